Background: an optimization exercise with open tools, aiming at small area, a short achievable clock period and few clock cycles per item. Do not read the settings as production practice. Function was checked by simulation only, so behaviour that the tests miss may differ from the original. Order is by start time. A run may have started before the one above it ended, and the first run may already hold edits. Some runs may be left out. An edit can pass the tests and still lose a function that they never use.

[design.v]
`timescale 1ns / 1ps
package lfo_pkg;
  localparam int MaxPeriodDef = 4096;
  localparam int LevelBitsDef = 16;
  localparam logic [12:0] PeriodRst = 13'd256;
  localparam logic [32:0] TwoPi = 33'd6746518852;
  localparam logic [30:0] One   = 31'h4000_0000;
  function automatic logic [32:0] horner_recip(input logic [3:0] k);
    logic [32:0] r;
    case (k)
      4'd9:    r = 33'(((66'd1 << 41) + 66'd305) / 66'd306);
      4'd8:    r = 33'(((66'd1 << 40) + 66'd239) / 66'd240);
      4'd7:    r = 33'(((66'd1 << 40) + 66'd181) / 66'd182);
      4'd6:    r = 33'(((66'd1 << 40) + 66'd131) / 66'd132);
      4'd5:    r = 33'(((66'd1 << 39) + 66'd89) / 66'd90);
      4'd4:    r = 33'(((66'd1 << 38) + 66'd55) / 66'd56);
      4'd3:    r = 33'(((66'd1 << 37) + 66'd29) / 66'd30);
      4'd2:    r = 33'(((66'd1 << 36) + 66'd11) / 66'd12);
      4'd1:    r = 33'(((66'd1 << 33) + 66'd1) / 66'd2);
      default: r = 33'd0;
    endcase
    horner_recip = r;
  endfunction
  function automatic logic [5:0] horner_shift(input logic [3:0] k);
    logic [5:0] s;
    case (k)
      4'd9:    s = 6'd41;
      4'd8:    s = 6'd40;
      4'd7:    s = 6'd40;
      4'd6:    s = 6'd40;
      4'd5:    s = 6'd39;
      4'd4:    s = 6'd38;
      4'd3:    s = 6'd37;
      4'd2:    s = 6'd36;
      4'd1:    s = 6'd33;
      default: s = 6'd33;
    endcase
    horner_shift = s;
  endfunction
  localparam int AmbLo = 8;
  localparam int AmbHi = 65524;
  function automatic logic [30:0] rom_q0(input logic [5:0] j);
    case (j)
      6'd0: rom_q0 = 31'd1073660973;
      6'd1: rom_q0 = 31'd1073014240;
      6'd2: rom_q0 = 31'd1071721163;
      6'd3: rom_q0 = 31'd1069782521;
      6'd4: rom_q0 = 31'd1067199483;
      6'd5: rom_q0 = 31'd1063973603;
      6'd6: rom_q0 = 31'd1060106825;
      6'd7: rom_q0 = 31'd1055601479;
      6'd8: rom_q0 = 31'd1050460278;
      6'd9: rom_q0 = 31'd1044686319;
      6'd10: rom_q0 = 31'd1038283080;
      6'd11: rom_q0 = 31'd1031254418;
      6'd12: rom_q0 = 31'd1023604566;
      6'd13: rom_q0 = 31'd1015338134;
      6'd14: rom_q0 = 31'd1006460100;
      6'd15: rom_q0 = 31'd996975812;
      6'd16: rom_q0 = 31'd986890983;
      6'd17: rom_q0 = 31'd976211688;
      6'd18: rom_q0 = 31'd964944360;
      6'd19: rom_q0 = 31'd953095785;
      6'd20: rom_q0 = 31'd940673101;
      6'd21: rom_q0 = 31'd927683790;
      6'd22: rom_q0 = 31'd914135678;
      6'd23: rom_q0 = 31'd900036924;
      6'd24: rom_q0 = 31'd885396022;
      6'd25: rom_q0 = 31'd870221790;
      6'd26: rom_q0 = 31'd854523369;
      6'd27: rom_q0 = 31'd838310216;
      6'd28: rom_q0 = 31'd821592095;
      6'd29: rom_q0 = 31'd804379079;
      6'd30: rom_q0 = 31'd786681534;
      6'd31: rom_q0 = 31'd768510122;
      6'd32: rom_q0 = 31'd749875788;
      6'd33: rom_q0 = 31'd730789757;
      6'd34: rom_q0 = 31'd711263525;
      6'd35: rom_q0 = 31'd691308855;
      6'd36: rom_q0 = 31'd670937766;
      6'd37: rom_q0 = 31'd650162530;
      6'd38: rom_q0 = 31'd628995660;
      6'd39: rom_q0 = 31'd607449906;
      6'd40: rom_q0 = 31'd585538248;
      6'd41: rom_q0 = 31'd563273883;
      6'd42: rom_q0 = 31'd540670223;
      6'd43: rom_q0 = 31'd517740883;
      6'd44: rom_q0 = 31'd494499675;
      6'd45: rom_q0 = 31'd470960600;
      6'd46: rom_q0 = 31'd447137835;
      6'd47: rom_q0 = 31'd423045732;
      6'd48: rom_q0 = 31'd398698801;
      6'd49: rom_q0 = 31'd374111709;
      6'd50: rom_q0 = 31'd349299266;
      6'd51: rom_q0 = 31'd324276419;
      6'd52: rom_q0 = 31'd299058239;
      6'd53: rom_q0 = 31'd273659918;
      6'd54: rom_q0 = 31'd248096755;
      6'd55: rom_q0 = 31'd222384147;
      6'd56: rom_q0 = 31'd196537583;
      6'd57: rom_q0 = 31'd170572633;
      6'd58: rom_q0 = 31'd144504935;
      6'd59: rom_q0 = 31'd118350194;
      6'd60: rom_q0 = 31'd92124163;
      6'd61: rom_q0 = 31'd65842639;
      6'd62: rom_q0 = 31'd39521455;
      6'd63: rom_q0 = 31'd13176464;
      default: rom_q0 = '0;
    endcase
  endfunction
  function automatic logic [22:0] rom_q1(input logic [5:0] j);
    case (j)
      6'd0: rom_q1 = 23'd80850;
      6'd1: rom_q1 = 23'd242501;
      6'd2: rom_q1 = 23'd404005;
      6'd3: rom_q1 = 23'd565267;
      6'd4: rom_q1 = 23'd726188;
      6'd5: rom_q1 = 23'd886671;
      6'd6: rom_q1 = 23'd1046621;
      6'd7: rom_q1 = 23'd1205940;
      6'd8: rom_q1 = 23'd1364532;
      6'd9: rom_q1 = 23'd1522303;
      6'd10: rom_q1 = 23'd1679156;
      6'd11: rom_q1 = 23'd1834998;
      6'd12: rom_q1 = 23'd1989735;
      6'd13: rom_q1 = 23'd2143273;
      6'd14: rom_q1 = 23'd2295521;
      6'd15: rom_q1 = 23'd2446385;
      6'd16: rom_q1 = 23'd2595776;
      6'd17: rom_q1 = 23'd2743603;
      6'd18: rom_q1 = 23'd2889778;
      6'd19: rom_q1 = 23'd3034212;
      6'd20: rom_q1 = 23'd3176818;
      6'd21: rom_q1 = 23'd3317511;
      6'd22: rom_q1 = 23'd3456205;
      6'd23: rom_q1 = 23'd3592818;
      6'd24: rom_q1 = 23'd3727266;
      6'd25: rom_q1 = 23'd3859469;
      6'd26: rom_q1 = 23'd3989347;
      6'd27: rom_q1 = 23'd4116823;
      6'd28: rom_q1 = 23'd4241818;
      6'd29: rom_q1 = 23'd4364258;
      6'd30: rom_q1 = 23'd4484070;
      6'd31: rom_q1 = 23'd4601180;
      6'd32: rom_q1 = 23'd4715519;
      6'd33: rom_q1 = 23'd4827017;
      6'd34: rom_q1 = 23'd4935608;
      6'd35: rom_q1 = 23'd5041226;
      6'd36: rom_q1 = 23'd5143807;
      6'd37: rom_q1 = 23'd5243290;
      6'd38: rom_q1 = 23'd5339614;
      6'd39: rom_q1 = 23'd5432722;
      6'd40: rom_q1 = 23'd5522557;
      6'd41: rom_q1 = 23'd5609066;
      6'd42: rom_q1 = 23'd5692196;
      6'd43: rom_q1 = 23'd5771898;
      6'd44: rom_q1 = 23'd5848122;
      6'd45: rom_q1 = 23'd5920824;
      6'd46: rom_q1 = 23'd5989960;
      6'd47: rom_q1 = 23'd6055487;
      6'd48: rom_q1 = 23'd6117367;
      6'd49: rom_q1 = 23'd6175562;
      6'd50: rom_q1 = 23'd6230037;
      6'd51: rom_q1 = 23'd6280759;
      6'd52: rom_q1 = 23'd6327698;
      6'd53: rom_q1 = 23'd6370825;
      6'd54: rom_q1 = 23'd6410115;
      6'd55: rom_q1 = 23'd6445544;
      6'd56: rom_q1 = 23'd6477090;
      6'd57: rom_q1 = 23'd6504734;
      6'd58: rom_q1 = 23'd6528460;
      6'd59: rom_q1 = 23'd6548254;
      6'd60: rom_q1 = 23'd6564103;
      6'd61: rom_q1 = 23'd6575999;
      6'd62: rom_q1 = 23'd6583933;
      6'd63: rom_q1 = 23'd6587901;
      default: rom_q1 = '0;
    endcase
  endfunction
  function automatic logic [15:0] rom_q2(input logic [5:0] j);
    case (j)
      6'd0: rom_q2 = 16'd40422;
      6'd1: rom_q2 = 16'd40398;
      6'd2: rom_q2 = 16'd40349;
      6'd3: rom_q2 = 16'd40276;
      6'd4: rom_q2 = 16'd40179;
      6'd5: rom_q2 = 16'd40058;
      6'd6: rom_q2 = 16'd39912;
      6'd7: rom_q2 = 16'd39742;
      6'd8: rom_q2 = 16'd39549;
      6'd9: rom_q2 = 16'd39331;
      6'd10: rom_q2 = 16'd39090;
      6'd11: rom_q2 = 16'd38826;
      6'd12: rom_q2 = 16'd38538;
      6'd13: rom_q2 = 16'd38227;
      6'd14: rom_q2 = 16'd37892;
      6'd15: rom_q2 = 16'd37535;
      6'd16: rom_q2 = 16'd37156;
      6'd17: rom_q2 = 16'd36753;
      6'd18: rom_q2 = 16'd36329;
      6'd19: rom_q2 = 16'd35883;
      6'd20: rom_q2 = 16'd35415;
      6'd21: rom_q2 = 16'd34926;
      6'd22: rom_q2 = 16'd34416;
      6'd23: rom_q2 = 16'd33886;
      6'd24: rom_q2 = 16'd33334;
      6'd25: rom_q2 = 16'd32763;
      6'd26: rom_q2 = 16'd32172;
      6'd27: rom_q2 = 16'd31562;
      6'd28: rom_q2 = 16'd30932;
      6'd29: rom_q2 = 16'd30284;
      6'd30: rom_q2 = 16'd29618;
      6'd31: rom_q2 = 16'd28934;
      6'd32: rom_q2 = 16'd28232;
      6'd33: rom_q2 = 16'd27514;
      6'd34: rom_q2 = 16'd26778;
      6'd35: rom_q2 = 16'd26027;
      6'd36: rom_q2 = 16'd25260;
      6'd37: rom_q2 = 16'd24478;
      6'd38: rom_q2 = 16'd23681;
      6'd39: rom_q2 = 16'd22870;
      6'd40: rom_q2 = 16'd22045;
      6'd41: rom_q2 = 16'd21207;
      6'd42: rom_q2 = 16'd20356;
      6'd43: rom_q2 = 16'd19492;
      6'd44: rom_q2 = 16'd18617;
      6'd45: rom_q2 = 16'd17731;
      6'd46: rom_q2 = 16'd16834;
      6'd47: rom_q2 = 16'd15927;
      6'd48: rom_q2 = 16'd15011;
      6'd49: rom_q2 = 16'd14085;
      6'd50: rom_q2 = 16'd13151;
      6'd51: rom_q2 = 16'd12209;
      6'd52: rom_q2 = 16'd11259;
      6'd53: rom_q2 = 16'd10303;
      6'd54: rom_q2 = 16'd9341;
      6'd55: rom_q2 = 16'd8373;
      6'd56: rom_q2 = 16'd7399;
      6'd57: rom_q2 = 16'd6422;
      6'd58: rom_q2 = 16'd5440;
      6'd59: rom_q2 = 16'd4456;
      6'd60: rom_q2 = 16'd3468;
      6'd61: rom_q2 = 16'd2479;
      6'd62: rom_q2 = 16'd1488;
      6'd63: rom_q2 = 16'd496;
      default: rom_q2 = '0;
    endcase
  endfunction
  function automatic logic [7:0] rom_q3(input logic [5:0] j);
    case (j)
      6'd0: rom_q3 = 8'd2;
      6'd1: rom_q3 = 8'd6;
      6'd2: rom_q3 = 8'd10;
      6'd3: rom_q3 = 8'd14;
      6'd4: rom_q3 = 8'd18;
      6'd5: rom_q3 = 8'd22;
      6'd6: rom_q3 = 8'd26;
      6'd7: rom_q3 = 8'd30;
      6'd8: rom_q3 = 8'd34;
      6'd9: rom_q3 = 8'd38;
      6'd10: rom_q3 = 8'd42;
      6'd11: rom_q3 = 8'd46;
      6'd12: rom_q3 = 8'd50;
      6'd13: rom_q3 = 8'd54;
      6'd14: rom_q3 = 8'd58;
      6'd15: rom_q3 = 8'd61;
      6'd16: rom_q3 = 8'd65;
      6'd17: rom_q3 = 8'd69;
      6'd18: rom_q3 = 8'd73;
      6'd19: rom_q3 = 8'd76;
      6'd20: rom_q3 = 8'd80;
      6'd21: rom_q3 = 8'd83;
      6'd22: rom_q3 = 8'd87;
      6'd23: rom_q3 = 8'd90;
      6'd24: rom_q3 = 8'd94;
      6'd25: rom_q3 = 8'd97;
      6'd26: rom_q3 = 8'd100;
      6'd27: rom_q3 = 8'd103;
      6'd28: rom_q3 = 8'd106;
      6'd29: rom_q3 = 8'd110;
      6'd30: rom_q3 = 8'd113;
      6'd31: rom_q3 = 8'd115;
      6'd32: rom_q3 = 8'd118;
      6'd33: rom_q3 = 8'd121;
      6'd34: rom_q3 = 8'd124;
      6'd35: rom_q3 = 8'd127;
      6'd36: rom_q3 = 8'd129;
      6'd37: rom_q3 = 8'd132;
      6'd38: rom_q3 = 8'd134;
      6'd39: rom_q3 = 8'd136;
      6'd40: rom_q3 = 8'd139;
      6'd41: rom_q3 = 8'd141;
      6'd42: rom_q3 = 8'd143;
      6'd43: rom_q3 = 8'd145;
      6'd44: rom_q3 = 8'd147;
      6'd45: rom_q3 = 8'd149;
      6'd46: rom_q3 = 8'd150;
      6'd47: rom_q3 = 8'd152;
      6'd48: rom_q3 = 8'd154;
      6'd49: rom_q3 = 8'd155;
      6'd50: rom_q3 = 8'd156;
      6'd51: rom_q3 = 8'd158;
      6'd52: rom_q3 = 8'd159;
      6'd53: rom_q3 = 8'd160;
      6'd54: rom_q3 = 8'd161;
      6'd55: rom_q3 = 8'd162;
      6'd56: rom_q3 = 8'd163;
      6'd57: rom_q3 = 8'd163;
      6'd58: rom_q3 = 8'd164;
      6'd59: rom_q3 = 8'd164;
      6'd60: rom_q3 = 8'd165;
      6'd61: rom_q3 = 8'd165;
      6'd62: rom_q3 = 8'd165;
      6'd63: rom_q3 = 8'd165;
      default: rom_q3 = '0;
    endcase
  endfunction
endpackage
`timescale 1ns / 1ps
module lfo_div (
  input  logic [11:0] rem_i,
  input  logic [31:0] num_i,
  input  logic [12:0] den_i,
  output logic [11:0] rem_o,
  output logic [31:0] num_o
);
  always_comb begin
    logic [12:0] t;
    logic [11:0] r;
    logic [31:0] n;
    logic        ge;
    r = rem_i;
    n = num_i;
    for (int s = 0; s < 4; s++) begin
      t  = {r, n[31]};
      ge = (t >= den_i);
      r  = ge ? 12'(t - den_i) : t[11:0];
      n  = {n[30:0], ge};
    end
    rem_o = r;
    num_o = n;
  end
endmodule
`timescale 1ns / 1ps
module lfo_wave_generator #(
  parameter int MAX_PERIOD = lfo_pkg::MaxPeriodDef,
  parameter int LEVEL_BITS = lfo_pkg::LevelBitsDef
) (
  input  logic                        clk_i,
  input  logic                        rst_ni,
  input  logic                        cfg_we_i,
  input  logic [0:0]                  cfg_idx_i,
  input  logic [12:0]                 cfg_data_i,
  input  logic                        in_valid_i,
  output logic                        in_ready_o,
  input  logic                        restart_i,
  output logic                        out_valid_o,
  input  logic                        out_ready_i,
  output logic [LEVEL_BITS-1:0]       level_o,
  output logic [$clog2(MAX_PERIOD)-1:0] position_o
);
  localparam logic [30:0] One = lfo_pkg::One;
  logic        wave_q;
  logic [12:0] per_q;
  logic [12:0] per_wr;
  always_comb begin
    if (cfg_data_i == 13'd0) per_wr = 13'd1;
    else if (cfg_data_i > 13'd4096) per_wr = 13'd4096;
    else per_wr = cfg_data_i;
  end
  always_ff @(posedge clk_i or negedge rst_ni) begin
    if (!rst_ni) begin
      wave_q <= 1'b0;
      per_q  <= lfo_pkg::PeriodRst;
    end else if (cfg_we_i) begin
      if (cfg_idx_i == 1'b0) wave_q <= cfg_data_i[0];
      else per_q <= per_wr;
    end
  end
  logic [11:0] pos_q;
  logic        dirty_q;           
  logic        take;
  logic        pos_ge;
  logic [12:0] pos_p1;
  logic [11:0] nx_pos, nx_zero, tick_i;
  logic        rs_eff;
  assign pos_ge  = {1'b0, pos_q} >= per_q;
  assign pos_p1  = {1'b0, pos_q} + 13'd1;
  assign nx_pos  = (pos_p1 >= per_q) ? 12'd0 : pos_p1[11:0];
  assign nx_zero = (per_q == 13'd1) ? 12'd0 : 12'd1;
  assign rs_eff  = restart_i | pos_ge;
  assign tick_i  = rs_eff ? 12'd0 : pos_q;
  logic        tv_q, sv_q;
  logic [11:0] ti_q, si_q;
  logic        tinit_q, sinit_q;
  logic [12:0] tp_q, sp_q;
  logic        tw_q, sw_q;
  assign in_ready_o = !sv_q;
  assign take       = in_valid_i & !sv_q;
  always_ff @(posedge clk_i or negedge rst_ni) begin
    if (!rst_ni) begin
      pos_q   <= '0;
      dirty_q <= 1'b1;
    end else begin
      if (take) pos_q <= rs_eff ? nx_zero : nx_pos;
      if (cfg_we_i) dirty_q <= 1'b1;
      else if (take) dirty_q <= 1'b0;
    end
  end
  logic [31:0] acc_q, inc_q;
  logic [11:0] rem_q, rinc_q;
  logic [12:0] pd_q;              
  logic        md_q;              
  logic        div_busy_q;
  logic [2:0]  div_cnt_q;
  logic [11:0] hd;
  logic [12:0] den;
  assign hd  = pd_q[12:1];
  assign den = md_q ? {1'b0, hd} : pd_q;
  logic [11:0] ht, mt, hmt;
  logic [11:0] remA0, remB0;
  logic [31:0] numA0, numB0;
  always_comb begin
    ht  = tp_q[12:1];
    mt  = (ti_q <= ht) ? ti_q : 12'((ht << 1) - ti_q);
    hmt = ht - mt;
    if (!tw_q) begin
      remA0 = ti_q;
      numA0 = {20'd0, ht};
      remB0 = 12'd1;
      numB0 = '0;
    end else begin
      remA0 = {1'b0, hmt[11:1]};
      numA0 = {hmt[0], 4'd0, ht[11:1], 16'd0};
      remB0 = 12'd0;
      numB0 = {16'h8000, 16'd0};
    end
  end
  logic [11:0] remA1, remB1;
  logic [31:0] numA1, numB1;
  lfo_div u_div_a (.rem_i(rem_q),  .num_i(acc_q), .den_i(den), .rem_o(remA1), .num_o(numA1));
  lfo_div u_div_b (.rem_i(rinc_q), .num_i(inc_q), .den_i(den), .rem_o(remB1), .num_o(numB1));
  logic        t_start, t_go, adv;
  logic [31:0] a_sel, acc_n;
  logic [11:0] r_sel, rem_n;
  logic        tri_up;
  logic [12:0] s_add;
  logic        cy, bw;
  always_comb begin
    if (ti_q == 12'd0) begin
      a_sel = md_q ? 32'h0000_8000 : 32'd0;
      r_sel = md_q ? {1'b0, hd[11:1]} : hd;
    end else begin
      a_sel = acc_q;
      r_sel = rem_q;
    end
    tri_up = md_q & (ti_q < hd);
    s_add  = {1'b0, r_sel} + {1'b0, rinc_q};
    cy     = s_add >= den;
    bw     = r_sel < rinc_q;
    if (tri_up) begin
      acc_n = a_sel - inc_q - 32'(bw);
      rem_n = r_sel - rinc_q + (bw ? den[11:0] : 12'd0);
    end else begin
      acc_n = a_sel + inc_q + 32'(cy);
      rem_n = cy ? 12'(s_add - den) : s_add[11:0];
    end
  end
  assign t_start = tv_q & tinit_q & !div_busy_q;
  assign t_go    = tv_q & !tinit_q & adv;
  always_ff @(posedge clk_i or negedge rst_ni) begin
    if (!rst_ni) begin
      tv_q       <= 1'b0;
      sv_q       <= 1'b0;
      tinit_q    <= 1'b0;
      div_busy_q <= 1'b0;
      div_cnt_q  <= '0;
    end else begin
      if (!tv_q || t_go) begin
        tv_q    <= sv_q | take;
        tinit_q <= sv_q ? sinit_q : dirty_q;
        sv_q    <= 1'b0;
      end else begin
        if (take) sv_q <= 1'b1;
        if (div_busy_q && div_cnt_q == 3'd0) tinit_q <= 1'b0;
      end
      if (t_start) begin
        div_busy_q <= 1'b1;
        div_cnt_q  <= tw_q ? 3'd3 : 3'd7;
      end else if (div_busy_q) begin
        div_cnt_q <= div_cnt_q - 3'd1;
        if (div_cnt_q == 3'd0) div_busy_q <= 1'b0;
      end
    end
  end
  always_ff @(posedge clk_i) begin
    if (!tv_q || t_go) begin
      ti_q <= sv_q ? si_q : tick_i;
      tp_q <= sv_q ? sp_q : per_q;
      tw_q <= sv_q ? sw_q : wave_q;
    end else if (take) begin
      si_q    <= tick_i;
      sinit_q <= dirty_q;
      sp_q    <= per_q;
      sw_q    <= wave_q;
    end
    if (t_start) begin
      pd_q   <= tp_q;
      md_q   <= tw_q;
      acc_q  <= numA0;
      rem_q  <= remA0;
      inc_q  <= numB0;
      rinc_q <= remB0;
    end else if (div_busy_q) begin
      acc_q  <= numA1;
      rem_q  <= remA1;
      inc_q  <= numB1;
      rinc_q <= remB1;
    end else if (t_go) begin
      acc_q <= acc_n;
      rem_q <= rem_n;
    end
  end
  logic        v1_q, v2_q, v3_q, v4_q;
  logic        m1_q, m2_q, m3_q, m4_q;
  logic [11:0] i1_q, i2_q, i3_q, i4_q;
  logic [31:0] x1_q;
  logic [1:0]  q2_q, q3_q, q4_q;
  logic [30:0] u2_q, u3_q, u4_q;    
  logic [16:0] w2_q;
  logic [23:0] w1_q;
  logic [32:0] c4_q;
  logic [1:0]  q1;
  logic [30:0] up1;
  logic signed [8:0]  k3;
  logic signed [10:0] b3;
  logic signed [16:0] k2;
  logic signed [19:0] mul3, w2_s;
  logic [16:0] w2_n;
  always_comb begin
    q1   = x1_q[31:30];
    up1  = q1[0] ? (31'(One) - {1'b0, x1_q[29:0]}) : {1'b0, x1_q[29:0]};
    k3   = {1'b0, lfo_pkg::rom_q3(up1[29:24])};
    b3   = {~up1[23], up1[22:13]};
    k2   = {1'b0, lfo_pkg::rom_q2(up1[29:24])};
    mul3 = k3 * b3;
    w2_s = k2 - (mul3 >>> 10);
    w2_n = w2_s[16:0];
  end
  logic signed [16:0] w2s;
  logic signed [15:0] b2;
  logic signed [23:0] k1;
  logic signed [32:0] mul2, w1_s;
  logic [23:0] w1_n;
  always_comb begin
    w2s  = w2_q;
    b2   = {~u2_q[23], u2_q[22:8]};
    k1   = {1'b0, lfo_pkg::rom_q1(u2_q[29:24])};
    mul2 = w2s * b2;
    w1_s = k1 + (mul2 >>> 15);
    w1_n = w1_s[23:0];
  end
  logic signed [23:0] w1s, b1;
  logic signed [32:0] k0;
  logic signed [47:0] mul1, c_s;
  logic [32:0] c_n;
  always_comb begin
    w1s  = w1_q;
    b1   = {~u3_q[23], u3_q[22:0]};
    k0   = {2'b0, lfo_pkg::rom_q0(u3_q[29:24])};
    mul1 = w1s * b1;
    c_s  = k0 - (mul1 >>> 22);
    if (u3_q[30]) c_n = '0;
    else c_n = c_s[32:0];
  end
  logic [15:0] r4;
  logic        amb4;
  logic        slow_busy_q, slow_done_q;
  logic [30:0] slow_c_q;
  logic [32:0] c_use;
  logic [34:0] v4;
  logic [15:0] lvl4;
  logic        slow_stall, push;
  logic        o0v_q, o1v_q;
  logic [15:0] o0l_q, o1l_q;
  logic [11:0] o0p_q, o1p_q;
  always_comb begin
    r4    = c4_q[15:0] + 16'h8000;
    amb4  = (r4 <= 16'(lfo_pkg::AmbLo)) || (r4 >= 16'(lfo_pkg::AmbHi));
    c_use = slow_done_q ? {2'b0, slow_c_q} : c4_q;
    if (q4_q == 2'd0 || q4_q == 2'd3) v4 = 35'(One) + {{2{c_use[32]}}, c_use};
    else v4 = 35'(One) - {{2{c_use[32]}}, c_use};
    v4   = v4 + 35'h8000;
    lvl4 = m4_q ? u4_q[15:0] : v4[31:16];
  end
  assign slow_stall = v4_q & !m4_q & amb4 & !slow_done_q;
  assign adv        = !o1v_q & !slow_stall;
  assign push       = v4_q & adv;
  always_ff @(posedge clk_i or negedge rst_ni) begin
    if (!rst_ni) begin
      v1_q <= 1'b0;
      v2_q <= 1'b0;
      v3_q <= 1'b0;
      v4_q <= 1'b0;
    end else if (adv) begin
      v1_q <= t_go;
      v2_q <= v1_q;
      v3_q <= v2_q;
      v4_q <= v3_q;
    end
  end
  always_ff @(posedge clk_i) begin
    if (adv) begin
      m1_q <= md_q;
      i1_q <= ti_q;
      x1_q <= a_sel;
      m2_q <= m1_q;
      i2_q <= i1_q;
      q2_q <= q1;
      u2_q <= m1_q ? {15'd0, x1_q[15:0]} : up1;
      w2_q <= w2_n;
      m3_q <= m2_q;
      i3_q <= i2_q;
      q3_q <= q2_q;
      u3_q <= u2_q;
      w1_q <= w1_n;
      m4_q <= m3_q;
      i4_q <= i3_q;
      q4_q <= q3_q;
      u4_q <= u3_q;
      c4_q <= c_n;
    end
  end
  always_ff @(posedge clk_i or negedge rst_ni) begin
    if (!rst_ni) begin
      o0v_q <= 1'b0;
      o1v_q <= 1'b0;
    end else begin
      if (!o0v_q || out_ready_i) begin
        if (o1v_q) begin
          o0v_q <= 1'b1;
          o1v_q <= 1'b0;
        end else begin
          o0v_q <= push;
        end
      end else if (push) begin
        o1v_q <= 1'b1;
      end
    end
  end
  always_ff @(posedge clk_i) begin
    if (!o0v_q || out_ready_i) begin
      if (o1v_q) begin
        o0l_q <= o1l_q;
        o0p_q <= o1p_q;
      end else begin
        o0l_q <= lvl4;
        o0p_q <= i4_q;
      end
    end else if (push) begin
      o1l_q <= lvl4;
      o1p_q <= i4_q;
    end
  end
  assign out_valid_o = o0v_q;
  assign level_o     = o0l_q;
  assign position_o  = o0p_q;
  logic [2:0]  sl_ph_q;           
  logic [5:0]  sl_cnt_q;
  logic [3:0]  sl_k_q;
  logic [31:0] sl_a_q;
  logic [33:0] sl_acc_q;
  logic [32:0] sl_b_q;
  logic [32:0] sl_aop;
  logic [34:0] sl_sum;
  logic [30:0] sl_term, sl_t;
  always_comb begin
    case (sl_ph_q)
      3'd1:    sl_aop = lfo_pkg::TwoPi;
      3'd4:    sl_aop = lfo_pkg::horner_recip(sl_k_q);
      default: sl_aop = {sl_a_q, 1'b0};
    endcase
    sl_sum  = {1'b0, sl_acc_q} + (sl_b_q[0] ? {2'b0, sl_aop} : 35'd0);
    sl_term = (sl_acc_q > 34'(One)) ? One : sl_acc_q[30:0];
    sl_t    = One - sl_term;
  end
  always_ff @(posedge clk_i or negedge rst_ni) begin
    if (!rst_ni) begin
      sl_ph_q     <= 3'd0;
      slow_done_q <= 1'b0;
    end else begin
      if (adv) slow_done_q <= 1'b0;
      if (sl_ph_q == 3'd0) begin
        if (slow_stall) sl_ph_q <= 3'd1;
      end else if (sl_cnt_q == 6'd0) begin
        case (sl_ph_q)
          3'd1:    sl_ph_q <= 3'd2;
          3'd2:    sl_ph_q <= 3'd3;
          3'd3:    sl_ph_q <= 3'd4;
          default: begin
            if (sl_k_q == 4'd1) begin
              sl_ph_q     <= 3'd0;
              slow_done_q <= 1'b1;
            end else begin
              sl_ph_q <= 3'd3;
            end
          end
        endcase
      end
    end
  end
  always_ff @(posedge clk_i) begin
    if (sl_ph_q == 3'd0) begin
      sl_acc_q <= '0;
      sl_b_q   <= {2'b0, u4_q};
      sl_cnt_q <= 6'd32;
    end else if (sl_cnt_q != 6'd0) begin
      sl_acc_q <= sl_sum[34:1];
      sl_b_q   <= {1'b0, sl_b_q[32:1]};
      sl_cnt_q <= sl_cnt_q - 6'd1;
    end else begin
      sl_acc_q <= '0;
      case (sl_ph_q)
        3'd1: begin
          sl_a_q   <= sl_acc_q[31:0];
          sl_b_q   <= sl_acc_q[32:0];
          sl_cnt_q <= 6'd31;
        end
        3'd2: begin
          sl_a_q   <= sl_acc_q[31:0];
          sl_k_q   <= 4'd9;
          sl_b_q   <= {2'b0, One};
          sl_cnt_q <= 6'd31;
        end
        3'd3: begin
          sl_b_q   <= sl_acc_q[32:0];
          sl_cnt_q <= lfo_pkg::horner_shift(sl_k_q);
        end
        default: begin
          slow_c_q <= sl_t;
          sl_k_q   <= sl_k_q - 4'd1;
          sl_b_q   <= {2'b0, sl_t};
          sl_cnt_q <= 6'd31;
        end
      endcase
    end
  end
endmodule
[run.sh]
#!/bin/bash
# synth_recipe.tcl (not shown) runs the flow's synth.tcl, then flattens the netlist and writes it again
# the make line also repeats each setting of config.mk as NAME=value (left out here)
make -C /OpenROAD-flow-scripts/flow DESIGN_CONFIG=/design/flow/config.mk WORK_HOME=/design/flow/orfs CLKGATE_MAP_FILE= SYNTH_SCRIPT=/design/flow/synth_recipe.tcl finish
[config.mk]
export PLATFORM = sky130hd
export DESIGN_NAME = lfo_wave_generator
export DESIGN_NICKNAME = lfo_wave_generator
export VERILOG_FILES = /design/flow/design.v
export SDC_FILE = /design/flow/constraint.sdc
export NUM_CORES = 4
export LEC_CHECK = 0
export CAP_MARGIN = 20
export CORE_MARGIN = 2
export CORE_UTILIZATION = 40
export SLEW_MARGIN = 20
[constraint.sdc]
create_clock -name core_clock -period 11.0 [get_ports {clk_i}]
set_input_delay 2.2000 -clock core_clock [delete_from_list [all_inputs] [get_ports {clk_i}]]
set_output_delay 2.2000 -clock core_clock [all_outputs]
set_load 0.01 [all_outputs]
==> flow_summary_export.csv, run 1 <==
group,metric,value,unit
min_path,hold_depth,1,
synth,yosysTopAreaCellShare,23.1,%
detailed_routing,drt_first_pass_iters,7,
clock_network,clkSinkCount,730,
status,status,"no timing/DRC/antenna violations",
placed_design,dpl.cell_count,12100,
sta,skew,0.0782,ns
detailed_routing,wl_per_cell,20.7,µm
placed_design,portBuffers,49,
synth,synth_flop_cell,"edfxtp_1",
detailed_routing,drc,0,
floorplanning,coreArea,0.212,mm²
critical_path,critical_path.max_fanout,12,
grt,grt_pass1_vias,68900,
critical_path,setup.worst_path.start_class,"register",
critical_path,critPathArrivalTime,11.07,ns
placed_design,dp_hpwl,199000,µm
critical_path,crit_path_end_kind,"register",
layout,drive_gt1_share,8.15,%
clock_network,path_clk_slew,0.06,ns
detailed_routing,drt_wl_total,255000,µm
sta,min_period,10.58,ns
layout,layout.nets,11100,
floorplanning,die-area,0.217,mm²
sta,worst_slack,0.422,ns
detailed_routing,wl_met3,13100,µm
floorplanning,initial_core_util,40.2,%
clock_network,cts_root_buf,"clkbuf_16",
synth,netlist_area,0.0852,mm²
sta,tightest_slew,1.04,ns
sta,slew_headroom,30.3,%
clock_network,max-clock-path-buffers,3,
synth,netlist_instances,9332,
clock_network,numCtsBuffers,88,
synth,synth_cell_types,93,
floorplanning,die_h,466,µm
sta,setup_violations,0,
critical_path,r2r_end,"rinc_q[8]",
sta,post-route-period-util,96.2,%
flow_run,cap_violations,0,
grt,grt_pass1_wl,399000,µm
clock_network,cts_tree,"done",
detailed_routing,top_layer,"met5",
synth,yosysMostFrequentCell,"inv_1",
detailed_routing,route.met2.wl,126000,µm
clock_network,holdBufCountCts,0,
grt,overflow,0,
synth,syn_area_per_cell,9.13,µm²
layout,area_growth_syn_to_layout,10.2,%
sta,max_freq,0.0945,GHz
synth,yosys-top-cells-count,"inv_1, nand2_1, fa_1",
synth,synth_seq_area_share,23.7,%
floorplanning,die_x,466,µm
critical_path,timing.critical_path.mode_cell,"o21ai_2",
sta,timing.final.max_slew_violations,0,
critical_path,crit_slowest_cell,"edfxtp_1",
clock_network,insertion_delay,0.74,ns
detailed_routing,drt-met1-wl,106000,µm
synth,synth.top_cells.by_area,"fa_1, edfxtp_1, ha_1, inv_1, nand2_1",
critical_path,worstPathRequired,11.49,ns
synth,synth_edf_count,534,
synth,async_reset_ff_share,6.03,%
sta,rsz0062_at_grt,"true",
grt,track_usage,23.3,%
placed_design,postPlaceCellArea,0.0903,mm²
detailed_routing,dr_total_vias,67600,
sta,hold_viol_final,0,
detailed_routing,drtIter0Drc,5624,
placed_design,dp_slack,-0.196,ns
min_path,worstHoldStart,"sl_b_q[2]",
layout,design_area,0.0939,mm²
layout,fin_util,44.3,%
floorplanning,row_count,169,
clock_network,h-tree-depth,3,
min_path,hold_class,"reg2reg",
critical_path,cpPeakStageDelay,0.48,ns
grt,grt_max_degree,94,
detailed_routing,ant_nets,0,
layout,final-instance-count-excl-fill,12300,
floorplanning,pin_count,50,
synth,ys_seq_elements,730,
critical_path,path_class,"reg2reg",
synth,yosys_warnings,2,
min_path,hold_end,"sl_b_q[1]",
detailed_routing,vias_per_cell,5.50,
critical_path,ff2ff_setup_slack,0.42,ns
critical_path,worstReg2RegStart,"md_q",
placed_design,gp_congestion,0.931,
critical_path,worst-r2r-cell-count,60,
synth,synthesis.nets,11000,
synth,synth_top_cell_by_area,"fa_1",
grt,antenna_found_initial,6,
==> metal layers <==
layer	vias up	track usage, %
met5	-	0
met1	33800	30.0
li1	31200	-
met2	2138	40.6
met4	2	8.37
met3	470	2.44
==> cells by family (layout without fill, tap and decap cells) <==
| logic type | after synthesis | after routing | share of synthesized area (%) |
|---|---|---|---|
| AO/OA/AOI/OAI | 1751 | 1751 | 13.3 |
| XOR/XNOR | 397 | 397 | 4.10 |
| adder cells (fa/ha/maj) | 1692 | 1692 | 33.5 |
| buffers and inverters | 1810 | 1945 | 7.98 |
| flip-flops | 730 | 730 | 23.7 |
| multiplexers | 160 | 160 | 2.06 |
| other | 0 | 2 | 0 |
| AND/OR/NAND/NOR | 2792 | 2792 | 15.4 |
==> final cells by class <==
type / instances / area [µm²]
flip-flops and latches: 730 / 20200
clock buffers: 117 / 2460
clock inverters: 49 / 455
well taps: 2821 / 3530
multi-input cells: 6792 / 58800
diodes: 2 / 5.00
inverters: 1369 / 5150
fillers: 20500 / 118000
repair buffers: 410 / 3290
==> flip-flops by register name (all words and copies together), names as in the netlist, 32 cells and up, named ones only <==
name / count
sl_a_q: 32
sl_b_q: 33
inc_q: 32
sl_acc_q: 34
x1_q: 32
c4_q: 32
acc_q: 32
==> metrics by stage <==
stage                     TNS, ns  hold WS [ns]
after global routing        -2.09         0.423
final                           0         0.411
after detailed placement    -1.92         0.405
after floorplan                 0         0.400
after CTS                       0         0.399
after global placement      -1.60         0.401
==> repair_timing <==
action,4_1_cts,5_1_grt
hold endpoints to repair,0,0
pin swaps,4,36
endpoints found under the setup margin,27,34
resized for setup,12,102
gates cloned,0,2
setup buffers,6,25
==> critical path: cells and delay by family, from the launching register on <==
| kind | cells | cell delay [ns] |
|---|---|---|
| compound gates | 37 | 5.65 |
| mux | 3 | 0.98 |
| simple gates | 8 | 1.00 |
| fa+ha+maj | 4 | 1.01 |
| flops | 1 | 0.48 |
| buf+inv | 8 | 1.19 |
==> worst max path at each step <==
| stage | startpoint | to | cells after the start |
|---|---|---|---|
| 4_1_cts | md_q | rem_q[1] | 55 |
| 6_report | md_q | rinc_q[8] | 60 |
| 5_1_grt | md_q | rinc_q[8] | 58 |
| 2_1_floorplan | md_q | rinc_q[10] | 61 |
| 3_3_place_gp | md_q | rinc_q[5] | 59 |
| 3_5_place_dp | md_q | rem_q[1] | 55 |
==> placed cells by master, fill, tap and decap left out, drive strengths merged, types with 32 or more instances in the layout <==
cell           Yosys  layout
a22oi             32      32
fa               983     983
nand2           1003    1003
dfrtp             42      42
nand2b            65      65
o211ai            63      63
inv             1361    1369
clkbuf           400     119
nand3            156     156
a21o             112     112
xnor2            274     274
ha               707     707
and2             444     444
nor2b             75      75
nand4             54      54
nor2             623     623
o21bai            47      47
mux2i             63      63
o31ai             38      38
edfxtp           534     534
clkdlybuf4s50      0      48
a21oi            425     425
o21a              50      50
o21ai            454     454
a211oi            99      99
clkinv             8      41
xor2             123     123
dfxtp            152     152
a31oi             91      91
or2               40      40
a221o             35      35
mux2              94      94
nor4              43      43
buf               41     359
nor3             172     172
a21boi            50      50
Testbench counts, summed over its fixed seeds: cycles 3,429, items 1,818.
Power of run 1 is left out: the tool's default activity adds up to more than one toggle a clock period on the data nets, which glitch-free logic cannot reach.
==> run 2, diff against run 1 <==
--- a/config.mk
+++ b/config.mk
@@ -5,7 +5,9 @@
 export SDC_FILE = /design/flow/constraint.sdc
 export NUM_CORES = 4
 export LEC_CHECK = 0
+export ABC_CLOCK_PERIOD_IN_PS = 5000
 export CAP_MARGIN = 20
 export CORE_MARGIN = 2
-export CORE_UTILIZATION = 40
+export CORE_UTILIZATION = 50
+export SETUP_SLACK_MARGIN = 5
 export SLEW_MARGIN = 20
==> flow_summary_export.csv, run 2 <==
group,metric,value,unit
clock_network,cts_tree,"done",
critical_path,r2r_end,"rem_q[4]",
clock_network,numCtsBuffers,88,
critical_path,worstPathRequired,11.44,ns
layout,area_growth_syn_to_layout,14.5,%
floorplanning,die_x,417,µm
flow_run,cap_violations,0,
placed_design,dpl.cell_count,11400,
critical_path,crit_path_end_kind,"register",
synth,synth_edf_count,534,
sta,setup_tns,0,ns
clock_network,insertion_delay,0.75,ns
grt,grt_max_degree,138,
min_path,worstHoldStart,"u2_q[30]",
synth,synth_cell_types,93,
sta,timing.final.max_slew_violations,0,
layout,layout.nets,11300,
floorplanning,pin_count,50,
sta,skew,0.0613,ns
synth,synth_top_cell_by_area,"fa_1",
grt,overflow,0,
detailed_routing,wl_per_cell,22.5,µm
critical_path,crit_slowest_cell,"edfxtp_1",
placed_design,dp_hpwl,201000,µm
critical_path,cpPeakStageDelay,0.52,ns
critical_path,critPathArrivalTime,10.51,ns
clock_network,clkSinkCount,730,
critical_path,setup.worst_path.start,"md_q",
synth,async_reset_ff_share,6.03,%
sta,post-route-period-util,91.6,%
synth,netlist_instances,9332,
sta,slew_headroom,24.9,%
floorplanning,initial_core_util,50.3,%
critical_path,timing.critical_path.mode_cell,"buf_4",
critical_path,critical_path.max_fanout,4,
sta,rsz0062_at_grt,"true",
synth,synth.top_cells.by_area,"fa_1, edfxtp_1, ha_1, inv_1, nand2_1",
detailed_routing,dr_total_vias,69300,
floorplanning,coreArea,0.169,mm²
grt,track_usage,30.5,%
critical_path,path_delay_family,"buffers and inverters",
layout,design_area,0.0976,mm²
critical_path,worst-r2r-cell-count,63,
floorplanning,die-area,0.174,mm²
placed_design,postPlaceCellArea,0.0895,mm²
detailed_routing,drc,0,
layout,drive_gt1_share,13.9,%
synth,netlist_area,0.0852,mm²
synth,yosys_warnings,2,
detailed_routing,drt_wl_total,268000,µm
critical_path,ff2ff_setup_slack,0.93,ns
synth,syn_area_per_cell,9.13,µm²
placed_design,portBuffers,49,
grt,antenna_found_initial,1,
synth,yosysTopAreaCellShare,23.1,%
critical_path,setup.worst_path.start_class,"register",
grt,grt_pass1_vias,69300,
layout,largest_register,"sl_acc_q",
min_path,hold_class,"reg2reg",
grt,grt_pass1_wl,412000,µm
detailed_routing,drtIter0Drc,6366,
status,status,"no timing/DRC/antenna violations",
clock_network,h-tree-depth,3,
min_path,hold_end,"u3_q[30]",
critical_path,worstReg2RegStart,"md_q",
sta,setup_violations,0,
synth,synth_flop_cell,"edfxtp_1",
sta,holdWs,0.396,ns
min_path,hold_depth,0,
layout,final_cell_mix,"inv_1, nand2_1, fa_1",
synth,synth_seq_area_share,23.7,%
layout,final_common_cell,"inv_1",
detailed_routing,vias_per_cell,5.82,
sta,max_freq,0.0993,GHz
synth,ys_seq_elements,730,
synth,yosysMostFrequentCell,"inv_1",
layout,largest_register_ffs,34,
synth,yosys-top-cells-count,"inv_1, nand2_1, fa_1",
floorplanning,die_h,417,µm
sta,tightest_slew,1.12,ns
layout,final-instance-count-excl-fill,11900,
critical_path,worst-path-stages,63,
clock_network,path_clk_slew,0.06,ns
detailed_routing,ant_nets,0,
floorplanning,row_count,151,
sta,hold_viol_final,0,
sta,min_period,10.07,ns
critical_path,path_class,"reg2reg",
placed_design,gp_congestion,0.976,
clock_network,cts_root_buf,"clkbuf_16",
clock_network,max-clock-path-buffers,3,
critical_path,cp_num_buf_inv,28,
detailed_routing,drt_first_pass_iters,5,
layout,fillers,14900,
synth,synthesis.nets,11000,
layout,reg_top3,"sl_acc_q (34), sl_b_q (33)",
==> run 2: layout make-up <==
type | count | area [µm²] | area share [%]
clock inverters | 53 | 668 | 0.684
repair buffers | 625 | 5290 | 5.41
flip-flops and latches | 730 | 20200 | 20.7
multi-input cells | 6794 | 61000 | 62.5
clock buffers | 113 | 2500 | 2.57
inverters | 1369 | 5170 | 5.30
well taps | 2218 | 2780 | 2.84
diodes | 1 | 2.50 | 0.00256
==> run 2: kinds of logic after synthesis <==
| kind of cell | count (synthesis) | synth area share (%) |
|---|---|---|
| AND/OR/NAND/NOR | 2792 | 15.4 |
| buffers and inverters | 1810 | 7.98 |
| AO/OA/AOI/OAI | 1751 | 13.3 |
| adder cells (fa/ha/maj) | 1692 | 33.5 |
| flip-flops | 730 | 23.7 |
| XOR/XNOR | 397 | 4.10 |
| multiplexers | 160 | 2.06 |
==> run 2: worst max-delay path by stage <==
stage	endpoint	slack [ns]
after floorplan	rinc_q[10]	0.57
after global placement	rinc_q[5]	0.14
after detailed placement	rinc_q[8]	-0.03
after CTS	rinc_q[8]	0.82
after global routing	rinc_q[8]	0.39
final	rem_q[4]	0.93
==> run 2: metrics by stage <==
step	worst slack (ns)	utilization, %
global route	0.385	57.7
detailed placement	-0.0275	52.9
finish	0.926	57.7
floorplan	0.568	-
global placement	0.135	52.9
CTS	0.824	56.1
==> run 2: timing repair <==
| action | 4_1_cts | 5_1_grt |
|---|---|---|
| setup endpoints to repair | 151 | 159 |
| gates cloned | 4 | 4 |
| hold buffers | 0 | 0 |
| pin swaps | 113 | 163 |
| setup buffers | 197 | 142 |
| gates resized for setup | 160 | 298 |
==> run 2: routing by layer <==
layer	global-route usage, %	vias to the layer above	wire length, µm
li1	-	31700	-
met5	0	-	0
met2	50.1	2488	126000
met4	11.4	0	11700
met3	4.09	578	17500
met1	41.2	34500	113000
Power of run 2 is left out for the same reason.
==> run 3, diff against run 2 <==
==> design.v (replaced) <==
`timescale 1ns / 1ps
package lfo_pkg;
  localparam int MaxPeriodDef = 4096;
  localparam int LevelBitsDef = 16;
  localparam logic [12:0] PeriodRst = 13'd256;
  localparam logic [32:0] TwoPi = 33'd6746518852;
  localparam logic [30:0] One   = 31'h4000_0000;
  function automatic logic [32:0] horner_recip(input logic [3:0] k);
    logic [32:0] r;
    case (k)
      4'd9:    r = 33'(((66'd1 << 41) + 66'd305) / 66'd306);
      4'd8:    r = 33'(((66'd1 << 40) + 66'd239) / 66'd240);
      4'd7:    r = 33'(((66'd1 << 40) + 66'd181) / 66'd182);
      4'd6:    r = 33'(((66'd1 << 40) + 66'd131) / 66'd132);
      4'd5:    r = 33'(((66'd1 << 39) + 66'd89) / 66'd90);
      4'd4:    r = 33'(((66'd1 << 38) + 66'd55) / 66'd56);
      4'd3:    r = 33'(((66'd1 << 37) + 66'd29) / 66'd30);
      4'd2:    r = 33'(((66'd1 << 36) + 66'd11) / 66'd12);
      4'd1:    r = 33'(((66'd1 << 33) + 66'd1) / 66'd2);
      default: r = 33'd0;
    endcase
    horner_recip = r;
  endfunction
  function automatic logic [5:0] horner_shift(input logic [3:0] k);
    logic [5:0] s;
    case (k)
      4'd9:    s = 6'd41;
      4'd8:    s = 6'd40;
      4'd7:    s = 6'd40;
      4'd6:    s = 6'd40;
      4'd5:    s = 6'd39;
      4'd4:    s = 6'd38;
      4'd3:    s = 6'd37;
      4'd2:    s = 6'd36;
      4'd1:    s = 6'd33;
      default: s = 6'd33;
    endcase
    horner_shift = s;
  endfunction
  localparam int AmbLo = 9;
  localparam int AmbHi = 65524;
  function automatic logic [30:0] rom_q0(input logic [5:0] j);
    logic [30:0] r;
    case (j)
      6'd0: r = 31'd1073660973;
      6'd1: r = 31'd1073014240;
      6'd2: r = 31'd1071721163;
      6'd3: r = 31'd1069782521;
      6'd4: r = 31'd1067199483;
      6'd5: r = 31'd1063973603;
      6'd6: r = 31'd1060106825;
      6'd7: r = 31'd1055601479;
      6'd8: r = 31'd1050460278;
      6'd9: r = 31'd1044686319;
      6'd10: r = 31'd1038283080;
      6'd11: r = 31'd1031254418;
      6'd12: r = 31'd1023604566;
      6'd13: r = 31'd1015338134;
      6'd14: r = 31'd1006460100;
      6'd15: r = 31'd996975812;
      6'd16: r = 31'd986890983;
      6'd17: r = 31'd976211688;
      6'd18: r = 31'd964944360;
      6'd19: r = 31'd953095785;
      6'd20: r = 31'd940673101;
      6'd21: r = 31'd927683790;
      6'd22: r = 31'd914135678;
      6'd23: r = 31'd900036924;
      6'd24: r = 31'd885396022;
      6'd25: r = 31'd870221790;
      6'd26: r = 31'd854523369;
      6'd27: r = 31'd838310216;
      6'd28: r = 31'd821592095;
      6'd29: r = 31'd804379079;
      6'd30: r = 31'd786681534;
      6'd31: r = 31'd768510122;
      6'd32: r = 31'd749875788;
      6'd33: r = 31'd730789757;
      6'd34: r = 31'd711263525;
      6'd35: r = 31'd691308855;
      6'd36: r = 31'd670937766;
      6'd37: r = 31'd650162530;
      6'd38: r = 31'd628995660;
      6'd39: r = 31'd607449906;
      6'd40: r = 31'd585538248;
      6'd41: r = 31'd563273883;
      6'd42: r = 31'd540670223;
      6'd43: r = 31'd517740883;
      6'd44: r = 31'd494499675;
      6'd45: r = 31'd470960600;
      6'd46: r = 31'd447137835;
      6'd47: r = 31'd423045732;
      6'd48: r = 31'd398698801;
      6'd49: r = 31'd374111709;
      6'd50: r = 31'd349299266;
      6'd51: r = 31'd324276419;
      6'd52: r = 31'd299058239;
      6'd53: r = 31'd273659918;
      6'd54: r = 31'd248096755;
      6'd55: r = 31'd222384147;
      6'd56: r = 31'd196537583;
      6'd57: r = 31'd170572633;
      6'd58: r = 31'd144504935;
      6'd59: r = 31'd118350194;
      6'd60: r = 31'd92124163;
      6'd61: r = 31'd65842639;
      6'd62: r = 31'd39521455;
      6'd63: r = 31'd13176464;
      default: r = '0;
    endcase
    rom_q0 = r;
  endfunction
  function automatic logic [22:0] rom_q1(input logic [5:0] j);
    logic [22:0] r;
    case (j)
      6'd0: r = 23'd80850;
      6'd1: r = 23'd242501;
      6'd2: r = 23'd404005;
      6'd3: r = 23'd565267;
      6'd4: r = 23'd726188;
      6'd5: r = 23'd886671;
      6'd6: r = 23'd1046621;
      6'd7: r = 23'd1205940;
      6'd8: r = 23'd1364532;
      6'd9: r = 23'd1522303;
      6'd10: r = 23'd1679156;
      6'd11: r = 23'd1834998;
      6'd12: r = 23'd1989735;
      6'd13: r = 23'd2143273;
      6'd14: r = 23'd2295521;
      6'd15: r = 23'd2446385;
      6'd16: r = 23'd2595776;
      6'd17: r = 23'd2743603;
      6'd18: r = 23'd2889778;
      6'd19: r = 23'd3034212;
      6'd20: r = 23'd3176818;
      6'd21: r = 23'd3317511;
      6'd22: r = 23'd3456205;
      6'd23: r = 23'd3592818;
      6'd24: r = 23'd3727266;
      6'd25: r = 23'd3859469;
      6'd26: r = 23'd3989347;
      6'd27: r = 23'd4116823;
      6'd28: r = 23'd4241818;
      6'd29: r = 23'd4364258;
      6'd30: r = 23'd4484070;
      6'd31: r = 23'd4601180;
      6'd32: r = 23'd4715519;
      6'd33: r = 23'd4827017;
      6'd34: r = 23'd4935608;
      6'd35: r = 23'd5041226;
      6'd36: r = 23'd5143807;
      6'd37: r = 23'd5243290;
      6'd38: r = 23'd5339614;
      6'd39: r = 23'd5432722;
      6'd40: r = 23'd5522557;
      6'd41: r = 23'd5609066;
      6'd42: r = 23'd5692196;
      6'd43: r = 23'd5771898;
      6'd44: r = 23'd5848122;
      6'd45: r = 23'd5920824;
      6'd46: r = 23'd5989960;
      6'd47: r = 23'd6055487;
      6'd48: r = 23'd6117367;
      6'd49: r = 23'd6175562;
      6'd50: r = 23'd6230037;
      6'd51: r = 23'd6280759;
      6'd52: r = 23'd6327698;
      6'd53: r = 23'd6370825;
      6'd54: r = 23'd6410115;
      6'd55: r = 23'd6445544;
      6'd56: r = 23'd6477090;
      6'd57: r = 23'd6504734;
      6'd58: r = 23'd6528460;
      6'd59: r = 23'd6548254;
      6'd60: r = 23'd6564103;
      6'd61: r = 23'd6575999;
      6'd62: r = 23'd6583933;
      6'd63: r = 23'd6587901;
      default: r = '0;
    endcase
    rom_q1 = r;
  endfunction
  function automatic logic [15:0] rom_q2(input logic [5:0] j);
    logic [15:0] r;
    case (j)
      6'd0: r = 16'd40422;
      6'd1: r = 16'd40398;
      6'd2: r = 16'd40349;
      6'd3: r = 16'd40276;
      6'd4: r = 16'd40179;
      6'd5: r = 16'd40058;
      6'd6: r = 16'd39912;
      6'd7: r = 16'd39742;
      6'd8: r = 16'd39549;
      6'd9: r = 16'd39331;
      6'd10: r = 16'd39090;
      6'd11: r = 16'd38826;
      6'd12: r = 16'd38538;
      6'd13: r = 16'd38227;
      6'd14: r = 16'd37892;
      6'd15: r = 16'd37535;
      6'd16: r = 16'd37156;
      6'd17: r = 16'd36753;
      6'd18: r = 16'd36329;
      6'd19: r = 16'd35883;
      6'd20: r = 16'd35415;
      6'd21: r = 16'd34926;
      6'd22: r = 16'd34416;
      6'd23: r = 16'd33886;
      6'd24: r = 16'd33334;
      6'd25: r = 16'd32763;
      6'd26: r = 16'd32172;
      6'd27: r = 16'd31562;
      6'd28: r = 16'd30932;
      6'd29: r = 16'd30284;
      6'd30: r = 16'd29618;
      6'd31: r = 16'd28934;
      6'd32: r = 16'd28232;
      6'd33: r = 16'd27514;
      6'd34: r = 16'd26778;
      6'd35: r = 16'd26027;
      6'd36: r = 16'd25260;
      6'd37: r = 16'd24478;
      6'd38: r = 16'd23681;
      6'd39: r = 16'd22870;
      6'd40: r = 16'd22045;
      6'd41: r = 16'd21207;
      6'd42: r = 16'd20356;
      6'd43: r = 16'd19492;
      6'd44: r = 16'd18617;
      6'd45: r = 16'd17731;
      6'd46: r = 16'd16834;
      6'd47: r = 16'd15927;
      6'd48: r = 16'd15011;
      6'd49: r = 16'd14085;
      6'd50: r = 16'd13151;
      6'd51: r = 16'd12209;
      6'd52: r = 16'd11259;
      6'd53: r = 16'd10303;
      6'd54: r = 16'd9341;
      6'd55: r = 16'd8373;
      6'd56: r = 16'd7399;
      6'd57: r = 16'd6422;
      6'd58: r = 16'd5440;
      6'd59: r = 16'd4456;
      6'd60: r = 16'd3468;
      6'd61: r = 16'd2479;
      6'd62: r = 16'd1488;
      6'd63: r = 16'd496;
      default: r = '0;
    endcase
    rom_q2 = r;
  endfunction
  function automatic logic [7:0] rom_q3(input logic [5:0] j);
    logic [7:0] r;
    case (j)
      6'd0: r = 8'd2;
      6'd1: r = 8'd6;
      6'd2: r = 8'd10;
      6'd3: r = 8'd14;
      6'd4: r = 8'd18;
      6'd5: r = 8'd22;
      6'd6: r = 8'd26;
      6'd7: r = 8'd30;
      6'd8: r = 8'd34;
      6'd9: r = 8'd38;
      6'd10: r = 8'd42;
      6'd11: r = 8'd46;
      6'd12: r = 8'd50;
      6'd13: r = 8'd54;
      6'd14: r = 8'd58;
      6'd15: r = 8'd61;
      6'd16: r = 8'd65;
      6'd17: r = 8'd69;
      6'd18: r = 8'd73;
      6'd19: r = 8'd76;
      6'd20: r = 8'd80;
      6'd21: r = 8'd83;
      6'd22: r = 8'd87;
      6'd23: r = 8'd90;
      6'd24: r = 8'd94;
      6'd25: r = 8'd97;
      6'd26: r = 8'd100;
      6'd27: r = 8'd103;
      6'd28: r = 8'd106;
      6'd29: r = 8'd110;
      6'd30: r = 8'd113;
      6'd31: r = 8'd115;
      6'd32: r = 8'd118;
      6'd33: r = 8'd121;
      6'd34: r = 8'd124;
      6'd35: r = 8'd127;
      6'd36: r = 8'd129;
      6'd37: r = 8'd132;
      6'd38: r = 8'd134;
      6'd39: r = 8'd136;
      6'd40: r = 8'd139;
      6'd41: r = 8'd141;
      6'd42: r = 8'd143;
      6'd43: r = 8'd145;
      6'd44: r = 8'd147;
      6'd45: r = 8'd149;
      6'd46: r = 8'd150;
      6'd47: r = 8'd152;
      6'd48: r = 8'd154;
      6'd49: r = 8'd155;
      6'd50: r = 8'd156;
      6'd51: r = 8'd158;
      6'd52: r = 8'd159;
      6'd53: r = 8'd160;
      6'd54: r = 8'd161;
      6'd55: r = 8'd162;
      6'd56: r = 8'd163;
      6'd57: r = 8'd163;
      6'd58: r = 8'd164;
      6'd59: r = 8'd164;
      6'd60: r = 8'd165;
      6'd61: r = 8'd165;
      6'd62: r = 8'd165;
      6'd63: r = 8'd165;
      default: r = '0;
    endcase
    rom_q3 = r;
  endfunction
endpackage
`timescale 1ns / 1ps
module lfo_div (
  input  logic [11:0] rem_i,
  input  logic [31:0] num_i,
  input  logic [12:0] den_i,
  input  logic [14:0] den3_i,
  output logic [11:0] rem_o,
  output logic [31:0] num_o
);
  always_comb begin
    logic [15:0] e1, e2, e3;
    logic [13:0] t;
    logic [11:0] r;
    logic [31:0] n;
    r = rem_i;
    n = num_i;
    for (int s = 0; s < 2; s++) begin
      t  = {r, n[31:30]};
      e1 = {2'b0, t} - {3'b0, den_i};
      e2 = {2'b0, t} - {2'b0, den_i, 1'b0};
      e3 = {2'b0, t} - {1'b0, den3_i};
      if (!e3[15]) begin
        r = e3[11:0];
        n = {n[29:0], 2'd3};
      end else if (!e2[15]) begin
        r = e2[11:0];
        n = {n[29:0], 2'd2};
      end else if (!e1[15]) begin
        r = e1[11:0];
        n = {n[29:0], 2'd1};
      end else begin
        r = t[11:0];
        n = {n[29:0], 2'd0};
      end
    end
    rem_o = r;
    num_o = n;
  end
endmodule
module lfo_mac3 (
  input logic [8:0] a,
  input logic [10:0] b,
  input logic [15:0] k,
  output logic [26:10] y
);
  logic [12:0] bx;
  assign bx = {{2{b[10]}}, b, 1'b0};
  logic [9:0] p0;
  logic n0;
  always_comb begin
    case (bx[2:0])
      3'b001, 3'b010: begin p0 = ~{a[8], a}; n0 = 1'b1; end
      3'b011:         begin p0 = ~{a, 1'b0}; n0 = 1'b1; end
      3'b100:         begin p0 = {a, 1'b0}; n0 = 1'b0; end
      3'b101, 3'b110: begin p0 = {a[8], a}; n0 = 1'b0; end
      default:        begin p0 = '0; n0 = 1'b0; end
    endcase
  end
  logic [9:0] p1;
  logic n1;
  always_comb begin
    case (bx[4:2])
      3'b001, 3'b010: begin p1 = ~{a[8], a}; n1 = 1'b1; end
      3'b011:         begin p1 = ~{a, 1'b0}; n1 = 1'b1; end
      3'b100:         begin p1 = {a, 1'b0}; n1 = 1'b0; end
      3'b101, 3'b110: begin p1 = {a[8], a}; n1 = 1'b0; end
      default:        begin p1 = '0; n1 = 1'b0; end
    endcase
  end
  logic [9:0] p2;
  logic n2;
  always_comb begin
    case (bx[6:4])
      3'b001, 3'b010: begin p2 = ~{a[8], a}; n2 = 1'b1; end
      3'b011:         begin p2 = ~{a, 1'b0}; n2 = 1'b1; end
      3'b100:         begin p2 = {a, 1'b0}; n2 = 1'b0; end
      3'b101, 3'b110: begin p2 = {a[8], a}; n2 = 1'b0; end
      default:        begin p2 = '0; n2 = 1'b0; end
    endcase
  end
  logic [9:0] p3;
  logic n3;
  always_comb begin
    case (bx[8:6])
      3'b001, 3'b010: begin p3 = ~{a[8], a}; n3 = 1'b1; end
      3'b011:         begin p3 = ~{a, 1'b0}; n3 = 1'b1; end
      3'b100:         begin p3 = {a, 1'b0}; n3 = 1'b0; end
      3'b101, 3'b110: begin p3 = {a[8], a}; n3 = 1'b0; end
      default:        begin p3 = '0; n3 = 1'b0; end
    endcase
  end
  logic [9:0] p4;
  logic n4;
  always_comb begin
    case (bx[10:8])
      3'b001, 3'b010: begin p4 = ~{a[8], a}; n4 = 1'b1; end
      3'b011:         begin p4 = ~{a, 1'b0}; n4 = 1'b1; end
      3'b100:         begin p4 = {a, 1'b0}; n4 = 1'b0; end
      3'b101, 3'b110: begin p4 = {a[8], a}; n4 = 1'b0; end
      default:        begin p4 = '0; n4 = 1'b0; end
    endcase
  end
  logic [9:0] p5;
  logic n5;
  always_comb begin
    case (bx[12:10])
      3'b001, 3'b010: begin p5 = ~{a[8], a}; n5 = 1'b1; end
      3'b011:         begin p5 = ~{a, 1'b0}; n5 = 1'b1; end
      3'b100:         begin p5 = {a, 1'b0}; n5 = 1'b0; end
      3'b101, 3'b110: begin p5 = {a[8], a}; n5 = 1'b0; end
      default:        begin p5 = '0; n5 = 1'b0; end
    endcase
  end
  logic t1, t2, t3, t4, t5, t6, t7, t8, t9, t10, t11, t12, t13, t14, t15, t16, t17, t18, t19, t20, t21, t22, t23, t24, t25, t26, t27, t28, t29, t30, t31, t32, t33, t34, t35, t36, t37, t38, t39, t40, t41, t42, t43, t44, t45, t46, t47, t48, t49, t50, t51, t52, t53, t54, t55, t56, t57, t58, t59, t60, t61, t62, t63, t64, t65, t66, t67, t68, t69, t70, t71, t72, t73, t74, t75, t76, t77, t78, t79, t80, t81, t82, t83, t84, t85, t86, t87, t88, t89, t90, t91, t92, t93, t94, t95, t96, t97, t98, t99, t100, t101, t102, t103, t104, t105, t106, t107, t108, t109, t110, t111, t112, t113, t114, t115, t116;
  assign t1 = p1[8] ^ p2[6] ^ p3[4];
  assign t2 = (p1[8] & p2[6]) | (p1[8] & p3[4]) | (p2[6] & p3[4]);
  assign t3 = ~p1[9] ^ p2[7];
  assign t4 = ~p1[9] & p2[7];
  assign t5 = p2[8] ^ p3[6];
  assign t6 = p2[8] & p3[6];
  assign t7 = p0[6] ^ p1[4];
  assign t8 = p0[6] & p1[4];
  assign t9 = p0[7] ^ p1[5];
  assign t10 = p0[7] & p1[5];
  assign t11 = p0[8] ^ p1[6] ^ p2[4];
  assign t12 = (p0[8] & p1[6]) | (p0[8] & p2[4]) | (p1[6] & p2[4]);
  assign t13 = p3[2] ^ p4[0];
  assign t14 = p3[2] & p4[0];
  assign t15 = ~p0[9] ^ p1[7] ^ p2[5];
  assign t16 = (~p0[9] & p1[7]) | (~p0[9] & p2[5]) | (p1[7] & p2[5]);
  assign t17 = p3[3] ^ p4[1] ^ 1'b1;
  assign t18 = (p3[3] & p4[1]) | (p3[3] & 1'b1) | (p4[1] & 1'b1);
  assign t19 = p4[2] ^ p5[0] ^ n5;
  assign t20 = (p4[2] & p5[0]) | (p4[2] & n5) | (p5[0] & n5);
  assign t21 = k[0] ^ 1'b1 ^ t1;
  assign t22 = (k[0] & 1'b1) | (k[0] & t1) | (1'b1 & t1);
  assign t23 = p3[5] ^ p4[3] ^ p5[1];
  assign t24 = (p3[5] & p4[3]) | (p3[5] & p5[1]) | (p4[3] & p5[1]);
  assign t25 = k[1] ^ t2 ^ t3;
  assign t26 = (k[1] & t2) | (k[1] & t3) | (t2 & t3);
  assign t27 = p4[4] ^ p5[2] ^ k[2];
  assign t28 = (p4[4] & p5[2]) | (p4[4] & k[2]) | (p5[2] & k[2]);
  assign t29 = 1'b1 ^ t4 ^ t5;
  assign t30 = (1'b1 & t4) | (1'b1 & t5) | (t4 & t5);
  assign t31 = ~p2[9] ^ p3[7] ^ p4[5];
  assign t32 = (~p2[9] & p3[7]) | (~p2[9] & p4[5]) | (p3[7] & p4[5]);
  assign t33 = p5[3] ^ k[3] ^ t6;
  assign t34 = (p5[3] & k[3]) | (p5[3] & t6) | (k[3] & t6);
  assign t35 = p3[8] ^ p4[6] ^ p5[4];
  assign t36 = (p3[8] & p4[6]) | (p3[8] & p5[4]) | (p4[6] & p5[4]);
  assign t37 = k[4] ^ 1'b1;
  assign t38 = k[4] & 1'b1;
  assign t39 = ~p3[9] ^ p4[7] ^ p5[5];
  assign t40 = (~p3[9] & p4[7]) | (~p3[9] & p5[5]) | (p4[7] & p5[5]);
  assign t41 = p4[8] ^ p5[6];
  assign t42 = p4[8] & p5[6];
  assign t43 = p0[4] ^ p1[2];
  assign t44 = p0[4] & p1[2];
  assign t45 = p0[5] ^ p1[3];
  assign t46 = p0[5] & p1[3];
  assign t47 = p2[2] ^ p3[0] ^ n3;
  assign t48 = (p2[2] & p3[0]) | (p2[2] & n3) | (p3[0] & n3);
  assign t49 = p2[3] ^ p3[1] ^ t8;
  assign t50 = (p2[3] & p3[1]) | (p2[3] & t8) | (p3[1] & t8);
  assign t51 = n4 ^ t10 ^ t11;
  assign t52 = (n4 & t10) | (n4 & t11) | (t10 & t11);
  assign t53 = t12 ^ t14 ^ t15;
  assign t54 = (t12 & t14) | (t12 & t15) | (t14 & t15);
  assign t55 = t16 ^ t18 ^ t19;
  assign t56 = (t16 & t18) | (t16 & t19) | (t18 & t19);
  assign t57 = t20 ^ t22 ^ t23;
  assign t58 = (t20 & t22) | (t20 & t23) | (t22 & t23);
  assign t59 = t24 ^ t26 ^ t27;
  assign t60 = (t24 & t26) | (t24 & t27) | (t26 & t27);
  assign t61 = t28 ^ t30 ^ t31;
  assign t62 = (t28 & t30) | (t28 & t31) | (t30 & t31);
  assign t63 = t32 ^ t34 ^ t35;
  assign t64 = (t32 & t34) | (t32 & t35) | (t34 & t35);
  assign t65 = k[5] ^ t36 ^ t38;
  assign t66 = (k[5] & t36) | (k[5] & t38) | (t36 & t38);
  assign t67 = k[6] ^ 1'b1 ^ t40;
  assign t68 = (k[6] & 1'b1) | (k[6] & t40) | (1'b1 & t40);
  assign t69 = ~p4[9] ^ p5[7] ^ k[7];
  assign t70 = (~p4[9] & p5[7]) | (~p4[9] & k[7]) | (p5[7] & k[7]);
  assign t71 = p5[8] ^ k[8];
  assign t72 = p5[8] & k[8];
  assign t73 = p2[0] ^ n2;
  assign t74 = p2[0] & n2;
  assign t75 = p2[1] ^ t44 ^ t45;
  assign t76 = (p2[1] & t44) | (p2[1] & t45) | (t44 & t45);
  assign t77 = t7 ^ t46 ^ t47;
  assign t78 = (t7 & t46) | (t7 & t47) | (t46 & t47);
  assign t79 = t9 ^ t48 ^ t49;
  assign t80 = (t9 & t48) | (t9 & t49) | (t48 & t49);
  assign t81 = t13 ^ t50 ^ t51;
  assign t82 = (t13 & t50) | (t13 & t51) | (t50 & t51);
  assign t83 = t17 ^ t52 ^ t53;
  assign t84 = (t17 & t52) | (t17 & t53) | (t52 & t53);
  assign t85 = t21 ^ t54 ^ t55;
  assign t86 = (t21 & t54) | (t21 & t55) | (t54 & t55);
  assign t87 = t25 ^ t56 ^ t57;
  assign t88 = (t25 & t56) | (t25 & t57) | (t56 & t57);
  assign t89 = t29 ^ t58 ^ t59;
  assign t90 = (t29 & t58) | (t29 & t59) | (t58 & t59);
  assign t91 = t33 ^ t60 ^ t61;
  assign t92 = (t33 & t60) | (t33 & t61) | (t60 & t61);
  assign t93 = t37 ^ t62 ^ t63;
  assign t94 = (t37 & t62) | (t37 & t63) | (t62 & t63);
  assign t95 = t39 ^ t64 ^ t65;
  assign t96 = (t39 & t64) | (t39 & t65) | (t64 & t65);
  assign t97 = t41 ^ t66 ^ t67;
  assign t98 = (t41 & t66) | (t41 & t67) | (t66 & t67);
  assign t99 = t42 ^ t68 ^ t69;
  assign t100 = (t42 & t68) | (t42 & t69) | (t68 & t69);
  assign t101 = 1'b1 ^ t70 ^ t71;
  assign t102 = (1'b1 & t70) | (1'b1 & t71) | (t70 & t71);
  assign t103 = ~p5[9] ^ k[9] ^ t72;
  assign t104 = (~p5[9] & k[9]) | (~p5[9] & t72) | (k[9] & t72);
  assign t105 = k[10] ^ 1'b1;
  assign t106 = k[10] & 1'b1;
  assign t107 = k[11] ^ 1'b1;
  assign t108 = k[11] & 1'b1;
  assign t109 = k[12] ^ 1'b1;
  assign t110 = k[12] & 1'b1;
  assign t111 = k[13] ^ 1'b1;
  assign t112 = k[13] & 1'b1;
  assign t113 = k[14] ^ 1'b1;
  assign t114 = k[14] & 1'b1;
  assign t115 = k[15] ^ 1'b1;
  assign t116 = k[15] & 1'b1;
  logic [26:4] r0, r1, s;
  assign r0 = {1'b1, t114, t112, t110, t108, t106, t104, t102, t100, t98, t96, t94, t92, t90, t88, t86, t84, t82, t80, t78, t76, t74, t43};
  assign r1 = {t116, t115, t113, t111, t109, t107, t105, t103, t101, t99, t97, t95, t93, t91, t89, t87, t85, t83, t81, t79, t77, t75, t73};
  assign s = r0 + r1;
  assign y = s[26:10];
endmodule
module lfo_mac2 (
  input logic [16:0] a,
  input logic [15:0] b,
  input logic [22:0] k,
  output logic [38:15] y
);
  logic [16:0] bx;
  assign bx = {{1{b[15]}}, b, 1'b0};
  logic [17:0] p0;
  logic n0;
  always_comb begin
    case (bx[2:0])
      3'b001, 3'b010: begin p0 = {a[16], a}; n0 = 1'b0; end
      3'b011:         begin p0 = {a, 1'b0}; n0 = 1'b0; end
      3'b100:         begin p0 = ~{a, 1'b0}; n0 = 1'b1; end
      3'b101, 3'b110: begin p0 = ~{a[16], a}; n0 = 1'b1; end
      default:        begin p0 = '0; n0 = 1'b0; end
    endcase
  end
  logic [17:0] p1;
  logic n1;
  always_comb begin
    case (bx[4:2])
      3'b001, 3'b010: begin p1 = {a[16], a}; n1 = 1'b0; end
      3'b011:         begin p1 = {a, 1'b0}; n1 = 1'b0; end
      3'b100:         begin p1 = ~{a, 1'b0}; n1 = 1'b1; end
      3'b101, 3'b110: begin p1 = ~{a[16], a}; n1 = 1'b1; end
      default:        begin p1 = '0; n1 = 1'b0; end
    endcase
  end
  logic [17:0] p2;
  logic n2;
  always_comb begin
    case (bx[6:4])
      3'b001, 3'b010: begin p2 = {a[16], a}; n2 = 1'b0; end
      3'b011:         begin p2 = {a, 1'b0}; n2 = 1'b0; end
      3'b100:         begin p2 = ~{a, 1'b0}; n2 = 1'b1; end
      3'b101, 3'b110: begin p2 = ~{a[16], a}; n2 = 1'b1; end
      default:        begin p2 = '0; n2 = 1'b0; end
    endcase
  end
  logic [17:0] p3;
  logic n3;
  always_comb begin
    case (bx[8:6])
      3'b001, 3'b010: begin p3 = {a[16], a}; n3 = 1'b0; end
      3'b011:         begin p3 = {a, 1'b0}; n3 = 1'b0; end
      3'b100:         begin p3 = ~{a, 1'b0}; n3 = 1'b1; end
      3'b101, 3'b110: begin p3 = ~{a[16], a}; n3 = 1'b1; end
      default:        begin p3 = '0; n3 = 1'b0; end
    endcase
  end
  logic [17:0] p4;
  logic n4;
  always_comb begin
    case (bx[10:8])
      3'b001, 3'b010: begin p4 = {a[16], a}; n4 = 1'b0; end
      3'b011:         begin p4 = {a, 1'b0}; n4 = 1'b0; end
      3'b100:         begin p4 = ~{a, 1'b0}; n4 = 1'b1; end
      3'b101, 3'b110: begin p4 = ~{a[16], a}; n4 = 1'b1; end
      default:        begin p4 = '0; n4 = 1'b0; end
    endcase
  end
  logic [17:0] p5;
  logic n5;
  always_comb begin
    case (bx[12:10])
      3'b001, 3'b010: begin p5 = {a[16], a}; n5 = 1'b0; end
      3'b011:         begin p5 = {a, 1'b0}; n5 = 1'b0; end
      3'b100:         begin p5 = ~{a, 1'b0}; n5 = 1'b1; end
      3'b101, 3'b110: begin p5 = ~{a[16], a}; n5 = 1'b1; end
      default:        begin p5 = '0; n5 = 1'b0; end
    endcase
  end
  logic [17:0] p6;
  logic n6;
  always_comb begin
    case (bx[14:12])
      3'b001, 3'b010: begin p6 = {a[16], a}; n6 = 1'b0; end
      3'b011:         begin p6 = {a, 1'b0}; n6 = 1'b0; end
      3'b100:         begin p6 = ~{a, 1'b0}; n6 = 1'b1; end
      3'b101, 3'b110: begin p6 = ~{a[16], a}; n6 = 1'b1; end
      default:        begin p6 = '0; n6 = 1'b0; end
    endcase
  end
  logic [17:0] p7;
  logic n7;
  always_comb begin
    case (bx[16:14])
      3'b001, 3'b010: begin p7 = {a[16], a}; n7 = 1'b0; end
      3'b011:         begin p7 = {a, 1'b0}; n7 = 1'b0; end
      3'b100:         begin p7 = ~{a, 1'b0}; n7 = 1'b1; end
      3'b101, 3'b110: begin p7 = ~{a[16], a}; n7 = 1'b1; end
      default:        begin p7 = '0; n7 = 1'b0; end
    endcase
  end
  logic t1, t2, t3, t4, t5, t6, t7, t8, t9, t10, t11, t12, t13, t14, t15, t16, t17, t18, t19, t20, t21, t22, t23, t24, t25, t26, t27, t28, t29, t30, t31, t32, t33, t34, t35, t36, t37, t38, t39, t40, t41, t42, t43, t44, t45, t46, t47, t48, t49, t50, t51, t52, t53, t54, t55, t56, t57, t58, t59, t60, t61, t62, t63, t64, t65, t66, t67, t68, t69, t70, t71, t72, t73, t74, t75, t76, t77, t78, t79, t80, t81, t82, t83, t84, t85, t86, t87, t88, t89, t90, t91, t92, t93, t94, t95, t96, t97, t98, t99, t100, t101, t102, t103, t104, t105, t106, t107, t108, t109, t110, t111, t112, t113, t114, t115, t116, t117, t118, t119, t120, t121, t122, t123, t124, t125, t126, t127, t128, t129, t130, t131, t132, t133, t134, t135, t136, t137, t138, t139, t140, t141, t142, t143, t144, t145, t146, t147, t148, t149, t150, t151, t152, t153, t154, t155, t156, t157, t158, t159, t160, t161, t162, t163, t164, t165, t166, t167, t168, t169, t170, t171, t172, t173, t174, t175, t176, t177, t178, t179, t180, t181, t182, t183, t184, t185, t186, t187, t188, t189, t190, t191, t192, t193, t194, t195, t196, t197, t198, t199, t200, t201, t202, t203, t204, t205, t206, t207, t208, t209, t210, t211, t212, t213, t214, t215, t216, t217, t218, t219, t220, t221, t222, t223, t224, t225, t226, t227, t228, t229, t230, t231, t232, t233, t234, t235, t236, t237, t238, t239, t240, t241, t242, t243, t244, t245, t246;
  assign t1 = ~p0[17] ^ p1[15];
  assign t2 = ~p0[17] & p1[15];
  assign t3 = p1[16] ^ p2[14];
  assign t4 = p1[16] & p2[14];
  assign t5 = p0[10] ^ p1[8];
  assign t6 = p0[10] & p1[8];
  assign t7 = p0[11] ^ p1[9];
  assign t8 = p0[11] & p1[9];
  assign t9 = p0[12] ^ p1[10] ^ p2[8];
  assign t10 = (p0[12] & p1[10]) | (p0[12] & p2[8]) | (p1[10] & p2[8]);
  assign t11 = p3[6] ^ p4[4];
  assign t12 = p3[6] & p4[4];
  assign t13 = p0[13] ^ p1[11] ^ p2[9];
  assign t14 = (p0[13] & p1[11]) | (p0[13] & p2[9]) | (p1[11] & p2[9]);
  assign t15 = p3[7] ^ p4[5];
  assign t16 = p3[7] & p4[5];
  assign t17 = p0[14] ^ p1[12] ^ p2[10];
  assign t18 = (p0[14] & p1[12]) | (p0[14] & p2[10]) | (p1[12] & p2[10]);
  assign t19 = p3[8] ^ p4[6] ^ p5[4];
  assign t20 = (p3[8] & p4[6]) | (p3[8] & p5[4]) | (p4[6] & p5[4]);
  assign t21 = p6[2] ^ p7[0];
  assign t22 = p6[2] & p7[0];
  assign t23 = p0[15] ^ p1[13] ^ p2[11];
  assign t24 = (p0[15] & p1[13]) | (p0[15] & p2[11]) | (p1[13] & p2[11]);
  assign t25 = p3[9] ^ p4[7] ^ p5[5];
  assign t26 = (p3[9] & p4[7]) | (p3[9] & p5[5]) | (p4[7] & p5[5]);
  assign t27 = p6[3] ^ p7[1] ^ k[0];
  assign t28 = (p6[3] & p7[1]) | (p6[3] & k[0]) | (p7[1] & k[0]);
  assign t29 = p0[16] ^ p1[14] ^ p2[12];
  assign t30 = (p0[16] & p1[14]) | (p0[16] & p2[12]) | (p1[14] & p2[12]);
  assign t31 = p3[10] ^ p4[8] ^ p5[6];
  assign t32 = (p3[10] & p4[8]) | (p3[10] & p5[6]) | (p4[8] & p5[6]);
  assign t33 = p6[4] ^ p7[2] ^ k[1];
  assign t34 = (p6[4] & p7[2]) | (p6[4] & k[1]) | (p7[2] & k[1]);
  assign t35 = p2[13] ^ p3[11] ^ p4[9];
  assign t36 = (p2[13] & p3[11]) | (p2[13] & p4[9]) | (p3[11] & p4[9]);
  assign t37 = p5[7] ^ p6[5] ^ p7[3];
  assign t38 = (p5[7] & p6[5]) | (p5[7] & p7[3]) | (p6[5] & p7[3]);
  assign t39 = k[2] ^ 1'b1 ^ t1;
  assign t40 = (k[2] & 1'b1) | (k[2] & t1) | (1'b1 & t1);
  assign t41 = p3[12] ^ p4[10] ^ p5[8];
  assign t42 = (p3[12] & p4[10]) | (p3[12] & p5[8]) | (p4[10] & p5[8]);
  assign t43 = p6[6] ^ p7[4] ^ k[3];
  assign t44 = (p6[6] & p7[4]) | (p6[6] & k[3]) | (p7[4] & k[3]);
  assign t45 = 1'b1 ^ t2 ^ t3;
  assign t46 = (1'b1 & t2) | (1'b1 & t3) | (t2 & t3);
  assign t47 = ~p1[17] ^ p2[15] ^ p3[13];
  assign t48 = (~p1[17] & p2[15]) | (~p1[17] & p3[13]) | (p2[15] & p3[13]);
  assign t49 = p4[11] ^ p5[9] ^ p6[7];
  assign t50 = (p4[11] & p5[9]) | (p4[11] & p6[7]) | (p5[9] & p6[7]);
  assign t51 = p7[5] ^ k[4] ^ t4;
  assign t52 = (p7[5] & k[4]) | (p7[5] & t4) | (k[4] & t4);
  assign t53 = p2[16] ^ p3[14] ^ p4[12];
  assign t54 = (p2[16] & p3[14]) | (p2[16] & p4[12]) | (p3[14] & p4[12]);
  assign t55 = p5[10] ^ p6[8] ^ p7[6];
  assign t56 = (p5[10] & p6[8]) | (p5[10] & p7[6]) | (p6[8] & p7[6]);
  assign t57 = k[5] ^ 1'b1;
  assign t58 = k[5] & 1'b1;
  assign t59 = ~p2[17] ^ p3[15] ^ p4[13];
  assign t60 = (~p2[17] & p3[15]) | (~p2[17] & p4[13]) | (p3[15] & p4[13]);
  assign t61 = p5[11] ^ p6[9] ^ p7[7];
  assign t62 = (p5[11] & p6[9]) | (p5[11] & p7[7]) | (p6[9] & p7[7]);
  assign t63 = p3[16] ^ p4[14] ^ p5[12];
  assign t64 = (p3[16] & p4[14]) | (p3[16] & p5[12]) | (p4[14] & p5[12]);
  assign t65 = p6[10] ^ p7[8];
  assign t66 = p6[10] & p7[8];
  assign t67 = ~p3[17] ^ p4[15] ^ p5[13];
  assign t68 = (~p3[17] & p4[15]) | (~p3[17] & p5[13]) | (p4[15] & p5[13]);
  assign t69 = p4[16] ^ p5[14];
  assign t70 = p4[16] & p5[14];
  assign t71 = p0[9] ^ p1[7];
  assign t72 = p0[9] & p1[7];
  assign t73 = p2[6] ^ p3[4] ^ p4[2];
  assign t74 = (p2[6] & p3[4]) | (p2[6] & p4[2]) | (p3[4] & p4[2]);
  assign t75 = p5[0] ^ n5;
  assign t76 = p5[0] & n5;
  assign t77 = p2[7] ^ p3[5] ^ p4[3];
  assign t78 = (p2[7] & p3[5]) | (p2[7] & p4[3]) | (p3[5] & p4[3]);
  assign t79 = p5[1] ^ t6 ^ t7;
  assign t80 = (p5[1] & t6) | (p5[1] & t7) | (t6 & t7);
  assign t81 = p5[2] ^ p6[0] ^ n6;
  assign t82 = (p5[2] & p6[0]) | (p5[2] & n6) | (p6[0] & n6);
  assign t83 = t8 ^ t9 ^ t11;
  assign t84 = (t8 & t9) | (t8 & t11) | (t9 & t11);
  assign t85 = p5[3] ^ p6[1] ^ t10;
  assign t86 = (p5[3] & p6[1]) | (p5[3] & t10) | (p6[1] & t10);
  assign t87 = t12 ^ t13 ^ t15;
  assign t88 = (t12 & t13) | (t12 & t15) | (t13 & t15);
  assign t89 = n7 ^ t14 ^ t16;
  assign t90 = (n7 & t14) | (n7 & t16) | (t14 & t16);
  assign t91 = t17 ^ t19 ^ t21;
  assign t92 = (t17 & t19) | (t17 & t21) | (t19 & t21);
  assign t93 = t18 ^ t20 ^ t22;
  assign t94 = (t18 & t20) | (t18 & t22) | (t20 & t22);
  assign t95 = t23 ^ t25 ^ t27;
  assign t96 = (t23 & t25) | (t23 & t27) | (t25 & t27);
  assign t97 = t24 ^ t26 ^ t28;
  assign t98 = (t24 & t26) | (t24 & t28) | (t26 & t28);
  assign t99 = t29 ^ t31 ^ t33;
  assign t100 = (t29 & t31) | (t29 & t33) | (t31 & t33);
  assign t101 = t30 ^ t32 ^ t34;
  assign t102 = (t30 & t32) | (t30 & t34) | (t32 & t34);
  assign t103 = t35 ^ t37 ^ t39;
  assign t104 = (t35 & t37) | (t35 & t39) | (t37 & t39);
  assign t105 = t36 ^ t38 ^ t40;
  assign t106 = (t36 & t38) | (t36 & t40) | (t38 & t40);
  assign t107 = t41 ^ t43 ^ t45;
  assign t108 = (t41 & t43) | (t41 & t45) | (t43 & t45);
  assign t109 = t42 ^ t44 ^ t46;
  assign t110 = (t42 & t44) | (t42 & t46) | (t44 & t46);
  assign t111 = t47 ^ t49 ^ t51;
  assign t112 = (t47 & t49) | (t47 & t51) | (t49 & t51);
  assign t113 = t48 ^ t50 ^ t52;
  assign t114 = (t48 & t50) | (t48 & t52) | (t50 & t52);
  assign t115 = t53 ^ t55 ^ t57;
  assign t116 = (t53 & t55) | (t53 & t57) | (t55 & t57);
  assign t117 = k[6] ^ t54 ^ t56;
  assign t118 = (k[6] & t54) | (k[6] & t56) | (t54 & t56);
  assign t119 = t58 ^ t59 ^ t61;
  assign t120 = (t58 & t59) | (t58 & t61) | (t59 & t61);
  assign t121 = k[7] ^ 1'b1 ^ t60;
  assign t122 = (k[7] & 1'b1) | (k[7] & t60) | (1'b1 & t60);
  assign t123 = t62 ^ t63 ^ t65;
  assign t124 = (t62 & t63) | (t62 & t65) | (t63 & t65);
  assign t125 = p6[11] ^ p7[9] ^ k[8];
  assign t126 = (p6[11] & p7[9]) | (p6[11] & k[8]) | (p7[9] & k[8]);
  assign t127 = t64 ^ t66 ^ t67;
  assign t128 = (t64 & t66) | (t64 & t67) | (t66 & t67);
  assign t129 = p6[12] ^ p7[10] ^ k[9];
  assign t130 = (p6[12] & p7[10]) | (p6[12] & k[9]) | (p7[10] & k[9]);
  assign t131 = 1'b1 ^ t68 ^ t69;
  assign t132 = (1'b1 & t68) | (1'b1 & t69) | (t68 & t69);
  assign t133 = ~p4[17] ^ p5[15] ^ p6[13];
  assign t134 = (~p4[17] & p5[15]) | (~p4[17] & p6[13]) | (p5[15] & p6[13]);
  assign t135 = p7[11] ^ k[10] ^ t70;
  assign t136 = (p7[11] & k[10]) | (p7[11] & t70) | (k[10] & t70);
  assign t137 = p5[16] ^ p6[14] ^ p7[12];
  assign t138 = (p5[16] & p6[14]) | (p5[16] & p7[12]) | (p6[14] & p7[12]);
  assign t139 = k[11] ^ 1'b1;
  assign t140 = k[11] & 1'b1;
  assign t141 = ~p5[17] ^ p6[15] ^ p7[13];
  assign t142 = (~p5[17] & p6[15]) | (~p5[17] & p7[13]) | (p6[15] & p7[13]);
  assign t143 = p6[16] ^ p7[14];
  assign t144 = p6[16] & p7[14];
  assign t145 = p2[5] ^ p3[3];
  assign t146 = p2[5] & p3[3];
  assign t147 = t5 ^ t72 ^ t73;
  assign t148 = (t5 & t72) | (t5 & t73) | (t72 & t73);
  assign t149 = t74 ^ t76 ^ t77;
  assign t150 = (t74 & t76) | (t74 & t77) | (t76 & t77);
  assign t151 = t78 ^ t80 ^ t81;
  assign t152 = (t78 & t80) | (t78 & t81) | (t80 & t81);
  assign t153 = t82 ^ t84 ^ t85;
  assign t154 = (t82 & t84) | (t82 & t85) | (t84 & t85);
  assign t155 = t86 ^ t88 ^ t89;
  assign t156 = (t86 & t88) | (t86 & t89) | (t88 & t89);
  assign t157 = t90 ^ t92 ^ t93;
  assign t158 = (t90 & t92) | (t90 & t93) | (t92 & t93);
  assign t159 = t94 ^ t96 ^ t97;
  assign t160 = (t94 & t96) | (t94 & t97) | (t96 & t97);
  assign t161 = t98 ^ t100 ^ t101;
  assign t162 = (t98 & t100) | (t98 & t101) | (t100 & t101);
  assign t163 = t102 ^ t104 ^ t105;
  assign t164 = (t102 & t104) | (t102 & t105) | (t104 & t105);
  assign t165 = t106 ^ t108 ^ t109;
  assign t166 = (t106 & t108) | (t106 & t109) | (t108 & t109);
  assign t167 = t110 ^ t112 ^ t113;
  assign t168 = (t110 & t112) | (t110 & t113) | (t112 & t113);
  assign t169 = t114 ^ t116 ^ t117;
  assign t170 = (t114 & t116) | (t114 & t117) | (t116 & t117);
  assign t171 = t118 ^ t120 ^ t121;
  assign t172 = (t118 & t120) | (t118 & t121) | (t120 & t121);
  assign t173 = t122 ^ t124 ^ t125;
  assign t174 = (t122 & t124) | (t122 & t125) | (t124 & t125);
  assign t175 = t126 ^ t128 ^ t129;
  assign t176 = (t126 & t128) | (t126 & t129) | (t128 & t129);
  assign t177 = t130 ^ t132 ^ t133;
  assign t178 = (t130 & t132) | (t130 & t133) | (t132 & t133);
  assign t179 = t134 ^ t136 ^ t137;
  assign t180 = (t134 & t136) | (t134 & t137) | (t136 & t137);
  assign t181 = k[12] ^ t138 ^ t140;
  assign t182 = (k[12] & t138) | (k[12] & t140) | (t138 & t140);
  assign t183 = k[13] ^ 1'b1 ^ t142;
  assign t184 = (k[13] & 1'b1) | (k[13] & t142) | (1'b1 & t142);
  assign t185 = ~p6[17] ^ p7[15] ^ k[14];
  assign t186 = (~p6[17] & p7[15]) | (~p6[17] & k[14]) | (p7[15] & k[14]);
  assign t187 = p7[16] ^ k[15];
  assign t188 = p7[16] & k[15];
  assign t189 = p4[1] ^ t71;
  assign t190 = p4[1] & t71;
  assign t191 = t75 ^ t146 ^ t147;
  assign t192 = (t75 & t146) | (t75 & t147) | (t146 & t147);
  assign t193 = t79 ^ t148 ^ t149;
  assign t194 = (t79 & t148) | (t79 & t149) | (t148 & t149);
  assign t195 = t83 ^ t150 ^ t151;
  assign t196 = (t83 & t150) | (t83 & t151) | (t150 & t151);
  assign t197 = t87 ^ t152 ^ t153;
  assign t198 = (t87 & t152) | (t87 & t153) | (t152 & t153);
  assign t199 = t91 ^ t154 ^ t155;
  assign t200 = (t91 & t154) | (t91 & t155) | (t154 & t155);
  assign t201 = t95 ^ t156 ^ t157;
  assign t202 = (t95 & t156) | (t95 & t157) | (t156 & t157);
  assign t203 = t99 ^ t158 ^ t159;
  assign t204 = (t99 & t158) | (t99 & t159) | (t158 & t159);
  assign t205 = t103 ^ t160 ^ t161;
  assign t206 = (t103 & t160) | (t103 & t161) | (t160 & t161);
  assign t207 = t107 ^ t162 ^ t163;
  assign t208 = (t107 & t162) | (t107 & t163) | (t162 & t163);
  assign t209 = t111 ^ t164 ^ t165;
  assign t210 = (t111 & t164) | (t111 & t165) | (t164 & t165);
  assign t211 = t115 ^ t166 ^ t167;
  assign t212 = (t115 & t166) | (t115 & t167) | (t166 & t167);
  assign t213 = t119 ^ t168 ^ t169;
  assign t214 = (t119 & t168) | (t119 & t169) | (t168 & t169);
  assign t215 = t123 ^ t170 ^ t171;
  assign t216 = (t123 & t170) | (t123 & t171) | (t170 & t171);
  assign t217 = t127 ^ t172 ^ t173;
  assign t218 = (t127 & t172) | (t127 & t173) | (t172 & t173);
  assign t219 = t131 ^ t174 ^ t175;
  assign t220 = (t131 & t174) | (t131 & t175) | (t174 & t175);
  assign t221 = t135 ^ t176 ^ t177;
  assign t222 = (t135 & t176) | (t135 & t177) | (t176 & t177);
  assign t223 = t139 ^ t178 ^ t179;
  assign t224 = (t139 & t178) | (t139 & t179) | (t178 & t179);
  assign t225 = t141 ^ t180 ^ t181;
  assign t226 = (t141 & t180) | (t141 & t181) | (t180 & t181);
  assign t227 = t143 ^ t182 ^ t183;
  assign t228 = (t143 & t182) | (t143 & t183) | (t182 & t183);
  assign t229 = t144 ^ t184 ^ t185;
  assign t230 = (t144 & t184) | (t144 & t185) | (t184 & t185);
  assign t231 = 1'b1 ^ t186 ^ t187;
  assign t232 = (1'b1 & t186) | (1'b1 & t187) | (t186 & t187);
  assign t233 = ~p7[17] ^ k[16] ^ t188;
  assign t234 = (~p7[17] & k[16]) | (~p7[17] & t188) | (k[16] & t188);
  assign t235 = k[17] ^ 1'b1;
  assign t236 = k[17] & 1'b1;
  assign t237 = k[18] ^ 1'b1;
  assign t238 = k[18] & 1'b1;
  assign t239 = k[19] ^ 1'b1;
  assign t240 = k[19] & 1'b1;
  assign t241 = k[20] ^ 1'b1;
  assign t242 = k[20] & 1'b1;
  assign t243 = k[21] ^ 1'b1;
  assign t244 = k[21] & 1'b1;
  assign t245 = k[22] ^ 1'b1;
  assign t246 = k[22] & 1'b1;
  logic [38:9] r0, r1, s;
  assign r0 = {1'b1, t244, t242, t240, t238, t236, t234, t232, t230, t228, t226, t224, t222, t220, t218, t216, t214, t212, t210, t208, t206, t204, t202, t200, t198, t196, t194, t192, t190, t145};
  assign r1 = {t246, t245, t243, t241, t239, t237, t235, t233, t231, t229, t227, t225, t223, t221, t219, t217, t215, t213, t211, t209, t207, t205, t203, t201, t199, t197, t195, t193, t191, t189};
  assign s = r0 + r1;
  assign y = s[38:15];
endmodule
module lfo_mac1 (
  input logic [23:0] a,
  input logic [23:0] b,
  input logic [30:0] k,
  output logic [54:22] y
);
  logic [24:0] bx;
  assign bx = {{1{b[23]}}, b, 1'b0};
  logic [24:0] p0;
  logic n0;
  always_comb begin
    case (bx[2:0])
      3'b001, 3'b010: begin p0 = ~{a[23], a}; n0 = 1'b1; end
      3'b011:         begin p0 = ~{a, 1'b0}; n0 = 1'b1; end
      3'b100:         begin p0 = {a, 1'b0}; n0 = 1'b0; end
      3'b101, 3'b110: begin p0 = {a[23], a}; n0 = 1'b0; end
      default:        begin p0 = '0; n0 = 1'b0; end
    endcase
  end
  logic [24:0] p1;
  logic n1;
  always_comb begin
    case (bx[4:2])
      3'b001, 3'b010: begin p1 = ~{a[23], a}; n1 = 1'b1; end
      3'b011:         begin p1 = ~{a, 1'b0}; n1 = 1'b1; end
      3'b100:         begin p1 = {a, 1'b0}; n1 = 1'b0; end
      3'b101, 3'b110: begin p1 = {a[23], a}; n1 = 1'b0; end
      default:        begin p1 = '0; n1 = 1'b0; end
    endcase
  end
  logic [24:0] p2;
  logic n2;
  always_comb begin
    case (bx[6:4])
      3'b001, 3'b010: begin p2 = ~{a[23], a}; n2 = 1'b1; end
      3'b011:         begin p2 = ~{a, 1'b0}; n2 = 1'b1; end
      3'b100:         begin p2 = {a, 1'b0}; n2 = 1'b0; end
      3'b101, 3'b110: begin p2 = {a[23], a}; n2 = 1'b0; end
      default:        begin p2 = '0; n2 = 1'b0; end
    endcase
  end
  logic [24:0] p3;
  logic n3;
  always_comb begin
    case (bx[8:6])
      3'b001, 3'b010: begin p3 = ~{a[23], a}; n3 = 1'b1; end
      3'b011:         begin p3 = ~{a, 1'b0}; n3 = 1'b1; end
      3'b100:         begin p3 = {a, 1'b0}; n3 = 1'b0; end
      3'b101, 3'b110: begin p3 = {a[23], a}; n3 = 1'b0; end
      default:        begin p3 = '0; n3 = 1'b0; end
    endcase
  end
  logic [24:0] p4;
  logic n4;
  always_comb begin
    case (bx[10:8])
      3'b001, 3'b010: begin p4 = ~{a[23], a}; n4 = 1'b1; end
      3'b011:         begin p4 = ~{a, 1'b0}; n4 = 1'b1; end
      3'b100:         begin p4 = {a, 1'b0}; n4 = 1'b0; end
      3'b101, 3'b110: begin p4 = {a[23], a}; n4 = 1'b0; end
      default:        begin p4 = '0; n4 = 1'b0; end
    endcase
  end
  logic [24:0] p5;
  logic n5;
  always_comb begin
    case (bx[12:10])
      3'b001, 3'b010: begin p5 = ~{a[23], a}; n5 = 1'b1; end
      3'b011:         begin p5 = ~{a, 1'b0}; n5 = 1'b1; end
      3'b100:         begin p5 = {a, 1'b0}; n5 = 1'b0; end
      3'b101, 3'b110: begin p5 = {a[23], a}; n5 = 1'b0; end
      default:        begin p5 = '0; n5 = 1'b0; end
    endcase
  end
  logic [24:0] p6;
  logic n6;
  always_comb begin
    case (bx[14:12])
      3'b001, 3'b010: begin p6 = ~{a[23], a}; n6 = 1'b1; end
      3'b011:         begin p6 = ~{a, 1'b0}; n6 = 1'b1; end
      3'b100:         begin p6 = {a, 1'b0}; n6 = 1'b0; end
      3'b101, 3'b110: begin p6 = {a[23], a}; n6 = 1'b0; end
      default:        begin p6 = '0; n6 = 1'b0; end
    endcase
  end
  logic [24:0] p7;
  logic n7;
  always_comb begin
    case (bx[16:14])
      3'b001, 3'b010: begin p7 = ~{a[23], a}; n7 = 1'b1; end
      3'b011:         begin p7 = ~{a, 1'b0}; n7 = 1'b1; end
      3'b100:         begin p7 = {a, 1'b0}; n7 = 1'b0; end
      3'b101, 3'b110: begin p7 = {a[23], a}; n7 = 1'b0; end
      default:        begin p7 = '0; n7 = 1'b0; end
    endcase
  end
  logic [24:0] p8;
  logic n8;
  always_comb begin
    case (bx[18:16])
      3'b001, 3'b010: begin p8 = ~{a[23], a}; n8 = 1'b1; end
      3'b011:         begin p8 = ~{a, 1'b0}; n8 = 1'b1; end
      3'b100:         begin p8 = {a, 1'b0}; n8 = 1'b0; end
      3'b101, 3'b110: begin p8 = {a[23], a}; n8 = 1'b0; end
      default:        begin p8 = '0; n8 = 1'b0; end
    endcase
  end
  logic [24:0] p9;
  logic n9;
  always_comb begin
    case (bx[20:18])
      3'b001, 3'b010: begin p9 = ~{a[23], a}; n9 = 1'b1; end
      3'b011:         begin p9 = ~{a, 1'b0}; n9 = 1'b1; end
      3'b100:         begin p9 = {a, 1'b0}; n9 = 1'b0; end
      3'b101, 3'b110: begin p9 = {a[23], a}; n9 = 1'b0; end
      default:        begin p9 = '0; n9 = 1'b0; end
    endcase
  end
  logic [24:0] p10;
  logic n10;
  always_comb begin
    case (bx[22:20])
      3'b001, 3'b010: begin p10 = ~{a[23], a}; n10 = 1'b1; end
      3'b011:         begin p10 = ~{a, 1'b0}; n10 = 1'b1; end
      3'b100:         begin p10 = {a, 1'b0}; n10 = 1'b0; end
      3'b101, 3'b110: begin p10 = {a[23], a}; n10 = 1'b0; end
      default:        begin p10 = '0; n10 = 1'b0; end
    endcase
  end
  logic [24:0] p11;
  logic n11;
  always_comb begin
    case (bx[24:22])
      3'b001, 3'b010: begin p11 = ~{a[23], a}; n11 = 1'b1; end
      3'b011:         begin p11 = ~{a, 1'b0}; n11 = 1'b1; end
      3'b100:         begin p11 = {a, 1'b0}; n11 = 1'b0; end
      3'b101, 3'b110: begin p11 = {a[23], a}; n11 = 1'b0; end
      default:        begin p11 = '0; n11 = 1'b0; end
    endcase
  end
  logic t1, t2, t3, t4, t5, t6, t7, t8, t9, t10, t11, t12, t13, t14, t15, t16, t17, t18, t19, t20, t21, t22, t23, t24, t25, t26, t27, t28, t29, t30, t31, t32, t33, t34, t35, t36, t37, t38, t39, t40, t41, t42, t43, t44, t45, t46, t47, t48, t49, t50, t51, t52, t53, t54, t55, t56, t57, t58, t59, t60, t61, t62, t63, t64, t65, t66, t67, t68, t69, t70, t71, t72, t73, t74, t75, t76, t77, t78, t79, t80, t81, t82, t83, t84, t85, t86, t87, t88, t89, t90, t91, t92, t93, t94, t95, t96, t97, t98, t99, t100, t101, t102, t103, t104, t105, t106, t107, t108, t109, t110, t111, t112, t113, t114, t115, t116, t117, t118, t119, t120, t121, t122, t123, t124, t125, t126, t127, t128, t129, t130, t131, t132, t133, t134, t135, t136, t137, t138, t139, t140, t141, t142, t143, t144, t145, t146, t147, t148, t149, t150, t151, t152, t153, t154, t155, t156, t157, t158, t159, t160, t161, t162, t163, t164, t165, t166, t167, t168, t169, t170, t171, t172, t173, t174, t175, t176, t177, t178, t179, t180, t181, t182, t183, t184, t185, t186, t187, t188, t189, t190, t191, t192, t193, t194, t195, t196, t197, t198, t199, t200, t201, t202, t203, t204, t205, t206, t207, t208, t209, t210, t211, t212, t213, t214, t215, t216, t217, t218, t219, t220, t221, t222, t223, t224, t225, t226, t227, t228, t229, t230, t231, t232, t233, t234, t235, t236, t237, t238, t239, t240, t241, t242, t243, t244, t245, t246, t247, t248, t249, t250, t251, t252, t253, t254, t255, t256, t257, t258, t259, t260, t261, t262, t263, t264, t265, t266, t267, t268, t269, t270, t271, t272, t273, t274, t275, t276, t277, t278, t279, t280, t281, t282, t283, t284, t285, t286, t287, t288, t289, t290, t291, t292, t293, t294, t295, t296, t297, t298, t299, t300, t301, t302, t303, t304, t305, t306, t307, t308, t309, t310, t311, t312, t313, t314, t315, t316, t317, t318, t319, t320, t321, t322, t323, t324, t325, t326, t327, t328, t329, t330, t331, t332, t333, t334, t335, t336, t337, t338, t339, t340, t341, t342, t343, t344, t345, t346, t347, t348, t349, t350, t351, t352, t353, t354, t355, t356, t357, t358, t359, t360, t361, t362, t363, t364, t365, t366, t367, t368, t369, t370, t371, t372, t373, t374, t375, t376, t377, t378, t379, t380, t381, t382, t383, t384, t385, t386, t387, t388, t389, t390, t391, t392, t393, t394, t395, t396, t397, t398, t399, t400, t401, t402, t403, t404, t405, t406, t407, t408, t409, t410, t411, t412, t413, t414, t415, t416, t417, t418, t419, t420, t421, t422, t423, t424, t425, t426, t427, t428, t429, t430, t431, t432, t433, t434, t435, t436, t437, t438, t439, t440, t441, t442, t443, t444, t445, t446, t447, t448, t449, t450, t451, t452, t453, t454, t455, t456, t457, t458, t459, t460, t461, t462, t463, t464, t465, t466, t467, t468, t469, t470, t471, t472, t473, t474;
  assign t1 = p0[22] ^ p1[20];
  assign t2 = p0[22] & p1[20];
  assign t3 = p0[23] ^ p1[21];
  assign t4 = p0[23] & p1[21];
  assign t5 = ~p0[24] ^ p1[22] ^ p2[20];
  assign t6 = (~p0[24] & p1[22]) | (~p0[24] & p2[20]) | (p1[22] & p2[20]);
  assign t7 = p1[23] ^ p2[21];
  assign t8 = p1[23] & p2[21];
  assign t9 = p0[16] ^ p1[14];
  assign t10 = p0[16] & p1[14];
  assign t11 = p0[17] ^ p1[15];
  assign t12 = p0[17] & p1[15];
  assign t13 = p0[18] ^ p1[16] ^ p2[14];
  assign t14 = (p0[18] & p1[16]) | (p0[18] & p2[14]) | (p1[16] & p2[14]);
  assign t15 = p3[12] ^ p4[10];
  assign t16 = p3[12] & p4[10];
  assign t17 = p0[19] ^ p1[17] ^ p2[15];
  assign t18 = (p0[19] & p1[17]) | (p0[19] & p2[15]) | (p1[17] & p2[15]);
  assign t19 = p3[13] ^ p4[11];
  assign t20 = p3[13] & p4[11];
  assign t21 = p0[20] ^ p1[18] ^ p2[16];
  assign t22 = (p0[20] & p1[18]) | (p0[20] & p2[16]) | (p1[18] & p2[16]);
  assign t23 = p3[14] ^ p4[12] ^ p5[10];
  assign t24 = (p3[14] & p4[12]) | (p3[14] & p5[10]) | (p4[12] & p5[10]);
  assign t25 = p6[8] ^ p7[6];
  assign t26 = p6[8] & p7[6];
  assign t27 = p0[21] ^ p1[19] ^ p2[17];
  assign t28 = (p0[21] & p1[19]) | (p0[21] & p2[17]) | (p1[19] & p2[17]);
  assign t29 = p3[15] ^ p4[13] ^ p5[11];
  assign t30 = (p3[15] & p4[13]) | (p3[15] & p5[11]) | (p4[13] & p5[11]);
  assign t31 = p6[9] ^ p7[7];
  assign t32 = p6[9] & p7[7];
  assign t33 = p2[18] ^ p3[16] ^ p4[14];
  assign t34 = (p2[18] & p3[16]) | (p2[18] & p4[14]) | (p3[16] & p4[14]);
  assign t35 = p5[12] ^ p6[10] ^ p7[8];
  assign t36 = (p5[12] & p6[10]) | (p5[12] & p7[8]) | (p6[10] & p7[8]);
  assign t37 = p8[6] ^ p9[4] ^ p10[2];
  assign t38 = (p8[6] & p9[4]) | (p8[6] & p10[2]) | (p9[4] & p10[2]);
  assign t39 = p11[0] ^ n11;
  assign t40 = p11[0] & n11;
  assign t41 = p2[19] ^ p3[17] ^ p4[15];
  assign t42 = (p2[19] & p3[17]) | (p2[19] & p4[15]) | (p3[17] & p4[15]);
  assign t43 = p5[13] ^ p6[11] ^ p7[9];
  assign t44 = (p5[13] & p6[11]) | (p5[13] & p7[9]) | (p6[11] & p7[9]);
  assign t45 = p8[7] ^ p9[5] ^ p10[3];
  assign t46 = (p8[7] & p9[5]) | (p8[7] & p10[3]) | (p9[5] & p10[3]);
  assign t47 = p11[1] ^ k[1] ^ t2;
  assign t48 = (p11[1] & k[1]) | (p11[1] & t2) | (k[1] & t2);
  assign t49 = p3[18] ^ p4[16] ^ p5[14];
  assign t50 = (p3[18] & p4[16]) | (p3[18] & p5[14]) | (p4[16] & p5[14]);
  assign t51 = p6[12] ^ p7[10] ^ p8[8];
  assign t52 = (p6[12] & p7[10]) | (p6[12] & p8[8]) | (p7[10] & p8[8]);
  assign t53 = p9[6] ^ p10[4] ^ p11[2];
  assign t54 = (p9[6] & p10[4]) | (p9[6] & p11[2]) | (p10[4] & p11[2]);
  assign t55 = k[2] ^ 1'b1 ^ t4;
  assign t56 = (k[2] & 1'b1) | (k[2] & t4) | (1'b1 & t4);
  assign t57 = p3[19] ^ p4[17] ^ p5[15];
  assign t58 = (p3[19] & p4[17]) | (p3[19] & p5[15]) | (p4[17] & p5[15]);
  assign t59 = p6[13] ^ p7[11] ^ p8[9];
  assign t60 = (p6[13] & p7[11]) | (p6[13] & p8[9]) | (p7[11] & p8[9]);
  assign t61 = p9[7] ^ p10[5] ^ p11[3];
  assign t62 = (p9[7] & p10[5]) | (p9[7] & p11[3]) | (p10[5] & p11[3]);
  assign t63 = k[3] ^ 1'b1 ^ t6;
  assign t64 = (k[3] & 1'b1) | (k[3] & t6) | (1'b1 & t6);
  assign t65 = ~p1[24] ^ p2[22] ^ p3[20];
  assign t66 = (~p1[24] & p2[22]) | (~p1[24] & p3[20]) | (p2[22] & p3[20]);
  assign t67 = p4[18] ^ p5[16] ^ p6[14];
  assign t68 = (p4[18] & p5[16]) | (p4[18] & p6[14]) | (p5[16] & p6[14]);
  assign t69 = p7[12] ^ p8[10] ^ p9[8];
  assign t70 = (p7[12] & p8[10]) | (p7[12] & p9[8]) | (p8[10] & p9[8]);
  assign t71 = p10[6] ^ p11[4] ^ k[4];
  assign t72 = (p10[6] & p11[4]) | (p10[6] & k[4]) | (p11[4] & k[4]);
  assign t73 = p2[23] ^ p3[21] ^ p4[19];
  assign t74 = (p2[23] & p3[21]) | (p2[23] & p4[19]) | (p3[21] & p4[19]);
  assign t75 = p5[17] ^ p6[15] ^ p7[13];
  assign t76 = (p5[17] & p6[15]) | (p5[17] & p7[13]) | (p6[15] & p7[13]);
  assign t77 = p8[11] ^ p9[9] ^ p10[7];
  assign t78 = (p8[11] & p9[9]) | (p8[11] & p10[7]) | (p9[9] & p10[7]);
  assign t79 = p11[5] ^ k[5];
  assign t80 = p11[5] & k[5];
  assign t81 = ~p2[24] ^ p3[22] ^ p4[20];
  assign t82 = (~p2[24] & p3[22]) | (~p2[24] & p4[20]) | (p3[22] & p4[20]);
  assign t83 = p5[18] ^ p6[16] ^ p7[14];
  assign t84 = (p5[18] & p6[16]) | (p5[18] & p7[14]) | (p6[16] & p7[14]);
  assign t85 = p8[12] ^ p9[10] ^ p10[8];
  assign t86 = (p8[12] & p9[10]) | (p8[12] & p10[8]) | (p9[10] & p10[8]);
  assign t87 = p3[23] ^ p4[21] ^ p5[19];
  assign t88 = (p3[23] & p4[21]) | (p3[23] & p5[19]) | (p4[21] & p5[19]);
  assign t89 = p6[17] ^ p7[15] ^ p8[13];
  assign t90 = (p6[17] & p7[15]) | (p6[17] & p8[13]) | (p7[15] & p8[13]);
  assign t91 = p9[11] ^ p10[9];
  assign t92 = p9[11] & p10[9];
  assign t93 = ~p3[24] ^ p4[22] ^ p5[20];
  assign t94 = (~p3[24] & p4[22]) | (~p3[24] & p5[20]) | (p4[22] & p5[20]);
  assign t95 = p6[18] ^ p7[16] ^ p8[14];
  assign t96 = (p6[18] & p7[16]) | (p6[18] & p8[14]) | (p7[16] & p8[14]);
  assign t97 = p4[23] ^ p5[21] ^ p6[19];
  assign t98 = (p4[23] & p5[21]) | (p4[23] & p6[19]) | (p5[21] & p6[19]);
  assign t99 = p7[17] ^ p8[15];
  assign t100 = p7[17] & p8[15];
  assign t101 = ~p4[24] ^ p5[22] ^ p6[20];
  assign t102 = (~p4[24] & p5[22]) | (~p4[24] & p6[20]) | (p5[22] & p6[20]);
  assign t103 = p5[23] ^ p6[21];
  assign t104 = p5[23] & p6[21];
  assign t105 = p2[12] ^ p3[10] ^ p4[8];
  assign t106 = (p2[12] & p3[10]) | (p2[12] & p4[8]) | (p3[10] & p4[8]);
  assign t107 = p5[6] ^ p6[4];
  assign t108 = p5[6] & p6[4];
  assign t109 = p2[13] ^ p3[11] ^ p4[9];
  assign t110 = (p2[13] & p3[11]) | (p2[13] & p4[9]) | (p3[11] & p4[9]);
  assign t111 = p5[7] ^ p6[5] ^ p7[3];
  assign t112 = (p5[7] & p6[5]) | (p5[7] & p7[3]) | (p6[5] & p7[3]);
  assign t113 = p8[1] ^ t10;
  assign t114 = p8[1] & t10;
  assign t115 = p5[8] ^ p6[6] ^ p7[4];
  assign t116 = (p5[8] & p6[6]) | (p5[8] & p7[4]) | (p6[6] & p7[4]);
  assign t117 = p8[2] ^ p9[0] ^ n9;
  assign t118 = (p8[2] & p9[0]) | (p8[2] & n9) | (p9[0] & n9);
  assign t119 = t12 ^ t13 ^ t15;
  assign t120 = (t12 & t13) | (t12 & t15) | (t13 & t15);
  assign t121 = p5[9] ^ p6[7] ^ p7[5];
  assign t122 = (p5[9] & p6[7]) | (p5[9] & p7[5]) | (p6[7] & p7[5]);
  assign t123 = p8[3] ^ p9[1] ^ t14;
  assign t124 = (p8[3] & p9[1]) | (p8[3] & t14) | (p9[1] & t14);
  assign t125 = t16 ^ t17 ^ t19;
  assign t126 = (t16 & t17) | (t16 & t19) | (t17 & t19);
  assign t127 = p8[4] ^ p9[2] ^ p10[0];
  assign t128 = (p8[4] & p9[2]) | (p8[4] & p10[0]) | (p9[2] & p10[0]);
  assign t129 = n10 ^ t18 ^ t20;
  assign t130 = (n10 & t18) | (n10 & t20) | (t18 & t20);
  assign t131 = t21 ^ t23 ^ t25;
  assign t132 = (t21 & t23) | (t21 & t25) | (t23 & t25);
  assign t133 = p8[5] ^ p9[3] ^ p10[1];
  assign t134 = (p8[5] & p9[3]) | (p8[5] & p10[1]) | (p9[3] & p10[1]);
  assign t135 = t22 ^ t24 ^ t26;
  assign t136 = (t22 & t24) | (t22 & t26) | (t24 & t26);
  assign t137 = t27 ^ t29 ^ t31;
  assign t138 = (t27 & t29) | (t27 & t31) | (t29 & t31);
  assign t139 = k[0] ^ t1 ^ t28;
  assign t140 = (k[0] & t1) | (k[0] & t28) | (t1 & t28);
  assign t141 = t30 ^ t32 ^ t33;
  assign t142 = (t30 & t32) | (t30 & t33) | (t32 & t33);
  assign t143 = t35 ^ t37 ^ t39;
  assign t144 = (t35 & t37) | (t35 & t39) | (t37 & t39);
  assign t145 = t3 ^ t34 ^ t36;
  assign t146 = (t3 & t34) | (t3 & t36) | (t34 & t36);
  assign t147 = t38 ^ t40 ^ t41;
  assign t148 = (t38 & t40) | (t38 & t41) | (t40 & t41);
  assign t149 = t43 ^ t45 ^ t47;
  assign t150 = (t43 & t45) | (t43 & t47) | (t45 & t47);
  assign t151 = t5 ^ t42 ^ t44;
  assign t152 = (t5 & t42) | (t5 & t44) | (t42 & t44);
  assign t153 = t46 ^ t48 ^ t49;
  assign t154 = (t46 & t48) | (t46 & t49) | (t48 & t49);
  assign t155 = t51 ^ t53 ^ t55;
  assign t156 = (t51 & t53) | (t51 & t55) | (t53 & t55);
  assign t157 = t7 ^ t50 ^ t52;
  assign t158 = (t7 & t50) | (t7 & t52) | (t50 & t52);
  assign t159 = t54 ^ t56 ^ t57;
  assign t160 = (t54 & t56) | (t54 & t57) | (t56 & t57);
  assign t161 = t59 ^ t61 ^ t63;
  assign t162 = (t59 & t61) | (t59 & t63) | (t61 & t63);
  assign t163 = t8 ^ t58 ^ t60;
  assign t164 = (t8 & t58) | (t8 & t60) | (t58 & t60);
  assign t165 = t62 ^ t64 ^ t65;
  assign t166 = (t62 & t64) | (t62 & t65) | (t64 & t65);
  assign t167 = t67 ^ t69 ^ t71;
  assign t168 = (t67 & t69) | (t67 & t71) | (t69 & t71);
  assign t169 = 1'b1 ^ t66 ^ t68;
  assign t170 = (1'b1 & t66) | (1'b1 & t68) | (t66 & t68);
  assign t171 = t70 ^ t72 ^ t73;
  assign t172 = (t70 & t72) | (t70 & t73) | (t72 & t73);
  assign t173 = t75 ^ t77 ^ t79;
  assign t174 = (t75 & t77) | (t75 & t79) | (t77 & t79);
  assign t175 = p11[6] ^ k[6] ^ t74;
  assign t176 = (p11[6] & k[6]) | (p11[6] & t74) | (k[6] & t74);
  assign t177 = t76 ^ t78 ^ t80;
  assign t178 = (t76 & t78) | (t76 & t80) | (t78 & t80);
  assign t179 = t81 ^ t83 ^ t85;
  assign t180 = (t81 & t83) | (t81 & t85) | (t83 & t85);
  assign t181 = p11[7] ^ k[7] ^ 1'b1;
  assign t182 = (p11[7] & k[7]) | (p11[7] & 1'b1) | (k[7] & 1'b1);
  assign t183 = t82 ^ t84 ^ t86;
  assign t184 = (t82 & t84) | (t82 & t86) | (t84 & t86);
  assign t185 = t87 ^ t89 ^ t91;
  assign t186 = (t87 & t89) | (t87 & t91) | (t89 & t91);
  assign t187 = p9[12] ^ p10[10] ^ p11[8];
  assign t188 = (p9[12] & p10[10]) | (p9[12] & p11[8]) | (p10[10] & p11[8]);
  assign t189 = k[8] ^ t88 ^ t90;
  assign t190 = (k[8] & t88) | (k[8] & t90) | (t88 & t90);
  assign t191 = t92 ^ t93 ^ t95;
  assign t192 = (t92 & t93) | (t92 & t95) | (t93 & t95);
  assign t193 = p9[13] ^ p10[11] ^ p11[9];
  assign t194 = (p9[13] & p10[11]) | (p9[13] & p11[9]) | (p10[11] & p11[9]);
  assign t195 = k[9] ^ 1'b1 ^ t94;
  assign t196 = (k[9] & 1'b1) | (k[9] & t94) | (1'b1 & t94);
  assign t197 = t96 ^ t97 ^ t99;
  assign t198 = (t96 & t97) | (t96 & t99) | (t97 & t99);
  assign t199 = p7[18] ^ p8[16] ^ p9[14];
  assign t200 = (p7[18] & p8[16]) | (p7[18] & p9[14]) | (p8[16] & p9[14]);
  assign t201 = p10[12] ^ p11[10] ^ k[10];
  assign t202 = (p10[12] & p11[10]) | (p10[12] & k[10]) | (p11[10] & k[10]);
  assign t203 = t98 ^ t100 ^ t101;
  assign t204 = (t98 & t100) | (t98 & t101) | (t100 & t101);
  assign t205 = p7[19] ^ p8[17] ^ p9[15];
  assign t206 = (p7[19] & p8[17]) | (p7[19] & p9[15]) | (p8[17] & p9[15]);
  assign t207 = p10[13] ^ p11[11] ^ k[11];
  assign t208 = (p10[13] & p11[11]) | (p10[13] & k[11]) | (p11[11] & k[11]);
  assign t209 = 1'b1 ^ t102 ^ t103;
  assign t210 = (1'b1 & t102) | (1'b1 & t103) | (t102 & t103);
  assign t211 = ~p5[24] ^ p6[22] ^ p7[20];
  assign t212 = (~p5[24] & p6[22]) | (~p5[24] & p7[20]) | (p6[22] & p7[20]);
  assign t213 = p8[18] ^ p9[16] ^ p10[14];
  assign t214 = (p8[18] & p9[16]) | (p8[18] & p10[14]) | (p9[16] & p10[14]);
  assign t215 = p11[12] ^ k[12] ^ t104;
  assign t216 = (p11[12] & k[12]) | (p11[12] & t104) | (k[12] & t104);
  assign t217 = p6[23] ^ p7[21] ^ p8[19];
  assign t218 = (p6[23] & p7[21]) | (p6[23] & p8[19]) | (p7[21] & p8[19]);
  assign t219 = p9[17] ^ p10[15] ^ p11[13];
  assign t220 = (p9[17] & p10[15]) | (p9[17] & p11[13]) | (p10[15] & p11[13]);
  assign t221 = k[13] ^ 1'b1;
  assign t222 = k[13] & 1'b1;
  assign t223 = ~p6[24] ^ p7[22] ^ p8[20];
  assign t224 = (~p6[24] & p7[22]) | (~p6[24] & p8[20]) | (p7[22] & p8[20]);
  assign t225 = p9[18] ^ p10[16] ^ p11[14];
  assign t226 = (p9[18] & p10[16]) | (p9[18] & p11[14]) | (p10[16] & p11[14]);
  assign t227 = p7[23] ^ p8[21] ^ p9[19];
  assign t228 = (p7[23] & p8[21]) | (p7[23] & p9[19]) | (p8[21] & p9[19]);
  assign t229 = p10[17] ^ p11[15];
  assign t230 = p10[17] & p11[15];
  assign t231 = ~p7[24] ^ p8[22] ^ p9[20];
  assign t232 = (~p7[24] & p8[22]) | (~p7[24] & p9[20]) | (p8[22] & p9[20]);
  assign t233 = p8[23] ^ p9[21];
  assign t234 = p8[23] & p9[21];
  assign t235 = p7[2] ^ p8[0] ^ n8;
  assign t236 = (p7[2] & p8[0]) | (p7[2] & n8) | (p8[0] & n8);
  assign t237 = t11 ^ t106 ^ t108;
  assign t238 = (t11 & t106) | (t11 & t108) | (t106 & t108);
  assign t239 = t109 ^ t111;
  assign t240 = t109 & t111;
  assign t241 = t110 ^ t112 ^ t114;
  assign t242 = (t110 & t112) | (t110 & t114) | (t112 & t114);
  assign t243 = t115 ^ t117 ^ t119;
  assign t244 = (t115 & t117) | (t115 & t119) | (t117 & t119);
  assign t245 = t116 ^ t118 ^ t120;
  assign t246 = (t116 & t118) | (t116 & t120) | (t118 & t120);
  assign t247 = t121 ^ t123 ^ t125;
  assign t248 = (t121 & t123) | (t121 & t125) | (t123 & t125);
  assign t249 = t122 ^ t124 ^ t126;
  assign t250 = (t122 & t124) | (t122 & t126) | (t124 & t126);
  assign t251 = t127 ^ t129 ^ t131;
  assign t252 = (t127 & t129) | (t127 & t131) | (t129 & t131);
  assign t253 = t128 ^ t130 ^ t132;
  assign t254 = (t128 & t130) | (t128 & t132) | (t130 & t132);
  assign t255 = t133 ^ t135 ^ t137;
  assign t256 = (t133 & t135) | (t133 & t137) | (t135 & t137);
  assign t257 = t134 ^ t136 ^ t138;
  assign t258 = (t134 & t136) | (t134 & t138) | (t136 & t138);
  assign t259 = t139 ^ t141 ^ t143;
  assign t260 = (t139 & t141) | (t139 & t143) | (t141 & t143);
  assign t261 = t140 ^ t142 ^ t144;
  assign t262 = (t140 & t142) | (t140 & t144) | (t142 & t144);
  assign t263 = t145 ^ t147 ^ t149;
  assign t264 = (t145 & t147) | (t145 & t149) | (t147 & t149);
  assign t265 = t146 ^ t148 ^ t150;
  assign t266 = (t146 & t148) | (t146 & t150) | (t148 & t150);
  assign t267 = t151 ^ t153 ^ t155;
  assign t268 = (t151 & t153) | (t151 & t155) | (t153 & t155);
  assign t269 = t152 ^ t154 ^ t156;
  assign t270 = (t152 & t154) | (t152 & t156) | (t154 & t156);
  assign t271 = t157 ^ t159 ^ t161;
  assign t272 = (t157 & t159) | (t157 & t161) | (t159 & t161);
  assign t273 = t158 ^ t160 ^ t162;
  assign t274 = (t158 & t160) | (t158 & t162) | (t160 & t162);
  assign t275 = t163 ^ t165 ^ t167;
  assign t276 = (t163 & t165) | (t163 & t167) | (t165 & t167);
  assign t277 = t164 ^ t166 ^ t168;
  assign t278 = (t164 & t166) | (t164 & t168) | (t166 & t168);
  assign t279 = t169 ^ t171 ^ t173;
  assign t280 = (t169 & t171) | (t169 & t173) | (t171 & t173);
  assign t281 = t170 ^ t172 ^ t174;
  assign t282 = (t170 & t172) | (t170 & t174) | (t172 & t174);
  assign t283 = t175 ^ t177 ^ t179;
  assign t284 = (t175 & t177) | (t175 & t179) | (t177 & t179);
  assign t285 = t176 ^ t178 ^ t180;
  assign t286 = (t176 & t178) | (t176 & t180) | (t178 & t180);
  assign t287 = t181 ^ t183 ^ t185;
  assign t288 = (t181 & t183) | (t181 & t185) | (t183 & t185);
  assign t289 = t182 ^ t184 ^ t186;
  assign t290 = (t182 & t184) | (t182 & t186) | (t184 & t186);
  assign t291 = t187 ^ t189 ^ t191;
  assign t292 = (t187 & t189) | (t187 & t191) | (t189 & t191);
  assign t293 = t188 ^ t190 ^ t192;
  assign t294 = (t188 & t190) | (t188 & t192) | (t190 & t192);
  assign t295 = t193 ^ t195 ^ t197;
  assign t296 = (t193 & t195) | (t193 & t197) | (t195 & t197);
  assign t297 = t194 ^ t196 ^ t198;
  assign t298 = (t194 & t196) | (t194 & t198) | (t196 & t198);
  assign t299 = t199 ^ t201 ^ t203;
  assign t300 = (t199 & t201) | (t199 & t203) | (t201 & t203);
  assign t301 = t200 ^ t202 ^ t204;
  assign t302 = (t200 & t202) | (t200 & t204) | (t202 & t204);
  assign t303 = t205 ^ t207 ^ t209;
  assign t304 = (t205 & t207) | (t205 & t209) | (t207 & t209);
  assign t305 = t206 ^ t208 ^ t210;
  assign t306 = (t206 & t208) | (t206 & t210) | (t208 & t210);
  assign t307 = t211 ^ t213 ^ t215;
  assign t308 = (t211 & t213) | (t211 & t215) | (t213 & t215);
  assign t309 = t212 ^ t214 ^ t216;
  assign t310 = (t212 & t214) | (t212 & t216) | (t214 & t216);
  assign t311 = t217 ^ t219 ^ t221;
  assign t312 = (t217 & t219) | (t217 & t221) | (t219 & t221);
  assign t313 = k[14] ^ t218 ^ t220;
  assign t314 = (k[14] & t218) | (k[14] & t220) | (t218 & t220);
  assign t315 = t222 ^ t223 ^ t225;
  assign t316 = (t222 & t223) | (t222 & t225) | (t223 & t225);
  assign t317 = k[15] ^ 1'b1 ^ t224;
  assign t318 = (k[15] & 1'b1) | (k[15] & t224) | (1'b1 & t224);
  assign t319 = t226 ^ t227 ^ t229;
  assign t320 = (t226 & t227) | (t226 & t229) | (t227 & t229);
  assign t321 = p10[18] ^ p11[16] ^ k[16];
  assign t322 = (p10[18] & p11[16]) | (p10[18] & k[16]) | (p11[16] & k[16]);
  assign t323 = t228 ^ t230 ^ t231;
  assign t324 = (t228 & t230) | (t228 & t231) | (t230 & t231);
  assign t325 = p10[19] ^ p11[17] ^ k[17];
  assign t326 = (p10[19] & p11[17]) | (p10[19] & k[17]) | (p11[17] & k[17]);
  assign t327 = 1'b1 ^ t232 ^ t233;
  assign t328 = (1'b1 & t232) | (1'b1 & t233) | (t232 & t233);
  assign t329 = ~p8[24] ^ p9[22] ^ p10[20];
  assign t330 = (~p8[24] & p9[22]) | (~p8[24] & p10[20]) | (p9[22] & p10[20]);
  assign t331 = p11[18] ^ k[18] ^ t234;
  assign t332 = (p11[18] & k[18]) | (p11[18] & t234) | (k[18] & t234);
  assign t333 = p9[23] ^ p10[21] ^ p11[19];
  assign t334 = (p9[23] & p10[21]) | (p9[23] & p11[19]) | (p10[21] & p11[19]);
  assign t335 = k[19] ^ 1'b1;
  assign t336 = k[19] & 1'b1;
  assign t337 = ~p9[24] ^ p10[22] ^ p11[20];
  assign t338 = (~p9[24] & p10[22]) | (~p9[24] & p11[20]) | (p10[22] & p11[20]);
  assign t339 = p10[23] ^ p11[21];
  assign t340 = p10[23] & p11[21];
  assign t341 = t9 ^ t105;
  assign t342 = t9 & t105;
  assign t343 = t113 ^ t236 ^ t237;
  assign t344 = (t113 & t236) | (t113 & t237) | (t236 & t237);
  assign t345 = t238 ^ t240 ^ t241;
  assign t346 = (t238 & t240) | (t238 & t241) | (t240 & t241);
  assign t347 = t242 ^ t244 ^ t245;
  assign t348 = (t242 & t244) | (t242 & t245) | (t244 & t245);
  assign t349 = t246 ^ t248 ^ t249;
  assign t350 = (t246 & t248) | (t246 & t249) | (t248 & t249);
  assign t351 = t250 ^ t252 ^ t253;
  assign t352 = (t250 & t252) | (t250 & t253) | (t252 & t253);
  assign t353 = t254 ^ t256 ^ t257;
  assign t354 = (t254 & t256) | (t254 & t257) | (t256 & t257);
  assign t355 = t258 ^ t260 ^ t261;
  assign t356 = (t258 & t260) | (t258 & t261) | (t260 & t261);
  assign t357 = t262 ^ t264 ^ t265;
  assign t358 = (t262 & t264) | (t262 & t265) | (t264 & t265);
  assign t359 = t266 ^ t268 ^ t269;
  assign t360 = (t266 & t268) | (t266 & t269) | (t268 & t269);
  assign t361 = t270 ^ t272 ^ t273;
  assign t362 = (t270 & t272) | (t270 & t273) | (t272 & t273);
  assign t363 = t274 ^ t276 ^ t277;
  assign t364 = (t274 & t276) | (t274 & t277) | (t276 & t277);
  assign t365 = t278 ^ t280 ^ t281;
  assign t366 = (t278 & t280) | (t278 & t281) | (t280 & t281);
  assign t367 = t282 ^ t284 ^ t285;
  assign t368 = (t282 & t284) | (t282 & t285) | (t284 & t285);
  assign t369 = t286 ^ t288 ^ t289;
  assign t370 = (t286 & t288) | (t286 & t289) | (t288 & t289);
  assign t371 = t290 ^ t292 ^ t293;
  assign t372 = (t290 & t292) | (t290 & t293) | (t292 & t293);
  assign t373 = t294 ^ t296 ^ t297;
  assign t374 = (t294 & t296) | (t294 & t297) | (t296 & t297);
  assign t375 = t298 ^ t300 ^ t301;
  assign t376 = (t298 & t300) | (t298 & t301) | (t300 & t301);
  assign t377 = t302 ^ t304 ^ t305;
  assign t378 = (t302 & t304) | (t302 & t305) | (t304 & t305);
  assign t379 = t306 ^ t308 ^ t309;
  assign t380 = (t306 & t308) | (t306 & t309) | (t308 & t309);
  assign t381 = t310 ^ t312 ^ t313;
  assign t382 = (t310 & t312) | (t310 & t313) | (t312 & t313);
  assign t383 = t314 ^ t316 ^ t317;
  assign t384 = (t314 & t316) | (t314 & t317) | (t316 & t317);
  assign t385 = t318 ^ t320 ^ t321;
  assign t386 = (t318 & t320) | (t318 & t321) | (t320 & t321);
  assign t387 = t322 ^ t324 ^ t325;
  assign t388 = (t322 & t324) | (t322 & t325) | (t324 & t325);
  assign t389 = t326 ^ t328 ^ t329;
  assign t390 = (t326 & t328) | (t326 & t329) | (t328 & t329);
  assign t391 = t330 ^ t332 ^ t333;
  assign t392 = (t330 & t332) | (t330 & t333) | (t332 & t333);
  assign t393 = k[20] ^ t334 ^ t336;
  assign t394 = (k[20] & t334) | (k[20] & t336) | (t334 & t336);
  assign t395 = k[21] ^ 1'b1 ^ t338;
  assign t396 = (k[21] & 1'b1) | (k[21] & t338) | (1'b1 & t338);
  assign t397 = ~p10[24] ^ p11[22] ^ k[22];
  assign t398 = (~p10[24] & p11[22]) | (~p10[24] & k[22]) | (p11[22] & k[22]);
  assign t399 = p11[23] ^ k[23];
  assign t400 = p11[23] & k[23];
  assign t401 = t107 ^ t235;
  assign t402 = t107 & t235;
  assign t403 = t239 ^ t342 ^ t343;
  assign t404 = (t239 & t342) | (t239 & t343) | (t342 & t343);
  assign t405 = t243 ^ t344 ^ t345;
  assign t406 = (t243 & t344) | (t243 & t345) | (t344 & t345);
  assign t407 = t247 ^ t346 ^ t347;
  assign t408 = (t247 & t346) | (t247 & t347) | (t346 & t347);
  assign t409 = t251 ^ t348 ^ t349;
  assign t410 = (t251 & t348) | (t251 & t349) | (t348 & t349);
  assign t411 = t255 ^ t350 ^ t351;
  assign t412 = (t255 & t350) | (t255 & t351) | (t350 & t351);
  assign t413 = t259 ^ t352 ^ t353;
  assign t414 = (t259 & t352) | (t259 & t353) | (t352 & t353);
  assign t415 = t263 ^ t354 ^ t355;
  assign t416 = (t263 & t354) | (t263 & t355) | (t354 & t355);
  assign t417 = t267 ^ t356 ^ t357;
  assign t418 = (t267 & t356) | (t267 & t357) | (t356 & t357);
  assign t419 = t271 ^ t358 ^ t359;
  assign t420 = (t271 & t358) | (t271 & t359) | (t358 & t359);
  assign t421 = t275 ^ t360 ^ t361;
  assign t422 = (t275 & t360) | (t275 & t361) | (t360 & t361);
  assign t423 = t279 ^ t362 ^ t363;
  assign t424 = (t279 & t362) | (t279 & t363) | (t362 & t363);
  assign t425 = t283 ^ t364 ^ t365;
  assign t426 = (t283 & t364) | (t283 & t365) | (t364 & t365);
  assign t427 = t287 ^ t366 ^ t367;
  assign t428 = (t287 & t366) | (t287 & t367) | (t366 & t367);
  assign t429 = t291 ^ t368 ^ t369;
  assign t430 = (t291 & t368) | (t291 & t369) | (t368 & t369);
  assign t431 = t295 ^ t370 ^ t371;
  assign t432 = (t295 & t370) | (t295 & t371) | (t370 & t371);
  assign t433 = t299 ^ t372 ^ t373;
  assign t434 = (t299 & t372) | (t299 & t373) | (t372 & t373);
  assign t435 = t303 ^ t374 ^ t375;
  assign t436 = (t303 & t374) | (t303 & t375) | (t374 & t375);
  assign t437 = t307 ^ t376 ^ t377;
  assign t438 = (t307 & t376) | (t307 & t377) | (t376 & t377);
  assign t439 = t311 ^ t378 ^ t379;
  assign t440 = (t311 & t378) | (t311 & t379) | (t378 & t379);
  assign t441 = t315 ^ t380 ^ t381;
  assign t442 = (t315 & t380) | (t315 & t381) | (t380 & t381);
  assign t443 = t319 ^ t382 ^ t383;
  assign t444 = (t319 & t382) | (t319 & t383) | (t382 & t383);
  assign t445 = t323 ^ t384 ^ t385;
  assign t446 = (t323 & t384) | (t323 & t385) | (t384 & t385);
  assign t447 = t327 ^ t386 ^ t387;
  assign t448 = (t327 & t386) | (t327 & t387) | (t386 & t387);
  assign t449 = t331 ^ t388 ^ t389;
  assign t450 = (t331 & t388) | (t331 & t389) | (t388 & t389);
  assign t451 = t335 ^ t390 ^ t391;
  assign t452 = (t335 & t390) | (t335 & t391) | (t390 & t391);
  assign t453 = t337 ^ t392 ^ t393;
  assign t454 = (t337 & t392) | (t337 & t393) | (t392 & t393);
  assign t455 = t339 ^ t394 ^ t395;
  assign t456 = (t339 & t394) | (t339 & t395) | (t394 & t395);
  assign t457 = t340 ^ t396 ^ t397;
  assign t458 = (t340 & t396) | (t340 & t397) | (t396 & t397);
  assign t459 = 1'b1 ^ t398 ^ t399;
  assign t460 = (1'b1 & t398) | (1'b1 & t399) | (t398 & t399);
  assign t461 = ~p11[24] ^ k[24] ^ t400;
  assign t462 = (~p11[24] & k[24]) | (~p11[24] & t400) | (k[24] & t400);
  assign t463 = k[25] ^ 1'b1;
  assign t464 = k[25] & 1'b1;
  assign t465 = k[26] ^ 1'b1;
  assign t466 = k[26] & 1'b1;
  assign t467 = k[27] ^ 1'b1;
  assign t468 = k[27] & 1'b1;
  assign t469 = k[28] ^ 1'b1;
  assign t470 = k[28] & 1'b1;
  assign t471 = k[29] ^ 1'b1;
  assign t472 = k[29] & 1'b1;
  assign t473 = k[30] ^ 1'b1;
  assign t474 = k[30] & 1'b1;
  logic [54:16] r0, r1, s;
  assign r0 = {1'b1, 1'b1, t472, t470, t468, t466, t464, t462, t460, t458, t456, t454, t452, t450, t448, t446, t444, t442, t440, t438, t436, t434, t432, t430, t428, t426, t424, t422, t420, t418, t416, t414, t412, t410, t408, t406, t404, t402, t341};
  assign r1 = {1'b0, t474, t473, t471, t469, t467, t465, t463, t461, t459, t457, t455, t453, t451, t449, t447, t445, t443, t441, t439, t437, t435, t433, t431, t429, t427, t425, t423, t421, t419, t417, t415, t413, t411, t409, t407, t405, t403, t401};
  assign s = r0 + r1;
  assign y = s[54:22];
endmodule
`timescale 1ns / 1ps
module lfo_wave_generator #(
  parameter int MAX_PERIOD = lfo_pkg::MaxPeriodDef,
  parameter int LEVEL_BITS = lfo_pkg::LevelBitsDef
) (
  input  logic                        clk_i,
  input  logic                        rst_ni,
  input  logic                        cfg_we_i,
  input  logic [0:0]                  cfg_idx_i,
  input  logic [12:0]                 cfg_data_i,
  input  logic                        in_valid_i,
  output logic                        in_ready_o,
  input  logic                        restart_i,
  output logic                        out_valid_o,
  input  logic                        out_ready_i,
  output logic [LEVEL_BITS-1:0]       level_o,
  output logic [$clog2(MAX_PERIOD)-1:0] position_o
);
  localparam logic [30:0] One = lfo_pkg::One;
  logic        wave_q;
  logic [12:0] per_q;
  logic [12:0] per_wr;
  always_comb begin
    if (cfg_data_i == 13'd0) per_wr = 13'd1;
    else if (cfg_data_i > 13'd4096) per_wr = 13'd4096;
    else per_wr = cfg_data_i;
  end
  always_ff @(posedge clk_i or negedge rst_ni) begin
    if (!rst_ni) begin
      wave_q <= 1'b0;
      per_q  <= lfo_pkg::PeriodRst;
    end else if (cfg_we_i) begin
      if (cfg_idx_i == 1'b0) wave_q <= cfg_data_i[0];
      else per_q <= per_wr;
    end
  end
  logic [11:0] pos_q;
  logic        dirty_q;           
  logic        take;
  logic        pos_ge;
  logic [12:0] pos_p1;
  logic [11:0] nx_pos, nx_zero, tick_i;
  logic        rs_eff;
  assign pos_ge  = {1'b0, pos_q} >= per_q;
  assign pos_p1  = {1'b0, pos_q} + 13'd1;
  assign nx_pos  = (pos_p1 >= per_q) ? 12'd0 : pos_p1[11:0];
  assign nx_zero = (per_q == 13'd1) ? 12'd0 : 12'd1;
  assign rs_eff  = restart_i | pos_ge;
  assign tick_i  = rs_eff ? 12'd0 : pos_q;
  logic        tv_q, sv_q;
  logic [11:0] ti_q, si_q;
  logic        tinit_q, sinit_q;
  logic [12:0] tp_q, sp_q;
  logic        tw_q, sw_q;
  logic        launch, t_start, t_go, adv;
  assign in_ready_o = !sv_q;
  assign take       = in_valid_i & !sv_q;
  always_ff @(posedge clk_i or negedge rst_ni) begin
    if (!rst_ni) begin
      pos_q   <= '0;
      dirty_q <= 1'b1;
    end else begin
      if (take) pos_q <= rs_eff ? nx_zero : nx_pos;
      if (cfg_we_i) dirty_q <= 1'b1;
      else if (take || launch) dirty_q <= 1'b0;
    end
  end
  logic [31:0] acc_q, inc_q;
  logic [11:0] rem_q, rinc_q;
  logic [12:0] pd_q;              
  logic        md_q;              
  logic [12:0] den_q;             
  logic [14:0] den3_q;
  logic        div_busy_q;
  logic [2:0]  div_cnt_q;
  logic [11:0] hd;
  assign hd = pd_q[12:1];
  logic [11:0] src_i, ht, mt, hmt;
  logic [12:0] src_p, den0;
  logic        src_w;
  logic [11:0] remA0, remB0;
  logic [31:0] numA0, numB0;
  always_comb begin
    src_i = launch ? (pos_ge ? 12'd0 : pos_q) : ti_q;
    src_p = launch ? per_q : tp_q;
    src_w = launch ? wave_q : tw_q;
    ht    = src_p[12:1];
    mt    = (src_i <= ht) ? src_i : 12'((ht << 1) - src_i);
    hmt   = ht - mt;
    if (!src_w) begin
      remA0 = src_i;
      numA0 = {20'd0, ht};
      remB0 = 12'd1;
      numB0 = '0;
      den0  = src_p;
    end else begin
      remA0 = {1'b0, hmt[11:1]};
      numA0 = {hmt[0], 4'd0, ht[11:1], 16'd0};
      remB0 = 12'd0;
      numB0 = {16'h8000, 16'd0};
      den0  = {1'b0, ht};
    end
  end
  logic [11:0] remA1, remB1;
  logic [31:0] numA1, numB1;
  lfo_div u_div_a (.rem_i(rem_q), .num_i(acc_q), .den_i(den_q), .den3_i(den3_q),
                   .rem_o(remA1), .num_o(numA1));
  lfo_div u_div_b (.rem_i(rinc_q), .num_i(inc_q), .den_i(den_q), .den3_i(den3_q),
                   .rem_o(remB1), .num_o(numB1));
  logic [31:0] a_sel, incx, sum0, sum1, acc_n;
  logic [11:0] r_sel, rem_n;
  logic        tri_up, cin;
  logic [12:0] s_add;
  logic [13:0] rmd, dmr, d_add, d_sub, d_sub2;
  logic        cy, bw;
  always_comb begin
    if (ti_q == 12'd0) begin
      a_sel = md_q ? 32'h0000_8000 : 32'd0;
      r_sel = md_q ? {1'b0, hd[11:1]} : hd;
    end else begin
      a_sel = acc_q;
      r_sel = rem_q;
    end
    tri_up = md_q & (ti_q < hd);
    rmd    = {2'b0, rinc_q} - {1'b0, den_q};
    dmr    = {1'b0, den_q} - {2'b0, rinc_q};
    s_add  = {1'b0, r_sel} + {1'b0, rinc_q};
    d_add  = {2'b0, r_sel} + rmd;
    d_sub  = {2'b0, r_sel} - {2'b0, rinc_q};
    d_sub2 = {2'b0, r_sel} + dmr;
    cy     = !d_add[13];
    bw     = d_sub[13];
    incx   = tri_up ? ~inc_q : inc_q;
    cin    = tri_up ? !bw : cy;
    sum0   = a_sel + incx;
    sum1   = a_sel + incx + 32'd1;
    acc_n  = cin ? sum1 : sum0;
    if (tri_up) rem_n = bw ? d_sub2[11:0] : d_sub[11:0];
    else rem_n = cy ? d_add[11:0] : s_add[11:0];
  end
  assign launch  = dirty_q & !tv_q & !sv_q;
  assign t_start = tv_q & tinit_q & !div_busy_q;
  assign t_go    = tv_q & !tinit_q & !div_busy_q & adv;
  always_ff @(posedge clk_i or negedge rst_ni) begin
    if (!rst_ni) begin
      tv_q       <= 1'b0;
      sv_q       <= 1'b0;
      tinit_q    <= 1'b0;
      div_busy_q <= 1'b0;
      div_cnt_q  <= '0;
    end else begin
      if (!tv_q || t_go) begin
        tv_q    <= sv_q | take;
        tinit_q <= sv_q ? sinit_q : (dirty_q & !launch);
        sv_q    <= 1'b0;
      end else begin
        if (take) sv_q <= 1'b1;
        if (t_start) tinit_q <= 1'b0;
      end
      if (t_start || launch) begin
        div_busy_q <= 1'b1;
        div_cnt_q  <= src_w ? 3'd3 : 3'd7;
      end else if (div_busy_q) begin
        div_cnt_q <= div_cnt_q - 3'd1;
        if (div_cnt_q == 3'd0) div_busy_q <= 1'b0;
      end
    end
  end
  always_ff @(posedge clk_i) begin
    if (!tv_q || t_go) begin
      ti_q <= sv_q ? si_q : tick_i;
      tp_q <= sv_q ? sp_q : per_q;
      tw_q <= sv_q ? sw_q : wave_q;
    end else if (take) begin
      si_q    <= tick_i;
      sinit_q <= dirty_q & !launch;
      sp_q    <= per_q;
      sw_q    <= wave_q;
    end
    if (t_start || launch) begin
      pd_q   <= src_p;
      md_q   <= src_w;
      den_q  <= den0;
      den3_q <= {2'b0, den0} + {1'b0, den0, 1'b0};
      acc_q  <= numA0;
      rem_q  <= remA0;
      inc_q  <= numB0;
      rinc_q <= remB0;
    end else if (div_busy_q) begin
      acc_q  <= numA1;
      rem_q  <= remA1;
      inc_q  <= numB1;
      rinc_q <= remB1;
    end else if (t_go) begin
      acc_q <= acc_n;
      rem_q <= rem_n;
    end
  end
  logic        v1_q, v2_q, v3_q, v4_q;
  logic        m1_q, m2_q, m3_q, m4_q;
  logic [11:0] i1_q, i2_q, i3_q, i4_q;
  logic [31:0] x1_q;
  logic [7:0]  k3_q;
  logic [15:0] k2_q;
  logic [5:0]  j0;
  logic [1:0]  q2_q, q3_q, q4_q;
  logic [29:0] u2_q, u3_q, u4_q;
  logic [16:0] w2_q;
  logic [23:0] w1_q;
  logic [32:0] c4_q;
  logic [29:0] up1;
  logic [23:0] bv1, bv2, bv3;
  logic [16:0] w2_n;
  logic [23:0] w1_n;
  logic [32:0] c_n;
  assign j0  = a_sel[30] ? ~a_sel[29:24] : a_sel[29:24];
  assign up1 = x1_q[30] ? ~x1_q[29:0] : x1_q[29:0];
  assign bv1 = {~up1[23], up1[22:0]};
  assign bv2 = {~u2_q[23], u2_q[22:0]};
  assign bv3 = {~u3_q[23], u3_q[22:0]};
  lfo_mac3 u_mac3 (.a({1'b0, k3_q}), .b(bv1[23:13]), .k(k2_q), .y(w2_n));
  lfo_mac2 u_mac2 (.a(w2_q), .b(bv2[23:8]), .k(lfo_pkg::rom_q1(u2_q[29:24])), .y(w1_n));
  lfo_mac1 u_mac1 (.a(w1_q), .b(bv3), .k(lfo_pkg::rom_q0(u3_q[29:24])), .y(c_n));
  logic [15:0] r4;
  logic        amb4;
  logic        slow_done_q;
  logic [30:0] slow_c_q;
  logic [32:0] c_use;
  logic [34:0] v4;
  logic [15:0] lvl4;
  logic        slow_stall, push;
  logic        o0v_q, o1v_q;
  logic [15:0] o0l_q, o1l_q;
  logic [11:0] o0p_q, o1p_q;
  always_comb begin
    r4    = c4_q[15:0] + 16'h8000;
    amb4  = (r4 <= 16'(lfo_pkg::AmbLo)) || (r4 >= 16'(lfo_pkg::AmbHi));
    c_use = slow_done_q ? {2'b0, slow_c_q} : c4_q;
    if (q4_q == 2'd0 || q4_q == 2'd3) v4 = 35'(One) + {{2{c_use[32]}}, c_use};
    else v4 = 35'(One) - {{2{c_use[32]}}, c_use};
    v4   = v4 + 35'h8000;
    lvl4 = m4_q ? u4_q[15:0] : v4[31:16];
  end
  assign slow_stall = v4_q & !m4_q & amb4 & !slow_done_q;
  assign adv        = !o1v_q & !slow_stall;
  assign push       = v4_q & adv;
  always_ff @(posedge clk_i or negedge rst_ni) begin
    if (!rst_ni) begin
      v1_q <= 1'b0;
      v2_q <= 1'b0;
      v3_q <= 1'b0;
      v4_q <= 1'b0;
    end else if (adv) begin
      v1_q <= t_go;
      v2_q <= v1_q;
      v3_q <= v2_q;
      v4_q <= v3_q;
    end
  end
  always_ff @(posedge clk_i) begin
    if (adv) begin
      m1_q <= md_q;
      i1_q <= ti_q;
      x1_q <= a_sel;
      k3_q <= lfo_pkg::rom_q3(j0);
      k2_q <= lfo_pkg::rom_q2(j0);
      m2_q <= m1_q;
      i2_q <= i1_q;
      q2_q <= x1_q[31:30];
      u2_q <= m1_q ? {14'd0, x1_q[15:0]} : up1;
      w2_q <= w2_n;
      m3_q <= m2_q;
      i3_q <= i2_q;
      q3_q <= q2_q;
      u3_q <= u2_q;
      w1_q <= w1_n;
      m4_q <= m3_q;
      i4_q <= i3_q;
      q4_q <= q3_q;
      u4_q <= u3_q;
      c4_q <= c_n;
    end
  end
  always_ff @(posedge clk_i or negedge rst_ni) begin
    if (!rst_ni) begin
      o0v_q <= 1'b0;
      o1v_q <= 1'b0;
    end else begin
      if (!o0v_q || out_ready_i) begin
        if (o1v_q) begin
          o0v_q <= 1'b1;
          o1v_q <= 1'b0;
        end else begin
          o0v_q <= push;
        end
      end else if (push) begin
        o1v_q <= 1'b1;
      end
    end
  end
  always_ff @(posedge clk_i) begin
    if (!o0v_q || out_ready_i) begin
      if (o1v_q) begin
        o0l_q <= o1l_q;
        o0p_q <= o1p_q;
      end else begin
        o0l_q <= lvl4;
        o0p_q <= i4_q;
      end
    end else if (push) begin
      o1l_q <= lvl4;
      o1p_q <= i4_q;
    end
  end
  assign out_valid_o = o0v_q;
  assign level_o     = o0l_q;
  assign position_o  = o0p_q;
  logic [2:0]  sl_ph_q;           
  logic [4:0]  sl_cnt_q;
  logic [3:0]  sl_k_q;
  logic [31:0] sl_a_q;
  logic [33:0] sl_acc_q;
  logic [32:0] sl_b_q;
  logic [33:0] sl_aop;
  logic [35:0] sl_a3, sl_pp, sl_sum;
  logic [30:0] sl_term, sl_t, sl_u;
  logic [5:0]  sl_sh;
  logic [32:0] sl_rc;
  always_comb begin
    sl_u  = {1'b0, u4_q} + {30'd0, q4_q[0]};
    sl_rc = lfo_pkg::horner_recip(sl_k_q);
    sl_sh = lfo_pkg::horner_shift(sl_k_q);
    case (sl_ph_q)
      3'd1:    sl_aop = {1'b0, lfo_pkg::TwoPi};
      3'd2:    sl_aop = {sl_a_q[31:0], 2'b0};
      3'd3:    sl_aop = {sl_a_q[31:0], 2'b0};
      default: sl_aop = sl_sh[0] ? {sl_rc, 1'b0} : {1'b0, sl_rc};
    endcase
    sl_a3 = {2'b0, sl_aop} + {1'b0, sl_aop, 1'b0};
    case (sl_b_q[1:0])
      2'd0:    sl_pp = '0;
      2'd1:    sl_pp = {2'b0, sl_aop};
      2'd2:    sl_pp = {1'b0, sl_aop, 1'b0};
      default: sl_pp = sl_a3;
    endcase
    sl_sum  = {2'b0, sl_acc_q} + sl_pp;
    sl_term = (sl_acc_q > 34'(One)) ? One : sl_acc_q[30:0];
    sl_t    = One - sl_term;
  end
  always_ff @(posedge clk_i or negedge rst_ni) begin
    if (!rst_ni) begin
      sl_ph_q     <= 3'd0;
      slow_done_q <= 1'b0;
    end else begin
      if (adv) slow_done_q <= 1'b0;
      if (sl_ph_q == 3'd0) begin
        if (slow_stall) sl_ph_q <= 3'd1;
      end else if (sl_cnt_q == 5'd0) begin
        case (sl_ph_q)
          3'd1:    sl_ph_q <= 3'd2;
          3'd2:    sl_ph_q <= 3'd3;
          3'd3:    sl_ph_q <= 3'd4;
          default: begin
            if (sl_k_q == 4'd1) begin
              sl_ph_q     <= 3'd0;
              slow_done_q <= 1'b1;
            end else begin
              sl_ph_q <= 3'd3;
            end
          end
        endcase
      end
    end
  end
  always_ff @(posedge clk_i) begin
    if (sl_ph_q == 3'd0) begin
      sl_acc_q <= '0;
      sl_b_q   <= {2'b0, sl_u};
      sl_cnt_q <= 5'd16;
    end else if (sl_cnt_q != 5'd0) begin
      sl_acc_q <= sl_sum[35:2];
      sl_b_q   <= {2'b0, sl_b_q[32:2]};
      sl_cnt_q <= sl_cnt_q - 5'd1;
    end else begin
      sl_acc_q <= '0;
      case (sl_ph_q)
        3'd1: begin
          sl_a_q   <= sl_acc_q[31:0];
          sl_b_q   <= sl_acc_q[32:0];
          sl_cnt_q <= 5'd16;
        end
        3'd2: begin
          sl_a_q   <= sl_acc_q[31:0];
          sl_k_q   <= 4'd9;
          sl_b_q   <= {2'b0, One};
          sl_cnt_q <= 5'd16;
        end
        3'd3: begin
          sl_b_q   <= sl_acc_q[32:0];
          sl_cnt_q <= 5'((sl_sh + 6'd1) >> 1);
        end
        default: begin
          slow_c_q <= sl_t;
          sl_k_q   <= sl_k_q - 4'd1;
          sl_b_q   <= {2'b0, sl_t};
          sl_cnt_q <= 5'd16;
        end
      endcase
    end
  end
endmodule
--- a/config.mk
+++ b/config.mk
@@ -5,9 +5,7 @@
 export SDC_FILE = /design/flow/constraint.sdc
 export NUM_CORES = 4
 export LEC_CHECK = 0
-export ABC_CLOCK_PERIOD_IN_PS = 5000
 export CAP_MARGIN = 20
 export CORE_MARGIN = 2
-export CORE_UTILIZATION = 50
-export SETUP_SLACK_MARGIN = 5
+export CORE_UTILIZATION = 40
 export SLEW_MARGIN = 20
==> flow_summary_export.csv, run 3 <==
group,metric,value,unit
status,status,"no timing/DRC/antenna violations",
detailed_routing,drtIter0Drc,7095,
floorplanning,row_count,162,
sta,post-route-period-util,69.8,%
layout,largest_register_ffs,34,
sta,max_freq,0.130,GHz
synth,yosysMostFrequentCell,"nor2_1",
synth,async_reset_ff_share,5.67,%
critical_path,crit_chain,"and2_0 > a221oi_1 > fa_1 > fa_1 > inv_1 > fa_1 > fa_1 > inv_1 > fa_1 > inv_1 > ha_1 > a21oi_1 > nand2_1 > a211o_1 > a21oi_1 > o31a_1 > nor2_1 > o2111ai_1 > a21oi_1 > nor3_1 > o21bai_1 > xnor2_1",
grt,track_usage,25.0,%
sta,skew,0.0654,ns
detailed_routing,drt_wl_total,256000,µm
synth,netlist_area,0.0779,mm²
clock_network,clkSinkCount,776,
layout,final-instance-count-excl-fill,11300,
critical_path,critPathArrivalTime,8.19,ns
grt,antenna_found_initial,2,
critical_path,crit_slowest_cell,"edfxtp_1",
layout,final_cell_mix,"nor2_1, nand2_1, inv_1",
placed_design,portBuffers,49,
critical_path,ff2ff_setup_slack,3.32,ns
grt,grt_pass1_vias,63600,
synth,syn_area_per_cell,8.72,µm²
sta,timing.final.max_slew_violations,0,
layout,design_area,0.0841,mm²
clock_network,numCtsBuffers,92,
sta,slew_headroom,16.6,%
synth,netlist_instances,8935,
detailed_routing,drc,0,
synth,yosysTopAreaCellShare,22.4,%
critical_path,setup.worst_path.start_class,"register",
synth,synth_seq_area_share,27.7,%
sta,tightest_slew,1.24,ns
flow_run,cap_violations,0,
clock_network,h-tree-depth,3,
synth,ys_seq_elements,776,
clock_network,cts_tree,"done",
critical_path,worstPathRequired,11.50,ns
synth,synth_cell_types,103,
layout,drive_gt1_share,5.52,%
floorplanning,coreArea,0.194,mm²
clock_network,insertion_delay,0.76,ns
clock_network,path_clk_slew,0.06,ns
placed_design,postPlaceCellArea,0.0807,mm²
critical_path,crit_path_end_kind,"register",
sta,rsz0062_at_grt,"false",
layout,fillers,19000,
floorplanning,pin_count,50,
critical_path,worstReg2RegStart,"u3_q[7]",
layout,layout.nets,9629,
grt,grt_pass1_wl,389000,µm
clock_network,ctsResizeCount,0,
synth,synth.top_cells.by_area,"edfxtp_1, ha_1, fa_1, xnor2_1, nor2_1",
synth,synthesis.nets,9919,
synth,yosys_warnings,5,
detailed_routing,dr_total_vias,67300,
critical_path,timing.critical_path.mode_cell,"fa_1",
layout,largest_register,"sl_acc_q",
sta,setup_tns,0,ns
placed_design,dp_hpwl,191000,µm
clock_network,cts_setup_buffers,0,
floorplanning,die_x,445,µm
critical_path,r2r_end,"c4_q[29]",
min_path,hold_end,"q3_q[0]",
layout,final_common_cell,"nor2_1",
placed_design,gp_congestion,0.945,
floorplanning,die_h,445,µm
detailed_routing,drt_first_pass_iters,8,
clock_network,max-clock-path-buffers,3,
min_path,worstHoldStart,"q2_q[0]",
layout,fin_util,43.3,%
critical_path,critical_path.max_fanout,22,
floorplanning,initial_core_util,40.1,%
layout,area_growth_syn_to_layout,7.89,%
synth,synth_flop_cell,"edfxtp_1",
layout,reg_top3,"sl_acc_q (34), sl_b_q (33)",
critical_path,cpPeakStageDelay,1.04,ns
sta,min_period,7.68,ns
min_path,hold_class,"reg2reg",
detailed_routing,vias_per_cell,5.98,
critical_path,worst-r2r-cell-count,22,
min_path,hold_depth,0,
clock_network,holdBufCountCts,0,
floorplanning,die-area,0.198,mm²
detailed_routing,wl_per_cell,22.7,µm
synth,synth_top_cell_by_area,"edfxtp_1",
sta,hold_viol_final,0,
critical_path,path_class,"reg2reg",
synth,synth_edf_count,581,
placed_design,dpl.cell_count,11100,
grt,overflow,0,
sta,setup_violations,0,
detailed_routing,ant_nets,0,
clock_network,cts_root_buf,"clkbuf_16",
synth,yosys-top-cells-count,"nor2_1, nand2_1, inv_1",
grt,grt_max_degree,74,
==> run 3: changes by cell type after synthesis, sizes merged, moves of 140 or more <==
| cell | previous run | this run |
|---|---|---|
| and2 | 444 | 113 |
| fa | 983 | 368 |
| xor2 | 123 | 263 |
| inv | 1361 | 698 |
| nor2 | 623 | 850 |
| xnor2 | 274 | 560 |
| nand2 | 1003 | 725 |
==> run 3: logic make-up (layout without fill, tap and decap cells) <==
| kind of cell | count (synthesis) | in the layout | share of synthesized area (%) |
|---|---|---|---|
| xor gates and xnor gates | 823 | 823 | 9.25 |
| other | 0 | 1 | 0 |
| adders and majority gates | 965 | 965 | 19.0 |
| buffers and inverters | 1283 | 1072 | 6.23 |
| and+or+nand+nor | 2478 | 2478 | 14.5 |
| muxes | 203 | 203 | 2.77 |
| DFF | 776 | 776 | 27.7 |
| AOI/OAI and AO/OA | 2407 | 2407 | 20.6 |
==> run 3: area by class of cell <==
class	count	area, µm²	area share (%)
Antenna cell	1	2.50	0.00298
Clock buffer	112	2420	2.88
Clock inverter	61	973	1.16
Inverter	701	2630	3.13
Multi-Input combinational cell	6876	51700	61.5
Sequential cell	776	21600	25.7
Tap cell	2542	3180	3.78
Timing Repair Buffer	198	1600	1.91
==> run 3: metal layers <==
| metal | track usage [%] | vias to the layer above | routed length [µm] |
|---|---|---|---|
| met3 | 3.34 | 432 | 18300 |
| li1 | - | 31300 | - |
| met1 | 35.1 | 32900 | 113000 |
| met4 | 7.65 | 2 | 8630 |
| met2 | 40.0 | 2647 | 117000 |
| met5 | 0 | - | 13 |
==> run 3: worst max-delay path by stage <==
stage                      startpoint      endpoint  depth (start not counted)
after floorplan           slow_done_q       si_q[0]                          9
after global placement        u3_q[7]      c4_q[29]                         22
after detailed placement      u3_q[7]      c4_q[29]                         21
after CTS                     u3_q[7]      c4_q[29]                         22
after global routing       sl_ph_q[0]  sl_acc_q[33]                         27
final                         u3_q[7]      c4_q[29]                         22
==> run 3: metrics by stage <==
stage,setup WS [ns],hold slack [ns]
detailed placement,3.26,0.405
global placement,3.26,0.403
floorplan,4.25,0.400
finish,3.32,0.401
global route,2.91,0.396
CTS,3.27,0.388
==> run 3: critical path, delay by kind of cell (launching register included) <==
| kind | cells | cell delay (ns) |
|---|---|---|
| compound gates | 8 | 2.02 |
| xor+xnor | 1 | 0.14 |
| fa+ha+maj | 6 | 2.80 |
| buf+inv | 3 | 0.15 |
| flops | 1 | 1.04 |
| simple gates | 4 | 1.28 |
Testbench counts for the RTL of run 3, summed over its fixed seeds: cycles 2,997, items 1,818.
Power of run 3 is left out for the same reason.
==> run 4, diff against run 3 <==
--- a/config.mk
+++ b/config.mk
@@ -8,4 +8,5 @@
 export CAP_MARGIN = 20
 export CORE_MARGIN = 2
 export CORE_UTILIZATION = 40
+export SETUP_SLACK_MARGIN = 4.5
 export SLEW_MARGIN = 20
==> flow_summary_export.csv, run 4 <==
group,metric,value,unit
detailed_routing,drtIter0Drc,6906,
synth,netlist_area,0.0779,mm²
synth,synth_seq_area_share,27.7,%
sta,min_period,6.53,ns
synth,async_reset_ff_share,5.67,%
grt,overflow,0,
floorplanning,initial_core_util,40.1,%
layout,diodes,0,
synth,yosys-top-cells-count,"nor2_1, nand2_1, inv_1",
layout,fillers,18600,
synth,synth_flop_cell,"edfxtp_1",
detailed_routing,ant_nets,0,
critical_path,worstPathRequired,11.50,ns
sta,hold_viol_final,0,
sta,setup_violations,0,
detailed_routing,vias_per_cell,5.98,
sta,setup_tns,0,ns
sta,post-route-period-util,59.4,%
sta,slew_headroom,21.7,%
layout,area_growth_syn_to_layout,12.8,%
placed_design,portBuffers,49,
synth,ys_seq_elements,776,
placed_design,dp_slack,2.98,ns
floorplanning,die_x,445,µm
clock_network,insertion_delay,0.75,ns
floorplanning,die-area,0.198,mm²
sta,rsz0062_at_grt,"true",
grt,antenna_found_initial,1,
flow_run,cap_violations,0,
critical_path,ff2ff_setup_slack,4.47,ns
layout,reg_top3,"sl_acc_q (34), sl_b_q (33)",
min_path,hold_depth,0,
synth,synth.top_cells.by_area,"edfxtp_1, ha_1, fa_1, xnor2_1, nor2_1",
layout,drive_gt1_share,11.1,%
grt,grt_max_degree,136,
critical_path,setup.worst_path.start_class,"register",
floorplanning,die_h,445,µm
sta,tightest_slew,1.16,ns
status,status,"no timing/DRC/antenna violations",
synth,synth_edf_count,581,
sta,skew,0.0611,ns
clock_network,h-tree-depth,3,
detailed_routing,dr_total_vias,68900,
clock_network,numCtsBuffers,89,
critical_path,path_delay_family,"adder cells",
critical_path,cp_num_buf_inv,5,
clock_network,cts_tree,"done",
synth,yosys_warnings,5,
placed_design,gp_congestion,0.939,
clock_network,max-clock-path-buffers,3,
grt,track_usage,25.0,%
detailed_routing,drc,0,
synth,syn_area_per_cell,8.72,µm²
critical_path,worst-r2r-cell-count,25,
sta,timing.final.max_slew_violations,0,
min_path,hold_end,"u3_q[0]",
critical_path,r2r_end,"c4_q[30]",
critical_path,worstReg2RegStart,"u3_q[5]",
grt,grt_pass1_vias,64200,
floorplanning,row_count,162,
floorplanning,pin_count,50,
layout,largest_register_ffs,34,
detailed_routing,drt_first_pass_iters,6,
layout,final_cell_mix,"nor2_1, nand2_1, inv_1",
sta,max_freq,0.153,GHz
synth,netlist_instances,8935,
grt,grt_pass1_wl,390000,µm
synth,yosysMostFrequentCell,"nor2_1",
synth,yosysTopAreaCellShare,22.4,%
clock_network,cts_root_buf,"clkbuf_16",
layout,final_common_cell,"nor2_1",
critical_path,path_class,"reg2reg",
critical_path,cpPeakStageDelay,0.54,ns
min_path,worstHoldStart,"u2_q[0]",
min_path,hold_class,"reg2reg",
clock_network,path_clk_slew,0.07,ns
critical_path,critical_path.max_fanout,7,
detailed_routing,wl_per_cell,22.7,µm
layout,layout.nets,9875,
synth,synth_top_cell_by_area,"edfxtp_1",
critical_path,crit_path_end_kind,"register",
synth,synth_cell_types,103,
placed_design,dp_hpwl,188000,µm
layout,largest_register,"sl_acc_q",
floorplanning,coreArea,0.194,mm²
synth,synthesis.nets,9919,
critical_path,crit_slowest_cell,"fa_1",
detailed_routing,drt_wl_total,262000,µm
clock_network,clkSinkCount,776,
sta,worst_slack,4.47,ns
critical_path,critPathArrivalTime,7.03,ns
## run 4: cell counts after synthesis
Identical to the previous run, type by type.
## run 4: area by class of cell
cell class	count	area (µm²)	share of cell area, %
multi-input cells	6888	53300	60.6
flip-flops and latches	776	21600	24.6
repair buffers	435	4150	4.72
well taps	2542	3180	3.62
inverters	701	2640	3.00
clock buffers	118	2500	2.84
clock inverters	49	543	0.618
## run 4: per-stage QoR
step           cell area, µm²  utilization [%]  instances  hold slack, ns
3_5_place_dp            80800             41.6      11100           0.405
4_1_cts                 85300             43.9      11300           0.400
3_3_place_gp            80800             41.6      11100           0.402
5_1_grt                 87900             45.3      11500           0.415
2_1_floorplan           77900                -       8935           0.400
6_report                87900             45.3      11500           0.407
## run 4: worst max-delay path by stage
stage / startpoint / endpoint / slack, ns / depth (start not counted)
2_1_floorplan: u2_q[13] / w1_q[23] / 4.53 / 21
3_3_place_gp: u3_q[19] / c4_q[29] / 3.11 / 24
3_5_place_dp: u3_q[19] / c4_q[29] / 2.98 / 23
4_1_cts: sl_ph_q[0] / sl_acc_q[33] / 4.50 / 30
5_1_grt: u3_q[17] / c4_q[30] / 4.27 / 25
6_report: u3_q[5] / c4_q[30] / 4.47 / 25
## run 4: per-layer routing
metal  GRT usage [%]  vias up  share of wire, %
li1                -    31900                 -
met1            34.1    33500                43
met2            40.3     2906                46
met3            3.66      550               7.3
met4            8.89        0               4.2
met5               0        -                 0
## run 4: cell families (layout without fill, tap and decap cells)
family,Yosys count,count (layout),synth area share (%)
compound gates,2407,2407,20.6
mux,203,203,2.77
fa+ha+maj,965,965,19.0
xor+xnor,823,824,9.25
flops,776,776,27.7
buf+inv,1283,1303,6.23
simple gates,2478,2489,14.5
## run 4: what timing repair did
action                                  CTS  global route
pin swaps                                24            99
cloned                                    8            19
hold buffers                              0             0
setup buffers                            68           145
resized for setup                       177           272
endpoints found under the setup margin   94            72
Power of run 4 is left out for the same reason.
--- run 5: outline of the changes from run 4 ---
design.v: 1943 -> 1769 lines; modules unchanged: 1
  lfo_mac3: edited, 197 -> 175 lines
  lfo_mac2: edited, 349 -> 305 lines, not shown
  lfo_mac1: edited, 621 -> 527 lines, shown in part
  lfo_wave_generator: edited, 410 -> 396 lines
  code outside the modules changed too, not shown
==> module lfo_mac3 as of run 5 <==
module lfo_mac3 (
  input logic [8:0] a,
  input logic [10:0] b,
  input logic [15:0] k,
  output logic [26:10] y
);
  logic [12:0] bx;
  assign bx = {{2{b[10]}}, b, 1'b0};
  logic [9:0] p0;
  logic n0;
  always_comb begin
    case (bx[2:0])
      3'b001, 3'b010: begin p0 = ~{a[8], a}; n0 = 1'b1; end
      3'b011:         begin p0 = ~{a, 1'b0}; n0 = 1'b1; end
      3'b100:         begin p0 = {a, 1'b0}; n0 = 1'b0; end
      3'b101, 3'b110: begin p0 = {a[8], a}; n0 = 1'b0; end
      default:        begin p0 = '0; n0 = 1'b0; end
    endcase
  end
  logic [9:0] p1;
  logic n1;
  always_comb begin
    case (bx[4:2])
      3'b001, 3'b010: begin p1 = ~{a[8], a}; n1 = 1'b1; end
      3'b011:         begin p1 = ~{a, 1'b0}; n1 = 1'b1; end
      3'b100:         begin p1 = {a, 1'b0}; n1 = 1'b0; end
      3'b101, 3'b110: begin p1 = {a[8], a}; n1 = 1'b0; end
      default:        begin p1 = '0; n1 = 1'b0; end
    endcase
  end
  logic [9:0] p2;
  logic n2;
  always_comb begin
    case (bx[6:4])
      3'b001, 3'b010: begin p2 = ~{a[8], a}; n2 = 1'b1; end
      3'b011:         begin p2 = ~{a, 1'b0}; n2 = 1'b1; end
      3'b100:         begin p2 = {a, 1'b0}; n2 = 1'b0; end
      3'b101, 3'b110: begin p2 = {a[8], a}; n2 = 1'b0; end
      default:        begin p2 = '0; n2 = 1'b0; end
    endcase
  end
  logic [9:0] p3;
  logic n3;
  always_comb begin
    case (bx[8:6])
      3'b001, 3'b010: begin p3 = ~{a[8], a}; n3 = 1'b1; end
      3'b011:         begin p3 = ~{a, 1'b0}; n3 = 1'b1; end
      3'b100:         begin p3 = {a, 1'b0}; n3 = 1'b0; end
      3'b101, 3'b110: begin p3 = {a[8], a}; n3 = 1'b0; end
      default:        begin p3 = '0; n3 = 1'b0; end
    endcase
  end
  logic [9:0] p4;
  logic n4;
  always_comb begin
    case (bx[10:8])
      3'b001, 3'b010: begin p4 = ~{a[8], a}; n4 = 1'b1; end
      3'b011:         begin p4 = ~{a, 1'b0}; n4 = 1'b1; end
      3'b100:         begin p4 = {a, 1'b0}; n4 = 1'b0; end
      3'b101, 3'b110: begin p4 = {a[8], a}; n4 = 1'b0; end
      default:        begin p4 = '0; n4 = 1'b0; end
    endcase
  end
  logic [9:0] p5;
  logic n5;
  always_comb begin
    case (bx[12:10])
      3'b001, 3'b010: begin p5 = ~{a[8], a}; n5 = 1'b1; end
      3'b011:         begin p5 = ~{a, 1'b0}; n5 = 1'b1; end
      3'b100:         begin p5 = {a, 1'b0}; n5 = 1'b0; end
      3'b101, 3'b110: begin p5 = {a[8], a}; n5 = 1'b0; end
      default:        begin p5 = '0; n5 = 1'b0; end
    endcase
  end
  logic t1, t2, t3, t4, t5, t6, t7, t8, t9, t10, t11, t12, t13, t14, t15, t16, t17, t18, t19, t20, t21, t22, t23, t24, t25, t26, t27, t28, t29, t30, t31, t32, t33, t34, t35, t36, t37, t38, t39, t40, t41, t42, t43, t44, t45, t46, t47, t48, t49, t50, t51, t52, t53, t54, t55, t56, t57, t58, t59, t60, t61, t62, t63, t64, t65, t66, t67, t68, t69, t70, t71, t72, t73, t74, t75, t76, t77, t78, t79, t80, t81, t82, t83, t84, t85, t86, t87, t88, t89, t90, t91, t92, t93, t94;
  assign t1 = p1[8] ^ p2[6] ^ p3[4];
  assign t2 = (p1[8] & p2[6]) | (p1[8] & p3[4]) | (p2[6] & p3[4]);
  assign t3 = ~p1[9] ^ p2[7];
  assign t4 = ~p1[9] & p2[7];
  assign t5 = p2[8] ^ p3[6];
  assign t6 = p2[8] & p3[6];
  assign t7 = p0[8] ^ p1[6] ^ p2[4];
  assign t8 = (p0[8] & p1[6]) | (p0[8] & p2[4]) | (p1[6] & p2[4]);
  assign t9 = ~p0[9] ^ p1[7] ^ p2[5];
  assign t10 = (~p0[9] & p1[7]) | (~p0[9] & p2[5]) | (p1[7] & p2[5]);
  assign t11 = p3[3] ^ p4[1];
  assign t12 = p3[3] & p4[1];
  assign t13 = p4[2] ^ p5[0] ^ n5;
  assign t14 = (p4[2] & p5[0]) | (p4[2] & n5) | (p5[0] & n5);
  assign t15 = k[0] ^ 1'b1 ^ t1;
  assign t16 = (k[0] & 1'b1) | (k[0] & t1) | (1'b1 & t1);
  assign t17 = p3[5] ^ p4[3] ^ p5[1];
  assign t18 = (p3[5] & p4[3]) | (p3[5] & p5[1]) | (p4[3] & p5[1]);
  assign t19 = k[1] ^ t2 ^ t3;
  assign t20 = (k[1] & t2) | (k[1] & t3) | (t2 & t3);
  assign t21 = p4[4] ^ p5[2] ^ k[2];
  assign t22 = (p4[4] & p5[2]) | (p4[4] & k[2]) | (p5[2] & k[2]);
  assign t23 = 1'b1 ^ t4 ^ t5;
  assign t24 = (1'b1 & t4) | (1'b1 & t5) | (t4 & t5);
  assign t25 = ~p2[9] ^ p3[7] ^ p4[5];
  assign t26 = (~p2[9] & p3[7]) | (~p2[9] & p4[5]) | (p3[7] & p4[5]);
  assign t27 = p5[3] ^ k[3] ^ t6;
  assign t28 = (p5[3] & k[3]) | (p5[3] & t6) | (k[3] & t6);
  assign t29 = p3[8] ^ p4[6] ^ p5[4];
  assign t30 = (p3[8] & p4[6]) | (p3[8] & p5[4]) | (p4[6] & p5[4]);
  assign t31 = k[4] ^ 1'b1;
  assign t32 = k[4] & 1'b1;
  assign t33 = ~p3[9] ^ p4[7] ^ p5[5];
  assign t34 = (~p3[9] & p4[7]) | (~p3[9] & p5[5]) | (p4[7] & p5[5]);
  assign t35 = p4[8] ^ p5[6];
  assign t36 = p4[8] & p5[6];
  assign t37 = p3[2] ^ p4[0];
  assign t38 = p3[2] & p4[0];
  assign t39 = 1'b1 ^ t8 ^ t9;
  assign t40 = (1'b1 & t8) | (1'b1 & t9) | (t8 & t9);
  assign t41 = t10 ^ t12 ^ t13;
  assign t42 = (t10 & t12) | (t10 & t13) | (t12 & t13);
  assign t43 = t14 ^ t16 ^ t17;
  assign t44 = (t14 & t16) | (t14 & t17) | (t16 & t17);
  assign t45 = t18 ^ t20 ^ t21;
  assign t46 = (t18 & t20) | (t18 & t21) | (t20 & t21);
  assign t47 = t22 ^ t24 ^ t25;
  assign t48 = (t22 & t24) | (t22 & t25) | (t24 & t25);
  assign t49 = t26 ^ t28 ^ t29;
  assign t50 = (t26 & t28) | (t26 & t29) | (t28 & t29);
  assign t51 = k[5] ^ t30 ^ t32;
  assign t52 = (k[5] & t30) | (k[5] & t32) | (t30 & t32);
  assign t53 = k[6] ^ 1'b1 ^ t34;
  assign t54 = (k[6] & 1'b1) | (k[6] & t34) | (1'b1 & t34);
  assign t55 = ~p4[9] ^ p5[7] ^ k[7];
  assign t56 = (~p4[9] & p5[7]) | (~p4[9] & k[7]) | (p5[7] & k[7]);
  assign t57 = p5[8] ^ k[8];
  assign t58 = p5[8] & k[8];
  assign t59 = n4 ^ t7;
  assign t60 = n4 & t7;
  assign t61 = t11 ^ t38 ^ t39;
  assign t62 = (t11 & t38) | (t11 & t39) | (t38 & t39);
  assign t63 = t15 ^ t40 ^ t41;
  assign t64 = (t15 & t40) | (t15 & t41) | (t40 & t41);
  assign t65 = t19 ^ t42 ^ t43;
  assign t66 = (t19 & t42) | (t19 & t43) | (t42 & t43);
  assign t67 = t23 ^ t44 ^ t45;
  assign t68 = (t23 & t44) | (t23 & t45) | (t44 & t45);
  assign t69 = t27 ^ t46 ^ t47;
  assign t70 = (t27 & t46) | (t27 & t47) | (t46 & t47);
  assign t71 = t31 ^ t48 ^ t49;
  assign t72 = (t31 & t48) | (t31 & t49) | (t48 & t49);
  assign t73 = t33 ^ t50 ^ t51;
  assign t74 = (t33 & t50) | (t33 & t51) | (t50 & t51);
  assign t75 = t35 ^ t52 ^ t53;
  assign t76 = (t35 & t52) | (t35 & t53) | (t52 & t53);
  assign t77 = t36 ^ t54 ^ t55;
  assign t78 = (t36 & t54) | (t36 & t55) | (t54 & t55);
  assign t79 = 1'b1 ^ t56 ^ t57;
  assign t80 = (1'b1 & t56) | (1'b1 & t57) | (t56 & t57);
  assign t81 = ~p5[9] ^ k[9] ^ t58;
  assign t82 = (~p5[9] & k[9]) | (~p5[9] & t58) | (k[9] & t58);
  assign t83 = k[10] ^ 1'b1;
  assign t84 = k[10] & 1'b1;
  assign t85 = k[11] ^ 1'b1;
  assign t86 = k[11] & 1'b1;
  assign t87 = k[12] ^ 1'b1;
  assign t88 = k[12] & 1'b1;
  assign t89 = k[13] ^ 1'b1;
  assign t90 = k[13] & 1'b1;
  assign t91 = k[14] ^ 1'b1;
  assign t92 = k[14] & 1'b1;
  assign t93 = k[15] ^ 1'b1;
  assign t94 = k[15] & 1'b1;
  logic [26:8] r0, r1, s;
  assign r0 = {1'b1, t92, t90, t88, t86, t84, t82, t80, t78, t76, t74, t72, t70, t68, t66, t64, t62, t60, t37};
  assign r1 = {t94, t93, t91, t89, t87, t85, t83, t81, t79, t77, t75, t73, t71, t69, t67, t65, t63, t61, t59};
  assign s = r0 + r1;
  assign y = s[26:10];
endmodule
==> module lfo_mac1 as of run 5, first 56 of 527 lines <==
module lfo_mac1 (
  input logic [23:0] a,
  input logic [23:0] b,
  input logic [30:0] k,
  output logic [54:22] y
);
  logic [24:0] bx;
  assign bx = {{1{b[23]}}, b, 1'b0};
  logic [24:0] p0;
  logic n0;
  always_comb begin
    case (bx[2:0])
      3'b001, 3'b010: begin p0 = ~{a[23], a}; n0 = 1'b1; end
      3'b011:         begin p0 = ~{a, 1'b0}; n0 = 1'b1; end
      3'b100:         begin p0 = {a, 1'b0}; n0 = 1'b0; end
      3'b101, 3'b110: begin p0 = {a[23], a}; n0 = 1'b0; end
      default:        begin p0 = '0; n0 = 1'b0; end
    endcase
  end
  logic [24:0] p1;
  logic n1;
  always_comb begin
    case (bx[4:2])
      3'b001, 3'b010: begin p1 = ~{a[23], a}; n1 = 1'b1; end
      3'b011:         begin p1 = ~{a, 1'b0}; n1 = 1'b1; end
      3'b100:         begin p1 = {a, 1'b0}; n1 = 1'b0; end
      3'b101, 3'b110: begin p1 = {a[23], a}; n1 = 1'b0; end
      default:        begin p1 = '0; n1 = 1'b0; end
    endcase
  end
  logic [24:0] p2;
  logic n2;
  always_comb begin
    case (bx[6:4])
      3'b001, 3'b010: begin p2 = ~{a[23], a}; n2 = 1'b1; end
      3'b011:         begin p2 = ~{a, 1'b0}; n2 = 1'b1; end
      3'b100:         begin p2 = {a, 1'b0}; n2 = 1'b0; end
      3'b101, 3'b110: begin p2 = {a[23], a}; n2 = 1'b0; end
      default:        begin p2 = '0; n2 = 1'b0; end
    endcase
  end
  logic [24:0] p3;
  logic n3;
  always_comb begin
    case (bx[8:6])
      3'b001, 3'b010: begin p3 = ~{a[23], a}; n3 = 1'b1; end
      3'b011:         begin p3 = ~{a, 1'b0}; n3 = 1'b1; end
      3'b100:         begin p3 = {a, 1'b0}; n3 = 1'b0; end
      3'b101, 3'b110: begin p3 = {a[23], a}; n3 = 1'b0; end
      default:        begin p3 = '0; n3 = 1'b0; end
    endcase
  end
  logic [24:0] p4;
  logic n4;
  always_comb begin
    case (bx[10:8])
==> module lfo_wave_generator, changes in run 5 <==
@@ -201,14 +201,17 @@
   logic [31:0] x1_q;
   logic [7:0]  k3_q;
   logic [15:0] k2_q;
+  logic [22:0] k1_q;
+  logic [30:0] k0_q;
   logic [5:0]  j0;
   logic [1:0]  q2_q, q3_q, q4_q;
-  logic [29:0] u2_q, u3_q, u4_q;
+  logic [29:0] u2_q, u3_q;
   logic [16:0] w2_q;
   logic [23:0] w1_q;
   logic [32:0] c4_q;
   logic [29:0] up1;
   logic [23:0] bv1, bv2, bv3;
+  logic [5:0]  j2, j3;
   logic [16:0] w2_n;
   logic [23:0] w1_n;
   logic [32:0] c_n;
@@ -217,31 +220,33 @@
   assign bv1 = {~up1[23], up1[22:0]};
   assign bv2 = {~u2_q[23], u2_q[22:0]};
   assign bv3 = {~u3_q[23], u3_q[22:0]};
+  assign j2  = u2_q[29:24] ^ {6{q2_q[0]}};
+  assign j3  = u3_q[29:24] ^ {6{q3_q[0]}};
   lfo_mac3 u_mac3 (.a({1'b0, k3_q}), .b(bv1[23:13]), .k(k2_q), .y(w2_n));
-  lfo_mac2 u_mac2 (.a(w2_q), .b(bv2[23:8]), .k(lfo_pkg::rom_q1(u2_q[29:24])), .y(w1_n));
-  lfo_mac1 u_mac1 (.a(w1_q), .b(bv3), .k(lfo_pkg::rom_q0(u3_q[29:24])), .y(c_n));
+  lfo_mac2 u_mac2 (.a(w2_q), .b(bv2[23:8]), .k(k1_q), .y(w1_n));
+  lfo_mac1 u_mac1 (.a(w1_q), .b(bv3), .k(k0_q), .y(c_n));
   logic [15:0] r4;
   logic        amb4;
   logic        slow_done_q;
-  logic [30:0] slow_c_q;
+  logic [32:0] sl_b_q;            
   logic [32:0] c_use;
   logic [34:0] v4;
   logic [15:0] lvl4;
   logic        slow_stall, push;
-  logic        o0v_q, o1v_q;
-  logic [15:0] o0l_q, o1l_q;
-  logic [11:0] o0p_q, o1p_q;
+  logic        o0v_q;
+  logic [15:0] o0l_q;
+  logic [11:0] o0p_q;
   always_comb begin
     r4    = c4_q[15:0] + 16'h8000;
     amb4  = (r4 <= 16'(lfo_pkg::AmbLo)) || (r4 >= 16'(lfo_pkg::AmbHi));
-    c_use = slow_done_q ? {2'b0, slow_c_q} : c4_q;
+    c_use = slow_done_q ? {2'b0, sl_b_q[30:0]} : c4_q;
     if (q4_q == 2'd0 || q4_q == 2'd3) v4 = 35'(One) + {{2{c_use[32]}}, c_use};
     else v4 = 35'(One) - {{2{c_use[32]}}, c_use};
     v4   = v4 + 35'h8000;
-    lvl4 = m4_q ? u4_q[15:0] : v4[31:16];
+    lvl4 = m4_q ? sl_b_q[15:0] : v4[31:16];
   end
   assign slow_stall = v4_q & !m4_q & amb4 & !slow_done_q;
-  assign adv        = !o1v_q & !slow_stall;
+  assign adv        = (!o0v_q | out_ready_i) & !slow_stall;
   assign push       = v4_q & adv;
   always_ff @(posedge clk_i or negedge rst_ni) begin
     if (!rst_ni) begin
@@ -266,49 +271,32 @@
       m2_q <= m1_q;
       i2_q <= i1_q;
       q2_q <= x1_q[31:30];
-      u2_q <= m1_q ? {14'd0, x1_q[15:0]} : up1;
+      u2_q <= m1_q ? {14'd0, x1_q[15:0]} : {x1_q[29:24], up1[23:0]};
       w2_q <= w2_n;
+      k1_q <= lfo_pkg::rom_q1(up1[29:24]);
       m3_q <= m2_q;
       i3_q <= i2_q;
       q3_q <= q2_q;
       u3_q <= u2_q;
       w1_q <= w1_n;
+      k0_q <= lfo_pkg::rom_q0(j2);
       m4_q <= m3_q;
       i4_q <= i3_q;
       q4_q <= q3_q;
-      u4_q <= u3_q;
       c4_q <= c_n;
     end
   end
   always_ff @(posedge clk_i or negedge rst_ni) begin
     if (!rst_ni) begin
       o0v_q <= 1'b0;
-      o1v_q <= 1'b0;
-    end else begin
-      if (!o0v_q || out_ready_i) begin
-        if (o1v_q) begin
-          o0v_q <= 1'b1;
-          o1v_q <= 1'b0;
-        end else begin
-          o0v_q <= push;
-        end
-      end else if (push) begin
-        o1v_q <= 1'b1;
-      end
+    end else if (!o0v_q || out_ready_i) begin
+      o0v_q <= push;
     end
   end
   always_ff @(posedge clk_i) begin
-    if (!o0v_q || out_ready_i) begin
-      if (o1v_q) begin
-        o0l_q <= o1l_q;
-        o0p_q <= o1p_q;
-      end else begin
-        o0l_q <= lvl4;
-        o0p_q <= i4_q;
-      end
-    end else if (push) begin
-      o1l_q <= lvl4;
-      o1p_q <= i4_q;
+    if (adv) begin
+      o0l_q <= lvl4;
+      o0p_q <= i4_q;
     end
   end
   assign out_valid_o = o0v_q;
@@ -319,16 +307,15 @@
   logic [3:0]  sl_k_q;
   logic [31:0] sl_a_q;
   logic [33:0] sl_acc_q;
-  logic [32:0] sl_b_q;
   logic [33:0] sl_aop;
   logic [35:0] sl_a3, sl_pp, sl_sum;
   logic [30:0] sl_term, sl_t, sl_u;
   logic [5:0]  sl_sh;
   logic [32:0] sl_rc;
   always_comb begin
-    sl_u  = {1'b0, u4_q} + {30'd0, q4_q[0]};
-    sl_rc = lfo_pkg::horner_recip(sl_k_q);
-    sl_sh = lfo_pkg::horner_shift(sl_k_q);
+    sl_u  = {1'b0, j3, u3_q[23:0]} + {30'd0, q3_q[0]};
+    sl_rc = lfo_pkg::horner_recip((sl_ph_q == 3'd4) ? sl_k_q : 4'd0);
+    sl_sh = lfo_pkg::horner_shift(sl_ph_q[2] | (sl_ph_q == 3'd3) ? sl_k_q : 4'd0);
     case (sl_ph_q)
       3'd1:    sl_aop = {1'b0, lfo_pkg::TwoPi};
       3'd2:    sl_aop = {sl_a_q[31:0], 2'b0};
@@ -374,8 +361,8 @@
   always_ff @(posedge clk_i) begin
     if (sl_ph_q == 3'd0) begin
       sl_acc_q <= '0;
-      sl_b_q   <= {2'b0, sl_u};
       sl_cnt_q <= 5'd16;
+      if (adv) sl_b_q <= {2'b0, sl_u};
     end else if (sl_cnt_q != 5'd0) begin
       sl_acc_q <= sl_sum[35:2];
       sl_b_q   <= {2'b0, sl_b_q[32:2]};
@@ -399,7 +386,6 @@
           sl_cnt_q <= 5'((sl_sh + 6'd1) >> 1);
         end
         default: begin
-          slow_c_q <= sl_t;
           sl_k_q   <= sl_k_q - 4'd1;
           sl_b_q   <= {2'b0, sl_t};
           sl_cnt_q <= 5'd16;
--- a/config.mk
+++ b/config.mk
@@ -8,5 +8,5 @@
 export CAP_MARGIN = 20
 export CORE_MARGIN = 2
 export CORE_UTILIZATION = 40
-export SETUP_SLACK_MARGIN = 4.5
+export SETUP_SLACK_MARGIN = 5
 export SLEW_MARGIN = 20
==> flow_summary_export.csv, run 5 <==
group,metric,value,unit
clock_network,cts_tree,"done",
synth,async_reset_ff_share,6.52,%
critical_path,cpPeakStageDelay,0.56,ns
critical_path,worstReg2RegStart,"u3_q[18]",
detailed_routing,drtIter0Drc,7208,
sta,post-route-period-util,58.5,%
synth,synth_cell_types,105,
clock_network,cts_root_buf,"clkbuf_16",
placed_design,dpl.cell_count,10200,
sta,max_freq,0.155,GHz
synth,synth.top_cells.by_area,"edfxtp_1, ha_1, fa_1, xnor2_1, o21ai_0",
detailed_routing,dr_total_vias,64200,
sta,setup_violations,0,
floorplanning,row_count,154,
clock_network,numCtsBuffers,79,
critical_path,crit_slowest_cell,"fa_1",
synth,synth_top_cell_by_area,"edfxtp_1",
layout,largest_register,"sl_acc_q",
detailed_routing,wl_per_cell,22.9,µm
sta,min_period,6.43,ns
critical_path,worstPathRequired,11.46,ns
synth,synthesis.nets,9110,
floorplanning,die-area,0.180,mm²
min_path,hold_depth,0,
clock_network,max-clock-path-buffers,3,
critical_path,worst-path-stages,26,
sta,setup_tns,0,ns
synth,ys_seq_elements,660,
layout,design_area,0.0836,mm²
grt,grt_pass1_vias,60800,
critical_path,path_class,"reg2reg",
critical_path,timing.critical_path.mode_cell,"fa_1",
floorplanning,die_x,425,µm
synth,yosys-top-cells-count,"nor2_1, nand2_1, inv_1",
grt,track_usage,26.3,%
clock_network,holdBufCountCts,0,
synth,synth_flop_cell,"edfxtp_1",
critical_path,crit_path_end_kind,"register",
floorplanning,pin_count,50,
sta,slew_headroom,25.4,%
layout,final-instance-count-excl-fill,10800,
grt,grt_max_degree,157,
critical_path,cp_num_buf_inv,6,
layout,area_growth_syn_to_layout,18.0,%
layout,final_common_cell,"nand2_1",
layout,largest_register_ffs,34,
grt,grt_pass1_wl,371000,µm
layout,layout.nets,9322,
placed_design,gp_congestion,0.970,
sta,tightest_slew,1.11,ns
layout,final_cell_mix,"nand2_1, nor2_1, inv_1",
placed_design,dp_hpwl,175000,µm
synth,synth_edf_count,578,
synth,yosysTopAreaCellShare,24.5,%
grt,antenna_found_initial,2,
sta,rsz0062_at_grt,"true",
detailed_routing,drt_first_pass_iters,6,
floorplanning,initial_core_util,40.2,%
synth,netlist_area,0.0708,mm²
clock_network,insertion_delay,0.72,ns
synth,yosys_warnings,5,
critical_path,path_delay_family,"adder cells",
detailed_routing,drt_wl_total,248000,µm
flow_run,cap_violations,0,
min_path,worstHoldStart,"x1_q[31]",
grt,overflow,0,
layout,drive_gt1_share,16.1,%
clock_network,h-tree-depth,3,
critical_path,r2r_end,"c4_q[30]",
critical_path,ff2ff_setup_slack,4.57,ns
synth,netlist_instances,8220,
sta,timing.final.max_slew_violations,0,
critical_path,critical_path.max_fanout,11,
synth,yosysMostFrequentCell,"nor2_1",
critical_path,setup.worst_path.start_class,"register",
detailed_routing,drc,0,
clock_network,path_clk_slew,0.06,ns
placed_design,portBuffers,49,
sta,skew,0.0516,ns
synth,syn_area_per_cell,8.62,µm²
layout,reg_top3,"sl_acc_q (34), sl_b_q (33)",
detailed_routing,ant_nets,0,
clock_network,clkSinkCount,660,
floorplanning,coreArea,0.176,mm²
critical_path,worst-r2r-cell-count,26,
min_path,hold_end,"q2_q[1]",
sta,hold_viol_final,0,
synth,synth_seq_area_share,27.1,%
floorplanning,die_h,425,µm
min_path,hold_class,"reg2reg",
placed_design,postPlaceCellArea,0.0735,mm²
detailed_routing,vias_per_cell,5.93,
critical_path,critPathArrivalTime,6.89,ns
status,status,"no timing/DRC/antenna violations",
## run 5: changes by cell type after synthesis, moves of 42 or more
cell      change
o21ai_0      +69
o21ai_1      -52
fa_1         -67
xor2_1       +76
xnor2_1     -120
clkbuf_1     -42
dfxtp_1     -112
nand2_1      -53
nor2_1      -173
## run 5: worst max-delay path by stage
| stage | to | slack (ns) | from |
|---|---|---|---|
| final | c4_q[30] | 4.57 | u3_q[18] |
| after global routing | c4_q[30] | 4.34 | u3_q[21] |
| after global placement | sl_acc_q[33] | 3.28 | sl_k_q[2] |
| after floorplan | c4_q[0] | 3.23 | out_ready_i |
| after CTS | c4_q[30] | 4.57 | u3_q[8] |
| after detailed placement | sl_acc_q[33] | 3.24 | sl_k_q[2] |
## run 5: final cells by class
cell class	count	area [µm²]
Sequential cell	660	19200
Multi-Input combinational cell	6371	50400
Inverter	663	2530
Fill cell	16600	92500
Antenna cell	1	2.50
Tap cell	2340	2930
Clock inverter	49	515
Timing Repair Buffer	657	5870
Clock buffer	94	2120
## run 5: timing repair
item / in CTS / in global routing
endpoints found under the setup margin: 133 / 92
setup buffers: 308 / 159
gates resized for setup: 484 / 321
pin swaps: 155 / 180
cloned: 22 / 6
## run 5: metrics by stage
stage | hold slack, ns | util [%] | setup WS, ns
after CTS | 0.415 | 46.0 | 4.57
after detailed placement | 0.405 | 41.7 | 3.24
after floorplan | 0.400 | - | 3.23
after global routing | 0.421 | 47.5 | 4.34
after global placement | 0.401 | 41.7 | 3.28
final | 0.416 | 47.5 | 4.57
## run 5: kinds of logic after synthesis
group                      after synthesis  share of synthesized area, %
xor gates and xnor gates               779                          9.63
DFF                                    660                          27.1
and+or+nand+nor                       2228                          14.6
buffers and inverters                 1198                          6.40
adders and majority gates              871                          18.6
AOI/OAI and AO/OA                     2338                          21.5
muxes                                  146                          2.19
## run 5: worst register-to-register path, cell delays in order, from the launching register on
cell,delay (ns)
edfxtp_1,0.44
buf_4,0.20
nor2_1,0.23
and2_4,0.29
a221oi_1,0.15
fa_1,0.56
inv_1,0.07
fa_1,0.51
inv_1,0.05
fa_1,0.35
inv_1,0.08
fa_1,0.41
inv_1,0.08
fa_1,0.42
inv_2,0.09
ha_4,0.21
a21boi_2,0.18
a311oi_4,0.34
o2bb2ai_2,0.18
o211ai_1,0.19
a31oi_4,0.30
nor3_2,0.09
nor2_2,0.11
a21o_1,0.16
nor3b_1,0.06
or3_1,0.36
xnor2_1,0.13
## run 5: per-layer routing
layer / vias to the layer above / GRT usage, % / wire length, µm / part of all wire [%]
met5: - / 0 / 27 / 0.011
met4: 4 / 14.3 / 15300 / 6.2
met3: 588 / 3.48 / 16600 / 6.7
met2: 2780 / 42.4 / 114000 / 46
met1: 31000 / 34.3 / 102000 / 41
li1: 29800 / - / - / -
Testbench counts for the RTL of run 5, summed over its fixed seeds: cycles 2,997, items 1,818.
Power of run 5 is left out for the same reason.
==> run 6, diff against run 5 <==
--- a/design.v
+++ b/design.v
@@ -37,7 +37,7 @@
     endcase
     horner_shift = s;
   endfunction
-  localparam int AmbLo = 10;
+  localparam int AmbLo = 13;
   localparam int AmbHi = 65522;
   function automatic logic [30:0] rom_q0(input logic [5:0] j);
     logic [30:0] r;
@@ -847,199 +847,224 @@
   input logic [23:0] a,
   input logic [23:0] b,
   input logic [30:0] k,
-  output logic [54:22] y
+  input logic f,
+  output logic [53:22] y
 );
   logic [24:0] bx;
   assign bx = {{1{b[23]}}, b, 1'b0};
   logic [24:0] p0;
   logic n0;
+  logic g0;
   always_comb begin
+    g0 = (bx[2] ^ f ^ 1'b1) & (bx[2:0] != 3'b000) & (bx[2:0] != 3'b111);
     case (bx[2:0])
-      3'b001, 3'b010: begin p0 = ~{a[23], a}; n0 = 1'b1; end
-      3'b011:         begin p0 = ~{a, 1'b0}; n0 = 1'b1; end
-      3'b100:         begin p0 = {a, 1'b0}; n0 = 1'b0; end
-      3'b101, 3'b110: begin p0 = {a[23], a}; n0 = 1'b0; end
-      default:        begin p0 = '0; n0 = 1'b0; end
+      3'b001, 3'b010, 3'b101, 3'b110: p0 = {a[23], a};
+      3'b011, 3'b100:                 p0 = {a, 1'b0};
+      default:                        p0 = '0;
     endcase
+    if (g0) p0 = ~p0;
+    n0 = g0;
   end
   logic [24:0] p1;
   logic n1;
+  logic g1;
   always_comb begin
+    g1 = (bx[4] ^ f ^ 1'b1) & (bx[4:2] != 3'b000) & (bx[4:2] != 3'b111);
     case (bx[4:2])
-      3'b001, 3'b010: begin p1 = ~{a[23], a}; n1 = 1'b1; end
-      3'b011:         begin p1 = ~{a, 1'b0}; n1 = 1'b1; end
-      3'b100:         begin p1 = {a, 1'b0}; n1 = 1'b0; end
-      3'b101, 3'b110: begin p1 = {a[23], a}; n1 = 1'b0; end
-      default:        begin p1 = '0; n1 = 1'b0; end
+      3'b001, 3'b010, 3'b101, 3'b110: p1 = {a[23], a};
+      3'b011, 3'b100:                 p1 = {a, 1'b0};
+      default:                        p1 = '0;
     endcase
+    if (g1) p1 = ~p1;
+    n1 = g1;
   end
   logic [24:0] p2;
   logic n2;
+  logic g2;
   always_comb begin
+    g2 = (bx[6] ^ f ^ 1'b1) & (bx[6:4] != 3'b000) & (bx[6:4] != 3'b111);
     case (bx[6:4])
-      3'b001, 3'b010: begin p2 = ~{a[23], a}; n2 = 1'b1; end
-      3'b011:         begin p2 = ~{a, 1'b0}; n2 = 1'b1; end
-      3'b100:         begin p2 = {a, 1'b0}; n2 = 1'b0; end
-      3'b101, 3'b110: begin p2 = {a[23], a}; n2 = 1'b0; end
-      default:        begin p2 = '0; n2 = 1'b0; end
+      3'b001, 3'b010, 3'b101, 3'b110: p2 = {a[23], a};
+      3'b011, 3'b100:                 p2 = {a, 1'b0};
+      default:                        p2 = '0;
     endcase
+    if (g2) p2 = ~p2;
+    n2 = g2;
   end
   logic [24:0] p3;
   logic n3;
+  logic g3;
   always_comb begin
+    g3 = (bx[8] ^ f ^ 1'b1) & (bx[8:6] != 3'b000) & (bx[8:6] != 3'b111);
     case (bx[8:6])
-      3'b001, 3'b010: begin p3 = ~{a[23], a}; n3 = 1'b1; end
-      3'b011:         begin p3 = ~{a, 1'b0}; n3 = 1'b1; end
-      3'b100:         begin p3 = {a, 1'b0}; n3 = 1'b0; end
-      3'b101, 3'b110: begin p3 = {a[23], a}; n3 = 1'b0; end
-      default:        begin p3 = '0; n3 = 1'b0; end
+      3'b001, 3'b010, 3'b101, 3'b110: p3 = {a[23], a};
+      3'b011, 3'b100:                 p3 = {a, 1'b0};
+      default:                        p3 = '0;
     endcase
+    if (g3) p3 = ~p3;
+    n3 = g3;
   end
   logic [24:0] p4;
   logic n4;
+  logic g4;
   always_comb begin
+    g4 = (bx[10] ^ f ^ 1'b1) & (bx[10:8] != 3'b000) & (bx[10:8] != 3'b111);
     case (bx[10:8])
-      3'b001, 3'b010: begin p4 = ~{a[23], a}; n4 = 1'b1; end
-      3'b011:         begin p4 = ~{a, 1'b0}; n4 = 1'b1; end
-      3'b100:         begin p4 = {a, 1'b0}; n4 = 1'b0; end
-      3'b101, 3'b110: begin p4 = {a[23], a}; n4 = 1'b0; end
-      default:        begin p4 = '0; n4 = 1'b0; end
+      3'b001, 3'b010, 3'b101, 3'b110: p4 = {a[23], a};
+      3'b011, 3'b100:                 p4 = {a, 1'b0};
+      default:                        p4 = '0;
     endcase
+    if (g4) p4 = ~p4;
+    n4 = g4;
   end
   logic [24:0] p5;
   logic n5;
+  logic g5;
   always_comb begin
+    g5 = (bx[12] ^ f ^ 1'b1) & (bx[12:10] != 3'b000) & (bx[12:10] != 3'b111);
     case (bx[12:10])
-      3'b001, 3'b010: begin p5 = ~{a[23], a}; n5 = 1'b1; end
-      3'b011:         begin p5 = ~{a, 1'b0}; n5 = 1'b1; end
-      3'b100:         begin p5 = {a, 1'b0}; n5 = 1'b0; end
-      3'b101, 3'b110: begin p5 = {a[23], a}; n5 = 1'b0; end
-      default:        begin p5 = '0; n5 = 1'b0; end
+      3'b001, 3'b010, 3'b101, 3'b110: p5 = {a[23], a};
+      3'b011, 3'b100:                 p5 = {a, 1'b0};
+      default:                        p5 = '0;
     endcase
+    if (g5) p5 = ~p5;
+    n5 = g5;
   end
   logic [24:0] p6;
   logic n6;
+  logic g6;
   always_comb begin
+    g6 = (bx[14] ^ f ^ 1'b1) & (bx[14:12] != 3'b000) & (bx[14:12] != 3'b111);
     case (bx[14:12])
-      3'b001, 3'b010: begin p6 = ~{a[23], a}; n6 = 1'b1; end
-      3'b011:         begin p6 = ~{a, 1'b0}; n6 = 1'b1; end
-      3'b100:         begin p6 = {a, 1'b0}; n6 = 1'b0; end
-      3'b101, 3'b110: begin p6 = {a[23], a}; n6 = 1'b0; end
-      default:        begin p6 = '0; n6 = 1'b0; end
+      3'b001, 3'b010, 3'b101, 3'b110: p6 = {a[23], a};
+      3'b011, 3'b100:                 p6 = {a, 1'b0};
+      default:                        p6 = '0;
     endcase
+    if (g6) p6 = ~p6;
+    n6 = g6;
   end
   logic [24:0] p7;
   logic n7;
+  logic g7;
   always_comb begin
+    g7 = (bx[16] ^ f ^ 1'b1) & (bx[16:14] != 3'b000) & (bx[16:14] != 3'b111);
     case (bx[16:14])
-      3'b001, 3'b010: begin p7 = ~{a[23], a}; n7 = 1'b1; end
-      3'b011:         begin p7 = ~{a, 1'b0}; n7 = 1'b1; end
-      3'b100:         begin p7 = {a, 1'b0}; n7 = 1'b0; end
-      3'b101, 3'b110: begin p7 = {a[23], a}; n7 = 1'b0; end
-      default:        begin p7 = '0; n7 = 1'b0; end
+      3'b001, 3'b010, 3'b101, 3'b110: p7 = {a[23], a};
+      3'b011, 3'b100:                 p7 = {a, 1'b0};
+      default:                        p7 = '0;
     endcase
+    if (g7) p7 = ~p7;
+    n7 = g7;
   end
   logic [24:0] p8;
   logic n8;
+  logic g8;
   always_comb begin
+    g8 = (bx[18] ^ f ^ 1'b1) & (bx[18:16] != 3'b000) & (bx[18:16] != 3'b111);
     case (bx[18:16])
-      3'b001, 3'b010: begin p8 = ~{a[23], a}; n8 = 1'b1; end
-      3'b011:         begin p8 = ~{a, 1'b0}; n8 = 1'b1; end
-      3'b100:         begin p8 = {a, 1'b0}; n8 = 1'b0; end
-      3'b101, 3'b110: begin p8 = {a[23], a}; n8 = 1'b0; end
-      default:        begin p8 = '0; n8 = 1'b0; end
+      3'b001, 3'b010, 3'b101, 3'b110: p8 = {a[23], a};
+      3'b011, 3'b100:                 p8 = {a, 1'b0};
+      default:                        p8 = '0;
     endcase
+    if (g8) p8 = ~p8;
+    n8 = g8;
   end
   logic [24:0] p9;
   logic n9;
+  logic g9;
   always_comb begin
+    g9 = (bx[20] ^ f ^ 1'b1) & (bx[20:18] != 3'b000) & (bx[20:18] != 3'b111);
     case (bx[20:18])
-      3'b001, 3'b010: begin p9 = ~{a[23], a}; n9 = 1'b1; end
-      3'b011:         begin p9 = ~{a, 1'b0}; n9 = 1'b1; end
-      3'b100:         begin p9 = {a, 1'b0}; n9 = 1'b0; end
-      3'b101, 3'b110: begin p9 = {a[23], a}; n9 = 1'b0; end
-      default:        begin p9 = '0; n9 = 1'b0; end
+      3'b001, 3'b010, 3'b101, 3'b110: p9 = {a[23], a};
+      3'b011, 3'b100:                 p9 = {a, 1'b0};
+      default:                        p9 = '0;
     endcase
+    if (g9) p9 = ~p9;
+    n9 = g9;
   end
   logic [24:0] p10;
   logic n10;
+  logic g10;
   always_comb begin
+    g10 = (bx[22] ^ f ^ 1'b1) & (bx[22:20] != 3'b000) & (bx[22:20] != 3'b111);
     case (bx[22:20])
-      3'b001, 3'b010: begin p10 = ~{a[23], a}; n10 = 1'b1; end
-      3'b011:         begin p10 = ~{a, 1'b0}; n10 = 1'b1; end
-      3'b100:         begin p10 = {a, 1'b0}; n10 = 1'b0; end
-      3'b101, 3'b110: begin p10 = {a[23], a}; n10 = 1'b0; end
-      default:        begin p10 = '0; n10 = 1'b0; end
+      3'b001, 3'b010, 3'b101, 3'b110: p10 = {a[23], a};
+      3'b011, 3'b100:                 p10 = {a, 1'b0};
+      default:                        p10 = '0;
     endcase
+    if (g10) p10 = ~p10;
+    n10 = g10;
   end
   logic [24:0] p11;
   logic n11;
+  logic g11;
   always_comb begin
+    g11 = (bx[24] ^ f ^ 1'b1) & (bx[24:22] != 3'b000) & (bx[24:22] != 3'b111);
     case (bx[24:22])
-      3'b001, 3'b010: begin p11 = ~{a[23], a}; n11 = 1'b1; end
-      3'b011:         begin p11 = ~{a, 1'b0}; n11 = 1'b1; end
-      3'b100:         begin p11 = {a, 1'b0}; n11 = 1'b0; end
-      3'b101, 3'b110: begin p11 = {a[23], a}; n11 = 1'b0; end
-      default:        begin p11 = '0; n11 = 1'b0; end
-    endcase
-  end
-  logic t1, t2, t3, t4, t5, t6, t7, t8, t9, t10, t11, t12, t13, t14, t15, t16, t17, t18, t19, t20, t21, t22, t23, t24, t25, t26, t27, t28, t29, t30, t31, t32, t33, t34, t35, t36, t37, t38, t39, t40, t41, t42, t43, t44, t45, t46, t47, t48, t49, t50, t51, t52, t53, t54, t55, t56, t57, t58, t59, t60, t61, t62, t63, t64, t65, t66, t67, t68, t69, t70, t71, t72, t73, t74, t75, t76, t77, t78, t79, t80, t81, t82, t83, t84, t85, t86, t87, t88, t89, t90, t91, t92, t93, t94, t95, t96, t97, t98, t99, t100, t101, t102, t103, t104, t105, t106, t107, t108, t109, t110, t111, t112, t113, t114, t115, t116, t117, t118, t119, t120, t121, t122, t123, t124, t125, t126, t127, t128, t129, t130, t131, t132, t133, t134, t135, t136, t137, t138, t139, t140, t141, t142, t143, t144, t145, t146, t147, t148, t149, t150, t151, t152, t153, t154, t155, t156, t157, t158, t159, t160, t161, t162, t163, t164, t165, t166, t167, t168, t169, t170, t171, t172, t173, t174, t175, t176, t177, t178, t179, t180, t181, t182, t183, t184, t185, t186, t187, t188, t189, t190, t191, t192, t193, t194, t195, t196, t197, t198, t199, t200, t201, t202, t203, t204, t205, t206, t207, t208, t209, t210, t211, t212, t213, t214, t215, t216, t217, t218, t219, t220, t221, t222, t223, t224, t225, t226, t227, t228, t229, t230, t231, t232, t233, t234, t235, t236, t237, t238, t239, t240, t241, t242, t243, t244, t245, t246, t247, t248, t249, t250, t251, t252, t253, t254, t255, t256, t257, t258, t259, t260, t261, t262, t263, t264, t265, t266, t267, t268, t269, t270, t271, t272, t273, t274, t275, t276, t277, t278, t279, t280, t281, t282, t283, t284, t285, t286, t287, t288, t289, t290, t291, t292, t293, t294, t295, t296, t297, t298, t299, t300, t301, t302, t303, t304, t305, t306, t307, t308, t309, t310, t311, t312, t313, t314, t315, t316, t317, t318, t319, t320, t321, t322, t323, t324, t325, t326, t327, t328, t329, t330, t331, t332, t333, t334, t335, t336, t337, t338, t339, t340, t341, t342, t343, t344, t345, t346, t347, t348, t349, t350, t351, t352, t353, t354, t355, t356, t357, t358, t359, t360, t361, t362, t363, t364, t365, t366, t367, t368, t369, t370, t371, t372, t373, t374, t375, t376, t377, t378, t379, t380;
-  assign t1 = p0[22] ^ p1[20];
-  assign t2 = p0[22] & p1[20];
-  assign t3 = p0[23] ^ p1[21];
-  assign t4 = p0[23] & p1[21];
+      3'b001, 3'b010, 3'b101, 3'b110: p11 = {a[23], a};
+      3'b011, 3'b100:                 p11 = {a, 1'b0};
+      default:                        p11 = '0;
+    endcase
+    if (g11) p11 = ~p11;
+    n11 = g11;
+  end
+  logic t1, t2, t3, t4, t5, t6, t7, t8, t9, t10, t11, t12, t13, t14, t15, t16, t17, t18, t19, t20, t21, t22, t23, t24, t25, t26, t27, t28, t29, t30, t31, t32, t33, t34, t35, t36, t37, t38, t39, t40, t41, t42, t43, t44, t45, t46, t47, t48, t49, t50, t51, t52, t53, t54, t55, t56, t57, t58, t59, t60, t61, t62, t63, t64, t65, t66, t67, t68, t69, t70, t71, t72, t73, t74, t75, t76, t77, t78, t79, t80, t81, t82, t83, t84, t85, t86, t87, t88, t89, t90, t91, t92, t93, t94, t95, t96, t97, t98, t99, t100, t101, t102, t103, t104, t105, t106, t107, t108, t109, t110, t111, t112, t113, t114, t115, t116, t117, t118, t119, t120, t121, t122, t123, t124, t125, t126, t127, t128, t129, t130, t131, t132, t133, t134, t135, t136, t137, t138, t139, t140, t141, t142, t143, t144, t145, t146, t147, t148, t149, t150, t151, t152, t153, t154, t155, t156, t157, t158, t159, t160, t161, t162, t163, t164, t165, t166, t167, t168, t169, t170, t171, t172, t173, t174, t175, t176, t177, t178, t179, t180, t181, t182, t183, t184, t185, t186, t187, t188, t189, t190, t191, t192, t193, t194, t195, t196, t197, t198, t199, t200, t201, t202, t203, t204, t205, t206, t207, t208, t209, t210, t211, t212, t213, t214, t215, t216, t217, t218, t219, t220, t221, t222, t223, t224, t225, t226, t227, t228, t229, t230, t231, t232, t233, t234, t235, t236, t237, t238, t239, t240, t241, t242, t243, t244, t245, t246, t247, t248, t249, t250, t251, t252, t253, t254, t255, t256, t257, t258, t259, t260, t261, t262, t263, t264, t265, t266, t267, t268, t269, t270, t271, t272, t273, t274, t275, t276, t277, t278, t279, t280, t281, t282, t283, t284, t285, t286, t287, t288, t289, t290, t291, t292, t293, t294, t295, t296, t297, t298, t299, t300, t301, t302, t303, t304, t305, t306, t307, t308, t309, t310, t311, t312, t313, t314, t315, t316, t317, t318, t319, t320, t321, t322, t323, t324, t325, t326, t327, t328, t329, t330, t331, t332, t333, t334, t335, t336, t337, t338, t339, t340, t341, t342, t343, t344, t345, t346, t347, t348, t349, t350, t351, t352, t353, t354, t355, t356, t357, t358, t359, t360, t361, t362, t363, t364, t365, t366, t367, t368, t369, t370, t371, t372, t373, t374, t375, t376;
+  assign t1 = p0[22] ^ p1[20] ^ p2[18];
+  assign t2 = (p0[22] & p1[20]) | (p0[22] & p2[18]) | (p1[20] & p2[18]);
+  assign t3 = p0[23] ^ p1[21] ^ p2[19];
+  assign t4 = (p0[23] & p1[21]) | (p0[23] & p2[19]) | (p1[21] & p2[19]);
   assign t5 = ~p0[24] ^ p1[22] ^ p2[20];
   assign t6 = (~p0[24] & p1[22]) | (~p0[24] & p2[20]) | (p1[22] & p2[20]);
   assign t7 = p1[23] ^ p2[21];
   assign t8 = p1[23] & p2[21];
   assign t9 = p0[21] ^ p1[19] ^ p2[17];
   assign t10 = (p0[21] & p1[19]) | (p0[21] & p2[17]) | (p1[19] & p2[17]);
-  assign t11 = p2[18] ^ p3[16] ^ p4[14];
-  assign t12 = (p2[18] & p3[16]) | (p2[18] & p4[14]) | (p3[16] & p4[14]);
-  assign t13 = p5[12] ^ p6[10] ^ p7[8];
-  assign t14 = (p5[12] & p6[10]) | (p5[12] & p7[8]) | (p6[10] & p7[8]);
-  assign t15 = p8[6] ^ p9[4];
-  assign t16 = p8[6] & p9[4];
-  assign t17 = p2[19] ^ p3[17] ^ p4[15];
-  assign t18 = (p2[19] & p3[17]) | (p2[19] & p4[15]) | (p3[17] & p4[15]);
-  assign t19 = p5[13] ^ p6[11] ^ p7[9];
-  assign t20 = (p5[13] & p6[11]) | (p5[13] & p7[9]) | (p6[11] & p7[9]);
-  assign t21 = p8[7] ^ p9[5] ^ p10[3];
-  assign t22 = (p8[7] & p9[5]) | (p8[7] & p10[3]) | (p9[5] & p10[3]);
-  assign t23 = p11[1] ^ k[1];
-  assign t24 = p11[1] & k[1];
+  assign t11 = p3[16] ^ p4[14] ^ p5[12];
+  assign t12 = (p3[16] & p4[14]) | (p3[16] & p5[12]) | (p4[14] & p5[12]);
+  assign t13 = p6[10] ^ p7[8] ^ p8[6];
+  assign t14 = (p6[10] & p7[8]) | (p6[10] & p8[6]) | (p7[8] & p8[6]);
+  assign t15 = p9[4] ^ p10[2];
+  assign t16 = p9[4] & p10[2];
+  assign t17 = p3[17] ^ p4[15] ^ p5[13];
+  assign t18 = (p3[17] & p4[15]) | (p3[17] & p5[13]) | (p4[15] & p5[13]);
+  assign t19 = p6[11] ^ p7[9] ^ p8[7];
+  assign t20 = (p6[11] & p7[9]) | (p6[11] & p8[7]) | (p7[9] & p8[7]);
+  assign t21 = p9[5] ^ p10[3] ^ p11[1];
+  assign t22 = (p9[5] & p10[3]) | (p9[5] & p11[1]) | (p10[3] & p11[1]);
+  assign t23 = (k[1] ^ f) ^ 1'b1;
+  assign t24 = (k[1] ^ f) & 1'b1;
   assign t25 = p3[18] ^ p4[16] ^ p5[14];
   assign t26 = (p3[18] & p4[16]) | (p3[18] & p5[14]) | (p4[16] & p5[14]);
   assign t27 = p6[12] ^ p7[10] ^ p8[8];
   assign t28 = (p6[12] & p7[10]) | (p6[12] & p8[8]) | (p7[10] & p8[8]);
   assign t29 = p9[6] ^ p10[4] ^ p11[2];
   assign t30 = (p9[6] & p10[4]) | (p9[6] & p11[2]) | (p10[4] & p11[2]);
-  assign t31 = k[2] ^ 1'b1 ^ t4;
-  assign t32 = (k[2] & 1'b1) | (k[2] & t4) | (1'b1 & t4);
+  assign t31 = (k[2] ^ f) ^ 1'b1 ^ t4;
+  assign t32 = ((k[2] ^ f) & 1'b1) | ((k[2] ^ f) & t4) | (1'b1 & t4);
   assign t33 = p3[19] ^ p4[17] ^ p5[15];
   assign t34 = (p3[19] & p4[17]) | (p3[19] & p5[15]) | (p4[17] & p5[15]);
   assign t35 = p6[13] ^ p7[11] ^ p8[9];
   assign t36 = (p6[13] & p7[11]) | (p6[13] & p8[9]) | (p7[11] & p8[9]);
   assign t37 = p9[7] ^ p10[5] ^ p11[3];
   assign t38 = (p9[7] & p10[5]) | (p9[7] & p11[3]) | (p10[5] & p11[3]);
-  assign t39 = k[3] ^ 1'b1 ^ t6;
-  assign t40 = (k[3] & 1'b1) | (k[3] & t6) | (1'b1 & t6);
+  assign t39 = (k[3] ^ f) ^ 1'b1 ^ t6;
+  assign t40 = ((k[3] ^ f) & 1'b1) | ((k[3] ^ f) & t6) | (1'b1 & t6);
   assign t41 = ~p1[24] ^ p2[22] ^ p3[20];
   assign t42 = (~p1[24] & p2[22]) | (~p1[24] & p3[20]) | (p2[22] & p3[20]);
   assign t43 = p4[18] ^ p5[16] ^ p6[14];
   assign t44 = (p4[18] & p5[16]) | (p4[18] & p6[14]) | (p5[16] & p6[14]);
   assign t45 = p7[12] ^ p8[10] ^ p9[8];
   assign t46 = (p7[12] & p8[10]) | (p7[12] & p9[8]) | (p8[10] & p9[8]);
-  assign t47 = p10[6] ^ p11[4] ^ k[4];
-  assign t48 = (p10[6] & p11[4]) | (p10[6] & k[4]) | (p11[4] & k[4]);
+  assign t47 = p10[6] ^ p11[4] ^ (k[4] ^ f);
+  assign t48 = (p10[6] & p11[4]) | (p10[6] & (k[4] ^ f)) | (p11[4] & (k[4] ^ f));
   assign t49 = p2[23] ^ p3[21] ^ p4[19];
   assign t50 = (p2[23] & p3[21]) | (p2[23] & p4[19]) | (p3[21] & p4[19]);
   assign t51 = p5[17] ^ p6[15] ^ p7[13];
   assign t52 = (p5[17] & p6[15]) | (p5[17] & p7[13]) | (p6[15] & p7[13]);
   assign t53 = p8[11] ^ p9[9] ^ p10[7];
   assign t54 = (p8[11] & p9[9]) | (p8[11] & p10[7]) | (p9[9] & p10[7]);
-  assign t55 = p11[5] ^ k[5];
-  assign t56 = p11[5] & k[5];
+  assign t55 = p11[5] ^ (k[5] ^ f);
+  assign t56 = p11[5] & (k[5] ^ f);
   assign t57 = ~p2[24] ^ p3[22] ^ p4[20];
   assign t58 = (~p2[24] & p3[22]) | (~p2[24] & p4[20]) | (p3[22] & p4[20]);
   assign t59 = p5[18] ^ p6[16] ^ p7[14];
@@ -1068,10 +1093,10 @@
   assign t82 = (p3[15] & p4[13]) | (p3[15] & p5[11]) | (p4[13] & p5[11]);
   assign t83 = p6[9] ^ p7[7];
   assign t84 = p6[9] & p7[7];
-  assign t85 = p10[2] ^ p11[0] ^ n11;
-  assign t86 = (p10[2] & p11[0]) | (p10[2] & n11) | (p11[0] & n11);
-  assign t87 = k[0] ^ t1 ^ t10;
-  assign t88 = (k[0] & t1) | (k[0] & t10) | (t1 & t10);
+  assign t85 = p11[0] ^ n11 ^ (k[0] ^ f);
+  assign t86 = (p11[0] & n11) | (p11[0] & (k[0] ^ f)) | (n11 & (k[0] ^ f));
+  assign t87 = f ^ t1 ^ t10;
+  assign t88 = (f & t1) | (f & t10) | (t1 & t10);
   assign t89 = t11 ^ t13;
   assign t90 = t11 & t13;
   assign t91 = t2 ^ t3 ^ t12;
@@ -1104,271 +1129,267 @@
   assign t118 = (t46 & t48) | (t46 & t49) | (t48 & t49);
   assign t119 = t51 ^ t53 ^ t55;
   assign t120 = (t51 & t53) | (t51 & t55) | (t53 & t55);
-  assign t121 = p11[6] ^ k[6] ^ t50;
-  assign t122 = (p11[6] & k[6]) | (p11[6] & t50) | (k[6] & t50);
+  assign t121 = p11[6] ^ (k[6] ^ f) ^ t50;
+  assign t122 = (p11[6] & (k[6] ^ f)) | (p11[6] & t50) | ((k[6] ^ f) & t50);
   assign t123 = t52 ^ t54 ^ t56;
   assign t124 = (t52 & t54) | (t52 & t56) | (t54 & t56);
   assign t125 = t57 ^ t59 ^ t61;
   assign t126 = (t57 & t59) | (t57 & t61) | (t59 & t61);
-  assign t127 = p11[7] ^ k[7] ^ 1'b1;
-  assign t128 = (p11[7] & k[7]) | (p11[7] & 1'b1) | (k[7] & 1'b1);
+  assign t127 = p11[7] ^ (k[7] ^ f) ^ 1'b1;
+  assign t128 = (p11[7] & (k[7] ^ f)) | (p11[7] & 1'b1) | ((k[7] ^ f) & 1'b1);
   assign t129 = t58 ^ t60 ^ t62;
   assign t130 = (t58 & t60) | (t58 & t62) | (t60 & t62);
   assign t131 = t63 ^ t65 ^ t67;
   assign t132 = (t63 & t65) | (t63 & t67) | (t65 & t67);
   assign t133 = p9[12] ^ p10[10] ^ p11[8];
   assign t134 = (p9[12] & p10[10]) | (p9[12] & p11[8]) | (p10[10] & p11[8]);
-  assign t135 = k[8] ^ t64 ^ t66;
-  assign t136 = (k[8] & t64) | (k[8] & t66) | (t64 & t66);
+  assign t135 = (k[8] ^ f) ^ t64 ^ t66;
+  assign t136 = ((k[8] ^ f) & t64) | ((k[8] ^ f) & t66) | (t64 & t66);
   assign t137 = t68 ^ t69 ^ t71;
   assign t138 = (t68 & t69) | (t68 & t71) | (t69 & t71);
   assign t139 = p9[13] ^ p10[11] ^ p11[9];
   assign t140 = (p9[13] & p10[11]) | (p9[13] & p11[9]) | (p10[11] & p11[9]);
-  assign t141 = k[9] ^ 1'b1 ^ t70;
-  assign t142 = (k[9] & 1'b1) | (k[9] & t70) | (1'b1 & t70);
+  assign t141 = (k[9] ^ f) ^ 1'b1 ^ t70;
+  assign t142 = ((k[9] ^ f) & 1'b1) | ((k[9] ^ f) & t70) | (1'b1 & t70);
   assign t143 = t72 ^ t73 ^ t75;
   assign t144 = (t72 & t73) | (t72 & t75) | (t73 & t75);
   assign t145 = p7[18] ^ p8[16] ^ p9[14];
   assign t146 = (p7[18] & p8[16]) | (p7[18] & p9[14]) | (p8[16] & p9[14]);
-  assign t147 = p10[12] ^ p11[10] ^ k[10];
-  assign t148 = (p10[12] & p11[10]) | (p10[12] & k[10]) | (p11[10] & k[10]);
+  assign t147 = p10[12] ^ p11[10] ^ (k[10] ^ f);
+  assign t148 = (p10[12] & p11[10]) | (p10[12] & (k[10] ^ f)) | (p11[10] & (k[10] ^ f));
   assign t149 = t74 ^ t76 ^ t77;
   assign t150 = (t74 & t76) | (t74 & t77) | (t76 & t77);
   assign t151 = p7[19] ^ p8[17] ^ p9[15];
   assign t152 = (p7[19] & p8[17]) | (p7[19] & p9[15]) | (p8[17] & p9[15]);
-  assign t153 = p10[13] ^ p11[11] ^ k[11];
-  assign t154 = (p10[13] & p11[11]) | (p10[13] & k[11]) | (p11[11] & k[11]);
+  assign t153 = p10[13] ^ p11[11] ^ (k[11] ^ f);
+  assign t154 = (p10[13] & p11[11]) | (p10[13] & (k[11] ^ f)) | (p11[11] & (k[11] ^ f));
   assign t155 = 1'b1 ^ t78 ^ t79;
   assign t156 = (1'b1 & t78) | (1'b1 & t79) | (t78 & t79);
   assign t157 = ~p5[24] ^ p6[22] ^ p7[20];
   assign t158 = (~p5[24] & p6[22]) | (~p5[24] & p7[20]) | (p6[22] & p7[20]);
   assign t159 = p8[18] ^ p9[16] ^ p10[14];
   assign t160 = (p8[18] & p9[16]) | (p8[18] & p10[14]) | (p9[16] & p10[14]);
-  assign t161 = p11[12] ^ k[12] ^ t80;
-  assign t162 = (p11[12] & k[12]) | (p11[12] & t80) | (k[12] & t80);
+  assign t161 = p11[12] ^ (k[12] ^ f) ^ t80;
+  assign t162 = (p11[12] & (k[12] ^ f)) | (p11[12] & t80) | ((k[12] ^ f) & t80);
   assign t163 = p6[23] ^ p7[21] ^ p8[19];
   assign t164 = (p6[23] & p7[21]) | (p6[23] & p8[19]) | (p7[21] & p8[19]);
   assign t165 = p9[17] ^ p10[15] ^ p11[13];
   assign t166 = (p9[17] & p10[15]) | (p9[17] & p11[13]) | (p10[15] & p11[13]);
-  assign t167 = k[13] ^ 1'b1;
-  assign t168 = k[13] & 1'b1;
+  assign t167 = (k[13] ^ f) ^ 1'b1;
+  assign t168 = (k[13] ^ f) & 1'b1;
   assign t169 = ~p6[24] ^ p7[22] ^ p8[20];
   assign t170 = (~p6[24] & p7[22]) | (~p6[24] & p8[20]) | (p7[22] & p8[20]);
   assign t171 = p9[18] ^ p10[16] ^ p11[14];
   assign t172 = (p9[18] & p10[16]) | (p9[18] & p11[14]) | (p10[16] & p11[14]);
   assign t173 = p7[23] ^ p8[21] ^ p9[19];
   assign t174 = (p7[23] & p8[21]) | (p7[23] & p9[19]) | (p8[21] & p9[19]);
-  assign t175 = p10[17] ^ p11[15];
-  assign t176 = p10[17] & p11[15];
-  assign t177 = ~p7[24] ^ p8[22] ^ p9[20];
-  assign t178 = (~p7[24] & p8[22]) | (~p7[24] & p9[20]) | (p8[22] & p9[20]);
-  assign t179 = p8[23] ^ p9[21];
-  assign t180 = p8[23] & p9[21];
-  assign t181 = p8[5] ^ p9[3] ^ p10[1];
-  assign t182 = (p8[5] & p9[3]) | (p8[5] & p10[1]) | (p9[3] & p10[1]);
-  assign t183 = t15 ^ t82 ^ t84;
-  assign t184 = (t15 & t82) | (t15 & t84) | (t82 & t84);
-  assign t185 = t85 ^ t87;
-  assign t186 = t85 & t87;
-  assign t187 = t86 ^ t88 ^ t90;
-  assign t188 = (t86 & t88) | (t86 & t90) | (t88 & t90);
-  assign t189 = t91 ^ t93 ^ t95;
-  assign t190 = (t91 & t93) | (t91 & t95) | (t93 & t95);
-  assign t191 = t92 ^ t94 ^ t96;
-  assign t192 = (t92 & t94) | (t92 & t96) | (t94 & t96);
-  assign t193 = t97 ^ t99 ^ t101;
-  assign t194 = (t97 & t99) | (t97 & t101) | (t99 & t101);
-  assign t195 = t98 ^ t100 ^ t102;
-  assign t196 = (t98 & t100) | (t98 & t102) | (t100 & t102);
-  assign t197 = t103 ^ t105 ^ t107;
-  assign t198 = (t103 & t105) | (t103 & t107) | (t105 & t107);
-  assign t199 = t104 ^ t106 ^ t108;
-  assign t200 = (t104 & t106) | (t104 & t108) | (t106 & t108);
-  assign t201 = t109 ^ t111 ^ t113;
-  assign t202 = (t109 & t111) | (t109 & t113) | (t111 & t113);
-  assign t203 = t110 ^ t112 ^ t114;
-  assign t204 = (t110 & t112) | (t110 & t114) | (t112 & t114);
-  assign t205 = t115 ^ t117 ^ t119;
-  assign t206 = (t115 & t117) | (t115 & t119) | (t117 & t119);
-  assign t207 = t116 ^ t118 ^ t120;
-  assign t208 = (t116 & t118) | (t116 & t120) | (t118 & t120);
-  assign t209 = t121 ^ t123 ^ t125;
-  assign t210 = (t121 & t123) | (t121 & t125) | (t123 & t125);
-  assign t211 = t122 ^ t124 ^ t126;
-  assign t212 = (t122 & t124) | (t122 & t126) | (t124 & t126);
-  assign t213 = t127 ^ t129 ^ t131;
-  assign t214 = (t127 & t129) | (t127 & t131) | (t129 & t131);
-  assign t215 = t128 ^ t130 ^ t132;
-  assign t216 = (t128 & t130) | (t128 & t132) | (t130 & t132);
-  assign t217 = t133 ^ t135 ^ t137;
-  assign t218 = (t133 & t135) | (t133 & t137) | (t135 & t137);
-  assign t219 = t134 ^ t136 ^ t138;
-  assign t220 = (t134 & t136) | (t134 & t138) | (t136 & t138);
-  assign t221 = t139 ^ t141 ^ t143;
-  assign t222 = (t139 & t141) | (t139 & t143) | (t141 & t143);
-  assign t223 = t140 ^ t142 ^ t144;
-  assign t224 = (t140 & t142) | (t140 & t144) | (t142 & t144);
-  assign t225 = t145 ^ t147 ^ t149;
-  assign t226 = (t145 & t147) | (t145 & t149) | (t147 & t149);
-  assign t227 = t146 ^ t148 ^ t150;
-  assign t228 = (t146 & t148) | (t146 & t150) | (t148 & t150);
-  assign t229 = t151 ^ t153 ^ t155;
-  assign t230 = (t151 & t153) | (t151 & t155) | (t153 & t155);
-  assign t231 = t152 ^ t154 ^ t156;
-  assign t232 = (t152 & t154) | (t152 & t156) | (t154 & t156);
-  assign t233 = t157 ^ t159 ^ t161;
-  assign t234 = (t157 & t159) | (t157 & t161) | (t159 & t161);
-  assign t235 = t158 ^ t160 ^ t162;
-  assign t236 = (t158 & t160) | (t158 & t162) | (t160 & t162);
-  assign t237 = t163 ^ t165 ^ t167;
-  assign t238 = (t163 & t165) | (t163 & t167) | (t165 & t167);
-  assign t239 = k[14] ^ t164 ^ t166;
-  assign t240 = (k[14] & t164) | (k[14] & t166) | (t164 & t166);
-  assign t241 = t168 ^ t169 ^ t171;
-  assign t242 = (t168 & t169) | (t168 & t171) | (t169 & t171);
-  assign t243 = k[15] ^ 1'b1 ^ t170;
-  assign t244 = (k[15] & 1'b1) | (k[15] & t170) | (1'b1 & t170);
-  assign t245 = t172 ^ t173 ^ t175;
-  assign t246 = (t172 & t173) | (t172 & t175) | (t173 & t175);
-  assign t247 = p10[18] ^ p11[16] ^ k[16];
-  assign t248 = (p10[18] & p11[16]) | (p10[18] & k[16]) | (p11[16] & k[16]);
-  assign t249 = t174 ^ t176 ^ t177;
-  assign t250 = (t174 & t176) | (t174 & t177) | (t176 & t177);
-  assign t251 = p10[19] ^ p11[17] ^ k[17];
-  assign t252 = (p10[19] & p11[17]) | (p10[19] & k[17]) | (p11[17] & k[17]);
-  assign t253 = 1'b1 ^ t178 ^ t179;
-  assign t254 = (1'b1 & t178) | (1'b1 & t179) | (t178 & t179);
-  assign t255 = ~p8[24] ^ p9[22] ^ p10[20];
-  assign t256 = (~p8[24] & p9[22]) | (~p8[24] & p10[20]) | (p9[22] & p10[20]);
-  assign t257 = p11[18] ^ k[18] ^ t180;
-  assign t258 = (p11[18] & k[18]) | (p11[18] & t180) | (k[18] & t180);
-  assign t259 = p9[23] ^ p10[21] ^ p11[19];
-  assign t260 = (p9[23] & p10[21]) | (p9[23] & p11[19]) | (p10[21] & p11[19]);
-  assign t261 = k[19] ^ 1'b1;
-  assign t262 = k[19] & 1'b1;
-  assign t263 = ~p9[24] ^ p10[22] ^ p11[20];
-  assign t264 = (~p9[24] & p10[22]) | (~p9[24] & p11[20]) | (p10[22] & p11[20]);
-  assign t265 = p10[23] ^ p11[21];
-  assign t266 = p10[23] & p11[21];
-  assign t267 = t9 ^ t81;
-  assign t268 = t9 & t81;
-  assign t269 = t89 ^ t182 ^ t183;
-  assign t270 = (t89 & t182) | (t89 & t183) | (t182 & t183);
-  assign t271 = t184 ^ t186 ^ t187;
-  assign t272 = (t184 & t186) | (t184 & t187) | (t186 & t187);
-  assign t273 = t188 ^ t190 ^ t191;
-  assign t274 = (t188 & t190) | (t188 & t191) | (t190 & t191);
-  assign t275 = t192 ^ t194 ^ t195;
-  assign t276 = (t192 & t194) | (t192 & t195) | (t194 & t195);
-  assign t277 = t196 ^ t198 ^ t199;
-  assign t278 = (t196 & t198) | (t196 & t199) | (t198 & t199);
-  assign t279 = t200 ^ t202 ^ t203;
-  assign t280 = (t200 & t202) | (t200 & t203) | (t202 & t203);
-  assign t281 = t204 ^ t206 ^ t207;
-  assign t282 = (t204 & t206) | (t204 & t207) | (t206 & t207);
-  assign t283 = t208 ^ t210 ^ t211;
-  assign t284 = (t208 & t210) | (t208 & t211) | (t210 & t211);
-  assign t285 = t212 ^ t214 ^ t215;
-  assign t286 = (t212 & t214) | (t212 & t215) | (t214 & t215);
-  assign t287 = t216 ^ t218 ^ t219;
-  assign t288 = (t216 & t218) | (t216 & t219) | (t218 & t219);
-  assign t289 = t220 ^ t222 ^ t223;
-  assign t290 = (t220 & t222) | (t220 & t223) | (t222 & t223);
-  assign t291 = t224 ^ t226 ^ t227;
-  assign t292 = (t224 & t226) | (t224 & t227) | (t226 & t227);
-  assign t293 = t228 ^ t230 ^ t231;
-  assign t294 = (t228 & t230) | (t228 & t231) | (t230 & t231);
-  assign t295 = t232 ^ t234 ^ t235;
-  assign t296 = (t232 & t234) | (t232 & t235) | (t234 & t235);
-  assign t297 = t236 ^ t238 ^ t239;
-  assign t298 = (t236 & t238) | (t236 & t239) | (t238 & t239);
-  assign t299 = t240 ^ t242 ^ t243;
-  assign t300 = (t240 & t242) | (t240 & t243) | (t242 & t243);
-  assign t301 = t244 ^ t246 ^ t247;
-  assign t302 = (t244 & t246) | (t244 & t247) | (t246 & t247);
-  assign t303 = t248 ^ t250 ^ t251;
-  assign t304 = (t248 & t250) | (t248 & t251) | (t250 & t251);
-  assign t305 = t252 ^ t254 ^ t255;
-  assign t306 = (t252 & t254) | (t252 & t255) | (t254 & t255);
-  assign t307 = t256 ^ t258 ^ t259;
-  assign t308 = (t256 & t258) | (t256 & t259) | (t258 & t259);
-  assign t309 = k[20] ^ t260 ^ t262;
-  assign t310 = (k[20] & t260) | (k[20] & t262) | (t260 & t262);
-  assign t311 = k[21] ^ 1'b1 ^ t264;
-  assign t312 = (k[21] & 1'b1) | (k[21] & t264) | (1'b1 & t264);
-  assign t313 = ~p10[24] ^ p11[22] ^ k[22];
-  assign t314 = (~p10[24] & p11[22]) | (~p10[24] & k[22]) | (p11[22] & k[22]);
-  assign t315 = p11[23] ^ k[23];
-  assign t316 = p11[23] & k[23];
-  assign t317 = t83 ^ t181;
-  assign t318 = t83 & t181;
-  assign t319 = t185 ^ t268 ^ t269;
-  assign t320 = (t185 & t268) | (t185 & t269) | (t268 & t269);
-  assign t321 = t189 ^ t270 ^ t271;
-  assign t322 = (t189 & t270) | (t189 & t271) | (t270 & t271);
-  assign t323 = t193 ^ t272 ^ t273;
-  assign t324 = (t193 & t272) | (t193 & t273) | (t272 & t273);
-  assign t325 = t197 ^ t274 ^ t275;
-  assign t326 = (t197 & t274) | (t197 & t275) | (t274 & t275);
-  assign t327 = t201 ^ t276 ^ t277;
-  assign t328 = (t201 & t276) | (t201 & t277) | (t276 & t277);
-  assign t329 = t205 ^ t278 ^ t279;
-  assign t330 = (t205 & t278) | (t205 & t279) | (t278 & t279);
-  assign t331 = t209 ^ t280 ^ t281;
-  assign t332 = (t209 & t280) | (t209 & t281) | (t280 & t281);
-  assign t333 = t213 ^ t282 ^ t283;
-  assign t334 = (t213 & t282) | (t213 & t283) | (t282 & t283);
-  assign t335 = t217 ^ t284 ^ t285;
-  assign t336 = (t217 & t284) | (t217 & t285) | (t284 & t285);
-  assign t337 = t221 ^ t286 ^ t287;
-  assign t338 = (t221 & t286) | (t221 & t287) | (t286 & t287);
-  assign t339 = t225 ^ t288 ^ t289;
-  assign t340 = (t225 & t288) | (t225 & t289) | (t288 & t289);
-  assign t341 = t229 ^ t290 ^ t291;
-  assign t342 = (t229 & t290) | (t229 & t291) | (t290 & t291);
-  assign t343 = t233 ^ t292 ^ t293;
-  assign t344 = (t233 & t292) | (t233 & t293) | (t292 & t293);
-  assign t345 = t237 ^ t294 ^ t295;
-  assign t346 = (t237 & t294) | (t237 & t295) | (t294 & t295);
-  assign t347 = t241 ^ t296 ^ t297;
-  assign t348 = (t241 & t296) | (t241 & t297) | (t296 & t297);
-  assign t349 = t245 ^ t298 ^ t299;
-  assign t350 = (t245 & t298) | (t245 & t299) | (t298 & t299);
-  assign t351 = t249 ^ t300 ^ t301;
-  assign t352 = (t249 & t300) | (t249 & t301) | (t300 & t301);
-  assign t353 = t253 ^ t302 ^ t303;
-  assign t354 = (t253 & t302) | (t253 & t303) | (t302 & t303);
-  assign t355 = t257 ^ t304 ^ t305;
-  assign t356 = (t257 & t304) | (t257 & t305) | (t304 & t305);
+  assign t175 = ~p7[24] ^ p8[22] ^ p9[20];
+  assign t176 = (~p7[24] & p8[22]) | (~p7[24] & p9[20]) | (p8[22] & p9[20]);
+  assign t177 = p8[23] ^ p9[21];
+  assign t178 = p8[23] & p9[21];
+  assign t179 = p8[5] ^ p9[3] ^ p10[1];
+  assign t180 = (p8[5] & p9[3]) | (p8[5] & p10[1]) | (p9[3] & p10[1]);
+  assign t181 = t15 ^ t82 ^ t84;
+  assign t182 = (t15 & t82) | (t15 & t84) | (t82 & t84);
+  assign t183 = t85 ^ t87;
+  assign t184 = t85 & t87;
+  assign t185 = t86 ^ t88 ^ t90;
+  assign t186 = (t86 & t88) | (t86 & t90) | (t88 & t90);
+  assign t187 = t91 ^ t93 ^ t95;
+  assign t188 = (t91 & t93) | (t91 & t95) | (t93 & t95);
+  assign t189 = t92 ^ t94 ^ t96;
+  assign t190 = (t92 & t94) | (t92 & t96) | (t94 & t96);
+  assign t191 = t97 ^ t99 ^ t101;
+  assign t192 = (t97 & t99) | (t97 & t101) | (t99 & t101);
+  assign t193 = t98 ^ t100 ^ t102;
+  assign t194 = (t98 & t100) | (t98 & t102) | (t100 & t102);
+  assign t195 = t103 ^ t105 ^ t107;
+  assign t196 = (t103 & t105) | (t103 & t107) | (t105 & t107);
+  assign t197 = t104 ^ t106 ^ t108;
+  assign t198 = (t104 & t106) | (t104 & t108) | (t106 & t108);
+  assign t199 = t109 ^ t111 ^ t113;
+  assign t200 = (t109 & t111) | (t109 & t113) | (t111 & t113);
+  assign t201 = t110 ^ t112 ^ t114;
+  assign t202 = (t110 & t112) | (t110 & t114) | (t112 & t114);
+  assign t203 = t115 ^ t117 ^ t119;
+  assign t204 = (t115 & t117) | (t115 & t119) | (t117 & t119);
+  assign t205 = t116 ^ t118 ^ t120;
+  assign t206 = (t116 & t118) | (t116 & t120) | (t118 & t120);
+  assign t207 = t121 ^ t123 ^ t125;
+  assign t208 = (t121 & t123) | (t121 & t125) | (t123 & t125);
+  assign t209 = t122 ^ t124 ^ t126;
+  assign t210 = (t122 & t124) | (t122 & t126) | (t124 & t126);
+  assign t211 = t127 ^ t129 ^ t131;
+  assign t212 = (t127 & t129) | (t127 & t131) | (t129 & t131);
+  assign t213 = t128 ^ t130 ^ t132;
+  assign t214 = (t128 & t130) | (t128 & t132) | (t130 & t132);
+  assign t215 = t133 ^ t135 ^ t137;
+  assign t216 = (t133 & t135) | (t133 & t137) | (t135 & t137);
+  assign t217 = t134 ^ t136 ^ t138;
+  assign t218 = (t134 & t136) | (t134 & t138) | (t136 & t138);
+  assign t219 = t139 ^ t141 ^ t143;
+  assign t220 = (t139 & t141) | (t139 & t143) | (t141 & t143);
+  assign t221 = t140 ^ t142 ^ t144;
+  assign t222 = (t140 & t142) | (t140 & t144) | (t142 & t144);
+  assign t223 = t145 ^ t147 ^ t149;
+  assign t224 = (t145 & t147) | (t145 & t149) | (t147 & t149);
+  assign t225 = t146 ^ t148 ^ t150;
+  assign t226 = (t146 & t148) | (t146 & t150) | (t148 & t150);
+  assign t227 = t151 ^ t153 ^ t155;
+  assign t228 = (t151 & t153) | (t151 & t155) | (t153 & t155);
+  assign t229 = t152 ^ t154 ^ t156;
+  assign t230 = (t152 & t154) | (t152 & t156) | (t154 & t156);
+  assign t231 = t157 ^ t159 ^ t161;
+  assign t232 = (t157 & t159) | (t157 & t161) | (t159 & t161);
+  assign t233 = t158 ^ t160 ^ t162;
+  assign t234 = (t158 & t160) | (t158 & t162) | (t160 & t162);
+  assign t235 = t163 ^ t165 ^ t167;
+  assign t236 = (t163 & t165) | (t163 & t167) | (t165 & t167);
+  assign t237 = (k[14] ^ f) ^ t164 ^ t166;
+  assign t238 = ((k[14] ^ f) & t164) | ((k[14] ^ f) & t166) | (t164 & t166);
+  assign t239 = t168 ^ t169 ^ t171;
+  assign t240 = (t168 & t169) | (t168 & t171) | (t169 & t171);
+  assign t241 = p10[17] ^ p11[15] ^ (k[15] ^ f);
+  assign t242 = (p10[17] & p11[15]) | (p10[17] & (k[15] ^ f)) | (p11[15] & (k[15] ^ f));
+  assign t243 = t170 ^ t172 ^ t173;
+  assign t244 = (t170 & t172) | (t170 & t173) | (t172 & t173);
+  assign t245 = p10[18] ^ p11[16] ^ (k[16] ^ f);
+  assign t246 = (p10[18] & p11[16]) | (p10[18] & (k[16] ^ f)) | (p11[16] & (k[16] ^ f));
+  assign t247 = 1'b1 ^ t174 ^ t175;
+  assign t248 = (1'b1 & t174) | (1'b1 & t175) | (t174 & t175);
+  assign t249 = p10[19] ^ p11[17] ^ (k[17] ^ f);
+  assign t250 = (p10[19] & p11[17]) | (p10[19] & (k[17] ^ f)) | (p11[17] & (k[17] ^ f));
+  assign t251 = 1'b1 ^ t176 ^ t177;
+  assign t252 = (1'b1 & t176) | (1'b1 & t177) | (t176 & t177);
+  assign t253 = ~p8[24] ^ p9[22] ^ p10[20];
+  assign t254 = (~p8[24] & p9[22]) | (~p8[24] & p10[20]) | (p9[22] & p10[20]);
+  assign t255 = p11[18] ^ (k[18] ^ f) ^ t178;
+  assign t256 = (p11[18] & (k[18] ^ f)) | (p11[18] & t178) | ((k[18] ^ f) & t178);
+  assign t257 = p9[23] ^ p10[21] ^ p11[19];
+  assign t258 = (p9[23] & p10[21]) | (p9[23] & p11[19]) | (p10[21] & p11[19]);
+  assign t259 = (k[19] ^ f) ^ 1'b1;
+  assign t260 = (k[19] ^ f) & 1'b1;
+  assign t261 = ~p9[24] ^ p10[22] ^ p11[20];
+  assign t262 = (~p9[24] & p10[22]) | (~p9[24] & p11[20]) | (p10[22] & p11[20]);
+  assign t263 = p10[23] ^ p11[21];
+  assign t264 = p10[23] & p11[21];
+  assign t265 = t9 ^ t81;
+  assign t266 = t9 & t81;
+  assign t267 = t89 ^ t180 ^ t181;
+  assign t268 = (t89 & t180) | (t89 & t181) | (t180 & t181);
+  assign t269 = t182 ^ t184 ^ t185;
+  assign t270 = (t182 & t184) | (t182 & t185) | (t184 & t185);
+  assign t271 = t186 ^ t188 ^ t189;
+  assign t272 = (t186 & t188) | (t186 & t189) | (t188 & t189);
+  assign t273 = t190 ^ t192 ^ t193;
+  assign t274 = (t190 & t192) | (t190 & t193) | (t192 & t193);
+  assign t275 = t194 ^ t196 ^ t197;
+  assign t276 = (t194 & t196) | (t194 & t197) | (t196 & t197);
+  assign t277 = t198 ^ t200 ^ t201;
+  assign t278 = (t198 & t200) | (t198 & t201) | (t200 & t201);
+  assign t279 = t202 ^ t204 ^ t205;
+  assign t280 = (t202 & t204) | (t202 & t205) | (t204 & t205);
+  assign t281 = t206 ^ t208 ^ t209;
+  assign t282 = (t206 & t208) | (t206 & t209) | (t208 & t209);
+  assign t283 = t210 ^ t212 ^ t213;
+  assign t284 = (t210 & t212) | (t210 & t213) | (t212 & t213);
+  assign t285 = t214 ^ t216 ^ t217;
+  assign t286 = (t214 & t216) | (t214 & t217) | (t216 & t217);
+  assign t287 = t218 ^ t220 ^ t221;
+  assign t288 = (t218 & t220) | (t218 & t221) | (t220 & t221);
+  assign t289 = t222 ^ t224 ^ t225;
+  assign t290 = (t222 & t224) | (t222 & t225) | (t224 & t225);
+  assign t291 = t226 ^ t228 ^ t229;
+  assign t292 = (t226 & t228) | (t226 & t229) | (t228 & t229);
+  assign t293 = t230 ^ t232 ^ t233;
+  assign t294 = (t230 & t232) | (t230 & t233) | (t232 & t233);
+  assign t295 = t234 ^ t236 ^ t237;
+  assign t296 = (t234 & t236) | (t234 & t237) | (t236 & t237);
+  assign t297 = t238 ^ t240 ^ t241;
+  assign t298 = (t238 & t240) | (t238 & t241) | (t240 & t241);
+  assign t299 = t242 ^ t244 ^ t245;
+  assign t300 = (t242 & t244) | (t242 & t245) | (t244 & t245);
+  assign t301 = t246 ^ t248 ^ t249;
+  assign t302 = (t246 & t248) | (t246 & t249) | (t248 & t249);
+  assign t303 = t250 ^ t252 ^ t253;
+  assign t304 = (t250 & t252) | (t250 & t253) | (t252 & t253);
+  assign t305 = t254 ^ t256 ^ t257;
+  assign t306 = (t254 & t256) | (t254 & t257) | (t256 & t257);
+  assign t307 = (k[20] ^ f) ^ t258 ^ t260;
+  assign t308 = ((k[20] ^ f) & t258) | ((k[20] ^ f) & t260) | (t258 & t260);
+  assign t309 = (k[21] ^ f) ^ 1'b1 ^ t262;
+  assign t310 = ((k[21] ^ f) & 1'b1) | ((k[21] ^ f) & t262) | (1'b1 & t262);
+  assign t311 = ~p10[24] ^ p11[22] ^ (k[22] ^ f);
+  assign t312 = (~p10[24] & p11[22]) | (~p10[24] & (k[22] ^ f)) | (p11[22] & (k[22] ^ f));
+  assign t313 = p11[23] ^ (k[23] ^ f);
+  assign t314 = p11[23] & (k[23] ^ f);
+  assign t315 = t83 ^ t179;
+  assign t316 = t83 & t179;
+  assign t317 = t183 ^ t266 ^ t267;
+  assign t318 = (t183 & t266) | (t183 & t267) | (t266 & t267);
+  assign t319 = t187 ^ t268 ^ t269;
+  assign t320 = (t187 & t268) | (t187 & t269) | (t268 & t269);
+  assign t321 = t191 ^ t270 ^ t271;
+  assign t322 = (t191 & t270) | (t191 & t271) | (t270 & t271);
+  assign t323 = t195 ^ t272 ^ t273;
+  assign t324 = (t195 & t272) | (t195 & t273) | (t272 & t273);
+  assign t325 = t199 ^ t274 ^ t275;
+  assign t326 = (t199 & t274) | (t199 & t275) | (t274 & t275);
+  assign t327 = t203 ^ t276 ^ t277;
+  assign t328 = (t203 & t276) | (t203 & t277) | (t276 & t277);
+  assign t329 = t207 ^ t278 ^ t279;
+  assign t330 = (t207 & t278) | (t207 & t279) | (t278 & t279);
+  assign t331 = t211 ^ t280 ^ t281;
+  assign t332 = (t211 & t280) | (t211 & t281) | (t280 & t281);
+  assign t333 = t215 ^ t282 ^ t283;
+  assign t334 = (t215 & t282) | (t215 & t283) | (t282 & t283);
+  assign t335 = t219 ^ t284 ^ t285;
+  assign t336 = (t219 & t284) | (t219 & t285) | (t284 & t285);
+  assign t337 = t223 ^ t286 ^ t287;
+  assign t338 = (t223 & t286) | (t223 & t287) | (t286 & t287);
+  assign t339 = t227 ^ t288 ^ t289;
+  assign t340 = (t227 & t288) | (t227 & t289) | (t288 & t289);
+  assign t341 = t231 ^ t290 ^ t291;
+  assign t342 = (t231 & t290) | (t231 & t291) | (t290 & t291);
+  assign t343 = t235 ^ t292 ^ t293;
+  assign t344 = (t235 & t292) | (t235 & t293) | (t292 & t293);
+  assign t345 = t239 ^ t294 ^ t295;
+  assign t346 = (t239 & t294) | (t239 & t295) | (t294 & t295);
+  assign t347 = t243 ^ t296 ^ t297;
+  assign t348 = (t243 & t296) | (t243 & t297) | (t296 & t297);
+  assign t349 = t247 ^ t298 ^ t299;
+  assign t350 = (t247 & t298) | (t247 & t299) | (t298 & t299);
+  assign t351 = t251 ^ t300 ^ t301;
+  assign t352 = (t251 & t300) | (t251 & t301) | (t300 & t301);
+  assign t353 = t255 ^ t302 ^ t303;
+  assign t354 = (t255 & t302) | (t255 & t303) | (t302 & t303);
+  assign t355 = t259 ^ t304 ^ t305;
+  assign t356 = (t259 & t304) | (t259 & t305) | (t304 & t305);
   assign t357 = t261 ^ t306 ^ t307;
   assign t358 = (t261 & t306) | (t261 & t307) | (t306 & t307);
   assign t359 = t263 ^ t308 ^ t309;
   assign t360 = (t263 & t308) | (t263 & t309) | (t308 & t309);
-  assign t361 = t265 ^ t310 ^ t311;
-  assign t362 = (t265 & t310) | (t265 & t311) | (t310 & t311);
-  assign t363 = t266 ^ t312 ^ t313;
-  assign t364 = (t266 & t312) | (t266 & t313) | (t312 & t313);
-  assign t365 = 1'b1 ^ t314 ^ t315;
-  assign t366 = (1'b1 & t314) | (1'b1 & t315) | (t314 & t315);
-  assign t367 = ~p11[24] ^ k[24] ^ t316;
-  assign t368 = (~p11[24] & k[24]) | (~p11[24] & t316) | (k[24] & t316);
-  assign t369 = k[25] ^ 1'b1;
-  assign t370 = k[25] & 1'b1;
-  assign t371 = k[26] ^ 1'b1;
-  assign t372 = k[26] & 1'b1;
-  assign t373 = k[27] ^ 1'b1;
-  assign t374 = k[27] & 1'b1;
-  assign t375 = k[28] ^ 1'b1;
-  assign t376 = k[28] & 1'b1;
-  assign t377 = k[29] ^ 1'b1;
-  assign t378 = k[29] & 1'b1;
-  assign t379 = k[30] ^ 1'b1;
-  assign t380 = k[30] & 1'b1;
+  assign t361 = t264 ^ t310 ^ t311;
+  assign t362 = (t264 & t310) | (t264 & t311) | (t310 & t311);
+  assign t363 = 1'b1 ^ t312 ^ t313;
+  assign t364 = (1'b1 & t312) | (1'b1 & t313) | (t312 & t313);
+  assign t365 = ~p11[24] ^ (k[24] ^ f) ^ t314;
+  assign t366 = (~p11[24] & (k[24] ^ f)) | (~p11[24] & t314) | ((k[24] ^ f) & t314);
+  assign t367 = (k[25] ^ f) ^ 1'b1;
+  assign t368 = (k[25] ^ f) & 1'b1;
+  assign t369 = (k[26] ^ f) ^ 1'b1;
+  assign t370 = (k[26] ^ f) & 1'b1;
+  assign t371 = (k[27] ^ f) ^ 1'b1;
+  assign t372 = (k[27] ^ f) & 1'b1;
+  assign t373 = (k[28] ^ f) ^ 1'b1;
+  assign t374 = (k[28] ^ f) & 1'b1;
+  assign t375 = (k[29] ^ f) ^ 1'b1;
+  assign t376 = (k[29] ^ f) & 1'b1;
   logic [54:21] r0, r1, s;
-  assign r0 = {1'b1, 1'b1, t378, t376, t374, t372, t370, t368, t366, t364, t362, t360, t358, t356, t354, t352, t350, t348, t346, t344, t342, t340, t338, t336, t334, t332, t330, t328, t326, t324, t322, t320, t318, t267};
-  assign r1 = {1'b0, t380, t379, t377, t375, t373, t371, t369, t367, t365, t363, t361, t359, t357, t355, t353, t351, t349, t347, t345, t343, t341, t339, t337, t335, t333, t331, t329, t327, t325, t323, t321, t319, t317};
+  assign r0 = {f, f, (k[30] ^ f), t374, t372, t370, t368, t366, t364, t362, t360, t358, t356, t354, t352, t350, t348, t346, t344, t342, t340, t338, t336, t334, t332, t330, t328, t326, t324, t322, t320, t318, t316, t265};
+  assign r1 = {1'b0, 1'b0, t376, t375, t373, t371, t369, t367, t365, t363, t361, t359, t357, t355, t353, t351, t349, t347, t345, t343, t341, t339, t337, t335, t333, t331, t329, t327, t325, t323, t321, t319, t317, t315};
   assign s = r0 + r1;
-  assign y = s[54:22];
+  assign y = s[53:22];
 endmodule
 `timescale 1ns / 1ps
 module lfo_wave_generator #(
@@ -1419,14 +1440,14 @@
   assign nx_zero = (per_q == 13'd1) ? 12'd0 : 12'd1;
   assign rs_eff  = restart_i | pos_ge;
   assign tick_i  = rs_eff ? 12'd0 : pos_q;
-  logic        tv_q, sv_q;
-  logic [11:0] ti_q, si_q;
-  logic        tinit_q, sinit_q;
-  logic [12:0] tp_q, sp_q;
-  logic        tw_q, sw_q;
+  logic        tv_q;
+  logic [11:0] ti_q;
+  logic        tinit_q;
+  logic [12:0] tp_q;
+  logic        tw_q;
   logic        launch, t_start, t_go, adv;
-  assign in_ready_o = !sv_q;
-  assign take       = in_valid_i & !sv_q;
+  assign in_ready_o = !tv_q | t_go;
+  assign take       = in_valid_i & in_ready_o;
   always_ff @(posedge clk_i or negedge rst_ni) begin
     if (!rst_ni) begin
       pos_q   <= '0;
@@ -1510,24 +1531,21 @@
     if (tri_up) rem_n = bw ? d_sub2[11:0] : d_sub[11:0];
     else rem_n = cy ? d_add[11:0] : s_add[11:0];
   end
-  assign launch  = dirty_q & !tv_q & !sv_q;
+  assign launch  = dirty_q & !tv_q;
   assign t_start = tv_q & tinit_q & !div_busy_q;
   assign t_go    = tv_q & !tinit_q & !div_busy_q & adv;
   always_ff @(posedge clk_i or negedge rst_ni) begin
     if (!rst_ni) begin
       tv_q       <= 1'b0;
-      sv_q       <= 1'b0;
       tinit_q    <= 1'b0;
       div_busy_q <= 1'b0;
       div_cnt_q  <= '0;
     end else begin
       if (!tv_q || t_go) begin
-        tv_q    <= sv_q | take;
-        tinit_q <= sv_q ? sinit_q : (dirty_q & !launch);
-        sv_q    <= 1'b0;
-      end else begin
-        if (take) sv_q <= 1'b1;
-        if (t_start) tinit_q <= 1'b0;
+        tv_q    <= take;
+        tinit_q <= dirty_q & !launch;
+      end else if (t_start) begin
+        tinit_q <= 1'b0;
       end
       if (t_start || launch) begin
         div_busy_q <= 1'b1;
@@ -1540,14 +1558,9 @@
   end
   always_ff @(posedge clk_i) begin
     if (!tv_q || t_go) begin
-      ti_q <= sv_q ? si_q : tick_i;
-      tp_q <= sv_q ? sp_q : per_q;
-      tw_q <= sv_q ? sw_q : wave_q;
-    end else if (take) begin
-      si_q    <= tick_i;
-      sinit_q <= dirty_q & !launch;
-      sp_q    <= per_q;
-      sw_q    <= wave_q;
+      ti_q <= tick_i;
+      tp_q <= per_q;
+      tw_q <= wave_q;
     end
     if (t_start || launch) begin
       pd_q   <= src_p;
@@ -1568,88 +1581,73 @@
       rem_q <= rem_n;
     end
   end
-  logic        v1_q, v2_q, v3_q, v4_q;
-  logic        m1_q, m2_q, m3_q, m4_q;
-  logic [11:0] i1_q, i2_q, i3_q, i4_q;
-  logic [31:0] x1_q;
-  logic [7:0]  k3_q;
-  logic [15:0] k2_q;
+  logic        v2_q, v3_q, v4_q;
+  logic        m2_q, m3_q, m4_q;
+  logic [11:0] i2_q, i3_q, i4_q;
   logic [22:0] k1_q;
   logic [30:0] k0_q;
-  logic [5:0]  j0;
   logic [1:0]  q2_q, q3_q, q4_q;
+  logic        f3_q;              
   logic [29:0] u2_q, u3_q;
   logic [16:0] w2_q;
   logic [23:0] w1_q;
-  logic [32:0] c4_q;
+  logic [31:0] c4_q;               
   logic [29:0] up1;
   logic [23:0] bv1, bv2, bv3;
   logic [5:0]  j2, j3;
   logic [16:0] w2_n;
   logic [23:0] w1_n;
-  logic [32:0] c_n;
-  assign j0  = a_sel[30] ? ~a_sel[29:24] : a_sel[29:24];
-  assign up1 = x1_q[30] ? ~x1_q[29:0] : x1_q[29:0];
+  logic [31:0] c_n;
+  assign up1 = a_sel[30] ? ~a_sel[29:0] : a_sel[29:0];
   assign bv1 = {~up1[23], up1[22:0]};
   assign bv2 = {~u2_q[23], u2_q[22:0]};
   assign bv3 = {~u3_q[23], u3_q[22:0]};
   assign j2  = u2_q[29:24] ^ {6{q2_q[0]}};
   assign j3  = u3_q[29:24] ^ {6{q3_q[0]}};
-  lfo_mac3 u_mac3 (.a({1'b0, k3_q}), .b(bv1[23:13]), .k(k2_q), .y(w2_n));
+  lfo_mac3 u_mac3 (.a({1'b0, lfo_pkg::rom_q3(up1[29:24])}), .b(bv1[23:13]),
+                   .k(lfo_pkg::rom_q2(up1[29:24])), .y(w2_n));
   lfo_mac2 u_mac2 (.a(w2_q), .b(bv2[23:8]), .k(k1_q), .y(w1_n));
-  lfo_mac1 u_mac1 (.a(w1_q), .b(bv3), .k(k0_q), .y(c_n));
+  lfo_mac1 u_mac1 (.a(w1_q), .b(bv3), .k(k0_q), .f(f3_q), .y(c_n));
   logic [15:0] r4;
   logic        amb4;
   logic        slow_done_q;
   logic [32:0] sl_b_q;            
-  logic [32:0] c_use;
-  logic [34:0] v4;
   logic [15:0] lvl4;
   logic        slow_stall, push;
   logic        o0v_q;
   logic [15:0] o0l_q;
   logic [11:0] o0p_q;
   always_comb begin
-    r4    = c4_q[15:0] + 16'h8000;
-    amb4  = (r4 <= 16'(lfo_pkg::AmbLo)) || (r4 >= 16'(lfo_pkg::AmbHi));
-    c_use = slow_done_q ? {2'b0, sl_b_q[30:0]} : c4_q;
-    if (q4_q == 2'd0 || q4_q == 2'd3) v4 = 35'(One) + {{2{c_use[32]}}, c_use};
-    else v4 = 35'(One) - {{2{c_use[32]}}, c_use};
-    v4   = v4 + 35'h8000;
-    lvl4 = m4_q ? sl_b_q[15:0] : v4[31:16];
+    r4   = c4_q[15:0];
+    amb4 = (r4 <= 16'(lfo_pkg::AmbLo)) || (r4 >= 16'(lfo_pkg::AmbHi));
+    lvl4 = (m4_q || slow_done_q) ? sl_b_q[15:0] : c4_q[31:16];
   end
   assign slow_stall = v4_q & !m4_q & amb4 & !slow_done_q;
   assign adv        = (!o0v_q | out_ready_i) & !slow_stall;
   assign push       = v4_q & adv;
   always_ff @(posedge clk_i or negedge rst_ni) begin
     if (!rst_ni) begin
-      v1_q <= 1'b0;
       v2_q <= 1'b0;
       v3_q <= 1'b0;
       v4_q <= 1'b0;
     end else if (adv) begin
-      v1_q <= t_go;
-      v2_q <= v1_q;
+      v2_q <= t_go;
       v3_q <= v2_q;
       v4_q <= v3_q;
     end
   end
   always_ff @(posedge clk_i) begin
     if (adv) begin
-      m1_q <= md_q;
-      i1_q <= ti_q;
-      x1_q <= a_sel;
-      k3_q <= lfo_pkg::rom_q3(j0);
-      k2_q <= lfo_pkg::rom_q2(j0);
-      m2_q <= m1_q;
-      i2_q <= i1_q;
-      q2_q <= x1_q[31:30];
-      u2_q <= m1_q ? {14'd0, x1_q[15:0]} : {x1_q[29:24], up1[23:0]};
+      m2_q <= md_q;
+      i2_q <= ti_q;
+      q2_q <= a_sel[31:30];
+      u2_q <= md_q ? {14'd0, a_sel[15:0]} : {a_sel[29:24], up1[23:0]};
       w2_q <= w2_n;
       k1_q <= lfo_pkg::rom_q1(up1[29:24]);
       m3_q <= m2_q;
       i3_q <= i2_q;
       q3_q <= q2_q;
+      f3_q <= q2_q[1] ^ q2_q[0];
       u3_q <= u2_q;
       w1_q <= w1_n;
       k0_q <= lfo_pkg::rom_q0(j2);
@@ -1683,6 +1681,7 @@
   logic [33:0] sl_aop;
   logic [35:0] sl_a3, sl_pp, sl_sum;
   logic [30:0] sl_term, sl_t, sl_u;
+  logic [31:0] sl_v;
   logic [5:0]  sl_sh;
   logic [32:0] sl_rc;
   always_comb begin
@@ -1705,6 +1704,8 @@
     sl_sum  = {2'b0, sl_acc_q} + sl_pp;
     sl_term = (sl_acc_q > 34'(One)) ? One : sl_acc_q[30:0];
     sl_t    = One - sl_term;
+    sl_v    = ((q4_q[1] ^ q4_q[0]) ? {1'b0, sl_term} : ~{1'b0, sl_term})
+              + ((q4_q[1] ^ q4_q[0]) ? 32'h0000_8000 : 32'h8000_8001);
   end
   always_ff @(posedge clk_i or negedge rst_ni) begin
     if (!rst_ni) begin
@@ -1760,7 +1761,7 @@
         end
         default: begin
           sl_k_q   <= sl_k_q - 4'd1;
-          sl_b_q   <= {2'b0, sl_t};
+          sl_b_q   <= (sl_k_q == 4'd1) ? {17'd0, sl_v[31:16]} : {2'b0, sl_t};
           sl_cnt_q <= 5'd16;
         end
       endcase
==> flow_summary_export.csv, run 6 <==
group,metric,value,unit
status,status,"no timing/DRC/antenna violations",
grt,overflow,0,
synth,synth_flop_cell,"edfxtp_1",
critical_path,setup.worst_path.start_class,"register",
floorplanning,die_x,416,µm
critical_path,crit_path_end_kind,"register",
detailed_routing,wl_per_cell,24.0,µm
synth,ys_seq_elements,562,
synth,yosysMostFrequentCell,"nor2_1",
sta,hold_viol_final,0,
critical_path,worst-path-stages,28,
layout,drive_gt1_share,19.5,%
critical_path,cp_num_buf_inv,5,
critical_path,critPathArrivalTime,7.30,ns
layout,largest_register,"sl_acc_q",
clock_network,h-tree-depth,3,
clock_network,path_clk_slew,0.06,ns
sta,post-route-period-util,62.4,%
grt,grt_pass1_wl,386000,µm
placed_design,dp_hpwl,180000,µm
detailed_routing,drt_first_pass_iters,8,
grt,gr-usage-met3,3.69,%
synth,synth_edf_count,482,
critical_path,r2r_end,"w2_q[15]",
clock_network,insertion_delay,0.72,ns
critical_path,path_delay_family,"compound AO/OA/AOI/OAI gates",
detailed_routing,vias_per_cell,6.09,
sta,min_period,6.86,ns
floorplanning,row_count,151,
floorplanning,pin_count,50,
synth,synth_seq_area_share,24.0,%
sta,setup_violations,0,
sta,timing.final.max_slew_violations,0,
synth,synthesis.nets,9027,
grt,grt_busiest_layer,"met2",
synth,async_reset_ff_share,7.30,%
critical_path,worstPathRequired,11.44,ns
grt,grt_pass1_vias,63300,
sta,max_freq,0.146,GHz
layout,layout.nets,9432,
grt,antenna_found_initial,10,
clock_network,max-clock-path-buffers,3,
layout,reg_top3,"sl_acc_q (34), sl_b_q (33)",
synth,syn_area_per_cell,8.34,µm²
layout,area_growth_syn_to_layout,23.4,%
layout,final_cell_mix,"nor2_1, nand2_1, buf_4",
detailed_routing,drc,0,
sta,slew_headroom,27.6,%
critical_path,setup.worst_path.start,"ti_q[9]",
critical_path,worst-r2r-cell-count,28,
placed_design,gp_congestion,0.974,
critical_path,worstReg2RegStart,"ti_q[9]",
floorplanning,die-area,0.173,mm²
detailed_routing,drt_wl_total,259000,µm
synth,yosys-top-cells-count,"nor2_1, nand2_1, inv_1",
sta,rsz0062_at_grt,"true",
synth,synth.top_cells.by_area,"edfxtp_1, ha_1, fa_1, xnor2_1, nor2_1",
clock_network,numCtsBuffers,70,
detailed_routing,dr_total_vias,65900,
layout,largest_register_ffs,34,
detailed_routing,drtIter0Drc,7290,
sta,tightest_slew,1.08,ns
detailed_routing,ant_nets,0,
grt,track_usage,28.5,%
flow_run,cap_violations,0,
min_path,hold_class,"reg2reg",
synth,yosysTopAreaCellShare,21.3,%
critical_path,critical_path.max_fanout,8,
sta,skew,0.0511,ns
synth,synth_cell_types,94,
synth,netlist_area,0.0679,mm²
critical_path,cpPeakStageDelay,0.58,ns
floorplanning,initial_core_util,40.2,%
critical_path,path_class,"reg2reg",
clock_network,cts_tree,"done",
clock_network,cts_root_buf,"clkbuf_16",
critical_path,crit_slowest_cell,"or4_4",
synth,synth_top_cell_by_area,"edfxtp_1",
grt,grt_use_met2,48.0,%
floorplanning,die_h,416,µm
synth,yosys_warnings,5,
layout,final_common_cell,"nor2_1",
clock_network,holdBufCountCts,0,
grt,grt_max_degree,166,
critical_path,ff2ff_setup_slack,4.14,ns
floorplanning,coreArea,0.169,mm²
critical_path,endpoint,"w2_q[15]",
clock_network,clkSinkCount,562,
grt,use_met1,35.7,%
sta,setup_tns,0,ns
synth,netlist_instances,8141,
placed_design,portBuffers,49,
==> run 6: changes by cell type in the layout (fill, tap and decap cells not counted), moves of 50 or more <==
cell	change
xnor2_1	+63
buf_4	+113
nor2_1	+62
inv_1	-50
edfxtp_1	-96
xor2_1	-81
==> run 6: logic make-up after synthesis <==
family,count (synthesis),synth area share (%)
compound gates,2314,22.3
xor+xnor,775,10.0
fa+ha+maj,869,19.3
buf+inv,1129,6.27
flops,562,24.0
mux,135,2.07
simple gates,2357,16.0
==> run 6: repair_timing <==
| item | in CTS | in global routing |
|---|---|---|
| endpoints found under the setup margin | 142 | 96 |
| gates cloned | 21 | 12 |
| setup buffers | 455 | 157 |
| pin swaps | 234 | 257 |
| gates resized for setup | 565 | 366 |
==> run 6: worst min path at each step <==
stage,depth (start not counted),from,endpoint
6_report,0,u2_q[0],u3_q[0]
5_1_grt,0,m3_q,m4_q
4_1_cts,0,i3_q[6],i4_q[6]
3_5_place_dp,0,i3_q[11],i4_q[11]
3_3_place_gp,0,i4_q[4],o0p_q[4]
2_1_floorplan,0,i2_q[0],i3_q[0]
==> run 6: stage by stage <==
step                instances  util (%)  hold slack, ns  worst slack [ns]  area [µm²]
global route            10800      49.6           0.426              3.90       83800
floorplan                8141         -           0.400              4.17       69200
finish                  10800      49.6           0.412              4.14       83800
detailed placement      10000      42.3           0.405              2.54       71500
global placement        10000      42.3           0.403              2.54       71500
CTS                     10700      47.8           0.415              4.22       80800
==> run 6: cell type report <==
class	instances	area [µm²]
Timing Repair Buffer	836	7890
Antenna cell	2	5.00
Timing Repair inverter	2	17.5
Fill cell	15600	85100
Inverter	622	2420
Sequential cell	562	16300
Tap cell	2218	2780
Clock inverter	41	564
Multi-Input combinational cell	6452	51900
Clock buffer	86	1940
==> run 6: metal layers <==
| metal | wire, µm | share of wire, % |
|---|---|---|
| met1 | 102000 | 39 |
| met3 | 18200 | 7.0 |
| met2 | 123000 | 47 |
| met5 | 84 | 0.032 |
| met4 | 15900 | 6.1 |
Testbench counts for the RTL of run 6, summed over its fixed seeds: cycles 2,989, items 1,818.
Power of run 6 is left out for the same reason.
==> run 7, diff against run 6 <==
--- a/design.v
+++ b/design.v
@@ -848,7 +848,8 @@
   input logic [23:0] b,
   input logic [30:0] k,
   input logic f,
-  output logic [53:22] y
+  output logic [54:21] y0,
+  output logic [54:21] y1
 );
   logic [24:0] bx;
   assign bx = {{1{b[23]}}, b, 1'b0};
@@ -1388,8 +1389,8 @@
   logic [54:21] r0, r1, s;
   assign r0 = {f, f, (k[30] ^ f), t374, t372, t370, t368, t366, t364, t362, t360, t358, t356, t354, t352, t350, t348, t346, t344, t342, t340, t338, t336, t334, t332, t330, t328, t326, t324, t322, t320, t318, t316, t265};
   assign r1 = {1'b0, 1'b0, t376, t375, t373, t371, t369, t367, t365, t363, t361, t359, t357, t355, t353, t351, t349, t347, t345, t343, t341, t339, t337, t335, t333, t331, t329, t327, t325, t323, t321, t319, t317, t315};
-  assign s = r0 + r1;
-  assign y = s[53:22];
+  assign y0 = r0;
+  assign y1 = r1;
 endmodule
 `timescale 1ns / 1ps
 module lfo_wave_generator #(
@@ -1442,10 +1443,7 @@
   assign tick_i  = rs_eff ? 12'd0 : pos_q;
   logic        tv_q;
   logic [11:0] ti_q;
-  logic        tinit_q;
-  logic [12:0] tp_q;
-  logic        tw_q;
-  logic        launch, t_start, t_go, adv;
+  logic        launch, t_go, adv;
   assign in_ready_o = !tv_q | t_go;
   assign take       = in_valid_i & in_ready_o;
   always_ff @(posedge clk_i or negedge rst_ni) begin
@@ -1455,7 +1453,7 @@
     end else begin
       if (take) pos_q <= rs_eff ? nx_zero : nx_pos;
       if (cfg_we_i) dirty_q <= 1'b1;
-      else if (take || launch) dirty_q <= 1'b0;
+      else if (launch) dirty_q <= 1'b0;
     end
   end
   logic [31:0] acc_q, inc_q;
@@ -1474,9 +1472,9 @@
   logic [11:0] remA0, remB0;
   logic [31:0] numA0, numB0;
   always_comb begin
-    src_i = launch ? (pos_ge ? 12'd0 : pos_q) : ti_q;
-    src_p = launch ? per_q : tp_q;
-    src_w = launch ? wave_q : tw_q;
+    src_i = pos_ge ? 12'd0 : pos_q;
+    src_p = per_q;
+    src_w = wave_q;
     ht    = src_p[12:1];
     mt    = (src_i <= ht) ? src_i : 12'((ht << 1) - src_i);
     hmt   = ht - mt;
@@ -1531,23 +1529,16 @@
     if (tri_up) rem_n = bw ? d_sub2[11:0] : d_sub[11:0];
     else rem_n = cy ? d_add[11:0] : s_add[11:0];
   end
-  assign launch  = dirty_q & !tv_q;
-  assign t_start = tv_q & tinit_q & !div_busy_q;
-  assign t_go    = tv_q & !tinit_q & !div_busy_q & adv;
+  assign launch  = dirty_q & (!tv_q | t_go);
+  assign t_go    = tv_q & !div_busy_q & adv;
   always_ff @(posedge clk_i or negedge rst_ni) begin
     if (!rst_ni) begin
       tv_q       <= 1'b0;
-      tinit_q    <= 1'b0;
       div_busy_q <= 1'b0;
       div_cnt_q  <= '0;
     end else begin
-      if (!tv_q || t_go) begin
-        tv_q    <= take;
-        tinit_q <= dirty_q & !launch;
-      end else if (t_start) begin
-        tinit_q <= 1'b0;
-      end
-      if (t_start || launch) begin
+      if (!tv_q || t_go) tv_q <= take;
+      if (launch) begin
         div_busy_q <= 1'b1;
         div_cnt_q  <= src_w ? 3'd3 : 3'd7;
       end else if (div_busy_q) begin
@@ -1557,12 +1548,8 @@
     end
   end
   always_ff @(posedge clk_i) begin
-    if (!tv_q || t_go) begin
-      ti_q <= tick_i;
-      tp_q <= per_q;
-      tw_q <= wave_q;
-    end
-    if (t_start || launch) begin
+    if (!tv_q || t_go) ti_q <= tick_i;
+    if (launch) begin
       pd_q   <= src_p;
       md_q   <= src_w;
       den_q  <= den0;
@@ -1581,9 +1568,12 @@
       rem_q <= rem_n;
     end
   end
-  logic        v2_q, v3_q, v4_q;
-  logic        m2_q, m3_q, m4_q;
-  logic [11:0] i2_q, i3_q, i4_q;
+  logic        v1_q, v2_q, v3_q, v4_q;
+  logic        m1_q, m2_q, m3_q, m4_q;
+  logic        z1_q, z2_q, z3_q, z4_q;   
+  logic [31:0] x1_q;
+  logic [7:0]  k3_q;
+  logic [15:0] k2_q;
   logic [22:0] k1_q;
   logic [30:0] k0_q;
   logic [1:0]  q2_q, q3_q, q4_q;
@@ -1591,23 +1581,25 @@
   logic [29:0] u2_q, u3_q;
   logic [16:0] w2_q;
   logic [23:0] w1_q;
-  logic [31:0] c4_q;               
+  logic [54:21] ca4_q, cb4_q;     
+  logic [5:0]  j0, j2, j3;
   logic [29:0] up1;
   logic [23:0] bv1, bv2, bv3;
-  logic [5:0]  j2, j3;
   logic [16:0] w2_n;
   logic [23:0] w1_n;
-  logic [31:0] c_n;
-  assign up1 = a_sel[30] ? ~a_sel[29:0] : a_sel[29:0];
+  logic [54:21] ca_n, cb_n;
+  assign j0  = a_sel[30] ? ~a_sel[29:24] : a_sel[29:24];
+  assign up1 = x1_q[30] ? ~x1_q[29:0] : x1_q[29:0];
   assign bv1 = {~up1[23], up1[22:0]};
   assign bv2 = {~u2_q[23], u2_q[22:0]};
   assign bv3 = {~u3_q[23], u3_q[22:0]};
   assign j2  = u2_q[29:24] ^ {6{q2_q[0]}};
   assign j3  = u3_q[29:24] ^ {6{q3_q[0]}};
-  lfo_mac3 u_mac3 (.a({1'b0, lfo_pkg::rom_q3(up1[29:24])}), .b(bv1[23:13]),
-                   .k(lfo_pkg::rom_q2(up1[29:24])), .y(w2_n));
+  lfo_mac3 u_mac3 (.a({1'b0, k3_q}), .b(bv1[23:13]), .k(k2_q), .y(w2_n));
   lfo_mac2 u_mac2 (.a(w2_q), .b(bv2[23:8]), .k(k1_q), .y(w1_n));
-  lfo_mac1 u_mac1 (.a(w1_q), .b(bv3), .k(k0_q), .f(f3_q), .y(c_n));
+  lfo_mac1 u_mac1 (.a(w1_q), .b(bv3), .k(k0_q), .f(f3_q), .y0(ca_n), .y1(cb_n));
+  logic [54:21] c4s;
+  logic [31:0] v4;
   logic [15:0] r4;
   logic        amb4;
   logic        slow_done_q;
@@ -1618,43 +1610,53 @@
   logic [15:0] o0l_q;
   logic [11:0] o0p_q;
   always_comb begin
-    r4   = c4_q[15:0];
+    c4s  = ca4_q + cb4_q;
+    v4   = c4s[53:22];
+    r4   = v4[15:0];
     amb4 = (r4 <= 16'(lfo_pkg::AmbLo)) || (r4 >= 16'(lfo_pkg::AmbHi));
-    lvl4 = (m4_q || slow_done_q) ? sl_b_q[15:0] : c4_q[31:16];
+    lvl4 = (m4_q || slow_done_q) ? sl_b_q[15:0] : v4[31:16];
   end
   assign slow_stall = v4_q & !m4_q & amb4 & !slow_done_q;
   assign adv        = (!o0v_q | out_ready_i) & !slow_stall;
   assign push       = v4_q & adv;
   always_ff @(posedge clk_i or negedge rst_ni) begin
     if (!rst_ni) begin
+      v1_q <= 1'b0;
       v2_q <= 1'b0;
       v3_q <= 1'b0;
       v4_q <= 1'b0;
     end else if (adv) begin
-      v2_q <= t_go;
+      v1_q <= t_go;
+      v2_q <= v1_q;
       v3_q <= v2_q;
       v4_q <= v3_q;
     end
   end
   always_ff @(posedge clk_i) begin
     if (adv) begin
-      m2_q <= md_q;
-      i2_q <= ti_q;
-      q2_q <= a_sel[31:30];
-      u2_q <= md_q ? {14'd0, a_sel[15:0]} : {a_sel[29:24], up1[23:0]};
+      m1_q <= md_q;
+      z1_q <= (ti_q == 12'd0);
+      x1_q <= a_sel;
+      k3_q <= lfo_pkg::rom_q3(j0);
+      k2_q <= lfo_pkg::rom_q2(j0);
+      m2_q <= m1_q;
+      z2_q <= z1_q;
+      q2_q <= x1_q[31:30];
+      u2_q <= m1_q ? {14'd0, x1_q[15:0]} : {x1_q[29:24], up1[23:0]};
       w2_q <= w2_n;
       k1_q <= lfo_pkg::rom_q1(up1[29:24]);
       m3_q <= m2_q;
-      i3_q <= i2_q;
+      z3_q <= z2_q;
       q3_q <= q2_q;
       f3_q <= q2_q[1] ^ q2_q[0];
       u3_q <= u2_q;
       w1_q <= w1_n;
       k0_q <= lfo_pkg::rom_q0(j2);
       m4_q <= m3_q;
-      i4_q <= i3_q;
+      z4_q <= z3_q;
       q4_q <= q3_q;
-      c4_q <= c_n;
+      ca4_q <= ca_n;
+      cb4_q <= cb_n;
     end
   end
   always_ff @(posedge clk_i or negedge rst_ni) begin
@@ -1667,7 +1669,7 @@
   always_ff @(posedge clk_i) begin
     if (adv) begin
       o0l_q <= lvl4;
-      o0p_q <= i4_q;
+      if (push) o0p_q <= z4_q ? 12'd0 : o0p_q + 12'd1;
     end
   end
   assign out_valid_o = o0v_q;
@@ -1679,7 +1681,7 @@
   logic [31:0] sl_a_q;
   logic [33:0] sl_acc_q;
   logic [33:0] sl_aop;
-  logic [35:0] sl_a3, sl_pp, sl_sum;
+  logic [35:0] sl_p1, sl_p2, sl_cs, sl_cc, sl_sum;
   logic [30:0] sl_term, sl_t, sl_u;
   logic [31:0] sl_v;
   logic [5:0]  sl_sh;
@@ -1694,14 +1696,11 @@
       3'd3:    sl_aop = {sl_a_q[31:0], 2'b0};
       default: sl_aop = sl_sh[0] ? {sl_rc, 1'b0} : {1'b0, sl_rc};
     endcase
-    sl_a3 = {2'b0, sl_aop} + {1'b0, sl_aop, 1'b0};
-    case (sl_b_q[1:0])
-      2'd0:    sl_pp = '0;
-      2'd1:    sl_pp = {2'b0, sl_aop};
-      2'd2:    sl_pp = {1'b0, sl_aop, 1'b0};
-      default: sl_pp = sl_a3;
-    endcase
-    sl_sum  = {2'b0, sl_acc_q} + sl_pp;
+    sl_p1  = sl_b_q[0] ? {2'b0, sl_aop} : 36'd0;
+    sl_p2  = sl_b_q[1] ? {1'b0, sl_aop, 1'b0} : 36'd0;
+    sl_cs  = {2'b0, sl_acc_q} ^ sl_p1 ^ sl_p2;
+    sl_cc  = ({2'b0, sl_acc_q} & sl_p1) | ({2'b0, sl_acc_q} & sl_p2) | (sl_p1 & sl_p2);
+    sl_sum = sl_cs + {sl_cc[34:0], 1'b0};
     sl_term = (sl_acc_q > 34'(One)) ? One : sl_acc_q[30:0];
     sl_t    = One - sl_term;
     sl_v    = ((q4_q[1] ^ q4_q[0]) ? {1'b0, sl_term} : ~{1'b0, sl_term})
==> flow_summary_export.csv, run 7 <==
group,metric,value,unit
placed_design,portBuffers,49,
critical_path,critical_path.max_fanout,5,
clock_network,max-clock-path-buffers,3,
sta,timing.final.max_slew_violations,0,
synth,yosys_warnings,5,
clock_network,clkSinkCount,606,
synth,synth.top_cells.by_area,"edfxtp_1, ha_1, fa_1, xnor2_1, xor2_1",
layout,reg_top3,"sl_acc_q (34), sl_b_q (33)",
detailed_routing,ant_nets,0,
sta,max_freq,0.152,GHz
flow_run,cap_violations,0,
grt,grt_max_degree,139,
grt,track_usage,26.0,%
detailed_routing,drt_first_pass_iters,6,
floorplanning,die-area,0.173,mm²
critical_path,crit_path_end_kind,"primary output",
grt,grt_pass1_vias,58600,
clock_network,numCtsBuffers,80,
status,status,"no timing/DRC/antenna violations",
sta,slew_headroom,24.1,%
detailed_routing,dr_total_vias,61000,
layout,area_growth_syn_to_layout,13.3,%
synth,synth_top_cell_by_area,"edfxtp_1",
synth,async_reset_ff_share,6.77,%
synth,netlist_area,0.0679,mm²
critical_path,path_class,"reg2out",
detailed_routing,vias_per_cell,5.96,
synth,synth_edf_count,526,
clock_network,insertion_delay,0.71,ns
clock_network,holdBufCountCts,0,
grt,grt_pass1_wl,353000,µm
critical_path,setup.worst_path.start_class,"register",
detailed_routing,drtIter0Drc,6390,
layout,largest_register,"sl_acc_q",
detailed_routing,wl_per_cell,22.8,µm
layout,largest_register_ffs,34,
floorplanning,initial_core_util,40.2,%
synth,synth_seq_area_share,25.9,%
layout,fillers,16300,
detailed_routing,drt_wl_total,233000,µm
sta,setup_violations,0,
detailed_routing,drc,0,
synth,yosysTopAreaCellShare,23.3,%
sta,post-route-period-util,59.9,%
critical_path,worstPathRequired,8.80,ns
layout,drive_gt1_share,10.6,%
synth,synthesis.nets,8840,
layout,final_common_cell,"nand2_1",
clock_network,cts_tree,"done",
sta,min_period,6.58,ns
grt,overflow,0,
synth,ys_seq_elements,606,
layout,layout.nets,8856,
sta,rsz0062_at_grt,"true",
sta,setup_tns,0,ns
clock_network,path_clk_slew,0.06,ns
min_path,hold_depth,0,
placed_design,dp_hpwl,170000,µm
floorplanning,die_h,416,µm
sta,hold_viol_final,0,
critical_path,critPathArrivalTime,4.38,ns
sta,skew,0.0742,ns
floorplanning,row_count,151,
grt,antenna_found_initial,5,
critical_path,worst-r2r-cell-count,34,
layout,final_cell_mix,"nand2_1, inv_1, nor2_1",
synth,netlist_instances,7938,
synth,yosys-top-cells-count,"nand2_1, inv_1, nor2_1",
clock_network,h-tree-depth,3,
sta,tightest_slew,1.14,ns
floorplanning,coreArea,0.169,mm²
synth,synth_cell_types,109,
floorplanning,die_x,416,µm
placed_design,gp_congestion,1.02,
floorplanning,pin_count,50,
synth,synth_flop_cell,"edfxtp_1",
min_path,hold_class,"reg2reg",
synth,yosysMostFrequentCell,"nand2_1",
synth,syn_area_per_cell,8.55,µm²
clock_network,cts_root_buf,"clkbuf_16",
==> run 7: worst max-delay path, stage by stage (launching register included) <==
cell and delay (ns):
edfxtp_1 0.39, and2_4 0.16, fa_2 0.37, a21oi_4 0.15, o21ai_4 0.08, o211ai_1 0.37
a21oi_2 0.15, xor2_2 0.27, or4b_4 0.48, nand4bb_1 0.21, o32ai_2 0.36, buf_6 0.25
o31ai_4 0.11, buf_12 0.18, buf_8 0.12
==> run 7: metal layers <==
metal | up-vias | GRT usage (%) | wire [µm]
li1 | 28200 | - | -
met1 | 29600 | 33.8 | 96100
met2 | 2622 | 42.3 | 108000
met3 | 555 | 3.86 | 16300
met4 | 4 | 12.7 | 13200
met5 | - | 0 | 27
==> run 7: final timing paths <==
check / startpoint / end / slack (ns)
worst min register to register: u2_q[7] / u3_q[7] / 0.42
worst max-delay path: ca4_q[21] / in_ready_o / 4.42
max in group asynchronous: rst_ni / sl_ph_q[2] / 8.73
worst min-delay path: u2_q[7] / u3_q[7] / 0.42
min in group asynchronous: rst_ni / wave_q / 1.64
worst max register to register: pos_q[7] / rem_q[10] / 5.02
==> run 7: area by class of cell <==
type	count	area [µm²]	area share, %
diodes	2	5.00	0.00651
clock buffers	88	2040	2.65
clock inverters	60	796	1.03
inverters	718	2760	3.59
multi-input cells	6149	47500	61.7
flip-flops and latches	606	17600	22.9
well taps	2218	2780	3.61
repair buffers	399	3440	4.47
==> run 7: cell families (layout without fill, tap and decap cells) <==
family | count (synthesis) | in the layout | synth area share [%]
xor+xnor | 772 | 772 | 9.96
fa+ha+maj | 883 | 883 | 20.0
flops | 606 | 606 | 25.9
other cells | 0 | 2 | 0
mux | 72 | 72 | 1.15
compound gates | 2215 | 2216 | 21.4
buf+inv | 1186 | 1265 | 6.61
simple gates | 2204 | 2206 | 14.9
==> run 7: per-stage QoR <==
| stage | hold WS (ns) | util (%) | instances | worst slack (ns) | area (µm²) |
|---|---|---|---|---|---|
| finish | 0.418 | 45.5 | 10200 | 4.42 | 76900 |
| global route | 0.428 | 45.5 | 10200 | 4.38 | 76900 |
| CTS | 0.418 | 44.4 | 10100 | 4.38 | 75000 |
| detailed placement | 0.408 | 41.7 | 9845 | 3.81 | 70500 |
| global placement | 0.403 | 41.7 | 9845 | 3.90 | 70500 |
| floorplan | 0.400 | - | 7938 | 5.02 | 67900 |
==> run 7: what timing repair did <==
item                                    4_1_cts  5_1_grt
cloned                                        4        6
pin swaps                                    33       99
gates resized for setup                     183      236
setup buffers                               124      111
endpoints found under the hold margin         0        0
endpoints found under the setup margin      325      174
Testbench counts for the RTL of run 7, summed over its fixed seeds: cycles 2,997, items 1,818.
Power of run 7 is left out for the same reason.
==> run 8, diff against run 7 <==
--- a/design.v
+++ b/design.v
@@ -1443,7 +1443,7 @@
   assign tick_i  = rs_eff ? 12'd0 : pos_q;
   logic        tv_q;
   logic [11:0] ti_q;
-  logic        launch, t_go, adv;
+  logic        launch, wsel, wlaunch, start, t_go, adv;
   assign in_ready_o = !tv_q | t_go;
   assign take       = in_valid_i & in_ready_o;
   always_ff @(posedge clk_i or negedge rst_ni) begin
@@ -1452,7 +1452,8 @@
       dirty_q <= 1'b1;
     end else begin
       if (take) pos_q <= rs_eff ? nx_zero : nx_pos;
-      if (cfg_we_i) dirty_q <= 1'b1;
+      if (wlaunch) dirty_q <= 1'b0;
+      else if (cfg_we_i) dirty_q <= 1'b1;
       else if (launch) dirty_q <= 1'b0;
     end
   end
@@ -1466,24 +1467,25 @@
   logic [2:0]  div_cnt_q;
   logic [11:0] hd;
   assign hd = pd_q[12:1];
-  logic [11:0] src_i, ht, mt, hmt;
-  logic [12:0] src_p, den0;
+  logic [11:0] src_i, ci, ht, hmt;
+  logic [12:0] src_p, cp, den0;
   logic        src_w;
   logic [11:0] remA0, remB0;
   logic [31:0] numA0, numB0;
   always_comb begin
-    src_i = pos_ge ? 12'd0 : pos_q;
     src_p = per_q;
-    src_w = wave_q;
+    src_w = wsel ? 1'b0 : wave_q;
+    src_i = pos_ge ? 12'd0 : pos_q;
+    cp    = wsel ? cfg_data_i : per_q;
+    ci    = ({1'b0, pos_q} >= cp) ? 12'd0 : pos_q;
     ht    = src_p[12:1];
-    mt    = (src_i <= ht) ? src_i : 12'((ht << 1) - src_i);
-    hmt   = ht - mt;
+    hmt   = (src_i <= ht) ? ht - src_i : src_i - ht;
     if (!src_w) begin
-      remA0 = src_i;
-      numA0 = {20'd0, ht};
+      remA0 = ci;
+      numA0 = {20'd0, cp[12:1]};
       remB0 = 12'd1;
       numB0 = '0;
-      den0  = src_p;
+      den0  = cp;
     end else begin
       remA0 = {1'b0, hmt[11:1]};
       numA0 = {hmt[0], 4'd0, ht[11:1], 16'd0};
@@ -1530,6 +1532,10 @@
     else rem_n = cy ? d_add[11:0] : s_add[11:0];
   end
   assign launch  = dirty_q & (!tv_q | t_go);
+  assign wsel    = cfg_we_i & cfg_idx_i[0] & !wave_q & !in_valid_i
+                   & (cfg_data_i != 13'd0) & (cfg_data_i <= 13'd4096);
+  assign wlaunch = wsel & (!tv_q | t_go);
+  assign start   = launch | wlaunch;
   assign t_go    = tv_q & !div_busy_q & adv;
   always_ff @(posedge clk_i or negedge rst_ni) begin
     if (!rst_ni) begin
@@ -1538,7 +1544,7 @@
       div_cnt_q  <= '0;
     end else begin
       if (!tv_q || t_go) tv_q <= take;
-      if (launch) begin
+      if (start) begin
         div_busy_q <= 1'b1;
         div_cnt_q  <= src_w ? 3'd3 : 3'd7;
       end else if (div_busy_q) begin
@@ -1549,8 +1555,8 @@
   end
   always_ff @(posedge clk_i) begin
     if (!tv_q || t_go) ti_q <= tick_i;
-    if (launch) begin
-      pd_q   <= src_p;
+    if (start) begin
+      pd_q   <= src_w ? src_p : cp;
       md_q   <= src_w;
       den_q  <= den0;
       den3_q <= {2'b0, den0} + {1'b0, den0, 1'b0};
==> flow_summary_export.csv, run 8 <==
group,metric,value,unit
layout,reg_top3,"sl_acc_q (34), sl_b_q (33)",
layout,final_cell_mix,"nor2_1, nand2_1, inv_1",
critical_path,ff2ff_setup_slack,4.94,ns
clock_network,h-tree-depth,3,
sta,rsz0062_at_grt,"true",
grt,overflow,0,
clock_network,clkSinkCount,606,
sta,skew,0.0483,ns
critical_path,worstReg2RegStart,"u2_q[11]",
sta,timing.final.max_slew_violations,0,
layout,area_growth_syn_to_layout,13.7,%
clock_network,path_clk_slew,0.06,ns
synth,syn_area_per_cell,8.50,µm²
sta,max_freq,0.158,GHz
critical_path,crit_chain,"and2_4 > fa_2 > a211oi_4 > o21ai_4 > a211oi_4 > buf_4 > o211ai_1 > a22oi_1 > o2111ai_2 > o22ai_4 > or2_4 > inv_16 > a21boi_4 > inv_6 > buf_6",
clock_network,insertion_delay,0.74,ns
detailed_routing,dr_total_vias,62900,
placed_design,portBuffers,49,
layout,final_common_cell,"nor2_1",
detailed_routing,wl_per_cell,23.3,µm
detailed_routing,drtIter0Drc,7624,
min_path,worstHoldStart,"z3_q",
grt,track_usage,26.8,%
sta,min_period,6.31,ns
critical_path,crit_slowest_cell,"edfxtp_1",
clock_network,numCtsBuffers,79,
critical_path,setup.worst_path.start_class,"register",
floorplanning,row_count,152,
critical_path,critical_path.max_fanout,4,
status,status,"no timing/DRC/antenna violations",
grt,grt_max_degree,81,
flow_run,cap_violations,0,
clock_network,cts_root_buf,"clkbuf_16",
critical_path,worst-r2r-cell-count,23,
layout,largest_register,"sl_acc_q",
synth,async_reset_ff_share,6.77,%
synth,synth_seq_area_share,25.6,%
floorplanning,initial_core_util,40.2,%
floorplanning,die-area,0.175,mm²
synth,synthesis.nets,8983,
critical_path,cpPeakStageDelay,0.39,ns
detailed_routing,drc,0,
sta,post-route-period-util,57.4,%
critical_path,worstPathRequired,8.80,ns
synth,ys_seq_elements,606,
grt,grt_pass1_wl,366000,µm
critical_path,r2r_end,"w1_q[23]",
synth,synth_flop_cell,"edfxtp_1",
clock_network,cts_tree,"done",
synth,synth_top_cell_by_area,"edfxtp_1",
sta,slew_headroom,27.1,%
layout,largest_register_ffs,34,
critical_path,path_class,"reg2out",
synth,yosys-top-cells-count,"nor2_1, nand2_1, inv_1",
min_path,hold_end,"z4_q",
detailed_routing,drt_wl_total,243000,µm
detailed_routing,drt_first_pass_iters,7,
critical_path,timing.critical_path.mode_cell,"a211oi_4",
floorplanning,coreArea,0.171,mm²
clock_network,max-clock-path-buffers,3,
synth,synth_cell_types,108,
synth,yosys_warnings,5,
placed_design,dp_hpwl,177000,µm
floorplanning,pin_count,50,
sta,setup_violations,0,
floorplanning,die_x,419,µm
floorplanning,die_h,419,µm
layout,drive_gt1_share,11.5,%
critical_path,critPathArrivalTime,4.11,ns
synth,yosysMostFrequentCell,"nor2_1",
synth,synth.top_cells.by_area,"edfxtp_1, fa_1, ha_1, xnor2_1, xor2_1",
clock_network,holdBufCountCts,0,
layout,layout.nets,9008,
sta,hold_viol_final,0,
sta,setup_tns,0,ns
grt,grt_pass1_vias,59500,
detailed_routing,ant_nets,0,
synth,netlist_area,0.0688,mm²
synth,yosysTopAreaCellShare,23.0,%
grt,antenna_found_initial,4,
min_path,hold_class,"reg2reg",
synth,synth_edf_count,526,
sta,tightest_slew,1.09,ns
detailed_routing,vias_per_cell,6.03,
min_path,hold_depth,0,
synth,netlist_instances,8095,
critical_path,crit_path_end_kind,"primary output",
placed_design,gp_congestion,0.950,
## run 8: cell type report
cell class / instances / area (µm²)
diodes: 2 / 5.00
flip-flops and latches: 606 / 17600
fillers: 16600 / 93000
repair inverters: 3 / 26.3
clock inverters: 53 / 659
inverters: 675 / 2590
well taps: 2233 / 2790
multi-input cells: 6302 / 48600
repair buffers: 453 / 3770
clock buffers: 95 / 2100
## run 8: routing by layer
metal | part of all wire (%) | track usage [%] | vias up
met2 | 45 | 42.8 | 2740
met5 | 0.014 | 0 | -
met1 | 43 | 36.6 | 30700
met3 | 7.7 | 3.70 | 494
li1 | - | - | 28900
met4 | 4.4 | 10.8 | 4
## run 8: worst max-delay path by stage
| stage | start | to | slack (ns) | cells after the start |
|---|---|---|---|---|
| floorplan | ca4_q[23] | in_ready_o | 4.97 | 13 |
| global placement | ca4_q[21] | in_ready_o | 3.57 | 14 |
| detailed placement | den_q[1] | rinc_q[0] | 3.45 | 23 |
| CTS | cb4_q[0] | in_ready_o | 4.70 | 15 |
| global route | cb4_q[0] | in_ready_o | 4.60 | 15 |
| finish | cb4_q[0] | in_ready_o | 4.69 | 15 |
## run 8: cell families after synthesis
logic type                 count (synthesis)  share of synthesized area (%)
AOI/OAI and AO/OA                       2256                           21.8
xor gates and xnor gates                 801                           10.2
adders and majority gates                868                           19.4
buffers and inverters                   1193                           6.52
DFF                                      606                           25.6
muxes                                     77                           1.18
and+or+nand+nor                         2294                           15.3
## run 8: repair_timing
action | CTS | global route
setup buffers | 155 | 109
pin swaps | 64 | 111
setup endpoints to repair | 105 | 63
gates resized for setup | 236 | 210
gates cloned | 6 | 7
## run 8: per-stage QoR
stage                     std cells  hold WS [ns]  setup WS [ns]  instance area (µm²)  util [%]
after floorplan                8095         0.400           4.97                69000         -
after global placement         9994         0.402           3.57                71500      41.8
after detailed placement       9994         0.406           3.45                71500      41.8
after CTS                     10300         0.422           4.70                76400      44.6
after global routing          10400         0.430           4.60                78200      45.7
final                         10400         0.423           4.69                78200      45.7
## run 8: critical path, delay by kind of cell, from the launching register on
| family | cells | cell delay [ns] |
|---|---|---|
| flops | 1 | 0.39 |
| fa+ha+maj | 1 | 0.37 |
| compound gates | 8 | 1.78 |
| buf+inv | 4 | 0.41 |
| simple gates | 2 | 0.44 |
Testbench counts for the RTL of run 8, summed over its fixed seeds: cycles 2,951, items 1,818.
Power of run 8 is left out for the same reason.
==> run 9, diff against run 8 <==
--- a/design.v
+++ b/design.v
@@ -1441,10 +1441,11 @@
   assign nx_zero = (per_q == 13'd1) ? 12'd0 : 12'd1;
   assign rs_eff  = restart_i | pos_ge;
   assign tick_i  = rs_eff ? 12'd0 : pos_q;
-  logic        tv_q;
+  logic        tv_q, sv_q;
+  logic [11:0] si_q;
   logic [11:0] ti_q;
   logic        launch, wsel, wlaunch, start, t_go, adv;
-  assign in_ready_o = !tv_q | t_go;
+  assign in_ready_o = !sv_q & !(dirty_q & tv_q);
   assign take       = in_valid_i & in_ready_o;
   always_ff @(posedge clk_i or negedge rst_ni) begin
     if (!rst_ni) begin
@@ -1531,19 +1532,25 @@
     if (tri_up) rem_n = bw ? d_sub2[11:0] : d_sub[11:0];
     else rem_n = cy ? d_add[11:0] : s_add[11:0];
   end
-  assign launch  = dirty_q & (!tv_q | t_go);
+  assign launch  = dirty_q & !sv_q & (!tv_q | t_go);
   assign wsel    = cfg_we_i & cfg_idx_i[0] & !wave_q & !in_valid_i
                    & (cfg_data_i != 13'd0) & (cfg_data_i <= 13'd4096);
-  assign wlaunch = wsel & (!tv_q | t_go);
+  assign wlaunch = wsel & !sv_q & (!tv_q | t_go);
   assign start   = launch | wlaunch;
   assign t_go    = tv_q & !div_busy_q & adv;
   always_ff @(posedge clk_i or negedge rst_ni) begin
     if (!rst_ni) begin
       tv_q       <= 1'b0;
+      sv_q       <= 1'b0;
       div_busy_q <= 1'b0;
       div_cnt_q  <= '0;
     end else begin
-      if (!tv_q || t_go) tv_q <= take;
+      if (!tv_q || t_go) begin
+        tv_q <= sv_q | take;
+        sv_q <= 1'b0;
+      end else if (take) begin
+        sv_q <= 1'b1;
+      end
       if (start) begin
         div_busy_q <= 1'b1;
         div_cnt_q  <= src_w ? 3'd3 : 3'd7;
@@ -1554,7 +1561,8 @@
     end
   end
   always_ff @(posedge clk_i) begin
-    if (!tv_q || t_go) ti_q <= tick_i;
+    if (!tv_q || t_go) ti_q <= sv_q ? si_q : tick_i;
+    else if (take) si_q <= tick_i;
     if (start) begin
       pd_q   <= src_w ? src_p : cp;
       md_q   <= src_w;
==> flow_summary_export.csv, run 9 <==
group,metric,value,unit
synth,synth_top_cell_by_area,"edfxtp_1",
placed_design,dp_hpwl,175000,µm
floorplanning,coreArea,0.172,mm²
floorplanning,row_count,152,
synth,netlist_area,0.0692,mm²
critical_path,endpoint,"w1_q[21]",
grt,grt_pass1_wl,356000,µm
detailed_routing,drtIter0Drc,6340,
grt,grt_pass1_vias,59300,
clock_network,clkSinkCount,619,
sta,hold_viol_final,0,
synth,synth_seq_area_share,26.0,%
clock_network,numCtsBuffers,80,
critical_path,timing.critical_path.mode_cell,"fa_1",
detailed_routing,drt_first_pass_iters,8,
status,status,"no timing/DRC/antenna violations",
floorplanning,initial_core_util,40.3,%
clock_network,holdBufCountCts,0,
flow_run,cap_violations,0,
critical_path,path_class,"reg2reg",
detailed_routing,ant_nets,0,
sta,skew,0.0380,ns
detailed_routing,drt_wl_total,235000,µm
critical_path,critPathArrivalTime,6.29,ns
clock_network,max-clock-path-buffers,3,
critical_path,worstPathRequired,11.48,ns
critical_path,setup.worst_path.start_class,"register",
layout,drive_gt1_share,8.36,%
sta,max_freq,0.172,GHz
sta,timing.final.max_slew_violations,0,
grt,antenna_found_initial,2,
critical_path,r2r_end,"w1_q[21]",
floorplanning,pin_count,50,
synth,synth_cell_types,102,
synth,async_reset_ff_share,6.79,%
synth,yosysMostFrequentCell,"inv_1",
detailed_routing,drc,0,
floorplanning,die_x,420,µm
floorplanning,die_h,420,µm
synth,synth_flop_cell,"edfxtp_1",
synth,netlist_instances,8086,
detailed_routing,dr_total_vias,62000,
synth,synth.top_cells.by_area,"edfxtp_1, ha_1, fa_1, xnor2_1, o21ai_0",
critical_path,crit_slowest_cell,"fa_1",
detailed_routing,vias_per_cell,5.99,
placed_design,portBuffers,49,
sta,slew_headroom,21.8,%
critical_path,worstReg2RegStart,"u2_q[13]",
critical_path,ff2ff_setup_slack,5.19,ns
layout,fillers,16600,
sta,setup_tns,0,ns
sta,setup_violations,0,
clock_network,insertion_delay,0.73,ns
layout,area_growth_syn_to_layout,10.5,%
synth,synthesis.nets,8984,
clock_network,h-tree-depth,3,
min_path,hold_class,"reg2reg",
synth,yosysTopAreaCellShare,23.3,%
layout,largest_register_ffs,34,
sta,post-route-period-util,52.8,%
floorplanning,die-area,0.176,mm²
detailed_routing,wl_per_cell,22.7,µm
critical_path,cpPeakStageDelay,0.51,ns
critical_path,setup.worst_path.start,"u2_q[13]",
clock_network,cts_tree,"done",
synth,yosys-top-cells-count,"inv_1, nor2_1, nand2_1",
synth,yosys_warnings,5,
clock_network,path_clk_slew,0.06,ns
critical_path,critical_path.max_fanout,10,
layout,final_common_cell,"inv_1",
layout,reg_top3,"sl_acc_q (34), sl_b_q (33)",
sta,tightest_slew,1.17,ns
clock_network,cts_root_buf,"clkbuf_16",
grt,overflow,0,
sta,min_period,5.81,ns
grt,track_usage,25.9,%
layout,final_cell_mix,"inv_1, nor2_1, nand2_1",
critical_path,crit_path_end_kind,"register",
layout,layout.nets,8861,
synth,synth_edf_count,538,
critical_path,crit_chain,"buf_4 > buf_4 > xor2_1 > buf_4 > a22oi_1 > o21ai_1 > fa_1 > fa_1 > fa_1 > inv_1 > fa_1 > inv_1 > ha_1 > nor2b_1 > a311o_2 > o221a_4 > o211ai_1 > nand3_1 > and3_4 > o21a_1 > nor2_1 > xnor2_1",
grt,grt_max_degree,85,
synth,ys_seq_elements,619,
synth,syn_area_per_cell,8.56,µm²
placed_design,gp_congestion,0.947,
critical_path,worst-r2r-cell-count,22,
layout,largest_register,"sl_acc_q",
sta,rsz0062_at_grt,"false",
==> run 9: cell count changes after synthesis, sizes merged, moves of 25 or more <==
cell / change
nor2: -50
inv: +25
a22oi: +75
nand2: -33
a221oi: -54
and3: +34
o21ai: +30
==> run 9: cell families after synthesis <==
logic type,Yosys count,share of synthesized area (%)
XOR/XNOR,760,9.62
AO/OA/AOI/OAI,2329,22.3
multiplexers,76,1.17
flip-flops,619,26.0
adder cells (fa/ha/maj),879,19.5
buffers and inverters,1198,6.57
AND/OR/NAND/NOR,2225,14.8
==> run 9: cell type report <==
| class | instances | area (µm²) | area share [%] |
|---|---|---|---|
| Antenna cell | 1 | 2.50 | 0.00327 |
| Clock inverter | 45 | 519 | 0.679 |
| Multi-Input combinational cell | 6271 | 47900 | 62.5 |
| Clock buffer | 103 | 2150 | 2.81 |
| Inverter | 697 | 2660 | 3.47 |
| Timing Repair Buffer | 294 | 2430 | 3.18 |
| Tap cell | 2310 | 2890 | 3.78 |
| Sequential cell | 619 | 18000 | 23.5 |
==> run 9: repair_timing <==
action,in CTS,in global routing
setup endpoints to repair,100,77
setup buffers,55,75
gates resized for setup,99,174
gates cloned,2,2
pin swaps,10,41
endpoints found under the hold margin,0,0
==> run 9: critical path: cells and delay by family (launching register included) <==
family	cells	cell delay, ns
adders and majority gates	5	2.23
DFF	1	0.42
and+or+nand+nor	4	0.65
xor gates and xnor gates	2	0.21
AOI/OAI and AO/OA	6	1.43
buffers and inverters	5	0.63
==> run 9: through the flow <==
stage	instance area (µm²)	setup slack, ns	hold WS [ns]	instances	utilization, %
after floorplan	69200	5.03	0.400	8086	-
after global placement	71800	3.68	0.401	10100	41.8
after detailed placement	71800	3.68	0.405	10100	41.8
after CTS	75300	5.00	0.419	10300	43.8
after global routing	76500	4.92	0.419	10300	44.6
final	76500	5.19	0.417	10300	44.6
==> run 9: worst min path at each step <==
stage,startpoint,to,slack (ns),depth (start not counted)
after floorplan,m2_q,m3_q,0.40,0
after global routing,q3_q[1],q4_q[1],0.42,0
after CTS,u2_q[1],u3_q[1],0.42,0
after global placement,m3_q,m4_q,0.40,0
final,z2_q,z3_q,0.42,0
after detailed placement,u2_q[1],u3_q[1],0.41,0
==> run 9: layer usage <==
layer / global-route usage [%] / wire (µm)
met3: 4.15 / 18000
met5: 0 / 19
met4: 10.5 / 10700
met1: 34.1 / 98700
met2: 42.2 / 108000
Testbench counts for the RTL of run 9, summed over its fixed seeds: cycles 2,951, items 1,818.
Power of run 9 is left out for the same reason.
==> run 10, diff against run 9 <==
--- a/design.v
+++ b/design.v
@@ -1693,29 +1693,43 @@
   logic [4:0]  sl_cnt_q;
   logic [3:0]  sl_k_q;
   logic [31:0] sl_a_q;
-  logic [33:0] sl_acc_q;
-  logic [33:0] sl_aop;
-  logic [35:0] sl_p1, sl_p2, sl_cs, sl_cc, sl_sum;
+  logic [34:0] sl_acc_q;
+  logic [34:0] sl_aop;
+  logic [37:0] sl_p1, sl_p2, sl_p4, sl_s1, sl_c1, sl_s2, sl_c2, sl_sum;
   logic [30:0] sl_term, sl_t, sl_u;
   logic [31:0] sl_v;
   logic [5:0]  sl_sh;
+  logic [4:0]  sl_n;              
+  logic [1:0]  sl_pad;            
   logic [32:0] sl_rc;
   always_comb begin
     sl_u  = {1'b0, j3, u3_q[23:0]} + {30'd0, q3_q[0]};
     sl_rc = lfo_pkg::horner_recip((sl_ph_q == 3'd4) ? sl_k_q : 4'd0);
     sl_sh = lfo_pkg::horner_shift(sl_ph_q[2] | (sl_ph_q == 3'd3) ? sl_k_q : 4'd0);
+    case (sl_sh)
+      6'd41:   begin sl_n = 5'd14; sl_pad = 2'd1; end
+      6'd40:   begin sl_n = 5'd14; sl_pad = 2'd2; end
+      6'd39:   begin sl_n = 5'd13; sl_pad = 2'd0; end
+      6'd38:   begin sl_n = 5'd13; sl_pad = 2'd1; end
+      6'd37:   begin sl_n = 5'd13; sl_pad = 2'd2; end
+      6'd36:   begin sl_n = 5'd12; sl_pad = 2'd0; end
+      default: begin sl_n = 5'd11; sl_pad = 2'd0; end
+    endcase
     case (sl_ph_q)
-      3'd1:    sl_aop = {1'b0, lfo_pkg::TwoPi};
-      3'd2:    sl_aop = {sl_a_q[31:0], 2'b0};
-      3'd3:    sl_aop = {sl_a_q[31:0], 2'b0};
-      default: sl_aop = sl_sh[0] ? {sl_rc, 1'b0} : {1'b0, sl_rc};
+      3'd1:    sl_aop = {1'b0, lfo_pkg::TwoPi, 1'b0};
+      3'd2:    sl_aop = {sl_a_q[31:0], 3'b0};
+      3'd3:    sl_aop = {sl_a_q[31:0], 3'b0};
+      default: sl_aop = {2'b0, sl_rc} << sl_pad;
     endcase
-    sl_p1  = sl_b_q[0] ? {2'b0, sl_aop} : 36'd0;
-    sl_p2  = sl_b_q[1] ? {1'b0, sl_aop, 1'b0} : 36'd0;
-    sl_cs  = {2'b0, sl_acc_q} ^ sl_p1 ^ sl_p2;
-    sl_cc  = ({2'b0, sl_acc_q} & sl_p1) | ({2'b0, sl_acc_q} & sl_p2) | (sl_p1 & sl_p2);
-    sl_sum = sl_cs + {sl_cc[34:0], 1'b0};
-    sl_term = (sl_acc_q > 34'(One)) ? One : sl_acc_q[30:0];
+    sl_p1  = sl_b_q[0] ? {3'b0, sl_aop} : 38'd0;
+    sl_p2  = sl_b_q[1] ? {2'b0, sl_aop, 1'b0} : 38'd0;
+    sl_p4  = sl_b_q[2] ? {1'b0, sl_aop, 2'b0} : 38'd0;
+    sl_s1  = {3'b0, sl_acc_q} ^ sl_p1 ^ sl_p2;
+    sl_c1  = ({3'b0, sl_acc_q} & sl_p1) | ({3'b0, sl_acc_q} & sl_p2) | (sl_p1 & sl_p2);
+    sl_s2  = sl_s1 ^ {sl_c1[36:0], 1'b0} ^ sl_p4;
+    sl_c2  = (sl_s1 & {sl_c1[36:0], 1'b0}) | (sl_s1 & sl_p4) | ({sl_c1[36:0], 1'b0} & sl_p4);
+    sl_sum = sl_s2 + {sl_c2[36:0], 1'b0};
+    sl_term = (sl_acc_q > 35'(One)) ? One : sl_acc_q[30:0];
     sl_t    = One - sl_term;
     sl_v    = ((q4_q[1] ^ q4_q[0]) ? {1'b0, sl_term} : ~{1'b0, sl_term})
               + ((q4_q[1] ^ q4_q[0]) ? 32'h0000_8000 : 32'h8000_8001);
@@ -1748,11 +1762,11 @@
   always_ff @(posedge clk_i) begin
     if (sl_ph_q == 3'd0) begin
       sl_acc_q <= '0;
-      sl_cnt_q <= 5'd16;
+      sl_cnt_q <= 5'd11;
       if (adv) sl_b_q <= {2'b0, sl_u};
     end else if (sl_cnt_q != 5'd0) begin
-      sl_acc_q <= sl_sum[35:2];
-      sl_b_q   <= {2'b0, sl_b_q[32:2]};
+      sl_acc_q <= sl_sum[37:3];
+      sl_b_q   <= {3'b0, sl_b_q[32:3]};
       sl_cnt_q <= sl_cnt_q - 5'd1;
     end else begin
       sl_acc_q <= '0;
@@ -1760,22 +1774,22 @@
         3'd1: begin
           sl_a_q   <= sl_acc_q[31:0];
           sl_b_q   <= sl_acc_q[32:0];
-          sl_cnt_q <= 5'd16;
+          sl_cnt_q <= 5'd11;
         end
         3'd2: begin
           sl_a_q   <= sl_acc_q[31:0];
           sl_k_q   <= 4'd9;
           sl_b_q   <= {2'b0, One};
-          sl_cnt_q <= 5'd16;
+          sl_cnt_q <= 5'd11;
         end
         3'd3: begin
           sl_b_q   <= sl_acc_q[32:0];
-          sl_cnt_q <= 5'((sl_sh + 6'd1) >> 1);
+          sl_cnt_q <= sl_n;
         end
         default: begin
           sl_k_q   <= sl_k_q - 4'd1;
           sl_b_q   <= (sl_k_q == 4'd1) ? {17'd0, sl_v[31:16]} : {2'b0, sl_t};
-          sl_cnt_q <= 5'd16;
+          sl_cnt_q <= 5'd11;
         end
       endcase
     end
==> flow_summary_export.csv, run 10 <==
group,metric,value,unit
synth,synth_cell_types,109,
critical_path,path_delay_family,"compound AO/OA/AOI/OAI gates",
critical_path,worstReg2RegStart,"sl_ph_q[1]",
layout,fillers,16800,
sta,setup_tns,0,ns
sta,hold_viol_final,0,
synth,yosys_warnings,5,
sta,post-route-period-util,55.7,%
placed_design,gp_congestion,0.967,
sta,min_period,6.13,ns
critical_path,setup.worst_path.start,"sl_ph_q[1]",
synth,syn_area_per_cell,8.58,µm²
flow_run,cap_violations,0,
floorplanning,pin_count,50,
layout,area_growth_syn_to_layout,14.5,%
synth,yosysTopAreaCellShare,23.0,%
synth,synth_simple_gate_area_share,14.9,%
synth,synth_edf_count,538,
critical_path,worstPathRequired,11.57,ns
synth,synthXorXnorAreaFrac,9.76,%
clock_network,h-tree-depth,3,
clock_network,max-clock-path-buffers,3,
floorplanning,initial_core_util,40.4,%
grt,grt_max_degree,169,
critical_path,path_class,"reg2reg",
synth,yosys.area_share.adder,20.2,%
synth,yosysMostFrequentCell,"nor2_1",
sta,slew_headroom,21.0,%
synth,synth_top_cell_by_area,"edfxtp_1",
synth,synthesis.nets,9122,
grt,track_usage,26.5,%
sta,max_freq,0.163,GHz
layout,reg_top3,"sl_acc_q (35), sl_b_q (33)",
clock_network,holdBufCountCts,0,
layout,layout.nets,9153,
critical_path,cp_num_buf_inv,0,
synth,ys_seq_elements,620,
critical_path,setup.worst_path.start_class,"register",
critical_path,crit_slowest_cell,"fa_1",
sta,skew,0.0353,ns
grt,gr-usage-met3,3.55,%
synth,synthMuxAreaShare,1.37,%
synth,synth_comb_area_leader,"compound AO/OA/AOI/OAI gates",
floorplanning,die-area,0.179,mm²
layout,fin_util,46.2,%
floorplanning,row_count,153,
floorplanning,die_x,423,µm
grt,grt_pass1_wl,372000,µm
synth,yosys-top-cells-count,"nor2_1, nand2_1, inv_1",
clock_network,numCtsBuffers,80,
sta,setup_violations,0,
detailed_routing,drtIter0Drc,6229,
layout,drive_gt1_share,12.8,%
min_path,worstHoldStart,"m3_q",
layout,largest_register,"sl_acc_q",
clock_network,cts_root_buf,"clkbuf_16",
critical_path,critPathArrivalTime,6.70,ns
critical_path,critical_path.max_fanout,6,
synth,async_reset_ff_share,6.77,%
synth,synth_flop_cell,"edfxtp_1",
grt,antenna_found_initial,6,
sta,timing.final.max_slew_violations,0,
floorplanning,coreArea,0.174,mm²
clock_network,insertion_delay,0.71,ns
grt,use_met1,34.0,%
critical_path,cpPeakStageDelay,0.54,ns
grt,grt_pass1_vias,61200,
layout,largest_register_ffs,35,
sta,rsz0062_at_grt,"true",
sta,holdWs,0.420,ns
synth,synth_seq_area_share,25.6,%
placed_design,dp_hpwl,179000,µm
status,status,"no timing/DRC/antenna violations",
placed_design,portBuffers,49,
sta,tightest_slew,1.18,ns
detailed_routing,dr_total_vias,63400,
detailed_routing,ant_nets,0,
synth,synth.top_cells.by_area,"edfxtp_1, fa_1, ha_1, xnor2_1, xor2_1",
clock_network,path_clk_slew,0.06,ns
detailed_routing,drt_wl_total,247000,µm
floorplanning,die_h,423,µm
layout,final_cell_mix,"nor2_1, nand2_1, inv_1",
detailed_routing,wl_per_cell,23.3,µm
layout,final_common_cell,"nor2_1",
detailed_routing,vias_per_cell,5.97,
detailed_routing,drc,0,
min_path,hold_class,"reg2reg",
grt,overflow,0,
clock_network,cts_tree,"done",
grt,grt_busiest_layer,"met2",
critical_path,timing.critical_path.mode_cell,"a21o_1",
clock_network,clkSinkCount,620,
synth,netlist_area,0.0703,mm²
synth,netlist_instances,8191,
synth,synth_compound_area_share,21.7,%
critical_path,crit_path_end_kind,"register",
detailed_routing,drt_first_pass_iters,9,
grt,grt_use_met2,44.5,%
## run 10: cell types whose count changed after synthesis, sizes merged, moves of 21 or more
cell    before  now
and2       103  157
nor2       683  732
xor2       293  341
a21o        92  127
fa         335  370
inv        692  657
o21ai      560  595
and3        65   37
xnor2      467  443
a211oi     103   81
clkbuf     430  451
nor3       187  166
## run 10: worst reg2reg max path: cells and delay by family, from the launching register on
| family | cells | cell delay (ns) |
|---|---|---|
| adders and majority gates | 4 | 1.48 |
| xor gates and xnor gates | 1 | 0.16 |
| and+or+nand+nor | 9 | 1.25 |
| DFF | 1 | 0.44 |
| AOI/OAI and AO/OA | 16 | 2.66 |
## run 10: path summary, 6_finish.rpt
| kind | to | slack [ns] | cells past startpoint |
|---|---|---|---|
| min | m4_q | 0.42 | 0 |
| min reg2reg | m4_q | 0.42 | 0 |
| max reg2reg | sl_acc_q[31] | 4.87 | 30 |
| min in group asynchronous | wave_q | 1.62 | 2 |
| max | sl_acc_q[31] | 4.87 | 30 |
| max in group asynchronous | sl_ph_q[1] | 8.76 | 2 |
## run 10: repair_timing
item,4_1_cts,5_1_grt
pin swaps,67,147
gates cloned,7,10
setup buffers,150,140
setup endpoints to repair,399,167
resized for setup,269,316
## run 10: metrics by stage
step | setup WS (ns) | cell area, µm² | std cells
floorplan | 3.01 | 70500 | 8191
global placement | 3.50 | 73000 | 10200
detailed placement | 3.42 | 73000 | 10200
CTS | 4.95 | 78000 | 10500
global route | 4.66 | 80500 | 10600
finish | 4.87 | 80500 | 10600
## run 10: final cells by class
cell class	instances	area, µm²	share of cell area (%)
multi-input cells	6382	50200	62.3
repair inverters	1	5.00	0.00621
diodes	1	2.50	0.00311
inverters	662	2530	3.14
flip-flops and latches	620	18000	22.4
repair buffers	475	4190	5.20
well taps	2325	2910	3.61
clock inverters	48	519	0.645
clock buffers	99	2150	2.68
## run 10: logic make-up (layout without fill, tap and decap cells)
family | count (synthesis) | count (layout)
AOI/OAI and AO/OA | 2322 | 2325
and+or+nand+nor | 2266 | 2269
buffers and inverters | 1195 | 1285
adders and majority gates | 912 | 912
xor gates and xnor gates | 784 | 784
DFF | 620 | 620
muxes | 92 | 92
other | 0 | 1
## run 10: metal layers
layer	part of all wire, %	routed length, µm	vias to the layer above
met1	40	99300	31000
li1	-	-	29200
met4	5.1	12600	4
met3	6.9	17100	541
met5	0.011	26	-
met2	48	118000	2651
Testbench counts for the RTL of run 10, summed over its fixed seeds: cycles 2,840, items 1,818.
Power of run 10 is left out for the same reason.
## Run 11: large edit since run 10, in outline
design.v: 1797 -> 1799 lines; modules unchanged: 2
  lfo_mac2: edited, 305 -> 305 lines
  lfo_mac1: edited, 549 -> 555 lines, shown in part
  lfo_wave_generator: edited, 402 -> 398 lines
==> module lfo_mac2 as of run 11 <==
module lfo_mac2 (
  input logic [16:0] a,
  input logic [15:0] b,
  input logic [22:0] k,
  output logic [38:15] y
);
  logic [16:0] bx;
  assign bx = {{1{b[15]}}, b, 1'b0};
  logic [17:0] p0;
  logic n0;
  always_comb begin
    case (bx[2:0])
      3'b001, 3'b010: begin p0 = {a[16], a}; n0 = 1'b0; end
      3'b011:         begin p0 = {a, 1'b0}; n0 = 1'b0; end
      3'b100:         begin p0 = ~{a, 1'b0}; n0 = 1'b1; end
      3'b101, 3'b110: begin p0 = ~{a[16], a}; n0 = 1'b1; end
      default:        begin p0 = '0; n0 = 1'b0; end
    endcase
  end
  logic [17:0] p1;
  logic n1;
  always_comb begin
    case (bx[4:2])
      3'b001, 3'b010: begin p1 = {a[16], a}; n1 = 1'b0; end
      3'b011:         begin p1 = {a, 1'b0}; n1 = 1'b0; end
      3'b100:         begin p1 = ~{a, 1'b0}; n1 = 1'b1; end
      3'b101, 3'b110: begin p1 = ~{a[16], a}; n1 = 1'b1; end
      default:        begin p1 = '0; n1 = 1'b0; end
    endcase
  end
  logic [17:0] p2;
  logic n2;
  always_comb begin
    case (bx[6:4])
      3'b001, 3'b010: begin p2 = {a[16], a}; n2 = 1'b0; end
      3'b011:         begin p2 = {a, 1'b0}; n2 = 1'b0; end
      3'b100:         begin p2 = ~{a, 1'b0}; n2 = 1'b1; end
      3'b101, 3'b110: begin p2 = ~{a[16], a}; n2 = 1'b1; end
      default:        begin p2 = '0; n2 = 1'b0; end
    endcase
  end
  logic [17:0] p3;
  logic n3;
  always_comb begin
    case (bx[8:6])
      3'b001, 3'b010: begin p3 = {a[16], a}; n3 = 1'b0; end
      3'b011:         begin p3 = {a, 1'b0}; n3 = 1'b0; end
      3'b100:         begin p3 = ~{a, 1'b0}; n3 = 1'b1; end
      3'b101, 3'b110: begin p3 = ~{a[16], a}; n3 = 1'b1; end
      default:        begin p3 = '0; n3 = 1'b0; end
    endcase
  end
  logic [17:0] p4;
  logic n4;
  always_comb begin
    case (bx[10:8])
      3'b001, 3'b010: begin p4 = {a[16], a}; n4 = 1'b0; end
      3'b011:         begin p4 = {a, 1'b0}; n4 = 1'b0; end
      3'b100:         begin p4 = ~{a, 1'b0}; n4 = 1'b1; end
      3'b101, 3'b110: begin p4 = ~{a[16], a}; n4 = 1'b1; end
      default:        begin p4 = '0; n4 = 1'b0; end
    endcase
  end
  logic [17:0] p5;
  logic n5;
  always_comb begin
    case (bx[12:10])
      3'b001, 3'b010: begin p5 = {a[16], a}; n5 = 1'b0; end
      3'b011:         begin p5 = {a, 1'b0}; n5 = 1'b0; end
      3'b100:         begin p5 = ~{a, 1'b0}; n5 = 1'b1; end
      3'b101, 3'b110: begin p5 = ~{a[16], a}; n5 = 1'b1; end
      default:        begin p5 = '0; n5 = 1'b0; end
    endcase
  end
  logic [17:0] p6;
  logic n6;
  always_comb begin
    case (bx[14:12])
      3'b001, 3'b010: begin p6 = {a[16], a}; n6 = 1'b0; end
      3'b011:         begin p6 = {a, 1'b0}; n6 = 1'b0; end
      3'b100:         begin p6 = ~{a, 1'b0}; n6 = 1'b1; end
      3'b101, 3'b110: begin p6 = ~{a[16], a}; n6 = 1'b1; end
      default:        begin p6 = '0; n6 = 1'b0; end
    endcase
  end
  logic [17:0] p7;
  logic n7;
  always_comb begin
    case (bx[16:14])
      3'b001, 3'b010: begin p7 = {a[16], a}; n7 = 1'b0; end
      3'b011:         begin p7 = {a, 1'b0}; n7 = 1'b0; end
      3'b100:         begin p7 = ~{a, 1'b0}; n7 = 1'b1; end
      3'b101, 3'b110: begin p7 = ~{a[16], a}; n7 = 1'b1; end
      default:        begin p7 = '0; n7 = 1'b0; end
    endcase
  end
  logic t1, t2, t3, t4, t5, t6, t7, t8, t9, t10, t11, t12, t13, t14, t15, t16, t17, t18, t19, t20, t21, t22, t23, t24, t25, t26, t27, t28, t29, t30, t31, t32, t33, t34, t35, t36, t37, t38, t39, t40, t41, t42, t43, t44, t45, t46, t47, t48, t49, t50, t51, t52, t53, t54, t55, t56, t57, t58, t59, t60, t61, t62, t63, t64, t65, t66, t67, t68, t69, t70, t71, t72, t73, t74, t75, t76, t77, t78, t79, t80, t81, t82, t83, t84, t85, t86, t87, t88, t89, t90, t91, t92, t93, t94, t95, t96, t97, t98, t99, t100, t101, t102, t103, t104, t105, t106, t107, t108, t109, t110, t111, t112, t113, t114, t115, t116, t117, t118, t119, t120, t121, t122, t123, t124, t125, t126, t127, t128, t129, t130, t131, t132, t133, t134, t135, t136, t137, t138, t139, t140, t141, t142, t143, t144, t145, t146, t147, t148, t149, t150, t151, t152, t153, t154, t155, t156, t157, t158, t159, t160, t161, t162, t163, t164, t165, t166, t167, t168, t169, t170, t171, t172, t173, t174, t175, t176, t177, t178, t179, t180, t181, t182, t183, t184, t185, t186, t187, t188, t189, t190, t191, t192, t193, t194, t195, t196, t197, t198, t199, t200, t201, t202;
  assign t1 = p0[13] ^ p1[11];
  assign t2 = p0[13] & p1[11];
  assign t3 = p0[14] ^ p1[12] ^ p2[10];
  assign t4 = (p0[14] & p1[12]) | (p0[14] & p2[10]) | (p1[12] & p2[10]);
  assign t5 = p3[8] ^ p4[6] ^ p5[4];
  assign t6 = (p3[8] & p4[6]) | (p3[8] & p5[4]) | (p4[6] & p5[4]);
  assign t7 = p0[15] ^ p1[13] ^ p2[11];
  assign t8 = (p0[15] & p1[13]) | (p0[15] & p2[11]) | (p1[13] & p2[11]);
  assign t9 = p3[9] ^ p4[7] ^ p5[5];
  assign t10 = (p3[9] & p4[7]) | (p3[9] & p5[5]) | (p4[7] & p5[5]);
  assign t11 = p0[16] ^ p1[14] ^ p2[12];
  assign t12 = (p0[16] & p1[14]) | (p0[16] & p2[12]) | (p1[14] & p2[12]);
  assign t13 = p3[10] ^ p4[8] ^ p5[6];
  assign t14 = (p3[10] & p4[8]) | (p3[10] & p5[6]) | (p4[8] & p5[6]);
  assign t15 = ~p0[17] ^ p1[15] ^ p2[13];
  assign t16 = (~p0[17] & p1[15]) | (~p0[17] & p2[13]) | (p1[15] & p2[13]);
  assign t17 = p3[11] ^ p4[9] ^ p5[7];
  assign t18 = (p3[11] & p4[9]) | (p3[11] & p5[7]) | (p4[9] & p5[7]);
  assign t19 = p6[5] ^ p7[3];
  assign t20 = p6[5] & p7[3];
  assign t21 = p1[16] ^ p2[14] ^ p3[12];
  assign t22 = (p1[16] & p2[14]) | (p1[16] & p3[12]) | (p2[14] & p3[12]);
  assign t23 = p4[10] ^ p5[8] ^ p6[6];
  assign t24 = (p4[10] & p5[8]) | (p4[10] & p6[6]) | (p5[8] & p6[6]);
  assign t25 = p7[4] ^ 1'b1;
  assign t26 = p7[4] & 1'b1;
  assign t27 = ~p1[17] ^ p2[15] ^ p3[13];
  assign t28 = (~p1[17] & p2[15]) | (~p1[17] & p3[13]) | (p2[15] & p3[13]);
  assign t29 = p4[11] ^ p5[9] ^ p6[7];
  assign t30 = (p4[11] & p5[9]) | (p4[11] & p6[7]) | (p5[9] & p6[7]);
  assign t31 = p2[16] ^ p3[14] ^ p4[12];
  assign t32 = (p2[16] & p3[14]) | (p2[16] & p4[12]) | (p3[14] & p4[12]);
  assign t33 = p5[10] ^ p6[8];
  assign t34 = p5[10] & p6[8];
  assign t35 = ~p2[17] ^ p3[15] ^ p4[13];
  assign t36 = (~p2[17] & p3[15]) | (~p2[17] & p4[13]) | (p3[15] & p4[13]);
  assign t37 = p3[16] ^ p4[14];
  assign t38 = p3[16] & p4[14];
  assign t39 = p2[9] ^ p3[7] ^ p4[5];
  assign t40 = (p2[9] & p3[7]) | (p2[9] & p4[5]) | (p3[7] & p4[5]);
  assign t41 = p6[2] ^ p7[0] ^ n7;
  assign t42 = (p6[2] & p7[0]) | (p6[2] & n7) | (p7[0] & n7);
  assign t43 = t2 ^ t3;
  assign t44 = t2 & t3;
  assign t45 = p6[3] ^ p7[1] ^ t4;
  assign t46 = (p6[3] & p7[1]) | (p6[3] & t4) | (p7[1] & t4);
  assign t47 = t6 ^ t7 ^ t9;
  assign t48 = (t6 & t7) | (t6 & t9) | (t7 & t9);
  assign t49 = p6[4] ^ p7[2] ^ t8;
  assign t50 = (p6[4] & p7[2]) | (p6[4] & t8) | (p7[2] & t8);
  assign t51 = t10 ^ t11 ^ t13;
  assign t52 = (t10 & t11) | (t10 & t13) | (t11 & t13);
  assign t53 = 1'b1 ^ t12 ^ t14;
  assign t54 = (1'b1 & t12) | (1'b1 & t14) | (t12 & t14);
  assign t55 = t15 ^ t17 ^ t19;
  assign t56 = (t15 & t17) | (t15 & t19) | (t17 & t19);
  assign t57 = t16 ^ t18 ^ t20;
  assign t58 = (t16 & t18) | (t16 & t20) | (t18 & t20);
  assign t59 = t21 ^ t23 ^ t25;
  assign t60 = (t21 & t23) | (t21 & t25) | (t23 & t25);
  assign t61 = p7[5] ^ t22 ^ t24;
  assign t62 = (p7[5] & t22) | (p7[5] & t24) | (t22 & t24);
  assign t63 = t26 ^ t27 ^ t29;
  assign t64 = (t26 & t27) | (t26 & t29) | (t27 & t29);
  assign t65 = p7[6] ^ 1'b1 ^ t28;
  assign t66 = (p7[6] & 1'b1) | (p7[6] & t28) | (1'b1 & t28);
  assign t67 = t30 ^ t31 ^ t33;
  assign t68 = (t30 & t31) | (t30 & t33) | (t31 & t33);
  assign t69 = p5[11] ^ p6[9] ^ p7[7];
  assign t70 = (p5[11] & p6[9]) | (p5[11] & p7[7]) | (p6[9] & p7[7]);
  assign t71 = t32 ^ t34 ^ t35;
  assign t72 = (t32 & t34) | (t32 & t35) | (t34 & t35);
  assign t73 = p5[12] ^ p6[10] ^ p7[8];
  assign t74 = (p5[12] & p6[10]) | (p5[12] & p7[8]) | (p6[10] & p7[8]);
  assign t75 = 1'b1 ^ t36 ^ t37;
  assign t76 = (1'b1 & t36) | (1'b1 & t37) | (t36 & t37);
  assign t77 = ~p3[17] ^ p4[15] ^ p5[13];
  assign t78 = (~p3[17] & p4[15]) | (~p3[17] & p5[13]) | (p4[15] & p5[13]);
  assign t79 = p6[11] ^ p7[9] ^ t38;
  assign t80 = (p6[11] & p7[9]) | (p6[11] & t38) | (p7[9] & t38);
  assign t81 = p4[16] ^ p5[14] ^ p6[12];
  assign t82 = (p4[16] & p5[14]) | (p4[16] & p6[12]) | (p5[14] & p6[12]);
  assign t83 = p7[10] ^ 1'b1;
  assign t84 = p7[10] & 1'b1;
  assign t85 = ~p4[17] ^ p5[15] ^ p6[13];
  assign t86 = (~p4[17] & p5[15]) | (~p4[17] & p6[13]) | (p5[15] & p6[13]);
  assign t87 = p5[16] ^ p6[14];
  assign t88 = p5[16] & p6[14];
  assign t89 = t42 ^ t44;
  assign t90 = t42 & t44;
  assign t91 = t46 ^ t48 ^ t49;
  assign t92 = (t46 & t48) | (t46 & t49) | (t48 & t49);
  assign t93 = t50 ^ t52 ^ t53;
  assign t94 = (t50 & t52) | (t50 & t53) | (t52 & t53);
  assign t95 = t54 ^ t56 ^ t57;
  assign t96 = (t54 & t56) | (t54 & t57) | (t56 & t57);
  assign t97 = t58 ^ t60 ^ t61;
  assign t98 = (t58 & t60) | (t58 & t61) | (t60 & t61);
  assign t99 = t62 ^ t64 ^ t65;
  assign t100 = (t62 & t64) | (t62 & t65) | (t64 & t65);
  assign t101 = t66 ^ t68 ^ t69;
  assign t102 = (t66 & t68) | (t66 & t69) | (t68 & t69);
  assign t103 = t70 ^ t72 ^ t73;
  assign t104 = (t70 & t72) | (t70 & t73) | (t72 & t73);
  assign t105 = t74 ^ t76 ^ t77;
  assign t106 = (t74 & t76) | (t74 & t77) | (t76 & t77);
  assign t107 = t78 ^ t80 ^ t81;
  assign t108 = (t78 & t80) | (t78 & t81) | (t80 & t81);
  assign t109 = p7[11] ^ t82 ^ t84;
  assign t110 = (p7[11] & t82) | (p7[11] & t84) | (t82 & t84);
  assign t111 = p7[12] ^ 1'b1 ^ t86;
  assign t112 = (p7[12] & 1'b1) | (p7[12] & t86) | (1'b1 & t86);
  assign t113 = ~p5[17] ^ p6[15] ^ p7[13];
  assign t114 = (~p5[17] & p6[15]) | (~p5[17] & p7[13]) | (p6[15] & p7[13]);
  assign t115 = p6[16] ^ p7[14];
  assign t116 = p6[16] & p7[14];
  assign t117 = p5[3] ^ p6[1];
  assign t118 = p5[3] & p6[1];
  assign t119 = t5 ^ t40 ^ t41;
  assign t120 = (t5 & t40) | (t5 & t41) | (t40 & t41);
  assign t121 = t45 ^ t47 ^ k[0];
  assign t122 = (t45 & t47) | (t45 & k[0]) | (t47 & k[0]);
  assign t123 = t51 ^ k[1] ^ t90;
  assign t124 = (t51 & k[1]) | (t51 & t90) | (k[1] & t90);
  assign t125 = t55 ^ k[2] ^ t92;
  assign t126 = (t55 & k[2]) | (t55 & t92) | (k[2] & t92);
  assign t127 = t59 ^ k[3] ^ t94;
  assign t128 = (t59 & k[3]) | (t59 & t94) | (k[3] & t94);
  assign t129 = t63 ^ k[4] ^ t96;
  assign t130 = (t63 & k[4]) | (t63 & t96) | (k[4] & t96);
  assign t131 = t67 ^ k[5] ^ t98;
  assign t132 = (t67 & k[5]) | (t67 & t98) | (k[5] & t98);
  assign t133 = t71 ^ k[6] ^ t100;
  assign t134 = (t71 & k[6]) | (t71 & t100) | (k[6] & t100);
  assign t135 = t75 ^ k[7] ^ t102;
  assign t136 = (t75 & k[7]) | (t75 & t102) | (k[7] & t102);
  assign t137 = t79 ^ k[8] ^ t104;
  assign t138 = (t79 & k[8]) | (t79 & t104) | (k[8] & t104);
  assign t139 = t83 ^ k[9] ^ t106;
  assign t140 = (t83 & k[9]) | (t83 & t106) | (k[9] & t106);
  assign t141 = t85 ^ k[10] ^ t108;
  assign t142 = (t85 & k[10]) | (t85 & t108) | (k[10] & t108);
  assign t143 = t87 ^ k[11] ^ t110;
  assign t144 = (t87 & k[11]) | (t87 & t110) | (k[11] & t110);
  assign t145 = t88 ^ k[12] ^ t112;
  assign t146 = (t88 & k[12]) | (t88 & t112) | (k[12] & t112);
  assign t147 = 1'b1 ^ k[13] ^ t114;
  assign t148 = (1'b1 & k[13]) | (1'b1 & t114) | (k[13] & t114);
  assign t149 = ~p6[17] ^ p7[15] ^ k[14];
  assign t150 = (~p6[17] & p7[15]) | (~p6[17] & k[14]) | (p7[15] & k[14]);
  assign t151 = p7[16] ^ 1'b1;
  assign t152 = p7[16] & 1'b1;
  assign t153 = t1 ^ t39;
  assign t154 = t1 & t39;
  assign t155 = t43 ^ t118 ^ t119;
  assign t156 = (t43 & t118) | (t43 & t119) | (t118 & t119);
  assign t157 = t89 ^ t120 ^ t121;
  assign t158 = (t89 & t120) | (t89 & t121) | (t120 & t121);
  assign t159 = t91 ^ t122 ^ t123;
  assign t160 = (t91 & t122) | (t91 & t123) | (t122 & t123);
  assign t161 = t93 ^ t124 ^ t125;
  assign t162 = (t93 & t124) | (t93 & t125) | (t124 & t125);
  assign t163 = t95 ^ t126 ^ t127;
  assign t164 = (t95 & t126) | (t95 & t127) | (t126 & t127);
  assign t165 = t97 ^ t128 ^ t129;
  assign t166 = (t97 & t128) | (t97 & t129) | (t128 & t129);
  assign t167 = t99 ^ t130 ^ t131;
  assign t168 = (t99 & t130) | (t99 & t131) | (t130 & t131);
  assign t169 = t101 ^ t132 ^ t133;
  assign t170 = (t101 & t132) | (t101 & t133) | (t132 & t133);
  assign t171 = t103 ^ t134 ^ t135;
  assign t172 = (t103 & t134) | (t103 & t135) | (t134 & t135);
  assign t173 = t105 ^ t136 ^ t137;
  assign t174 = (t105 & t136) | (t105 & t137) | (t136 & t137);
  assign t175 = t107 ^ t138 ^ t139;
  assign t176 = (t107 & t138) | (t107 & t139) | (t138 & t139);
  assign t177 = t109 ^ t140 ^ t141;
  assign t178 = (t109 & t140) | (t109 & t141) | (t140 & t141);
  assign t179 = t111 ^ t142 ^ t143;
  assign t180 = (t111 & t142) | (t111 & t143) | (t142 & t143);
  assign t181 = t113 ^ t144 ^ t145;
  assign t182 = (t113 & t144) | (t113 & t145) | (t144 & t145);
  assign t183 = t115 ^ t146 ^ t147;
  assign t184 = (t115 & t146) | (t115 & t147) | (t146 & t147);
  assign t185 = t116 ^ t148 ^ t149;
  assign t186 = (t116 & t148) | (t116 & t149) | (t148 & t149);
  assign t187 = k[15] ^ t150 ^ t151;
  assign t188 = (k[15] & t150) | (k[15] & t151) | (t150 & t151);
  assign t189 = ~p7[17] ^ k[16] ^ t152;
  assign t190 = (~p7[17] & k[16]) | (~p7[17] & t152) | (k[16] & t152);
  assign t191 = 1'b1 ^ k[17];
  assign t192 = 1'b1 & k[17];
  assign t193 = 1'b1 ^ k[18];
  assign t194 = 1'b1 & k[18];
  assign t195 = 1'b1 ^ k[19];
  assign t196 = 1'b1 & k[19];
  assign t197 = 1'b1 ^ k[20];
  assign t198 = 1'b1 & k[20];
  assign t199 = 1'b1 ^ k[21];
  assign t200 = 1'b1 & k[21];
  assign t201 = 1'b1 ^ k[22];
  assign t202 = 1'b1 & k[22];
  logic [38:13] r0, r1, s;
  assign r0 = {1'b1, t200, t198, t196, t194, t192, t190, t188, t186, t184, t182, t180, t178, t176, t174, t172, t170, t168, t166, t164, t162, t160, t158, t156, t154, t117};
  assign r1 = {t202, t201, t199, t197, t195, t193, t191, t189, t187, t185, t183, t181, t179, t177, t175, t173, t171, t169, t167, t165, t163, t161, t159, t157, t155, t153};
  assign s = r0 + r1;
  assign y = s[38:15];
endmodule
==> module lfo_mac1 as of run 11, first 66 of 555 lines <==
module lfo_mac1 (
  input logic [23:0] a,
  input logic [23:0] b,
  input logic [30:0] k,
  input logic f,
  output logic [54:21] y0,
  output logic [54:21] y1
);
  logic [24:0] bx;
  assign bx = {{1{b[23]}}, b, 1'b0};
  logic [24:0] p0;
  logic n0;
  logic g0;
  always_comb begin
    g0 = (bx[2] ^ f ^ 1'b1) & (bx[2:0] != 3'b000) & (bx[2:0] != 3'b111);
    case (bx[2:0])
      3'b001, 3'b010, 3'b101, 3'b110: p0 = {a[23], a};
      3'b011, 3'b100:                 p0 = {a, 1'b0};
      default:                        p0 = '0;
    endcase
    if (g0) p0 = ~p0;
    n0 = g0;
  end
  logic [24:0] p1;
  logic n1;
  logic g1;
  always_comb begin
    g1 = (bx[4] ^ f ^ 1'b1) & (bx[4:2] != 3'b000) & (bx[4:2] != 3'b111);
    case (bx[4:2])
      3'b001, 3'b010, 3'b101, 3'b110: p1 = {a[23], a};
      3'b011, 3'b100:                 p1 = {a, 1'b0};
      default:                        p1 = '0;
    endcase
    if (g1) p1 = ~p1;
    n1 = g1;
  end
  logic [24:0] p2;
  logic n2;
  logic g2;
  always_comb begin
    g2 = (bx[6] ^ f ^ 1'b1) & (bx[6:4] != 3'b000) & (bx[6:4] != 3'b111);
    case (bx[6:4])
      3'b001, 3'b010, 3'b101, 3'b110: p2 = {a[23], a};
      3'b011, 3'b100:                 p2 = {a, 1'b0};
      default:                        p2 = '0;
    endcase
    if (g2) p2 = ~p2;
    n2 = g2;
  end
  logic [24:0] p3;
  logic n3;
  logic g3;
  always_comb begin
    g3 = (bx[8] ^ f ^ 1'b1) & (bx[8:6] != 3'b000) & (bx[8:6] != 3'b111);
    case (bx[8:6])
      3'b001, 3'b010, 3'b101, 3'b110: p3 = {a[23], a};
      3'b011, 3'b100:                 p3 = {a, 1'b0};
      default:                        p3 = '0;
    endcase
    if (g3) p3 = ~p3;
    n3 = g3;
  end
  logic [24:0] p4;
  logic n4;
  logic g4;
  always_comb begin
==> module lfo_wave_generator, changes in run 11 <==
@@ -138,9 +138,9 @@
     else rem_n = cy ? d_add[11:0] : s_add[11:0];
   end
   assign launch  = dirty_q & !sv_q & (!tv_q | t_go);
-  assign wsel    = cfg_we_i & cfg_idx_i[0] & !wave_q & !in_valid_i
-                   & (cfg_data_i != 13'd0) & (cfg_data_i <= 13'd4096);
-  assign wlaunch = wsel & !sv_q & (!tv_q | t_go);
+  assign wsel    = cfg_we_i & cfg_idx_i[0] & !wave_q & !in_valid_i;
+  assign wlaunch = wsel & (cfg_data_i != 13'd0) & (cfg_data_i <= 13'd4096)
+                   & !sv_q & (!tv_q | t_go);
   assign start   = launch | wlaunch;
   assign t_go    = tv_q & !div_busy_q & adv;
   always_ff @(posedge clk_i or negedge rst_ni) begin
@@ -193,8 +193,6 @@
   logic [31:0] x1_q;
   logic [7:0]  k3_q;
   logic [15:0] k2_q;
-  logic [22:0] k1_q;
-  logic [30:0] k0_q;
   logic [1:0]  q2_q, q3_q, q4_q;
   logic        f3_q;              
   logic [29:0] u2_q, u3_q;
@@ -215,8 +213,8 @@
   assign j2  = u2_q[29:24] ^ {6{q2_q[0]}};
   assign j3  = u3_q[29:24] ^ {6{q3_q[0]}};
   lfo_mac3 u_mac3 (.a({1'b0, k3_q}), .b(bv1[23:13]), .k(k2_q), .y(w2_n));
-  lfo_mac2 u_mac2 (.a(w2_q), .b(bv2[23:8]), .k(k1_q), .y(w1_n));
-  lfo_mac1 u_mac1 (.a(w1_q), .b(bv3), .k(k0_q), .f(f3_q), .y0(ca_n), .y1(cb_n));
+  lfo_mac2 u_mac2 (.a(w2_q), .b(bv2[23:8]), .k(lfo_pkg::rom_q1(j2)), .y(w1_n));
+  lfo_mac1 u_mac1 (.a(w1_q), .b(bv3), .k(lfo_pkg::rom_q0(j3)), .f(f3_q), .y0(ca_n), .y1(cb_n));
   logic [54:21] c4s;
   logic [31:0] v4;
   logic [15:0] r4;
@@ -263,14 +261,12 @@
       q2_q <= x1_q[31:30];
       u2_q <= m1_q ? {14'd0, x1_q[15:0]} : {x1_q[29:24], up1[23:0]};
       w2_q <= w2_n;
-      k1_q <= lfo_pkg::rom_q1(up1[29:24]);
       m3_q <= m2_q;
       z3_q <= z2_q;
       q3_q <= q2_q;
       f3_q <= q2_q[1] ^ q2_q[0];
       u3_q <= u2_q;
       w1_q <= w1_n;
-      k0_q <= lfo_pkg::rom_q0(j2);
       m4_q <= m3_q;
       z4_q <= z3_q;
       q4_q <= q3_q;
==> flow_summary_export.csv, run 11 <==
group,metric,value,unit
grt,grt_max_degree,75,
critical_path,critPathArrivalTime,7.16,ns
detailed_routing,drc,0,
synth,netlist_instances,8150,
layout,largest_register_ffs,35,
sta,holdWs,0.412,ns
synth,synth_cell_types,107,
clock_network,max-clock-path-buffers,3,
synth,syn_area_per_cell,8.48,µm²
clock_network,cts_root_buf,"clkbuf_16",
synth,synth_top_cell_by_area,"edfxtp_1",
grt,overflow,0,
synth,yosysMostFrequentCell,"nor2_1",
sta,worst_slack,4.46,ns
sta,min_period,6.54,ns
sta,max_freq,0.153,GHz
layout,layout.nets,9135,
placed_design,dp_hpwl,179000,µm
grt,track_usage,26.8,%
floorplanning,row_count,152,
grt,grt_pass1_wl,368000,µm
clock_network,path_clk_slew,0.06,ns
clock_network,cts_tree,"done",
grt,grt_pass1_vias,60600,
detailed_routing,drt_wl_total,244000,µm
layout,design_area,0.0786,mm²
sta,hold_viol_final,0,
placed_design,portBuffers,49,
sta,tightest_slew,1.05,ns
sta,setup_tns,0,ns
placed_design,gp_congestion,0.976,
clock_network,clkSinkCount,567,
sta,setup_violations,0,
critical_path,setup.worst_path.start_class,"register",
floorplanning,coreArea,0.172,mm²
synth,synth_seq_area_share,23.8,%
synth,ys_seq_elements,567,
placed_design,dp_slack,3.21,ns
placed_design,postPlaceCellArea,0.0719,mm²
detailed_routing,drt_first_pass_iters,9,
synth,yosys_warnings,5,
layout,final_common_cell,"nor2_1",
layout,final_cell_mix,"nor2_1, nand2_1, inv_1",
detailed_routing,wl_per_cell,23.1,µm
layout,drive_gt1_share,11.8,%
synth,synthesis.nets,9095,
synth,synth_edf_count,485,
clock_network,holdBufCountCts,0,
layout,diodes,0,
layout,reg_top3,"sl_acc_q (35), sl_b_q (33)",
synth,async_reset_ff_share,7.41,%
floorplanning,pin_count,50,
sta,rsz0062_at_grt,"true",
critical_path,critical_path.max_fanout,6,
synth,synth_flop_cell,"edfxtp_1",
sta,slew_headroom,29.4,%
layout,largest_register,"sl_acc_q",
synth,yosys-top-cells-count,"nor2_1, nand2_1, inv_1",
critical_path,path_class,"reg2reg",
layout,fillers,16600,
detailed_routing,drtIter0Drc,7268,
floorplanning,die_x,420,µm
flow_run,cap_violations,0,
status,status,"no timing/DRC/antenna violations",
sta,timing.final.max_slew_violations,0,
min_path,hold_class,"reg2reg",
synth,netlist_area,0.0691,mm²
synth,synth.top_cells.by_area,"edfxtp_1, fa_1, ha_1, xnor2_1, nor2_1",
sta,skew,0.0412,ns
floorplanning,die_h,420,µm
floorplanning,die-area,0.176,mm²
clock_network,h-tree-depth,3,
detailed_routing,vias_per_cell,6.03,
synth,yosysTopAreaCellShare,21.1,%
grt,antenna_found_initial,4,
clock_network,numCtsBuffers,74,
critical_path,worstPathRequired,11.62,ns
detailed_routing,dr_total_vias,63700,
layout,area_growth_syn_to_layout,13.8,%
clock_network,insertion_delay,0.71,ns
sta,post-route-period-util,59.4,%
detailed_routing,ant_nets,0,
floorplanning,initial_core_util,40.3,%
critical_path,crit_path_end_kind,"register",
[run 11: cell count changes after synthesis, moves of 30 or more]
| cell | before | now |
|---|---|---|
| inv_1 | 652 | 573 |
| edfxtp_1 | 538 | 485 |
| o21ai_0 | 577 | 533 |
| nand3_1 | 150 | 190 |
| nor2b_1 | 82 | 116 |
| xor2_1 | 341 | 307 |
| a22oi_1 | 160 | 130 |
[run 11: through the flow]
stage / util (%) / std cells
detailed placement: 41.9 / 10100
global placement: 41.9 / 10100
floorplan: - / 8150
finish: 45.8 / 10600
CTS: 44.8 / 10400
global route: 45.8 / 10600
[run 11: worst max-delay path: stages (launching register included)]
cell	delay [ns]
dfrtp_2	0.43
a21o_4	0.24
and2_4	0.17
ha_4	0.28
nand3b_1	0.15
o21bai_4	0.22
and2_4	0.19
buf_12	0.13
or3_4	0.32
a311oi_2	0.27
o21ai_2	0.11
a21oi_2	0.25
and2_4	0.18
fa_1	0.43
fa_1	0.52
inv_1	0.06
fa_2	0.34
nor2b_2	0.17
o21bai_2	0.08
a21boi_2	0.21
o21ai_4	0.10
o31ai_4	0.27
a31oi_4	0.19
o41ai_4	0.29
a21o_1	0.23
o41ai_4	0.09
or4_1	0.48
nand3_1	0.08
[run 11: final timing paths]
path,end,slack (ns),cells after the start,start
hold reg to reg,z3_q,0.41,0,z2_q
hold / removal,z3_q,0.41,0,z2_q
max in group asynchronous,sl_ph_q[0],8.79,2,rst_ni
min in group asynchronous,per_q[11],1.60,2,rst_ni
setup reg to reg,sl_acc_q[33],4.46,27,sl_ph_q[1]
setup / recovery,sl_acc_q[33],4.46,27,sl_ph_q[1]
[run 11: cell families (layout without fill, tap and decap cells)]
logic type	after synthesis	count (layout)	synth area share (%)
and+or+nand+nor	2409	2412	16.3
AOI/OAI and AO/OA	2271	2271	21.7
buffers and inverters	1101	1198	6.02
adders and majority gates	925	925	20.8
xor gates and xnor gates	773	773	9.82
DFF	567	567	23.8
muxes	104	104	1.60
[run 11: repair_timing]
action,in CTS,in global routing
gates cloned,2,9
resized for setup,246,186
setup endpoints to repair,208,161
setup buffers,180,105
pin swaps,68,81
[run 11: layout make-up]
| class | count | area, µm² | area share (%) |
|---|---|---|---|
| clock buffers | 91 | 1930 | 2.45 |
| clock inverters | 45 | 505 | 0.643 |
| inverters | 583 | 2250 | 2.86 |
| multi-input cells | 6485 | 50400 | 64.1 |
| flip-flops and latches | 567 | 16400 | 20.9 |
| well taps | 2310 | 2890 | 3.68 |
| repair buffers | 479 | 4200 | 5.35 |
[run 11: layer usage]
layer,up-vias,global-route usage [%],share of wire [%]
li1,29300,-,-
met1,30900,36.1,42
met2,2983,42.7,45
met3,579,3.95,7.8
met4,4,11.7,4.9
met5,-,0,0.011
Testbench counts for the RTL of run 11, summed over its fixed seeds: cycles 2,840, items 1,818.
Power of run 11 is left out for the same reason.
==> run 12, diff against run 11 <==
--- a/design.v
+++ b/design.v
@@ -1474,31 +1474,31 @@
   logic [2:0]  div_cnt_q;
   logic [11:0] hd;
   assign hd = pd_q[12:1];
-  logic [11:0] src_i, ci, ht, hmt;
-  logic [12:0] src_p, cp, den0;
-  logic        src_w;
+  logic [11:0] ci, ch, hmt;
+  logic [12:0] cp, den0;
+  logic [12:0] dhp;
+  logic        ige;
   logic [11:0] remA0, remB0;
   logic [31:0] numA0, numB0;
   always_comb begin
-    src_p = per_q;
-    src_w = wsel ? 1'b0 : wave_q;
-    src_i = pos_ge ? 12'd0 : pos_q;
-    cp    = wsel ? cfg_data_i : per_q;
-    ci    = ({1'b0, pos_q} >= cp) ? 12'd0 : pos_q;
-    ht    = src_p[12:1];
-    hmt   = (src_i <= ht) ? ht - src_i : src_i - ht;
-    if (!src_w) begin
+    cp   = wsel ? cfg_data_i : per_q;
+    ch   = cp[12:1];
+    ige  = {1'b0, pos_q} >= cp;
+    ci   = ige ? 12'd0 : pos_q;
+    dhp  = {1'b0, ch} - {1'b0, pos_q};
+    hmt  = ige ? ch : (dhp[12] ? 12'(pos_q - ch) : dhp[11:0]);
+    if (!wave_q) begin
       remA0 = ci;
-      numA0 = {20'd0, cp[12:1]};
+      numA0 = {20'd0, ch};
       remB0 = 12'd1;
       numB0 = '0;
       den0  = cp;
     end else begin
       remA0 = {1'b0, hmt[11:1]};
-      numA0 = {hmt[0], 4'd0, ht[11:1], 16'd0};
+      numA0 = {hmt[0], 4'd0, ch[11:1], 16'd0};
       remB0 = 12'd0;
       numB0 = {16'h8000, 16'd0};
-      den0  = {1'b0, ht};
+      den0  = {1'b0, ch};
     end
   end
   logic [11:0] remA1, remB1;
@@ -1539,7 +1539,7 @@
     else rem_n = cy ? d_add[11:0] : s_add[11:0];
   end
   assign launch  = dirty_q & !sv_q & (!tv_q | t_go);
-  assign wsel    = cfg_we_i & cfg_idx_i[0] & !wave_q & !in_valid_i;
+  assign wsel    = cfg_we_i & cfg_idx_i[0] & !in_valid_i;
   assign wlaunch = wsel & (cfg_data_i != 13'd0) & (cfg_data_i <= 13'd4096)
                    & !sv_q & (!tv_q | t_go);
   assign start   = launch | wlaunch;
@@ -1559,7 +1559,7 @@
       end
       if (start) begin
         div_busy_q <= 1'b1;
-        div_cnt_q  <= src_w ? 3'd3 : 3'd7;
+        div_cnt_q  <= wave_q ? 3'd3 : 3'd7;
       end else if (div_busy_q) begin
         div_cnt_q <= div_cnt_q - 3'd1;
         if (div_cnt_q == 3'd0) div_busy_q <= 1'b0;
@@ -1570,8 +1570,8 @@
     if (!tv_q || t_go) ti_q <= sv_q ? si_q : tick_i;
     else if (take) si_q <= tick_i;
     if (start) begin
-      pd_q   <= src_w ? src_p : cp;
-      md_q   <= src_w;
+      pd_q   <= cp;
+      md_q   <= wave_q;
       den_q  <= den0;
       den3_q <= {2'b0, den0} + {1'b0, den0, 1'b0};
       acc_q  <= numA0;
@@ -1695,43 +1695,29 @@
   logic [4:0]  sl_cnt_q;
   logic [3:0]  sl_k_q;
   logic [31:0] sl_a_q;
-  logic [34:0] sl_acc_q;
-  logic [34:0] sl_aop;
-  logic [37:0] sl_p1, sl_p2, sl_p4, sl_s1, sl_c1, sl_s2, sl_c2, sl_sum;
+  logic [33:0] sl_acc_q;
+  logic [33:0] sl_aop;
+  logic [35:0] sl_p1, sl_p2, sl_cs, sl_cc, sl_sum;
   logic [30:0] sl_term, sl_t, sl_u;
   logic [31:0] sl_v;
   logic [5:0]  sl_sh;
-  logic [4:0]  sl_n;              
-  logic [1:0]  sl_pad;            
   logic [32:0] sl_rc;
   always_comb begin
     sl_u  = {1'b0, j3, u3_q[23:0]} + {30'd0, q3_q[0]};
     sl_rc = lfo_pkg::horner_recip((sl_ph_q == 3'd4) ? sl_k_q : 4'd0);
     sl_sh = lfo_pkg::horner_shift(sl_ph_q[2] | (sl_ph_q == 3'd3) ? sl_k_q : 4'd0);
-    case (sl_sh)
-      6'd41:   begin sl_n = 5'd14; sl_pad = 2'd1; end
-      6'd40:   begin sl_n = 5'd14; sl_pad = 2'd2; end
-      6'd39:   begin sl_n = 5'd13; sl_pad = 2'd0; end
-      6'd38:   begin sl_n = 5'd13; sl_pad = 2'd1; end
-      6'd37:   begin sl_n = 5'd13; sl_pad = 2'd2; end
-      6'd36:   begin sl_n = 5'd12; sl_pad = 2'd0; end
-      default: begin sl_n = 5'd11; sl_pad = 2'd0; end
-    endcase
     case (sl_ph_q)
-      3'd1:    sl_aop = {1'b0, lfo_pkg::TwoPi, 1'b0};
-      3'd2:    sl_aop = {sl_a_q[31:0], 3'b0};
-      3'd3:    sl_aop = {sl_a_q[31:0], 3'b0};
-      default: sl_aop = {2'b0, sl_rc} << sl_pad;
+      3'd1:    sl_aop = {1'b0, lfo_pkg::TwoPi};
+      3'd2:    sl_aop = {sl_a_q[31:0], 2'b0};
+      3'd3:    sl_aop = {sl_a_q[31:0], 2'b0};
+      default: sl_aop = sl_sh[0] ? {sl_rc, 1'b0} : {1'b0, sl_rc};
     endcase
-    sl_p1  = sl_b_q[0] ? {3'b0, sl_aop} : 38'd0;
-    sl_p2  = sl_b_q[1] ? {2'b0, sl_aop, 1'b0} : 38'd0;
-    sl_p4  = sl_b_q[2] ? {1'b0, sl_aop, 2'b0} : 38'd0;
-    sl_s1  = {3'b0, sl_acc_q} ^ sl_p1 ^ sl_p2;
-    sl_c1  = ({3'b0, sl_acc_q} & sl_p1) | ({3'b0, sl_acc_q} & sl_p2) | (sl_p1 & sl_p2);
-    sl_s2  = sl_s1 ^ {sl_c1[36:0], 1'b0} ^ sl_p4;
-    sl_c2  = (sl_s1 & {sl_c1[36:0], 1'b0}) | (sl_s1 & sl_p4) | ({sl_c1[36:0], 1'b0} & sl_p4);
-    sl_sum = sl_s2 + {sl_c2[36:0], 1'b0};
-    sl_term = (sl_acc_q > 35'(One)) ? One : sl_acc_q[30:0];
+    sl_p1  = sl_b_q[0] ? {2'b0, sl_aop} : 36'd0;
+    sl_p2  = sl_b_q[1] ? {1'b0, sl_aop, 1'b0} : 36'd0;
+    sl_cs  = {2'b0, sl_acc_q} ^ sl_p1 ^ sl_p2;
+    sl_cc  = ({2'b0, sl_acc_q} & sl_p1) | ({2'b0, sl_acc_q} & sl_p2) | (sl_p1 & sl_p2);
+    sl_sum = sl_cs + {sl_cc[34:0], 1'b0};
+    sl_term = (sl_acc_q > 34'(One)) ? One : sl_acc_q[30:0];
     sl_t    = One - sl_term;
     sl_v    = ((q4_q[1] ^ q4_q[0]) ? {1'b0, sl_term} : ~{1'b0, sl_term})
               + ((q4_q[1] ^ q4_q[0]) ? 32'h0000_8000 : 32'h8000_8001);
@@ -1764,11 +1750,11 @@
   always_ff @(posedge clk_i) begin
     if (sl_ph_q == 3'd0) begin
       sl_acc_q <= '0;
-      sl_cnt_q <= 5'd11;
+      sl_cnt_q <= 5'd16;
       if (adv) sl_b_q <= {2'b0, sl_u};
     end else if (sl_cnt_q != 5'd0) begin
-      sl_acc_q <= sl_sum[37:3];
-      sl_b_q   <= {3'b0, sl_b_q[32:3]};
+      sl_acc_q <= sl_sum[35:2];
+      sl_b_q   <= {2'b0, sl_b_q[32:2]};
       sl_cnt_q <= sl_cnt_q - 5'd1;
     end else begin
       sl_acc_q <= '0;
@@ -1776,22 +1762,22 @@
         3'd1: begin
           sl_a_q   <= sl_acc_q[31:0];
           sl_b_q   <= sl_acc_q[32:0];
-          sl_cnt_q <= 5'd11;
+          sl_cnt_q <= 5'd16;
         end
         3'd2: begin
           sl_a_q   <= sl_acc_q[31:0];
           sl_k_q   <= 4'd9;
           sl_b_q   <= {2'b0, One};
-          sl_cnt_q <= 5'd11;
+          sl_cnt_q <= 5'd16;
         end
         3'd3: begin
           sl_b_q   <= sl_acc_q[32:0];
-          sl_cnt_q <= sl_n;
+          sl_cnt_q <= 5'((sl_sh + 6'd1) >> 1);
         end
         default: begin
           sl_k_q   <= sl_k_q - 4'd1;
           sl_b_q   <= (sl_k_q == 4'd1) ? {17'd0, sl_v[31:16]} : {2'b0, sl_t};
-          sl_cnt_q <= 5'd11;
+          sl_cnt_q <= 5'd16;
         end
       endcase
     end
==> flow_summary_export.csv, run 12 <==
group,metric,value,unit
detailed_routing,drt_first_pass_iters,8,
layout,layout.nets,9045,
grt,overflow,0,
critical_path,path_class,"reg2reg",
clock_network,h-tree-depth,3,
synth,synth.top_cells.by_area,"edfxtp_1, ha_1, fa_1, xnor2_1, nor2_1",
placed_design,dp_hpwl,182000,µm
critical_path,timing.critical_path.mode_cell,"fa_1",
critical_path,critical_path.max_fanout,9,
synth,yosys-top-cells-count,"nor2_1, nand2_1, inv_1",
critical_path,cpPeakStageDelay,0.52,ns
layout,largest_register_ffs,34,
critical_path,worst-path-stages,22,
placed_design,dpl.cell_count,10100,
detailed_routing,drtIter0Drc,6450,
detailed_routing,drt_wl_total,248000,µm
synth,async_reset_ff_share,7.42,%
grt,grt_pass1_wl,372000,µm
detailed_routing,wl_per_cell,23.7,µm
grt,grt_max_degree,80,
min_path,hold_class,"reg2reg",
sta,max_freq,0.167,GHz
status,status,"no timing/DRC/antenna violations",
detailed_routing,vias_per_cell,6.06,
layout,final_common_cell,"nor2_1",
clock_network,path_clk_slew,0.06,ns
clock_network,numCtsBuffers,72,
placed_design,portBuffers,49,
sta,skew,0.0331,ns
critical_path,setup.worst_path.start,"u2_q[19]",
synth,synth_cell_types,112,
critical_path,ff2ff_setup_slack,5.00,ns
critical_path,r2r_end,"w1_q[20]",
synth,netlist_area,0.0687,mm²
clock_network,cts_root_buf,"clkbuf_16",
floorplanning,die_x,419,µm
synth,yosys_warnings,5,
detailed_routing,dr_total_vias,63300,
floorplanning,pin_count,50,
synth,yosysMostFrequentCell,"nor2_1",
critical_path,worst-r2r-cell-count,22,
synth,syn_area_per_cell,8.40,µm²
grt,grt_pass1_vias,60200,
clock_network,cts_tree,"done",
placed_design,gp_congestion,0.991,
sta,setup_violations,0,
floorplanning,initial_core_util,40.2,%
sta,setup_tns,0,ns
critical_path,critPathArrivalTime,6.45,ns
sta,min_period,6.00,ns
clock_network,insertion_delay,0.71,ns
sta,post-route-period-util,54.6,%
sta,timing.final.max_slew_violations,0,
layout,final-instance-count-excl-fill,10400,
layout,final_cell_mix,"nor2_1, nand2_1, inv_1",
sta,worst_slack,5.00,ns
grt,antenna_found_initial,3,
clock_network,clkSinkCount,566,
layout,area_growth_syn_to_layout,12.4,%
critical_path,cp_num_buf_inv,6,
synth,synth_flop_cell,"edfxtp_1",
layout,reg_top3,"sl_acc_q (34), sl_b_q (33)",
floorplanning,die_h,419,µm
critical_path,endpoint,"w1_q[20]",
layout,drive_gt1_share,10.5,%
sta,tightest_slew,1.09,ns
layout,largest_register,"sl_acc_q",
sta,holdWs,0.418,ns
critical_path,worstReg2RegStart,"u2_q[19]",
flow_run,cap_violations,0,
critical_path,path_delay_family,"adder cells",
synth,synth_seq_area_share,23.9,%
synth,synth_edf_count,485,
synth,yosysTopAreaCellShare,21.2,%
sta,rsz0062_at_grt,"true",
critical_path,crit_path_end_kind,"register",
detailed_routing,drc,0,
synth,ys_seq_elements,566,
floorplanning,die-area,0.175,mm²
synth,synth_top_cell_by_area,"edfxtp_1",
detailed_routing,ant_nets,0,
critical_path,crit_chain,"buf_4 > buf_12 > or3b_4 > buf_4 > o21ai_0 > ha_1 > inv_1 > fa_1 > fa_1 > inv_1 > fa_1 > fa_1 > ha_1 > o21ai_1 > nor4b_4 > a21oi_2 > a221o_1 > a221o_1 > a21oi_2 > inv_1 > a21oi_2 > xnor2_1",
critical_path,crit_slowest_cell,"fa_1",
synth,netlist_instances,8179,
sta,hold_viol_final,0,
floorplanning,row_count,152,
floorplanning,coreArea,0.171,mm²
placed_design,dp_slack,3.28,ns
critical_path,worstPathRequired,11.45,ns
synth,synthesis.nets,9079,
clock_network,max-clock-path-buffers,3,
clock_network,holdBufCountCts,0,
grt,track_usage,27.3,%
critical_path,setup.worst_path.start_class,"register",
sta,slew_headroom,26.7,%
-- run 12: changes by cell type in the layout (fill, tap and decap cells not counted), moves of 17 or more --
cell      change
inv_1        +45
fa_1         -28
nor2b_1      -34
nor2_1       +53
nor3_1       +17
a221oi_1     +33
and2_1       -23
a211oi_1     +23
a22oi_1      -58
nand2_1      +35
buf_4        -57
-- run 12: timing repair --
item	CTS	global route
endpoints found under the setup margin	121	156
gates resized for setup	167	198
setup buffers	103	107
gates cloned	4	9
pin swaps	23	64
-- run 12: worst min path at each step --
stage          from   end  slack, ns  cells after the start
4_1_cts        m2_q  m3_q       0.42                      0
5_1_grt        z1_q  z2_q       0.42                      0
2_1_floorplan  m2_q  m3_q       0.40                      0
3_5_place_dp   m2_q  m3_q       0.41                      0
3_3_place_gp   m3_q  m4_q       0.40                      0
6_report       m2_q  m3_q       0.42                      0
-- run 12: area by class of cell --
class | count | area, µm²
Antenna cell | 1 | 2.50
Clock buffer | 85 | 1890
Inverter | 625 | 2400
Multi-Input combinational cell | 6472 | 49700
Tap cell | 2233 | 2790
Fill cell | 16800 | 93900
Sequential cell | 566 | 16400
Timing Repair Buffer | 408 | 3590
Clock inverter | 49 | 508
-- run 12: cells by family after synthesis --
| logic type | after synthesis | synth area share [%] |
|---|---|---|
| AOI/OAI and AO/OA | 2280 | 22.3 |
| xor gates and xnor gates | 766 | 9.76 |
| adders and majority gates | 880 | 19.7 |
| buffers and inverters | 1147 | 6.37 |
| DFF | 566 | 23.9 |
| muxes | 115 | 1.82 |
| and+or+nand+nor | 2425 | 16.2 |
-- run 12: routing by layer --
metal / GRT usage [%] / vias to the layer above / share of wire [%]
met2: 44.5 / 2737 / 46
li1: - / 29300 / -
met1: 35.5 / 30700 / 41
met5: 0 / - / 0.0036
met4: 13.1 / 2 / 5.7
met3: 3.73 / 589 / 6.9
-- run 12: per-stage QoR --
step | utilization (%) | cell area, µm²
6_report | 45.1 | 77200
5_1_grt | 45.1 | 77200
4_1_cts | 44.1 | 75500
3_5_place_dp | 41.7 | 71400
3_3_place_gp | 41.7 | 71400
2_1_floorplan | - | 68900
Testbench counts for the RTL of run 12, summed over its fixed seeds: cycles 2,901, items 1,818.
Power of run 12 is left out for the same reason.
==> run 13, diff against run 12 <==
--- a/config.mk
+++ b/config.mk
@@ -7,6 +7,6 @@
 export LEC_CHECK = 0
 export CAP_MARGIN = 20
 export CORE_MARGIN = 2
-export CORE_UTILIZATION = 40
+export CORE_UTILIZATION = 55
 export SETUP_SLACK_MARGIN = 5
 export SLEW_MARGIN = 20
==> flow_summary_export.csv, run 13 <==
group,metric,value,unit
floorplanning,pin_count,50,
grt,grt_max_degree,94,
sta,timing.final.max_slew_violations,0,
floorplanning,die_x,358,µm
critical_path,worstPathRequired,11.45,ns
synth,syn_area_per_cell,8.40,µm²
clock_network,cts_tree,"done",
layout,multi_input_area,0.0495,mm²
detailed_routing,drtIter0Drc,7319,
detailed_routing,drc,0,
synth,netlist_area,0.0687,mm²
floorplanning,coreArea,0.124,mm²
placed_design,dp_hpwl,173000,µm
floorplanning,die_h,358,µm
synth,synth.top_cells.by_area,"edfxtp_1, ha_1, fa_1, xnor2_1, nor2_1",
sta,rsz0062_at_grt,"true",
sta,setup_violations,0,
sta,skew,0.0514,ns
min_path,worstHoldStart,"u2_q[3]",
detailed_routing,wl_per_cell,24.0,µm
critical_path,crit_slowest_cell,"fa_1",
critical_path,cpPeakStageDelay,0.57,ns
synth,yosys_warnings,5,
synth,synth_cell_types,112,
synth,synth_seq_area_share,23.9,%
detailed_routing,vias_per_cell,6.47,
grt,track_usage,35.6,%
sta,max_freq,0.168,GHz
critical_path,critical_path.max_fanout,6,
sta,setup_tns,0,ns
critical_path,worstReg2RegStart,"u2_q[15]",
layout,seqCellArea,0.0164,mm²
clock_network,cts_root_buf,"clkbuf_16",
placed_design,gp_congestion,0.995,
detailed_routing,drt_wl_total,236000,µm
synth,yosysMostFrequentCell,"nor2_1",
grt,overflow,0,
detailed_routing,ant_nets,0,
layout,largest_register_ffs,34,
synth,synthesis.nets,9079,
placed_design,portBuffers,49,
synth,yosys-top-cells-count,"nor2_1, nand2_1, inv_1",
clock_network,h-tree-depth,3,
synth,ys_seq_elements,566,
clock_network,holdBufCountCts,0,
layout,final_common_cell,"nor2_1",
sta,hold_viol_final,0,
critical_path,ff2ff_setup_slack,5.05,ns
floorplanning,row_count,129,
critical_path,path_class,"reg2reg",
clock_network,insertion_delay,0.70,ns
grt,antenna_found_initial,7,
grt,grt_pass1_wl,354000,µm
critical_path,worst-r2r-cell-count,27,
clock_network,max-clock-path-buffers,3,
layout,reg_top3,"sl_acc_q (34), sl_b_q (33)",
clock_network,clkSinkCount,566,
floorplanning,initial_core_util,55.5,%
min_path,hold_class,"reg2reg",
sta,min_period,5.95,ns
layout,largest_register,"sl_acc_q",
synth,netlist_instances,8179,
synth,yosysTopAreaCellShare,21.2,%
min_path,hold_end,"u3_q[3]",
clock_network,path_clk_slew,0.07,ns
critical_path,critPathArrivalTime,6.40,ns
detailed_routing,dr_total_vias,63500,
status,status,"no timing/DRC/antenna violations",
critical_path,setup.worst_path.start,"u2_q[15]",
layout,drive_gt1_share,10.1,%
layout,layout.nets,9019,
sta,holdWs,0.397,ns
synth,synth_top_cell_by_area,"edfxtp_1",
critical_path,r2r_end,"w1_q[20]",
min_path,hold_depth,0,
sta,post-route-period-util,54.1,%
synth,synth_edf_count,485,
floorplanning,die-area,0.128,mm²
grt,grt_pass1_vias,59000,
layout,fillers,10900,
clock_network,numCtsBuffers,72,
layout,final_cell_mix,"nor2_1, nand2_1, inv_1",
sta,tightest_slew,1.09,ns
critical_path,setup.worst_path.start_class,"register",
layout,area_growth_syn_to_layout,11.0,%
detailed_routing,drt_first_pass_iters,10,
synth,synth_flop_cell,"edfxtp_1",
synth,async_reset_ff_share,7.42,%
sta,slew_headroom,26.6,%
flow_run,cap_violations,0,
critical_path,crit_path_end_kind,"register",
run 13: per-stage QoR:
stage	utilization, %	setup WS, ns	cell area [µm²]	instances
detailed placement	57.0	3.18	70600	9479
global route	61.6	4.83	76300	9812
CTS	60.2	4.99	74600	9710
floorplan	-	3.54	68900	8179
finish	61.6	5.05	76300	9814
global placement	57.0	3.21	70600	9479
run 13: layer usage:
| layer | vias to the layer above | GRT usage (%) | wire length [µm] |
|---|---|---|---|
| met4 | 4 | 19.4 | 15000 |
| met1 | 30500 | 46.6 | 94700 |
| met3 | 684 | 4.36 | 17900 |
| li1 | 29200 | - | - |
| met2 | 3109 | 57.5 | 108000 |
| met5 | - | 0 | 27 |
run 13: layout make-up:
| class | count | area share (%) |
|---|---|---|
| multi-input cells | 6470 | 64.8 |
| flip-flops and latches | 566 | 21.5 |
| clock inverters | 49 | 0.866 |
| diodes | 2 | 0.00656 |
| repair buffers | 384 | 4.52 |
| clock buffers | 81 | 2.47 |
| inverters | 625 | 3.15 |
| well taps | 1637 | 2.68 |
run 13: worst max-delay path by stage:
stage	end	slack [ns]	cells after the start
after global placement	rem_q[5]	3.21	17
after detailed placement	rem_q[10]	3.18	17
after CTS	cb4_q[4]	4.99	14
final	w1_q[20]	5.05	27
after global routing	w1_q[20]	4.83	23
after floorplan	acc_q[0]	3.54	5
run 13: kinds of logic (layout without fill, tap and decap cells):
| kind of cell | Yosys count | in the layout | synth area share (%) |
|---|---|---|---|
| xor gates and xnor gates | 766 | 766 | 9.76 |
| buffers and inverters | 1147 | 1139 | 6.37 |
| DFF | 566 | 566 | 23.9 |
| other | 0 | 2 | 0 |
| and+or+nand+nor | 2425 | 2428 | 16.2 |
| muxes | 115 | 115 | 1.82 |
| adders and majority gates | 880 | 880 | 19.7 |
| AOI/OAI and AO/OA | 2280 | 2281 | 22.3 |
run 13: critical path, delay by kind of cell (launching register included):
family                     cells  cell delay [ns]
AOI/OAI and AO/OA             10             1.84
xor gates and xnor gates       2             0.23
adders and majority gates      6             2.38
buffers and inverters          9             0.76
DFF                            1             0.49
run 13: what timing repair did:
item	CTS	global route
setup buffers	99	90
cloned	2	11
gates resized for setup	141	192
pin swaps	21	74
endpoints found under the setup margin	135	101
Power of run 13 is left out for the same reason.
==> run 14, diff against run 13 <==
--- a/design.v
+++ b/design.v
@@ -635,184 +635,184 @@
     endcase
   end
   logic t1, t2, t3, t4, t5, t6, t7, t8, t9, t10, t11, t12, t13, t14, t15, t16, t17, t18, t19, t20, t21, t22, t23, t24, t25, t26, t27, t28, t29, t30, t31, t32, t33, t34, t35, t36, t37, t38, t39, t40, t41, t42, t43, t44, t45, t46, t47, t48, t49, t50, t51, t52, t53, t54, t55, t56, t57, t58, t59, t60, t61, t62, t63, t64, t65, t66, t67, t68, t69, t70, t71, t72, t73, t74, t75, t76, t77, t78, t79, t80, t81, t82, t83, t84, t85, t86, t87, t88, t89, t90, t91, t92, t93, t94, t95, t96, t97, t98, t99, t100, t101, t102, t103, t104, t105, t106, t107, t108, t109, t110, t111, t112, t113, t114, t115, t116, t117, t118, t119, t120, t121, t122, t123, t124, t125, t126, t127, t128, t129, t130, t131, t132, t133, t134, t135, t136, t137, t138, t139, t140, t141, t142, t143, t144, t145, t146, t147, t148, t149, t150, t151, t152, t153, t154, t155, t156, t157, t158, t159, t160, t161, t162, t163, t164, t165, t166, t167, t168, t169, t170, t171, t172, t173, t174, t175, t176, t177, t178, t179, t180, t181, t182, t183, t184, t185, t186, t187, t188, t189, t190, t191, t192, t193, t194, t195, t196, t197, t198, t199, t200, t201, t202;
-  assign t1 = p0[13] ^ p1[11];
-  assign t2 = p0[13] & p1[11];
-  assign t3 = p0[14] ^ p1[12] ^ p2[10];
-  assign t4 = (p0[14] & p1[12]) | (p0[14] & p2[10]) | (p1[12] & p2[10]);
-  assign t5 = p3[8] ^ p4[6] ^ p5[4];
-  assign t6 = (p3[8] & p4[6]) | (p3[8] & p5[4]) | (p4[6] & p5[4]);
-  assign t7 = p0[15] ^ p1[13] ^ p2[11];
-  assign t8 = (p0[15] & p1[13]) | (p0[15] & p2[11]) | (p1[13] & p2[11]);
-  assign t9 = p3[9] ^ p4[7] ^ p5[5];
-  assign t10 = (p3[9] & p4[7]) | (p3[9] & p5[5]) | (p4[7] & p5[5]);
-  assign t11 = p0[16] ^ p1[14] ^ p2[12];
-  assign t12 = (p0[16] & p1[14]) | (p0[16] & p2[12]) | (p1[14] & p2[12]);
-  assign t13 = p3[10] ^ p4[8] ^ p5[6];
-  assign t14 = (p3[10] & p4[8]) | (p3[10] & p5[6]) | (p4[8] & p5[6]);
-  assign t15 = ~p0[17] ^ p1[15] ^ p2[13];
-  assign t16 = (~p0[17] & p1[15]) | (~p0[17] & p2[13]) | (p1[15] & p2[13]);
-  assign t17 = p3[11] ^ p4[9] ^ p5[7];
-  assign t18 = (p3[11] & p4[9]) | (p3[11] & p5[7]) | (p4[9] & p5[7]);
-  assign t19 = p6[5] ^ p7[3];
-  assign t20 = p6[5] & p7[3];
-  assign t21 = p1[16] ^ p2[14] ^ p3[12];
-  assign t22 = (p1[16] & p2[14]) | (p1[16] & p3[12]) | (p2[14] & p3[12]);
-  assign t23 = p4[10] ^ p5[8] ^ p6[6];
-  assign t24 = (p4[10] & p5[8]) | (p4[10] & p6[6]) | (p5[8] & p6[6]);
-  assign t25 = p7[4] ^ 1'b1;
-  assign t26 = p7[4] & 1'b1;
-  assign t27 = ~p1[17] ^ p2[15] ^ p3[13];
-  assign t28 = (~p1[17] & p2[15]) | (~p1[17] & p3[13]) | (p2[15] & p3[13]);
-  assign t29 = p4[11] ^ p5[9] ^ p6[7];
-  assign t30 = (p4[11] & p5[9]) | (p4[11] & p6[7]) | (p5[9] & p6[7]);
-  assign t31 = p2[16] ^ p3[14] ^ p4[12];
-  assign t32 = (p2[16] & p3[14]) | (p2[16] & p4[12]) | (p3[14] & p4[12]);
-  assign t33 = p5[10] ^ p6[8];
-  assign t34 = p5[10] & p6[8];
-  assign t35 = ~p2[17] ^ p3[15] ^ p4[13];
-  assign t36 = (~p2[17] & p3[15]) | (~p2[17] & p4[13]) | (p3[15] & p4[13]);
-  assign t37 = p3[16] ^ p4[14];
-  assign t38 = p3[16] & p4[14];
-  assign t39 = p2[9] ^ p3[7] ^ p4[5];
-  assign t40 = (p2[9] & p3[7]) | (p2[9] & p4[5]) | (p3[7] & p4[5]);
-  assign t41 = p6[2] ^ p7[0] ^ n7;
-  assign t42 = (p6[2] & p7[0]) | (p6[2] & n7) | (p7[0] & n7);
-  assign t43 = t2 ^ t3;
-  assign t44 = t2 & t3;
-  assign t45 = p6[3] ^ p7[1] ^ t4;
-  assign t46 = (p6[3] & p7[1]) | (p6[3] & t4) | (p7[1] & t4);
-  assign t47 = t6 ^ t7 ^ t9;
-  assign t48 = (t6 & t7) | (t6 & t9) | (t7 & t9);
-  assign t49 = p6[4] ^ p7[2] ^ t8;
-  assign t50 = (p6[4] & p7[2]) | (p6[4] & t8) | (p7[2] & t8);
-  assign t51 = t10 ^ t11 ^ t13;
-  assign t52 = (t10 & t11) | (t10 & t13) | (t11 & t13);
-  assign t53 = 1'b1 ^ t12 ^ t14;
-  assign t54 = (1'b1 & t12) | (1'b1 & t14) | (t12 & t14);
-  assign t55 = t15 ^ t17 ^ t19;
-  assign t56 = (t15 & t17) | (t15 & t19) | (t17 & t19);
-  assign t57 = t16 ^ t18 ^ t20;
-  assign t58 = (t16 & t18) | (t16 & t20) | (t18 & t20);
-  assign t59 = t21 ^ t23 ^ t25;
-  assign t60 = (t21 & t23) | (t21 & t25) | (t23 & t25);
-  assign t61 = p7[5] ^ t22 ^ t24;
-  assign t62 = (p7[5] & t22) | (p7[5] & t24) | (t22 & t24);
-  assign t63 = t26 ^ t27 ^ t29;
-  assign t64 = (t26 & t27) | (t26 & t29) | (t27 & t29);
-  assign t65 = p7[6] ^ 1'b1 ^ t28;
-  assign t66 = (p7[6] & 1'b1) | (p7[6] & t28) | (1'b1 & t28);
-  assign t67 = t30 ^ t31 ^ t33;
-  assign t68 = (t30 & t31) | (t30 & t33) | (t31 & t33);
-  assign t69 = p5[11] ^ p6[9] ^ p7[7];
-  assign t70 = (p5[11] & p6[9]) | (p5[11] & p7[7]) | (p6[9] & p7[7]);
-  assign t71 = t32 ^ t34 ^ t35;
-  assign t72 = (t32 & t34) | (t32 & t35) | (t34 & t35);
-  assign t73 = p5[12] ^ p6[10] ^ p7[8];
-  assign t74 = (p5[12] & p6[10]) | (p5[12] & p7[8]) | (p6[10] & p7[8]);
-  assign t75 = 1'b1 ^ t36 ^ t37;
-  assign t76 = (1'b1 & t36) | (1'b1 & t37) | (t36 & t37);
-  assign t77 = ~p3[17] ^ p4[15] ^ p5[13];
-  assign t78 = (~p3[17] & p4[15]) | (~p3[17] & p5[13]) | (p4[15] & p5[13]);
-  assign t79 = p6[11] ^ p7[9] ^ t38;
-  assign t80 = (p6[11] & p7[9]) | (p6[11] & t38) | (p7[9] & t38);
-  assign t81 = p4[16] ^ p5[14] ^ p6[12];
-  assign t82 = (p4[16] & p5[14]) | (p4[16] & p6[12]) | (p5[14] & p6[12]);
-  assign t83 = p7[10] ^ 1'b1;
-  assign t84 = p7[10] & 1'b1;
-  assign t85 = ~p4[17] ^ p5[15] ^ p6[13];
-  assign t86 = (~p4[17] & p5[15]) | (~p4[17] & p6[13]) | (p5[15] & p6[13]);
-  assign t87 = p5[16] ^ p6[14];
-  assign t88 = p5[16] & p6[14];
-  assign t89 = t42 ^ t44;
-  assign t90 = t42 & t44;
-  assign t91 = t46 ^ t48 ^ t49;
-  assign t92 = (t46 & t48) | (t46 & t49) | (t48 & t49);
-  assign t93 = t50 ^ t52 ^ t53;
-  assign t94 = (t50 & t52) | (t50 & t53) | (t52 & t53);
-  assign t95 = t54 ^ t56 ^ t57;
-  assign t96 = (t54 & t56) | (t54 & t57) | (t56 & t57);
-  assign t97 = t58 ^ t60 ^ t61;
-  assign t98 = (t58 & t60) | (t58 & t61) | (t60 & t61);
-  assign t99 = t62 ^ t64 ^ t65;
-  assign t100 = (t62 & t64) | (t62 & t65) | (t64 & t65);
-  assign t101 = t66 ^ t68 ^ t69;
-  assign t102 = (t66 & t68) | (t66 & t69) | (t68 & t69);
-  assign t103 = t70 ^ t72 ^ t73;
-  assign t104 = (t70 & t72) | (t70 & t73) | (t72 & t73);
-  assign t105 = t74 ^ t76 ^ t77;
-  assign t106 = (t74 & t76) | (t74 & t77) | (t76 & t77);
-  assign t107 = t78 ^ t80 ^ t81;
-  assign t108 = (t78 & t80) | (t78 & t81) | (t80 & t81);
-  assign t109 = p7[11] ^ t82 ^ t84;
-  assign t110 = (p7[11] & t82) | (p7[11] & t84) | (t82 & t84);
-  assign t111 = p7[12] ^ 1'b1 ^ t86;
-  assign t112 = (p7[12] & 1'b1) | (p7[12] & t86) | (1'b1 & t86);
+  assign t1 = ~p0[17] ^ p1[15];
+  assign t2 = ~p0[17] & p1[15];
+  assign t3 = p1[16] ^ p2[14];
+  assign t4 = p1[16] & p2[14];
+  assign t5 = p0[13] ^ p1[11];
+  assign t6 = p0[13] & p1[11];
+  assign t7 = p0[14] ^ p1[12] ^ p2[10];
+  assign t8 = (p0[14] & p1[12]) | (p0[14] & p2[10]) | (p1[12] & p2[10]);
+  assign t9 = p3[8] ^ p4[6] ^ p5[4];
+  assign t10 = (p3[8] & p4[6]) | (p3[8] & p5[4]) | (p4[6] & p5[4]);
+  assign t11 = p0[15] ^ p1[13] ^ p2[11];
+  assign t12 = (p0[15] & p1[13]) | (p0[15] & p2[11]) | (p1[13] & p2[11]);
+  assign t13 = p3[9] ^ p4[7] ^ p5[5];
+  assign t14 = (p3[9] & p4[7]) | (p3[9] & p5[5]) | (p4[7] & p5[5]);
+  assign t15 = p6[3] ^ p7[1];
+  assign t16 = p6[3] & p7[1];
+  assign t17 = p0[16] ^ p1[14] ^ p2[12];
+  assign t18 = (p0[16] & p1[14]) | (p0[16] & p2[12]) | (p1[14] & p2[12]);
+  assign t19 = p3[10] ^ p4[8] ^ p5[6];
+  assign t20 = (p3[10] & p4[8]) | (p3[10] & p5[6]) | (p4[8] & p5[6]);
+  assign t21 = p6[4] ^ p7[2] ^ k[1];
+  assign t22 = (p6[4] & p7[2]) | (p6[4] & k[1]) | (p7[2] & k[1]);
+  assign t23 = p2[13] ^ p3[11] ^ p4[9];
+  assign t24 = (p2[13] & p3[11]) | (p2[13] & p4[9]) | (p3[11] & p4[9]);
+  assign t25 = p5[7] ^ p6[5] ^ p7[3];
+  assign t26 = (p5[7] & p6[5]) | (p5[7] & p7[3]) | (p6[5] & p7[3]);
+  assign t27 = k[2] ^ 1'b1 ^ t1;
+  assign t28 = (k[2] & 1'b1) | (k[2] & t1) | (1'b1 & t1);
+  assign t29 = p3[12] ^ p4[10] ^ p5[8];
+  assign t30 = (p3[12] & p4[10]) | (p3[12] & p5[8]) | (p4[10] & p5[8]);
+  assign t31 = p6[6] ^ p7[4] ^ k[3];
+  assign t32 = (p6[6] & p7[4]) | (p6[6] & k[3]) | (p7[4] & k[3]);
+  assign t33 = 1'b1 ^ t2 ^ t3;
+  assign t34 = (1'b1 & t2) | (1'b1 & t3) | (t2 & t3);
+  assign t35 = ~p1[17] ^ p2[15] ^ p3[13];
+  assign t36 = (~p1[17] & p2[15]) | (~p1[17] & p3[13]) | (p2[15] & p3[13]);
+  assign t37 = p4[11] ^ p5[9] ^ p6[7];
+  assign t38 = (p4[11] & p5[9]) | (p4[11] & p6[7]) | (p5[9] & p6[7]);
+  assign t39 = p7[5] ^ k[4] ^ t4;
+  assign t40 = (p7[5] & k[4]) | (p7[5] & t4) | (k[4] & t4);
+  assign t41 = p2[16] ^ p3[14] ^ p4[12];
+  assign t42 = (p2[16] & p3[14]) | (p2[16] & p4[12]) | (p3[14] & p4[12]);
+  assign t43 = p5[10] ^ p6[8] ^ p7[6];
+  assign t44 = (p5[10] & p6[8]) | (p5[10] & p7[6]) | (p6[8] & p7[6]);
+  assign t45 = k[5] ^ 1'b1;
+  assign t46 = k[5] & 1'b1;
+  assign t47 = ~p2[17] ^ p3[15] ^ p4[13];
+  assign t48 = (~p2[17] & p3[15]) | (~p2[17] & p4[13]) | (p3[15] & p4[13]);
+  assign t49 = p5[11] ^ p6[9] ^ p7[7];
+  assign t50 = (p5[11] & p6[9]) | (p5[11] & p7[7]) | (p6[9] & p7[7]);
+  assign t51 = p3[16] ^ p4[14] ^ p5[12];
+  assign t52 = (p3[16] & p4[14]) | (p3[16] & p5[12]) | (p4[14] & p5[12]);
+  assign t53 = p6[10] ^ p7[8];
+  assign t54 = p6[10] & p7[8];
+  assign t55 = ~p3[17] ^ p4[15] ^ p5[13];
+  assign t56 = (~p3[17] & p4[15]) | (~p3[17] & p5[13]) | (p4[15] & p5[13]);
+  assign t57 = p4[16] ^ p5[14];
+  assign t58 = p4[16] & p5[14];
+  assign t59 = p2[9] ^ p3[7] ^ p4[5];
+  assign t60 = (p2[9] & p3[7]) | (p2[9] & p4[5]) | (p3[7] & p4[5]);
+  assign t61 = p6[2] ^ p7[0] ^ n7;
+  assign t62 = (p6[2] & p7[0]) | (p6[2] & n7) | (p7[0] & n7);
+  assign t63 = t6 ^ t7;
+  assign t64 = t6 & t7;
+  assign t65 = k[0] ^ t8 ^ t10;
+  assign t66 = (k[0] & t8) | (k[0] & t10) | (t8 & t10);
+  assign t67 = t11 ^ t13 ^ t15;
+  assign t68 = (t11 & t13) | (t11 & t15) | (t13 & t15);
+  assign t69 = t12 ^ t14 ^ t16;
+  assign t70 = (t12 & t14) | (t12 & t16) | (t14 & t16);
+  assign t71 = t17 ^ t19 ^ t21;
+  assign t72 = (t17 & t19) | (t17 & t21) | (t19 & t21);
+  assign t73 = t18 ^ t20 ^ t22;
+  assign t74 = (t18 & t20) | (t18 & t22) | (t20 & t22);
+  assign t75 = t23 ^ t25 ^ t27;
+  assign t76 = (t23 & t25) | (t23 & t27) | (t25 & t27);
+  assign t77 = t24 ^ t26 ^ t28;
+  assign t78 = (t24 & t26) | (t24 & t28) | (t26 & t28);
+  assign t79 = t29 ^ t31 ^ t33;
+  assign t80 = (t29 & t31) | (t29 & t33) | (t31 & t33);
+  assign t81 = t30 ^ t32 ^ t34;
+  assign t82 = (t30 & t32) | (t30 & t34) | (t32 & t34);
+  assign t83 = t35 ^ t37 ^ t39;
+  assign t84 = (t35 & t37) | (t35 & t39) | (t37 & t39);
+  assign t85 = t36 ^ t38 ^ t40;
+  assign t86 = (t36 & t38) | (t36 & t40) | (t38 & t40);
+  assign t87 = t41 ^ t43 ^ t45;
+  assign t88 = (t41 & t43) | (t41 & t45) | (t43 & t45);
+  assign t89 = k[6] ^ t42 ^ t44;
+  assign t90 = (k[6] & t42) | (k[6] & t44) | (t42 & t44);
+  assign t91 = t46 ^ t47 ^ t49;
+  assign t92 = (t46 & t47) | (t46 & t49) | (t47 & t49);
+  assign t93 = k[7] ^ 1'b1 ^ t48;
+  assign t94 = (k[7] & 1'b1) | (k[7] & t48) | (1'b1 & t48);
+  assign t95 = t50 ^ t51 ^ t53;
+  assign t96 = (t50 & t51) | (t50 & t53) | (t51 & t53);
+  assign t97 = p6[11] ^ p7[9] ^ k[8];
+  assign t98 = (p6[11] & p7[9]) | (p6[11] & k[8]) | (p7[9] & k[8]);
+  assign t99 = t52 ^ t54 ^ t55;
+  assign t100 = (t52 & t54) | (t52 & t55) | (t54 & t55);
+  assign t101 = p6[12] ^ p7[10] ^ k[9];
+  assign t102 = (p6[12] & p7[10]) | (p6[12] & k[9]) | (p7[10] & k[9]);
+  assign t103 = 1'b1 ^ t56 ^ t57;
+  assign t104 = (1'b1 & t56) | (1'b1 & t57) | (t56 & t57);
+  assign t105 = ~p4[17] ^ p5[15] ^ p6[13];
+  assign t106 = (~p4[17] & p5[15]) | (~p4[17] & p6[13]) | (p5[15] & p6[13]);
+  assign t107 = p7[11] ^ k[10] ^ t58;
+  assign t108 = (p7[11] & k[10]) | (p7[11] & t58) | (k[10] & t58);
+  assign t109 = p5[16] ^ p6[14] ^ p7[12];
+  assign t110 = (p5[16] & p6[14]) | (p5[16] & p7[12]) | (p6[14] & p7[12]);
+  assign t111 = k[11] ^ 1'b1;
+  assign t112 = k[11] & 1'b1;
   assign t113 = ~p5[17] ^ p6[15] ^ p7[13];
   assign t114 = (~p5[17] & p6[15]) | (~p5[17] & p7[13]) | (p6[15] & p7[13]);
   assign t115 = p6[16] ^ p7[14];
   assign t116 = p6[16] & p7[14];
   assign t117 = p5[3] ^ p6[1];
   assign t118 = p5[3] & p6[1];
-  assign t119 = t5 ^ t40 ^ t41;
-  assign t120 = (t5 & t40) | (t5 & t41) | (t40 & t41);
-  assign t121 = t45 ^ t47 ^ k[0];
-  assign t122 = (t45 & t47) | (t45 & k[0]) | (t47 & k[0]);
-  assign t123 = t51 ^ k[1] ^ t90;
-  assign t124 = (t51 & k[1]) | (t51 & t90) | (k[1] & t90);
-  assign t125 = t55 ^ k[2] ^ t92;
-  assign t126 = (t55 & k[2]) | (t55 & t92) | (k[2] & t92);
-  assign t127 = t59 ^ k[3] ^ t94;
-  assign t128 = (t59 & k[3]) | (t59 & t94) | (k[3] & t94);
-  assign t129 = t63 ^ k[4] ^ t96;
-  assign t130 = (t63 & k[4]) | (t63 & t96) | (k[4] & t96);
-  assign t131 = t67 ^ k[5] ^ t98;
-  assign t132 = (t67 & k[5]) | (t67 & t98) | (k[5] & t98);
-  assign t133 = t71 ^ k[6] ^ t100;
-  assign t134 = (t71 & k[6]) | (t71 & t100) | (k[6] & t100);
-  assign t135 = t75 ^ k[7] ^ t102;
-  assign t136 = (t75 & k[7]) | (t75 & t102) | (k[7] & t102);
-  assign t137 = t79 ^ k[8] ^ t104;
-  assign t138 = (t79 & k[8]) | (t79 & t104) | (k[8] & t104);
-  assign t139 = t83 ^ k[9] ^ t106;
-  assign t140 = (t83 & k[9]) | (t83 & t106) | (k[9] & t106);
-  assign t141 = t85 ^ k[10] ^ t108;
-  assign t142 = (t85 & k[10]) | (t85 & t108) | (k[10] & t108);
-  assign t143 = t87 ^ k[11] ^ t110;
-  assign t144 = (t87 & k[11]) | (t87 & t110) | (k[11] & t110);
-  assign t145 = t88 ^ k[12] ^ t112;
-  assign t146 = (t88 & k[12]) | (t88 & t112) | (k[12] & t112);
-  assign t147 = 1'b1 ^ k[13] ^ t114;
-  assign t148 = (1'b1 & k[13]) | (1'b1 & t114) | (k[13] & t114);
+  assign t119 = t9 ^ t60 ^ t61;
+  assign t120 = (t9 & t60) | (t9 & t61) | (t60 & t61);
+  assign t121 = t62 ^ t64 ^ t65;
+  assign t122 = (t62 & t64) | (t62 & t65) | (t64 & t65);
+  assign t123 = t66 ^ t68 ^ t69;
+  assign t124 = (t66 & t68) | (t66 & t69) | (t68 & t69);
+  assign t125 = t70 ^ t72 ^ t73;
+  assign t126 = (t70 & t72) | (t70 & t73) | (t72 & t73);
+  assign t127 = t74 ^ t76 ^ t77;
+  assign t128 = (t74 & t76) | (t74 & t77) | (t76 & t77);
+  assign t129 = t78 ^ t80 ^ t81;
+  assign t130 = (t78 & t80) | (t78 & t81) | (t80 & t81);
+  assign t131 = t82 ^ t84 ^ t85;
+  assign t132 = (t82 & t84) | (t82 & t85) | (t84 & t85);
+  assign t133 = t86 ^ t88 ^ t89;
+  assign t134 = (t86 & t88) | (t86 & t89) | (t88 & t89);
+  assign t135 = t90 ^ t92 ^ t93;
+  assign t136 = (t90 & t92) | (t90 & t93) | (t92 & t93);
+  assign t137 = t94 ^ t96 ^ t97;
+  assign t138 = (t94 & t96) | (t94 & t97) | (t96 & t97);
+  assign t139 = t98 ^ t100 ^ t101;
+  assign t140 = (t98 & t100) | (t98 & t101) | (t100 & t101);
+  assign t141 = t102 ^ t104 ^ t105;
+  assign t142 = (t102 & t104) | (t102 & t105) | (t104 & t105);
+  assign t143 = t106 ^ t108 ^ t109;
+  assign t144 = (t106 & t108) | (t106 & t109) | (t108 & t109);
+  assign t145 = k[12] ^ t110 ^ t112;
+  assign t146 = (k[12] & t110) | (k[12] & t112) | (t110 & t112);
+  assign t147 = k[13] ^ 1'b1 ^ t114;
+  assign t148 = (k[13] & 1'b1) | (k[13] & t114) | (1'b1 & t114);
   assign t149 = ~p6[17] ^ p7[15] ^ k[14];
   assign t150 = (~p6[17] & p7[15]) | (~p6[17] & k[14]) | (p7[15] & k[14]);
-  assign t151 = p7[16] ^ 1'b1;
-  assign t152 = p7[16] & 1'b1;
-  assign t153 = t1 ^ t39;
-  assign t154 = t1 & t39;
-  assign t155 = t43 ^ t118 ^ t119;
-  assign t156 = (t43 & t118) | (t43 & t119) | (t118 & t119);
-  assign t157 = t89 ^ t120 ^ t121;
-  assign t158 = (t89 & t120) | (t89 & t121) | (t120 & t121);
-  assign t159 = t91 ^ t122 ^ t123;
-  assign t160 = (t91 & t122) | (t91 & t123) | (t122 & t123);
-  assign t161 = t93 ^ t124 ^ t125;
-  assign t162 = (t93 & t124) | (t93 & t125) | (t124 & t125);
-  assign t163 = t95 ^ t126 ^ t127;
-  assign t164 = (t95 & t126) | (t95 & t127) | (t126 & t127);
-  assign t165 = t97 ^ t128 ^ t129;
-  assign t166 = (t97 & t128) | (t97 & t129) | (t128 & t129);
-  assign t167 = t99 ^ t130 ^ t131;
-  assign t168 = (t99 & t130) | (t99 & t131) | (t130 & t131);
-  assign t169 = t101 ^ t132 ^ t133;
-  assign t170 = (t101 & t132) | (t101 & t133) | (t132 & t133);
-  assign t171 = t103 ^ t134 ^ t135;
-  assign t172 = (t103 & t134) | (t103 & t135) | (t134 & t135);
-  assign t173 = t105 ^ t136 ^ t137;
-  assign t174 = (t105 & t136) | (t105 & t137) | (t136 & t137);
-  assign t175 = t107 ^ t138 ^ t139;
-  assign t176 = (t107 & t138) | (t107 & t139) | (t138 & t139);
-  assign t177 = t109 ^ t140 ^ t141;
-  assign t178 = (t109 & t140) | (t109 & t141) | (t140 & t141);
+  assign t151 = p7[16] ^ k[15];
+  assign t152 = p7[16] & k[15];
+  assign t153 = t5 ^ t59;
+  assign t154 = t5 & t59;
+  assign t155 = t63 ^ t118 ^ t119;
+  assign t156 = (t63 & t118) | (t63 & t119) | (t118 & t119);
+  assign t157 = t67 ^ t120 ^ t121;
+  assign t158 = (t67 & t120) | (t67 & t121) | (t120 & t121);
+  assign t159 = t71 ^ t122 ^ t123;
+  assign t160 = (t71 & t122) | (t71 & t123) | (t122 & t123);
+  assign t161 = t75 ^ t124 ^ t125;
+  assign t162 = (t75 & t124) | (t75 & t125) | (t124 & t125);
+  assign t163 = t79 ^ t126 ^ t127;
+  assign t164 = (t79 & t126) | (t79 & t127) | (t126 & t127);
+  assign t165 = t83 ^ t128 ^ t129;
+  assign t166 = (t83 & t128) | (t83 & t129) | (t128 & t129);
+  assign t167 = t87 ^ t130 ^ t131;
+  assign t168 = (t87 & t130) | (t87 & t131) | (t130 & t131);
+  assign t169 = t91 ^ t132 ^ t133;
+  assign t170 = (t91 & t132) | (t91 & t133) | (t132 & t133);
+  assign t171 = t95 ^ t134 ^ t135;
+  assign t172 = (t95 & t134) | (t95 & t135) | (t134 & t135);
+  assign t173 = t99 ^ t136 ^ t137;
+  assign t174 = (t99 & t136) | (t99 & t137) | (t136 & t137);
+  assign t175 = t103 ^ t138 ^ t139;
+  assign t176 = (t103 & t138) | (t103 & t139) | (t138 & t139);
+  assign t177 = t107 ^ t140 ^ t141;
+  assign t178 = (t107 & t140) | (t107 & t141) | (t140 & t141);
   assign t179 = t111 ^ t142 ^ t143;
   assign t180 = (t111 & t142) | (t111 & t143) | (t142 & t143);
   assign t181 = t113 ^ t144 ^ t145;
@@ -821,22 +821,22 @@
   assign t184 = (t115 & t146) | (t115 & t147) | (t146 & t147);
   assign t185 = t116 ^ t148 ^ t149;
   assign t186 = (t116 & t148) | (t116 & t149) | (t148 & t149);
-  assign t187 = k[15] ^ t150 ^ t151;
-  assign t188 = (k[15] & t150) | (k[15] & t151) | (t150 & t151);
+  assign t187 = 1'b1 ^ t150 ^ t151;
+  assign t188 = (1'b1 & t150) | (1'b1 & t151) | (t150 & t151);
   assign t189 = ~p7[17] ^ k[16] ^ t152;
   assign t190 = (~p7[17] & k[16]) | (~p7[17] & t152) | (k[16] & t152);
-  assign t191 = 1'b1 ^ k[17];
-  assign t192 = 1'b1 & k[17];
-  assign t193 = 1'b1 ^ k[18];
-  assign t194 = 1'b1 & k[18];
-  assign t195 = 1'b1 ^ k[19];
-  assign t196 = 1'b1 & k[19];
-  assign t197 = 1'b1 ^ k[20];
-  assign t198 = 1'b1 & k[20];
-  assign t199 = 1'b1 ^ k[21];
-  assign t200 = 1'b1 & k[21];
-  assign t201 = 1'b1 ^ k[22];
-  assign t202 = 1'b1 & k[22];
+  assign t191 = k[17] ^ 1'b1;
+  assign t192 = k[17] & 1'b1;
+  assign t193 = k[18] ^ 1'b1;
+  assign t194 = k[18] & 1'b1;
+  assign t195 = k[19] ^ 1'b1;
+  assign t196 = k[19] & 1'b1;
+  assign t197 = k[20] ^ 1'b1;
+  assign t198 = k[20] & 1'b1;
+  assign t199 = k[21] ^ 1'b1;
+  assign t200 = k[21] & 1'b1;
+  assign t201 = k[22] ^ 1'b1;
+  assign t202 = k[22] & 1'b1;
   logic [38:13] r0, r1, s;
   assign r0 = {1'b1, t200, t198, t196, t194, t192, t190, t188, t186, t184, t182, t180, t178, t176, t174, t172, t170, t168, t166, t164, t162, t160, t158, t156, t154, t117};
   assign r1 = {t202, t201, t199, t197, t195, t193, t191, t189, t187, t185, t183, t181, t179, t177, t175, t173, t171, t169, t167, t165, t163, t161, t159, t157, t155, t153};
@@ -1009,392 +1009,386 @@
     if (g11) p11 = ~p11;
     n11 = g11;
   end
-  logic t1, t2, t3, t4, t5, t6, t7, t8, t9, t10, t11, t12, t13, t14, t15, t16, t17, t18, t19, t20, t21, t22, t23, t24, t25, t26, t27, t28, t29, t30, t31, t32, t33, t34, t35, t36, t37, t38, t39, t40, t41, t42, t43, t44, t45, t46, t47, t48, t49, t50, t51, t52, t53, t54, t55, t56, t57, t58, t59, t60, t61, t62, t63, t64, t65, t66, t67, t68, t69, t70, t71, t72, t73, t74, t75, t76, t77, t78, t79, t80, t81, t82, t83, t84, t85, t86, t87, t88, t89, t90, t91, t92, t93, t94, t95, t96, t97, t98, t99, t100, t101, t102, t103, t104, t105, t106, t107, t108, t109, t110, t111, t112, t113, t114, t115, t116, t117, t118, t119, t120, t121, t122, t123, t124, t125, t126, t127, t128, t129, t130, t131, t132, t133, t134, t135, t136, t137, t138, t139, t140, t141, t142, t143, t144, t145, t146, t147, t148, t149, t150, t151, t152, t153, t154, t155, t156, t157, t158, t159, t160, t161, t162, t163, t164, t165, t166, t167, t168, t169, t170, t171, t172, t173, t174, t175, t176, t177, t178, t179, t180, t181, t182, t183, t184, t185, t186, t187, t188, t189, t190, t191, t192, t193, t194, t195, t196, t197, t198, t199, t200, t201, t202, t203, t204, t205, t206, t207, t208, t209, t210, t211, t212, t213, t214, t215, t216, t217, t218, t219, t220, t221, t222, t223, t224, t225, t226, t227, t228, t229, t230, t231, t232, t233, t234, t235, t236, t237, t238, t239, t240, t241, t242, t243, t244, t245, t246, t247, t248, t249, t250, t251, t252, t253, t254, t255, t256, t257, t258, t259, t260, t261, t262, t263, t264, t265, t266, t267, t268, t269, t270, t271, t272, t273, t274, t275, t276, t277, t278, t279, t280, t281, t282, t283, t284, t285, t286, t287, t288, t289, t290, t291, t292, t293, t294, t295, t296, t297, t298, t299, t300, t301, t302, t303, t304, t305, t306, t307, t308, t309, t310, t311, t312, t313, t314, t315, t316, t317, t318, t319, t320, t321, t322, t323, t324, t325, t326, t327, t328, t329, t330, t331, t332, t333, t334, t335, t336, t337, t338, t339, t340, t341, t342, t343, t344, t345, t346, t347, t348, t349, t350, t351, t352, t353, t354, t355, t356, t357, t358, t359, t360, t361, t362, t363, t364, t365, t366, t367, t368, t369, t370, t371, t372, t373, t374, t375, t376, t377, t378, t379, t380, t381, t382;
-  assign t1 = p0[22] ^ p1[20];
-  assign t2 = p0[22] & p1[20];
-  assign t3 = p0[23] ^ p1[21];
-  assign t4 = p0[23] & p1[21];
-  assign t5 = ~p0[24] ^ p1[22];
-  assign t6 = ~p0[24] & p1[22];
-  assign t7 = p0[21] ^ p1[19] ^ p2[17];
-  assign t8 = (p0[21] & p1[19]) | (p0[21] & p2[17]) | (p1[19] & p2[17]);
-  assign t9 = p2[18] ^ p3[16] ^ p4[14];
-  assign t10 = (p2[18] & p3[16]) | (p2[18] & p4[14]) | (p3[16] & p4[14]);
-  assign t11 = p5[12] ^ p6[10] ^ p7[8];
-  assign t12 = (p5[12] & p6[10]) | (p5[12] & p7[8]) | (p6[10] & p7[8]);
-  assign t13 = p8[6] ^ p9[4];
-  assign t14 = p8[6] & p9[4];
-  assign t15 = p2[19] ^ p3[17] ^ p4[15];
-  assign t16 = (p2[19] & p3[17]) | (p2[19] & p4[15]) | (p3[17] & p4[15]);
-  assign t17 = p5[13] ^ p6[11] ^ p7[9];
-  assign t18 = (p5[13] & p6[11]) | (p5[13] & p7[9]) | (p6[11] & p7[9]);
-  assign t19 = p8[7] ^ p9[5] ^ p10[3];
-  assign t20 = (p8[7] & p9[5]) | (p8[7] & p10[3]) | (p9[5] & p10[3]);
-  assign t21 = p11[1] ^ 1'b1;
-  assign t22 = p11[1] & 1'b1;
-  assign t23 = p2[20] ^ p3[18] ^ p4[16];
-  assign t24 = (p2[20] & p3[18]) | (p2[20] & p4[16]) | (p3[18] & p4[16]);
-  assign t25 = p5[14] ^ p6[12] ^ p7[10];
-  assign t26 = (p5[14] & p6[12]) | (p5[14] & p7[10]) | (p6[12] & p7[10]);
-  assign t27 = p8[8] ^ p9[6] ^ p10[4];
-  assign t28 = (p8[8] & p9[6]) | (p8[8] & p10[4]) | (p9[6] & p10[4]);
-  assign t29 = p11[2] ^ 1'b1 ^ t4;
-  assign t30 = (p11[2] & 1'b1) | (p11[2] & t4) | (1'b1 & t4);
-  assign t31 = p1[23] ^ p2[21] ^ p3[19];
-  assign t32 = (p1[23] & p2[21]) | (p1[23] & p3[19]) | (p2[21] & p3[19]);
-  assign t33 = p4[17] ^ p5[15] ^ p6[13];
-  assign t34 = (p4[17] & p5[15]) | (p4[17] & p6[13]) | (p5[15] & p6[13]);
-  assign t35 = p7[11] ^ p8[9] ^ p9[7];
-  assign t36 = (p7[11] & p8[9]) | (p7[11] & p9[7]) | (p8[9] & p9[7]);
-  assign t37 = p10[5] ^ p11[3] ^ 1'b1;
-  assign t38 = (p10[5] & p11[3]) | (p10[5] & 1'b1) | (p11[3] & 1'b1);
-  assign t39 = ~p1[24] ^ p2[22] ^ p3[20];
-  assign t40 = (~p1[24] & p2[22]) | (~p1[24] & p3[20]) | (p2[22] & p3[20]);
-  assign t41 = p4[18] ^ p5[16] ^ p6[14];
-  assign t42 = (p4[18] & p5[16]) | (p4[18] & p6[14]) | (p5[16] & p6[14]);
-  assign t43 = p7[12] ^ p8[10] ^ p9[8];
-  assign t44 = (p7[12] & p8[10]) | (p7[12] & p9[8]) | (p8[10] & p9[8]);
-  assign t45 = p2[23] ^ p3[21] ^ p4[19];
-  assign t46 = (p2[23] & p3[21]) | (p2[23] & p4[19]) | (p3[21] & p4[19]);
-  assign t47 = p5[17] ^ p6[15] ^ p7[13];
-  assign t48 = (p5[17] & p6[15]) | (p5[17] & p7[13]) | (p6[15] & p7[13]);
-  assign t49 = p8[11] ^ p9[9];
-  assign t50 = p8[11] & p9[9];
-  assign t51 = ~p2[24] ^ p3[22] ^ p4[20];
-  assign t52 = (~p2[24] & p3[22]) | (~p2[24] & p4[20]) | (p3[22] & p4[20]);
-  assign t53 = p5[18] ^ p6[16] ^ p7[14];
-  assign t54 = (p5[18] & p6[16]) | (p5[18] & p7[14]) | (p6[16] & p7[14]);
-  assign t55 = p3[23] ^ p4[21] ^ p5[19];
-  assign t56 = (p3[23] & p4[21]) | (p3[23] & p5[19]) | (p4[21] & p5[19]);
-  assign t57 = p6[17] ^ p7[15];
-  assign t58 = p6[17] & p7[15];
-  assign t59 = ~p3[24] ^ p4[22] ^ p5[20];
-  assign t60 = (~p3[24] & p4[22]) | (~p3[24] & p5[20]) | (p4[22] & p5[20]);
-  assign t61 = p4[23] ^ p5[21];
-  assign t62 = p4[23] & p5[21];
-  assign t63 = p10[2] ^ p11[0];
-  assign t64 = p10[2] & p11[0];
-  assign t65 = t2 ^ t3 ^ t10;
-  assign t66 = (t2 & t3) | (t2 & t10) | (t3 & t10);
-  assign t67 = t5 ^ t16 ^ t18;
-  assign t68 = (t5 & t16) | (t5 & t18) | (t16 & t18);
-  assign t69 = t6 ^ t24 ^ t26;
-  assign t70 = (t6 & t24) | (t6 & t26) | (t24 & t26);
-  assign t71 = p10[6] ^ p11[4] ^ t32;
-  assign t72 = (p10[6] & p11[4]) | (p10[6] & t32) | (p11[4] & t32);
-  assign t73 = p10[7] ^ p11[5] ^ 1'b1;
-  assign t74 = (p10[7] & p11[5]) | (p10[7] & 1'b1) | (p11[5] & 1'b1);
-  assign t75 = p8[12] ^ p9[10] ^ p10[8];
-  assign t76 = (p8[12] & p9[10]) | (p8[12] & p10[8]) | (p9[10] & p10[8]);
-  assign t77 = p8[13] ^ p9[11] ^ p10[9];
-  assign t78 = (p8[13] & p9[11]) | (p8[13] & p10[9]) | (p9[11] & p10[9]);
-  assign t79 = p6[18] ^ p7[16] ^ p8[14];
-  assign t80 = (p6[18] & p7[16]) | (p6[18] & p8[14]) | (p7[16] & p8[14]);
-  assign t81 = p6[19] ^ p7[17] ^ p8[15];
-  assign t82 = (p6[19] & p7[17]) | (p6[19] & p8[15]) | (p7[17] & p8[15]);
-  assign t83 = ~p4[24] ^ p5[22] ^ p6[20];
-  assign t84 = (~p4[24] & p5[22]) | (~p4[24] & p6[20]) | (p5[22] & p6[20]);
-  assign t85 = p5[23] ^ p6[21];
-  assign t86 = p5[23] & p6[21];
-  assign t87 = p3[15] ^ p4[13] ^ p5[11];
-  assign t88 = (p3[15] & p4[13]) | (p3[15] & p5[11]) | (p4[13] & p5[11]);
-  assign t89 = p6[9] ^ p7[7];
-  assign t90 = p6[9] & p7[7];
-  assign t91 = n11 ^ f ^ t1;
-  assign t92 = (n11 & f) | (n11 & t1) | (f & t1);
-  assign t93 = t8 ^ t9 ^ t11;
-  assign t94 = (t8 & t9) | (t8 & t11) | (t9 & t11);
-  assign t95 = t13 ^ (k[0] ^ f);
-  assign t96 = t13 & (k[0] ^ f);
-  assign t97 = t12 ^ t14 ^ t15;
-  assign t98 = (t12 & t14) | (t12 & t15) | (t14 & t15);
-  assign t99 = t17 ^ t19 ^ t21;
-  assign t100 = (t17 & t19) | (t17 & t21) | (t19 & t21);
-  assign t101 = (k[1] ^ f) ^ t64 ^ t65;
-  assign t102 = ((k[1] ^ f) & t64) | ((k[1] ^ f) & t65) | (t64 & t65);
-  assign t103 = t20 ^ t22 ^ t23;
-  assign t104 = (t20 & t22) | (t20 & t23) | (t22 & t23);
-  assign t105 = t25 ^ t27 ^ t29;
-  assign t106 = (t25 & t27) | (t25 & t29) | (t27 & t29);
-  assign t107 = (k[2] ^ f) ^ t66 ^ t67;
-  assign t108 = ((k[2] ^ f) & t66) | ((k[2] ^ f) & t67) | (t66 & t67);
-  assign t109 = t28 ^ t30 ^ t31;
-  assign t110 = (t28 & t30) | (t28 & t31) | (t30 & t31);
-  assign t111 = t33 ^ t35 ^ t37;
-  assign t112 = (t33 & t35) | (t33 & t37) | (t35 & t37);
-  assign t113 = (k[3] ^ f) ^ t68 ^ t69;
-  assign t114 = ((k[3] ^ f) & t68) | ((k[3] ^ f) & t69) | (t68 & t69);
-  assign t115 = t34 ^ t36 ^ t38;
-  assign t116 = (t34 & t36) | (t34 & t38) | (t36 & t38);
-  assign t117 = t39 ^ t41 ^ t43;
-  assign t118 = (t39 & t41) | (t39 & t43) | (t41 & t43);
-  assign t119 = (k[4] ^ f) ^ t70 ^ t71;
-  assign t120 = ((k[4] ^ f) & t70) | ((k[4] ^ f) & t71) | (t70 & t71);
-  assign t121 = t40 ^ t42 ^ t44;
-  assign t122 = (t40 & t42) | (t40 & t44) | (t42 & t44);
-  assign t123 = t45 ^ t47 ^ t49;
-  assign t124 = (t45 & t47) | (t45 & t49) | (t47 & t49);
-  assign t125 = (k[5] ^ f) ^ t72 ^ t73;
-  assign t126 = ((k[5] ^ f) & t72) | ((k[5] ^ f) & t73) | (t72 & t73);
-  assign t127 = p11[6] ^ t46 ^ t48;
-  assign t128 = (p11[6] & t46) | (p11[6] & t48) | (t46 & t48);
-  assign t129 = t50 ^ t51 ^ t53;
-  assign t130 = (t50 & t51) | (t50 & t53) | (t51 & t53);
-  assign t131 = (k[6] ^ f) ^ t74 ^ t75;
-  assign t132 = ((k[6] ^ f) & t74) | ((k[6] ^ f) & t75) | (t74 & t75);
-  assign t133 = p11[7] ^ 1'b1 ^ t52;
-  assign t134 = (p11[7] & 1'b1) | (p11[7] & t52) | (1'b1 & t52);
-  assign t135 = t54 ^ t55 ^ t57;
-  assign t136 = (t54 & t55) | (t54 & t57) | (t55 & t57);
-  assign t137 = (k[7] ^ f) ^ t76 ^ t77;
-  assign t138 = ((k[7] ^ f) & t76) | ((k[7] ^ f) & t77) | (t76 & t77);
-  assign t139 = p9[12] ^ p10[10] ^ p11[8];
-  assign t140 = (p9[12] & p10[10]) | (p9[12] & p11[8]) | (p10[10] & p11[8]);
-  assign t141 = t56 ^ t58 ^ t59;
-  assign t142 = (t56 & t58) | (t56 & t59) | (t58 & t59);
-  assign t143 = (k[8] ^ f) ^ t78 ^ t79;
-  assign t144 = ((k[8] ^ f) & t78) | ((k[8] ^ f) & t79) | (t78 & t79);
-  assign t145 = p9[13] ^ p10[11] ^ p11[9];
-  assign t146 = (p9[13] & p10[11]) | (p9[13] & p11[9]) | (p10[11] & p11[9]);
-  assign t147 = 1'b1 ^ t60 ^ t61;
-  assign t148 = (1'b1 & t60) | (1'b1 & t61) | (t60 & t61);
-  assign t149 = (k[9] ^ f) ^ t80 ^ t81;
-  assign t150 = ((k[9] ^ f) & t80) | ((k[9] ^ f) & t81) | (t80 & t81);
-  assign t151 = p7[18] ^ p8[16] ^ p9[14];
-  assign t152 = (p7[18] & p8[16]) | (p7[18] & p9[14]) | (p8[16] & p9[14]);
-  assign t153 = p10[12] ^ p11[10] ^ t62;
-  assign t154 = (p10[12] & p11[10]) | (p10[12] & t62) | (p11[10] & t62);
-  assign t155 = (k[10] ^ f) ^ t82 ^ t83;
-  assign t156 = ((k[10] ^ f) & t82) | ((k[10] ^ f) & t83) | (t82 & t83);
-  assign t157 = p7[19] ^ p8[17] ^ p9[15];
-  assign t158 = (p7[19] & p8[17]) | (p7[19] & p9[15]) | (p8[17] & p9[15]);
-  assign t159 = p10[13] ^ p11[11] ^ 1'b1;
-  assign t160 = (p10[13] & p11[11]) | (p10[13] & 1'b1) | (p11[11] & 1'b1);
-  assign t161 = (k[11] ^ f) ^ t84 ^ t85;
-  assign t162 = ((k[11] ^ f) & t84) | ((k[11] ^ f) & t85) | (t84 & t85);
-  assign t163 = ~p5[24] ^ p6[22] ^ p7[20];
-  assign t164 = (~p5[24] & p6[22]) | (~p5[24] & p7[20]) | (p6[22] & p7[20]);
-  assign t165 = p8[18] ^ p9[16] ^ p10[14];
-  assign t166 = (p8[18] & p9[16]) | (p8[18] & p10[14]) | (p9[16] & p10[14]);
-  assign t167 = p11[12] ^ (k[12] ^ f) ^ t86;
-  assign t168 = (p11[12] & (k[12] ^ f)) | (p11[12] & t86) | ((k[12] ^ f) & t86);
-  assign t169 = p6[23] ^ p7[21] ^ p8[19];
-  assign t170 = (p6[23] & p7[21]) | (p6[23] & p8[19]) | (p7[21] & p8[19]);
-  assign t171 = p9[17] ^ p10[15] ^ p11[13];
-  assign t172 = (p9[17] & p10[15]) | (p9[17] & p11[13]) | (p10[15] & p11[13]);
-  assign t173 = 1'b1 ^ (k[13] ^ f);
-  assign t174 = 1'b1 & (k[13] ^ f);
-  assign t175 = ~p6[24] ^ p7[22] ^ p8[20];
-  assign t176 = (~p6[24] & p7[22]) | (~p6[24] & p8[20]) | (p7[22] & p8[20]);
-  assign t177 = p9[18] ^ p10[16] ^ p11[14];
-  assign t178 = (p9[18] & p10[16]) | (p9[18] & p11[14]) | (p10[16] & p11[14]);
-  assign t179 = p7[23] ^ p8[21] ^ p9[19];
-  assign t180 = (p7[23] & p8[21]) | (p7[23] & p9[19]) | (p8[21] & p9[19]);
-  assign t181 = ~p7[24] ^ p8[22] ^ p9[20];
-  assign t182 = (~p7[24] & p8[22]) | (~p7[24] & p9[20]) | (p8[22] & p9[20]);
-  assign t183 = p8[23] ^ p9[21];
-  assign t184 = p8[23] & p9[21];
-  assign t185 = p8[5] ^ p9[3] ^ p10[1];
-  assign t186 = (p8[5] & p9[3]) | (p8[5] & p10[1]) | (p9[3] & p10[1]);
-  assign t187 = t63 ^ t88 ^ t90;
-  assign t188 = (t63 & t88) | (t63 & t90) | (t88 & t90);
-  assign t189 = t91 ^ t93;
-  assign t190 = t91 & t93;
-  assign t191 = t92 ^ t94 ^ t96;
-  assign t192 = (t92 & t94) | (t92 & t96) | (t94 & t96);
-  assign t193 = t97 ^ t99 ^ t101;
-  assign t194 = (t97 & t99) | (t97 & t101) | (t99 & t101);
-  assign t195 = t98 ^ t100 ^ t102;
-  assign t196 = (t98 & t100) | (t98 & t102) | (t100 & t102);
-  assign t197 = t103 ^ t105 ^ t107;
-  assign t198 = (t103 & t105) | (t103 & t107) | (t105 & t107);
-  assign t199 = t104 ^ t106 ^ t108;
-  assign t200 = (t104 & t106) | (t104 & t108) | (t106 & t108);
-  assign t201 = t109 ^ t111 ^ t113;
-  assign t202 = (t109 & t111) | (t109 & t113) | (t111 & t113);
-  assign t203 = t110 ^ t112 ^ t114;
-  assign t204 = (t110 & t112) | (t110 & t114) | (t112 & t114);
-  assign t205 = t115 ^ t117 ^ t119;
-  assign t206 = (t115 & t117) | (t115 & t119) | (t117 & t119);
-  assign t207 = t116 ^ t118 ^ t120;
-  assign t208 = (t116 & t118) | (t116 & t120) | (t118 & t120);
-  assign t209 = t121 ^ t123 ^ t125;
-  assign t210 = (t121 & t123) | (t121 & t125) | (t123 & t125);
-  assign t211 = t122 ^ t124 ^ t126;
-  assign t212 = (t122 & t124) | (t122 & t126) | (t124 & t126);
-  assign t213 = t127 ^ t129 ^ t131;
-  assign t214 = (t127 & t129) | (t127 & t131) | (t129 & t131);
-  assign t215 = t128 ^ t130 ^ t132;
-  assign t216 = (t128 & t130) | (t128 & t132) | (t130 & t132);
-  assign t217 = t133 ^ t135 ^ t137;
-  assign t218 = (t133 & t135) | (t133 & t137) | (t135 & t137);
-  assign t219 = t134 ^ t136 ^ t138;
-  assign t220 = (t134 & t136) | (t134 & t138) | (t136 & t138);
-  assign t221 = t139 ^ t141 ^ t143;
-  assign t222 = (t139 & t141) | (t139 & t143) | (t141 & t143);
-  assign t223 = t140 ^ t142 ^ t144;
-  assign t224 = (t140 & t142) | (t140 & t144) | (t142 & t144);
-  assign t225 = t145 ^ t147 ^ t149;
-  assign t226 = (t145 & t147) | (t145 & t149) | (t147 & t149);
-  assign t227 = t146 ^ t148 ^ t150;
-  assign t228 = (t146 & t148) | (t146 & t150) | (t148 & t150);
-  assign t229 = t151 ^ t153 ^ t155;
-  assign t230 = (t151 & t153) | (t151 & t155) | (t153 & t155);
-  assign t231 = t152 ^ t154 ^ t156;
-  assign t232 = (t152 & t154) | (t152 & t156) | (t154 & t156);
-  assign t233 = t157 ^ t159 ^ t161;
-  assign t234 = (t157 & t159) | (t157 & t161) | (t159 & t161);
-  assign t235 = t158 ^ t160 ^ t162;
-  assign t236 = (t158 & t160) | (t158 & t162) | (t160 & t162);
-  assign t237 = t163 ^ t165 ^ t167;
-  assign t238 = (t163 & t165) | (t163 & t167) | (t165 & t167);
-  assign t239 = t164 ^ t166 ^ t168;
-  assign t240 = (t164 & t166) | (t164 & t168) | (t166 & t168);
-  assign t241 = t169 ^ t171 ^ t173;
-  assign t242 = (t169 & t171) | (t169 & t173) | (t171 & t173);
-  assign t243 = (k[14] ^ f) ^ t170 ^ t172;
-  assign t244 = ((k[14] ^ f) & t170) | ((k[14] ^ f) & t172) | (t170 & t172);
-  assign t245 = t174 ^ t175 ^ t177;
-  assign t246 = (t174 & t175) | (t174 & t177) | (t175 & t177);
-  assign t247 = p10[17] ^ p11[15] ^ (k[15] ^ f);
-  assign t248 = (p10[17] & p11[15]) | (p10[17] & (k[15] ^ f)) | (p11[15] & (k[15] ^ f));
-  assign t249 = t176 ^ t178 ^ t179;
-  assign t250 = (t176 & t178) | (t176 & t179) | (t178 & t179);
-  assign t251 = p10[18] ^ p11[16] ^ 1'b1;
-  assign t252 = (p10[18] & p11[16]) | (p10[18] & 1'b1) | (p11[16] & 1'b1);
-  assign t253 = (k[16] ^ f) ^ t180 ^ t181;
-  assign t254 = ((k[16] ^ f) & t180) | ((k[16] ^ f) & t181) | (t180 & t181);
-  assign t255 = p10[19] ^ p11[17] ^ 1'b1;
-  assign t256 = (p10[19] & p11[17]) | (p10[19] & 1'b1) | (p11[17] & 1'b1);
-  assign t257 = (k[17] ^ f) ^ t182 ^ t183;
-  assign t258 = ((k[17] ^ f) & t182) | ((k[17] ^ f) & t183) | (t182 & t183);
-  assign t259 = ~p8[24] ^ p9[22] ^ p10[20];
-  assign t260 = (~p8[24] & p9[22]) | (~p8[24] & p10[20]) | (p9[22] & p10[20]);
-  assign t261 = p11[18] ^ (k[18] ^ f) ^ t184;
-  assign t262 = (p11[18] & (k[18] ^ f)) | (p11[18] & t184) | ((k[18] ^ f) & t184);
-  assign t263 = p9[23] ^ p10[21] ^ p11[19];
-  assign t264 = (p9[23] & p10[21]) | (p9[23] & p11[19]) | (p10[21] & p11[19]);
-  assign t265 = 1'b1 ^ (k[19] ^ f);
-  assign t266 = 1'b1 & (k[19] ^ f);
-  assign t267 = ~p9[24] ^ p10[22] ^ p11[20];
-  assign t268 = (~p9[24] & p10[22]) | (~p9[24] & p11[20]) | (p10[22] & p11[20]);
-  assign t269 = p10[23] ^ p11[21];
-  assign t270 = p10[23] & p11[21];
-  assign t271 = t7 ^ t87;
-  assign t272 = t7 & t87;
-  assign t273 = t95 ^ t186 ^ t187;
-  assign t274 = (t95 & t186) | (t95 & t187) | (t186 & t187);
-  assign t275 = t188 ^ t190 ^ t191;
-  assign t276 = (t188 & t190) | (t188 & t191) | (t190 & t191);
-  assign t277 = t192 ^ t194 ^ t195;
-  assign t278 = (t192 & t194) | (t192 & t195) | (t194 & t195);
-  assign t279 = t196 ^ t198 ^ t199;
-  assign t280 = (t196 & t198) | (t196 & t199) | (t198 & t199);
-  assign t281 = t200 ^ t202 ^ t203;
-  assign t282 = (t200 & t202) | (t200 & t203) | (t202 & t203);
-  assign t283 = t204 ^ t206 ^ t207;
-  assign t284 = (t204 & t206) | (t204 & t207) | (t206 & t207);
-  assign t285 = t208 ^ t210 ^ t211;
-  assign t286 = (t208 & t210) | (t208 & t211) | (t210 & t211);
-  assign t287 = t212 ^ t214 ^ t215;
-  assign t288 = (t212 & t214) | (t212 & t215) | (t214 & t215);
-  assign t289 = t216 ^ t218 ^ t219;
-  assign t290 = (t216 & t218) | (t216 & t219) | (t218 & t219);
-  assign t291 = t220 ^ t222 ^ t223;
-  assign t292 = (t220 & t222) | (t220 & t223) | (t222 & t223);
-  assign t293 = t224 ^ t226 ^ t227;
-  assign t294 = (t224 & t226) | (t224 & t227) | (t226 & t227);
-  assign t295 = t228 ^ t230 ^ t231;
-  assign t296 = (t228 & t230) | (t228 & t231) | (t230 & t231);
-  assign t297 = t232 ^ t234 ^ t235;
-  assign t298 = (t232 & t234) | (t232 & t235) | (t234 & t235);
-  assign t299 = t236 ^ t238 ^ t239;
-  assign t300 = (t236 & t238) | (t236 & t239) | (t238 & t239);
-  assign t301 = t240 ^ t242 ^ t243;
-  assign t302 = (t240 & t242) | (t240 & t243) | (t242 & t243);
-  assign t303 = t244 ^ t246 ^ t247;
-  assign t304 = (t244 & t246) | (t244 & t247) | (t246 & t247);
-  assign t305 = t248 ^ t250 ^ t251;
-  assign t306 = (t248 & t250) | (t248 & t251) | (t250 & t251);
-  assign t307 = t252 ^ t254 ^ t255;
-  assign t308 = (t252 & t254) | (t252 & t255) | (t254 & t255);
-  assign t309 = t256 ^ t258 ^ t259;
-  assign t310 = (t256 & t258) | (t256 & t259) | (t258 & t259);
-  assign t311 = t260 ^ t262 ^ t263;
-  assign t312 = (t260 & t262) | (t260 & t263) | (t262 & t263);
-  assign t313 = (k[20] ^ f) ^ t264 ^ t266;
-  assign t314 = ((k[20] ^ f) & t264) | ((k[20] ^ f) & t266) | (t264 & t266);
-  assign t315 = 1'b1 ^ (k[21] ^ f) ^ t268;
-  assign t316 = (1'b1 & (k[21] ^ f)) | (1'b1 & t268) | ((k[21] ^ f) & t268);
-  assign t317 = ~p10[24] ^ p11[22] ^ (k[22] ^ f);
-  assign t318 = (~p10[24] & p11[22]) | (~p10[24] & (k[22] ^ f)) | (p11[22] & (k[22] ^ f));
-  assign t319 = p11[23] ^ 1'b1;
-  assign t320 = p11[23] & 1'b1;
-  assign t321 = t89 ^ t185;
-  assign t322 = t89 & t185;
-  assign t323 = t189 ^ t272 ^ t273;
-  assign t324 = (t189 & t272) | (t189 & t273) | (t272 & t273);
-  assign t325 = t193 ^ t274 ^ t275;
-  assign t326 = (t193 & t274) | (t193 & t275) | (t274 & t275);
-  assign t327 = t197 ^ t276 ^ t277;
-  assign t328 = (t197 & t276) | (t197 & t277) | (t276 & t277);
-  assign t329 = t201 ^ t278 ^ t279;
-  assign t330 = (t201 & t278) | (t201 & t279) | (t278 & t279);
-  assign t331 = t205 ^ t280 ^ t281;
-  assign t332 = (t205 & t280) | (t205 & t281) | (t280 & t281);
-  assign t333 = t209 ^ t282 ^ t283;
-  assign t334 = (t209 & t282) | (t209 & t283) | (t282 & t283);
-  assign t335 = t213 ^ t284 ^ t285;
-  assign t336 = (t213 & t284) | (t213 & t285) | (t284 & t285);
-  assign t337 = t217 ^ t286 ^ t287;
-  assign t338 = (t217 & t286) | (t217 & t287) | (t286 & t287);
-  assign t339 = t221 ^ t288 ^ t289;
-  assign t340 = (t221 & t288) | (t221 & t289) | (t288 & t289);
-  assign t341 = t225 ^ t290 ^ t291;
-  assign t342 = (t225 & t290) | (t225 & t291) | (t290 & t291);
-  assign t343 = t229 ^ t292 ^ t293;
-  assign t344 = (t229 & t292) | (t229 & t293) | (t292 & t293);
-  assign t345 = t233 ^ t294 ^ t295;
-  assign t346 = (t233 & t294) | (t233 & t295) | (t294 & t295);
-  assign t347 = t237 ^ t296 ^ t297;
-  assign t348 = (t237 & t296) | (t237 & t297) | (t296 & t297);
-  assign t349 = t241 ^ t298 ^ t299;
-  assign t350 = (t241 & t298) | (t241 & t299) | (t298 & t299);
-  assign t351 = t245 ^ t300 ^ t301;
-  assign t352 = (t245 & t300) | (t245 & t301) | (t300 & t301);
-  assign t353 = t249 ^ t302 ^ t303;
-  assign t354 = (t249 & t302) | (t249 & t303) | (t302 & t303);
-  assign t355 = t253 ^ t304 ^ t305;
-  assign t356 = (t253 & t304) | (t253 & t305) | (t304 & t305);
-  assign t357 = t257 ^ t306 ^ t307;
-  assign t358 = (t257 & t306) | (t257 & t307) | (t306 & t307);
-  assign t359 = t261 ^ t308 ^ t309;
-  assign t360 = (t261 & t308) | (t261 & t309) | (t308 & t309);
-  assign t361 = t265 ^ t310 ^ t311;
-  assign t362 = (t265 & t310) | (t265 & t311) | (t310 & t311);
-  assign t363 = t267 ^ t312 ^ t313;
-  assign t364 = (t267 & t312) | (t267 & t313) | (t312 & t313);
-  assign t365 = t269 ^ t314 ^ t315;
-  assign t366 = (t269 & t314) | (t269 & t315) | (t314 & t315);
-  assign t367 = t270 ^ t316 ^ t317;
-  assign t368 = (t270 & t316) | (t270 & t317) | (t316 & t317);
-  assign t369 = (k[23] ^ f) ^ t318 ^ t319;
-  assign t370 = ((k[23] ^ f) & t318) | ((k[23] ^ f) & t319) | (t318 & t319);
-  assign t371 = ~p11[24] ^ (k[24] ^ f) ^ t320;
-  assign t372 = (~p11[24] & (k[24] ^ f)) | (~p11[24] & t320) | ((k[24] ^ f) & t320);
-  assign t373 = 1'b1 ^ (k[25] ^ f);
-  assign t374 = 1'b1 & (k[25] ^ f);
-  assign t375 = 1'b1 ^ (k[26] ^ f);
-  assign t376 = 1'b1 & (k[26] ^ f);
-  assign t377 = 1'b1 ^ (k[27] ^ f);
-  assign t378 = 1'b1 & (k[27] ^ f);
-  assign t379 = 1'b1 ^ (k[28] ^ f);
-  assign t380 = 1'b1 & (k[28] ^ f);
-  assign t381 = 1'b1 ^ (k[29] ^ f);
-  assign t382 = 1'b1 & (k[29] ^ f);
+  logic t1, t2, t3, t4, t5, t6, t7, t8, t9, t10, t11, t12, t13, t14, t15, t16, t17, t18, t19, t20, t21, t22, t23, t24, t25, t26, t27, t28, t29, t30, t31, t32, t33, t34, t35, t36, t37, t38, t39, t40, t41, t42, t43, t44, t45, t46, t47, t48, t49, t50, t51, t52, t53, t54, t55, t56, t57, t58, t59, t60, t61, t62, t63, t64, t65, t66, t67, t68, t69, t70, t71, t72, t73, t74, t75, t76, t77, t78, t79, t80, t81, t82, t83, t84, t85, t86, t87, t88, t89, t90, t91, t92, t93, t94, t95, t96, t97, t98, t99, t100, t101, t102, t103, t104, t105, t106, t107, t108, t109, t110, t111, t112, t113, t114, t115, t116, t117, t118, t119, t120, t121, t122, t123, t124, t125, t126, t127, t128, t129, t130, t131, t132, t133, t134, t135, t136, t137, t138, t139, t140, t141, t142, t143, t144, t145, t146, t147, t148, t149, t150, t151, t152, t153, t154, t155, t156, t157, t158, t159, t160, t161, t162, t163, t164, t165, t166, t167, t168, t169, t170, t171, t172, t173, t174, t175, t176, t177, t178, t179, t180, t181, t182, t183, t184, t185, t186, t187, t188, t189, t190, t191, t192, t193, t194, t195, t196, t197, t198, t199, t200, t201, t202, t203, t204, t205, t206, t207, t208, t209, t210, t211, t212, t213, t214, t215, t216, t217, t218, t219, t220, t221, t222, t223, t224, t225, t226, t227, t228, t229, t230, t231, t232, t233, t234, t235, t236, t237, t238, t239, t240, t241, t242, t243, t244, t245, t246, t247, t248, t249, t250, t251, t252, t253, t254, t255, t256, t257, t258, t259, t260, t261, t262, t263, t264, t265, t266, t267, t268, t269, t270, t271, t272, t273, t274, t275, t276, t277, t278, t279, t280, t281, t282, t283, t284, t285, t286, t287, t288, t289, t290, t291, t292, t293, t294, t295, t296, t297, t298, t299, t300, t301, t302, t303, t304, t305, t306, t307, t308, t309, t310, t311, t312, t313, t314, t315, t316, t317, t318, t319, t320, t321, t322, t323, t324, t325, t326, t327, t328, t329, t330, t331, t332, t333, t334, t335, t336, t337, t338, t339, t340, t341, t342, t343, t344, t345, t346, t347, t348, t349, t350, t351, t352, t353, t354, t355, t356, t357, t358, t359, t360, t361, t362, t363, t364, t365, t366, t367, t368, t369, t370, t371, t372, t373, t374, t375, t376;
+  assign t1 = p0[22] ^ p1[20] ^ p2[18];
+  assign t2 = (p0[22] & p1[20]) | (p0[22] & p2[18]) | (p1[20] & p2[18]);
+  assign t3 = p0[23] ^ p1[21] ^ p2[19];
+  assign t4 = (p0[23] & p1[21]) | (p0[23] & p2[19]) | (p1[21] & p2[19]);
+  assign t5 = ~p0[24] ^ p1[22] ^ p2[20];
+  assign t6 = (~p0[24] & p1[22]) | (~p0[24] & p2[20]) | (p1[22] & p2[20]);
+  assign t7 = p1[23] ^ p2[21];
+  assign t8 = p1[23] & p2[21];
+  assign t9 = p0[21] ^ p1[19] ^ p2[17];
+  assign t10 = (p0[21] & p1[19]) | (p0[21] & p2[17]) | (p1[19] & p2[17]);
+  assign t11 = p3[16] ^ p4[14] ^ p5[12];
+  assign t12 = (p3[16] & p4[14]) | (p3[16] & p5[12]) | (p4[14] & p5[12]);
+  assign t13 = p6[10] ^ p7[8] ^ p8[6];
+  assign t14 = (p6[10] & p7[8]) | (p6[10] & p8[6]) | (p7[8] & p8[6]);
+  assign t15 = p9[4] ^ p10[2];
+  assign t16 = p9[4] & p10[2];
+  assign t17 = p3[17] ^ p4[15] ^ p5[13];
+  assign t18 = (p3[17] & p4[15]) | (p3[17] & p5[13]) | (p4[15] & p5[13]);
+  assign t19 = p6[11] ^ p7[9] ^ p8[7];
+  assign t20 = (p6[11] & p7[9]) | (p6[11] & p8[7]) | (p7[9] & p8[7]);
+  assign t21 = p9[5] ^ p10[3] ^ p11[1];
+  assign t22 = (p9[5] & p10[3]) | (p9[5] & p11[1]) | (p10[3] & p11[1]);
+  assign t23 = (k[1] ^ f) ^ 1'b1;
+  assign t24 = (k[1] ^ f) & 1'b1;
+  assign t25 = p3[18] ^ p4[16] ^ p5[14];
+  assign t26 = (p3[18] & p4[16]) | (p3[18] & p5[14]) | (p4[16] & p5[14]);
+  assign t27 = p6[12] ^ p7[10] ^ p8[8];
+  assign t28 = (p6[12] & p7[10]) | (p6[12] & p8[8]) | (p7[10] & p8[8]);
+  assign t29 = p9[6] ^ p10[4] ^ p11[2];
+  assign t30 = (p9[6] & p10[4]) | (p9[6] & p11[2]) | (p10[4] & p11[2]);
+  assign t31 = (k[2] ^ f) ^ 1'b1 ^ t4;
+  assign t32 = ((k[2] ^ f) & 1'b1) | ((k[2] ^ f) & t4) | (1'b1 & t4);
+  assign t33 = p3[19] ^ p4[17] ^ p5[15];
+  assign t34 = (p3[19] & p4[17]) | (p3[19] & p5[15]) | (p4[17] & p5[15]);
+  assign t35 = p6[13] ^ p7[11] ^ p8[9];
+  assign t36 = (p6[13] & p7[11]) | (p6[13] & p8[9]) | (p7[11] & p8[9]);
+  assign t37 = p9[7] ^ p10[5] ^ p11[3];
+  assign t38 = (p9[7] & p10[5]) | (p9[7] & p11[3]) | (p10[5] & p11[3]);
+  assign t39 = (k[3] ^ f) ^ 1'b1 ^ t6;
+  assign t40 = ((k[3] ^ f) & 1'b1) | ((k[3] ^ f) & t6) | (1'b1 & t6);
+  assign t41 = ~p1[24] ^ p2[22] ^ p3[20];
+  assign t42 = (~p1[24] & p2[22]) | (~p1[24] & p3[20]) | (p2[22] & p3[20]);
+  assign t43 = p4[18] ^ p5[16] ^ p6[14];
+  assign t44 = (p4[18] & p5[16]) | (p4[18] & p6[14]) | (p5[16] & p6[14]);
+  assign t45 = p7[12] ^ p8[10] ^ p9[8];
+  assign t46 = (p7[12] & p8[10]) | (p7[12] & p9[8]) | (p8[10] & p9[8]);
+  assign t47 = p10[6] ^ p11[4] ^ (k[4] ^ f);
+  assign t48 = (p10[6] & p11[4]) | (p10[6] & (k[4] ^ f)) | (p11[4] & (k[4] ^ f));
+  assign t49 = p2[23] ^ p3[21] ^ p4[19];
+  assign t50 = (p2[23] & p3[21]) | (p2[23] & p4[19]) | (p3[21] & p4[19]);
+  assign t51 = p5[17] ^ p6[15] ^ p7[13];
+  assign t52 = (p5[17] & p6[15]) | (p5[17] & p7[13]) | (p6[15] & p7[13]);
+  assign t53 = p8[11] ^ p9[9] ^ p10[7];
+  assign t54 = (p8[11] & p9[9]) | (p8[11] & p10[7]) | (p9[9] & p10[7]);
+  assign t55 = p11[5] ^ (k[5] ^ f);
+  assign t56 = p11[5] & (k[5] ^ f);
+  assign t57 = ~p2[24] ^ p3[22] ^ p4[20];
+  assign t58 = (~p2[24] & p3[22]) | (~p2[24] & p4[20]) | (p3[22] & p4[20]);
+  assign t59 = p5[18] ^ p6[16] ^ p7[14];
+  assign t60 = (p5[18] & p6[16]) | (p5[18] & p7[14]) | (p6[16] & p7[14]);
+  assign t61 = p8[12] ^ p9[10] ^ p10[8];
+  assign t62 = (p8[12] & p9[10]) | (p8[12] & p10[8]) | (p9[10] & p10[8]);
+  assign t63 = p3[23] ^ p4[21] ^ p5[19];
+  assign t64 = (p3[23] & p4[21]) | (p3[23] & p5[19]) | (p4[21] & p5[19]);
+  assign t65 = p6[17] ^ p7[15] ^ p8[13];
+  assign t66 = (p6[17] & p7[15]) | (p6[17] & p8[13]) | (p7[15] & p8[13]);
+  assign t67 = p9[11] ^ p10[9];
+  assign t68 = p9[11] & p10[9];
+  assign t69 = ~p3[24] ^ p4[22] ^ p5[20];
+  assign t70 = (~p3[24] & p4[22]) | (~p3[24] & p5[20]) | (p4[22] & p5[20]);
+  assign t71 = p6[18] ^ p7[16] ^ p8[14];
+  assign t72 = (p6[18] & p7[16]) | (p6[18] & p8[14]) | (p7[16] & p8[14]);
+  assign t73 = p4[23] ^ p5[21] ^ p6[19];
+  assign t74 = (p4[23] & p5[21]) | (p4[23] & p6[19]) | (p5[21] & p6[19]);
+  assign t75 = p7[17] ^ p8[15];
+  assign t76 = p7[17] & p8[15];
+  assign t77 = ~p4[24] ^ p5[22] ^ p6[20];
+  assign t78 = (~p4[24] & p5[22]) | (~p4[24] & p6[20]) | (p5[22] & p6[20]);
+  assign t79 = p5[23] ^ p6[21];
+  assign t80 = p5[23] & p6[21];
+  assign t81 = p3[15] ^ p4[13] ^ p5[11];
+  assign t82 = (p3[15] & p4[13]) | (p3[15] & p5[11]) | (p4[13] & p5[11]);
+  assign t83 = p6[9] ^ p7[7];
+  assign t84 = p6[9] & p7[7];
+  assign t85 = p11[0] ^ n11 ^ (k[0] ^ f);
+  assign t86 = (p11[0] & n11) | (p11[0] & (k[0] ^ f)) | (n11 & (k[0] ^ f));
+  assign t87 = f ^ t1 ^ t10;
+  assign t88 = (f & t1) | (f & t10) | (t1 & t10);
+  assign t89 = t11 ^ t13;
+  assign t90 = t11 & t13;
+  assign t91 = t2 ^ t3 ^ t12;
+  assign t92 = (t2 & t3) | (t2 & t12) | (t3 & t12);
+  assign t93 = t14 ^ t16 ^ t17;
+  assign t94 = (t14 & t16) | (t14 & t17) | (t16 & t17);
+  assign t95 = t19 ^ t21 ^ t23;
+  assign t96 = (t19 & t21) | (t19 & t23) | (t21 & t23);
+  assign t97 = t5 ^ t18 ^ t20;
+  assign t98 = (t5 & t18) | (t5 & t20) | (t18 & t20);
+  assign t99 = t22 ^ t24 ^ t25;
+  assign t100 = (t22 & t24) | (t22 & t25) | (t24 & t25);
+  assign t101 = t27 ^ t29 ^ t31;
+  assign t102 = (t27 & t29) | (t27 & t31) | (t29 & t31);
+  assign t103 = t7 ^ t26 ^ t28;
+  assign t104 = (t7 & t26) | (t7 & t28) | (t26 & t28);
+  assign t105 = t30 ^ t32 ^ t33;
+  assign t106 = (t30 & t32) | (t30 & t33) | (t32 & t33);
+  assign t107 = t35 ^ t37 ^ t39;
+  assign t108 = (t35 & t37) | (t35 & t39) | (t37 & t39);
+  assign t109 = t8 ^ t34 ^ t36;
+  assign t110 = (t8 & t34) | (t8 & t36) | (t34 & t36);
+  assign t111 = t38 ^ t40 ^ t41;
+  assign t112 = (t38 & t40) | (t38 & t41) | (t40 & t41);
+  assign t113 = t43 ^ t45 ^ t47;
+  assign t114 = (t43 & t45) | (t43 & t47) | (t45 & t47);
+  assign t115 = 1'b1 ^ t42 ^ t44;
+  assign t116 = (1'b1 & t42) | (1'b1 & t44) | (t42 & t44);
+  assign t117 = t46 ^ t48 ^ t49;
+  assign t118 = (t46 & t48) | (t46 & t49) | (t48 & t49);
+  assign t119 = t51 ^ t53 ^ t55;
+  assign t120 = (t51 & t53) | (t51 & t55) | (t53 & t55);
+  assign t121 = p11[6] ^ (k[6] ^ f) ^ t50;
+  assign t122 = (p11[6] & (k[6] ^ f)) | (p11[6] & t50) | ((k[6] ^ f) & t50);
+  assign t123 = t52 ^ t54 ^ t56;
+  assign t124 = (t52 & t54) | (t52 & t56) | (t54 & t56);
+  assign t125 = t57 ^ t59 ^ t61;
+  assign t126 = (t57 & t59) | (t57 & t61) | (t59 & t61);
+  assign t127 = p11[7] ^ (k[7] ^ f) ^ 1'b1;
+  assign t128 = (p11[7] & (k[7] ^ f)) | (p11[7] & 1'b1) | ((k[7] ^ f) & 1'b1);
+  assign t129 = t58 ^ t60 ^ t62;
+  assign t130 = (t58 & t60) | (t58 & t62) | (t60 & t62);
+  assign t131 = t63 ^ t65 ^ t67;
+  assign t132 = (t63 & t65) | (t63 & t67) | (t65 & t67);
+  assign t133 = p9[12] ^ p10[10] ^ p11[8];
+  assign t134 = (p9[12] & p10[10]) | (p9[12] & p11[8]) | (p10[10] & p11[8]);
+  assign t135 = (k[8] ^ f) ^ t64 ^ t66;
+  assign t136 = ((k[8] ^ f) & t64) | ((k[8] ^ f) & t66) | (t64 & t66);
+  assign t137 = t68 ^ t69 ^ t71;
+  assign t138 = (t68 & t69) | (t68 & t71) | (t69 & t71);
+  assign t139 = p9[13] ^ p10[11] ^ p11[9];
+  assign t140 = (p9[13] & p10[11]) | (p9[13] & p11[9]) | (p10[11] & p11[9]);
+  assign t141 = (k[9] ^ f) ^ 1'b1 ^ t70;
+  assign t142 = ((k[9] ^ f) & 1'b1) | ((k[9] ^ f) & t70) | (1'b1 & t70);
+  assign t143 = t72 ^ t73 ^ t75;
+  assign t144 = (t72 & t73) | (t72 & t75) | (t73 & t75);
+  assign t145 = p7[18] ^ p8[16] ^ p9[14];
+  assign t146 = (p7[18] & p8[16]) | (p7[18] & p9[14]) | (p8[16] & p9[14]);
+  assign t147 = p10[12] ^ p11[10] ^ (k[10] ^ f);
+  assign t148 = (p10[12] & p11[10]) | (p10[12] & (k[10] ^ f)) | (p11[10] & (k[10] ^ f));
+  assign t149 = t74 ^ t76 ^ t77;
+  assign t150 = (t74 & t76) | (t74 & t77) | (t76 & t77);
+  assign t151 = p7[19] ^ p8[17] ^ p9[15];
+  assign t152 = (p7[19] & p8[17]) | (p7[19] & p9[15]) | (p8[17] & p9[15]);
+  assign t153 = p10[13] ^ p11[11] ^ (k[11] ^ f);
+  assign t154 = (p10[13] & p11[11]) | (p10[13] & (k[11] ^ f)) | (p11[11] & (k[11] ^ f));
+  assign t155 = 1'b1 ^ t78 ^ t79;
+  assign t156 = (1'b1 & t78) | (1'b1 & t79) | (t78 & t79);
+  assign t157 = ~p5[24] ^ p6[22] ^ p7[20];
+  assign t158 = (~p5[24] & p6[22]) | (~p5[24] & p7[20]) | (p6[22] & p7[20]);
+  assign t159 = p8[18] ^ p9[16] ^ p10[14];
+  assign t160 = (p8[18] & p9[16]) | (p8[18] & p10[14]) | (p9[16] & p10[14]);
+  assign t161 = p11[12] ^ (k[12] ^ f) ^ t80;
+  assign t162 = (p11[12] & (k[12] ^ f)) | (p11[12] & t80) | ((k[12] ^ f) & t80);
+  assign t163 = p6[23] ^ p7[21] ^ p8[19];
+  assign t164 = (p6[23] & p7[21]) | (p6[23] & p8[19]) | (p7[21] & p8[19]);
+  assign t165 = p9[17] ^ p10[15] ^ p11[13];
+  assign t166 = (p9[17] & p10[15]) | (p9[17] & p11[13]) | (p10[15] & p11[13]);
+  assign t167 = (k[13] ^ f) ^ 1'b1;
+  assign t168 = (k[13] ^ f) & 1'b1;
+  assign t169 = ~p6[24] ^ p7[22] ^ p8[20];
+  assign t170 = (~p6[24] & p7[22]) | (~p6[24] & p8[20]) | (p7[22] & p8[20]);
+  assign t171 = p9[18] ^ p10[16] ^ p11[14];
+  assign t172 = (p9[18] & p10[16]) | (p9[18] & p11[14]) | (p10[16] & p11[14]);
+  assign t173 = p7[23] ^ p8[21] ^ p9[19];
+  assign t174 = (p7[23] & p8[21]) | (p7[23] & p9[19]) | (p8[21] & p9[19]);
+  assign t175 = ~p7[24] ^ p8[22] ^ p9[20];
+  assign t176 = (~p7[24] & p8[22]) | (~p7[24] & p9[20]) | (p8[22] & p9[20]);
+  assign t177 = p8[23] ^ p9[21];
+  assign t178 = p8[23] & p9[21];
+  assign t179 = p8[5] ^ p9[3] ^ p10[1];
+  assign t180 = (p8[5] & p9[3]) | (p8[5] & p10[1]) | (p9[3] & p10[1]);
+  assign t181 = t15 ^ t82 ^ t84;
+  assign t182 = (t15 & t82) | (t15 & t84) | (t82 & t84);
+  assign t183 = t85 ^ t87;
+  assign t184 = t85 & t87;
+  assign t185 = t86 ^ t88 ^ t90;
+  assign t186 = (t86 & t88) | (t86 & t90) | (t88 & t90);
+  assign t187 = t91 ^ t93 ^ t95;
+  assign t188 = (t91 & t93) | (t91 & t95) | (t93 & t95);
+  assign t189 = t92 ^ t94 ^ t96;
+  assign t190 = (t92 & t94) | (t92 & t96) | (t94 & t96);
+  assign t191 = t97 ^ t99 ^ t101;
+  assign t192 = (t97 & t99) | (t97 & t101) | (t99 & t101);
+  assign t193 = t98 ^ t100 ^ t102;
+  assign t194 = (t98 & t100) | (t98 & t102) | (t100 & t102);
+  assign t195 = t103 ^ t105 ^ t107;
+  assign t196 = (t103 & t105) | (t103 & t107) | (t105 & t107);
+  assign t197 = t104 ^ t106 ^ t108;
+  assign t198 = (t104 & t106) | (t104 & t108) | (t106 & t108);
+  assign t199 = t109 ^ t111 ^ t113;
+  assign t200 = (t109 & t111) | (t109 & t113) | (t111 & t113);
+  assign t201 = t110 ^ t112 ^ t114;
+  assign t202 = (t110 & t112) | (t110 & t114) | (t112 & t114);
+  assign t203 = t115 ^ t117 ^ t119;
+  assign t204 = (t115 & t117) | (t115 & t119) | (t117 & t119);
+  assign t205 = t116 ^ t118 ^ t120;
+  assign t206 = (t116 & t118) | (t116 & t120) | (t118 & t120);
+  assign t207 = t121 ^ t123 ^ t125;
+  assign t208 = (t121 & t123) | (t121 & t125) | (t123 & t125);
+  assign t209 = t122 ^ t124 ^ t126;
+  assign t210 = (t122 & t124) | (t122 & t126) | (t124 & t126);
+  assign t211 = t127 ^ t129 ^ t131;
+  assign t212 = (t127 & t129) | (t127 & t131) | (t129 & t131);
+  assign t213 = t128 ^ t130 ^ t132;
+  assign t214 = (t128 & t130) | (t128 & t132) | (t130 & t132);
+  assign t215 = t133 ^ t135 ^ t137;
+  assign t216 = (t133 & t135) | (t133 & t137) | (t135 & t137);
+  assign t217 = t134 ^ t136 ^ t138;
+  assign t218 = (t134 & t136) | (t134 & t138) | (t136 & t138);
+  assign t219 = t139 ^ t141 ^ t143;
+  assign t220 = (t139 & t141) | (t139 & t143) | (t141 & t143);
+  assign t221 = t140 ^ t142 ^ t144;
+  assign t222 = (t140 & t142) | (t140 & t144) | (t142 & t144);
+  assign t223 = t145 ^ t147 ^ t149;
+  assign t224 = (t145 & t147) | (t145 & t149) | (t147 & t149);
+  assign t225 = t146 ^ t148 ^ t150;
+  assign t226 = (t146 & t148) | (t146 & t150) | (t148 & t150);
+  assign t227 = t151 ^ t153 ^ t155;
+  assign t228 = (t151 & t153) | (t151 & t155) | (t153 & t155);
+  assign t229 = t152 ^ t154 ^ t156;
+  assign t230 = (t152 & t154) | (t152 & t156) | (t154 & t156);
+  assign t231 = t157 ^ t159 ^ t161;
+  assign t232 = (t157 & t159) | (t157 & t161) | (t159 & t161);
+  assign t233 = t158 ^ t160 ^ t162;
+  assign t234 = (t158 & t160) | (t158 & t162) | (t160 & t162);
+  assign t235 = t163 ^ t165 ^ t167;
+  assign t236 = (t163 & t165) | (t163 & t167) | (t165 & t167);
+  assign t237 = (k[14] ^ f) ^ t164 ^ t166;
+  assign t238 = ((k[14] ^ f) & t164) | ((k[14] ^ f) & t166) | (t164 & t166);
+  assign t239 = t168 ^ t169 ^ t171;
+  assign t240 = (t168 & t169) | (t168 & t171) | (t169 & t171);
+  assign t241 = p10[17] ^ p11[15] ^ (k[15] ^ f);
+  assign t242 = (p10[17] & p11[15]) | (p10[17] & (k[15] ^ f)) | (p11[15] & (k[15] ^ f));
+  assign t243 = t170 ^ t172 ^ t173;
+  assign t244 = (t170 & t172) | (t170 & t173) | (t172 & t173);
+  assign t245 = p10[18] ^ p11[16] ^ (k[16] ^ f);
+  assign t246 = (p10[18] & p11[16]) | (p10[18] & (k[16] ^ f)) | (p11[16] & (k[16] ^ f));
+  assign t247 = 1'b1 ^ t174 ^ t175;
+  assign t248 = (1'b1 & t174) | (1'b1 & t175) | (t174 & t175);
+  assign t249 = p10[19] ^ p11[17] ^ (k[17] ^ f);
+  assign t250 = (p10[19] & p11[17]) | (p10[19] & (k[17] ^ f)) | (p11[17] & (k[17] ^ f));
+  assign t251 = 1'b1 ^ t176 ^ t177;
+  assign t252 = (1'b1 & t176) | (1'b1 & t177) | (t176 & t177);
+  assign t253 = ~p8[24] ^ p9[22] ^ p10[20];
+  assign t254 = (~p8[24] & p9[22]) | (~p8[24] & p10[20]) | (p9[22] & p10[20]);
+  assign t255 = p11[18] ^ (k[18] ^ f) ^ t178;
+  assign t256 = (p11[18] & (k[18] ^ f)) | (p11[18] & t178) | ((k[18] ^ f) & t178);
+  assign t257 = p9[23] ^ p10[21] ^ p11[19];
+  assign t258 = (p9[23] & p10[21]) | (p9[23] & p11[19]) | (p10[21] & p11[19]);
+  assign t259 = (k[19] ^ f) ^ 1'b1;
+  assign t260 = (k[19] ^ f) & 1'b1;
+  assign t261 = ~p9[24] ^ p10[22] ^ p11[20];
+  assign t262 = (~p9[24] & p10[22]) | (~p9[24] & p11[20]) | (p10[22] & p11[20]);
+  assign t263 = p10[23] ^ p11[21];
+  assign t264 = p10[23] & p11[21];
+  assign t265 = t9 ^ t81;
+  assign t266 = t9 & t81;
+  assign t267 = t89 ^ t180 ^ t181;
+  assign t268 = (t89 & t180) | (t89 & t181) | (t180 & t181);
+  assign t269 = t182 ^ t184 ^ t185;
+  assign t270 = (t182 & t184) | (t182 & t185) | (t184 & t185);
+  assign t271 = t186 ^ t188 ^ t189;
+  assign t272 = (t186 & t188) | (t186 & t189) | (t188 & t189);
+  assign t273 = t190 ^ t192 ^ t193;
+  assign t274 = (t190 & t192) | (t190 & t193) | (t192 & t193);
+  assign t275 = t194 ^ t196 ^ t197;
+  assign t276 = (t194 & t196) | (t194 & t197) | (t196 & t197);
+  assign t277 = t198 ^ t200 ^ t201;
+  assign t278 = (t198 & t200) | (t198 & t201) | (t200 & t201);
+  assign t279 = t202 ^ t204 ^ t205;
+  assign t280 = (t202 & t204) | (t202 & t205) | (t204 & t205);
+  assign t281 = t206 ^ t208 ^ t209;
+  assign t282 = (t206 & t208) | (t206 & t209) | (t208 & t209);
+  assign t283 = t210 ^ t212 ^ t213;
+  assign t284 = (t210 & t212) | (t210 & t213) | (t212 & t213);
+  assign t285 = t214 ^ t216 ^ t217;
+  assign t286 = (t214 & t216) | (t214 & t217) | (t216 & t217);
+  assign t287 = t218 ^ t220 ^ t221;
+  assign t288 = (t218 & t220) | (t218 & t221) | (t220 & t221);
+  assign t289 = t222 ^ t224 ^ t225;
+  assign t290 = (t222 & t224) | (t222 & t225) | (t224 & t225);
+  assign t291 = t226 ^ t228 ^ t229;
+  assign t292 = (t226 & t228) | (t226 & t229) | (t228 & t229);
+  assign t293 = t230 ^ t232 ^ t233;
+  assign t294 = (t230 & t232) | (t230 & t233) | (t232 & t233);
+  assign t295 = t234 ^ t236 ^ t237;
+  assign t296 = (t234 & t236) | (t234 & t237) | (t236 & t237);
+  assign t297 = t238 ^ t240 ^ t241;
+  assign t298 = (t238 & t240) | (t238 & t241) | (t240 & t241);
+  assign t299 = t242 ^ t244 ^ t245;
+  assign t300 = (t242 & t244) | (t242 & t245) | (t244 & t245);
+  assign t301 = t246 ^ t248 ^ t249;
+  assign t302 = (t246 & t248) | (t246 & t249) | (t248 & t249);
+  assign t303 = t250 ^ t252 ^ t253;
+  assign t304 = (t250 & t252) | (t250 & t253) | (t252 & t253);
+  assign t305 = t254 ^ t256 ^ t257;
+  assign t306 = (t254 & t256) | (t254 & t257) | (t256 & t257);
+  assign t307 = (k[20] ^ f) ^ t258 ^ t260;
+  assign t308 = ((k[20] ^ f) & t258) | ((k[20] ^ f) & t260) | (t258 & t260);
+  assign t309 = (k[21] ^ f) ^ 1'b1 ^ t262;
+  assign t310 = ((k[21] ^ f) & 1'b1) | ((k[21] ^ f) & t262) | (1'b1 & t262);
+  assign t311 = ~p10[24] ^ p11[22] ^ (k[22] ^ f);
+  assign t312 = (~p10[24] & p11[22]) | (~p10[24] & (k[22] ^ f)) | (p11[22] & (k[22] ^ f));
+  assign t313 = p11[23] ^ (k[23] ^ f);
+  assign t314 = p11[23] & (k[23] ^ f);
+  assign t315 = t83 ^ t179;
+  assign t316 = t83 & t179;
+  assign t317 = t183 ^ t266 ^ t267;
+  assign t318 = (t183 & t266) | (t183 & t267) | (t266 & t267);
+  assign t319 = t187 ^ t268 ^ t269;
+  assign t320 = (t187 & t268) | (t187 & t269) | (t268 & t269);
+  assign t321 = t191 ^ t270 ^ t271;
+  assign t322 = (t191 & t270) | (t191 & t271) | (t270 & t271);
+  assign t323 = t195 ^ t272 ^ t273;
+  assign t324 = (t195 & t272) | (t195 & t273) | (t272 & t273);
+  assign t325 = t199 ^ t274 ^ t275;
+  assign t326 = (t199 & t274) | (t199 & t275) | (t274 & t275);
+  assign t327 = t203 ^ t276 ^ t277;
+  assign t328 = (t203 & t276) | (t203 & t277) | (t276 & t277);
+  assign t329 = t207 ^ t278 ^ t279;
+  assign t330 = (t207 & t278) | (t207 & t279) | (t278 & t279);
+  assign t331 = t211 ^ t280 ^ t281;
+  assign t332 = (t211 & t280) | (t211 & t281) | (t280 & t281);
+  assign t333 = t215 ^ t282 ^ t283;
+  assign t334 = (t215 & t282) | (t215 & t283) | (t282 & t283);
+  assign t335 = t219 ^ t284 ^ t285;
+  assign t336 = (t219 & t284) | (t219 & t285) | (t284 & t285);
+  assign t337 = t223 ^ t286 ^ t287;
+  assign t338 = (t223 & t286) | (t223 & t287) | (t286 & t287);
+  assign t339 = t227 ^ t288 ^ t289;
+  assign t340 = (t227 & t288) | (t227 & t289) | (t288 & t289);
+  assign t341 = t231 ^ t290 ^ t291;
+  assign t342 = (t231 & t290) | (t231 & t291) | (t290 & t291);
+  assign t343 = t235 ^ t292 ^ t293;
+  assign t344 = (t235 & t292) | (t235 & t293) | (t292 & t293);
+  assign t345 = t239 ^ t294 ^ t295;
+  assign t346 = (t239 & t294) | (t239 & t295) | (t294 & t295);
+  assign t347 = t243 ^ t296 ^ t297;
+  assign t348 = (t243 & t296) | (t243 & t297) | (t296 & t297);
+  assign t349 = t247 ^ t298 ^ t299;
+  assign t350 = (t247 & t298) | (t247 & t299) | (t298 & t299);
+  assign t351 = t251 ^ t300 ^ t301;
+  assign t352 = (t251 & t300) | (t251 & t301) | (t300 & t301);
+  assign t353 = t255 ^ t302 ^ t303;
+  assign t354 = (t255 & t302) | (t255 & t303) | (t302 & t303);
+  assign t355 = t259 ^ t304 ^ t305;
+  assign t356 = (t259 & t304) | (t259 & t305) | (t304 & t305);
+  assign t357 = t261 ^ t306 ^ t307;
+  assign t358 = (t261 & t306) | (t261 & t307) | (t306 & t307);
+  assign t359 = t263 ^ t308 ^ t309;
+  assign t360 = (t263 & t308) | (t263 & t309) | (t308 & t309);
+  assign t361 = t264 ^ t310 ^ t311;
+  assign t362 = (t264 & t310) | (t264 & t311) | (t310 & t311);
+  assign t363 = 1'b1 ^ t312 ^ t313;
+  assign t364 = (1'b1 & t312) | (1'b1 & t313) | (t312 & t313);
+  assign t365 = ~p11[24] ^ (k[24] ^ f) ^ t314;
+  assign t366 = (~p11[24] & (k[24] ^ f)) | (~p11[24] & t314) | ((k[24] ^ f) & t314);
+  assign t367 = (k[25] ^ f) ^ 1'b1;
+  assign t368 = (k[25] ^ f) & 1'b1;
+  assign t369 = (k[26] ^ f) ^ 1'b1;
+  assign t370 = (k[26] ^ f) & 1'b1;
+  assign t371 = (k[27] ^ f) ^ 1'b1;
+  assign t372 = (k[27] ^ f) & 1'b1;
+  assign t373 = (k[28] ^ f) ^ 1'b1;
+  assign t374 = (k[28] ^ f) & 1'b1;
+  assign t375 = (k[29] ^ f) ^ 1'b1;
+  assign t376 = (k[29] ^ f) & 1'b1;
   logic [54:21] r0, r1, s;
-  assign r0 = {f, f, (k[30] ^ f), t380, t378, t376, t374, t372, t370, t368, t366, t364, t362, t360, t358, t356, t354, t352, t350, t348, t346, t344, t342, t340, t338, t336, t334, t332, t330, t328, t326, t324, t322, t271};
-  assign r1 = {1'b0, 1'b0, t382, t381, t379, t377, t375, t373, t371, t369, t367, t365, t363, t361, t359, t357, t355, t353, t351, t349, t347, t345, t343, t341, t339, t337, t335, t333, t331, t329, t327, t325, t323, t321};
+  assign r0 = {f, f, (k[30] ^ f), t374, t372, t370, t368, t366, t364, t362, t360, t358, t356, t354, t352, t350, t348, t346, t344, t342, t340, t338, t336, t334, t332, t330, t328, t326, t324, t322, t320, t318, t316, t265};
+  assign r1 = {1'b0, 1'b0, t376, t375, t373, t371, t369, t367, t365, t363, t361, t359, t357, t355, t353, t351, t349, t347, t345, t343, t341, t339, t337, t335, t333, t331, t329, t327, t325, t323, t321, t319, t317, t315};
   assign y0 = r0;
   assign y1 = r1;
 endmodule
@@ -1594,6 +1588,8 @@
   logic [31:0] x1_q;
   logic [7:0]  k3_q;
   logic [15:0] k2_q;
+  logic [22:0] k1_q;
+  logic [30:0] k0_q;
   logic [1:0]  q2_q, q3_q, q4_q;
   logic        f3_q;              
   logic [29:0] u2_q, u3_q;
@@ -1614,8 +1610,8 @@
   assign j2  = u2_q[29:24] ^ {6{q2_q[0]}};
   assign j3  = u3_q[29:24] ^ {6{q3_q[0]}};
   lfo_mac3 u_mac3 (.a({1'b0, k3_q}), .b(bv1[23:13]), .k(k2_q), .y(w2_n));
-  lfo_mac2 u_mac2 (.a(w2_q), .b(bv2[23:8]), .k(lfo_pkg::rom_q1(j2)), .y(w1_n));
-  lfo_mac1 u_mac1 (.a(w1_q), .b(bv3), .k(lfo_pkg::rom_q0(j3)), .f(f3_q), .y0(ca_n), .y1(cb_n));
+  lfo_mac2 u_mac2 (.a(w2_q), .b(bv2[23:8]), .k(k1_q), .y(w1_n));
+  lfo_mac1 u_mac1 (.a(w1_q), .b(bv3), .k(k0_q), .f(f3_q), .y0(ca_n), .y1(cb_n));
   logic [54:21] c4s;
   logic [31:0] v4;
   logic [15:0] r4;
@@ -1662,12 +1658,14 @@
       q2_q <= x1_q[31:30];
       u2_q <= m1_q ? {14'd0, x1_q[15:0]} : {x1_q[29:24], up1[23:0]};
       w2_q <= w2_n;
+      k1_q <= lfo_pkg::rom_q1(up1[29:24]);
       m3_q <= m2_q;
       z3_q <= z2_q;
       q3_q <= q2_q;
       f3_q <= q2_q[1] ^ q2_q[0];
       u3_q <= u2_q;
       w1_q <= w1_n;
+      k0_q <= lfo_pkg::rom_q0(j2);
       m4_q <= m3_q;
       z4_q <= z3_q;
       q4_q <= q3_q;
--- a/config.mk
+++ b/config.mk
@@ -7,6 +7,6 @@
 export LEC_CHECK = 0
 export CAP_MARGIN = 20
 export CORE_MARGIN = 2
-export CORE_UTILIZATION = 55
+export CORE_UTILIZATION = 40
 export SETUP_SLACK_MARGIN = 5
 export SLEW_MARGIN = 20
==> flow_summary_export.csv, run 14 <==
group,metric,value,unit
critical_path,setup.worst_path.start_class,"register",
grt,grt_max_degree,161,
grt,antenna_found_initial,2,
floorplanning,pin_count,50,
synth,yosys-top-cells-count,"nor2_1, inv_1, nand2_1",
detailed_routing,dr_total_vias,61900,
sta,timing.final.max_slew_violations,0,
synth,async_reset_ff_share,6.79,%
sta,min_period,5.88,ns
clock_network,cts_root_buf,"clkbuf_16",
synth,netlist_area,0.0693,mm²
layout,largest_register,"sl_acc_q",
placed_design,gp_congestion,0.961,
floorplanning,row_count,152,
min_path,hold_class,"reg2reg",
layout,largest_register_ffs,34,
synth,syn_area_per_cell,8.61,µm²
detailed_routing,drt_first_pass_iters,9,
sta,max_freq,0.170,GHz
synth,synthXorXnorAreaFrac,9.85,%
min_path,hold_depth,0,
detailed_routing,drtIter0Drc,6047,
sta,skew,0.0315,ns
detailed_routing,drc,0,
clock_network,path_clk_slew,0.06,ns
critical_path,critical_path.max_fanout,4,
grt,grt_pass1_vias,60000,
synth,ys_seq_elements,619,
sta,rsz0062_at_grt,"false",
sta,setup_tns,0,ns
sta,slew_headroom,23.4,%
grt,overflow,0,
clock_network,h-tree-depth,3,
synth,synth_edf_count,538,
synth,synth_seq_area_share,26.0,%
floorplanning,die-area,0.177,mm²
placed_design,dpl.cell_count,10000,
synth,synth_flop_cell,"edfxtp_1",
layout,reg_top3,"sl_acc_q (34), sl_b_q (33)",
layout,layout.nets,8884,
clock_network,clkSinkCount,619,
clock_network,numCtsBuffers,80,
critical_path,path_class,"reg2reg",
synth,yosysTopAreaCellShare,23.3,%
synth,synth_cell_types,98,
synth,synth.top_cells.by_area,"edfxtp_1, ha_1, fa_1, xnor2_1, xor2_1",
critical_path,crit_path_end_kind,"register",
critical_path,critPathArrivalTime,6.34,ns
synth,synth_compound_area_share,21.7,%
synth,synth_top_cell_by_area,"edfxtp_1",
placed_design,dp_hpwl,176000,µm
sta,tightest_slew,1.15,ns
clock_network,cts_tree,"done",
detailed_routing,vias_per_cell,5.97,
layout,final_cell_mix,"nor2_1, inv_1, nand2_1",
synth,yosys.area_share.adder,19.4,%
floorplanning,coreArea,0.172,mm²
layout,fin_util,45.2,%
layout,final-instance-count-excl-fill,10400,
placed_design,portBuffers,49,
detailed_routing,ant_nets,0,
synth,yosysMostFrequentCell,"nor2_1",
sta,hold_viol_final,0,
layout,drive_gt1_share,9.45,%
sta,setup_violations,0,
synth,netlist_instances,8044,
grt,grt_pass1_wl,362000,µm
critical_path,worstPathRequired,11.46,ns
status,status,"no timing/DRC/antenna violations",
detailed_routing,wl_per_cell,23.2,µm
detailed_routing,drt_wl_total,240000,µm
floorplanning,die_h,420,µm
flow_run,cap_violations,0,
critical_path,ff2ff_setup_slack,5.12,ns
synth,synthMuxAreaShare,1.84,%
synth,synthesis.nets,8938,
clock_network,max-clock-path-buffers,3,
floorplanning,initial_core_util,40.3,%
critical_path,worst-r2r-cell-count,24,
layout,area_growth_syn_to_layout,12.1,%
layout,final_common_cell,"nor2_1",
grt,track_usage,26.4,%
synth,synth_comb_area_leader,"compound AO/OA/AOI/OAI gates",
sta,post-route-period-util,53.4,%
clock_network,insertion_delay,0.73,ns
synth,yosys_warnings,5,
floorplanning,die_x,420,µm
synth,synth_simple_gate_area_share,14.8,%
[run 14: final cells by class]
cell class / instances / area (µm²)
sequential: 619 / 18000
clock buffer: 95 / 2080
inverter: 663 / 2540
clock inverter: 53 / 574
multi-input combinational: 6259 / 48500
antenna: 2 / 5.00
tap: 2310 / 2890
fill: 16800 / 94300
timing repair buffer: 367 / 3120
[run 14: worst paths after layout]
| check | startpoint | to |
|---|---|---|
| min | m3_q | m4_q |
| max reg2reg | u2_q[13] | w1_q[22] |
| max | u2_q[13] | w1_q[22] |
| min reg2reg | m3_q | m4_q |
| min in group asynchronous | rst_ni | pos_q[3] |
| max in group asynchronous | rst_ni | sl_ph_q[2] |
[run 14: timing repair]
| action | in CTS | in global routing |
|---|---|---|
| hold buffers | 0 | 0 |
| setup buffers | 73 | 116 |
| endpoints found under the setup margin | 102 | 78 |
| gates resized for setup | 136 | 142 |
| pin swaps | 15 | 42 |
| cloned | 4 | 3 |
[run 14: critical path, cell delays in order (launching register included)]
cell	delay (ns)
edfxtp_1	0.47
buf_4	0.19
buf_4	0.13
xor2_1	0.12
a22oi_1	0.08
o21ai_1	0.15
ha_1	0.18
inv_1	0.06
fa_1	0.41
fa_1	0.55
inv_1	0.06
fa_1	0.55
fa_1	0.46
ha_4	0.20
nor3_4	0.21
o2111ai_2	0.17
a211oi_2	0.34
a211o_1	0.21
a311oi_2	0.14
o41ai_2	0.23
nand2b_1	0.12
a21oi_2	0.17
o21bai_1	0.11
buf_4	0.15
xor2_1	0.14
[run 14: per-layer routing]
metal	routed length, µm	share of wire, %	track usage (%)	vias up
met2	113000	47	44.5	2446
met4	15600	6.5	14.6	0
li1	-	-	-	28700
met3	14600	6.1	3.35	609
met1	96900	40	32.7	30200
met5	0	0	0	-
[run 14: cell families after synthesis]
logic type | Yosys count
multiplexers | 122
XOR/XNOR | 779
AO/OA/AOI/OAI | 2253
flip-flops | 619
AND/OR/NAND/NOR | 2226
buffers and inverters | 1171
adder cells (fa/ha/maj) | 874
[run 14: stage by stage]
step                hold WS [ns]  setup slack (ns)  instance area, µm²
finish                     0.419              5.12               77700
floorplan                  0.400              2.46               69400
global placement           0.404              3.39               72100
CTS                        0.419              4.89               76000
detailed placement         0.405              3.32               72100
global route               0.424              4.95               77700
Testbench counts for the RTL of run 14, summed over its fixed seeds: cycles 2,901, items 1,818.
Power of run 14 is left out for the same reason.
==> run 15, diff against run 14 <==
--- a/config.mk
+++ b/config.mk
@@ -7,6 +7,6 @@
 export LEC_CHECK = 0
 export CAP_MARGIN = 20
 export CORE_MARGIN = 2
-export CORE_UTILIZATION = 40
+export CORE_UTILIZATION = 55
 export SETUP_SLACK_MARGIN = 5
 export SLEW_MARGIN = 20
==> flow_summary_export.csv, run 15 <==
group,metric,value,unit
status,status,"no timing/DRC/antenna violations",
layout,drive_gt1_share,9.43,%
critical_path,crit_path_end_kind,"register",
sta,slew_headroom,23.3,%
synth,synth_flop_cell,"edfxtp_1",
detailed_routing,wl_per_cell,24.7,µm
flow_run,cap_violations,0,
grt,overflow,0,
clock_network,max-clock-path-buffers,3,
clock_network,insertion_delay,0.70,ns
detailed_routing,ant_nets,0,
grt,track_usage,35.9,%
detailed_routing,dr_total_vias,62900,
synth,async_reset_ff_share,6.79,%
detailed_routing,drt-met1-wl,96000,µm
critical_path,worst-r2r-cell-count,22,
layout,reg_top3,"sl_acc_q (34), sl_b_q (33)",
sta,hold_viol_final,0,
synth,synthMuxAreaShare,1.84,%
layout,layout.nets,8897,
synth,yosys_warnings,5,
critical_path,critical_path.max_fanout,8,
synth,yosys-top-cells-count,"nor2_1, inv_1, nand2_1",
grt,antenna_found_initial,5,
sta,tightest_slew,1.15,ns
floorplanning,pin_count,50,
critical_path,setup.worst_path.start_class,"register",
layout,largest_register_ffs,34,
synth,yosys.area_share.adder,19.4,%
floorplanning,die_x,359,µm
placed_design,gp_congestion,0.996,
placed_design,dp_hpwl,175000,µm
sta,setup_violations,0,
sta,rsz0062_at_grt,"true",
sta,skew,0.0393,ns
critical_path,worstPathRequired,11.43,ns
sta,max_freq,0.170,GHz
sta,setup_tns,0,ns
grt,grt_pass1_wl,362000,µm
clock_network,path_clk_slew,0.06,ns
synth,synthesis.nets,8938,
synth,netlist_area,0.0693,mm²
critical_path,path_class,"reg2reg",
layout,final-instance-count-excl-fill,9719,
synth,ys_seq_elements,619,
detailed_routing,wl_met3,19500,µm
clock_network,clkSinkCount,619,
layout,fin_util,61.4,%
detailed_routing,vias_per_cell,6.47,
placed_design,dp_slack,3.26,ns
detailed_routing,drt_wl_total,240000,µm
detailed_routing,drtIter0Drc,7205,
synth,synth.top_cells.by_area,"edfxtp_1, ha_1, fa_1, xnor2_1, xor2_1",
grt,grt_pass1_vias,59400,
detailed_routing,top_layer,"met5",
synth,synth_compound_area_share,21.7,%
synth,yosysTopAreaCellShare,23.3,%
clock_network,h-tree-depth,3,
sta,worst_slack,5.12,ns
synth,synth_top_cell_by_area,"edfxtp_1",
sta,post-route-period-util,53.5,%
synth,synthXorXnorAreaFrac,9.85,%
clock_network,cts_root_buf,"clkbuf_16",
floorplanning,die-area,0.129,mm²
grt,grt_max_degree,168,
clock_network,holdBufCountCts,0,
synth,synth_seq_area_share,26.0,%
sta,timing.final.max_slew_violations,0,
sta,min_period,5.88,ns
detailed_routing,route.met2.wl,111000,µm
synth,synth_simple_gate_area_share,14.8,%
layout,final_cell_mix,"nor2_1, inv_1, nand2_1",
min_path,hold_depth,0,
min_path,hold_class,"reg2reg",
layout,final_common_cell,"nor2_1",
placed_design,portBuffers,49,
synth,yosysMostFrequentCell,"nor2_1",
detailed_routing,drt_first_pass_iters,6,
layout,largest_register,"sl_acc_q",
synth,syn_area_per_cell,8.61,µm²
detailed_routing,drc,0,
synth,synth_edf_count,538,
clock_network,cts_tree,"done",
synth,synth_comb_area_leader,"compound AO/OA/AOI/OAI gates",
synth,netlist_instances,8044,
floorplanning,row_count,130,
floorplanning,die_h,359,µm
floorplanning,coreArea,0.125,mm²
floorplanning,initial_core_util,55.3,%
synth,synth_cell_types,98,
clock_network,numCtsBuffers,78,
placed_design,dpl.cell_count,9360,
critical_path,critPathArrivalTime,6.31,ns
layout,area_growth_syn_to_layout,11.0,%
-- run 15: metal layers --
metal	track usage (%)	up-vias
li1	-	28700
met1	47.3	30500
met2	57.9	3028
met3	5.64	630
met4	17.2	4
met5	0	-
-- run 15: kinds of logic after synthesis --
logic type | after synthesis
xor gates and xnor gates | 779
adders and majority gates | 874
buffers and inverters | 1171
AOI/OAI and AO/OA | 2253
DFF | 619
and+or+nand+nor | 2226
muxes | 122
-- run 15: path summary, 6_finish.rpt --
path | from | endpoint | slack (ns)
worst min-delay path | u2_q[3] | u3_q[3] | 0.42
max in group asynchronous | rst_ni | wave_q | 8.70
worst max register to register | den3_q[1] | rem_q[8] | 5.12
worst max-delay path | den3_q[1] | rem_q[8] | 5.12
worst min register to register | u2_q[3] | u3_q[3] | 0.42
min in group asynchronous | rst_ni | sl_ph_q[2] | 1.64
-- run 15: final cells by class --
type                            count  area (µm²)
Antenna cell                        2        5.00
Clock buffer                       92        2110
Clock inverter                     52         561
Fill cell                       11000       48400
Inverter                          663        2530
Multi-Input combinational cell   6259       48300
Sequential cell                   619       18000
Tap cell                         1650        2060
Timing Repair Buffer              382        3300
-- run 15: what timing repair did --
item / 4_1_cts / 5_1_grt
gates resized for setup: 133 / 135
endpoints found under the setup margin: 114 / 81
setup buffers: 89 / 115
pin swaps: 17 / 42
cloned: 3 / 5
-- run 15: worst max-delay path, stage by stage, from the launching register on --
cell        delay, ns
edfxtp_1         0.43
clkinvlp_4       0.15
buf_4            0.17
ha_1             0.26
nor2b_1          0.14
o31a_1           0.28
o211ai_1         0.32
o22ai_2          0.16
o41ai_4          0.48
o22a_4           0.27
buf_4            0.14
mux2_2           0.39
ha_1             0.34
o21a_1           0.13
o21ai_1          0.18
a21oi_1          0.13
a311o_1          0.42
nor3_2           0.16
o31a_1           0.26
nor2_4           0.09
a221o_1          0.33
a311oi_2         0.29
o22ai_1          0.12
-- run 15: metrics by stage --
stage	cell area, µm²	hold WS, ns
4_1_cts	75300	0.415
2_1_floorplan	69400	0.400
6_report	76900	0.417
3_5_place_dp	71300	0.405
5_1_grt	76900	0.423
3_3_place_gp	71200	0.402
Power of run 15 is left out for the same reason.
==> run 16, diff against run 15 <==
==> design.v: back to that of run 9 <==
==> flow_summary_export.csv, run 16 <==
group,metric,value,unit
critical_path,cpPeakStageDelay,0.82,ns
layout,drive_gt1_share,8.67,%
synth,netlist_area,0.0692,mm²
critical_path,r2r_end,"inc_q[3]",
synth,synthesis.nets,8984,
synth,synth_cell_types,102,
sta,min_period,5.90,ns
placed_design,gp_congestion,0.987,
critical_path,crit_path_end_kind,"register",
sta,tightest_slew,1.18,ns
sta,max_freq,0.170,GHz
synth,ys_seq_elements,619,
status,status,"no timing/DRC/antenna violations",
synth,synth_seq_area_share,26.0,%
critical_path,ff2ff_setup_slack,5.10,ns
synth,synth_edf_count,538,
synth,synth.top_cells.by_area,"edfxtp_1, ha_1, fa_1, xnor2_1, o21ai_0",
grt,grt_pass1_vias,59100,
min_path,hold_depth,0,
layout,layout.nets,8893,
detailed_routing,wl_per_cell,24.6,µm
sta,timing.final.max_slew_violations,0,
clock_network,cts_root_buf,"clkbuf_16",
sta,slew_headroom,20.7,%
placed_design,dp_hpwl,179000,µm
critical_path,worst-r2r-cell-count,14,
flow_run,cap_violations,0,
clock_network,cts_tree,"done",
critical_path,crit_slowest_cell,"a21oi_1",
synth,synth_top_cell_by_area,"edfxtp_1",
min_path,hold_end,"q2_q[1]",
synth,synth_flop_cell,"edfxtp_1",
clock_network,insertion_delay,0.71,ns
layout,largest_register,"sl_acc_q",
synth,yosys_warnings,5,
floorplanning,coreArea,0.125,mm²
layout,final_common_cell,"inv_1",
floorplanning,initial_core_util,55.3,%
grt,grt_max_degree,85,
detailed_routing,drt_first_pass_iters,8,
detailed_routing,drtIter0Drc,6733,
detailed_routing,dr_total_vias,62300,
floorplanning,die_x,359,µm
detailed_routing,drc,0,
min_path,hold_class,"reg2reg",
placed_design,portBuffers,49,
critical_path,worstReg2RegStart,"ca4_q[21]",
detailed_routing,ant_nets,0,
min_path,worstHoldStart,"x1_q[31]",
sta,post-route-period-util,53.6,%
detailed_routing,drt_wl_total,239000,µm
synth,yosysTopAreaCellShare,23.3,%
critical_path,setup.worst_path.start_class,"register",
floorplanning,die_h,359,µm
clock_network,clkSinkCount,619,
floorplanning,row_count,130,
sta,setup_tns,0,ns
layout,largest_register_ffs,34,
clock_network,path_clk_slew,0.06,ns
sta,setup_violations,0,
clock_network,h-tree-depth,3,
floorplanning,pin_count,50,
grt,track_usage,36.3,%
layout,fillers,11100,
sta,hold_viol_final,0,
grt,overflow,0,
layout,final_cell_mix,"inv_1, nor2_1, nand2_1",
critical_path,crit_chain,"and2_1 > fa_1 > a21oi_1 > o221ai_1 > a21oi_1 > o211ai_1 > and3_1 > a311o_1 > or4b_4 > a41oi_2 > or2_2 > inv_2 > buf_4 > a21oi_1",
synth,syn_area_per_cell,8.56,µm²
critical_path,worstPathRequired,11.38,ns
synth,netlist_instances,8086,
sta,skew,0.0472,ns
critical_path,timing.critical_path.mode_cell,"a21oi_1",
sta,rsz0062_at_grt,"true",
layout,area_growth_syn_to_layout,9.97,%
grt,antenna_found_initial,4,
critical_path,critical_path.max_fanout,58,
synth,yosysMostFrequentCell,"inv_1",
critical_path,path_class,"reg2reg",
grt,grt_pass1_wl,360000,µm
detailed_routing,vias_per_cell,6.42,
layout,reg_top3,"sl_acc_q (34), sl_b_q (33)",
clock_network,max-clock-path-buffers,3,
synth,async_reset_ff_share,6.79,%
floorplanning,die-area,0.129,mm²
synth,yosys-top-cells-count,"inv_1, nor2_1, nand2_1",
critical_path,critPathArrivalTime,6.28,ns
clock_network,numCtsBuffers,78,
==> run 16: how the worst max path moves through the flow <==
stage / startpoint / endpoint / slack, ns / cells past startpoint
after global routing: sl_ph_q[1] / sl_acc_q[33] / 4.93 / 22
after detailed placement: den_q[1] / rinc_q[2] / 3.55 / 21
after floorplan: cfg_data_i[0] / den3_q[13] / 5.03 / 23
after global placement: per_q[1] / rem_q[9] / 3.71 / 24
after CTS: ti_q[7] / acc_q[26] / 5.00 / 22
final: ca4_q[21] / inc_q[3] / 5.10 / 14
==> run 16: final cells by class <==
| class | instances | area [µm²] | area share [%] |
|---|---|---|---|
| Multi-Input combinational cell | 6273 | 48000 | 63.0 |
| Clock buffer | 101 | 2140 | 2.81 |
| Clock inverter | 43 | 497 | 0.652 |
| Timing Repair Buffer | 326 | 2790 | 3.66 |
| Sequential cell | 619 | 18000 | 23.6 |
| Antenna cell | 1 | 2.50 | 0.00329 |
| Inverter | 697 | 2650 | 3.48 |
| Tap cell | 1650 | 2060 | 2.71 |
==> run 16: timing repair <==
| item | CTS | global route |
|---|---|---|
| endpoints found under the hold margin | 0 | 0 |
| pin swaps | 15 | 43 |
| gates resized for setup | 109 | 174 |
| setup buffers | 63 | 98 |
| endpoints found under the setup margin | 176 | 127 |
| gates cloned | 3 | 2 |
| hold buffers | 0 | 0 |
==> run 16: cell families (layout without fill, tap and decap cells) <==
logic type / count (synthesis) / count (layout) / share of synthesized area (%)
adder cells (fa/ha/maj): 879 / 879 / 19.5
other: 0 / 1 / 0
XOR/XNOR: 760 / 760 / 9.62
AND/OR/NAND/NOR: 2225 / 2228 / 14.8
AO/OA/AOI/OAI: 2329 / 2330 / 22.3
flip-flops: 619 / 619 / 26.0
multiplexers: 76 / 76 / 1.17
buffers and inverters: 1198 / 1167 / 6.57
==> run 16: worst max-delay path, delay by kind of cell (launching register included) <==
| kind | cells | cell delay, ns |
|---|---|---|
| AO/OA/AOI/OAI | 7 | 2.83 |
| buffers and inverters | 2 | 0.51 |
| adder cells (fa/ha/maj) | 1 | 0.44 |
| AND/OR/NAND/NOR | 4 | 1.34 |
| flip-flops | 1 | 0.38 |
==> run 16: layer usage <==
layer / track usage, % / vias up / share of wire [%]
met5: 0 / - / 0.014
met4: 23.2 / 6 / 7.5
met3: 4.48 / 707 / 6.8
met2: 61.4 / 2856 / 48
met1: 43.9 / 30000 / 38
li1: - / 28800 / -
==> run 16: stage by stage <==
stage | area, µm² | hold WS, ns | setup slack, ns | util, % | instances
floorplan | 69200 | 0.400 | 5.03 | - | 8086
global placement | 71000 | 0.401 | 3.71 | 56.7 | 9397
detailed placement | 71000 | 0.405 | 3.55 | 56.7 | 9397
CTS | 74600 | 0.395 | 5.00 | 59.6 | 9607
global route | 76100 | 0.419 | 4.93 | 60.8 | 9709
finish | 76100 | 0.405 | 5.10 | 60.8 | 9710
Testbench counts for the RTL of run 16, summed over its fixed seeds: cycles 2,951, items 1,818.
Power of run 16 is left out for the same reason.

==> separate check: timing with driven ports <==
The flow's constraints put no driver on any port. The routed layouts listed below were extracted and timed again, unchanged, in two steps. Step 1 assumes that a clkbuf_16 drives the clock port and a buf_2 every other input. Step 2 also shifts input and output timing later by t, the mid clock arrival at the registers, as if the neighbouring blocks saw the same clock. Three values: no drivers, after step 1, after step 2; two values: the first two.
run	shift t [ns]	setup slack, ns	latest minus earliest clock arrival (ns)
run 1	0.792	0.422 / 0.422 / 0.422	0.085 / 0.086
run 2	0.800	0.926 / 0.926 / 0.926	0.067 / 0.066
run 3	0.817	3.319 / 3.319 / 3.319	0.072 / 0.072
run 4	0.811	4.471 / 4.471 / 4.471	0.068 / 0.068
run 5	0.772	4.567 / 4.567 / 4.567	0.058 / 0.058
run 6	0.768	4.137 / 4.137 / 4.137	0.056 / 0.055
run 7	0.762	4.415 / 4.330 / 5.022	0.075 / 0.075
run 8	0.803	4.687 / 4.597 / 4.446	0.051 / 0.050
run 9	0.796	5.188 / 5.188 / 4.477	0.040 / 0.040
run 10	0.788	4.869 / 4.869 / 4.385	0.045 / 0.045
run 11	0.764	4.462 / 4.462 / 4.462	0.041 / 0.041
run 12	0.779	4.996 / 4.996 / 4.434	0.035 / 0.034
run 13	0.744	5.048 / 5.048 / 4.497	0.052 / 0.051
run 14	0.797	5.124 / 5.124 / 4.436	0.031 / 0.031
run 15	0.766	5.120 / 5.120 / 4.420	0.047 / 0.047
run 16	0.768	5.103 / 5.103 / 4.517	0.053 / 0.053
After both steps every run listed still meets setup and hold. The setup slack of run 9, which loses most, moves by 0.000 ns with the drivers and by -0.711 ns with both steps.
